From an optimization exercise on the open Yosys and OpenROAD flow, aimed at small area, a short achievable clock period and few clock cycles; shortcuts taken in it are not production practice.
RTL that was checked went through simulation tests only; none was proved equivalent to the original.
Runs are listed by start time; runs that overlapped did not see each other's results, and the first one shown may already differ from the original design.
Not every run is shown, and edits may drop behaviour that the tests do not exercise.
For runs 2 to 5, 9 to 12, 15, 17, 21, 23, 25, 26, 29, 32, 34 to 36, 40 and 42, only the layout was checked, not whether the RTL still works.
Power figures rest on the tool's default switching activity, not on a simulated workload.

==> flow/design.v <==
`default_nettype none
package riscv_alu_pkg;
	localparam int ALU_OP_WIDTH = 7;
	localparam int XLEN = 32;
	localparam int CNT_WIDTH = 6;
	typedef enum logic [ALU_OP_WIDTH-1:0] {
		ALU_LTS   = 7'b0000000,
		ALU_LTU   = 7'b0000001,
		ALU_SLTS  = 7'b0000010,
		ALU_SLTU  = 7'b0000011,
		ALU_LES   = 7'b0000100,
		ALU_LEU   = 7'b0000101,
		ALU_SLETS = 7'b0000110,
		ALU_SLETU = 7'b0000111,
		ALU_GTS   = 7'b0001000,
		ALU_GTU   = 7'b0001001,
		ALU_GES   = 7'b0001010,
		ALU_GEU   = 7'b0001011,
		ALU_EQ    = 7'b0001100,
		ALU_NE    = 7'b0001101,
		ALU_MIN   = 7'b0010000,
		ALU_MINU  = 7'b0010001,
		ALU_MAX   = 7'b0010010,
		ALU_MAXU  = 7'b0010011,
		ALU_AND   = 7'b0010101,
		ALU_ADD   = 7'b0011000,
		ALU_SUB   = 7'b0011001,
		ALU_SRA   = 7'b0100100,
		ALU_SRL   = 7'b0100101,
		ALU_ROR   = 7'b0100110,
		ALU_SLL   = 7'b0100111,
		ALU_OR    = 7'b0101110,
		ALU_XOR   = 7'b0101111,
		ALU_DIVU  = 7'b0110000,
		ALU_DIV   = 7'b0110001,
		ALU_REMU  = 7'b0110010,
		ALU_REM   = 7'b0110011,
		ALU_CNT   = 7'b0110100,
		ALU_CLB   = 7'b0110101,
		ALU_FF1   = 7'b0110110,
		ALU_FL1   = 7'b0110111
	} alu_op_e;
	typedef struct packed {
		alu_op_e op;
		logic [XLEN-1:0] a;
		logic [XLEN-1:0] b;
	} alu_req_t;
	typedef enum logic [1:0] {
		IDLE = 2'b00,
		BUSY = 2'b01,
		DONE = 2'b10
	} div_state_e;
endpackage
`default_nettype wire
`timescale 1ns/10ps
`default_nettype none
module riscv_alu_arith (
	input  riscv_alu_pkg::alu_req_t      req_i,
	output logic [riscv_alu_pkg::XLEN-1:0] sum_o,
	output logic                         cmp_true_o,
	output logic [riscv_alu_pkg::XLEN-1:0] minmax_o
);
	logic                          sub;
	logic [riscv_alu_pkg::XLEN-1:0] op_b;
	logic                          cmp_signed;
	logic                          is_equal;
	logic                          is_greater;
	logic                          do_min;
	assign sub   = (req_i.op == riscv_alu_pkg::ALU_SUB);
	assign op_b  = sub ? ~req_i.b : req_i.b;
	assign sum_o = req_i.a + op_b + {{(riscv_alu_pkg::XLEN-1){1'b0}}, sub};
	always_comb begin
		cmp_signed = 1'b0;
		case (req_i.op)
			riscv_alu_pkg::ALU_LTS, riscv_alu_pkg::ALU_SLTS,
			riscv_alu_pkg::ALU_LES, riscv_alu_pkg::ALU_SLETS,
			riscv_alu_pkg::ALU_GTS, riscv_alu_pkg::ALU_GES,
			riscv_alu_pkg::ALU_MIN, riscv_alu_pkg::ALU_MAX:
				cmp_signed = 1'b1;
			default: ;
		endcase
	end
	assign is_equal   = (req_i.a == req_i.b);
	assign is_greater = $signed({cmp_signed & req_i.a[riscv_alu_pkg::XLEN-1], req_i.a}) >
		$signed({cmp_signed & req_i.b[riscv_alu_pkg::XLEN-1], req_i.b});
	always_comb begin
		cmp_true_o = is_equal;
		case (req_i.op)
			riscv_alu_pkg::ALU_EQ:
				cmp_true_o = is_equal;
			riscv_alu_pkg::ALU_NE:
				cmp_true_o = ~is_equal;
			riscv_alu_pkg::ALU_GTS, riscv_alu_pkg::ALU_GTU:
				cmp_true_o = is_greater;
			riscv_alu_pkg::ALU_GES, riscv_alu_pkg::ALU_GEU:
				cmp_true_o = is_greater | is_equal;
			riscv_alu_pkg::ALU_LTS, riscv_alu_pkg::ALU_LTU,
			riscv_alu_pkg::ALU_SLTS, riscv_alu_pkg::ALU_SLTU:
				cmp_true_o = ~(is_greater | is_equal);
			riscv_alu_pkg::ALU_LES, riscv_alu_pkg::ALU_LEU,
			riscv_alu_pkg::ALU_SLETS, riscv_alu_pkg::ALU_SLETU:
				cmp_true_o = ~is_greater;
			default: ;
		endcase
	end
	assign do_min   = (req_i.op == riscv_alu_pkg::ALU_MIN) ||
		(req_i.op == riscv_alu_pkg::ALU_MINU);
	assign minmax_o = (is_greater ^ do_min) ? req_i.a : req_i.b;
endmodule
`default_nettype wire
`timescale 1ns/10ps
`default_nettype none
module riscv_alu_shifter (
	input  riscv_alu_pkg::alu_req_t      req_i,
	output logic [riscv_alu_pkg::XLEN-1:0] shift_result_o
);
	logic                            shift_left;
	logic                            shift_arith;
	logic                            rotate;
	logic [riscv_alu_pkg::XLEN-1:0]   op_a_rev;
	logic [riscv_alu_pkg::XLEN-1:0]   op_a;
	logic [riscv_alu_pkg::XLEN-1:0]   fill;
	logic [2*riscv_alu_pkg::XLEN-1:0] wide;
	logic [2*riscv_alu_pkg::XLEN-1:0] wide_shifted;
	logic [riscv_alu_pkg::XLEN-1:0]   right_result;
	logic [riscv_alu_pkg::XLEN-1:0]   right_rev;
	assign shift_left  = (req_i.op == riscv_alu_pkg::ALU_SLL);
	assign shift_arith = (req_i.op == riscv_alu_pkg::ALU_SRA);
	assign rotate      = (req_i.op == riscv_alu_pkg::ALU_ROR);
	always_comb begin
		for (int i = 0; i < riscv_alu_pkg::XLEN; i++) begin
			op_a_rev[i] = req_i.a[riscv_alu_pkg::XLEN-1-i];
		end
	end
	assign op_a     = shift_left ? op_a_rev : req_i.a;
	assign fill = rotate ? op_a :
		{riscv_alu_pkg::XLEN{shift_arith & op_a[riscv_alu_pkg::XLEN-1]}};
	assign wide = {fill, op_a};
	assign wide_shifted = wide >> req_i.b[4:0];
	assign right_result = wide_shifted[riscv_alu_pkg::XLEN-1:0];
	always_comb begin
		for (int i = 0; i < riscv_alu_pkg::XLEN; i++) begin
			right_rev[i] = right_result[riscv_alu_pkg::XLEN-1-i];
		end
	end
	assign shift_result_o = shift_left ? right_rev : right_result;
endmodule
`default_nettype wire
`timescale 1ns/10ps
`default_nettype none
module riscv_alu_bit_count (
	input  riscv_alu_pkg::alu_req_t           req_i,
	input  logic [riscv_alu_pkg::XLEN-1:0]      count_in_i,
	output logic [riscv_alu_pkg::CNT_WIDTH-1:0] count_result_o,
	output logic [4:0]                        first_one_o,
	output logic                              no_ones_o
);
	logic [riscv_alu_pkg::CNT_WIDTH-1:0] popcnt;
	logic [riscv_alu_pkg::CNT_WIDTH-1:0] ff1_idx;
	logic [riscv_alu_pkg::CNT_WIDTH-1:0] fl1_idx;
	logic [riscv_alu_pkg::CNT_WIDTH-1:0] clb_idx;
	logic [4:0]                         first_one;
	always_comb begin
		popcnt = '0;
		for (int i = 0; i < riscv_alu_pkg::XLEN; i++) begin
			popcnt = popcnt + riscv_alu_pkg::CNT_WIDTH'(req_i.a[i]);
		end
	end
	always_comb begin
		first_one = '0;
		for (int i = riscv_alu_pkg::XLEN - 1; i >= 0; i--) begin
			if (count_in_i[i]) begin
				first_one = 5'(i);
			end
		end
	end
	assign no_ones_o   = ~|count_in_i;
	assign first_one_o = first_one;
	assign ff1_idx = {1'b0, first_one};
	assign fl1_idx = riscv_alu_pkg::CNT_WIDTH'(31) - ff1_idx;
	assign clb_idx = ff1_idx - riscv_alu_pkg::CNT_WIDTH'(1);
	always_comb begin
		count_result_o = '0;
		case (req_i.op)
			riscv_alu_pkg::ALU_FF1:
				count_result_o = no_ones_o ? riscv_alu_pkg::CNT_WIDTH'(32) : ff1_idx;
			riscv_alu_pkg::ALU_FL1:
				count_result_o = no_ones_o ? riscv_alu_pkg::CNT_WIDTH'(32) : fl1_idx;
			riscv_alu_pkg::ALU_CNT:
				count_result_o = popcnt;
			riscv_alu_pkg::ALU_CLB: begin
				if (!no_ones_o) begin
					count_result_o = clb_idx;
				end else if (req_i.a[riscv_alu_pkg::XLEN-1]) begin
					count_result_o = riscv_alu_pkg::CNT_WIDTH'(31);
				end else begin
					count_result_o = '0;
				end
			end
			default: ;
		endcase
	end
endmodule
`default_nettype wire
`timescale 1ns/10ps
`default_nettype none
module riscv_alu_div #(
	parameter int WIDTH = 32
) (
	input  logic                    clk_i,
	input  logic                    rst_n_i,
	input  logic                    div_start_i,
	input  riscv_alu_pkg::alu_req_t req_i,
	input  logic [4:0]              first_one_i,
	input  logic                    no_ones_i,
	input  logic                    out_ready_i,
	output logic [WIDTH-1:0]        div_result_o,
	output logic                    div_done_o
);
	localparam int CW = $clog2(WIDTH) + 1;
	riscv_alu_pkg::div_state_e state_q;
	logic [CW-1:0]    cnt_q;
	logic [CW-1:0]    steps;
	logic [CW-1:0]    shift;
	logic             neg_a;
	logic             neg_b;
	logic [WIDTH-1:0] mag_a;
	logic [WIDTH-1:0] mag_b;
	logic [WIDTH-1:0] dvd_q;
	logic [WIDTH-1:0] dvs_q;
	logic [WIDTH-1:0] rem_q;
	logic [WIDTH-1:0] quo_q;
	logic             neg_quo_q;
	logic             neg_rem_q;
	logic             zero_q;
	logic             rem_sel_q;
	logic [WIDTH:0]   partial;
	logic [WIDTH:0]   diff;
	logic             ge;
	logic [WIDTH-1:0] quo_fix;
	logic [WIDTH-1:0] rem_fix;
	assign neg_a = req_i.op[0] & req_i.a[WIDTH-1];
	assign neg_b = req_i.op[0] & req_i.b[WIDTH-1];
	assign mag_a = neg_a ? -req_i.a : req_i.a;
	assign mag_b = neg_b ? -req_i.b : req_i.b;
	assign steps = (no_ones_i ? CW'(1) : CW'(WIDTH) - CW'(first_one_i)) + CW'(neg_a);
	assign shift = CW'(WIDTH) - steps;
	assign partial = {rem_q, dvd_q[WIDTH-1]};
	assign ge      = (partial >= {1'b0, dvs_q});
	assign diff    = partial - {1'b0, dvs_q};
	always_ff @(posedge clk_i or negedge rst_n_i) begin
		if (!rst_n_i) begin
			state_q <= riscv_alu_pkg::IDLE;
			cnt_q   <= '0;
		end else begin
			case (state_q)
				riscv_alu_pkg::IDLE: begin
					if (div_start_i) begin
						cnt_q   <= steps;
						state_q <= riscv_alu_pkg::BUSY;
					end
				end
				riscv_alu_pkg::BUSY: begin
					cnt_q <= cnt_q - CW'(1);
					if (cnt_q == CW'(1)) begin
						state_q <= riscv_alu_pkg::DONE;
					end
				end
				riscv_alu_pkg::DONE: begin
					if (out_ready_i) begin
						state_q <= riscv_alu_pkg::IDLE;
					end
				end
				default: state_q <= riscv_alu_pkg::IDLE;
			endcase
		end
	end
	always_ff @(posedge clk_i) begin
		if (state_q == riscv_alu_pkg::IDLE && div_start_i) begin
			rem_q     <= '0;
			quo_q     <= '0;
			dvd_q     <= mag_a << shift;
			dvs_q     <= mag_b;
			neg_quo_q <= neg_a ^ neg_b;
			neg_rem_q <= neg_a;
			zero_q    <= ~|req_i.b;
			rem_sel_q <= req_i.op[1];
		end else if (state_q == riscv_alu_pkg::BUSY) begin
			rem_q <= ge ? diff[WIDTH-1:0] : partial[WIDTH-1:0];
			quo_q <= {quo_q[WIDTH-2:0], ge};
			dvd_q <= dvd_q << 1;
		end
	end
	assign quo_fix = zero_q ? '1 : (neg_quo_q ? -quo_q : quo_q);
	assign rem_fix = neg_rem_q ? -rem_q : rem_q;
	assign div_result_o = rem_sel_q ? rem_fix : quo_fix;
	assign div_done_o   = (state_q == riscv_alu_pkg::DONE);
endmodule
`default_nettype wire
`timescale 1ns/10ps
`default_nettype none
module riscv_alu (
	input  logic                           clk_i,
	input  logic                           rst_n_i,
	input  logic                           enable_i,
	input  logic [6:0]                     operator_i,
	input  logic [31:0]                    operand_a_i,
	input  logic [31:0]                    operand_b_i,
	input  logic                           ex_ready_i,
	output logic [31:0]                    result_o,
	output logic                           comparison_result_o,
	output logic                           ready_o
);
	riscv_alu_pkg::alu_req_t req;
	logic [riscv_alu_pkg::XLEN-1:0]      sum;
	logic                              cmp_true;
	logic [riscv_alu_pkg::XLEN-1:0]      minmax;
	logic [riscv_alu_pkg::XLEN-1:0]      shift_result;
	logic [riscv_alu_pkg::CNT_WIDTH-1:0] count_result;
	logic [4:0]                        first_one;
	logic                              no_ones;
	logic [riscv_alu_pkg::XLEN-1:0]      a_rev;
	logic [riscv_alu_pkg::XLEN-1:0]      a_neg_rev;
	logic [riscv_alu_pkg::XLEN-1:0]      count_in;
	logic                              is_div;
	logic                              div_start;
	logic [riscv_alu_pkg::XLEN-1:0]      div_result;
	logic                              div_done;
	logic                              div_busy_q;
	assign req = {operator_i, operand_a_i, operand_b_i};
	always_comb begin
		for (int i = 0; i < riscv_alu_pkg::XLEN; i++) begin
			a_rev[i]     = operand_a_i[riscv_alu_pkg::XLEN-1-i];
			a_neg_rev[i] = ~operand_a_i[riscv_alu_pkg::XLEN-1-i];
		end
	end
	always_comb begin
		count_in = '0;
		case (operator_i)
			riscv_alu_pkg::ALU_FF1:
				count_in = operand_a_i;
			riscv_alu_pkg::ALU_FL1, riscv_alu_pkg::ALU_DIVU, riscv_alu_pkg::ALU_REMU:
				count_in = a_rev;
			riscv_alu_pkg::ALU_CLB, riscv_alu_pkg::ALU_DIV, riscv_alu_pkg::ALU_REM:
				count_in = operand_a_i[riscv_alu_pkg::XLEN-1] ? a_neg_rev : a_rev;
			default: ;
		endcase
	end
	assign is_div = (operator_i == riscv_alu_pkg::ALU_DIV) ||
		(operator_i == riscv_alu_pkg::ALU_DIVU) ||
		(operator_i == riscv_alu_pkg::ALU_REM) ||
		(operator_i == riscv_alu_pkg::ALU_REMU);
	assign div_start = enable_i & is_div;
	riscv_alu_arith arith_i (
		.req_i(req), .sum_o(sum), .cmp_true_o(cmp_true), .minmax_o(minmax)
	);
	riscv_alu_shifter shifter_i (
		.req_i(req), .shift_result_o(shift_result)
	);
	riscv_alu_bit_count bit_count_i (
		.req_i(req), .count_in_i(count_in), .count_result_o(count_result),
		.first_one_o(first_one), .no_ones_o(no_ones)
	);
	riscv_alu_div #(.WIDTH(riscv_alu_pkg::XLEN)) div_i (
		.clk_i(clk_i), .rst_n_i(rst_n_i), .div_start_i(div_start), .req_i(req),
		.first_one_i(first_one), .no_ones_i(no_ones), .out_ready_i(ex_ready_i),
		.div_result_o(div_result), .div_done_o(div_done)
	);
	always_comb begin
		result_o = '0;
		case (operator_i)
			riscv_alu_pkg::ALU_AND: result_o = operand_a_i & operand_b_i;
			riscv_alu_pkg::ALU_OR:  result_o = operand_a_i | operand_b_i;
			riscv_alu_pkg::ALU_XOR: result_o = operand_a_i ^ operand_b_i;
			riscv_alu_pkg::ALU_ADD, riscv_alu_pkg::ALU_SUB:
				result_o = sum;
			riscv_alu_pkg::ALU_SLL, riscv_alu_pkg::ALU_SRL,
			riscv_alu_pkg::ALU_SRA, riscv_alu_pkg::ALU_ROR:
				result_o = shift_result;
			riscv_alu_pkg::ALU_MIN, riscv_alu_pkg::ALU_MINU,
			riscv_alu_pkg::ALU_MAX, riscv_alu_pkg::ALU_MAXU:
				result_o = minmax;
			riscv_alu_pkg::ALU_EQ, riscv_alu_pkg::ALU_NE,
			riscv_alu_pkg::ALU_GTS, riscv_alu_pkg::ALU_GTU,
			riscv_alu_pkg::ALU_GES, riscv_alu_pkg::ALU_GEU,
			riscv_alu_pkg::ALU_LTS, riscv_alu_pkg::ALU_LTU,
			riscv_alu_pkg::ALU_LES, riscv_alu_pkg::ALU_LEU,
			riscv_alu_pkg::ALU_SLTS, riscv_alu_pkg::ALU_SLTU,
			riscv_alu_pkg::ALU_SLETS, riscv_alu_pkg::ALU_SLETU:
				result_o = {{(riscv_alu_pkg::XLEN-1){1'b0}}, cmp_true};
			riscv_alu_pkg::ALU_FF1, riscv_alu_pkg::ALU_FL1,
			riscv_alu_pkg::ALU_CNT, riscv_alu_pkg::ALU_CLB:
				result_o = {{(riscv_alu_pkg::XLEN-riscv_alu_pkg::CNT_WIDTH){1'b0}}, count_result};
			riscv_alu_pkg::ALU_DIV, riscv_alu_pkg::ALU_DIVU,
			riscv_alu_pkg::ALU_REM, riscv_alu_pkg::ALU_REMU:
				result_o = div_result;
			default: ;
		endcase
	end
	assign comparison_result_o = cmp_true;
	always_ff @(posedge clk_i or negedge rst_n_i) begin
		if (!rst_n_i) begin
			div_busy_q <= 1'b0;
		end else if (div_done && ex_ready_i) begin
			div_busy_q <= 1'b0;
		end else if (div_start) begin
			div_busy_q <= 1'b1;
		end
	end
	assign ready_o = div_done | (~div_busy_q & ~div_start);
endmodule
`default_nettype wire
==> flow/run.sh <==
#!/bin/bash
# synth_recipe.tcl (not shown) runs the flow's synth.tcl, then flattens the netlist and writes it again
# the make line also repeats each setting of config.mk as NAME=value (left out here)
make -C /OpenROAD-flow-scripts/flow DESIGN_CONFIG=/design/flow/config.mk WORK_HOME=/design/flow/orfs CLKGATE_MAP_FILE= SYNTH_SCRIPT=/design/flow/synth_recipe.tcl finish
==> flow/config.mk <==
export PLATFORM = sky130hd
export DESIGN_NAME = riscv_alu
export DESIGN_NICKNAME = riscv_alu
export VERILOG_FILES = /design/flow/design.v
export SDC_FILE = /design/flow/constraint.sdc
export NUM_CORES = 4
export LEC_CHECK = 0
export CAP_MARGIN = 20
export CORE_MARGIN = 2
export CORE_UTILIZATION = 40
export SLEW_MARGIN = 20
==> flow/constraint.sdc <==
create_clock -name core_clock -period 12.0 [get_ports {clk_i}]
set_input_delay 2.4000 -clock core_clock [delete_from_list [all_inputs] [get_ports {clk_i}]]
set_output_delay 2.4000 -clock core_clock [all_outputs]
set_load 0.01 [all_outputs]
==> flow_results.org, run 1 <==
** Run status
- The flow ran to the end and the layout has no timing, DRC or antenna violations.

** Synth
- After synthesis, flip-flops and latches occupy 15.9% of the total area.
- Average footprint of a synthesized cell :: between 7 and 8 sq um
- Counting flops and latches in the post-synthesis netlist gives between 100 and 150.
- Number of enable-type register cells in the synthesized netlist :: 68
- Count of mapped cells out of synthesis :: about 3000
- Unique cell type count in the Yosys netlist :: around 100
- After synthesis the cells add up to around 22000 sq um.
- For this run, the number of Yosys warnings is 5.
- Async set-reset flop share out of synthesis :: approximately 6.4%
- Predominant post-synthesis flop cell :: edfxtp_1
- When the netlist entered floorplanning its net count stood at between 3000 and 4000.

** Critical path
- The signal on the critical path passes through clkdlybuf4s50_1 > inv_1 > ha_1 > inv_1 > fa_1 > fa_1 > fa_1 > fa_1 > fa_1 > fa_1 > fa_1 > fa_1 > inv_1 > a21o_1 > a21oi_1 > xnor2_1 > a21oi_1 > o211ai_1 > nor3_1 > o21ai_0 > clkdlybuf4s50_1.
- Arr. time, crit path :: slightly below 9 ns
- In this design, the largest share of critical-path delay is due to adder cells.
- The critical path contains buffers and inverters numbering 5 combined.
- Along the worst path, the maximum fanout reaches 4.
- STA classifies the critical path endpoint as an output pin.
- STA classifies the critical path startpoint as an input pin.
- The largest individual stage delay along the critical path comes from the cell clkdlybuf4s50_1.
- Startpoint-to-endpoint class of the critical path :: input pin to output pin
- CP peak stage delay :: between 0.5 and 0.6 ns
- The setup check on the worst reg-to-reg path leaves a slack of slightly above 7 ns.
- Crit path required time :: about 9.6 ns
- In this design, the critical path's most frequently occurring cell is fa_1.

** Clock tree
- Clk sinks :: ~140
- The number of clock buffers added by TritonCTS is 17.
- # Post-CTS Setup Buffers :: 0
- Cell chosen for the clock root :: clkbuf_16
- Post-cts resize count :: 0
- Clock tree from TritonCTS :: done
- At the later pin of the worst-skew pair, clock insertion delay measures roughly 0.45 ns.
- H-tree Lvls :: 4
- The longest clock path from root to sink contains 2 buffers.
- After clock tree synthesis, the clock-pin slew on the worst setup and hold paths is 0.07 ns.
- Post-CTS Hold Fix Bufs :: 0

** Detailed routing
- For this block, the routed nets add up to 96300 um of wire.
- Dividing the detail-routed wire length by the instance count gives 25.8 um.
- The first TritonRoute pass finished after 8 iterations.
- Violation count after the first detailed-route iteration :: 2529
- Overall via count from detail_route :: 23700
- The count of nets left with antenna violations once routing finished came out at 0.
- Via count normalized by instance count :: approximately 6.3
- In the routed design, unresolved DRC markers number 0.

** Finish
- Register Area :: between 3000 and 4000 sq um
- Fill cells in the final layout number 5723.
- Of the cells placed in the final design, the portion with a size suffix greater than 1 is 7.20%.
- Layout net count :: about 3300
- Compared with the post-synthesis result, the final layout area differs by 11.4%.
- Final core utilization :: 45.0%
- In the final layout, the multi-input gates occupy around 17000 sq um.

** Global routing
- The number of antenna violations at the first check in global routing came to 3.
- Largest net degree at the start of global routing :: 70
- The number of global-route vias before repair was roughly 22000.
- Total routing resource utilization after global routing :: about 33%
- Global routing finished with a remaining overflow of 0.
- The first global-routing pass estimated 142000 um of wire.

** Placed design
- IO Port Bufs :: around 110
- The wire-length estimate of the detail-placed layout is between 70000 and 80000 um.
- At the placement stage, the worst setup path has a slack of a little under 0.8 ns.
- At the end of routability-driven placement, the weighted congestion stood at ~1.0.

** Timing
- Final critical delay including setup and external delays :: around 11 ns
- Setup TNS Final :: 0 ns
- Top achievable clock speed :: a little under 90 MHz
- Setup repair after global routing left no endpoint under its margin.
- For the pin with the worst max-slew slack, the measured transition is around 1.0 ns.
- Measured against its own limit, the worst slew margin works out to a little under a third.
- The tightest hold path in the finished design has a slack of 0.494 ns.
- In the finished design, the share of the clock period the worst path needs comes to between 90 and 100%.
- Skew final :: 0.0139 ns
- Max Transition Viols Final :: 0
- Setup violations remaining at the end of the flow were counted as 0.
- Total count of hold-check failures in the final report :: 0
- Once routing completed, OpenROAD measured the worst setup slack at about 0.8 ns.

** Hold path
- Type of the tightest min-delay check :: flop to flop

** Pwr
- Combinational cell fraction of total power :: 64.5%
- Power density cells :: between 150 and 200 nW/um^2
- Worst voltage drop across the vdd grid :: 0.0000987 V
- Switching part of the total :: 49.6%
- Internal Dissipation :: 1.93 mW
- Proportion of power drawn by the clock network :: between 10% and 20%
- For this design the static power due to leakage is approximately 10 nW.
- Share of total power in sequential cells :: between 20% and 30%
- After layout, the design draws a total of around 3.8 mW.
- Switching Power :: ~1.9 mW

** Floorplan
- The die covers 57500 sq um.
- The floorplan step set the die height to between 200 and 250 um.
- Num ports :: around 110
- Standard-cell rows :: 86
- Starting Density :: about two fifths
- The floorplan step defined a core boundary enclosing about 55000 sq um.
- Horizontal die dimension :: 240 um

** Flow run
- The tool flagged a number of max-cap violations equal to 0.
power groups by stage:
stage,clock network (mW),logic (mW),registers [mW]
6_report,0.523,2.47,0.838
5_1_grt,0.552,2.73,0.858
4_1_cts,0.533,2.44,0.836
2_1_floorplan,0,1.79,0.788
3_3_place_gp,0,2.40,0.841
3_5_place_dp,0,2.42,0.844
placed cells by master, fill, tap and decap left out, drive strengths merged, types with 25 or more instances in the layout:
cell type,synthesis,final
clkdlybuf4s50,0,107
a22oi,42,42
xor2,77,77
o211ai,28,28
nor4,32,32
ha,177,177
a21oi,229,229
o21ai,271,271
fa,26,26
dfxtp,64,64
nand2,286,286
buf,51,96
edfxtp,68,68
o221ai,31,31
inv,172,183
nor3,52,52
mux2,25,25
nor2,233,233
xnor2,138,138
a21o,31,31
a221oi,27,27
nor2b,28,28
mux2i,222,222
nand3,49,49
nand2b,32,32
cell usage after synthesis (42+ instances only):
| library cell | count | share of area, % |
|---|---|---|
| a22oi_1 | 42 | 1.4 |
| o21ai_0 | 248 | 5.6 |
| inv_1 | 169 | 2.8 |
| ha_1 | 177 | 9.9 |
| xnor2_1 | 138 | 5.4 |
| nand3_1 | 49 | 1.1 |
| mux2i_1 | 222 | 10 |
| a21oi_1 | 226 | 5.1 |
| xor2_1 | 77 | 3.0 |
| edfxtp_1 | 68 | 9.2 |
| nand2_1 | 283 | 4.8 |
| clkbuf_1 | 148 | 2.5 |
| dfxtp_1 | 64 | 5.8 |
| nor2_1 | 232 | 3.9 |
| nor3_1 | 50 | 1.1 |
through the flow:
| step | std cells | cell area (sq um) |
|---|---|---|
| after floorplan | 2952 | 22300 |
| after global placement | 3704 | 24200 |
| after detailed placement | 3704 | 24200 |
| after CTS | 3736 | 24800 |
| after global routing | 3737 | 24800 |
| final | 3738 | 24800 |
worst paths after layout:
kind	cells past startpoint	endpoint	start
setup / recovery	21	result_o[4]	operand_a_i[1]
hold / removal	2	div_i.quo_q[31]$_SDFFE_PP0P_	div_i.quo_q[31]$_SDFFE_PP0P_
setup reg to reg	17	div_i.rem_q[4]$_SDFFE_PP0P_	div_i.dvs_q[1]$_DFFE_PP_
hold reg to reg	2	div_i.quo_q[31]$_SDFFE_PP0P_	div_i.quo_q[31]$_SDFFE_PP0P_
max in group asynchronous	1	div_i.cnt_q[2]$_DFFE_PN0P_	rst_n_i
min in group asynchronous	1	div_i.cnt_q[5]$_DFFE_PN0P_	rst_n_i
logic make-up after synthesis:
group,synth area share [%]
xor+xnor,8.66
compound gates,26.6
flops,15.9
fa+ha+maj,12.3
buf+inv,6.59
simple gates,18.0
mux,11.9
layout make-up:
cell class | count | share of cell area, %
Antenna cell | 2 | 0.0202
Clock buffer | 17 | 1.72
Clock inverter | 15 | 0.585
Inverter | 175 | 2.65
Multi-Input combinational cell | 2437 | 69.7
Sequential cell | 141 | 14.3
Tap cell | 748 | 3.77
Timing Repair Buffer | 203 | 7.22
registers in the layout (all words and copies together), names as in the netlist:
register,flops
div_i.dvd_q,32
div_i.dvs_q,32
div_i.quo_q,32
div_i.rem_q,32
div_i.cnt_q,6
div_i.state_q,2
div_busy_q,1
div_i.neg_quo_q,1
div_i.neg_rem_q,1
div_i.rem_sel_q,1
div_i.zero_q,1
tightest hold or removal path, cell delays in order, from the launching register on:
cell     delay (ns)
dfxtp_1        0.32
nand2_1        0.06
o21ai_0        0.07
metal layers:
layer / share of wire (%) / vias to the layer above / global-route usage, %
li1: - / 10800 / -
met1: 41 / 11300 / 42.9
met2: 44 / 1255 / 51.7
met3: 9.3 / 259 / 5.69
met4: 5.9 / 2 / 17.4
met5: 0.014 / - / 0
Testbench counts, summed over its fixed seeds: cycles 48,978.
==> run 2, diff against run 1 <==
==> flow/design.v (replaced) <==
`default_nettype none
package riscv_alu_pkg;
	localparam int XLEN = 32;
	function automatic logic [5:0] bit_len(input logic [XLEN-1:0] x);
		bit_len = '0;
		for (int i = 0; i < XLEN; i++) begin
			if (x[i]) bit_len = 6'(i + 1);
		end
	endfunction
	function automatic logic [5:0] first_one(input logic [XLEN-1:0] x);
		first_one = 6'd32;
		for (int i = XLEN - 1; i >= 0; i--) begin
			if (x[i]) first_one = 6'(i);
		end
	endfunction
endpackage
`default_nettype wire
`timescale 1ns/10ps
`default_nettype none
module riscv_alu_arith (
	input  logic [6:0]  op_i,
	input  logic [31:0] a_i,
	input  logic [31:0] b_i,
	output logic [31:0] sum_o,
	output logic        cmp_o,
	output logic [31:0] minmax_o
);
	logic        sub;
	logic [32:0] sum33;
	logic        ltu;
	logic        lt;
	logic        eq;
	assign sub   = ~(op_i[4] & op_i[3] & ~op_i[0]);
	assign sum33 = {1'b0, a_i} + {1'b0, b_i ^ {32{sub}}} + {32'b0, sub};
	assign sum_o = sum33[31:0];
	assign ltu = ~sum33[32];
	assign lt  = op_i[0] ? ltu : (ltu ^ a_i[31] ^ b_i[31]);
	assign eq  = (a_i == b_i);
	always_comb begin
		case (op_i[3:1])
			3'b000, 3'b001: cmp_o = lt;
			3'b010, 3'b011: cmp_o = lt | eq;
			3'b100:         cmp_o = ~(lt | eq);
			3'b101:         cmp_o = ~lt;
			default:        cmp_o = eq ^ op_i[0];
		endcase
	end
	assign minmax_o = (lt ^ op_i[1]) ? a_i : b_i;
endmodule
`default_nettype wire
`timescale 1ns/10ps
`default_nettype none
module riscv_alu_shifter (
	input  logic [6:0]  op_i,
	input  logic [31:0] a_i,
	input  logic [4:0]  amt_i,
	output logic [31:0] result_o
);
	logic        shift_left;
	logic        shift_arith;
	logic        rotate;
	logic [31:0] a_rev;
	logic [31:0] op_a;
	logic [31:0] fill;
	logic [63:0] wide;
	logic [31:0] right_result;
	logic [31:0] right_rev;
	assign shift_left  = ~op_i[4] & op_i[1] & op_i[0];
	assign shift_arith = ~op_i[4] & ~op_i[1] & ~op_i[0];
	assign rotate      = op_i[4] | (op_i[1] & ~op_i[0]);
	always_comb begin
		for (int i = 0; i < 32; i++) begin
			a_rev[i] = a_i[31-i];
		end
	end
	assign op_a = shift_left ? a_rev : a_i;
	assign fill = rotate ? op_a : {32{shift_arith & op_a[31]}};
	assign wide = {fill, op_a} >> amt_i;
	assign right_result = wide[31:0];
	always_comb begin
		for (int i = 0; i < 32; i++) begin
			right_rev[i] = right_result[31-i];
		end
	end
	assign result_o = shift_left ? right_rev : right_result;
endmodule
`default_nettype wire
`timescale 1ns/10ps
`default_nettype none
module riscv_alu_bit_count (
	input  logic [6:0]  op_i,
	input  logic [31:0] a_i,
	output logic [5:0]  count_o,
	output logic [5:0]  a_len_o
);
	logic [2:0]  c4  [8];
	logic [3:0]  c8  [4];
	logic [4:0]  c16 [2];
	logic [5:0]  popcnt;
	logic        inv;
	logic [5:0]  len;
	logic [5:0]  ff1;
	logic        a_zero;
	always_comb begin
		for (int i = 0; i < 8; i++) begin
			c4[i] = 3'(a_i[4*i]) + 3'(a_i[4*i+1]) + 3'(a_i[4*i+2]) + 3'(a_i[4*i+3]);
		end
		for (int i = 0; i < 4; i++) begin
			c8[i] = 4'(c4[2*i]) + 4'(c4[2*i+1]);
		end
		for (int i = 0; i < 2; i++) begin
			c16[i] = 5'(c8[2*i]) + 5'(c8[2*i+1]);
		end
		popcnt = 6'(c16[0]) + 6'(c16[1]);
	end
	assign inv    = a_i[31] & op_i[0] & ~(op_i[2] & op_i[1]);
	assign len    = riscv_alu_pkg::bit_len(a_i ^ {32{inv}});
	assign ff1    = riscv_alu_pkg::first_one(a_i);
	assign a_zero = ~|a_i;
	assign a_len_o = len + 6'(inv);
	always_comb begin
		case (op_i[1:0])
			2'b00:   count_o = popcnt;
			2'b01:   count_o = a_zero ? 6'd0 : {1'b0, ~len[4:0]};
			2'b10:   count_o = ff1;
			default: count_o = a_zero ? 6'd32 : len - 6'd1;
		endcase
	end
endmodule
`default_nettype wire
`timescale 1ns/10ps
`default_nettype none
module riscv_alu_div (
	input  logic        clk_i,
	input  logic        rst_n_i,
	input  logic        req_i,         
	input  logic        ex_ready_i,
	input  logic [6:0]  op_i,
	input  logic [31:0] a_i,
	input  logic [31:0] b_i,
	input  logic [5:0]  a_len_i,       
	input  logic [31:0] rot_i,         
	output logic [4:0]  rot_amt_o,
	output logic [31:0] result_o,
	output logic        ready_o
);
	logic        sgn;
	logic        neg_b;
	logic        b_zero;
	logic [5:0]  b_len;
	logic        fast;
	logic [5:0]  span;
	logic [4:0]  iters;
	logic [3:0]  last_iter;
	logic [31:0] top_mask;
	logic        start;
	logic        last;
	logic        busy_q;
	logic        done_q;
	logic [3:0]  cnt_q;
	logic [31:0] rem_q;
	logic [31:0] dvd_q;
	logic [32:0] sub_b;
	logic [31:0] rem1;
	logic [31:0] rem2;
	logic        q1;
	logic        q0;
	logic [31:0] mag;
	logic        neg_res;
	assign sgn    = op_i[0];
	assign neg_b  = sgn & b_i[31];
	assign b_zero = ~|b_i;
	assign b_len  = riscv_alu_pkg::bit_len(b_i ^ {32{neg_b}});
	assign fast = b_zero | (a_len_i < b_len);
	assign span  = a_len_i - b_len + 6'd2;
	assign iters = (span[5:1] > 5'd16) ? 5'd16 : span[5:1];
	assign last_iter = 4'(iters - 5'd1);
	assign rot_amt_o = {iters[3:0], 1'b0};
	always_comb begin
		for (int i = 0; i < 32; i++) begin
			top_mask[i] = (6'(i) + {iters, 1'b0}) >= 6'd32;
		end
	end
	assign start = req_i & ~fast & ~busy_q & ~done_q;
	assign last  = busy_q & (cnt_q == 4'd0);
	always_ff @(posedge clk_i or negedge rst_n_i) begin
		if (!rst_n_i) begin
			busy_q <= 1'b0;
			done_q <= 1'b0;
		end else begin
			if (start) begin
				busy_q <= 1'b1;
			end else if (last) begin
				busy_q <= 1'b0;
			end
			if (last) begin
				done_q <= 1'b1;
			end else if (ex_ready_i) begin
				done_q <= 1'b0;
			end
		end
	end
	assign sub_b = {1'b1, b_i ^ {32{~neg_b}}};
	function automatic logic [32:0] div_step(input logic [31:0] r, input logic d,
		input logic [32:0] y, input logic cin);
		logic [33:0] t;
		t = {1'b0, r, d} + {1'b0, y} + {33'b0, cin};
		div_step = t[33] ? {t[31:0], 1'b1} : {r[30:0], d, 1'b0};
	endfunction
	assign {rem1, q1} = div_step(rem_q, dvd_q[31], sub_b, ~neg_b);
	assign {rem2, q0} = div_step(rem1, dvd_q[30], sub_b, ~neg_b);
	always_ff @(posedge clk_i) begin
		if (busy_q) begin
			rem_q <= rem2;
			dvd_q <= {dvd_q[29:0], q1, q0};
			cnt_q <= cnt_q - 4'd1;
		end else if (!done_q) begin
			rem_q <= rot_i & ~top_mask;
			dvd_q <= rot_i & top_mask;
			cnt_q <= last_iter;
		end
	end
	assign mag     = op_i[1] ? rem_q : dvd_q;
	assign neg_res = sgn & a_i[31] & (op_i[1] | ~b_i[31]) | neg_b & ~op_i[1] & ~a_i[31];
	always_comb begin
		if (fast) begin
			result_o = op_i[1] ? a_i : {32{b_zero}};
		end else begin
			result_o = (mag ^ {32{neg_res}}) + {31'b0, neg_res};
		end
	end
	assign ready_o = done_q | (~busy_q & ~(req_i & ~fast));
endmodule
`default_nettype wire
`timescale 1ns/10ps
`default_nettype none
module riscv_alu (
	input  logic                           clk_i,
	input  logic                           rst_n_i,
	input  logic                           enable_i,
	input  logic [6:0]                     operator_i,
	input  logic [31:0]                    operand_a_i,
	input  logic [31:0]                    operand_b_i,
	input  logic                           ex_ready_i,
	output logic [31:0]                    result_o,
	output logic                           comparison_result_o,
	output logic                           ready_o
);
	logic [6:0]  op;
	logic [31:0] a;
	logic [31:0] b;
	logic        g_cmp;
	logic        g_minmax;
	logic        g_and;
	logic        g_addsub;
	logic        g_shift;
	logic        g_or;
	logic        g_xor;
	logic        g_div;
	logic        g_count;
	logic [31:0] sum;
	logic        cmp;
	logic [31:0] minmax;
	logic [31:0] shift_in;
	logic [4:0]  shift_amt;
	logic [31:0] shift_result;
	logic [5:0]  count;
	logic [5:0]  a_len;
	logic [4:0]  rot_amt;
	logic [31:0] div_result;
	logic        div_ready;
	assign op = operator_i;
	assign a  = operand_a_i;
	assign b  = operand_b_i;
	assign g_cmp    = ~op[5] & ~op[4];
	assign g_minmax = ~op[5] &  op[4] & ~op[3] & ~op[2];
	assign g_and    = ~op[5] &  op[4] & ~op[3] &  op[2];
	assign g_addsub = ~op[5] &  op[4] &  op[3];
	assign g_shift  =  op[5] & ~op[4] & ~op[3];
	assign g_or     =  op[5] & ~op[4] &  op[3] & ~op[0];
	assign g_xor    =  op[5] & ~op[4] &  op[3] &  op[0];
	assign g_div    =  op[5] &  op[4] & ~op[2];
	assign g_count  =  op[5] &  op[4] &  op[2];
	riscv_alu_arith arith_i (
		.op_i(op), .a_i(a), .b_i(b), .sum_o(sum), .cmp_o(cmp), .minmax_o(minmax)
	);
	assign shift_in  = (op[4] & op[0] & a[31]) ? -a : a;
	assign shift_amt = op[4] ? rot_amt : b[4:0];
	riscv_alu_shifter shifter_i (
		.op_i(op), .a_i(shift_in), .amt_i(shift_amt), .result_o(shift_result)
	);
	riscv_alu_bit_count bit_count_i (
		.op_i(op), .a_i(a), .count_o(count), .a_len_o(a_len)
	);
	riscv_alu_div div_i (
		.clk_i(clk_i), .rst_n_i(rst_n_i), .req_i(enable_i & g_div), .ex_ready_i(ex_ready_i),
		.op_i(op), .a_i(a), .b_i(b), .a_len_i(a_len), .rot_i(shift_result),
		.rot_amt_o(rot_amt), .result_o(div_result), .ready_o(div_ready)
	);
	assign result_o =
		({32{g_cmp}}    & {31'b0, cmp}) |
		({32{g_minmax}} & minmax) |
		({32{g_and}}    & (a & b)) |
		({32{g_addsub}} & sum) |
		({32{g_shift}}  & shift_result) |
		({32{g_or}}     & (a | b)) |
		({32{g_xor}}    & (a ^ b)) |
		({32{g_div}}    & div_result) |
		({32{g_count}}  & {26'b0, count});
	assign comparison_result_o = cmp;
	assign ready_o = div_ready;
endmodule
`default_nettype wire
==> run 2 against run 1 <==
  * Worst hold slack gained 0.064 ns
  * Cell area grew 16%
  * Combinational power grew 100%
  * Maximum frequency shrank 5.6%
  * Sequential power shrank 27%
  * Synthesized area grew 5.3%
  * Die area grew 5.2%
  * Worst setup slack lost 0.66 ns
  * Count of clock-buffer cells in the layout shrank 8
  * Register-to-register slack lost 2.9 ns
  * Sequential share of layout area shrank 7.1 points
==> flow_results.org, run 2 <==
** Synth
- The most common cell in the synthesized netlist is nand2_1.
- The number of distinct standard cells referenced by the synthesized netlist is 103 (+2.0%).
- Cell taking the most area after synthesis :: ha_1
- The portion of synthesized cell area occupied by the leading cell type came to 10.7% (+0.74 points).
- The warning count from the yosys run was 7 (+2).
- The commonest cells after synthesis are nand2_1 (300), nor2_1 (267), a21oi_1 (244).
- The number of storage elements in the synthesis netlist came to 70 (-50%).
- Net count after synthesis :: 3605 (+12%)
- The cell area after technology mapping is 23400 sq um (+5.3%).
- Most area-consuming cells after synthesis :: ha_1 (11%), edfxtp_1 (8.7%), xnor2_1 (5.3%), a21oi_1 (5.2%), nand2_1 (4.8%)
- The sequential-to-total area share from yosys stat was 8.92% (-7.0 points).
- Predominant post-synthesis flop cell :: edfxtp_1
- The post-synthesis cell count came to 3297 (+12%).
- The number of enable flip-flop cells after synthesis was 68 (unchanged).
- Average footprint of a synthesized cell :: 7.11 sq um (-5.7%)
- Async set-reset flop share out of synthesis :: 2.86% (-3.5 points)

** Global routing
- Largest net degree at the start of global routing :: 90 (+29%)
- Via count of the first global-routing pass :: 27500 (+23%)
- Total routing resource utilization after global routing :: 41.0% (+8.2 points)
- The overall overflow remaining after global route was 0 (unchanged).
- The number of antenna violations at the first check in global routing was 6 (+3).
- The wire length of the first global-routing pass is 185000 um (+30%).

** Detailed routing
- Violation count after the first detailed-route iteration :: 4726 (+87%)
- Overall via count from detail_route :: 29900 (+26%)
- Total routed wirelength :: 128000 um (+33%)
- The post-route antenna net violation count was 0 (unchanged).
- The routed length per placed instance is 29.2 um (+13%).
- First-pass DRT Iterations :: 8 (unchanged)
- DRC violations left :: 0 (unchanged)
- Via count normalized by instance count :: 6.80 (+7.3%)

** Pwr
- The internal portion of total power came to 2.63 mW (+36%).
- Share of total power in sequential cells :: 10.4% (-11 points)
- The power dissipated by switching net loads is 3.22 mW (+70%).
- The highest ir drop seen on vdd was 0.000253 V (+160%).
- Combinational cell fraction of total power :: 84.3% (+20 points)
- The ratio of total power to cell area came to 203 nW/um^2 (+31%).
- The static leakage came to 12.0 nW (+15%).
- The power share of the clock group is 5.3% (-8.3 points).
- Switching part of the total :: 55.1% (+5.5 points)

** Timing
- The number of setup violations in the final report was 0 (unchanged).
- Tightest Pin Transition :: 1.11 ns (+0.0943 ns)
- Setup repair after global routing could not meet its margin everywhere.
- Setup TNS Final :: 0 ns (unchanged)
- The share of the clock period used by the worst path after layout was 98.7% (+5.5 points).
- Final critical delay including setup and external delays :: 11.85 ns (+0.664 ns)
- Total count of hold-check failures in the final report :: 0 (unchanged)
- The clock tree skew after final layout came to 0.0121 ns (-0.00184 ns).
- Headroom to the max-slew limit :: 24.9% (-6.7 points)
- The final-report max-slew violation count came to 0 (unchanged).
- The maximum frequency from static timing analysis was 84.4 MHz (-5.6%).

** Critical path
- The logic depth of the worst path, buffers included was 26 (+24%).
- The worst setup path is launched from an input pin.
- Critical path buffer and inverter count :: 4 (-1)
- By startpoint and endpoint, the worst setup path is classified as input pin to output pin.
- Crit path required time :: 9.60 ns (about the same)
- In this design, the largest share of critical-path delay is due to compound AO/OA/AOI/OAI gates.
- The data arrival at the endpoint of the critical path is 9.45 ns (+0.67 ns).
- STA classifies the critical path endpoint as an output pin.
- Critical path fanouts, max :: 10 (+6)
- The most numerous cell type found on the critical path is ha_1.
- CP peak stage delay :: 0.51 ns (-0.06 ns)
- The worst-case register-to-register setup slack is 4.36 ns (-2.86 ns).
- Cell with the largest stage delay on the worst path :: clkdlybuf4s50_1
- Cell depth of the worst flop-to-flop path :: 20 (+3)

** Finish
- Layout net count :: 3941 (+21%)
- In the layout the commonest cells are buf_4 (451), nand2_1 (297), nor2_1 (266).
- The count of antenna diodes in the layout came to 0 (-2).
- Top Registers :: div_i.dvd_q x32, div_i.rem_q x32, div_i.cnt_q x4
- Final core utilization :: 49.9% (+4.9 points)
- Fraction of final layout cells sized beyond drive strength 1 :: 17.6% (+10 points)
- Leading cell type in the layout, fill and taps excluded :: buf_4
- Layout overhead on the synthesized area :: 23.0%

** Run status
- The run finished with no timing, DRC or antenna violations.

** Hold path
- The min-delay analysis places its worst path in the category flop to flop.
- The hold path depth came to 2 (unchanged).

** Clock tree
- Clock latency reported for the late side of the worst-skew pair :: 0.35 ns (-0.10 ns)
- Bufs on Longest Clock Path :: 2 (unchanged)
- The sink count of the clock tree is 70 (-50%).
- The CTS H-tree depth was 3 (-1).
- TritonCTS built the clock tree.
- Clk slew on worst S/H paths :: 0.06 ns (about the same)
- Inserted Clock Buffers :: 9 (-8)
- Cell chosen for the clock root :: clkbuf_16

** Floorplan
- Vertical die dimension :: 246 um (+2.6%)
- The cell row count was 88 (+2.3%).
- Horizontal die dimension :: 246 um (+2.6%)
- Starting Density :: 40.6% (+0.16 points)
- Area of the die :: 60600 sq um (+5.2%)
- The floorplan core area came to 57800 sq um (+4.9%).
- The number of primary I/O pins was 109 (unchanged).

** Flow run
- The number of max-cap violations was 0 (unchanged).

** Placed design
- IO Port Bufs :: 107 (-0.93%)
- DP HPWL :: 103000 um (+38%)
- Placer congestion estimate :: 1.08 (+3.7%)
[run 2: cell count changes in the layout (fill, tap and decap cells not counted), sizes merged, moves of 32 or more]
cell / previous run / this run
mux2i: 222 / 111
xor2: 77 / 45
dfxtp: 64 / 0
nor2: 233 / 268
a22oi: 42 / 10
o211ai: 28 / 60
a211oi: 23 / 65
nand3: 49 / 110
o21ai: 271 / 197
buf: 96 / 465
nor3: 52 / 114
[run 2: final cells by class]
| class | count | area [sq um] |
|---|---|---|
| fillers | 5878 | 29000 |
| multi-input cells | 2814 | 20200 |
| repair buffers | 568 | 4660 |
| flip-flops and latches | 70 | 2090 |
| well taps | 765 | 957 |
| inverters | 170 | 638 |
| clock buffers | 9 | 225 |
| clock inverters | 7 | 105 |
[run 2: metrics by stage]
step | instances | hold WS (ns) | instance area, sq um | power, mW | setup WS (ns)
3_5_place_dp | 4384 | 0.551 | 28100 | 5.27 | -0.562
2_1_floorplan | 3297 | 0.513 | 23400 | 3.50 | 0.742
3_3_place_gp | 4384 | 0.543 | 28100 | 5.25 | -0.517
6_report | 4403 | 0.559 | 28900 | 5.85 | 0.152
4_1_cts | 4401 | 0.559 | 28500 | 5.62 | 0.00385
5_1_grt | 4403 | 0.586 | 28900 | 6.20 | -0.0364
[run 2: worst paths after layout]
path	to	startpoint
max	result_o[13]	operator_i[0]
min in group asynchronous	div_i.done_q$_DFFE_PN0P_	rst_n_i
max in group asynchronous	div_i.busy_q$_DFFE_PN0P_	rst_n_i
max reg2reg	div_i.rem_q[3]$_DFFE_PP_	div_i.rem_q[0]$_DFFE_PP_
min reg2reg	div_i.dvd_q[9]$_DFFE_PP_	div_i.dvd_q[7]$_DFFE_PP_
min	div_i.dvd_q[9]$_DFFE_PP_	div_i.dvd_q[7]$_DFFE_PP_
[run 2: worst reg2reg max path, stage by stage, from the launching register on]
cell,delay [ns]
edfxtp_1,0.58
ha_1,0.37
nand2_1,0.05
o31ai_1,0.52
a21oi_1,0.35
nor4_1,0.73
or3_1,0.26
a31o_2,0.52
buf_4,0.43
mux2_2,0.42
ha_1,0.38
nand4_1,0.24
nor2_1,0.33
nand3_1,0.12
o32ai_1,0.61
o211ai_1,0.25
a21oi_1,0.35
a311oi_4,0.09
buf_12,0.21
mux2_2,0.35
a22o_1,0.23
[run 2: cells by family (layout without fill, tap and decap cells)]
| kind of cell | count (synthesis) | in the layout | share of synthesized area (%) |
|---|---|---|---|
| buffers and inverters | 413 | 754 | 7.03 |
| AO/OA/AOI/OAI | 1106 | 1106 | 32.4 |
| flip-flops | 70 | 70 | 8.92 |
| AND/OR/NAND/NOR | 1142 | 1142 | 24.7 |
| XOR/XNOR | 186 | 186 | 6.95 |
| adder cells (fa/ha/maj) | 233 | 233 | 13.5 |
| multiplexers | 147 | 147 | 6.53 |
[run 2: what timing repair did]
action	in CTS	in global routing
setup buffers	1	2
hold buffers	0	0
pin swaps	1	11
endpoints found under the setup margin	31	32
gates cloned	0	0
gates resized for setup	18	81
[run 2: power by group through the flow]
stage	clock network, mW	logic, mW	registers (mW)
after global routing	0.319	5.26	0.616
final	0.309	4.94	0.608
after CTS	0.308	4.72	0.599
after detailed placement	0	4.66	0.600
after floorplan	0	2.97	0.535
after global placement	0	4.65	0.602
[run 2: metal layers]
metal	vias up	GRT usage, %	wire length, um
met5	-	0	63
met4	10	22.5	8870
met3	450	11.4	17200
met2	2182	59.7	51800
met1	14100	54.4	50500
li1	13200	-	-
==> run 3, diff against run 2 <==
--- a/flow/design.v
+++ b/flow/design.v
@@ -23,3 +23,8 @@
 	input  logic [31:0] b_i,
+	input  logic [31:0] x_i,
+	input  logic [31:0] y_i,
+	input  logic        inv_i,
+	input  logic        cin_i,
 	output logic [31:0] sum_o,
+	output logic        cout_o,
 	output logic        cmp_o,
@@ -27,3 +32,2 @@
 );
-	logic        sub;
 	logic [32:0] sum33;
@@ -32,5 +36,5 @@
 	logic        eq;
-	assign sub   = ~(op_i[4] & op_i[3] & ~op_i[0]);
-	assign sum33 = {1'b0, a_i} + {1'b0, b_i ^ {32{sub}}} + {32'b0, sub};
-	assign sum_o = sum33[31:0];
+	assign sum33  = {1'b0, x_i} + {1'b0, y_i ^ {32{inv_i}}} + {32'b0, cin_i};
+	assign sum_o  = sum33[31:0];
+	assign cout_o = sum33[32];
 	assign ltu = ~sum33[32];
@@ -142,3 +146,10 @@
 	input  logic [31:0] rot_i,         
+	input  logic [31:0] sum_i,         
+	input  logic        cout_i,
 	output logic [4:0]  rot_amt_o,
+	output logic        busy_o,
+	output logic        done_o,
+	output logic [31:0] x_o,           
+	output logic        neg_b_o,
+	output logic        neg_res_o,
 	output logic [31:0] result_o,
@@ -162,8 +173,9 @@
 	logic [31:0] dvd_q;
-	logic [32:0] sub_b;
-	logic [31:0] rem1;
-	logic [31:0] rem2;
+	logic [31:0] p1;
 	logic        q1;
+	logic [31:0] rem1;
+	logic [31:0] p2;
+	logic [32:0] t2;
 	logic        q0;
-	logic [31:0] mag;
+	logic [31:0] rem2;
 	logic        neg_res;
@@ -202,11 +214,9 @@
 	end
-	assign sub_b = {1'b1, b_i ^ {32{~neg_b}}};
-	function automatic logic [32:0] div_step(input logic [31:0] r, input logic d,
-		input logic [32:0] y, input logic cin);
-		logic [33:0] t;
-		t = {1'b0, r, d} + {1'b0, y} + {33'b0, cin};
-		div_step = t[33] ? {t[31:0], 1'b1} : {r[30:0], d, 1'b0};
-	endfunction
-	assign {rem1, q1} = div_step(rem_q, dvd_q[31], sub_b, ~neg_b);
-	assign {rem2, q0} = div_step(rem1, dvd_q[30], sub_b, ~neg_b);
+	assign p1   = {rem_q[30:0], dvd_q[31]};
+	assign q1   = rem_q[31] | cout_i;
+	assign rem1 = q1 ? sum_i : p1;
+	assign p2   = {rem1[30:0], dvd_q[30]};
+	assign t2   = {1'b0, p2} + {1'b0, b_i ^ {32{~neg_b}}} + {32'b0, ~neg_b};
+	assign q0   = rem1[31] | t2[32];
+	assign rem2 = q0 ? t2[31:0] : p2;
 	always_ff @(posedge clk_i) begin
@@ -222,12 +232,10 @@
 	end
-	assign mag     = op_i[1] ? rem_q : dvd_q;
+	assign x_o     = busy_q ? p1 : (op_i[1] ? rem_q : dvd_q);
 	assign neg_res = sgn & a_i[31] & (op_i[1] | ~b_i[31]) | neg_b & ~op_i[1] & ~a_i[31];
-	always_comb begin
-		if (fast) begin
-			result_o = op_i[1] ? a_i : {32{b_zero}};
-		end else begin
-			result_o = (mag ^ {32{neg_res}}) + {31'b0, neg_res};
-		end
-	end
-	assign ready_o = done_q | (~busy_q & ~(req_i & ~fast));
+	assign result_o = fast ? (op_i[1] ? a_i : {32{b_zero}}) : (sum_i ^ {32{neg_res}});
+	assign ready_o   = done_q | (~busy_q & ~(req_i & ~fast));
+	assign busy_o    = busy_q;
+	assign done_o    = done_q;
+	assign neg_b_o   = neg_b;
+	assign neg_res_o = neg_res;
 endmodule
@@ -260,3 +268,10 @@
 	logic        g_count;
+	logic        sub;
+	logic        neg_a;
+	logic [31:0] add_x;
+	logic [31:0] add_y;
+	logic        add_inv;
+	logic        add_cin;
 	logic [31:0] sum;
+	logic        cout;
 	logic        cmp;
@@ -269,2 +284,7 @@
 	logic [4:0]  rot_amt;
+	logic        div_busy;
+	logic        div_done;
+	logic [31:0] div_x;
+	logic        div_neg_b;
+	logic        div_neg_res;
 	logic [31:0] div_result;
@@ -283,6 +303,26 @@
 	assign g_count  =  op[5] &  op[4] &  op[2];
+	assign sub   = ~(op[4] & op[3] & ~op[0]);
+	assign neg_a = op[0] & a[31];
+	assign add_x = (div_busy | div_done) ? div_x : a;
+	assign add_y = (g_div & ~div_busy) ? 32'b0 : b;
+	always_comb begin
+		if (!g_div) begin
+			add_inv = sub;
+			add_cin = sub;
+		end else if (div_busy) begin
+			add_inv = ~div_neg_b;
+			add_cin = ~div_neg_b;
+		end else if (div_done) begin
+			add_inv = div_neg_res;
+			add_cin = 1'b0;
+		end else begin
+			add_inv = neg_a;
+			add_cin = 1'b0;
+		end
+	end
 	riscv_alu_arith arith_i (
-		.op_i(op), .a_i(a), .b_i(b), .sum_o(sum), .cmp_o(cmp), .minmax_o(minmax)
+		.op_i(op), .a_i(a), .b_i(b), .x_i(add_x), .y_i(add_y), .inv_i(add_inv),
+		.cin_i(add_cin), .sum_o(sum), .cout_o(cout), .cmp_o(cmp), .minmax_o(minmax)
 	);
-	assign shift_in  = (op[4] & op[0] & a[31]) ? -a : a;
+	assign shift_in  = op[4] ? (sum ^ {32{neg_a}}) : a;
 	assign shift_amt = op[4] ? rot_amt : b[4:0];
@@ -297,3 +337,5 @@
 		.op_i(op), .a_i(a), .b_i(b), .a_len_i(a_len), .rot_i(shift_result),
-		.rot_amt_o(rot_amt), .result_o(div_result), .ready_o(div_ready)
+		.sum_i(sum), .cout_i(cout), .rot_amt_o(rot_amt), .busy_o(div_busy),
+		.done_o(div_done), .x_o(div_x), .neg_b_o(div_neg_b), .neg_res_o(div_neg_res),
+		.result_o(div_result), .ready_o(div_ready)
 	);
==> run 3 against run 2 <==
  * The layout now fails its checks (setup timing)
  * First-iteration DRC count decreased by 8.6%
  * Synthesized area decreased by 4.3%
  * Sequential power decreased by 4.3%
  * Via count increased by 4.7%
  * Final cell count grew 4.9%
  * Clock power is essentially flat
  * Critical path depth is 7 higher
  * Die area fell by 4.2%
  * Flip-flop and latch count is the same
  * Sequential share of layout area down 0.30 points
  * Register-to-register slack got worse by 1.8 ns
  * Highest routed layer unchanged
==> flow_results.org, run 3 <==
** Run status
- The run finished, with violations left.
- The violated checks flagged are setup timing.

** Detailed routing
- Routed len/inst :: 31.8 um (+9.1%)
- The post-route antenna net violation count came to 0 (unchanged).
- Total routed wirelength :: 147000 um (+14%)
- The number of optimization iterations in the first detailed-route pass came to 8 (unchanged).
- The via density per instance came to 6.79 (-0.16%).
- The total DRC errors in the routed layout was 0 (unchanged).
- Violation count after the first detailed-route iteration :: 4319 (-8.6%)
- Overall via count from detail_route :: 31300 (+4.7%)

** Critical path
- Setup crit start kind :: input pin
- Startpoint-to-endpoint class of the critical path :: input pin to output pin
- The logic depth of the worst path, buffers included came to 33 (+27%).
- Counting stages on the worst path, the most repeated cell is buf_4.
- Crit path required time :: 9.60 ns (about the same)
- The number of buffers and inverters on the critical path is 11 (+7).
- Arr. time, crit path :: 9.65 ns (+0.20 ns)
- Launching instance or port of the critical path :: operand_a_i[8]
- The worst register-to-register path ends at div_i.rem_q[31]$_DFFE_PP_.
- The worst setup path is captured at an output pin.
- Launch point of the worst reg-to-reg path :: div_i.done_q$_DFFE_PN0P_
- On the critical path, the stage with the largest delay is an instance of clkdlybuf4s50_1.
- The critical path ends at result_o[11].
- Critical path fanouts, max :: 12 (+2)
- On the critical path the largest part of the delay comes from compound AO/OA/AOI/OAI gates.
- Worst reg-to-reg setup slack :: 2.55 ns (-1.81 ns)
- The depth of the worst register-to-register path was 29 (+45%).
- CP peak stage delay :: 0.59 ns (+0.08 ns)

** Synth
- The total nets after synthesis was 3566 (-1.1%).
- The number of storage elements in the synthesis netlist came to 70 (unchanged).
- Average footprint of a synthesized cell :: 6.82 sq um (-4.0%)
- Unique cell type count in the Yosys netlist :: 109 (+5.8%)
- Area of the mapped netlist :: 22400 sq um (-4.3%)
- For this run, the leading register cell type out of synthesis is edfxtp_1.
- Count of mapped cells out of synthesis :: 3290 (-0.21%)
- Number of synthesis warnings :: 8 (+1)
- Of all cell types, the one taking the most synthesized area is ha_1.
- In the post-synthesis netlist, the cell with the most instances is nand2_1.
- The sequential-to-total area share from yosys stat is 9.32% (+0.40 points).
- By area the synthesized netlist is led by ha_1 (9.4%), edfxtp_1 (9.1%), a21oi_1 (7.1%), nand2_1 (6.9%), nor2_1 (5.6%).
- Number of enable-type register cells in the synthesized netlist :: 68 (unchanged)
- The portion of synthesized cell area occupied by the leading cell type came to 9.42% (-1.3 points).
- The proportion of synthesized flip-flops having asynchronous set or reset is 2.86% (unchanged).
- By count the netlist is led by nand2_1 (412), nor2_1 (337), a21oi_1 (317).

** Timing
- The maximum frequency from static timing analysis is 83.0 MHz (-1.6%).
- The clock tree skew after final layout is 0.00663 ns (-0.00543 ns).
- The final worst-path setup slack was -0.0468 ns (-0.199 ns).
- The transition time at the pin with the least slew margin is 1.24 ns (+0.124 ns).
- The aggregate negative setup slack was -0.0468 ns (-0.0468 ns).
- The number of setup violations in the final report came to 1 (+1).
- Max Transition Viols Final :: 0 (unchanged)
- Final critical delay including setup and external delays :: 12.05 ns (+0.199 ns)
- The count of endpoints failing hold in the final timing report was 0 (unchanged).
- Period Utilization, post-route :: 100% (+1.7 points)
- Headroom to the max-slew limit :: 16.5% (-8.4 points)
- Setup repair after global routing could not meet its margin everywhere.

** Placed design
- DP HPWL :: 118000 um (+15%)
- Placed Area :: 29000 sq um (+3.1%)
- IO Port Bufs :: 107 (unchanged)
- The last weighted congestion value of the routability-driven placer came to 1.17 (+8.5%).
- The count of placed standard cells including taps came to 4571 (+4.3%).

** Flow run
- The number of max-cap violations was 0 (unchanged).

** Pwr
- The total power came to 9.45 mW (+62%).
- The ratio of total power to cell area was 314 nW/um^2 (+55%).
- The static leakage was 13.5 nW (+13%).
- The highest ir drop seen on vdd was 0.000583 V (+130%).

** Floorplan
- Standard-cell rows :: 86 (-2.3%)
- Horizontal die dimension :: 241 um (-2.1%)
- Vertical die dimension :: 241 um (-2.1%)
- Starting Density :: 40.6% (about the same)
- The number of primary I/O pins was 109 (unchanged).
- Placeable Area :: 55300 sq um (-4.3%)
- Area of the die :: 58000 sq um (-4.2%)

** Global routing
- The wire length of the first global-routing pass is 205000 um (+11%).
- Via count of the first global-routing pass :: 29100 (+6.0%)
- The aggregate global-route resource usage was 49.2% (+8.2 points).
- Initial antenna violation count :: 11 (+5)
- The overall overflow remaining after global route came to 0 (unchanged).
- Largest net degree at the start of global routing :: 102 (+13%)

** Finish
- The fraction of layout instances using a drive strength above 1 is 24.0% (+6.4 points).
- The final layout net count is 4132 (+4.8%).
- Leading cell type in the layout, fill and taps excluded :: buf_4
- The largest registers in the layout are div_i.dvd_q x32, div_i.rem_q x32, div_i.cnt_q x4.
- Leaving out fill and tap cells, the most frequent cells in the layout are buf_4 (678), nand2_1 (409), nor2_1 (332).
- Relative to the synthesized area, the layout overhead comes to 34.2%.
- The total non-filler cell area in the finished layout is 30100 sq um (+4.4%).
- The number of cells in the finished layout apart from fillers came to 4617 (+4.9%).

** Clock tree
- Clock latency reported for the late side of the worst-skew pair :: 0.34 ns (about the same)
- The worst-case clock buffer depth came to 2 (unchanged).
- Clock tree from TritonCTS :: done
- The CTS buffer count is 9 (unchanged).
- The sink count of the clock tree is 70 (unchanged).
- Cell chosen for the clock root :: clkbuf_16
- Clk slew on worst S/H paths :: 0.05 ns (about the same)
- Post-CTS Hold Fix Bufs :: 0 (unchanged)
- The CTS H-tree depth was 3 (unchanged).

** Hold path
- Type of the tightest min-delay check :: flop to flop
[run 3: metal layers]
metal  wire (um)  global-route usage (%)
met4       15700                    42.0
met1       53600                    60.3
met2       57800                    69.6
met5          44                       0
met3       19700                    15.5
[run 3: worst register-to-register path, delay by kind of cell (launching register included)]
kind / cells / cell delay (ns)
AOI/OAI and AO/OA: 18 / 4.84
adders and majority gates: 2 / 0.89
buffers and inverters: 6 / 1.66
DFF: 1 / 0.56
muxes: 1 / 0.28
and+or+nand+nor: 2 / 0.96
[run 3: how the worst min path moves through the flow]
stage / from / to / slack, ns / cells past startpoint
final: div_i.dvd_q[18]$_DFFE_PP_ / div_i.dvd_q[20]$_DFFE_PP_ / 0.58 / 2
after global routing: div_i.dvd_q[15]$_DFFE_PP_ / div_i.dvd_q[17]$_DFFE_PP_ / 0.61 / 2
after CTS: div_i.dvd_q[18]$_DFFE_PP_ / div_i.dvd_q[20]$_DFFE_PP_ / 0.58 / 2
after detailed placement: div_i.dvd_q[20]$_DFFE_PP_ / div_i.dvd_q[22]$_DFFE_PP_ / 0.56 / 2
after global placement: div_i.cnt_q[2]$_DFFE_PP_ / div_i.done_q$_DFFE_PN0P_ / 0.57 / 2
after floorplan: div_i.dvd_q[27]$_DFFE_PP_ / div_i.dvd_q[29]$_DFFE_PP_ / 0.52 / 2
[run 3: cell type report]
| type | instances | area (sq um) |
|---|---|---|
| antenna | 8 | 20.0 |
| clock inverter | 6 | 111 |
| clock buffer | 10 | 229 |
| tap | 748 | 936 |
| multi-input combinational | 2804 | 19400 |
| inverter | 151 | 567 |
| sequential | 70 | 2100 |
| timing repair buffer | 820 | 6760 |
| fill | 5472 | 25200 |
[run 3: per-stage QoR]
step / util (%) / hold slack (ns) / worst slack, ns
floorplan: - / 0.517 / 0.862
global placement: 52.4 / 0.569 / -1.17
detailed placement: 52.4 / 0.560 / -1.25
CTS: 53.9 / 0.579 / -0.0277
global route: 54.4 / 0.613 / -0.0429
finish: 54.5 / 0.577 / -0.0468
[run 3: power breakdown]
group | switching, mW | total (mW) | internal [mW]
clock | 0.108 | 0.311 | 0.203
sequential | 0.116 | 0.582 | 0.466
combinational | 5.19 | 8.56 | 3.37
[run 3: kinds of logic (layout without fill, tap and decap cells)]
logic type                 count (synthesis)  in the layout  synth area share (%)
AOI/OAI and AO/OA                       1152           1152                  34.1
xor gates and xnor gates                 172            172                  7.56
adders and majority gates                202            202                  12.3
buffers and inverters                    416            987                  7.31
DFF                                       70             70                  9.32
muxes                                    141            141                  6.68
other                                      0              8                     0
and+or+nand+nor                         1137           1137                  22.7
[run 3: what timing repair did]
| action | 4_1_cts | 5_1_grt |
|---|---|---|
| gates cloned | 0 | 0 |
| endpoints found under the setup margin | 32 | 60 |
| pin swaps | 26 | 37 |
| gates resized for setup | 130 | 74 |
| setup buffers | 12 | 9 |
==> run 4, diff against run 3 <==
--- a/flow/design.v
+++ b/flow/design.v
@@ -149,2 +149,4 @@
 	output logic [4:0]  rot_amt_o,
+	output logic        align_o,
+	output logic [31:0] dvd_o,
 	output logic        busy_o,
@@ -152,3 +154,3 @@
 	output logic [31:0] x_o,           
-	output logic        neg_b_o,
+	output logic        neg_b_o,       
 	output logic        neg_res_o,
@@ -158,2 +160,3 @@
 	logic        sgn;
+	logic        neg_a;
 	logic        neg_b;
@@ -163,4 +166,2 @@
 	logic [5:0]  span;
-	logic [4:0]  iters;
-	logic [3:0]  last_iter;
 	logic [31:0] top_mask;
@@ -168,16 +169,16 @@
 	logic        last;
+	logic        align_q;
 	logic        busy_q;
 	logic        done_q;
-	logic [3:0]  cnt_q;
+	logic        sel_rem_q;
+	logic        neg_b_q;
+	logic        neg_res_q;
+	logic [4:0]  cnt_q;
 	logic [31:0] rem_q;
 	logic [31:0] dvd_q;
-	logic [31:0] p1;
-	logic        q1;
-	logic [31:0] rem1;
-	logic [31:0] p2;
-	logic [32:0] t2;
-	logic        q0;
-	logic [31:0] rem2;
+	logic [31:0] p;
+	logic        q;
 	logic        neg_res;
 	assign sgn    = op_i[0];
+	assign neg_a  = sgn & a_i[31];
 	assign neg_b  = sgn & b_i[31];
@@ -186,19 +187,19 @@
 	assign fast = b_zero | (a_len_i < b_len);
-	assign span  = a_len_i - b_len + 6'd2;
-	assign iters = (span[5:1] > 5'd16) ? 5'd16 : span[5:1];
-	assign last_iter = 4'(iters - 5'd1);
-	assign rot_amt_o = {iters[3:0], 1'b0};
+	assign span = a_len_i - b_len + 6'd1;
+	assign rot_amt_o = cnt_q;
 	always_comb begin
 		for (int i = 0; i < 32; i++) begin
-			top_mask[i] = (6'(i) + {iters, 1'b0}) >= 6'd32;
+			top_mask[i] = (cnt_q == 5'd0) || ((6'(i) + {1'b0, cnt_q}) >= 6'd32);
 		end
 	end
-	assign start = req_i & ~fast & ~busy_q & ~done_q;
-	assign last  = busy_q & (cnt_q == 4'd0);
+	assign start = req_i & ~fast & ~align_q & ~busy_q & ~done_q;
+	assign last  = busy_q & (cnt_q == 5'd1);
 	always_ff @(posedge clk_i or negedge rst_n_i) begin
 		if (!rst_n_i) begin
-			busy_q <= 1'b0;
-			done_q <= 1'b0;
+			align_q <= 1'b0;
+			busy_q  <= 1'b0;
+			done_q  <= 1'b0;
 		end else begin
-			if (start) begin
+			align_q <= start;
+			if (align_q) begin
 				busy_q <= 1'b1;
@@ -214,28 +215,30 @@
 	end
-	assign p1   = {rem_q[30:0], dvd_q[31]};
-	assign q1   = rem_q[31] | cout_i;
-	assign rem1 = q1 ? sum_i : p1;
-	assign p2   = {rem1[30:0], dvd_q[30]};
-	assign t2   = {1'b0, p2} + {1'b0, b_i ^ {32{~neg_b}}} + {32'b0, ~neg_b};
-	assign q0   = rem1[31] | t2[32];
-	assign rem2 = q0 ? t2[31:0] : p2;
+	assign p = {rem_q[30:0], dvd_q[31]};
+	assign q = rem_q[31] | cout_i;
 	always_ff @(posedge clk_i) begin
 		if (busy_q) begin
-			rem_q <= rem2;
-			dvd_q <= {dvd_q[29:0], q1, q0};
-			cnt_q <= cnt_q - 4'd1;
-		end else if (!done_q) begin
+			rem_q <= q ? sum_i : p;
+			dvd_q <= {dvd_q[30:0], q};
+			cnt_q <= cnt_q - 5'd1;
+		end else if (align_q) begin
 			rem_q <= rot_i & ~top_mask;
 			dvd_q <= rot_i & top_mask;
-			cnt_q <= last_iter;
+		end else if (!done_q) begin
+			dvd_q     <= sum_i ^ {32{neg_a}};
+			cnt_q     <= (span[5] ? 5'd0 : span[4:0]);
+			sel_rem_q <= op_i[1];
+			neg_b_q   <= neg_b;
+			neg_res_q <= neg_res;
 		end
 	end
-	assign x_o     = busy_q ? p1 : (op_i[1] ? rem_q : dvd_q);
+	assign x_o     = busy_q ? p : (sel_rem_q ? rem_q : dvd_q);
 	assign neg_res = sgn & a_i[31] & (op_i[1] | ~b_i[31]) | neg_b & ~op_i[1] & ~a_i[31];
-	assign result_o = fast ? (op_i[1] ? a_i : {32{b_zero}}) : (sum_i ^ {32{neg_res}});
-	assign ready_o   = done_q | (~busy_q & ~(req_i & ~fast));
+	assign result_o = fast ? (op_i[1] ? a_i : {32{b_zero}}) : (sum_i ^ {32{neg_res_q}});
+	assign ready_o   = done_q | (~busy_q & ~align_q & ~(req_i & ~fast));
+	assign align_o   = align_q;
+	assign dvd_o     = dvd_q;
 	assign busy_o    = busy_q;
 	assign done_o    = done_q;
-	assign neg_b_o   = neg_b;
-	assign neg_res_o = neg_res;
+	assign neg_b_o   = neg_b_q;
+	assign neg_res_o = neg_res_q;
 endmodule
@@ -284,2 +287,4 @@
 	logic [4:0]  rot_amt;
+	logic        div_align;
+	logic [31:0] div_dvd;
 	logic        div_busy;
@@ -326,4 +331,4 @@
 	);
-	assign shift_in  = op[4] ? (sum ^ {32{neg_a}}) : a;
-	assign shift_amt = op[4] ? rot_amt : b[4:0];
+	assign shift_in  = div_align ? div_dvd : a;
+	assign shift_amt = div_align ? rot_amt : b[4:0];
 	riscv_alu_shifter shifter_i (
@@ -337,3 +342,3 @@
 		.op_i(op), .a_i(a), .b_i(b), .a_len_i(a_len), .rot_i(shift_result),
-		.sum_i(sum), .cout_i(cout), .rot_amt_o(rot_amt), .busy_o(div_busy),
+		.sum_i(sum), .cout_i(cout), .rot_amt_o(rot_amt), .align_o(div_align), .dvd_o(div_dvd), .busy_o(div_busy),
 		.done_o(div_done), .x_o(div_x), .neg_b_o(div_neg_b), .neg_res_o(div_neg_res),
==> run 4 against run 3 <==
  * The run now finishes clean
  * Largest power group unchanged
  * First-iteration DRC count shrank 24%
  * Total power is 50% lower
  * Flip-flop and latch count rose by 5
  * Worst hold slack gained 0.081 ns
  * Routed wire length shrank 31%
  * Clock power shrank 2%
  * Register-to-register slack better by 3.3 ns
  * Count of clock-buffer cells in the layout decreased by 1
  * Core utilization down 9.6 points
==> flow_results.org, run 4 <==
** Run status
- Result of the run :: finished clean

** Synth
- The proportion of synthesized flip-flops having asynchronous set or reset was 4.00% (+1.1 points).
- Most frequent cells after synthesis :: nand2_1 (318), o21ai_0 (243), nor2_1 (229)
- Unique cell type count in the Yosys netlist :: 89 (-18%)
- By area the synthesized netlist is led by edfxtp_1 (11%), mux2i_1 (10%), ha_1 (9.1%), o21ai_0 (6.3%), nand2_1 (6.2%).
- Area of the mapped netlist :: 19300 sq um (-14%)
- Count of mapped cells out of synthesis :: 2651 (-19%)
- The warning count from the yosys run was 8 (unchanged).
- Sequential cell area fraction in the yosys report :: 11.6% (+2.2 points)
- The average cell area after synthesis is 7.30 sq um (+7.0%).
- Cell taking the most area after synthesis :: edfxtp_1
- The number of storage elements in the synthesis netlist was 75 (+7.1%).
- Number of enable-type register cells in the synthesized netlist :: 72 (+5.9%)
- Predominant post-synthesis flop cell :: edfxtp_1
- Most repeated cell in the gate-level netlist after synthesis :: nand2_1
- The total nets after synthesis is 2897 (-19%).
- The portion of synthesized cell area occupied by the leading cell type came to 11.2% (+1.8 points).

** Critical path
- Critical path buffer and inverter count :: 5 (-6)
- Launching instance or port of the critical path :: operand_a_i[31]
- Nature of the critical path endpoint :: output pin
- The data arrival at the endpoint of the critical path was 9.42 ns (-0.23 ns).
- The signal on the critical path passes through clkdlybuf4s50_1 > buf_4 > nand2_2 > buf_4 > nor2_1 > a21oi_1 > nor2_1 > o31a_2 > xor2_1 > fa_1 > nor2b_1 > o21ai_0 > a21boi_0 > o41ai_1 > buf_4 > a31o_2 > o21ai_0 > a31oi_1 > xnor2_1 > mux2i_1 > a2111oi_0 > o21ai_0 > clkdlybuf4s50_1.
- The worst stage delay on the critical path came to 0.60 ns (about the same).
- Critical path fanouts, max :: 26 (+14)
- Crit path required time :: 9.60 ns (about the same)
- Kind of cell adding the most delay to the critical path :: compound AO/OA/AOI/OAI gates
- Launch point of the worst reg-to-reg path :: div_i.busy_q$_DFFE_PN0P_
- Startpoint-to-endpoint class of the critical path :: input pin to output pin
- STA classifies the critical path startpoint as an input pin.
- Cell with the largest stage delay on the worst path :: o21ai_0

** Global routing
- The wire length of the first global-routing pass was 146000 um (-29%).
- The aggregate global-route resource usage is 39.7% (-9.5 points).
- Initial antenna violation count :: 2 (-9)
- Largest net degree at the start of global routing :: 82 (-20%)
- Via count of the first global-routing pass :: 21000 (-28%)
- Grt total ovfl :: 0 (unchanged)

** Clock tree
- The sink count of the clock tree was 75 (+7.1%).
- Post-cts resize count :: 0 (-100%)
- Bufs on Longest Clock Path :: 2 (unchanged)
- H-tree Lvls :: 3 (unchanged)
- # Post-CTS Setup Buffers :: 0 (-12)
- The CTS buffer count came to 9 (unchanged).
- Clk slew on worst S/H paths :: 0.06 ns (about the same)
- The source-to-sink clock delay at the later pin of the worst-skew pair was 0.36 ns (+0.02 ns).
- Post-CTS Hold Fix Bufs :: 0 (unchanged)
- TritonCTS built the clock tree.
- Cell chosen for the clock root :: clkbuf_16

** Finish
- The fraction of layout instances using a drive strength above 1 came to 8.71% (-15 points).
- The final layout net count is 2905 (-30%).
- Highest-count cells in the layout ignoring fill and taps :: nand2_1 (318), o21ai_0 (242), nor2_1 (227)
- Leading cell type in the layout, fill and taps excluded :: nand2_1
- Post-layout instance count excluding filler cells :: 3280 (-29%)
- Compared with the post-synthesis result, the final layout area differs by 10.8%.
- Top Registers :: div_i.dvd_q x32, div_i.rem_q x32, div_i.cnt_q x5

** Timing
- The count of endpoints failing hold in the final timing report came to 0 (unchanged).
- The maximum frequency from static timing analysis is 84.6 MHz (+1.9%).
- The worst relative slew slack is 27.4% (+11 points).
- The final-report max-slew violation count was 0 (unchanged).
- The final worst-path setup slack was 0.181 ns (+0.228 ns).
- Final critical delay including setup and external delays :: 11.82 ns (-0.228 ns)
- Setup repair after global routing left no endpoint under its margin.
- Tightest Pin Transition :: 1.06 ns (-0.180 ns)
- The share of the clock period used by the worst path after layout was 98.5% (-1.9 points).
- Final setup violation count :: 0 (-1)
- Skew final :: 0.00692 ns (+0.000291 ns)
- The aggregate negative setup slack came to 0 ns (+0.0468 ns).
- Worst hold slack :: 0.658 ns (+0.0806 ns)

** Detailed routing
- DRT antenna net count :: 0 (unchanged)
- Via count normalized by instance count :: 6.84 (+0.77%)
- The total DRC errors in the routed layout is 0 (unchanged).
- The via count was 22400 (-28%).
- Violation count after the first detailed-route iteration :: 3267 (-24%)
- The met3 layer wire length in the routed design came to 10700 um (-46%).
- The routed length per placed instance is 31.1 um (-2.3%).
- Sum of routed wire segments on met1 :: 39100 um (-27%)
- The highest layer touched by signal routing is met5.
- The routed wire length came to 102000 um (-31%).
- The detailed route wirelength on metal2 came to 43500 um (-25%).
- First-pass DRT Iterations :: 7 (-1)

** Hold path
- Type of the tightest min-delay check :: flop to flop
- The worst hold path begins at div_i.dvd_q[6]$_DFFE_PP_.

** Floorplan
- Num ports :: 109 (unchanged)
- Vertical die dimension :: 224 um (-7.0%)
- The full die area is 50100 sq um (-14%).
- Starting Density :: 40.5% (-0.070 points)
- Standard-cell rows :: 80 (-7.0%)
- Placeable Area :: 47700 sq um (-14%)
- The die extent in x came to 224 um (-7.0%).

** Pwr
- Worst voltage drop across the vdd grid :: 0.000109 V (-81%)
- The static leakage came to 8.80 nW (-35%).
- The ratio of total power to cell area is 220 nW/um^2 (-30%).

** Placed design
- IO Port Bufs :: 107 (unchanged)
- Placer congestion estimate :: 1.06 (-9.4%)
- DP Worst Slack :: 0.355 ns (+1.60 ns)
- DP HPWL :: 78800 um (-33%)
- Number of placed instances with taps included :: 3263 (-29%)

** Flow run
- Total of max-cap violations :: 0 (unchanged)
run 4: area by class of cell:
| cell class | count | area (sq um) |
|---|---|---|
| fill | 4879 | 26300 |
| multi-input combinational | 2201 | 15600 |
| sequential | 75 | 2240 |
| timing repair buffer | 224 | 1940 |
| tap | 615 | 769 |
| inverter | 148 | 556 |
| clock buffer | 9 | 225 |
| clock inverter | 7 | 92.6 |
| antenna | 1 | 2.50 |
run 4: tightest hold or removal path, cell delays in order, from the launching register on:
cell and delay (ns):
edfxtp_1 0.40, a22oi_1 0.10, nand2_1 0.06
run 4: worst paths after layout:
path | cells after the start | endpoint | slack [ns]
min reg2reg | 2 | div_i.dvd_q[7]$_DFFE_PP_ | 0.66
max reg2reg | 18 | div_i.dvd_q[31]$_DFFE_PP_ | 5.87
min in group asynchronous | 1 | div_i.busy_q$_DFFE_PN0P_ | 2.27
max | 23 | result_o[27] | 0.18
min | 2 | div_i.dvd_q[7]$_DFFE_PP_ | 0.66
max in group asynchronous | 1 | div_i.busy_q$_DFFE_PN0P_ | 9.50
run 4: metrics by stage:
stage / utilization [%] / instance area [sq um] / total power, mW
floorplan: - / 19300 / 2.98
finish: 44.9 / 21400 / 4.71
CTS: 44.9 / 21400 / 4.58
global placement: 44.2 / 21100 / 4.22
global route: 44.9 / 21400 / 4.95
detailed placement: 44.2 / 21100 / 4.26
run 4: routing by layer:
metal	up-vias	GRT usage, %
li1	9769	-
met3	341	6.32
met4	2	29.1
met5	-	0
met1	10800	51.0
met2	1518	60.4
run 4: cells by family after synthesis:
| kind of cell | Yosys count | synth area share, % |
|---|---|---|
| XOR/XNOR | 118 | 5.34 |
| adder cells (fa/ha/maj) | 171 | 12.2 |
| AND/OR/NAND/NOR | 836 | 19.6 |
| multiplexers | 259 | 16.2 |
| buffers and inverters | 375 | 8.21 |
| AO/OA/AOI/OAI | 817 | 26.9 |
| flip-flops | 75 | 11.6 |
run 4: power by group:
part	total, mW	switching, mW	leakage, nW	internal (mW)
clock	0.305	0.123	0.159	0.182
sequential	0.723	0.209	0.775	0.514
combinational	3.69	2.31	7.87	1.38
total	4.71	2.64	8.80	2.08
==> run 5, diff against run 4 <==
--- a/flow/config.mk
+++ b/flow/config.mk
@@ -10,2 +10,3 @@
 export CORE_UTILIZATION = 40
+export SETUP_SLACK_MARGIN = 3
 export SLEW_MARGIN = 20
==> run 5 against run 4 <==
  * Synthesized area unchanged
  * Clock skew is 0.0044 ns higher
  * Count of clock-buffer cells in the layout is 1 higher
  * Clock power up 25%
==> flow_results.org, run 5 <==
** Run status
- The flow ran to the end and the layout has no timing, DRC or antenna violations.

** Synth
- Number of enable-type register cells in the synthesized netlist :: 72 (unchanged)
- Cell taking the most area after synthesis :: edfxtp_1
- Sequential cell area fraction in the yosys report :: 11.6% (unchanged)
- The number of storage elements in the synthesis netlist is 75 (unchanged).
- Most repeated cell in the gate-level netlist after synthesis :: nand2_1
- Number of synthesis warnings :: 8 (unchanged)
- In the synthesized netlist, the cells that appear most often are nand2_1 (318), o21ai_0 (243), nor2_1 (229).
- The cell area after technology mapping is 19300 sq um (unchanged).
- The total nets after synthesis was 2897 (unchanged).
- The proportion of synthesized flip-flops having asynchronous set or reset was 4.00% (unchanged).
- Average footprint of a synthesized cell :: 7.30 sq um (unchanged)
- Unique cell type count in the Yosys netlist :: 89 (unchanged)
- Predominant post-synthesis flop cell :: edfxtp_1
- By area the synthesized netlist is led by edfxtp_1 (11%), mux2i_1 (10%), ha_1 (9.1%), o21ai_0 (6.3%), nand2_1 (6.2%).
- The portion of synthesized cell area occupied by the leading cell type came to 11.2% (unchanged).
- Count of mapped cells out of synthesis :: 2651 (unchanged)

** Pwr
- The static leakage came to 10.2 nW (+16%).
- Total power draw :: 5.61 mW (+19%)
- Power density cells :: 227 nW/um^2 (+3.2%)
- Worst voltage drop across the vdd grid :: 0.000148 V (+35%)

** Finish
- In the final layout, the registers with the most flip-flops are div_i.dvd_q x32, div_i.rem_q x32, div_i.cnt_q x5.
- Leaving out fill and tap cells, the most frequent cell in the layout is nand2_1.
- Final instance area :: 24700 sq um (+15%)
- The fraction of layout instances using a drive strength above 1 came to 26.4% (+18 points).
- Highest-count cells in the layout ignoring fill and taps :: nand2_1 (309), nor2_1 (216), buf_4 (211)
- The number of cells in the finished layout apart from fillers was 3455 (+5.3%).
- Final core utilization :: 51.8% (+6.9 points)
- The area growth from synthesis to layout is 27.9%.
- The final layout net count was 3076 (+5.9%).

** Global routing
- The number of antenna violations at the first check in global routing came to 9 (+7).
- The aggregate global-route resource usage was 42.4% (+2.6 points).
- Largest net degree at the start of global routing :: 93 (+13%)
- The overall overflow remaining after global route came to 0 (unchanged).
- Wire length of the first global-routing pass :: 155000 um (+6.3%)
- The number of global-route vias before repair came to 22400 (+6.9%).

** Critical path
- Critical path buffer and inverter count :: 9 (+4)
- The worst-path maximum fanout is 2 (-92%).
- Crit path required time :: 9.60 ns (about the same)
- The endpoint identified for the worst register-to-register timing path is div_i.dvd_q[31]$_DFFE_PP_.
- Arr. time, crit path :: 7.35 ns (-2.07 ns)
- Worst reg-to-reg setup slack :: 6.30 ns (+0.43 ns)
- Launch point of the worst reg-to-reg path :: div_i.busy_q$_DFFE_PN0P_
- The largest individual stage delay along the critical path comes from the cell fa_2.
- The depth of the worst register-to-register path was 24 (+6).
- The worst stage delay on the critical path is 0.56 ns (-0.04 ns).
- The setup path with the least slack is of type input pin to output pin.
- On the critical path the largest part of the delay comes from adder cells.
- Setup crit start kind :: input pin
- Nature of the critical path endpoint :: output pin

** Placed design
- Placer congestion estimate :: 1.03 (-2.2%)
- DP Worst Slack :: 0.480 ns (+0.125 ns)
- DP HPWL :: 79800 um (+1.2%)
- IO Port Bufs :: 107 (unchanged)
- Number of placed instances with taps included :: 3267 (+0.12%)
- The cell area reported after detailed placement came to 21300 sq um (+1.0%).

** Detailed routing
- The post-route antenna net violation count is 0 (unchanged).
- The sum of routed wire segments on met1 was 38800 um (-0.71%).
- The routed length per placed instance is 31.7 um (+1.8%).
- The detailed router used layers up to and including met5.
- Overall via count from detail_route :: 23900 (+6.5%)
- The violation count after the first detailed-routing iteration came to 3492 (+6.9%).
- The routed wire length is 109000 um (+7.2%).
- DRC violations left :: 0 (unchanged)
- The number of optimization iterations in the first detailed-route pass is 7 (unchanged).
- Via count normalized by instance count :: 6.92 (+1.1%)
- The met3 layer wire length in the routed design was 13100 um (+23%).
- The detailed route wirelength on metal2 was 46300 um (+6.3%).

** Floorplan
- Placeable Area :: 47700 sq um (unchanged)
- Horizontal die dimension :: 224 um (unchanged)
- The die extent in y is 224 um (unchanged).
- Starting Density :: 40.5% (unchanged)
- Num ports :: 109 (unchanged)
- The cell row count was 80 (unchanged).
- The full die area is 50100 sq um (unchanged).

** Timing
- Setup TNS Final :: 0 ns (unchanged)
- Worst hold slack :: 0.645 ns (-0.0127 ns)
- Final setup violation count :: 0 (unchanged)
- The final-report max-slew violation count was 0 (unchanged).
- Period Utilization, post-route :: 81.2% (-17 points)
- Worst path setup slack after routing :: 2.25 ns (+2.07 ns)
- Setup repair after global routing could not meet its margin everywhere.
- The count of endpoints failing hold in the final timing report was 0 (unchanged).
- The transition time at the pin with the least slew margin was 1.13 ns (+0.0724 ns).
- The clock period minus worst slack was 9.75 ns (-2.07 ns).
- Headroom to the max-slew limit :: 23.8% (-3.6 points)
- Top achievable clock speed :: 103 MHz (+21%)
- Skew final :: 0.0113 ns (+0.00435 ns)

** Clock tree
- Post-CTS Hold Fix Bufs :: 0 (unchanged)
- The worst-case clock buffer depth is 2 (unchanged).
- The CTS H-tree depth came to 3 (unchanged).
- The CTS buffer count is 9 (unchanged).
- Clk sinks :: 75 (unchanged)
- Clk slew on worst S/H paths :: 0.07 ns (about the same)
- TritonCTS built the clock tree.
- Clock latency reported for the late side of the worst-skew pair :: 0.37 ns (about the same)
- Clock tree synthesis selected as its root buffer the cell clkbuf_16.

** Hold path
- Hold wc startpoint :: div_i.dvd_q[1]$_DFFE_PP_
- The hold path depth came to 2 (unchanged).
- Type of the tightest min-delay check :: flop to flop
- For hold timing, the worst endpoint is div_i.dvd_q[2]$_DFFE_PP_.

** Flow run
- The number of max-cap violations is 0 (unchanged).
[run 5: final cells by class]
type                    count  area [sq um]
multi-input cells        2204         17200
flip-flops and latches     75          2240
well taps                 615           769
fillers                  4569         23000
diodes                      5          12.5
inverters                 148           647
clock buffers              10           239
repair buffers            392          3490
clock inverters             6           159
[run 5: cells by family (layout without fill, tap and decap cells)]
group                      after synthesis  after routing  synth area share (%)
AOI/OAI and AO/OA                      817            817                  26.9
muxes                                  259            260                  16.2
DFF                                     75             75                  11.6
other                                    0              5                     0
adders and majority gates              171            171                  12.2
and+or+nand+nor                        836            838                  19.6
xor gates and xnor gates               118            118                  5.34
buffers and inverters                  375            556                  8.21
[run 5: where the power goes]
group	switching, mW	total (mW)	internal (mW)
combinational	2.68	4.52	1.83
clock	0.128	0.380	0.252
sequential	0.204	0.718	0.514
[run 5: how the worst max path moves through the flow]
stage / start / to / slack (ns) / cells after the start
global route: operand_a_i[17] / result_o[5] / 2.16 / 25
detailed placement: operand_a_i[31] / result_o[27] / 0.48 / 24
global placement: operand_a_i[31] / result_o[2] / 0.37 / 24
finish: operand_a_i[17] / result_o[5] / 2.25 / 25
floorplan: operand_a_i[16] / result_o[3] / 2.85 / 21
CTS: operand_a_i[24] / result_o[3] / 2.27 / 23
[run 5: layer usage]
metal,track usage (%),vias to the layer above
met3,10.4,516
li1,-,10100
met1,51.0,11400
met4,34.8,8
met2,64.0,1850
met5,0,-
[run 5: worst min-delay path: stages, from the launching register on]
cell	delay [ns]
edfxtp_1	0.38
a22oi_1	0.09
o21ai_0	0.07
[run 5: what timing repair did]
| action | CTS | global route |
|---|---|---|
| pin swaps | 129 | 99 |
| setup buffers | 130 | 30 |
| gates resized for setup | 665 | 146 |
| cloned | 6 | 0 |
| endpoints found under the setup margin | 34 | 34 |
==> run 6, diff against run 5 <==
--- a/flow/design.v
+++ b/flow/design.v
@@ -29,2 +29,4 @@
 	output logic        cout_o,
+	output logic [31:0] p_o,           
+	output logic [31:0] g_o,           
 	output logic        cmp_o,
@@ -32,3 +34,6 @@
 );
-	logic [32:0] sum33;
+	logic [31:0] yi;
+	logic [31:0] p;
+	logic [31:0] g;
+	logic [31:0] gc;                   
 	logic        ltu;
@@ -36,8 +41,34 @@
 	logic        eq;
-	assign sum33  = {1'b0, x_i} + {1'b0, y_i ^ {32{inv_i}}} + {32'b0, cin_i};
-	assign sum_o  = sum33[31:0];
-	assign cout_o = sum33[32];
-	assign ltu = ~sum33[32];
+	assign yi = y_i ^ {32{inv_i}};
+	assign p  = x_i ^ yi;
+	assign g  = x_i & yi;
+	always_comb begin
+		logic [31:0] gt;
+		logic [31:0] pt;
+		logic [31:0] gn;
+		logic [31:0] pn;
+		gt = g;
+		pt = p;
+		gt[0] = g[0] | (p[0] & cin_i);
+		for (int d = 1; d < 32; d = d * 2) begin
+			gn = gt;
+			pn = pt;
+			for (int i = 0; i < 32; i++) begin
+				if ((i / d) % 2 == 1) begin
+					gn[i] = gt[i] | (pt[i] & gt[(i / d) * d - 1]);
+					pn[i] = pt[i] & pt[(i / d) * d - 1];
+				end
+			end
+			gt = gn;
+			pt = pn;
+		end
+		gc = gt;
+	end
+	assign sum_o  = p ^ {gc[30:0], cin_i};
+	assign cout_o = gc[31];
+	assign p_o    = p;
+	assign g_o    = g;
+	assign ltu = ~gc[31];
 	assign lt  = op_i[0] ? ltu : (ltu ^ a_i[31] ^ b_i[31]);
-	assign eq  = (a_i == b_i);
+	assign eq  = &p;
 	always_comb begin
@@ -65,8 +96,6 @@
 	logic        rotate;
-	logic [31:0] a_rev;
-	logic [31:0] op_a;
-	logic [31:0] fill;
-	logic [63:0] wide;
-	logic [31:0] right_result;
-	logic [31:0] right_rev;
+	logic [4:0]  r;
+	logic [31:0] rot;
+	logic [31:0] keep;
+	logic        fill;
 	assign shift_left  = ~op_i[4] & op_i[1] & op_i[0];
@@ -75,16 +104,21 @@
 	always_comb begin
-		for (int i = 0; i < 32; i++) begin
-			a_rev[i] = a_i[31-i];
+		for (int i = 0; i < 5; i++) begin
+			r[i] = amt_i[i] ^ (shift_left & ((amt_i & 5'((1 << i) - 1)) != 5'd0));
+		end
+	end
+	always_comb begin
+		rot = a_i;
+		for (int k = 0; k < 5; k++) begin
+			if (r[k]) begin
+				rot = (rot >> (1 << k)) | (rot << (32 - (1 << k)));
+			end
 		end
 	end
-	assign op_a = shift_left ? a_rev : a_i;
-	assign fill = rotate ? op_a : {32{shift_arith & op_a[31]}};
-	assign wide = {fill, op_a} >> amt_i;
-	assign right_result = wide[31:0];
 	always_comb begin
 		for (int i = 0; i < 32; i++) begin
-			right_rev[i] = right_result[31-i];
+			keep[i] = rotate | (shift_left ? (5'(i) >= amt_i) : (5'(31 - i) >= amt_i));
 		end
 	end
-	assign result_o = shift_left ? right_rev : right_result;
+	assign fill     = shift_arith & a_i[31];
+	assign result_o = (rot & keep) | ({32{fill}} & ~keep);
 endmodule
@@ -279,2 +313,4 @@
 	logic        cout;
+	logic [31:0] prop;
+	logic [31:0] gen;
 	logic        cmp;
@@ -308,3 +344,3 @@
 	assign g_count  =  op[5] &  op[4] &  op[2];
-	assign sub   = ~(op[4] & op[3] & ~op[0]);
+	assign sub   = ~op[5] & (~op[4] | (~op[3] & ~op[2]) | (op[3] & op[0]));
 	assign neg_a = op[0] & a[31];
@@ -329,3 +365,4 @@
 		.op_i(op), .a_i(a), .b_i(b), .x_i(add_x), .y_i(add_y), .inv_i(add_inv),
-		.cin_i(add_cin), .sum_o(sum), .cout_o(cout), .cmp_o(cmp), .minmax_o(minmax)
+		.cin_i(add_cin), .sum_o(sum), .cout_o(cout), .p_o(prop), .g_o(gen), .cmp_o(cmp),
+		.minmax_o(minmax)
 	);
@@ -349,7 +386,6 @@
 		({32{g_minmax}} & minmax) |
-		({32{g_and}}    & (a & b)) |
+		({32{g_and | g_or}} & gen) |
+		({32{g_or | g_xor}} & prop) |
 		({32{g_addsub}} & sum) |
 		({32{g_shift}}  & shift_result) |
-		({32{g_or}}     & (a | b)) |
-		({32{g_xor}}    & (a ^ b)) |
 		({32{g_div}}    & div_result) |
==> run 6 against run 5 <==
  * Still clean on timing, DRC and antenna
  * Global-route usage is 0.054 points higher
  * Worst hold slack improved by 0.034 ns
  * Core utilization up 0.15 points
  * Worst setup slack better by 0.059 ns
  * Clock skew is 0.0021 ns higher
  * Total power grew 8.1%
  * Critical path type unchanged
  * Largest cell class unchanged
  * Largest power group unchanged
==> flow_results.org, run 6 <==
** Critical path
- Critical path fanouts, max :: 10 (+8)
- Crit path required time :: 9.60 ns (about the same)
- The data arrival at the endpoint of the critical path came to 7.29 ns (-0.06 ns).
- Walking the worst path, the cells encountered are buf_12 > buf_4 > buf_4 > ha_1 > ha_4 > inv_2 > fa_1 > inv_2 > fa_1 > fa_2 > fa_1 > ha_4 > inv_2 > fa_2 > xor2_1 > o211ai_1 > a21oi_1 > o21ai_1 > o211ai_1 > o2111ai_2 > buf_2.
- The worst stage delay on the critical path is 0.54 ns (-0.02 ns).
- The depth of the worst register-to-register path was 16 (-33%).
- The slowest stage of the critical path is the fa_1 cell.
- Nature of the critical path endpoint :: output pin
- The worst setup path is of the input pin to output pin kind.
- Worst reg-to-reg setup slack :: 6.28 ns (-0.02 ns)
- Launch point of the worst reg-to-reg path :: div_i.busy_q$_DFFE_PN0P_
- The worst register-to-register path ends at div_i.rem_q[20]$_DFFE_PP_.
- Setup crit start kind :: input pin

** Global routing
- Grt total ovfl :: 0 (unchanged)
- The pin count of the biggest net entering global routing was 84 (-9.7%).
- The aggregate global-route resource usage is 42.4% (+0.054 points).
- Wire length of the first global-routing pass :: 146000 um (-5.9%)
- Initial antenna violation count :: 3 (-6)
- The number of global-route vias before repair was 20700 (-7.7%).

** Timing
- Final setup violation count :: 0 (unchanged)
- Final critical delay including setup and external delays :: 9.69 ns (-0.0594 ns)
- Tightest Pin Transition :: 1.42 ns (+0.286 ns)
- The clock tree skew after final layout came to 0.0134 ns (+0.00211 ns).
- Max Transition Viols Final :: 0 (unchanged)
- Top achievable clock speed :: 103 MHz (+0.61%)
- The count of endpoints failing hold in the final timing report came to 0 (unchanged).
- The aggregate negative setup slack was 0 ns (unchanged).
- Period Utilization, post-route :: 80.7% (-0.50 points)
- The worst relative slew slack came to 5.26% (-19 points).
- RSZ-0062 raised after global routing :: yes

** Detailed routing
- Total routed wirelength :: 105000 um (-4.1%)
- The violation count after the first detailed-routing iteration came to 3222 (-7.7%).
- The post-route antenna net violation count is 0 (unchanged).
- The via count was 22400 (-6.2%).
- Via count normalized by instance count :: 6.94 (+0.24%)
- Routed len/inst :: 32.5 um (+2.5%)
- DRC violations left :: 0 (unchanged)
- The number of optimization iterations in the first detailed-route pass is 9 (+2).

** Synth
- nand2_1 is the most common cell in the netlist.
- The portion of synthesized cell area occupied by the leading cell type is 11.7% (+0.56 points).
- Unique cell type count in the Yosys netlist :: 103 (+16%)
- Async set-reset flop share out of synthesis :: 4.00% (unchanged)
- Most area-consuming cells after synthesis :: edfxtp_1 (12%), mux2i_1 (11%), nand2_1 (5.7%), o21ai_0 (5.5%), ha_1 (5.4%)
- Number of synthesis warnings :: 8 (unchanged)
- The sequential-to-total area share from yosys stat was 12.1% (+0.58 points).
- Predominant post-synthesis flop cell :: edfxtp_1
- The number of enable flip-flop cells after synthesis came to 72 (unchanged).
- The post-synthesis cell count came to 2437 (-8.1%).
- Net count after synthesis :: 2626 (-9.4%)
- Counting instances in the post-synthesis netlist gives the leading cell types as nand2_1 (279), o21ai_0 (201), mux2i_1 (195).
- The average cell area after synthesis was 7.56 sq um (+3.6%).
- The biggest area contributor in the post-synthesis netlist is edfxtp_1.
- Flip-flop and latch count after synthesis :: 75 (unchanged)
- The cell area after technology mapping was 18400 sq um (-4.8%).

** Finish
- Highest-count cells in the layout ignoring fill and taps :: nand2_1 (268), buf_4 (223), mux2i_1 (189)
- Layout net count :: 2815 (-8.5%)
- Top Registers :: div_i.dvd_q x32, div_i.rem_q x32, div_i.cnt_q x5
- The fraction of layout instances using a drive strength above 1 is 27.6% (+1.1 points).
- The area growth from synthesis to layout is 28.1%.
- The library cell used most frequently in the layout, excluding fill and tap cells, is nand2_1.

** Clock tree
- Inserted Clock Buffers :: 9 (unchanged)
- Cell chosen for the clock root :: clkbuf_16
- Bufs on Longest Clock Path :: 2 (unchanged)
- The sink count of the clock tree is 75 (unchanged).
- H-tree Lvls :: 3 (unchanged)
- Clock latency reported for the late side of the worst-skew pair :: 0.36 ns (about the same)
- Clock tree from TritonCTS :: done
- The clock edge transition at the registers on the reported setup and hold paths is 0.07 ns (about the same).

** Floorplan
- The initial core utilization was 40.6% (+0.074 points).
- The number of primary I/O pins came to 109 (unchanged).
- The die extent in x is 219 um (-2.4%).
- The cell row count came to 78 (-2.5%).
- Placeable Area :: 45400 sq um (-5.0%)
- The full die area is 47800 sq um (-4.7%).
- Vertical die dimension :: 219 um (-2.4%)

** Placed design
- DP HPWL :: 75700 um (-5.1%)
- The count of buffers inserted at the top-level ports is 107 (unchanged).
- Placer congestion estimate :: 1.04 (+0.38%)

** Pwr
- The highest ir drop seen on vdd was 0.000175 V (+19%).
- Cell leakage power :: 9.43 nW (-7.5%)
- Power density cells :: 257 nW/um^2 (+13%)
- Total power draw :: 6.07 mW (+8.1%)

** Hold path
- Type of the tightest min-delay check :: flop to flop
- Hold EP :: div_i.rem_q[27]$_DFFE_PP_
- Hold wc startpoint :: div_i.rem_q[26]$_DFFE_PP_
- The hold path depth came to 2 (unchanged).

** Run status
- The run finished with no timing, DRC or antenna violations.

** Flow run
- The number of max-cap violations is 0 (unchanged).
-- run 6: final cells by class --
cell class	instances	area, sq um
antenna	1	2.50
clock buffer	10	229
clock inverter	6	66.3
fill	4421	21800
inverter	131	576
multi-input combinational	2027	16300
sequential	75	2240
tap	600	751
timing repair buffer	382	3390
-- run 6: layer usage --
| layer | vias up | global-route usage (%) | routed length (um) |
|---|---|---|---|
| met5 | - | 0 | 12 |
| met4 | 2 | 28.4 | 8750 |
| met3 | 445 | 11.1 | 12800 |
| met2 | 1655 | 64.1 | 44300 |
| met1 | 10800 | 52.9 | 39100 |
| li1 | 9483 | - | - |
-- run 6: critical path: cells and delay by family --
| family | cells | cell delay [ns] |
|---|---|---|
| fa+ha+maj | 8 | 2.97 |
| xor+xnor | 1 | 0.15 |
| buf+inv | 7 | 0.89 |
| compound gates | 5 | 0.88 |
-- run 6: cell families (layout without fill, tap and decap cells) --
group	after synthesis	in the layout	share of synthesized area [%]
buffers and inverters	336	529	7.43
and+or+nand+nor	758	758	19.3
adders and majority gates	114	114	9.13
AOI/OAI and AO/OA	750	750	26.8
DFF	75	75	12.1
other	0	1	0
muxes	280	280	18.4
xor gates and xnor gates	124	125	6.80
-- run 6: how the worst max path moves through the flow --
stage                                from      endpoint  slack (ns)  cells after the start
after floorplan           operand_a_i[17]   result_o[4]        2.85                     23
after global placement     operand_a_i[7]  result_o[24]        0.91                     18
after detailed placement   operand_a_i[7]  result_o[21]        0.82                     18
after CTS                 operand_a_i[21]   result_o[4]        2.38                     22
after global routing       operand_a_i[8]   result_o[4]        2.23                     23
final                     operand_a_i[17]   result_o[4]        2.31                     21
-- run 6: timing repair --
item,CTS,global route
hold buffers,0,0
gates resized for setup,604,173
pin swaps,96,73
cloned,5,0
setup buffers,119,46
setup endpoints to repair,34,34
-- run 6: power breakdown --
group	internal, mW	total, mW	leakage (nW)	switching (mW)
clock network	0.161	0.286	0.135	0.125
logic	2.12	5.00	8.52	2.87
registers	0.528	0.785	0.776	0.257
total	2.81	6.07	9.43	3.26
-- run 6: metrics by stage --
step / setup slack (ns) / hold WS, ns / std cells / area [sq um] / util (%)
finish: 2.31 / 0.680 / 3232 / 23600 / 52.0
global route: 2.23 / 0.688 / 3231 / 23600 / 52.0
CTS: 2.38 / 0.664 / 3185 / 22800 / 50.3
detailed placement: 0.817 / 0.648 / 3045 / 20300 / 44.7
global placement: 0.905 / 0.628 / 3045 / 20300 / 44.7
floorplan: 2.85 / 0.569 / 2437 / 18600 / -
Testbench counts for the RTL of run 6, summed over its fixed seeds: cycles 33,415.
==> run 7, diff against run 6 <==
--- a/flow/config.mk
+++ b/flow/config.mk
@@ -7,2 +7,3 @@
 export LEC_CHECK = 0
+export ABC_AREA = 1
 export CAP_MARGIN = 20
==> run 7 against run 6 <==
  * Routed wire length down 17%
  * Combinational power down 23%
  * Count of clock-buffer cells in the layout unchanged
  * Die area down 13%
  * Largest power group unchanged
  * Flip-flop and latch count unchanged
  * Critical endpoint is now result_o[3]
==> flow_results.org, run 7 <==
** Placed design
- The last weighted congestion value of the routability-driven placer was 1.02 (-2.0%).
- The post-detailed-placement half-perimeter wirelength was 64300 um (-15%).
- The count of buffers inserted at the top-level ports came to 107 (unchanged).
- The cell area reported after detailed placement was 17800 sq um (-12%).
- Number of placed instances with taps included :: 3225 (+5.9%)

** Detailed routing
- Total routed wirelength :: 87500 um (-17%)
- The via count was 20800 (-7.1%).
- The total DRC errors in the routed layout is 0 (unchanged).
- Violation count after the first detailed-route iteration :: 2843 (-12%)
- Routed len/inst :: 26.1 um (-20%)
- The number of optimization iterations in the first detailed-route pass is 8 (-1).
- The via density per instance came to 6.22 (-10%).
- The post-route antenna net violation count was 0 (unchanged).

** Global routing
- Initial antenna violation count :: 0 (-3)
- The overall overflow remaining after global route is 0 (unchanged).
- The number of global-route vias before repair came to 19200 (-7.1%).
- The aggregate global-route resource usage came to 40.9% (-1.5 points).
- The pin count of the biggest net entering global routing came to 81 (-3.6%).
- Wire length of the first global-routing pass :: 126000 um (-14%)

** Clock tree
- Bufs on Longest Clock Path :: 2 (unchanged)
- The clock edge transition at the registers on the reported setup and hold paths was 0.06 ns (about the same).
- The sink count of the clock tree came to 75 (unchanged).
- The source-to-sink clock delay at the later pin of the worst-skew pair came to 0.37 ns (about the same).
- The CTS buffer count came to 9 (unchanged).
- Clock tree from TritonCTS :: done
- H-tree Lvls :: 3 (unchanged)
- Cell chosen for the clock root :: clkbuf_16

** Synth
- The total nets after synthesis came to 2862 (+9.0%).
- nand2_1 takes more of the synthesized area than any other cell.
- Count of mapped cells out of synthesis :: 2673 (+9.7%)
- The number of storage elements in the synthesis netlist was 75 (unchanged).
- After synthesis, the most frequently instantiated cells are nand2_1 (647), inv_1 (356), o21ai_0 (276).
- Average footprint of a synthesized cell :: 6.00 sq um (-21%)
- Unique cell type count in the Yosys netlist :: 63 (-39%)
- The cell area after technology mapping came to 16000 sq um (-13%).
- The number of enable flip-flop cells after synthesis came to 72 (unchanged).
- The warning count from the yosys run was 8 (unchanged).
- In the synthesized netlist the dominant register cell turns out to be edfxtp_1.
- In the post-synthesis netlist, the biggest area contributors are nand2_1 (15%), edfxtp_1 (13%), o21ai_0 (8.6%), inv_1 (8.3%), a21oi_1 (6.2%).
- The portion of synthesized cell area occupied by the leading cell type was 15.1% (+3.4 points).
- Async set-reset flop share out of synthesis :: 4.00% (unchanged)
- In the post-synthesis netlist, the cell with the most instances is nand2_1.
- Sequential cell area fraction in the yosys report :: 13.9% (+1.8 points)

** Timing
- Worst hold slack :: 0.624 ns (-0.0555 ns)
- The count of endpoints failing hold in the final timing report is 0 (unchanged).
- Final critical delay including setup and external delays :: 9.88 ns (+0.195 ns)
- Skew final :: 0.00953 ns (-0.00385 ns)
- Headroom to the max-slew limit :: 16.5% (+11 points)
- Tightest Pin Transition :: 1.24 ns (-0.178 ns)
- The share of the clock period used by the worst path after layout is 82.4% (+1.6 points).
- Max Transition Viols Final :: 0 (unchanged)
- RSZ-0062 raised after global routing :: yes
- Final setup violation count :: 0 (unchanged)
- The aggregate negative setup slack came to 0 ns (unchanged).
- The maximum frequency from static timing analysis is 101 MHz (-2.0%).

** Critical path
- Nature of the critical path endpoint :: output pin
- CP peak stage delay :: 0.34 ns (-0.20 ns)
- The worst-path maximum fanout was 25 (+15).
- Total stage count of the critical path :: 35 (+67%)
- The startpoint identified for the worst register-to-register timing path is div_i.busy_q$_DFFE_PN0P_.
- The number of buffers and inverters on the critical path was 7 (unchanged).
- The critical path is of the input pin to output pin type.
- Most numerous cell on the critical path :: nor2_1
- The required time of the critical path came to 9.60 ns (about the same).
- The worst register-to-register path ends at div_i.rem_q[0]$_DFFE_PP_.
- Setup crit start kind :: input pin
- Cell with the largest stage delay on the worst path :: a211oi_2
- Cell depth of the worst flop-to-flop path :: 28 (+12)
- The worst-case register-to-register setup slack is 4.88 ns (-1.40 ns).
- Kind of cell adding the most delay to the critical path :: simple AND/OR/NAND/NOR gates
- The data arrival at the endpoint of the critical path is 7.48 ns (+0.19 ns).

** Hold path
- The worst hold path begins at div_i.rem_q[26]$_DFFE_PP_.
- Cells on Worst Hold Path :: 2 (unchanged)
- The tightest min-delay check is of the flop to flop type.
- Hold EP :: div_i.rem_q[27]$_DFFE_PP_

** Floorplan
- The cell row count is 73 (-6.4%).
- The die extent in x is 204 um (-6.5%).
- The full die area is 41700 sq um (-13%).
- The floorplan core area is 39600 sq um (-13%).
- Num ports :: 109 (unchanged)
- The die extent in y was 204 um (-6.5%).
- Starting Density :: 40.5% (-0.11 points)

** Finish
- The final layout net count came to 3008 (+6.9%).
- The sequential cell area came to 2240 sq um (-0.28%).
- The total non-filler cell area in the finished layout came to 20000 sq um (-15%).
- The number of cells in the finished layout apart from fillers is 3349 (+3.6%).
- The count of antenna diodes in the layout is 0 (-1).
- Layout overhead on the synthesized area :: 24.7%
- Highest-count cells in the layout ignoring fill and taps :: nand2_1 (630), inv_1 (329), o21ai_0 (256)
- Top Registers :: div_i.dvd_q x32, div_i.rem_q x32, div_i.cnt_q x5
- Leading cell type in the layout, fill and taps excluded :: nand2_1
- Fraction of final layout cells sized beyond drive strength 1 :: 16.6% (-11 points)
- Final-layout fill cell count :: 4097 (-7.3%)
- Area of the multi-input gates :: 12800 sq um (-22%)

** Flow run
- The number of max-cap violations was 0 (unchanged).

** Run status
- The flow ran to the end and the layout has no timing, DRC or antenna violations.

** Pwr
- Cell leakage power :: 8.97 nW (-4.8%)
- Power density cells :: 241 nW/um^2 (-6.3%)
- The highest ir drop seen on vdd was 0.000126 V (-28%).
-- run 7: cell types whose count changed after synthesis, moves of 27 or more --
cell,change
mux2i_1,-188
o22ai_1,+28
inv_1,+228
nand3_1,+60
o21a_1,-32
xor2_1,+63
xnor2_1,-51
nand2_1,+368
clkbuf_1,-41
a21oi_1,+27
o21ai_0,+75
mux2_2,-45
-- run 7: worst max-delay path by stage --
stage,start,slack [ns],endpoint
after floorplan,operand_a_i[28],3.00,result_o[3]
after global placement,operator_i[2],0.50,result_o[13]
after detailed placement,operator_i[2],0.49,result_o[13]
after CTS,operator_i[0],2.34,result_o[3]
after global routing,operator_i[0],1.89,result_o[19]
final,operator_i[0],2.12,result_o[3]
-- run 7: cell type report --
cell class,count,share of cell area [%]
inverters,375,7.34
repair inverters,1,0.0813
multi-input cells,2076,63.7
clock buffers,10,1.14
clock inverters,6,0.331
repair buffers,281,12.9
flip-flops and latches,75,11.2
well taps,525,3.28
-- run 7: report_power, final --
| part | switching (mW) | total (mW) | internal, mW |
|---|---|---|---|
| logic | 2.50 | 3.85 | 1.35 |
| registers | 0.147 | 0.674 | 0.527 |
| clock network | 0.135 | 0.296 | 0.162 |
| total | 2.78 | 4.82 | 2.04 |
-- run 7: kinds of logic (layout without fill, tap and decap cells) --
group	after synthesis	in the layout	share of synthesized area, %
buffers and inverters	524	673	12.6
AO/OA/AOI/OAI	764	764	28.3
flip-flops	75	75	13.9
multiplexers	8	8	0.507
adder cells (fa/ha/maj)	114	114	10.5
XOR/XNOR	124	124	6.86
AND/OR/NAND/NOR	1064	1066	27.3
-- run 7: metal layers --
metal / GRT usage [%] / vias to the layer above / share of wire, %
met2: 59.5 / 1535 / 41
met3: 9.69 / 353 / 13
met1: 53.9 / 9603 / 39
met4: 26.3 / 0 / 7.8
li1: - / 9329 / -
met5: 0 / - / 0
-- run 7: what timing repair did --
action	CTS	global route
endpoints found under the setup margin	34	34
resized for setup	496	49
hold buffers	0	0
pin swaps	102	42
cloned	6	1
setup buffers	85	14
-- run 7: worst reg2reg max path, delay by kind of cell, from the launching register on --
| kind | cells | cell delay, ns |
|---|---|---|
| DFF | 1 | 0.64 |
| xor gates and xnor gates | 1 | 0.16 |
| buffers and inverters | 8 | 2.28 |
| and+or+nand+nor | 8 | 1.90 |
| adders and majority gates | 1 | 0.31 |
| AOI/OAI and AO/OA | 10 | 1.57 |
-- run 7: through the flow --
stage               power [mW]  setup WS, ns  util (%)
floorplan                 2.82          3.00         -
global placement          3.88         0.505      44.9
detailed placement        3.93         0.488      44.9
CTS                       4.61          2.34      49.7
global route              5.13          1.89      50.5
finish                    4.82          2.12      50.5
==> run 8, diff against run 7 <==
--- a/flow/config.mk
+++ b/flow/config.mk
@@ -11,3 +11,3 @@
 export CORE_UTILIZATION = 40
-export SETUP_SLACK_MARGIN = 3
+export SETUP_SLACK_MARGIN = 5
 export SLEW_MARGIN = 20
==> run 8 against run 7 <==
  * Sequential power about the same
  * Non-clock buffer count rose by 44
  * Sequential share of layout area is 0.36 points lower
  * Clock power about the same
  * First-iteration DRC count grew 22%
  * Largest cell class unchanged
  * Highest routed layer is now met5
==> flow_results.org, run 8 <==
** Run status
- Result of the run :: finished clean

** Clock tree
- The clock edge transition at the registers on the reported setup and hold paths was 0.08 ns (+0.02 ns).
- The root buffer cell chosen for the clock tree is clkbuf_16.
- The CTS H-tree depth came to 3 (unchanged).
- The worst-case clock buffer depth is 2 (unchanged).
- The sink count of the clock tree came to 75 (unchanged).
- The source-to-sink clock delay at the later pin of the worst-skew pair came to 0.36 ns (about the same).
- The CTS buffer count was 9 (unchanged).
- Clock tree from TritonCTS :: done

** Timing
- The count of endpoints failing hold in the final timing report is 0 (unchanged).
- Setup repair after global routing could not meet its margin everywhere.
- The share of the clock period used by the worst path after layout came to 82.0% (-0.40 points).
- The clock tree skew after final layout is 0.0151 ns (+0.00553 ns).
- The worst relative slew slack is 10.4% (-6.1 points).
- Setup TNS Final :: 0 ns (unchanged)
- The final-report max-slew violation count came to 0 (unchanged).
- Top achievable clock speed :: 102 MHz (+0.49%)
- The final worst-path setup slack was 2.17 ns (+0.0481 ns).
- The clock period minus worst slack is 9.83 ns (-0.0481 ns).
- Tightest Pin Transition :: 1.33 ns (+0.0905 ns)
- Final setup violation count :: 0 (unchanged)

** Global routing
- The wire length of the first global-routing pass was 129000 um (+2.4%).
- Grt total ovfl :: 0 (unchanged)
- The aggregate global-route resource usage is 42.0% (+1.2 points).
- Via count of the first global-routing pass :: 19200 (+0.036%)
- The number of antenna violations at the first check in global routing is 5 (+5).
- The pin count of the biggest net entering global routing came to 55 (-32%).

** Pwr
- The static leakage came to 9.22 nW (+2.8%).
- The sequential power share was 13.0% (-1.0 points).
- Proportion of power drawn by the clock network :: 5.7% (-0.4 points)
- Combinational cell fraction of total power :: 81.2% (+1.3 points)
- Switching part of the total :: 57.9% (+0.14 points)
- Internal Dissipation :: 2.18 mW (+7.0%)
- Switching Power :: 3.00 mW (+7.7%)
- The ratio of total power to cell area was 251 nW/um^2 (+3.9%).
- Worst voltage drop across the vdd grid :: 0.000153 V (+22%)

** Critical path
- Worst reg-to-reg setup slack :: 5.69 ns (+0.81 ns)
- Broken down by cell family, the worst path's largest delay share belongs to simple AND/OR/NAND/NOR gates.
- In this run the critical register-to-register path is captured at div_i.rem_q[6]$_DFFE_PP_.
- The worst stage delay on the critical path was 0.33 ns (about the same).
- Among all stages on the critical path, the largest delay is contributed by fa_2.
- Crit path required time :: 9.60 ns (about the same)
- Startpoint-to-endpoint class of the critical path :: input pin to output pin
- Setup crit start kind :: input pin
- In this run the worst setup path begins at operand_a_i[31].
- Arr. time, crit path :: 7.43 ns (-0.05 ns)
- The logic depth of the worst path, buffers included came to 38 (+8.6%).
- The most numerous cell type found on the critical path is nor2_1.
- Critical path buffer and inverter count :: 10 (+3)
- The depth of the worst register-to-register path was 27 (-3.6%).
- The most critical setup path has its endpoint at result_o[3].
- The worst register-to-register path begins at div_i.busy_q$_DFFE_PN0P_.
- The worst-path maximum fanout is 23 (-8.0%).
- STA classifies the critical path endpoint as an output pin.

** Finish
- Area of the multi-input gates :: 13000 sq um (+1.7%)
- The sequential cell area was 2240 sq um (unchanged).
- Leaving out fill and tap cells, the most frequent cell in the layout is nand2_1.
- Layout net count :: 3054 (+1.5%)
- The largest registers in the layout are div_i.dvd_q x32, div_i.rem_q x32, div_i.cnt_q x5.
- Final instance area :: 20700 sq um (+3.3%)
- Final-layout fill cell count :: 4067 (-0.73%)
- Relative to the synthesized area, the layout overhead comes to 28.8%.
- In the layout the commonest cells are nand2_1 (631), inv_1 (315), o21ai_0 (263).
- Fraction of final layout cells sized beyond drive strength 1 :: 18.6% (+2.1 points)

** Floorplan
- Standard-cell rows :: 73 (unchanged)
- Placeable Area :: 39600 sq um (unchanged)
- The number of primary I/O pins came to 109 (unchanged).
- The initial core utilization was 40.5% (unchanged).
- The die extent in x is 204 um (unchanged).
- The die extent in y was 204 um (unchanged).
- Area of the die :: 41700 sq um (unchanged)

** Synth
- Average footprint of a synthesized cell :: 6.00 sq um (unchanged)
- Most repeated cell in the gate-level netlist after synthesis :: nand2_1
- The number of distinct standard cells referenced by the synthesized netlist was 63 (unchanged).
- The number of storage elements in the synthesis netlist came to 75 (unchanged).
- The commonest cells after synthesis are nand2_1 (647), inv_1 (356), o21ai_0 (276).
- Area of the mapped netlist :: 16000 sq um (unchanged)
- Number of synthesis warnings :: 8 (unchanged)
- The proportion of synthesized flip-flops having asynchronous set or reset came to 4.00% (unchanged).
- Net count after synthesis :: 2862 (unchanged)
- Cell taking the most area after synthesis :: nand2_1
- Sequential cell area fraction in the yosys report :: 13.9% (unchanged)
- Count of mapped cells out of synthesis :: 2673 (unchanged)
- Post-synth top area share :: 15.1% (unchanged)
- Number of enable-type register cells in the synthesized netlist :: 72 (unchanged)
- Predominant post-synthesis flop cell :: edfxtp_1
- In the post-synthesis netlist, the biggest area contributors are nand2_1 (15%), edfxtp_1 (13%), o21ai_0 (8.6%), inv_1 (8.3%), a21oi_1 (6.2%).

** Detailed routing
- Via count normalized by instance count :: 6.29 (+1.2%)
- The met3 layer wire length in the routed design came to 13500 um (+23%).
- The violation count after the first detailed-routing iteration came to 3459 (+22%).
- The total DRC errors in the routed layout came to 0 (unchanged).
- The number of optimization iterations in the first detailed-route pass is 8 (unchanged).
- Sum of routed wire segments on met1 :: 34700 um (+1.7%)
- Routed signal wires occupy layers up through met5.
- The detailed route wirelength on metal2 came to 35400 um (-0.22%).
- DRT antenna net count :: 0 (unchanged)
- Overall via count from detail_route :: 21400 (+2.8%)
- Total routed wirelength :: 91100 um (+4.1%)
- Routed len/inst :: 26.8 um (+2.5%)

** Hold path
- In this run the most critical hold path is launched from div_i.rem_q[18]$_DFFE_PP_.
- Type of the tightest min-delay check :: flop to flop

** Placed design
- DP Worst Slack :: 0.389 ns (-0.0991 ns)
- The post-detailed-placement half-perimeter wirelength is 66600 um (+3.6%).
- IO Port Bufs :: 107 (unchanged)
- The last weighted congestion value of the routability-driven placer was 1.08 (+5.9%).
- The cell area reported after detailed placement was 18100 sq um (+1.5%).

** Flow run
- The number of max-cap violations was 0 (unchanged).
run 8: changes by cell type in the layout (fill, tap and decap cells not counted), moves of 9 or more:
| cell | delta |
|---|---|
| buf_2 | -9 |
| inv_1 | -14 |
| clkinvlp_4 | +10 |
| buf_4 | +44 |
run 8: layout make-up:
| type | instances | area share, % |
|---|---|---|
| antenna | 8 | 0.0968 |
| clock buffer | 9 | 1.09 |
| clock inverter | 7 | 0.333 |
| inverter | 375 | 7.43 |
| multi-input combinational | 2079 | 62.8 |
| sequential | 75 | 10.8 |
| tap | 525 | 3.18 |
| timing repair buffer | 325 | 14.3 |
run 8: worst min path at each step:
stage	to	cells past startpoint	slack, ns
after floorplan	div_i.rem_q[24]$_DFFE_PP_	2	0.56
after global placement	div_i.rem_q[19]$_DFFE_PP_	2	0.59
after detailed placement	div_i.rem_q[25]$_DFFE_PP_	2	0.59
after CTS	div_i.rem_q[19]$_DFFE_PP_	2	0.60
after global routing	div_i.rem_q[19]$_DFFE_PP_	2	0.62
final	div_i.rem_q[19]$_DFFE_PP_	2	0.59
run 8: cell families (layout without fill, tap and decap cells):
logic type	count (synthesis)	after routing	share of synthesized area, %
and+or+nand+nor	1064	1069	27.3
AOI/OAI and AO/OA	764	764	28.3
buffers and inverters	524	716	12.6
xor gates and xnor gates	124	124	6.86
adders and majority gates	114	114	10.5
DFF	75	75	13.9
muxes	8	8	0.507
other	0	8	0
run 8: through the flow:
stage	instances	hold slack, ns	power [mW]	utilization, %
after floorplan	2673	0.556	2.86	-
after global placement	3233	0.591	3.96	45.6
after detailed placement	3233	0.592	4.02	45.6
after CTS	3365	0.599	4.75	50.5
after global routing	3396	0.620	5.45	52.1
final	3403	0.594	5.18	52.1
run 8: power groups by stage:
stage                     Clock, mW  Sequential [mW]  Combinational (mW)
after floorplan                   0            0.599                2.27
after global placement            0            0.666                3.29
after detailed placement          0            0.666                3.35
after CTS                     0.291            0.663                3.80
after global routing          0.299            0.687                4.46
final                         0.297            0.674                4.21
run 8: layer usage:
layer	up-vias	global-route usage (%)
li1	9409	-
met3	380	13.4
met5	-	0
met2	1766	58.4
met1	9854	55.6
met4	4	27.1
run 8: timing repair:
item,4_1_cts,5_1_grt
hold buffers,0,0
gates resized for setup,446,78
cloned,9,2
pin swaps,91,48
setup endpoints to repair,84,43
setup buffers,107,28
run 8: worst min-delay path: stages (launching register included):
cell and delay, ns:
edfxtp_1 0.37, nand2_1 0.06, o221ai_1 0.06
==> run 9, diff against run 8 <==
--- a/flow/design.v
+++ b/flow/design.v
@@ -3,13 +3,24 @@
 	localparam int XLEN = 32;
-	function automatic logic [5:0] bit_len(input logic [XLEN-1:0] x);
-		bit_len = '0;
-		for (int i = 0; i < XLEN; i++) begin
-			if (x[i]) bit_len = 6'(i + 1);
+	function automatic logic [4:0] set_index32(input logic [31:0] x, input logic lowest);
+		logic [31:0] w;
+		w = x;
+		for (int k = 4; k >= 0; k--) begin
+			logic upper;
+			if (lowest) begin
+				upper = ((w & ((32'd1 << (1 << k)) - 32'd1)) == 32'd0);
+			end else begin
+				upper = ((w >> (1 << k)) != 32'd0);
+			end
+			set_index32[k] = upper;
+			if (upper) begin
+				w = w >> (1 << k);
+			end
+			w = w & ((32'd1 << (1 << k)) - 32'd1);
 		end
 	endfunction
+	function automatic logic [5:0] bit_len(input logic [XLEN-1:0] x);
+		bit_len = x[31] ? 6'd32 : {1'b0, set_index32({x[30:0], 1'b1}, 1'b0)};
+	endfunction
 	function automatic logic [5:0] first_one(input logic [XLEN-1:0] x);
-		first_one = 6'd32;
-		for (int i = XLEN - 1; i >= 0; i--) begin
-			if (x[i]) first_one = 6'(i);
-		end
+		first_one = (x == 32'd0) ? 6'd32 : {1'b0, set_index32(x, 1'b1)};
 	endfunction
--- a/flow/config.mk
+++ b/flow/config.mk
@@ -11,3 +11,3 @@
 export CORE_UTILIZATION = 40
-export SETUP_SLACK_MARGIN = 5
+export SETUP_SLACK_MARGIN = 3
 export SLEW_MARGIN = 20
==> run 9 against run 8 <==
  * Still clean
  * Global-route usage is 1.2 points higher
  * Register-to-register slack improved by 0.77 ns
  * Routed wire length is 2.9% higher
  * Clock power rose by 12%
  * Cell area rose by 0.37%
  * First-iteration DRC count fell by 6.0%
  * Final cell count rose by 1.9%
  * Maximum frequency down 2.1%
  * Clock skew shrank 0.0047 ns
  * Via count rose by 1.9%
  * Critical path depth decreased by 19
  * Critical path type unchanged
  * Highest routed layer unchanged
==> flow_results.org, run 9 <==
** Run status
- The run finished with no timing, DRC or antenna violations.

** Critical path
- The required time of the critical path came to 9.60 ns (about the same).
- The worst-path maximum fanout is 4 (-83%).
- Cell depth of the worst flop-to-flop path :: 27 (unchanged)
- The data arrival at the endpoint of the critical path was 7.64 ns (+0.21 ns).
- STA classifies the critical path endpoint as an output pin.
- Crit path cell chain :: clkdlybuf4s15_2 > inv_1 > fa_2 > inv_2 > ha_4 > fa_1 > fa_1 > fa_1 > fa_1 > fa_2 > fa_2 > nand2_2 > nand2_2 > a21oi_2 > xor2_1 > o22ai_1 > a311oi_1 > o21ai_1 > buf_2
- Setup crit start kind :: input pin
- The worst-case register-to-register setup slack came to 6.46 ns (+0.77 ns).
- The worst stage delay on the critical path is 0.54 ns (+0.21 ns).
- Cell with the largest stage delay on the worst path :: fa_2
- Startpoint-to-endpoint class of the critical path :: input pin to output pin
- Counting stages on the worst path, the most repeated cell is fa_1.

** Detailed routing
- The number of optimization iterations in the first detailed-route pass came to 8 (unchanged).
- Violation count after the first detailed-route iteration :: 3250 (-6.0%)
- Total routed wirelength :: 93700 um (+2.9%)
- Overall via count from detail_route :: 21800 (+1.9%)
- The routed length per placed instance came to 27.0 um (+1.0%).
- DRC violations left :: 0 (unchanged)
- The via density per instance came to 6.30 (about the same).
- The post-route antenna net violation count is 0 (unchanged).

** Floorplan
- Num ports :: 109 (unchanged)
- Vertical die dimension :: 206 um (+0.81%)
- Standard-cell rows :: 73 (unchanged)
- Horizontal die dimension :: 206 um (+0.81%)
- The initial core utilization is 40.8% (+0.29 points).
- Placeable Area :: 40000 sq um (+0.92%)
- Area of the die :: 42400 sq um (+1.6%)

** Timing
- Setup repair after global routing could not meet its margin everywhere.
- The clock period minus worst slack was 10.04 ns (+0.207 ns).
- The final-report max-slew violation count is 0 (unchanged).
- Total count of hold-check failures in the final report :: 0 (unchanged)
- The number of setup violations in the final report was 0 (unchanged).
- The transition time at the pin with the least slew margin is 1.12 ns (-0.206 ns).
- Setup TNS Final :: 0 ns (unchanged)
- Period Utilization, post-route :: 83.7% (+1.7 points)
- The clock tree skew after final layout came to 0.0103 ns (-0.00471 ns).
- The maximum frequency from static timing analysis is 99.6 MHz (-2.1%).
- The worst relative slew slack was 24.8% (+14 points).

** Synth
- The portion of synthesized cell area occupied by the leading cell type is 16.3% (+1.2 points).
- Most area-consuming cells after synthesis :: nand2_1 (16%), edfxtp_1 (13%), o21ai_0 (8.3%), inv_1 (6.9%), ha_1 (6.2%)
- Predominant post-synthesis flop cell :: edfxtp_1
- By area, the combinational part of the netlist is dominated by simple AND/OR/NAND/NOR gates.
- The sequential-to-total area share from yosys stat was 13.7% (-0.23 points).
- The number of storage elements in the synthesis netlist was 75 (unchanged).
- The post-synthesis cell count was 2764 (+3.4%).
- Post-synthesis adder-cell area fraction :: 10.1% (-0.34 points)
- Area fraction in compound gates after synthesis :: 28.6% (+0.32 points)
- The area fraction in and, or, nand and nor cells after synthesis is 30.1% (+2.8 points).
- Yosys instantiated no cell more often than nand2_1.
- The proportion of synthesized flip-flops having asynchronous set or reset came to 4.00% (unchanged).
- Unique cell type count in the Yosys netlist :: 57 (-9.5%)
- The average cell area after synthesis came to 5.90 sq um (-1.7%).
- In the synthesized netlist, the cells that appear most often are nand2_1 (709), inv_1 (299), o21ai_0 (271).
- The post-synthesis xor/xnor area fraction was 5.26% (-1.6 points).
- The mux contribution to synthesized area came to 0.368% (-0.14 points).
- Area of the mapped netlist :: 16300 sq um (+1.7%)
- The number of enable flip-flop cells after synthesis came to 72 (unchanged).
- The largest total area in the synthesized netlist belongs to nand2_1.
- The warning count from the yosys run came to 8 (unchanged).
- Net count after synthesis :: 2952 (+3.1%)

** Clock tree
- The source-to-sink clock delay at the later pin of the worst-skew pair came to 0.36 ns (about the same).
- The sink count of the clock tree came to 75 (unchanged).
- The worst-case clock buffer depth is 2 (unchanged).
- Inserted Clock Buffers :: 9 (unchanged)
- The clock edge transition at the registers on the reported setup and hold paths came to 0.07 ns (about the same).
- The CTS H-tree depth is 3 (unchanged).
- Clock tree from TritonCTS :: done
- The root buffer cell chosen for the clock tree is clkbuf_16.

** Placed design
- Number of placed instances with taps included :: 3331 (+3.0%)
- Placer congestion estimate :: 1.02 (-5.1%)
- DP HPWL :: 69000 um (+3.5%)
- The count of buffers inserted at the top-level ports came to 107 (unchanged).

** Finish
- In the final layout, the registers with the most flip-flops are div_i.dvd_q x32, div_i.rem_q x32, div_i.cnt_q x5.
- The sequential cell area is 2240 sq um (about the same).
- The top cell types in the final layout, fill and taps aside, are nand2_1 (669), inv_1 (264), o21ai_0 (259).
- The combined area of the multi-input logic cells was 13200 sq um (+2.0%).
- The library cell used most frequently in the layout, excluding fill and tap cells, is nand2_1.
- Fraction of final layout cells sized beyond drive strength 1 :: 19.2% (+0.58 points)
- The number of cells in the finished layout apart from fillers was 3467 (+1.9%).
- Layout overhead on the synthesized area :: 27.2%
- Layout net count :: 3123 (+2.3%)
- The number of filler instances in the final layout was 4100 (+0.81%).

** Global routing
- The wire length of the first global-routing pass is 133000 um (+3.3%).
- Total routing resource utilization after global routing :: 43.3% (+1.2 points)
- Grt total ovfl :: 0 (unchanged)
- Largest net degree at the start of global routing :: 78 (+42%)
- Initial antenna violation count :: 6 (+1)
- Via count of the first global-routing pass :: 19800 (+3.0%)

** Pwr
- Switching part of the total :: 59.6% (+1.7 points)
- Power density cells :: 245 nW/um^2 (-2.3%)
- Share of total power in sequential cells :: 13.1% (about the same)
- The static leakage came to 9.30 nW (+0.82%).
- The internal portion of total power came to 2.05 mW (-5.9%).
- Proportion of power drawn by the clock network :: 6.6% (+0.9 points)
- The part of the total power dissipated in combinational logic was 80.3% (-0.9 points).
- The highest ir drop seen on vdd came to 0.000208 V (+36%).
- Switching Power :: 3.03 mW (+0.93%)

** Hold path
- Cells on Worst Hold Path :: 2 (unchanged)
- Type of the tightest min-delay check :: flop to flop

** Flow run
- Total of max-cap violations :: 0 (unchanged)
[run 9: changes by cell type in the layout (fill, tap and decap cells not counted), moves of 12 or more]
cell      change
a21oi_1      -19
o211ai_1     +12
nand2_2      +28
inv_2        +20
xor2_1       -21
a21oi_2      +12
inv_1        -51
nand2_1      +38
o31ai_1      +15
o21ai_1      +48
nor2_2       +12
[run 9: routing by layer]
metal	GRT usage, %	wire, um	up-vias
met1	56.8	36200	10100
met3	16.3	14300	299
met2	60.3	36600	1664
li1	-	-	9736
met5	0	101	-
met4	24.3	6460	10
[run 9: per-stage QoR]
step	util, %	cell area, sq um	total power [mW]	hold slack, ns	setup WS (ns)
floorplan	-	16500	2.94	0.551	2.65
detailed placement	45.7	18300	4.19	0.604	0.641
global route	51.8	20700	5.34	0.651	1.80
global placement	45.7	18300	4.15	0.602	0.682
finish	51.9	20700	5.08	0.621	1.96
CTS	50.9	20400	4.77	0.618	1.85
[run 9: cells by family after synthesis]
kind of cell / count (synthesis)
fa+ha+maj: 113
flops: 75
mux: 6
buf+inv: 496
xor+xnor: 98
simple gates: 1169
compound gates: 807
[run 9: final cells by class]
type | count | area share (%)
multi-input combinational | 2200 | 63.8
timing repair buffer | 312 | 14.0
sequential | 75 | 10.8
inverter | 336 | 6.53
tap | 525 | 3.17
clock buffer | 10 | 1.10
clock inverter | 6 | 0.543
timing repair inverter | 1 | 0.0422
antenna | 2 | 0.0241
[run 9: power by group through the flow]
stage	sequential [mW]	combinational, mW	clock, mW
after floorplan	0.596	2.34	0
after global placement	0.659	3.50	0
after detailed placement	0.659	3.53	0
after CTS	0.656	3.78	0.329
after global routing	0.674	4.34	0.334
final	0.665	4.08	0.333
[run 9: repair_timing]
action,4_1_cts,5_1_grt
hold endpoints to repair,0,0
hold buffers,0,0
gates resized for setup,466,68
pin swaps,128,53
setup buffers,85,15
cloned,15,3
setup endpoints to repair,34,34
[run 9: worst max-delay path: cells and delay by family]
kind | cells | cell delay [ns]
fa+ha+maj | 8 | 3.42
buf+inv | 4 | 0.73
compound gates | 4 | 0.65
xor+xnor | 1 | 0.27
simple gates | 2 | 0.15
[run 9: final timing paths]
path / startpoint / endpoint
max in group asynchronous: rst_n_i / div_i.align_q$_DFF_PN0_
worst max-delay path: operand_a_i[15] / result_o[4]
worst min-delay path: div_i.dvd_q[17]$_DFFE_PP_ / div_i.dvd_q[18]$_DFFE_PP_
worst min register to register: div_i.dvd_q[17]$_DFFE_PP_ / div_i.dvd_q[18]$_DFFE_PP_
worst max register to register: div_i.busy_q$_DFFE_PN0P_ / div_i.dvd_q[23]$_DFFE_PP_
min in group asynchronous: rst_n_i / div_i.done_q$_DFFE_PN0P_
==> run 10, diff against run 9 <==
--- a/flow/design.v
+++ b/flow/design.v
@@ -144,5 +144,2 @@
 );
-	logic [2:0]  c4  [8];
-	logic [3:0]  c8  [4];
-	logic [4:0]  c16 [2];
 	logic [5:0]  popcnt;
@@ -152,14 +149,62 @@
 	logic        a_zero;
-	always_comb begin
-		for (int i = 0; i < 8; i++) begin
-			c4[i] = 3'(a_i[4*i]) + 3'(a_i[4*i+1]) + 3'(a_i[4*i+2]) + 3'(a_i[4*i+3]);
-		end
-		for (int i = 0; i < 4; i++) begin
-			c8[i] = 4'(c4[2*i]) + 4'(c4[2*i+1]);
-		end
-		for (int i = 0; i < 2; i++) begin
-			c16[i] = 5'(c8[2*i]) + 5'(c8[2*i+1]);
-		end
-		popcnt = 6'(c16[0]) + 6'(c16[1]);
-	end
+	logic pc_1, pc_2, pc_3, pc_4, pc_5, pc_6, pc_7, pc_8, pc_9, pc_10, pc_11, pc_12, pc_13, pc_14, pc_15, pc_16, pc_17, pc_18, pc_19, pc_20, pc_21, pc_22, pc_23, pc_24, pc_25, pc_26, pc_27, pc_28, pc_29, pc_30, pc_31, pc_32, pc_33, pc_34, pc_35, pc_36, pc_37, pc_38, pc_39, pc_40, pc_41, pc_42, pc_43, pc_44, pc_45, pc_46, pc_47, pc_48, pc_49, pc_50, pc_51, pc_52, pc_53, pc_54, pc_55, pc_56, pc_57, pc_58;
+	assign pc_1 = a_i[0] ^ a_i[1] ^ a_i[2];
+	assign pc_2 = (a_i[0] & a_i[1]) | (a_i[0] & a_i[2]) | (a_i[1] & a_i[2]);
+	assign pc_3 = a_i[3] ^ a_i[4] ^ a_i[5];
+	assign pc_4 = (a_i[3] & a_i[4]) | (a_i[3] & a_i[5]) | (a_i[4] & a_i[5]);
+	assign pc_5 = a_i[6] ^ a_i[7] ^ a_i[8];
+	assign pc_6 = (a_i[6] & a_i[7]) | (a_i[6] & a_i[8]) | (a_i[7] & a_i[8]);
+	assign pc_7 = a_i[9] ^ a_i[10] ^ a_i[11];
+	assign pc_8 = (a_i[9] & a_i[10]) | (a_i[9] & a_i[11]) | (a_i[10] & a_i[11]);
+	assign pc_9 = a_i[12] ^ a_i[13] ^ a_i[14];
+	assign pc_10 = (a_i[12] & a_i[13]) | (a_i[12] & a_i[14]) | (a_i[13] & a_i[14]);
+	assign pc_11 = a_i[15] ^ a_i[16] ^ a_i[17];
+	assign pc_12 = (a_i[15] & a_i[16]) | (a_i[15] & a_i[17]) | (a_i[16] & a_i[17]);
+	assign pc_13 = a_i[18] ^ a_i[19] ^ a_i[20];
+	assign pc_14 = (a_i[18] & a_i[19]) | (a_i[18] & a_i[20]) | (a_i[19] & a_i[20]);
+	assign pc_15 = a_i[21] ^ a_i[22] ^ a_i[23];
+	assign pc_16 = (a_i[21] & a_i[22]) | (a_i[21] & a_i[23]) | (a_i[22] & a_i[23]);
+	assign pc_17 = a_i[24] ^ a_i[25] ^ a_i[26];
+	assign pc_18 = (a_i[24] & a_i[25]) | (a_i[24] & a_i[26]) | (a_i[25] & a_i[26]);
+	assign pc_19 = a_i[27] ^ a_i[28] ^ a_i[29];
+	assign pc_20 = (a_i[27] & a_i[28]) | (a_i[27] & a_i[29]) | (a_i[28] & a_i[29]);
+	assign pc_21 = a_i[30] ^ a_i[31];
+	assign pc_22 = a_i[30] & a_i[31];
+	assign pc_23 = pc_1 ^ pc_3 ^ pc_5;
+	assign pc_24 = (pc_1 & pc_3) | (pc_1 & pc_5) | (pc_3 & pc_5);
+	assign pc_25 = pc_7 ^ pc_9 ^ pc_11;
+	assign pc_26 = (pc_7 & pc_9) | (pc_7 & pc_11) | (pc_9 & pc_11);
+	assign pc_27 = pc_13 ^ pc_15 ^ pc_17;
+	assign pc_28 = (pc_13 & pc_15) | (pc_13 & pc_17) | (pc_15 & pc_17);
+	assign pc_29 = pc_19 ^ pc_21;
+	assign pc_30 = pc_19 & pc_21;
+	assign pc_31 = pc_2 ^ pc_4 ^ pc_6;
+	assign pc_32 = (pc_2 & pc_4) | (pc_2 & pc_6) | (pc_4 & pc_6);
+	assign pc_33 = pc_8 ^ pc_10 ^ pc_12;
+	assign pc_34 = (pc_8 & pc_10) | (pc_8 & pc_12) | (pc_10 & pc_12);
+	assign pc_35 = pc_14 ^ pc_16 ^ pc_18;
+	assign pc_36 = (pc_14 & pc_16) | (pc_14 & pc_18) | (pc_16 & pc_18);
+	assign pc_37 = pc_20 ^ pc_22;
+	assign pc_38 = pc_20 & pc_22;
+	assign pc_39 = pc_23 ^ pc_25 ^ pc_27;
+	assign pc_40 = (pc_23 & pc_25) | (pc_23 & pc_27) | (pc_25 & pc_27);
+	assign pc_41 = pc_24 ^ pc_26 ^ pc_28;
+	assign pc_42 = (pc_24 & pc_26) | (pc_24 & pc_28) | (pc_26 & pc_28);
+	assign pc_43 = pc_30 ^ pc_31 ^ pc_33;
+	assign pc_44 = (pc_30 & pc_31) | (pc_30 & pc_33) | (pc_31 & pc_33);
+	assign pc_45 = pc_35 ^ pc_37;
+	assign pc_46 = pc_35 & pc_37;
+	assign pc_47 = pc_32 ^ pc_34 ^ pc_36;
+	assign pc_48 = (pc_32 & pc_34) | (pc_32 & pc_36) | (pc_34 & pc_36);
+	assign pc_49 = pc_40 ^ pc_41 ^ pc_43;
+	assign pc_50 = (pc_40 & pc_41) | (pc_40 & pc_43) | (pc_41 & pc_43);
+	assign pc_51 = pc_42 ^ pc_44 ^ pc_46;
+	assign pc_52 = (pc_42 & pc_44) | (pc_42 & pc_46) | (pc_44 & pc_46);
+	assign pc_53 = pc_47 ^ pc_38;
+	assign pc_54 = pc_47 & pc_38;
+	assign pc_55 = pc_50 ^ pc_51 ^ pc_53;
+	assign pc_56 = (pc_50 & pc_51) | (pc_50 & pc_53) | (pc_51 & pc_53);
+	assign pc_57 = pc_52 ^ pc_54 ^ pc_48;
+	assign pc_58 = (pc_52 & pc_54) | (pc_52 & pc_48) | (pc_54 & pc_48);
+	assign popcnt = {1'b0 , pc_58 , pc_56 , pc_55 , pc_49 , pc_39} + {1'b0 , 1'b0 , pc_57 , 1'b0 , pc_45 , pc_29};
 	assign inv    = a_i[31] & op_i[0] & ~(op_i[2] & op_i[1]);
==> run 10 against run 9 <==
  * Largest power group unchanged
  * Combinational power down 4%
  * Flip-flop and latch count is the same
  * Sequential power fell by 0.9%
  * Register-to-register slack got worse by 0.38 ns
  * Still clean on timing, DRC and antenna
  * Critical path depth rose by 23
  * Synthesized cell count shrank 1.5%
  * Non-clock buffer count decreased by 12
  * Worst setup slack gained 0.18 ns
==> flow_results.org, run 10 <==
** Hold path
- The path class of the tightest hold or removal check is flop to flop.

** Global routing
- The number of antenna violations at the first check in global routing was 2 (-4).
- The wire length of the first global-routing pass was 135000 um (+1.9%).
- The number of global-route vias before repair came to 19500 (-1.5%).
- Total routing resource utilization after global routing :: 44.7% (+1.5 points)
- Grt total ovfl :: 0 (unchanged)
- The pin count of the biggest net entering global routing is 65 (-17%).

** Timing
- Final setup violation count :: 0 (unchanged)
- Final critical delay including setup and external delays :: 9.86 ns (-0.179 ns)
- Worst hold slack :: 0.608 ns (-0.0130 ns)
- The aggregate negative setup slack was 0 ns (unchanged).
- The final worst-path setup slack is 2.14 ns (+0.179 ns).
- The clock tree skew after final layout was 0.0124 ns (+0.00203 ns).
- Period Utilization, post-route :: 82.2% (-1.5 points)
- Total count of hold-check failures in the final report :: 0 (unchanged)
- Max Transition Viols Final :: 0 (unchanged)
- Headroom to the max-slew limit :: 18.6% (-6.2 points)
- Tightest Pin Transition :: 1.21 ns (+0.0838 ns)
- The maximum frequency from static timing analysis is 101 MHz (+1.8%).
- RSZ-0062 raised after global routing :: yes

** Critical path
- Startpoint-to-endpoint class of the critical path :: input pin to output pin
- The worst stage delay on the critical path was 0.34 ns (-0.20 ns).
- The required time of the critical path was 9.60 ns (about the same).
- The largest individual stage delay along the critical path comes from the cell fa_2.
- The data arrival at the endpoint of the critical path was 7.46 ns (-0.18 ns).
- The worst setup path is captured at an output pin.
- Critical path fanouts, max :: 8 (+4)
- Setup crit start kind :: input pin
- By instance count, the cell type seen most on the critical path is nor2_4.

** Flow run
- Total of max-cap violations :: 0 (unchanged)

** Clock tree
- Inserted Clock Buffers :: 9 (unchanged)
- Clk slew on worst S/H paths :: 0.07 ns (about the same)
- The root buffer cell chosen for the clock tree is clkbuf_16.
- Clk sinks :: 75 (unchanged)
- H-tree Lvls :: 3 (unchanged)
- Bufs on Longest Clock Path :: 2 (unchanged)
- Clock tree from TritonCTS :: done
- The post-cts hold buffer count was 0 (unchanged).
- The source-to-sink clock delay at the later pin of the worst-skew pair was 0.36 ns (about the same).

** Finish
- The combined area of the multi-input logic cells was 13300 sq um (+0.56%).
- Leading cell type in the layout, fill and taps excluded :: nand2_1
- The number of filler instances in the final layout was 4132 (+0.78%).
- The number of cells in the finished layout apart from fillers is 3418 (-1.4%).
- Highest-count cells in the layout ignoring fill and taps :: nand2_1 (665), inv_1 (301), o21ai_0 (283)
- The largest registers in the layout are div_i.dvd_q x32, div_i.rem_q x32, div_i.cnt_q x5.
- The total non-filler cell area in the finished layout came to 20700 sq um (about the same).
- The sequential cell area is 2240 sq um (about the same).
- The fraction of layout instances using a drive strength above 1 is 18.6% (-0.63 points).
- The final standard cell utilization of the core is 52.1% (+0.21 points).
- Compared with the post-synthesis result, the final layout area differs by 28.3%.
- The final layout net count is 3064 (-1.9%).

** Placed design
- The last weighted congestion value of the routability-driven placer was 1.04 (+1.7%).
- IO Port Bufs :: 107 (unchanged)
- Number of placed instances with taps included :: 3289 (-1.3%)
- The post-detailed-placement half-perimeter wirelength is 71400 um (+3.5%).
- Placed Area :: 18000 sq um (-1.7%)
- The worst-case setup slack after placement came to 0.398 ns (-0.243 ns).

** Synth
- The number of storage elements in the synthesis netlist was 75 (unchanged).
- Async set-reset flop share out of synthesis :: 4.00% (unchanged)
- The sequential-to-total area share from yosys stat is 13.8% (+0.13 points).
- The average cell area after synthesis is 5.93 sq um (+0.52%).
- The biggest area contributor in the post-synthesis netlist is nand2_1.
- Predominant post-synthesis flop cell :: edfxtp_1
- Unique cell type count in the Yosys netlist :: 63 (+11%)
- The total nets after synthesis came to 2902 (-1.7%).
- Sorting the synthesized cells by area gives the leading types as nand2_1 (16%), edfxtp_1 (13%), o21ai_0 (9.4%), inv_1 (7.3%), ha_1 (5.4%).
- Post-synth top area share :: 16.4% (+0.14 points)
- The cell area after technology mapping came to 16200 sq um (-0.97%).
- The commonest cells after synthesis are nand2_1 (708), inv_1 (314), o21ai_0 (304).
- Most repeated cell in the gate-level netlist after synthesis :: nand2_1
- Count of mapped cells out of synthesis :: 2723 (-1.5%)
- The number of enable flip-flop cells after synthesis was 72 (unchanged).
- The warning count from the yosys run came to 5 (-3).

** Run status
- The run finished with no timing, DRC or antenna violations.

** Detailed routing
- The number of optimization iterations in the first detailed-route pass is 8 (unchanged).
- The post-route antenna net violation count came to 0 (unchanged).
- The via count was 21600 (-1.1%).
- The violation count after the first detailed-routing iteration is 3278 (+0.86%).
- Routed len/inst :: 28.2 um (+4.2%)
- DRC violations left :: 0 (unchanged)
- The via density per instance was 6.31 (+0.28%).
- Total routed wirelength :: 96300 um (+2.7%)

** Floorplan
- The number of primary I/O pins was 109 (unchanged).
- The floorplan core area came to 39800 sq um (-0.46%).
- The full die area was 42000 sq um (-0.95%).
- The die extent in y came to 205 um (-0.48%).
- The cell row count came to 73 (unchanged).
- Starting Density :: 40.6% (-0.21 points)
- Horizontal die dimension :: 205 um (-0.48%)

** Pwr
- Cell leakage power :: 9.31 nW (+0.18%)
- The total power was 4.87 mW (-4.2%).
- The ratio of total power to cell area is 235 nW/um^2 (-4.1%).
- Worst voltage drop across the vdd grid :: 0.000180 V (-13%)
[run 10: where the power goes]
| part | leakage [nW] | internal [mW] | total [mW] | switching [mW] |
|---|---|---|---|---|
| sequential | 0.769 | 0.526 | 0.659 | 0.133 |
| combinational | 8.39 | 1.27 | 3.90 | 2.63 |
| clock | 0.155 | 0.182 | 0.309 | 0.127 |
| total | 9.31 | 1.98 | 4.87 | 2.89 |
[run 10: path summary, 6_finish.rpt]
kind,start,to,slack (ns),cells after the start
worst max-delay path,operand_a_i[31],result_o[19],2.14,42
worst max register to register,div_i.busy_q$_DFFE_PN0P_,div_i.rem_q[30]$_DFFE_PP_,6.08,20
max in group asynchronous,rst_n_i,div_i.align_q$_DFF_PN0_,9.56,1
worst min-delay path,div_i.dvd_q[1]$_DFFE_PP_,div_i.dvd_q[2]$_DFFE_PP_,0.61,2
worst min register to register,div_i.dvd_q[1]$_DFFE_PP_,div_i.dvd_q[2]$_DFFE_PP_,0.61,2
min in group asynchronous,rst_n_i,div_i.done_q$_DFFE_PN0P_,2.25,1
[run 10: logic make-up (layout without fill, tap and decap cells)]
family	after synthesis	count (layout)	share of synthesized area, %
AOI/OAI and AO/OA	753	753	27.2
xor gates and xnor gates	95	95	5.38
adders and majority gates	104	104	9.63
buffers and inverters	490	652	11.8
DFF	75	75	13.8
muxes	10	10	0.651
other	0	4	0
and+or+nand+nor	1196	1200	31.4
[run 10: layout make-up]
class	count	area share, %
Sequential cell	75	10.8
Timing Repair inverter	1	0.0543
Inverter	336	6.31
Timing Repair Buffer	300	13.9
Antenna cell	4	0.0483
Clock inverter	6	0.441
Tap cell	525	3.17
Clock buffer	9	1.09
Multi-Input combinational cell	2162	64.2
[run 10: per-layer routing]
metal  wire length (um)  vias to the layer above  GRT usage (%)
met5                 57                        -              0
met1              36800                    10100           57.6
met2              38000                     1541           62.5
met4               9020                        2           33.0
li1                   -                     9560              -
met3              12400                      395           13.8
[run 10: worst max-delay path: cells and delay by family]
kind | cells | cell delay [ns]
AO/OA/AOI/OAI | 5 | 0.73
XOR/XNOR | 1 | 0.14
adder cells (fa/ha/maj) | 4 | 0.82
buffers and inverters | 10 | 1.14
AND/OR/NAND/NOR | 22 | 2.17
[run 10: what timing repair did]
action                     in CTS  in global routing
pin swaps                     106                 81
setup endpoints to repair      34                 34
resized for setup             394                162
setup buffers                  76                 22
gates cloned                   11                  1
==> run 11, diff against run 10 <==
--- a/flow/design.v
+++ b/flow/design.v
@@ -3,24 +3,13 @@
 	localparam int XLEN = 32;
-	function automatic logic [4:0] set_index32(input logic [31:0] x, input logic lowest);
-		logic [31:0] w;
-		w = x;
-		for (int k = 4; k >= 0; k--) begin
-			logic upper;
-			if (lowest) begin
-				upper = ((w & ((32'd1 << (1 << k)) - 32'd1)) == 32'd0);
-			end else begin
-				upper = ((w >> (1 << k)) != 32'd0);
-			end
-			set_index32[k] = upper;
-			if (upper) begin
-				w = w >> (1 << k);
-			end
-			w = w & ((32'd1 << (1 << k)) - 32'd1);
-		end
-	endfunction
 	function automatic logic [5:0] bit_len(input logic [XLEN-1:0] x);
-		bit_len = x[31] ? 6'd32 : {1'b0, set_index32({x[30:0], 1'b1}, 1'b0)};
+		bit_len = '0;
+		for (int i = 0; i < XLEN; i++) begin
+			if (x[i]) bit_len = 6'(i + 1);
+		end
 	endfunction
 	function automatic logic [5:0] first_one(input logic [XLEN-1:0] x);
-		first_one = (x == 32'd0) ? 6'd32 : {1'b0, set_index32(x, 1'b1)};
+		first_one = 6'd32;
+		for (int i = XLEN - 1; i >= 0; i--) begin
+			if (x[i]) first_one = 6'(i);
+		end
 	endfunction
==> run 11 against run 10 <==
  * Die area shrank 1.5%
  * Flip-flop and latch count is the same
  * Cell area fell by 6.2%
  * Synthesized cell count down 2.2%
  * Global-route usage shrank 2.4 points
  * Clock power down 3%
  * Still clean on timing, DRC and antenna
  * Final cell count decreased by 3.0%
  * Worst setup slack better by 0.19 ns
  * Routed wire length shrank 6.7%
  * Synthesized area down 1.5%
==> flow_results.org, run 11 <==
** Detailed routing
- The post-route antenna net violation count came to 0 (unchanged).
- The routed wire length came to 89800 um (-6.7%).
- The via count came to 20700 (-4.2%).
- DRC violations left :: 0 (unchanged)
- Violation count after the first detailed-route iteration :: 2840 (-13%)
- The via density per instance was 6.24 (-1.2%).
- The routed length per placed instance was 27.1 um (-3.9%).
- The number of optimization iterations in the first detailed-route pass is 8 (unchanged).

** Flow run
- Total of max-cap violations :: 0 (unchanged)

** Critical path
- The required time of the critical path came to 9.60 ns (about the same).
- Critical path fanouts, max :: 6 (-2)
- Kind of cell adding the most delay to the critical path :: simple AND/OR/NAND/NOR gates
- Most numerous cell on the critical path :: nand2_1
- The critical path is of the input pin to output pin type.
- Nature of the critical path endpoint :: output pin
- The largest individual stage delay along the critical path comes from the cell fa_2.
- The data arrival at the endpoint of the critical path was 7.28 ns (-0.18 ns).
- Setup crit start kind :: input pin
- The worst stage delay on the critical path is 0.38 ns (+0.04 ns).
- Critical path buffer and inverter count :: 9 (-1)

** Floorplan
- The floorplan core area was 39500 sq um (-0.92%).
- The die extent in x came to 203 um (-0.75%).
- The cell row count was 73 (unchanged).
- The full die area was 41400 sq um (-1.5%).
- The initial core utilization came to 40.3% (-0.25 points).
- The die extent in y came to 203 um (-0.75%).
- Num ports :: 109 (unchanged)

** Synth
- The number of distinct standard cells referenced by the synthesized netlist came to 60 (-4.8%).
- The most common cell in the synthesized netlist is nand2_1.
- Average footprint of a synthesized cell :: 5.98 sq um (+0.72%)
- Predominant post-synthesis flop cell :: edfxtp_1
- The area share of fa/ha/maj cells after synthesis is 9.47% (-0.16 points).
- The post-synthesis cell count was 2662 (-2.2%).
- The area fraction in and, or, nand and nor cells after synthesis was 27.6% (-3.8 points).
- Mux share of post-synthesis cell area :: 0.440% (-0.21 points)
- Net count after synthesis :: 2837 (-2.2%)
- Dominant combinational cell family by area after synthesis :: compound AO/OA/AOI/OAI gates
- The number of enable flip-flop cells after synthesis came to 72 (unchanged).
- Most area-consuming cells after synthesis :: nand2_1 (16%), edfxtp_1 (14%), o21ai_0 (10%), inv_1 (7.6%), a21oi_1 (6.3%)
- By count the netlist is led by nand2_1 (671), inv_1 (321), o21ai_0 (318).
- The sequential-to-total area share from yosys stat came to 14.1% (+0.22 points).
- Post-synth top area share :: 15.8% (-0.62 points)
- The cell area after technology mapping was 15900 sq um (-1.5%).
- Area fraction in compound gates after synthesis :: 29.3% (+2.1 points)
- The proportion of synthesized flip-flops having asynchronous set or reset was 4.00% (unchanged).
- Of all cell types, the one taking the most synthesized area is nand2_1.
- The warning count from the yosys run was 5 (unchanged).
- Flip-flop and latch count after synthesis :: 75 (unchanged)
- The post-synthesis xor/xnor area fraction was 6.73% (+1.4 points).

** Pwr
- The highest ir drop seen on vdd is 0.000199 V (+11%).
- The ratio of total power to cell area was 253 nW/um^2 (+7.6%).
- The static leakage is 8.61 nW (-7.6%).

** Placed design
- Placed Area :: 17700 sq um (-1.6%)
- The count of buffers inserted at the top-level ports was 107 (unchanged).
- The last weighted congestion value of the routability-driven placer was 1.07 (+2.8%).
- The post-detailed-placement half-perimeter wirelength was 68600 um (-3.9%).

** Timing
- Final critical delay including setup and external delays :: 9.68 ns (-0.186 ns)
- Max Transition Viols Final :: 0 (unchanged)
- Period Utilization, post-route :: 80.6% (-1.5 points)
- Tightest Pin Transition :: 1.28 ns (+0.0762 ns)
- Skew final :: 0.00769 ns (-0.00468 ns)
- Final setup violation count :: 0 (unchanged)
- The worst relative slew slack is 13.5% (-5.1 points).
- The count of endpoints failing hold in the final timing report came to 0 (unchanged).
- The aggregate negative setup slack is 0 ns (unchanged).
- Top achievable clock speed :: 103 MHz (+1.9%)
- RSZ-0062 raised after global routing :: yes

** Global routing
- The number of antenna violations at the first check in global routing was 1 (-1).
- Largest net degree at the start of global routing :: 70 (+7.7%)
- The aggregate global-route resource usage was 42.4% (-2.4 points).
- The wire length of the first global-routing pass was 128000 um (-5.8%).
- The number of global-route vias before repair was 18800 (-3.7%).
- Grt total ovfl :: 0 (unchanged)

** Clock tree
- The sink count of the clock tree was 75 (unchanged).
- Clock tree from TritonCTS :: done
- The source-to-sink clock delay at the later pin of the worst-skew pair was 0.35 ns (about the same).
- The CTS H-tree depth was 3 (unchanged).
- Inserted Clock Buffers :: 9 (unchanged)
- Bufs on Longest Clock Path :: 2 (unchanged)
- Clk slew on worst S/H paths :: 0.06 ns (about the same)
- In this run the clock root is driven by a clkbuf_16.

** Finish
- Fraction of final layout cells sized beyond drive strength 1 :: 14.2% (-4.4 points)
- The final layout net count came to 2960 (-3.4%).
- Leaving out fill and tap cells, the most frequent cell in the layout is nand2_1.
- Final instance area :: 19500 sq um (-6.2%)
- Layout overhead on the synthesized area :: 22.3%
- The number of filler instances in the final layout came to 4196 (+1.5%).
- The largest registers in the layout are div_i.dvd_q x32, div_i.rem_q x32, div_i.cnt_q x5.
- Highest-count cells in the layout ignoring fill and taps :: nand2_1 (660), inv_1 (303), o21ai_0 (297)

** Run status
- The flow ran to the end and the layout has no timing, DRC or antenna violations.

** Hold path
- Type of the tightest min-delay check :: flop to flop
run 11: stage by stage:
| step | worst slack (ns) | cells | hold slack, ns | util [%] | total power [mW] |
|---|---|---|---|---|---|
| after floorplan | 3.03 | 2662 | 0.556 | - | 2.81 |
| after global placement | 0.624 | 3224 | 0.626 | 44.9 | 4.10 |
| after detailed placement | 0.659 | 3224 | 0.627 | 44.9 | 4.15 |
| after CTS | 2.37 | 3302 | 0.646 | 48.5 | 4.64 |
| after global routing | 1.98 | 3315 | 0.677 | 49.3 | 5.16 |
| final | 2.32 | 3316 | 0.650 | 49.3 | 4.91 |
run 11: what timing repair did:
action | in CTS | in global routing
resized for setup | 373 | 51
endpoints found under the setup margin | 34 | 34
pin swaps | 62 | 33
setup buffers | 54 | 10
hold buffers | 0 | 0
cloned | 8 | 2
run 11: power by group:
part / internal [mW] / switching, mW / leakage, nW / total, mW
Combinational: 1.26 / 2.67 / 7.70 / 3.93
Sequential: 0.524 / 0.164 / 0.764 / 0.689
Clock: 0.181 / 0.118 / 0.148 / 0.299
run 11: kinds of logic after synthesis:
| kind of cell | count (synthesis) |
|---|---|
| compound gates | 799 |
| fa+ha+maj | 100 |
| buf+inv | 499 |
| flops | 75 |
| simple gates | 1064 |
| mux | 7 |
| xor+xnor | 118 |
run 11: path summary, 6_finish.rpt:
| path | start | to | slack (ns) | cells after the start |
|---|---|---|---|---|
| min reg2reg | div_i.rem_q[3]$_DFFE_PP_ | div_i.rem_q[4]$_DFFE_PP_ | 0.65 | 2 |
| max in group asynchronous | rst_n_i | div_i.align_q$_DFF_PN0_ | 9.60 | 1 |
| min | div_i.rem_q[3]$_DFFE_PP_ | div_i.rem_q[4]$_DFFE_PP_ | 0.65 | 2 |
| max | operand_a_i[8] | result_o[18] | 2.32 | 47 |
| max reg2reg | div_i.busy_q$_DFFE_PN0P_ | div_i.rem_q[4]$_DFFE_PP_ | 5.66 | 25 |
| min in group asynchronous | rst_n_i | div_i.busy_q$_DFFE_PN0P_ | 2.22 | 1 |
run 11: final cells by class:
class                      instances  area [sq um]  share of cell area [%]
multi-input combinational       2091         12500                    64.2
inverter                         342          1350                    6.94
tap                              525           657                    3.38
timing repair buffer             264          2380                    12.3
clock inverter                     6          80.1                   0.412
timing repair inverter             2          22.5                   0.116
antenna                            1          2.50                  0.0129
clock buffer                      10           229                    1.18
sequential                        75          2240                    11.5
run 11: worst min-delay path, cell delays in order (launching register included):
cell and delay (ns):
edfxtp_1 0.37, o21ai_0 0.10, o31ai_1 0.07
run 11: layer usage:
layer,track usage [%],vias up,wire (um)
li1,-,9278,-
met2,60.4,1445,36100
met1,57.6,9714,35300
met3,12.1,236,12300
met5,0,-,102
met4,22.5,4,5950
==> run 12, diff against run 11 <==
--- a/flow/design.v
+++ b/flow/design.v
@@ -3,2 +3,13 @@
 	localparam int XLEN = 32;
+	function automatic logic [4:0] high_index(input logic [XLEN-1:0] x);
+		logic [XLEN-1:0] w;
+		w = x;
+		for (int k = 4; k >= 0; k--) begin
+			high_index[k] = ((w >> (1 << k)) != '0);
+			if (high_index[k]) begin
+				w = w >> (1 << k);
+			end
+			w = w & ((XLEN'(1) << (1 << k)) - XLEN'(1));
+		end
+	endfunction
 	function automatic logic [5:0] bit_len(input logic [XLEN-1:0] x);
@@ -135,3 +146,5 @@
 	logic        inv;
-	logic [5:0]  len;
+	logic [31:0] x;
+	logic        fl1;
+	logic [4:0]  hi;
 	logic [5:0]  ff1;
@@ -199,6 +212,8 @@
 	assign inv    = a_i[31] & op_i[0] & ~(op_i[2] & op_i[1]);
-	assign len    = riscv_alu_pkg::bit_len(a_i ^ {32{inv}});
+	assign x      = a_i ^ {32{inv}};
+	assign fl1    = op_i[2] & op_i[1] & op_i[0];
+	assign hi     = riscv_alu_pkg::high_index(fl1 ? a_i : {x[30:0], 1'b1});
 	assign ff1    = riscv_alu_pkg::first_one(a_i);
 	assign a_zero = ~|a_i;
-	assign a_len_o = len + 6'(inv);
+	assign a_len_o = x[31] ? 6'd32 : ({1'b0, hi} + 6'(inv));
 	always_comb begin
@@ -206,5 +221,5 @@
 			2'b00:   count_o = popcnt;
-			2'b01:   count_o = a_zero ? 6'd0 : {1'b0, ~len[4:0]};
+			2'b01:   count_o = a_zero ? 6'd0 : {1'b0, ~hi};
 			2'b10:   count_o = ff1;
-			default: count_o = a_zero ? 6'd32 : len - 6'd1;
+			default: count_o = a_zero ? 6'd32 : {1'b0, hi};
 		endcase
@@ -232,3 +247,4 @@
 	output logic        done_o,
-	output logic [31:0] x_o,           
+	output logic [31:0] p_o,           
+	output logic [31:0] mag_o,         
 	output logic        neg_b_o,       
@@ -312,5 +328,6 @@
 	end
-	assign x_o     = busy_q ? p : (sel_rem_q ? rem_q : dvd_q);
+	assign p_o     = p;
+	assign mag_o   = sel_rem_q ? rem_q : dvd_q;
 	assign neg_res = sgn & a_i[31] & (op_i[1] | ~b_i[31]) | neg_b & ~op_i[1] & ~a_i[31];
-	assign result_o = fast ? (op_i[1] ? a_i : {32{b_zero}}) : (sum_i ^ {32{neg_res_q}});
+	assign result_o = done_q ? sum_i : (op_i[1] ? a_i : {32{b_zero}});
 	assign ready_o   = done_q | (~busy_q & ~align_q & ~(req_i & ~fast));
@@ -372,3 +389,4 @@
 	logic        div_done;
-	logic [31:0] div_x;
+	logic [31:0] div_p;
+	logic [31:0] div_mag;
 	logic        div_neg_b;
@@ -391,4 +409,4 @@
 	assign neg_a = op[0] & a[31];
-	assign add_x = (div_busy | div_done) ? div_x : a;
-	assign add_y = (g_div & ~div_busy) ? 32'b0 : b;
+	assign add_x = div_busy ? div_p : (div_done ? 32'b0 : a);
+	assign add_y = div_done ? div_mag : ((g_div & ~div_busy) ? 32'b0 : b);
 	always_comb begin
@@ -402,3 +420,3 @@
 			add_inv = div_neg_res;
-			add_cin = 1'b0;
+			add_cin = div_neg_res;
 		end else begin
@@ -425,3 +443,3 @@
 		.sum_i(sum), .cout_i(cout), .rot_amt_o(rot_amt), .align_o(div_align), .dvd_o(div_dvd), .busy_o(div_busy),
-		.done_o(div_done), .x_o(div_x), .neg_b_o(div_neg_b), .neg_res_o(div_neg_res),
+		.done_o(div_done), .p_o(div_p), .mag_o(div_mag), .neg_b_o(div_neg_b), .neg_res_o(div_neg_res),
 		.result_o(div_result), .ready_o(div_ready)
==> run 12 against run 11 <==
  * Critical endpoint is now result_o[5]
  * Still clean
  * Via count rose by 1.3%
  * Maximum frequency rose by 0.78%
  * Highest routed layer is now met4
  * Synthesized area rose by 0.33%
  * Clock skew rose by 0.0074 ns
==> flow_results.org, run 12 <==
** Run status
- The flow ran to the end and the layout has no timing, DRC or antenna violations.

** Timing
- RSZ-0062 raised after global routing :: yes
- Skew final :: 0.0151 ns (+0.00744 ns)
- The number of setup violations in the final report is 0 (unchanged).
- The clock period minus worst slack is 9.60 ns (-0.0754 ns).
- Setup TNS Final :: 0 ns (unchanged)
- Tightest Pin Transition :: 1.24 ns (-0.0403 ns)
- The share of the clock period used by the worst path after layout came to 80.0% (-0.63 points).
- Headroom to the max-slew limit :: 16.2% (+2.7 points)
- The maximum frequency from static timing analysis was 104 MHz (+0.78%).
- The count of endpoints failing hold in the final timing report is 0 (unchanged).
- The final-report max-slew violation count was 0 (unchanged).

** Detailed routing
- The number of optimization iterations in the first detailed-route pass was 8 (unchanged).
- The routed length per placed instance came to 25.3 um (-6.5%).
- The violation count after the first detailed-routing iteration is 3142 (+11%).
- The routed wire length came to 85000 um (-5.3%).
- Overall via count from detail_route :: 20900 (+1.3%)
- The post-route antenna net violation count came to 0 (unchanged).
- The total DRC errors in the routed layout was 0 (unchanged).
- Via count normalized by instance count :: 6.24 (about the same)

** Finish
- Fraction of final layout cells sized beyond drive strength 1 :: 15.8% (+1.6 points)
- Relative to the synthesized area, the layout overhead comes to 24.6%.
- Layout net count :: 3006 (+1.6%)
- The library cell used most frequently in the layout, excluding fill and tap cells, is nand2_1.
- In the final layout, the registers with the most flip-flops are div_i.dvd_q x32, div_i.rem_q x32, div_i.cnt_q x5.
- Highest-count cells in the layout ignoring fill and taps :: nand2_1 (636), o21ai_0 (321), inv_1 (308)
- The total non-filler cell area in the finished layout came to 19900 sq um (+2.2%).
- The final standard cell utilization of the core was 50.3% (+0.96 points).

** Clock tree
- Cell chosen for the clock root :: clkbuf_16
- Clk sinks :: 75 (unchanged)
- Inserted Clock Buffers :: 9 (unchanged)
- The post-cts hold buffer count came to 0 (unchanged).
- H-tree Lvls :: 3 (unchanged)
- Bufs on Longest Clock Path :: 2 (unchanged)
- TritonCTS built the clock tree.
- Clock latency reported for the late side of the worst-skew pair :: 0.39 ns (+0.04 ns)
- The clock edge transition at the registers on the reported setup and hold paths came to 0.06 ns (about the same).

** Synth
- Post-synthesis share of cell area spent on xor and xnor gates :: 4.88% (-1.9 points)
- The post-synthesis cell count was 2671 (+0.34%).
- After synthesis, the largest family of logic cells by area is compound AO/OA/AOI/OAI gates.
- Unique cell type count in the Yosys netlist :: 66 (+10%)
- Most repeated cell in the gate-level netlist after synthesis :: nand2_1
- The total nets after synthesis is 2850 (+0.46%).
- The portion of synthesized cell area occupied by the leading cell type is 15.4% (-0.48 points).
- The area share of fa/ha/maj cells after synthesis came to 9.75% (+0.28 points).
- The mux contribution to synthesized area is 0.502% (+0.061 points).
- The number of storage elements in the synthesis netlist came to 75 (unchanged).
- Sequential cell area fraction in the yosys report :: 14.0% (-0.046 points)
- The commonest cells after synthesis are nand2_1 (653), o21ai_0 (349), inv_1 (324).
- The warning count from the yosys run was 5 (unchanged).
- The proportion of synthesized flip-flops having asynchronous set or reset came to 4.00% (unchanged).
- In the synthesized netlist the dominant register cell turns out to be edfxtp_1.
- Area of the mapped netlist :: 16000 sq um (+0.33%)
- Cell taking the most area after synthesis :: nand2_1
- The synthesized-area fraction occupied by ao, oa, aoi and oai cells came to 30.8% (+1.5 points).
- Basic-gate share of the synthesized area counting and, or, nand and nor cells :: 27.8% (+0.12 points)
- By area the synthesized netlist is led by nand2_1 (15%), edfxtp_1 (14%), o21ai_0 (11%), inv_1 (7.6%), ha_1 (5.5%).
- Number of enable-type register cells in the synthesized netlist :: 72 (unchanged)
- The average cell area after synthesis came to 5.98 sq um (about the same).

** Critical path
- Cell with the largest stage delay on the worst path :: nor3_4
- The required time of the critical path came to 9.60 ns (about the same).
- Cell depth of the worst flop-to-flop path :: 22 (-12%)
- The worst stage delay on the critical path is 0.23 ns (-0.15 ns).
- The worst-path maximum fanout came to 6 (unchanged).
- Nature of the critical path endpoint :: output pin
- Arr. time, crit path :: 7.20 ns (-0.08 ns)
- Startpoint-to-endpoint class of the critical path :: input pin to output pin
- The cell that appears most often on the critical path is buf_6.
- The worst setup path is launched from an input pin.

** Floorplan
- The floorplan core area was 39500 sq um (+0.23%).
- The number of primary I/O pins was 109 (unchanged).
- Standard-cell rows :: 73 (unchanged)
- The initial core utilization was 40.4% (about the same).
- The die extent in y is 204 um (+0.16%).
- The full die area was 41500 sq um (+0.32%).
- Horizontal die dimension :: 204 um (+0.16%)

** Global routing
- Largest net degree at the start of global routing :: 61 (-13%)
- Grt total ovfl :: 0 (unchanged)
- Wire length of the first global-routing pass :: 125000 um (-1.9%)
- Via count of the first global-routing pass :: 19400 (+3.3%)
- The aggregate global-route resource usage is 40.5% (-1.9 points).
- The number of antenna violations at the first check in global routing was 1 (unchanged).

** Pwr
- Cell leakage power :: 8.83 nW (+2.5%)
- Power density cells :: 244 nW/um^2 (-3.4%)
- The highest ir drop seen on vdd came to 0.000196 V (-1.6%).

** Placed design
- The last weighted congestion value of the routability-driven placer is 0.987 (-7.7%).
- The post-detailed-placement half-perimeter wirelength is 62400 um (-9.1%).
- The count of buffers inserted at the top-level ports was 107 (unchanged).
- The cell area reported after detailed placement came to 17600 sq um (-0.44%).

** Hold path
- Type of the tightest min-delay check :: flop to flop
- The hold path depth was 2 (unchanged).

** Flow run
- The number of max-cap violations was 0 (unchanged).
## run 12: final timing paths
| check | from | end | slack, ns |
|---|---|---|---|
| setup / recovery | operator_i[2] | result_o[5] | 2.40 |
| hold / removal | div_i.dvd_q[28]$_DFFE_PP_ | div_i.dvd_q[29]$_DFFE_PP_ | 0.60 |
| setup reg to reg | div_i.sel_rem_q$_DFFE_PP_ | div_i.rem_q[9]$_DFFE_PP_ | 6.50 |
| hold reg to reg | div_i.dvd_q[28]$_DFFE_PP_ | div_i.dvd_q[29]$_DFFE_PP_ | 0.60 |
| max in group asynchronous | rst_n_i | div_i.align_q$_DFF_PN0_ | 9.59 |
| min in group asynchronous | rst_n_i | div_i.done_q$_DFFE_PN0P_ | 2.21 |
## run 12: layer usage
layer | wire (um) | GRT usage [%]
met5 | 0 | 0.238
met1 | 32900 | 52.9
met2 | 33900 | 57.5
met3 | 11300 | 11.2
met4 | 6960 | 27.4
## run 12: cells by family (layout without fill, tap and decap cells)
logic type,Yosys count,in the layout
other,0,1
AOI/OAI and AO/OA,835,835
and+or+nand+nor,1054,1056
xor gates and xnor gates,88,88
buffers and inverters,507,666
muxes,8,8
adders and majority gates,104,104
DFF,75,75
## run 12: area by class of cell
class                           count  area, sq um
Clock buffer                        9          225
Fill cell                        4063        19700
Sequential cell                    75         2240
Clock inverter                      7         50.0
Tap cell                          525          657
Timing Repair Buffer              303         2810
Multi-Input combinational cell   2091        12500
Inverter                          345         1360
Timing Repair inverter              2         18.8
Antenna cell                        1         2.50
## run 12: through the flow
| step | hold WS (ns) | cells | setup WS [ns] | total power [mW] |
|---|---|---|---|---|
| floorplan | 0.554 | 2671 | 3.00 | 2.83 |
| finish | 0.603 | 3358 | 2.40 | 4.85 |
| global placement | 0.586 | 3208 | 0.657 | 3.87 |
| detailed placement | 0.588 | 3209 | 0.617 | 3.91 |
| CTS | 0.603 | 3331 | 2.48 | 4.54 |
| global route | 0.648 | 3357 | 2.22 | 5.19 |
## run 12: repair_timing
action | CTS | global route
pin swaps | 72 | 66
setup endpoints to repair | 34 | 34
setup buffers | 99 | 24
resized for setup | 416 | 65
gates cloned | 7 | 1
## run 12: power breakdown
part | internal, mW | switching (mW)
clock network | 0.141 | 0.139
logic | 1.38 | 2.55
registers | 0.530 | 0.108
## run 12: critical path: cells and delay by family
family / cells / cell delay [ns]
AND/OR/NAND/NOR: 1 / 0.23
AO/OA/AOI/OAI: 3 / 0.39
buffers and inverters: 37 / 4.15
==> run 13, diff against run 12 <==
--- a/flow/design.v
+++ b/flow/design.v
@@ -43,3 +43,3 @@
 	output logic        cmp_o,
-	output logic [31:0] minmax_o
+	output logic        take_a_o       
 );
@@ -93,3 +93,3 @@
 	end
-	assign minmax_o = (lt ^ op_i[1]) ? a_i : b_i;
+	assign take_a_o = lt ^ op_i[1];
 endmodule
@@ -251,3 +251,3 @@
 	output logic        neg_res_o,
-	output logic [31:0] result_o,
+	output logic        b_zero_o,
 	output logic        ready_o
@@ -321,3 +321,3 @@
 		end else if (!done_q) begin
-			dvd_q     <= sum_i ^ {32{neg_a}};
+			dvd_q     <= sum_i;
 			cnt_q     <= (span[5] ? 5'd0 : span[4:0]);
@@ -331,3 +331,3 @@
 	assign neg_res = sgn & a_i[31] & (op_i[1] | ~b_i[31]) | neg_b & ~op_i[1] & ~a_i[31];
-	assign result_o = done_q ? sum_i : (op_i[1] ? a_i : {32{b_zero}});
+	assign b_zero_o = b_zero;
 	assign ready_o   = done_q | (~busy_q & ~align_q & ~(req_i & ~fast));
@@ -378,3 +378,8 @@
 	logic        cmp;
-	logic [31:0] minmax;
+	logic        take_a;
+	logic        div_b_zero;
+	logic        sel_a;
+	logic        sel_b;
+	logic        sel_sum;
+	logic        sel_ones;
 	logic [31:0] shift_in;
@@ -393,3 +398,2 @@
 	logic        div_neg_res;
-	logic [31:0] div_result;
 	logic        div_ready;
@@ -409,4 +413,4 @@
 	assign neg_a = op[0] & a[31];
-	assign add_x = div_busy ? div_p : (div_done ? 32'b0 : a);
-	assign add_y = div_done ? div_mag : ((g_div & ~div_busy) ? 32'b0 : b);
+	assign add_x = div_busy ? div_p : ((div_done | g_div) ? 32'b0 : a);
+	assign add_y = div_done ? div_mag : ((g_div & ~div_busy) ? a : b);
 	always_comb begin
@@ -423,3 +427,3 @@
 			add_inv = neg_a;
-			add_cin = 1'b0;
+			add_cin = neg_a;
 		end
@@ -429,3 +433,3 @@
 		.cin_i(add_cin), .sum_o(sum), .cout_o(cout), .p_o(prop), .g_o(gen), .cmp_o(cmp),
-		.minmax_o(minmax)
+		.take_a_o(take_a)
 	);
@@ -444,12 +448,17 @@
 		.done_o(div_done), .p_o(div_p), .mag_o(div_mag), .neg_b_o(div_neg_b), .neg_res_o(div_neg_res),
-		.result_o(div_result), .ready_o(div_ready)
+		.b_zero_o(div_b_zero), .ready_o(div_ready)
 	);
+	assign sel_a    = (g_minmax & take_a) | (g_div & ~div_done & op[1]);
+	assign sel_b    = g_minmax & ~take_a;
+	assign sel_sum  = g_addsub | (g_div & div_done);
+	assign sel_ones = g_div & ~div_done & ~op[1] & div_b_zero;
 	assign result_o =
 		({32{g_cmp}}    & {31'b0, cmp}) |
-		({32{g_minmax}} & minmax) |
+		({32{sel_a}}    & a) |
+		({32{sel_b}}    & b) |
 		({32{g_and | g_or}} & gen) |
 		({32{g_or | g_xor}} & prop) |
-		({32{g_addsub}} & sum) |
+		({32{sel_sum}}  & sum) |
 		({32{g_shift}}  & shift_result) |
-		({32{g_div}}    & div_result) |
+		{32{sel_ones}} |
 		({32{g_count}}  & {26'b0, count});
==> run 13 against run 12 <==
  * Still clean
  * Global-route usage down 0.30 points
  * First-iteration DRC count down 6.9%
  * Synthesized cell count shrank 7.8%
  * Worst hold slack hardly changed
  * Register-to-register slack worse by 0.60 ns
  * Combinational power is 8.1% lower
  * Cell area up 0.31%
  * Non-clock buffer count rose by 36
  * Total power down 6.0%
  * Via count shrank 5.5%
  * Final cell count is 5.6% lower
  * Worst setup slack better by 0.33 ns
  * Highest routed layer is now met5
==> flow_results.org, run 13 <==
** Pwr
- The internal portion of total power came to 2.02 mW (-1.8%).
- Switching Power :: 2.54 mW (-9.1%)
- The switching share of total power is 55.7% (-1.9 points).
- The highest ir drop seen on vdd came to 0.000247 V (+26%).
- The part of the total power dissipated in combinational logic came to 79.3% (-1.8 points).
- Power density cells :: 229 nW/um^2 (-6.3%)
- Share of total power in sequential cells :: 14.6% (+1.5 points)
- The power share of the clock group is 6.1% (+0.3 points).
- Cell leakage power :: 8.95 nW (+1.5%)

** Synth
- Basic-gate share of the synthesized area counting and, or, nand and nor cells :: 27.6% (-0.21 points)
- The synthesized-area fraction occupied by ao, oa, aoi and oai cells is 30.4% (-0.44 points).
- Number of enable-type register cells in the synthesized netlist :: 72 (unchanged)
- The area share of fa/ha/maj cells after synthesis is 10.3% (+0.53 points).
- The total nets after synthesis is 2641 (-7.3%).
- The average cell area after synthesis came to 6.07 sq um (+1.6%).
- Cell taking the most area after synthesis :: nand2_1
- By area, the combinational part of the netlist is dominated by compound AO/OA/AOI/OAI gates.
- Ranked by total cell area, the synthesized netlist is headed by nand2_1 (17%), edfxtp_1 (14%), o21ai_0 (12%), inv_1 (7.2%), ha_1 (5.9%).
- Mux share of post-synthesis cell area :: 0.402% (-0.10 points)
- The number of storage elements in the synthesis netlist was 75 (unchanged).
- Post-synthesis share of cell area spent on xor and xnor gates :: 5.03% (+0.15 points)
- The number of distinct standard cells referenced by the synthesized netlist came to 63 (-4.5%).
- The cell area after technology mapping is 15000 sq um (-6.3%).
- Async set-reset flop share out of synthesis :: 4.00% (unchanged)
- The portion of synthesized cell area occupied by the leading cell type is 17.0% (+1.6 points).
- Most repeated cell in the gate-level netlist after synthesis :: nand2_1
- The warning count from the yosys run was 5 (unchanged).
- By count the netlist is led by nand2_1 (676), o21ai_0 (365), inv_1 (285).
- Count of mapped cells out of synthesis :: 2463 (-7.8%)
- Sequential cell area fraction in the yosys report :: 15.0% (+0.95 points)
- Predominant post-synthesis flop cell :: edfxtp_1

** Detailed routing
- DRC violations left :: 0 (unchanged)
- DRT antenna net count :: 0 (unchanged)
- The violation count after the first detailed-routing iteration was 2926 (-6.9%).
- The number of optimization iterations in the first detailed-route pass is 9 (+1).
- The via count was 19800 (-5.5%).
- The routed length per placed instance is 25.9 um (+2.5%).
- The routed wire length is 82200 um (-3.3%).
- The via density per instance was 6.24 (about the same).

** Floorplan
- Starting Density :: 40.7% (+0.38 points)
- The cell row count was 70 (-4.1%).
- The die extent in y was 197 um (-3.2%).
- The die extent in x was 197 um (-3.2%).
- Area of the die :: 38900 sq um (-6.2%)
- Num ports :: 109 (unchanged)
- Placeable Area :: 36700 sq um (-7.2%)

** Clock tree
- Cell chosen for the clock root :: clkbuf_16
- Clk slew on worst S/H paths :: 0.06 ns (about the same)
- Bufs on Longest Clock Path :: 2 (unchanged)
- The source-to-sink clock delay at the later pin of the worst-skew pair was 0.36 ns (-0.03 ns).
- The CTS H-tree depth came to 3 (unchanged).
- TritonCTS built the clock tree.
- Inserted Clock Buffers :: 9 (unchanged)
- Clk sinks :: 75 (unchanged)

** Timing
- Final critical delay including setup and external delays :: 9.27 ns (-0.332 ns)
- The number of setup violations in the final report is 0 (unchanged).
- Headroom to the max-slew limit :: 28.0% (+12 points)
- The count of endpoints failing hold in the final timing report was 0 (unchanged).
- Max Transition Viols Final :: 0 (unchanged)
- RSZ-0062 raised after global routing :: yes
- The share of the clock period used by the worst path after layout was 77.2% (-2.8 points).
- The clock tree skew after final layout was 0.0112 ns (-0.00389 ns).
- The aggregate negative setup slack is 0 ns (unchanged).
- Worst path setup slack after routing :: 2.73 ns (+0.332 ns)
- The maximum frequency from static timing analysis is 108 MHz (+3.6%).
- Tightest Pin Transition :: 1.07 ns (-0.173 ns)

** Placed design
- IO Port Bufs :: 107 (unchanged)
- DP HPWL :: 60500 um (-3.0%)
- The cell area reported after detailed placement came to 16500 sq um (-6.4%).
- The worst-case setup slack after placement was 0.595 ns (-0.0219 ns).
- The last weighted congestion value of the routability-driven placer came to 0.999 (+1.2%).

** Critical path
- Worst reg-to-reg setup slack :: 5.90 ns (-0.60 ns)
- In this run the worst setup path terminates at result_o[31].
- CP peak stage delay :: 0.31 ns (+0.08 ns)
- In this design, the critical path's most frequently occurring cell is a21oi_2.
- Cell depth of the worst flop-to-flop path :: 28 (+27%)
- Broken down by cell family, the worst path's largest delay share belongs to buffers and inverters.
- Tracing the worst setup path back leads to its startpoint at operator_i[5].
- Critical path buffer and inverter count :: 12 (-68%)
- Cell with the largest stage delay on the worst path :: nor3_4
- STA classifies the critical path endpoint as an output pin.
- Arr. time, crit path :: 6.87 ns (-0.33 ns)
- Capture instance of the worst register-to-register path :: div_i.rem_q[10]$_DFFE_PP_
- Startpoint-to-endpoint class of the critical path :: input pin to output pin
- Crit path required time :: 9.60 ns (about the same)
- Launch point of the worst reg-to-reg path :: div_i.done_q$_DFFE_PN0P_
- The worst-path maximum fanout is 5 (-1).
- The logic depth of the worst path, buffers included was 31 (-24%).
- The worst setup path is launched from an input pin.

** Finish
- Final instance area :: 19900 sq um (+0.31%)
- The fraction of layout instances using a drive strength above 1 is 22.2% (+6.4 points).
- Highest-count cells in the layout ignoring fill and taps :: nand2_1 (644), o21ai_0 (293), inv_1 (241)
- Layout overhead on the synthesized area :: 33.4%
- Leading cell type in the layout, fill and taps excluded :: nand2_1
- Top Registers :: div_i.dvd_q x32, div_i.rem_q x32, div_i.cnt_q x5
- Layout net count :: 2874 (-4.4%)
- The number of filler instances in the final layout was 3712 (-8.6%).
- The count of antenna diodes in the layout is 0 (-1).

** Global routing
- The number of global-route vias before repair came to 17700 (-8.6%).
- The overall overflow remaining after global route came to 0 (unchanged).
- Wire length of the first global-routing pass :: 116000 um (-7.7%)
- The number of antenna violations at the first check in global routing is 2 (+1).
- Total routing resource utilization after global routing :: 40.2% (-0.30 points)
- The pin count of the biggest net entering global routing came to 63 (+3.3%).

** Run status
- The run finished with no timing, DRC or antenna violations.

** Hold path
- Type of the tightest min-delay check :: flop to flop
- Cells on Worst Hold Path :: 2 (unchanged)

** Flow run
- The number of max-cap violations was 0 (unchanged).
run 13: cell types whose count changed in the layout (fill, tap and decap cells not counted), moves of 38 or more:
cell     before  now
inv_1       308  241
a21oi_1     152  110
o21ai_1      21   59
nor2_1      179  125
a31oi_1      67   10
buf_4       142  180
run 13: layout make-up:
| type | instances | area (sq um) | area share, % |
|---|---|---|---|
| Timing Repair inverter | 9 | 73.8 | 0.370 |
| Clock inverter | 6 | 56.3 | 0.282 |
| Timing Repair Buffer | 339 | 3170 | 15.9 |
| Clock buffer | 10 | 229 | 1.15 |
| Tap cell | 468 | 586 | 2.94 |
| Multi-Input combinational cell | 1961 | 12400 | 62.0 |
| Inverter | 301 | 1240 | 6.21 |
| Sequential cell | 75 | 2240 | 11.2 |
run 13: tightest hold or removal path, delay by kind of cell, from the launching register on:
kind	cells	cell delay (ns)
AOI/OAI and AO/OA	2	0.15
DFF	1	0.34
run 13: through the flow:
stage	std cells	hold slack, ns	total power [mW]	utilization (%)
floorplan	2463	0.545	2.53	-
global placement	2963	0.573	3.52	45.0
detailed placement	2964	0.575	3.54	45.0
CTS	3095	0.598	4.06	51.1
global route	3169	0.644	4.82	54.3
finish	3169	0.603	4.56	54.3
run 13: power by group through the flow:
stage,logic (mW),clock network [mW],registers (mW)
3_5_place_dp,2.88,0,0.661
2_1_floorplan,1.93,0,0.600
3_3_place_gp,2.86,0,0.660
6_report,3.61,0.279,0.667
5_1_grt,3.86,0.285,0.680
4_1_cts,3.13,0.277,0.658
run 13: logic make-up after synthesis:
kind of cell | Yosys count
compound gates | 768
xor+xnor | 85
fa+ha+maj | 103
buf+inv | 431
flops | 75
mux | 6
simple gates | 995
run 13: worst min path at each step:
| stage | startpoint | endpoint |
|---|---|---|
| finish | div_i.rem_q[6]$_DFFE_PP_ | div_i.rem_q[7]$_DFFE_PP_ |
| global route | div_i.dvd_q[8]$_DFFE_PP_ | div_i.dvd_q[9]$_DFFE_PP_ |
| CTS | div_i.dvd_q[14]$_DFFE_PP_ | div_i.dvd_q[15]$_DFFE_PP_ |
| detailed placement | div_i.dvd_q[14]$_DFFE_PP_ | div_i.dvd_q[15]$_DFFE_PP_ |
| global placement | div_i.dvd_q[14]$_DFFE_PP_ | div_i.dvd_q[15]$_DFFE_PP_ |
| floorplan | div_i.dvd_q[6]$_DFFE_PP_ | div_i.dvd_q[7]$_DFFE_PP_ |
run 13: what timing repair did:
item	in CTS	in global routing
setup endpoints to repair	39	34
setup buffers	103	65
pin swaps	76	81
gates cloned	12	9
hold buffers	0	0
resized for setup	467	235
run 13: routing by layer:
layer / part of all wire, % / global-route usage, %
met1: 41 / 55.1
met2: 42 / 60.5
met3: 12 / 9.54
met4: 4.9 / 16.0
met5: 0.027 / 0
Testbench counts for the RTL of run 13, summed over its fixed seeds: cycles 33,415.
==> run 14, diff against run 13 <==
--- a/flow/design.v
+++ b/flow/design.v
@@ -26,2 +26,25 @@
 	endfunction
+	function automatic logic [XLEN-1:0] carries(input logic [XLEN-1:0] p,
+		input logic [XLEN-1:0] g, input logic cin);
+		logic [XLEN-1:0] gt;
+		logic [XLEN-1:0] pt;
+		logic [XLEN-1:0] gn;
+		logic [XLEN-1:0] pn;
+		gt = g;
+		pt = p;
+		gt[0] = g[0] | (p[0] & cin);
+		for (int d = 1; d < XLEN; d = d * 2) begin
+			gn = gt;
+			pn = pt;
+			for (int i = 0; i < XLEN; i++) begin
+				if ((i / d) % 2 == 1) begin
+					gn[i] = gt[i] | (pt[i] & gt[(i / d) * d - 1]);
+					pn[i] = pt[i] & pt[(i / d) * d - 1];
+				end
+			end
+			gt = gn;
+			pt = pn;
+		end
+		carries = gt;
+	endfunction
 endpackage
@@ -42,2 +65,3 @@
 	output logic [31:0] g_o,           
+	output logic [31:0] yi_o,          
 	output logic        cmp_o,
@@ -55,24 +79,3 @@
 	assign g  = x_i & yi;
-	always_comb begin
-		logic [31:0] gt;
-		logic [31:0] pt;
-		logic [31:0] gn;
-		logic [31:0] pn;
-		gt = g;
-		pt = p;
-		gt[0] = g[0] | (p[0] & cin_i);
-		for (int d = 1; d < 32; d = d * 2) begin
-			gn = gt;
-			pn = pt;
-			for (int i = 0; i < 32; i++) begin
-				if ((i / d) % 2 == 1) begin
-					gn[i] = gt[i] | (pt[i] & gt[(i / d) * d - 1]);
-					pn[i] = pt[i] & pt[(i / d) * d - 1];
-				end
-			end
-			gt = gn;
-			pt = pn;
-		end
-		gc = gt;
-	end
+	assign gc = riscv_alu_pkg::carries(p, g, cin_i);
 	assign sum_o  = p ^ {gc[30:0], cin_i};
@@ -80,2 +83,3 @@
 	assign p_o    = p;
+	assign yi_o   = yi;
 	assign g_o    = g;
@@ -242,2 +246,3 @@
 	input  logic        cout_i,
+	input  logic [31:0] yi_i,          
 	output logic [4:0]  rot_amt_o,
@@ -275,2 +280,7 @@
 	logic        q;
+	logic [31:0] rem1;
+	logic [31:0] p2;
+	logic [31:0] c2;
+	logic [31:0] t2;
+	logic        q2;
 	logic        neg_res;
@@ -282,7 +292,7 @@
 	assign fast = b_zero | (a_len_i < b_len);
-	assign span = a_len_i - b_len + 6'd1;
-	assign rot_amt_o = cnt_q;
+	assign span = a_len_i - b_len + 6'd2;
+	assign rot_amt_o = {cnt_q[3:0], 1'b0};
 	always_comb begin
 		for (int i = 0; i < 32; i++) begin
-			top_mask[i] = (cnt_q == 5'd0) || ((6'(i) + {1'b0, cnt_q}) >= 6'd32);
+			top_mask[i] = (cnt_q[3:0] == 4'd0) || ((6'(i) + {1'b0, cnt_q[3:0], 1'b0}) >= 6'd32);
 		end
@@ -290,3 +300,3 @@
 	assign start = req_i & ~fast & ~align_q & ~busy_q & ~done_q;
-	assign last  = busy_q & (cnt_q == 5'd1);
+	assign last  = busy_q & (cnt_q[3:0] == 4'd1);
 	always_ff @(posedge clk_i or negedge rst_n_i) begin
@@ -310,8 +320,13 @@
 	end
-	assign p = {rem_q[30:0], dvd_q[31]};
-	assign q = rem_q[31] | cout_i;
+	assign p    = {rem_q[30:0], dvd_q[31]};
+	assign q    = rem_q[31] | cout_i;
+	assign rem1 = q ? sum_i : p;
+	assign p2 = {rem1[30:0], dvd_q[30]};
+	assign c2 = riscv_alu_pkg::carries(p2 ^ yi_i, p2 & yi_i, ~neg_b_q);
+	assign t2 = p2 ^ yi_i ^ {c2[30:0], ~neg_b_q};
+	assign q2 = rem1[31] | c2[31];
 	always_ff @(posedge clk_i) begin
 		if (busy_q) begin
-			rem_q <= q ? sum_i : p;
-			dvd_q <= {dvd_q[30:0], q};
+			rem_q <= q2 ? t2 : p2;
+			dvd_q <= {dvd_q[29:0], q, q2};
 			cnt_q <= cnt_q - 5'd1;
@@ -322,3 +337,3 @@
 			dvd_q     <= sum_i;
-			cnt_q     <= (span[5] ? 5'd0 : span[4:0]);
+			cnt_q     <= {1'b0, (span[5] ? 4'd0 : span[4:1])};
 			sel_rem_q <= op_i[1];
@@ -377,2 +392,3 @@
 	logic [31:0] gen;
+	logic [31:0] add_yi;
 	logic        cmp;
@@ -432,3 +448,3 @@
 		.op_i(op), .a_i(a), .b_i(b), .x_i(add_x), .y_i(add_y), .inv_i(add_inv),
-		.cin_i(add_cin), .sum_o(sum), .cout_o(cout), .p_o(prop), .g_o(gen), .cmp_o(cmp),
+		.cin_i(add_cin), .sum_o(sum), .cout_o(cout), .p_o(prop), .g_o(gen), .yi_o(add_yi), .cmp_o(cmp),
 		.take_a_o(take_a)
@@ -446,3 +462,3 @@
 		.op_i(op), .a_i(a), .b_i(b), .a_len_i(a_len), .rot_i(shift_result),
-		.sum_i(sum), .cout_i(cout), .rot_amt_o(rot_amt), .align_o(div_align), .dvd_o(div_dvd), .busy_o(div_busy),
+		.sum_i(sum), .cout_i(cout), .yi_i(add_yi), .rot_amt_o(rot_amt), .align_o(div_align), .dvd_o(div_dvd), .busy_o(div_busy),
 		.done_o(div_done), .p_o(div_p), .mag_o(div_mag), .neg_b_o(div_neg_b), .neg_res_o(div_neg_res),
==> run 14 against run 13 <==
  * Maximum frequency is 1.7% lower
  * Clock skew is 0.0077 ns higher
  * Flip-flop and latch count is 1 lower
  * Critical endpoint is now ready_o
  * Worst hold slack better by 0.060 ns
  * First-iteration DRC count is 8.4% higher
  * Synthesized area is 9.5% higher
  * Combinational power is 79% higher
  * Sequential power is 13% higher
  * Total power is 64% higher
==> flow_results.org, run 14 <==
** Run status
- The flow ran to the end and the layout has no timing, DRC or antenna violations.

** Synth
- Async set-reset flop share out of synthesis :: 4.05% (+0.054 points)
- The largest total area in the synthesized netlist belongs to nand2_1.
- After synthesis, the most frequently instantiated cells are nand2_1 (712), inv_1 (295), o21ai_0 (294).
- Net count after synthesis :: 2886 (+9.3%)
- For this run, the leading register cell type out of synthesis is edfxtp_1.
- Most repeated cell in the gate-level netlist after synthesis :: nand2_1
- The number of storage elements in the synthesis netlist is 74 (-1.3%).
- Area of the mapped netlist :: 16400 sq um (+9.5%)
- Count of mapped cells out of synthesis :: 2679 (+8.8%)
- Average footprint of a synthesized cell :: 6.11 sq um (+0.67%)
- Sequential cell area fraction in the yosys report :: 13.5% (-1.5 points)
- The warning count from the yosys run came to 5 (unchanged).
- Number of enable-type register cells in the synthesized netlist :: 71 (-1.4%)
- The portion of synthesized cell area occupied by the leading cell type came to 16.3% (-0.65 points).
- Most area-consuming cells after synthesis :: nand2_1 (16%), edfxtp_1 (13%), o21ai_0 (9.0%), ha_1 (7.0%), inv_1 (6.8%)
- Unique cell type count in the Yosys netlist :: 64 (+1.6%)

** Timing
- The clock period minus worst slack came to 9.43 ns (+0.164 ns).
- The clock tree skew after final layout is 0.0189 ns (+0.00766 ns).
- The share of the clock period used by the worst path after layout was 78.6% (+1.4 points).
- Final setup violation count :: 0 (unchanged)
- Max Transition Viols Final :: 0 (unchanged)
- The count of endpoints failing hold in the final timing report came to 0 (unchanged).
- The worst relative slew slack came to 24.0% (-4.0 points).
- The aggregate negative setup slack came to 0 ns (unchanged).
- The maximum frequency from static timing analysis is 106 MHz (-1.7%).
- Tightest Pin Transition :: 1.13 ns (+0.0575 ns)
- RSZ-0062 raised after global routing :: yes

** Finish
- Layout overhead on the synthesized area :: 38.5%
- The library cell used most frequently in the layout, excluding fill and tap cells, is nand2_1.
- Highest-count cells in the layout ignoring fill and taps :: nand2_1 (658), inv_1 (262), o21ai_0 (245)
- Layout net count :: 3178 (+11%)
- The number of cells in the finished layout apart from fillers is 3509 (+11%).
- The final standard cell utilization of the core came to 55.8% (+1.5 points).
- Top Registers :: div_i.dvd_q x32, div_i.rem_q x32, div_i.cnt_q x4
- The fraction of layout instances using a drive strength above 1 is 26.0% (+3.8 points).

** Hold path
- Hold wc startpoint :: div_i.dvd_q[11]$_DFFE_PP_
- Cells on Worst Hold Path :: 2 (unchanged)
- Hold EP :: div_i.dvd_q[13]$_DFFE_PP_
- The path class of the tightest hold or removal check is flop to flop.

** Critical path
- Worst reg-to-reg setup slack :: 4.03 ns (-1.87 ns)
- Total stage count of the critical path :: 32 (+3.2%)
- The data arrival at the endpoint of the critical path was 7.03 ns (+0.16 ns).
- The depth of the worst register-to-register path came to 47 (+68%).
- Cell with the largest stage delay on the worst path :: fa_2
- CP peak stage delay :: 0.35 ns (+0.04 ns)
- The startpoint identified for the worst register-to-register timing path is div_i.done_q$_DFFE_PN0P_.
- The setup path with the least slack is of type input pin to output pin.
- Setup crit start kind :: input pin
- Critical path fanouts, max :: 6 (+1)
- The required time of the critical path is 9.60 ns (about the same).
- Critical path buffer and inverter count :: 8 (-4)
- Launching instance or port of the critical path :: operator_i[0]
- The worst register-to-register path ends at div_i.rem_q[31]$_DFFE_PP_.
- The kind of cell with the highest combined delay along the critical path is simple AND/OR/NAND/NOR gates.
- The cell that appears most often on the critical path is buf_12.
- The worst setup path is captured at an output pin.

** Detailed routing
- The via count was 22000 (+11%).
- First-pass DRT Iterations :: 6 (-3)
- DRC violations left :: 0 (unchanged)
- Routed len/inst :: 27.4 um (+5.4%)
- Violation count after the first detailed-route iteration :: 3171 (+8.4%)
- The via density per instance was 6.27 (+0.46%).
- Total routed wirelength :: 96000 um (+17%)
- DRT antenna net count :: 0 (unchanged)

** Clock tree
- H-tree Lvls :: 3 (unchanged)
- The CTS buffer count came to 9 (unchanged).
- Post-CTS Hold Fix Bufs :: 0 (unchanged)
- Bufs on Longest Clock Path :: 2 (unchanged)
- The sink count of the clock tree was 74 (-1.3%).
- The source-to-sink clock delay at the later pin of the worst-skew pair is 0.37 ns (about the same).
- Clock tree from TritonCTS :: done
- The clock edge transition at the registers on the reported setup and hold paths came to 0.06 ns (about the same).
- Cell chosen for the clock root :: clkbuf_16

** Placed design
- The last weighted congestion value of the routability-driven placer came to 1.04 (+4.4%).
- Number of placed instances with taps included :: 3261 (+10%)
- IO Port Bufs :: 107 (unchanged)
- DP HPWL :: 69200 um (+14%)

** Floorplan
- The die extent in y is 206 um (+4.5%).
- Area of the die :: 42600 sq um (+9.3%)
- The number of primary I/O pins was 109 (unchanged).
- Standard-cell rows :: 74 (+5.7%)
- The initial core utilization is 40.3% (-0.46 points).
- Placeable Area :: 40600 sq um (+11%)
- Horizontal die dimension :: 206 um (+4.5%)

** Flow run
- Total of max-cap violations :: 0 (unchanged)

** Pwr
- Worst voltage drop across the vdd grid :: 0.000369 V (+49%)
- The ratio of total power to cell area was 331 nW/um^2 (+45%).
- The static leakage is 10.1 nW (+13%).

** Global routing
- The wire length of the first global-routing pass is 134000 um (+16%).
- The number of global-route vias before repair came to 20000 (+13%).
- The number of antenna violations at the first check in global routing was 3 (+1).
- The overall overflow remaining after global route came to 0 (unchanged).
- The pin count of the biggest net entering global routing was 55 (-13%).
- The aggregate global-route resource usage came to 43.5% (+3.4 points).
run 14: cell types whose count changed in the layout (fill, tap and decap cells not counted), moves of 13 or more:
| cell | previous run | this run |
|---|---|---|
| inv_1 | 241 | 262 |
| nand3_1 | 91 | 104 |
| buf_4 | 180 | 236 |
| ha_1 | 63 | 77 |
| xor2_2 | 4 | 19 |
| o21ai_0 | 293 | 245 |
| nand2_1 | 644 | 658 |
| nand2_2 | 25 | 53 |
| nor2_1 | 125 | 177 |
| a22oi_1 | 19 | 43 |
| buf_6 | 33 | 55 |
| o211ai_1 | 34 | 68 |
run 14: repair_timing:
item / in CTS / in global routing
gates resized for setup: 585 / 241
gates cloned: 11 / 2
setup buffers: 153 / 65
pin swaps: 117 / 114
endpoints found under the setup margin: 68 / 67
run 14: power by group:
group	leakage, nW	switching, mW	internal [mW]
Sequential	0.770	0.182	0.571
Combinational	9.21	4.00	2.45
Clock	0.143	0.129	0.159
run 14: cell families after synthesis:
group,share of synthesized area [%]
XOR/XNOR,6.05
AND/OR/NAND/NOR,28.8
buffers and inverters,11.1
flip-flops,13.5
multiplexers,0.375
adder cells (fa/ha/maj),11.9
AO/OA/AOI/OAI,28.2
run 14: metrics by stage:
step | total power [mW] | hold slack (ns) | area (sq um) | setup WS [ns]
2_1_floorplan | 4.31 | 0.551 | 16400 | 3.02
3_3_place_gp | 5.79 | 0.632 | 18200 | 0.642
3_5_place_dp | 5.90 | 0.641 | 18200 | 0.618
4_1_cts | 6.69 | 0.659 | 21200 | 2.84
5_1_grt | 8.05 | 0.687 | 22700 | 2.36
6_report | 7.50 | 0.663 | 22700 | 2.57
run 14: cell type report:
class | instances | area (sq um)
timing repair buffer | 418 | 3830
sequential | 74 | 2210
timing repair inverter | 2 | 13.8
tap | 532 | 666
clock inverter | 6 | 57.6
multi-input combinational | 2154 | 14400
fill | 3993 | 18000
antenna | 2 | 5.00
clock buffer | 9 | 225
inverter | 312 | 1290
run 14: worst min-delay path: stages, from the launching register on:
cell      delay [ns]
edfxtp_1        0.39
nand2_1         0.08
o211ai_1        0.08
run 14: per-layer routing:
metal	wire length, um	up-vias	track usage, %
met1	35900	10300	56.6
met5	14	-	0
met3	13800	393	13.0
li1	-	9713	-
met4	7980	2	28.0
met2	38300	1613	62.2
run 14: worst max path at each step:
stage / end / slack, ns
finish: ready_o / 2.57
global route: ready_o / 2.36
CTS: ready_o / 2.84
detailed placement: ready_o / 0.62
global placement: ready_o / 0.64
floorplan: result_o[31] / 3.02
Testbench counts for the RTL of run 14, summed over its fixed seeds: cycles 29,602.
==> run 15, diff against run 14 <==
--- a/flow/design.v
+++ b/flow/design.v
@@ -26,25 +26,2 @@
 	endfunction
-	function automatic logic [XLEN-1:0] carries(input logic [XLEN-1:0] p,
-		input logic [XLEN-1:0] g, input logic cin);
-		logic [XLEN-1:0] gt;
-		logic [XLEN-1:0] pt;
-		logic [XLEN-1:0] gn;
-		logic [XLEN-1:0] pn;
-		gt = g;
-		pt = p;
-		gt[0] = g[0] | (p[0] & cin);
-		for (int d = 1; d < XLEN; d = d * 2) begin
-			gn = gt;
-			pn = pt;
-			for (int i = 0; i < XLEN; i++) begin
-				if ((i / d) % 2 == 1) begin
-					gn[i] = gt[i] | (pt[i] & gt[(i / d) * d - 1]);
-					pn[i] = pt[i] & pt[(i / d) * d - 1];
-				end
-			end
-			gt = gn;
-			pt = pn;
-		end
-		carries = gt;
-	endfunction
 endpackage
@@ -65,3 +42,2 @@
 	output logic [31:0] g_o,           
-	output logic [31:0] yi_o,          
 	output logic        cmp_o,
@@ -79,3 +55,24 @@
 	assign g  = x_i & yi;
-	assign gc = riscv_alu_pkg::carries(p, g, cin_i);
+	always_comb begin
+		logic [31:0] gt;
+		logic [31:0] pt;
+		logic [31:0] gn;
+		logic [31:0] pn;
+		gt = g;
+		pt = p;
+		gt[0] = g[0] | (p[0] & cin_i);
+		for (int d = 1; d < 32; d = d * 2) begin
+			gn = gt;
+			pn = pt;
+			for (int i = 0; i < 32; i++) begin
+				if ((i / d) % 2 == 1) begin
+					gn[i] = gt[i] | (pt[i] & gt[(i / d) * d - 1]);
+					pn[i] = pt[i] & pt[(i / d) * d - 1];
+				end
+			end
+			gt = gn;
+			pt = pn;
+		end
+		gc = gt;
+	end
 	assign sum_o  = p ^ {gc[30:0], cin_i};
@@ -83,3 +80,2 @@
 	assign p_o    = p;
-	assign yi_o   = yi;
 	assign g_o    = g;
@@ -146,3 +142,6 @@
 	output logic [5:0]  count_o,
-	output logic [5:0]  a_len_o
+	output logic [5:0]  a_len_o,
+	output logic [4:0]  a_hi_o,        
+	output logic        a_top_o,
+	output logic        a_inv_o
 );
@@ -222,2 +221,5 @@
 	assign a_len_o = x[31] ? 6'd32 : ({1'b0, hi} + 6'(inv));
+	assign a_hi_o  = hi;
+	assign a_top_o = x[31];
+	assign a_inv_o = inv;
 	always_comb begin
@@ -243,2 +245,5 @@
 	input  logic [5:0]  a_len_i,       
+	input  logic [4:0]  a_hi_i,        
+	input  logic        a_top_i,
+	input  logic        a_inv_i,
 	input  logic [31:0] rot_i,         
@@ -246,3 +251,2 @@
 	input  logic        cout_i,
-	input  logic [31:0] yi_i,          
 	output logic [4:0]  rot_amt_o,
@@ -264,2 +268,6 @@
 	logic [5:0]  b_len;
+	logic [31:0] y;
+	logic [4:0]  b_hi;
+	logic        hi_lt;
+	logic        hi_next;
 	logic        fast;
@@ -280,7 +288,2 @@
 	logic        q;
-	logic [31:0] rem1;
-	logic [31:0] p2;
-	logic [31:0] c2;
-	logic [31:0] t2;
-	logic        q2;
 	logic        neg_res;
@@ -290,9 +293,19 @@
 	assign b_zero = ~|b_i;
-	assign b_len  = riscv_alu_pkg::bit_len(b_i ^ {32{neg_b}});
-	assign fast = b_zero | (a_len_i < b_len);
-	assign span = a_len_i - b_len + 6'd2;
-	assign rot_amt_o = {cnt_q[3:0], 1'b0};
+	assign y      = b_i ^ {32{neg_b}};
+	assign b_hi   = riscv_alu_pkg::high_index({y[30:0], 1'b1});
+	assign b_len  = y[31] ? 6'd32 : {1'b0, b_hi};
+	always_comb begin
+		hi_next = 1'b1;
+		for (int i = 0; i < 5; i++) begin
+			hi_next = hi_next & ((a_hi_i[i] ^ b_hi[i]) ==
+				((a_hi_i & 5'((1 << i) - 1)) == 5'((1 << i) - 1)));
+		end
+	end
+	assign hi_lt = (a_hi_i < b_hi) & ~(a_inv_i & hi_next);
+	assign fast  = b_zero | (~a_top_i & (y[31] | hi_lt));
+	assign span = a_len_i - b_len + 6'd1;
+	assign rot_amt_o = cnt_q;
 	always_comb begin
 		for (int i = 0; i < 32; i++) begin
-			top_mask[i] = (cnt_q[3:0] == 4'd0) || ((6'(i) + {1'b0, cnt_q[3:0], 1'b0}) >= 6'd32);
+			top_mask[i] = (cnt_q == 5'd0) || ((6'(i) + {1'b0, cnt_q}) >= 6'd32);
 		end
@@ -300,3 +313,3 @@
 	assign start = req_i & ~fast & ~align_q & ~busy_q & ~done_q;
-	assign last  = busy_q & (cnt_q[3:0] == 4'd1);
+	assign last  = busy_q & (cnt_q == 5'd1);
 	always_ff @(posedge clk_i or negedge rst_n_i) begin
@@ -320,13 +333,8 @@
 	end
-	assign p    = {rem_q[30:0], dvd_q[31]};
-	assign q    = rem_q[31] | cout_i;
-	assign rem1 = q ? sum_i : p;
-	assign p2 = {rem1[30:0], dvd_q[30]};
-	assign c2 = riscv_alu_pkg::carries(p2 ^ yi_i, p2 & yi_i, ~neg_b_q);
-	assign t2 = p2 ^ yi_i ^ {c2[30:0], ~neg_b_q};
-	assign q2 = rem1[31] | c2[31];
+	assign p = {rem_q[30:0], dvd_q[31]};
+	assign q = rem_q[31] | cout_i;
 	always_ff @(posedge clk_i) begin
 		if (busy_q) begin
-			rem_q <= q2 ? t2 : p2;
-			dvd_q <= {dvd_q[29:0], q, q2};
+			rem_q <= q ? sum_i : p;
+			dvd_q <= {dvd_q[30:0], q};
 			cnt_q <= cnt_q - 5'd1;
@@ -337,3 +345,3 @@
 			dvd_q     <= sum_i;
-			cnt_q     <= {1'b0, (span[5] ? 4'd0 : span[4:1])};
+			cnt_q     <= (span[5] ? 5'd0 : span[4:0]);
 			sel_rem_q <= op_i[1];
@@ -392,3 +400,2 @@
 	logic [31:0] gen;
-	logic [31:0] add_yi;
 	logic        cmp;
@@ -405,2 +412,5 @@
 	logic [5:0]  a_len;
+	logic [4:0]  a_hi;
+	logic        a_top;
+	logic        a_inv;
 	logic [4:0]  rot_amt;
@@ -448,3 +458,3 @@
 		.op_i(op), .a_i(a), .b_i(b), .x_i(add_x), .y_i(add_y), .inv_i(add_inv),
-		.cin_i(add_cin), .sum_o(sum), .cout_o(cout), .p_o(prop), .g_o(gen), .yi_o(add_yi), .cmp_o(cmp),
+		.cin_i(add_cin), .sum_o(sum), .cout_o(cout), .p_o(prop), .g_o(gen), .cmp_o(cmp),
 		.take_a_o(take_a)
@@ -457,3 +467,4 @@
 	riscv_alu_bit_count bit_count_i (
-		.op_i(op), .a_i(a), .count_o(count), .a_len_o(a_len)
+		.op_i(op), .a_i(a), .count_o(count), .a_len_o(a_len), .a_hi_o(a_hi),
+		.a_top_o(a_top), .a_inv_o(a_inv)
 	);
@@ -461,4 +472,4 @@
 		.clk_i(clk_i), .rst_n_i(rst_n_i), .req_i(enable_i & g_div), .ex_ready_i(ex_ready_i),
-		.op_i(op), .a_i(a), .b_i(b), .a_len_i(a_len), .rot_i(shift_result),
-		.sum_i(sum), .cout_i(cout), .yi_i(add_yi), .rot_amt_o(rot_amt), .align_o(div_align), .dvd_o(div_dvd), .busy_o(div_busy),
+		.op_i(op), .a_i(a), .b_i(b), .a_len_i(a_len), .a_hi_i(a_hi), .a_top_i(a_top), .a_inv_i(a_inv), .rot_i(shift_result),
+		.sum_i(sum), .cout_i(cout), .rot_amt_o(rot_amt), .align_o(div_align), .dvd_o(div_dvd), .busy_o(div_busy),
 		.done_o(div_done), .p_o(div_p), .mag_o(div_mag), .neg_b_o(div_neg_b), .neg_res_o(div_neg_res),
==> run 15 against run 14 <==
  * Critical path depth rose by 1
  * Clock skew down 0.0017 ns
  * Count of clock-buffer cells in the layout is 1 higher
  * Still clean on timing, DRC and antenna
  * Critical endpoint is now result_o[19]
  * Synthesized area shrank 7.8%
  * Highest routed layer unchanged
  * Critical path type unchanged
  * Synthesized cell count fell by 7.8%
==> flow_results.org, run 15 <==
** Global routing
- Total routing resource utilization after global routing :: 41.5% (-2.0 points)
- Grt met1 use :: 52.9% (-3.8 points)
- The wire length of the first global-routing pass is 119000 um (-12%).
- Grt total ovfl :: 0 (unchanged)
- The number of antenna violations at the first check in global routing is 2 (-1).
- The pin count of the biggest net entering global routing came to 73 (+33%).
- Via count of the first global-routing pass :: 18100 (-9.2%)
- Met2 layer usage reported by global route :: 61.7% (-0.47 points)
- Gr busiest metal :: met2
- The global routing usage on met3 is 8.91% (-4.1 points).

** Detailed routing
- The routed wire length was 84500 um (-12%).
- Via count normalized by instance count :: 6.27 (about the same)
- The number of optimization iterations in the first detailed-route pass is 6 (unchanged).
- DRC violations left :: 0 (unchanged)
- The routed length per placed instance is 26.6 um (-2.8%).
- The post-route antenna net violation count came to 0 (unchanged).
- The violation count after the first detailed-routing iteration was 2615 (-18%).
- The via count came to 20000 (-9.3%).

** Floorplan
- Horizontal die dimension :: 198 um (-3.9%)
- The initial core utilization came to 40.4% (+0.081 points).
- Standard-cell rows :: 71 (-4.1%)
- Placeable Area :: 37400 sq um (-8.0%)
- Vertical die dimension :: 198 um (-3.9%)
- The number of primary I/O pins came to 109 (unchanged).
- The full die area is 39300 sq um (-7.7%).

** Clock tree
- The clock edge transition at the registers on the reported setup and hold paths was 0.07 ns (about the same).
- The post-cts hold buffer count came to 0 (unchanged).
- Clock latency reported for the late side of the worst-skew pair :: 0.37 ns (about the same)
- Cell chosen for the clock root :: clkbuf_16
- TritonCTS built the clock tree.
- The worst-case clock buffer depth came to 2 (unchanged).
- H-tree Lvls :: 3 (unchanged)
- Clk sinks :: 75 (+1.4%)
- The CTS buffer count came to 9 (unchanged).

** Run status
- Result of the run :: finished clean

** Timing
- Headroom to the max-slew limit :: 11.6% (-12 points)
- Max Transition Viols Final :: 0 (unchanged)
- The share of the clock period used by the worst path after layout was 76.6% (-2.0 points).
- The transition time at the pin with the least slew margin was 1.33 ns (+0.198 ns).
- Setup repair after global routing could not meet its margin everywhere.
- The maximum frequency from static timing analysis is 109 MHz (+2.6%).
- The clock tree skew after final layout is 0.0172 ns (-0.00167 ns).
- The number of setup violations in the final report is 0 (unchanged).
- The aggregate negative setup slack was 0 ns (unchanged).
- Final critical delay including setup and external delays :: 9.19 ns (-0.242 ns)
- The count of endpoints failing hold in the final timing report was 0 (unchanged).

** Critical path
- STA classifies the critical path endpoint as an output pin.
- The slowest stage of the critical path is the ha_1 cell.
- The number of buffers and inverters on the critical path is 9 (+1).
- Arr. time, crit path :: 6.79 ns (-0.24 ns)
- The required time of the critical path is 9.60 ns (about the same).
- On the critical path the largest part of the delay comes from simple AND/OR/NAND/NOR gates.
- Most numerous cell on the critical path :: nand2_2
- The worst stage delay on the critical path was 0.31 ns (-0.04 ns).
- The worst setup path is launched from an input pin.
- Critical path fanouts, max :: 5 (-1)
- The worst setup path is of the input pin to output pin kind.

** Synth
- Of all cell types, the one taking the most synthesized area is nand2_1.
- The average cell area after synthesis came to 6.11 sq um (about the same).
- The number of storage elements in the synthesis netlist was 75 (+1.4%).
- Sequential cell area fraction in the yosys report :: 14.8% (+1.3 points)
- The number of distinct standard cells referenced by the synthesized netlist came to 63 (-1.6%).
- The cell area after technology mapping is 15100 sq um (-7.8%).
- Most repeated cell in the gate-level netlist after synthesis :: nand2_1
- Yosys attributes the largest share of cell area to nand2_1 (15%), edfxtp_1 (14%), o21ai_0 (11%), inv_1 (7.2%), a21oi_1 (5.4%).
- Number of enable-type register cells in the synthesized netlist :: 72 (+1.4%)
- The warning count from the yosys run is 5 (unchanged).
- The total nets after synthesis was 2641 (-8.5%).
- For this run, the leading register cell type out of synthesis is edfxtp_1.
- By count the netlist is led by nand2_1 (615), o21ai_0 (320), inv_1 (291).
- The post-synthesis cell count is 2470 (-7.8%).
- Post-synth top area share :: 15.3% (-1.0 points)
- Async set-reset flop share out of synthesis :: 4.00% (-0.054 points)

** Pwr
- The highest ir drop seen on vdd is 0.000109 V (-71%).
- The static leakage came to 8.96 nW (-11%).
- Power density cells :: 234 nW/um^2 (-29%)

** Placed design
- The last weighted congestion value of the routability-driven placer is 1.01 (-3.6%).
- DP HPWL :: 61100 um (-12%)
- IO Port Bufs :: 107 (unchanged)

** Finish
- Layout net count :: 2835 (-11%)
- From synthesis to final layout, the design area changed by 30.6%.
- The library cell used most frequently in the layout, excluding fill and tap cells, is nand2_1.
- Number of antenna cells inserted :: 0 (-2)
- Fraction of final layout cells sized beyond drive strength 1 :: 21.1% (-4.9 points)
- Final core utilization :: 52.7% (-3.1 points)
- In the final layout, the registers with the most flip-flops are div_i.dvd_q x32, div_i.rem_q x32, div_i.cnt_q x5.
- Highest-count cells in the layout ignoring fill and taps :: nand2_1 (576), inv_1 (254), o21ai_0 (249)

** Flow run
- Total of max-cap violations :: 0 (unchanged)

** Hold path
- In this run the worst hold path is classified as flop to flop.
==> run 15: cell types whose count changed after synthesis, moves of 16 or more <==
cell      previous run  this run
a22oi_1             47        18
ha_1                92        65
nand2_1            712       615
nor2_1             188       152
o211ai_1            68        33
o21a_1               2        18
o21ai_0            294       320
o22ai_1             28         9
o31ai_1             33        62
xor2_1             101        77
==> run 15: cell families after synthesis <==
family / after synthesis / synth area share, %
buffers and inverters: 438 / 11.2
AND/OR/NAND/NOR: 1006 / 28.4
AO/OA/AOI/OAI: 749 / 29.8
flip-flops: 75 / 14.8
adder cells (fa/ha/maj): 96 / 9.50
multiplexers: 18 / 1.20
XOR/XNOR: 88 / 5.16
==> run 15: area by class of cell <==
class                   count  area [sq um]
flip-flops and latches     75          2240
multi-input cells        1959         12400
repair inverters            4          33.8
clock inverters             6          80.1
clock buffers              10           229
inverters                 304          1230
fillers                  3827         17700
repair buffers            311          2880
well taps                 511           639
==> run 15: path summary, 6_finish.rpt <==
| check | cells past startpoint | start | slack (ns) | to |
|---|---|---|---|---|
| setup / recovery | 33 | operator_i[2] | 2.81 | result_o[19] |
| hold / removal | 2 | div_i.dvd_q[1]$_DFFE_PP_ | 0.65 | div_i.dvd_q[2]$_DFFE_PP_ |
| setup reg to reg | 24 | div_i.done_q$_DFFE_PN0P_ | 5.20 | div_i.rem_q[26]$_DFFE_PP_ |
| hold reg to reg | 2 | div_i.dvd_q[1]$_DFFE_PP_ | 0.65 | div_i.dvd_q[2]$_DFFE_PP_ |
| max in group asynchronous | 1 | rst_n_i | 9.62 | div_i.busy_q$_DFFE_PN0P_ |
| min in group asynchronous | 1 | rst_n_i | 2.22 | div_i.busy_q$_DFFE_PN0P_ |
==> run 15: stage by stage <==
stage                     hold WS (ns)  setup slack (ns)  area (sq um)  cells  power [mW]
after detailed placement         0.594             0.453         16700   3004        3.69
after global placement           0.617             0.575         16700   3004        3.67
after global routing             0.686              2.64         19700   3180        4.86
after floorplan                  0.551              3.02         15100   2470        2.63
final                            0.649              2.81         19700   3180        4.61
after CTS                        0.629              2.83         18500   3114        4.24
==> run 15: per-layer routing <==
layer / vias up / routed length, um
met1: 9341 / 31300
met3: 319 / 10500
met2: 1435 / 35400
met4: 2 / 7250
met5: - / 13
li1: 8854 / -
==> run 15: tightest hold or removal path, delay by kind of cell (launching register included) <==
kind            cells  cell delay (ns)
flops               1             0.35
compound gates      2             0.18
==> run 15: where the power goes <==
| group | leakage [nW] | total, mW | internal (mW) | switching [mW] |
|---|---|---|---|---|
| Clock | 0.148 | 0.311 | 0.181 | 0.130 |
| Sequential | 0.782 | 0.656 | 0.545 | 0.111 |
| Combinational | 8.03 | 3.64 | 1.29 | 2.36 |
==> run 15: timing repair <==
action	CTS	global route
setup buffers	86	61
pin swaps	64	104
gates cloned	8	4
setup endpoints to repair	60	34
gates resized for setup	436	219
==> run 16, diff against run 15 <==
--- a/flow/design.v
+++ b/flow/design.v
@@ -142,6 +142,3 @@
 	output logic [5:0]  count_o,
-	output logic [5:0]  a_len_o,
-	output logic [4:0]  a_hi_o,        
-	output logic        a_top_o,
-	output logic        a_inv_o
+	output logic [5:0]  a_len_o
 );
@@ -221,5 +218,2 @@
 	assign a_len_o = x[31] ? 6'd32 : ({1'b0, hi} + 6'(inv));
-	assign a_hi_o  = hi;
-	assign a_top_o = x[31];
-	assign a_inv_o = inv;
 	always_comb begin
@@ -245,5 +239,2 @@
 	input  logic [5:0]  a_len_i,       
-	input  logic [4:0]  a_hi_i,        
-	input  logic        a_top_i,
-	input  logic        a_inv_i,
 	input  logic [31:0] rot_i,         
@@ -268,6 +259,2 @@
 	logic [5:0]  b_len;
-	logic [31:0] y;
-	logic [4:0]  b_hi;
-	logic        hi_lt;
-	logic        hi_next;
 	logic        fast;
@@ -293,14 +280,4 @@
 	assign b_zero = ~|b_i;
-	assign y      = b_i ^ {32{neg_b}};
-	assign b_hi   = riscv_alu_pkg::high_index({y[30:0], 1'b1});
-	assign b_len  = y[31] ? 6'd32 : {1'b0, b_hi};
-	always_comb begin
-		hi_next = 1'b1;
-		for (int i = 0; i < 5; i++) begin
-			hi_next = hi_next & ((a_hi_i[i] ^ b_hi[i]) ==
-				((a_hi_i & 5'((1 << i) - 1)) == 5'((1 << i) - 1)));
-		end
-	end
-	assign hi_lt = (a_hi_i < b_hi) & ~(a_inv_i & hi_next);
-	assign fast  = b_zero | (~a_top_i & (y[31] | hi_lt));
+	assign b_len  = riscv_alu_pkg::bit_len(b_i ^ {32{neg_b}});
+	assign fast = b_zero | (a_len_i < b_len);
 	assign span = a_len_i - b_len + 6'd1;
@@ -412,5 +389,2 @@
 	logic [5:0]  a_len;
-	logic [4:0]  a_hi;
-	logic        a_top;
-	logic        a_inv;
 	logic [4:0]  rot_amt;
@@ -467,4 +441,3 @@
 	riscv_alu_bit_count bit_count_i (
-		.op_i(op), .a_i(a), .count_o(count), .a_len_o(a_len), .a_hi_o(a_hi),
-		.a_top_o(a_top), .a_inv_o(a_inv)
+		.op_i(op), .a_i(a), .count_o(count), .a_len_o(a_len)
 	);
@@ -472,3 +445,3 @@
 		.clk_i(clk_i), .rst_n_i(rst_n_i), .req_i(enable_i & g_div), .ex_ready_i(ex_ready_i),
-		.op_i(op), .a_i(a), .b_i(b), .a_len_i(a_len), .a_hi_i(a_hi), .a_top_i(a_top), .a_inv_i(a_inv), .rot_i(shift_result),
+		.op_i(op), .a_i(a), .b_i(b), .a_len_i(a_len), .rot_i(shift_result),
 		.sum_i(sum), .cout_i(cout), .rot_amt_o(rot_amt), .align_o(div_align), .dvd_o(div_dvd), .busy_o(div_busy),
--- a/flow/config.mk
+++ b/flow/config.mk
@@ -11,3 +11,3 @@
 export CORE_UTILIZATION = 40
-export SETUP_SLACK_MARGIN = 3
+export SETUP_SLACK_MARGIN = 1.5
 export SLEW_MARGIN = 20
==> run 16 against run 15 <==
  * Flip-flop and latch count is the same
  * Total power is 11% lower
  * Sequential power is essentially flat
  * Routed wire length decreased by 7.6%
  * Via count decreased by 6.7%
  * Cell area is 12% lower
  * Clock power down 8.4%
  * First-iteration DRC count decreased by 4.1%
  * Critical path type unchanged
  * Critical endpoint is now ready_o
  * Largest power group unchanged
==> flow_results.org, run 16 <==
** Hold path
- The hold path depth is 2 (unchanged).
- Type of the tightest min-delay check :: flop to flop
- Hold EP :: div_i.dvd_q[9]$_DFFE_PP_
- The worst hold path begins at div_i.dvd_q[8]$_DFFE_PP_.

** Global routing
- The number of antenna violations at the first check in global routing was 1 (-1).
- Largest net degree at the start of global routing :: 74 (+1.4%)
- The wire length of the first global-routing pass is 113000 um (-4.9%).
- The aggregate global-route resource usage came to 39.4% (-2.1 points).
- The number of global-route vias before repair was 17100 (-5.6%).
- The overall overflow remaining after global route was 0 (unchanged).

** Placed design
- The last weighted congestion value of the routability-driven placer came to 1.00 (-0.46%).
- Number of placed instances with taps included :: 2968 (-1.2%)
- DP HPWL :: 62400 um (+2.0%)
- The count of buffers inserted at the top-level ports is 107 (unchanged).
- Placed Area :: 16600 sq um (-0.91%)
- The worst-case setup slack after placement is 0.472 ns (+0.0184 ns).

** Critical path
- In this run the critical register-to-register path is launched from div_i.done_q$_DFFE_PN0P_.
- The number of buffers and inverters on the critical path came to 3 (-6).
- Cell with the largest stage delay on the worst path :: clkdlybuf4s50_1
- The cell that appears most often on the critical path is nor2_4.
- Capture instance of the worst register-to-register path :: div_i.rem_q[1]$_DFFE_PP_
- Startpoint-to-endpoint class of the critical path :: input pin to output pin
- The data arrival at the endpoint of the critical path was 7.91 ns (+1.12 ns).
- Worst reg-to-reg setup slack :: 5.23 ns (+0.03 ns)
- The worst stage delay on the critical path came to 0.59 ns (+0.28 ns).
- Critical path fanouts, max :: 13 (+8)
- Crit path required time :: 9.60 ns (about the same)
- Setup crit start kind :: input pin
- Kind of cell adding the most delay to the critical path :: simple AND/OR/NAND/NOR gates
- STA classifies the critical path endpoint as an output pin.
- The depth of the worst register-to-register path is 26 (+8.3%).

** Synth
- Unique cell type count in the Yosys netlist :: 63 (unchanged)
- Flip-flop and latch count after synthesis :: 75 (unchanged)
- Async set-reset flop share out of synthesis :: 4.00% (unchanged)
- Most frequent cells after synthesis :: nand2_1 (676), o21ai_0 (365), inv_1 (285)
- Post-synth top area share :: 17.0% (+1.7 points)
- The number of enable flip-flop cells after synthesis was 72 (unchanged).
- The post-synthesis cell count was 2463 (-0.28%).
- Cell taking the most area after synthesis :: nand2_1
- Number of synthesis warnings :: 5 (unchanged)
- Most repeated cell in the gate-level netlist after synthesis :: nand2_1
- The sequential-to-total area share from yosys stat is 15.0% (+0.14 points).
- Area of the mapped netlist :: 15000 sq um (-0.95%)
- Most area-consuming cells after synthesis :: nand2_1 (17%), edfxtp_1 (14%), o21ai_0 (12%), inv_1 (7.2%), ha_1 (5.9%)
- The total nets after synthesis was 2641 (unchanged).
- Among all flip-flop cells after synthesis, the most frequent one is edfxtp_1.
- The average cell area after synthesis was 6.07 sq um (-0.66%).

** Finish
- The count of antenna diodes in the layout was 0 (unchanged).
- Layout net count :: 2717 (-4.2%)
- The fraction of layout instances using a drive strength above 1 is 8.61% (-12 points).
- Compared with the post-synthesis result, the final layout area differs by 16.1%.
- The number of cells in the finished layout apart from fillers came to 3012 (-5.3%).
- Final instance area :: 17400 sq um (-12%)
- The largest registers in the layout are div_i.dvd_q x32, div_i.rem_q x32, div_i.cnt_q x5.
- Leaving out fill and tap cells, the most frequent cell in the layout is nand2_1.
- Highest-count cells in the layout ignoring fill and taps :: nand2_1 (669), o21ai_0 (354), inv_1 (275)
- The final standard cell utilization of the core came to 47.3% (-5.4 points).

** Pwr
- Worst voltage drop across the vdd grid :: 0.000224 V (+110%)
- The power dissipated by switching net loads is 2.34 mW (-10%).
- The static leakage came to 7.81 nW (-13%).
- The ratio of total power to cell area came to 236 nW/um^2 (+0.73%).
- The part of the total power dissipated in combinational logic is 77.0% (-2.0 points).
- Total power draw :: 4.09 mW (-11%)
- The sequential power share was 16.0% (+1.8 points).
- Proportion of power drawn by the clock network :: 7.0% (+0.2 points)
- Internal Dissipation :: 1.75 mW (-13%)
- Switching part of the total :: 57.1% (+0.77 points)

** Timing
- RSZ-0062 raised after global routing :: no
- The aggregate negative setup slack was 0 ns (unchanged).
- Headroom to the max-slew limit :: 20.9% (+9.3 points)
- Worst hold slack :: 0.596 ns (-0.0529 ns)
- Worst path setup slack after routing :: 1.69 ns (-1.11 ns)
- The share of the clock period used by the worst path after layout was 85.9% (+9.3 points).
- The count of endpoints failing hold in the final timing report was 0 (unchanged).
- The clock tree skew after final layout came to 0.0104 ns (-0.00685 ns).
- The transition time at the pin with the least slew margin was 1.17 ns (-0.152 ns).
- The number of setup violations in the final report came to 0 (unchanged).
- The maximum frequency from static timing analysis came to 97.0 MHz (-11%).
- Max Transition Viols Final :: 0 (unchanged)
- Final critical delay including setup and external delays :: 10.31 ns (+1.11 ns)

** Clock tree
- Bufs on Longest Clock Path :: 2 (unchanged)
- Clock tree from TritonCTS :: done
- The source-to-sink clock delay at the later pin of the worst-skew pair is 0.37 ns (about the same).
- Clk sinks :: 75 (unchanged)
- Inserted Clock Buffers :: 9 (unchanged)
- The clock edge transition at the registers on the reported setup and hold paths is 0.07 ns (about the same).
- Post-CTS Hold Fix Bufs :: 0 (unchanged)
- The tree is rooted in a clkbuf_16.
- H-tree Lvls :: 3 (unchanged)

** Floorplan
- The die extent in y came to 197 um (-0.46%).
- The die extent in x came to 197 um (-0.46%).
- The floorplan core area is 36700 sq um (-1.9%).
- The cell row count is 70 (-1.4%).
- Num ports :: 109 (unchanged)
- The full die area came to 38900 sq um (-0.93%).
- Starting Density :: 40.7% (+0.38 points)

** Detailed routing
- DRC violations left :: 0 (unchanged)
- Violation count after the first detailed-route iteration :: 2508 (-4.1%)
- The via count came to 18600 (-6.7%).
- The number of optimization iterations in the first detailed-route pass came to 6 (unchanged).
- The routed wire length came to 78100 um (-7.6%).
- The post-route antenna net violation count is 0 (unchanged).
- Via count normalized by instance count :: 6.18 (-1.5%)
- Routed len/inst :: 25.9 um (-2.5%)

** Flow run
- Total of max-cap violations :: 0 (unchanged)

** Run status
- Result of the run :: finished clean
==> run 16: changes by cell type after synthesis, moves of 10 or more <==
cell      change
a21oi_1      -20
o21ai_0      +45
clkbuf_1     -11
o21a_1       -12
o31ai_1      -21
or2_2        -10
o22ai_1      +10
mux2i_1      -11
nor2_1       -22
nand2_1      +61
nand2_2      -19
nand3_1      -20
==> run 16: cell families (layout without fill, tap and decap cells) <==
logic type / count (synthesis) / after routing / synth area share, %
AOI/OAI and AO/OA: 768 / 768 / 30.4
muxes: 6 / 6 / 0.402
DFF: 75 / 75 / 15.0
buffers and inverters: 431 / 511 / 11.4
adders and majority gates: 103 / 103 / 10.3
and+or+nand+nor: 995 / 996 / 27.6
xor gates and xnor gates: 85 / 85 / 5.03
==> run 16: tightest hold or removal path: stages, from the launching register on <==
cell and delay [ns]:
edfxtp_1 0.36, nand2_1 0.06, o221ai_1 0.06
==> run 16: timing repair <==
action | in CTS | in global routing
setup buffers | 8 | 17
setup endpoints to repair | 33 | 33
cloned | 1 | 2
pin swaps | 4 | 8
hold endpoints to repair | 0 | 0
resized for setup | 46 | 50
==> run 16: cell type report <==
type,instances,area [sq um]
Fill cell,3942,19300
Multi-Input combinational cell,1958,11300
Sequential cell,75,2240
Timing Repair Buffer,192,1760
Inverter,301,1160
Tap cell,468,586
Clock buffer,10,229
Clock inverter,6,56.3
Timing Repair inverter,2,12.5
==> run 16: layer usage <==
layer / up-vias / share of wire, % / track usage, %
li1: 8544 / - / -
met2: 1147 / 42 / 59.5
met5: - / 0.018 / 0
met1: 8727 / 43 / 54.8
met4: 2 / 4.2 / 13.8
met3: 186 / 11 / 9.01
==> run 16: worst max path at each step <==
stage | startpoint | to | slack [ns] | depth (start not counted)
after floorplan | operator_i[4] | result_o[11] | 2.91 | 28
final | operand_a_i[19] | ready_o | 1.69 | 29
after detailed placement | operator_i[4] | result_o[0] | 0.47 | 31
after global routing | operand_a_i[31] | ready_o | 1.48 | 37
after global placement | operator_i[4] | result_o[0] | 0.55 | 31
after CTS | operator_i[5] | result_o[0] | 1.40 | 30
==> run 16: power groups by stage <==
| stage | Combinational [mW] | Sequential [mW] | Clock (mW) |
|---|---|---|---|
| 2_1_floorplan | 1.93 | 0.600 | 0 |
| 6_report | 3.15 | 0.654 | 0.285 |
| 3_3_place_gp | 2.91 | 0.653 | 0 |
| 5_1_grt | 3.40 | 0.666 | 0.291 |
| 3_5_place_dp | 2.95 | 0.653 | 0 |
| 4_1_cts | 2.99 | 0.649 | 0.281 |
Testbench counts for the RTL of run 16, summed over its fixed seeds: cycles 33,415.
==> run 17, diff against run 16 <==
--- a/flow/design.v
+++ b/flow/design.v
@@ -142,3 +142,6 @@
 	output logic [5:0]  count_o,
-	output logic [5:0]  a_len_o
+	output logic [5:0]  a_len_o,
+	output logic [4:0]  a_hi_o,        
+	output logic        a_top_o,
+	output logic        a_inv_o
 );
@@ -218,2 +221,5 @@
 	assign a_len_o = x[31] ? 6'd32 : ({1'b0, hi} + 6'(inv));
+	assign a_hi_o  = hi;
+	assign a_top_o = x[31];
+	assign a_inv_o = inv;
 	always_comb begin
@@ -239,2 +245,5 @@
 	input  logic [5:0]  a_len_i,       
+	input  logic [4:0]  a_hi_i,        
+	input  logic        a_top_i,
+	input  logic        a_inv_i,
 	input  logic [31:0] rot_i,         
@@ -259,2 +268,6 @@
 	logic [5:0]  b_len;
+	logic [31:0] y;
+	logic [4:0]  b_hi;
+	logic        hi_lt;
+	logic        hi_next;
 	logic        fast;
@@ -280,4 +293,14 @@
 	assign b_zero = ~|b_i;
-	assign b_len  = riscv_alu_pkg::bit_len(b_i ^ {32{neg_b}});
-	assign fast = b_zero | (a_len_i < b_len);
+	assign y      = b_i ^ {32{neg_b}};
+	assign b_hi   = riscv_alu_pkg::high_index({y[30:0], 1'b1});
+	assign b_len  = y[31] ? 6'd32 : {1'b0, b_hi};
+	always_comb begin
+		hi_next = 1'b1;
+		for (int i = 0; i < 5; i++) begin
+			hi_next = hi_next & ((a_hi_i[i] ^ b_hi[i]) ==
+				((a_hi_i & 5'((1 << i) - 1)) == 5'((1 << i) - 1)));
+		end
+	end
+	assign hi_lt = (a_hi_i < b_hi) & ~(a_inv_i & hi_next);
+	assign fast  = b_zero | (~a_top_i & (y[31] | hi_lt));
 	assign span = a_len_i - b_len + 6'd1;
@@ -389,2 +412,5 @@
 	logic [5:0]  a_len;
+	logic [4:0]  a_hi;
+	logic        a_top;
+	logic        a_inv;
 	logic [4:0]  rot_amt;
@@ -441,3 +467,4 @@
 	riscv_alu_bit_count bit_count_i (
-		.op_i(op), .a_i(a), .count_o(count), .a_len_o(a_len)
+		.op_i(op), .a_i(a), .count_o(count), .a_len_o(a_len), .a_hi_o(a_hi),
+		.a_top_o(a_top), .a_inv_o(a_inv)
 	);
@@ -445,3 +472,3 @@
 		.clk_i(clk_i), .rst_n_i(rst_n_i), .req_i(enable_i & g_div), .ex_ready_i(ex_ready_i),
-		.op_i(op), .a_i(a), .b_i(b), .a_len_i(a_len), .rot_i(shift_result),
+		.op_i(op), .a_i(a), .b_i(b), .a_len_i(a_len), .a_hi_i(a_hi), .a_top_i(a_top), .a_inv_i(a_inv), .rot_i(shift_result),
 		.sum_i(sum), .cout_i(cout), .rot_amt_o(rot_amt), .align_o(div_align), .dvd_o(div_dvd), .busy_o(div_busy),
--- a/flow/config.mk
+++ b/flow/config.mk
@@ -11,3 +11,3 @@
 export CORE_UTILIZATION = 40
-export SETUP_SLACK_MARGIN = 1.5
+export SETUP_SLACK_MARGIN = 2
 export SLEW_MARGIN = 20
==> run 17 against run 16 <==
  * Critical path type unchanged
  * Synthesized area increased by 0.95%
  * Count of clock-buffer cells in the layout is 1 higher
  * Non-clock buffer count shrank 5
  * Sequential share of layout area shrank 0.15 points
  * Clock power is 2% higher
  * Final cell count grew 1.3%
  * Highest routed layer is now met4
  * Register-to-register slack lost 0.16 ns
==> flow_results.org, run 17 <==
** Global routing
- The number of antenna violations at the first check in global routing came to 0 (-1).
- The wire length of the first global-routing pass was 116000 um (+2.7%).
- The aggregate global-route resource usage was 40.4% (+1.1 points).
- Via count of the first global-routing pass :: 17600 (+2.5%)
- Grt total ovfl :: 0 (unchanged)
- The pin count of the biggest net entering global routing came to 72 (-2.7%).

** Timing
- The transition time at the pin with the least slew margin came to 1.28 ns (+0.108 ns).
- The count of endpoints failing hold in the final timing report was 0 (unchanged).
- Setup repair after global routing could not meet its margin everywhere.
- Top achievable clock speed :: 98.3 MHz (+1.3%)
- Worst path setup slack after routing :: 1.83 ns (+0.132 ns)
- Skew final :: 0.0118 ns (+0.00144 ns)
- The number of setup violations in the final report was 0 (unchanged).
- Setup TNS Final :: 0 ns (unchanged)
- The share of the clock period used by the worst path after layout came to 84.8% (-1.1 points).
- Worst hold slack :: 0.644 ns (+0.0488 ns)
- The worst relative slew slack is 13.7% (-7.3 points).
- The final-report max-slew violation count came to 0 (unchanged).
- Final critical delay including setup and external delays :: 10.17 ns (-0.132 ns)

** Synth
- Sequential cell area fraction in the yosys report :: 14.8% (-0.14 points)
- Unique cell type count in the Yosys netlist :: 63 (unchanged)
- The proportion of synthesized flip-flops having asynchronous set or reset came to 4.00% (unchanged).
- Cell taking the most area after synthesis :: nand2_1
- The average cell area after synthesis came to 6.11 sq um (+0.67%).
- Sorting the synthesized cells by area gives the leading types as nand2_1 (15%), edfxtp_1 (14%), o21ai_0 (11%), inv_1 (7.2%), a21oi_1 (5.4%).
- Predominant post-synthesis flop cell :: edfxtp_1
- The post-synthesis cell count was 2470 (+0.28%).
- The portion of synthesized cell area occupied by the leading cell type was 15.3% (-1.7 points).
- Most frequent cells after synthesis :: nand2_1 (615), o21ai_0 (320), inv_1 (291)
- The number of storage elements in the synthesis netlist was 75 (unchanged).
- Most repeated cell in the gate-level netlist after synthesis :: nand2_1
- The number of enable flip-flop cells after synthesis came to 72 (unchanged).
- The cell area after technology mapping was 15100 sq um (+0.95%).
- The total nets after synthesis came to 2641 (unchanged).
- The warning count from the yosys run is 5 (unchanged).

** Clock tree
- The post-cts hold buffer count was 0 (unchanged).
- The clock edge transition at the registers on the reported setup and hold paths was 0.07 ns (about the same).
- The cell sitting at the root of the clock tree is a clkbuf_16.
- H-tree Lvls :: 3 (unchanged)
- The sink count of the clock tree was 75 (unchanged).
- Clock tree from TritonCTS :: done
- Inserted Clock Buffers :: 9 (unchanged)
- The worst-case clock buffer depth was 2 (unchanged).
- The source-to-sink clock delay at the later pin of the worst-skew pair is 0.36 ns (about the same).

** Hold path
- Cells on Worst Hold Path :: 2 (unchanged)
- Hold wc startpoint :: div_i.dvd_q[1]$_DFFE_PP_
- The worst hold path terminates at div_i.dvd_q[2]$_DFFE_PP_.
- Type of the tightest min-delay check :: flop to flop

** Finish
- Final instance area :: 17600 sq um (+1.3%)
- Leaving out fill and tap cells, the most frequent cells in the layout are nand2_1 (608), o21ai_0 (298), inv_1 (282).
- The largest registers in the layout are div_i.dvd_q x32, div_i.rem_q x32, div_i.cnt_q x5.
- The final standard cell utilization of the core is 47.0% (-0.28 points).
- Layout overhead on the synthesized area :: 16.5%
- The number of filler instances in the final layout is 4012 (+1.8%).
- Number of antenna cells inserted :: 0 (unchanged)
- The fraction of layout instances using a drive strength above 1 came to 9.06% (+0.45 points).
- The final layout net count was 2706 (-0.40%).
- Leading cell type in the layout, fill and taps excluded :: nand2_1

** Pwr
- The static leakage is 8.00 nW (+2.3%).
- The highest ir drop seen on vdd is 0.000113 V (-49%).
- The ratio of total power to cell area was 238 nW/um^2 (+1.1%).

** Placed design
- DP HPWL :: 62000 um (-0.62%)
- The last weighted congestion value of the routability-driven placer came to 1.04 (+4.0%).
- Placed Area :: 16700 sq um (+1.1%)
- The worst-case setup slack after placement is 0.722 ns (+0.251 ns).
- The count of buffers inserted at the top-level ports is 107 (unchanged).

** Critical path
- The worst register-to-register path begins at div_i.sel_rem_q$_DFFE_PP_.
- Setup crit start kind :: input pin
- For this design, the slowest cell found on the critical path is o21ai_1.
- Nature of the critical path endpoint :: output pin
- Startpoint-to-endpoint class of the critical path :: input pin to output pin
- The worst-path maximum fanout is 35 (+22).
- The depth of the worst register-to-register path came to 22 (-15%).
- Worst reg-to-reg setup slack :: 5.07 ns (-0.16 ns)
- Capture instance of the worst register-to-register path :: div_i.rem_q[28]$_DFFE_PP_
- The worst stage delay on the critical path came to 0.82 ns (+0.23 ns).
- Walking the worst path, the cells encountered are clkdlybuf4s50_1 > inv_1 > o21ai_1 > nor2_1 > inv_1 > nor2_1 > a21oi_1 > o21a_1 > buf_4 > inv_1 > o21ai_0 > nand2_1 > nand3_1 > o21ai_0 > o221ai_1 > a21oi_1 > o21ai_0 > clkdlybuf4s50_1.
- The data arrival at the endpoint of the critical path came to 7.77 ns (-0.14 ns).
- The required time of the critical path came to 9.60 ns (about the same).

** Run status
- The run finished with no timing, DRC or antenna violations.

** Floorplan
- Starting Density :: 40.4% (-0.38 points)
- Placeable Area :: 37400 sq um (+1.9%)
- The die extent in y came to 198 um (+0.47%).
- Num ports :: 109 (unchanged)
- Area of the die :: 39300 sq um (+0.93%)
- Horizontal die dimension :: 198 um (+0.47%)
- The cell row count was 71 (+1.4%).

** Detailed routing
- Total routed wirelength :: 80500 um (+3.0%)
- The post-route antenna net violation count came to 0 (unchanged).
- DRC violations left :: 0 (unchanged)
- Via count normalized by instance count :: 6.21 (+0.61%)
- The routed length per placed instance is 26.4 um (+1.7%).
- Violation count after the first detailed-route iteration :: 2446 (-2.5%)
- First-pass DRT Iterations :: 6 (unchanged)
- Overall via count from detail_route :: 19000 (+1.9%)

** Flow run
- Total of max-cap violations :: 0 (unchanged)
## run 17: timing repair
item	in CTS	in global routing
setup buffers	10	14
setup endpoints to repair	34	33
resized for setup	96	41
gates cloned	2	0
pin swaps	7	3
## run 17: final cells by class
type                            instances  area [sq um]  share of cell area, %
Clock buffer                           11           233                   1.32
Clock inverter                          5          62.6                  0.356
Inverter                              304          1180                   6.69
Multi-Input combinational cell       1957         11500                   65.4
Sequential cell                        75          2240                   12.8
Tap cell                              511           639                   3.64
Timing Repair Buffer                  187          1730                   9.85
Timing Repair inverter                  1          7.51                 0.0427
## run 17: through the flow
stage / instances / power, mW
4_1_cts: 3037 / 4.04
3_3_place_gp: 3009 / 3.67
2_1_floorplan: 2470 / 2.63
3_5_place_dp: 3009 / 3.70
6_report: 3051 / 4.19
5_1_grt: 3051 / 4.46
## run 17: power by group
part	leakage (nW)	switching (mW)	total [mW]	internal [mW]
Sequential	0.782	0.123	0.667	0.544
Clock	0.136	0.129	0.292	0.163
Combinational	7.08	2.15	3.23	1.08
Total	8.00	2.40	4.19	1.79
## run 17: cells by family after synthesis
group	after synthesis	synth area share, %
xor gates and xnor gates	88	5.16
adders and majority gates	96	9.50
AOI/OAI and AO/OA	749	29.8
DFF	75	14.8
buffers and inverters	438	11.2
and+or+nand+nor	1006	28.4
muxes	18	1.20
## run 17: routing by layer
metal	GRT usage, %	part of all wire [%]
met1	52.8	39
met4	24.6	7.0
met5	0	0
met2	61.0	42
met3	8.50	11
## run 17: how the worst max path moves through the flow
stage / startpoint / end / slack (ns) / depth (start not counted)
after floorplan: operator_i[4] / result_o[28] / 2.56 / 25
after global placement: operator_i[4] / result_o[0] / 0.82 / 28
after detailed placement: operator_i[4] / result_o[0] / 0.72 / 32
after CTS: operator_i[2] / result_o[10] / 1.88 / 30
after global routing: operand_b_i[19] / ready_o / 1.63 / 33
final: operand_b_i[2] / result_o[12] / 1.83 / 18
## run 17: worst max-delay path, delay by kind of cell
family / cells / cell delay (ns)
buffers and inverters: 6 / 2.32
AND/OR/NAND/NOR: 4 / 0.44
AO/OA/AOI/OAI: 8 / 2.58
==> run 18, diff against run 17 <==
--- a/flow/design.v
+++ b/flow/design.v
@@ -142,6 +142,3 @@
 	output logic [5:0]  count_o,
-	output logic [5:0]  a_len_o,
-	output logic [4:0]  a_hi_o,        
-	output logic        a_top_o,
-	output logic        a_inv_o
+	output logic [5:0]  a_len_o
 );
@@ -221,5 +218,2 @@
 	assign a_len_o = x[31] ? 6'd32 : ({1'b0, hi} + 6'(inv));
-	assign a_hi_o  = hi;
-	assign a_top_o = x[31];
-	assign a_inv_o = inv;
 	always_comb begin
@@ -245,5 +239,2 @@
 	input  logic [5:0]  a_len_i,       
-	input  logic [4:0]  a_hi_i,        
-	input  logic        a_top_i,
-	input  logic        a_inv_i,
 	input  logic [31:0] rot_i,         
@@ -268,6 +259,2 @@
 	logic [5:0]  b_len;
-	logic [31:0] y;
-	logic [4:0]  b_hi;
-	logic        hi_lt;
-	logic        hi_next;
 	logic        fast;
@@ -293,14 +280,4 @@
 	assign b_zero = ~|b_i;
-	assign y      = b_i ^ {32{neg_b}};
-	assign b_hi   = riscv_alu_pkg::high_index({y[30:0], 1'b1});
-	assign b_len  = y[31] ? 6'd32 : {1'b0, b_hi};
-	always_comb begin
-		hi_next = 1'b1;
-		for (int i = 0; i < 5; i++) begin
-			hi_next = hi_next & ((a_hi_i[i] ^ b_hi[i]) ==
-				((a_hi_i & 5'((1 << i) - 1)) == 5'((1 << i) - 1)));
-		end
-	end
-	assign hi_lt = (a_hi_i < b_hi) & ~(a_inv_i & hi_next);
-	assign fast  = b_zero | (~a_top_i & (y[31] | hi_lt));
+	assign b_len  = riscv_alu_pkg::bit_len(b_i ^ {32{neg_b}});
+	assign fast = b_zero | (a_len_i < b_len);
 	assign span = a_len_i - b_len + 6'd1;
@@ -412,5 +389,2 @@
 	logic [5:0]  a_len;
-	logic [4:0]  a_hi;
-	logic        a_top;
-	logic        a_inv;
 	logic [4:0]  rot_amt;
@@ -467,4 +441,3 @@
 	riscv_alu_bit_count bit_count_i (
-		.op_i(op), .a_i(a), .count_o(count), .a_len_o(a_len), .a_hi_o(a_hi),
-		.a_top_o(a_top), .a_inv_o(a_inv)
+		.op_i(op), .a_i(a), .count_o(count), .a_len_o(a_len)
 	);
@@ -472,3 +445,3 @@
 		.clk_i(clk_i), .rst_n_i(rst_n_i), .req_i(enable_i & g_div), .ex_ready_i(ex_ready_i),
-		.op_i(op), .a_i(a), .b_i(b), .a_len_i(a_len), .a_hi_i(a_hi), .a_top_i(a_top), .a_inv_i(a_inv), .rot_i(shift_result),
+		.op_i(op), .a_i(a), .b_i(b), .a_len_i(a_len), .rot_i(shift_result),
 		.sum_i(sum), .cout_i(cout), .rot_amt_o(rot_amt), .align_o(div_align), .dvd_o(div_dvd), .busy_o(div_busy),
--- a/flow/config.mk
+++ b/flow/config.mk
@@ -11,3 +11,3 @@
 export CORE_UTILIZATION = 40
-export SETUP_SLACK_MARGIN = 2
+export SETUP_SLACK_MARGIN = 2.5
 export SLEW_MARGIN = 20
==> run 18 against run 17 <==
  * Still clean
  * Count of clock-buffer cells in the layout fell by 1
  * Worst hold slack got worse by 0.050 ns
  * Combinational power hardly changed
  * Critical path depth is 6 higher
  * Critical path type unchanged
  * Critical endpoint is now result_o[2]
==> flow_results.org, run 18 <==
** Run status
- The run finished with no timing, DRC or antenna violations.

** Critical path
- CP peak stage delay :: 0.39 ns (-0.43 ns)
- STA classifies the critical path startpoint as an input pin.
- The critical path goes through buf_4 > nand2_8 > buf_6 > a221oi_1 > nand2_1 > nand2_4 > bufbuf_16 > xor2_1 > ha_1 > inv_1 > nor4_4 > inv_1 > o21ai_4 > nand3_2 > nand2_4 > or2_4 > nand2_2 > nand2_1 > nand2_2 > nor3_4 > buf_12 > inv_1 > o211ai_1 > dlygate4sd2_1.
- Kind of cell adding the most delay to the critical path :: simple AND/OR/NAND/NOR gates
- Critical path fanouts, max :: 11 (-69%)
- The worst setup path is captured at an output pin.
- Most numerous cell on the critical path :: inv_1
- The largest individual stage delay along the critical path comes from the cell o211ai_1.
- The number of buffers and inverters on the critical path is 8 (+2).
- Crit path required time :: 9.60 ns (about the same)
- Startpoint-to-endpoint class of the critical path :: input pin to output pin
- The data arrival at the endpoint of the critical path came to 7.00 ns (-0.77 ns).

** Synth
- Sequential cell area fraction in the yosys report :: 15.0% (+0.14 points)
- The cell area after technology mapping is 15000 sq um (-0.95%).
- The total nets after synthesis came to 2641 (unchanged).
- Unique cell type count in the Yosys netlist :: 63 (unchanged)
- Flip-flop and latch count after synthesis :: 75 (unchanged)
- The portion of synthesized cell area occupied by the leading cell type was 17.0% (+1.7 points).
- Average footprint of a synthesized cell :: 6.07 sq um (-0.66%)
- The number of enable flip-flop cells after synthesis is 72 (unchanged).
- Most area-consuming cells after synthesis :: nand2_1 (17%), edfxtp_1 (14%), o21ai_0 (12%), inv_1 (7.2%), ha_1 (5.9%)
- Most frequent cells after synthesis :: nand2_1 (676), o21ai_0 (365), inv_1 (285)
- Count of mapped cells out of synthesis :: 2463 (-0.28%)
- Most repeated cell in the gate-level netlist after synthesis :: nand2_1
- The warning count from the yosys run is 5 (unchanged).
- Summed over all instances, the cell type with the most area after synthesis is nand2_1.
- The proportion of synthesized flip-flops having asynchronous set or reset came to 4.00% (unchanged).
- The most used flip-flop cell after synthesis is edfxtp_1.

** Finish
- In the layout the commonest cells are nand2_1 (658), o21ai_0 (342), inv_1 (263).
- The library cell used most frequently in the layout, excluding fill and tap cells, is nand2_1.
- The fraction of layout instances using a drive strength above 1 is 14.1% (+5.0 points).
- The combined area of the multi-input logic cells was 11800 sq um (+2.7%).
- The total non-filler cell area in the finished layout was 18400 sq um (+4.6%).
- The largest registers in the layout are div_i.dvd_q x32, div_i.rem_q x32, div_i.cnt_q x5.
- Register Area :: 2240 sq um (-0.17%)
- Layout net count :: 2775 (+2.5%)
- The number of filler instances in the final layout came to 3852 (-4.0%).
- Layout overhead on the synthesized area :: 23.0%

** Pwr
- The highest ir drop seen on vdd was 0.000230 V (+100%).
- The internal portion of total power was 1.79 mW (+0.17%).
- The part of the total power dissipated in combinational logic came to 77.6% (+0.5 points).
- The sequential power share was 15.6% (-0.3 points).
- Switching Power :: 2.41 mW (+0.53%)
- Cell leakage power :: 8.33 nW (+4.2%)
- The power share of the clock group is 6.8% (-0.2 points).
- Switching part of the total :: 57.4% (+0.087 points)
- The ratio of total power to cell area came to 229 nW/um^2 (-4.0%).

** Clock tree
- Post-CTS Hold Fix Bufs :: 0 (unchanged)
- Inserted Clock Buffers :: 9 (unchanged)
- The CTS H-tree depth came to 3 (unchanged).
- Bufs on Longest Clock Path :: 2 (unchanged)
- Clock latency reported for the late side of the worst-skew pair :: 0.37 ns (about the same)
- The cell sitting at the root of the clock tree is a clkbuf_16.
- Clock tree from TritonCTS :: done
- Clk sinks :: 75 (unchanged)
- Clk slew on worst S/H paths :: 0.07 ns (about the same)

** Timing
- The number of setup violations in the final report came to 0 (unchanged).
- Total count of hold-check failures in the final report :: 0 (unchanged)
- The worst relative slew slack came to 20.4% (+6.8 points).
- Max Transition Viols Final :: 0 (unchanged)
- Setup TNS Final :: 0 ns (unchanged)
- Skew final :: 0.0111 ns (-0.000718 ns)
- The final worst-path setup slack is 2.60 ns (+0.774 ns).
- Tightest Pin Transition :: 1.18 ns (-0.100 ns)
- The share of the clock period used by the worst path after layout came to 78.3% (-6.5 points).
- The worst hold slack after final layout is 0.595 ns (-0.0499 ns).
- Setup repair after global routing could not meet its margin everywhere.
- Final critical delay including setup and external delays :: 9.40 ns (-0.774 ns)
- The maximum frequency from static timing analysis was 106 MHz (+8.2%).

** Floorplan
- Placeable Area :: 36700 sq um (-1.9%)
- Horizontal die dimension :: 197 um (-0.46%)
- The die extent in y was 197 um (-0.46%).
- Area of the die :: 38900 sq um (-0.93%)
- Num ports :: 109 (unchanged)
- The cell row count was 70 (-1.4%).
- Starting Density :: 40.7% (+0.38 points)

** Placed design
- The cell area reported after detailed placement is 16600 sq um (-1.1%).
- IO Port Bufs :: 107 (unchanged)
- The last weighted congestion value of the routability-driven placer was 1.00 (-3.9%).
- The worst-case setup slack after placement is 0.472 ns (-0.251 ns).
- DP HPWL :: 62400 um (+0.62%)

** Global routing
- The overall overflow remaining after global route was 0 (unchanged).
- Total routing resource utilization after global routing :: 40.4% (-0.063 points)
- The wire length of the first global-routing pass is 115000 um (-0.47%).
- The number of antenna violations at the first check in global routing was 3 (+3).
- The pin count of the biggest net entering global routing is 74 (+2.8%).
- The number of global-route vias before repair was 17500 (-0.19%).

** Detailed routing
- Total routed wirelength :: 80600 um (+0.17%)
- Via count normalized by instance count :: 6.19 (-0.34%)
- DRT antenna net count :: 0 (unchanged)
- First-pass DRT Iterations :: 7 (+1)
- The violation count after the first detailed-routing iteration was 2535 (+3.6%).
- The routed length per placed instance came to 26.2 um (-0.48%).
- The via count was 19000 (+0.31%).
- DRC violations left :: 0 (unchanged)

** Flow run
- Total of max-cap violations :: 0 (unchanged)

** Hold path
- Type of the tightest min-delay check :: flop to flop
[run 18: cell count changes in the layout (fill, tap and decap cells not counted), sizes merged, moves of 10 or more]
cell,change
nor2,-19
o21a,-12
nand2,+44
o21ai,+57
o31ai,-21
buf,+65
nand3,-22
mux2i,-11
clkdlybuf4s50,-38
o22ai,+10
a21oi,-19
dlygate4sd2,+19
[run 18: per-stage QoR]
stage / utilization [%] / total power [mW] / cells
6_report: 50.1 / 4.20 / 3071
3_3_place_gp: 45.1 / 3.56 / 2967
4_1_cts: 48.2 / 3.98 / 3026
3_5_place_dp: 45.2 / 3.60 / 2968
5_1_grt: 50.1 / 4.47 / 3070
2_1_floorplan: - / 2.53 / 2463
[run 18: timing repair]
action / in CTS / in global routing
cloned: 6 / 4
endpoints found under the setup margin: 34 / 34
pin swaps: 24 / 44
hold endpoints to repair: 0 / 0
setup buffers: 36 / 40
gates resized for setup: 246 / 132
[run 18: cells by family (layout without fill, tap and decap cells)]
family / after synthesis / after routing / synth area share [%]
compound gates: 768 / 768 / 30.4
xor+xnor: 85 / 85 / 5.03
fa+ha+maj: 103 / 103 / 10.3
buf+inv: 431 / 568 / 11.4
flops: 75 / 75 / 15.0
mux: 6 / 6 / 0.402
other cells: 0 / 1 / 0
simple gates: 995 / 997 / 27.6
[run 18: layout make-up]
class,count,area share (%)
timing repair inverter,6,0.293
inverter,301,6.56
multi-input combinational,1959,64.1
antenna,1,0.0136
sequential,75,12.2
clock inverter,6,0.306
tap,468,3.18
timing repair buffer,245,12.1
clock buffer,10,1.24
[run 18: power groups by stage]
stage,logic [mW],registers (mW),clock network [mW]
2_1_floorplan,1.93,0.600,0
3_3_place_gp,2.91,0.653,0
3_5_place_dp,2.95,0.653,0
4_1_cts,3.05,0.649,0.281
5_1_grt,3.52,0.666,0.292
6_report,3.26,0.656,0.284
[run 18: path summary, 6_finish.rpt]
| kind | from | to | slack [ns] | cells after the start |
|---|---|---|---|---|
| max in group asynchronous | rst_n_i | div_i.busy_q$_DFFE_PN0P_ | 9.63 | 1 |
| worst min register to register | div_i.dvd_q[8]$_DFFE_PP_ | div_i.dvd_q[9]$_DFFE_PP_ | 0.59 | 2 |
| min in group asynchronous | rst_n_i | div_i.done_q$_DFFE_PN0P_ | 2.22 | 1 |
| worst min-delay path | div_i.dvd_q[8]$_DFFE_PP_ | div_i.dvd_q[9]$_DFFE_PP_ | 0.59 | 2 |
| worst max-delay path | operand_a_i[31] | result_o[2] | 2.60 | 24 |
| worst max register to register | div_i.done_q$_DFFE_PN0P_ | div_i.rem_q[1]$_DFFE_PP_ | 5.33 | 26 |
[run 18: worst min-delay path, stage by stage (launching register included)]
cell and delay [ns]:
edfxtp_1 0.36, nand2_1 0.06, o221ai_1 0.06
[run 18: layer usage]
layer	share of wire (%)	up-vias	routed length, um	track usage [%]
met2	42	1193	33800	60.4
li1	-	8670	-	-
met5	0	-	0	0
met1	41	8961	33300	55.0
met4	4.3	0	3460	15.1
met3	12	196	10000	11.4
Testbench counts for the RTL of run 18, summed over its fixed seeds: cycles 33,415.
==> run 19, diff against run 18 <==
--- a/flow/config.mk
+++ b/flow/config.mk
@@ -11,3 +11,3 @@
 export CORE_UTILIZATION = 40
-export SETUP_SLACK_MARGIN = 2.5
+export SETUP_SLACK_MARGIN = 2
 export SLEW_MARGIN = 20
==> run 19 against run 18 <==
  * Still clean
  * Sequential share of layout area up 0.56 points
  * Worst setup slack worse by 0.48 ns
  * Synthesized area unchanged
  * Cell area down 4.4%
  * Flip-flop and latch count unchanged
  * Worst hold slack worse by 0.0015 ns
  * Core utilization down 2.2 points
  * Clock skew about the same
  * Total power down 2.0%
  * Critical path depth unchanged
  * Clock power about the same
  * Via count down 1.8%
  * Critical path type unchanged
  * Largest power group unchanged
==> flow_results.org, run 19 <==
** Timing
- Final critical delay including setup and external delays :: 9.88 ns (+0.478 ns)
- Skew final :: 0.0113 ns (+0.000220 ns)
- Final setup violation count :: 0 (unchanged)
- The aggregate negative setup slack was 0 ns (unchanged).
- Tightest Pin Transition :: 1.20 ns (+0.0139 ns)
- Period Utilization, post-route :: 82.3% (+4.0 points)
- Max Transition Viols Final :: 0 (unchanged)
- Headroom to the max-slew limit :: 19.5% (-0.93 points)
- The maximum frequency from static timing analysis was 101 MHz (-4.8%).
- RSZ-0062 raised after global routing :: no
- The count of endpoints failing hold in the final timing report came to 0 (unchanged).

** Synth
- The commonest cells after synthesis are nand2_1 (676), o21ai_0 (365), inv_1 (285).
- The number of distinct standard cells referenced by the synthesized netlist came to 63 (unchanged).
- Most repeated cell in the gate-level netlist after synthesis :: nand2_1
- Predominant post-synthesis flop cell :: edfxtp_1
- Most area-consuming cells after synthesis :: nand2_1 (17%), edfxtp_1 (14%), o21ai_0 (12%), inv_1 (7.2%), ha_1 (5.9%)
- The number of storage elements in the synthesis netlist is 75 (unchanged).
- The post-synthesis cell count is 2463 (unchanged).
- The warning count from the yosys run was 5 (unchanged).
- nand2_1 takes more of the synthesized area than any other cell.
- The average cell area after synthesis was 6.07 sq um (unchanged).
- Area of the mapped netlist :: 15000 sq um (unchanged)
- Net count after synthesis :: 2641 (unchanged)
- The number of enable flip-flop cells after synthesis came to 72 (unchanged).
- Async set-reset flop share out of synthesis :: 4.00% (unchanged)
- Post-synth top area share :: 17.0% (unchanged)
- Sequential cell area fraction in the yosys report :: 15.0% (unchanged)

** Detailed routing
- Overall via count from detail_route :: 18700 (-1.8%)
- The via density per instance is 6.19 (about the same).
- The number of optimization iterations in the first detailed-route pass came to 7 (unchanged).
- The routed length per placed instance was 26.1 um (-0.48%).
- DR top layer :: met5
- Violation count after the first detailed-route iteration :: 2194 (-13%)
- The detailed route wirelength on metal2 came to 32800 um (-2.9%).
- The sum of routed wire segments on met1 is 33400 um (+0.40%).
- The routed wire length was 78800 um (-2.2%).
- Met3 WL post-DR :: 9170 um (-8.3%)
- DRT antenna net count :: 0 (unchanged)
- The total DRC errors in the routed layout is 0 (unchanged).

** Global routing
- Initial antenna violation count :: 2 (-1)
- The number of global-route vias before repair came to 17300 (-1.2%).
- Total routing resource utilization after global routing :: 39.9% (-0.51 points)
- The wire length of the first global-routing pass was 114000 um (-1.1%).
- The pin count of the biggest net entering global routing is 74 (unchanged).
- Grt total ovfl :: 0 (unchanged)

** Clock tree
- Clk sinks :: 75 (unchanged)
- The clock edge transition at the registers on the reported setup and hold paths is 0.07 ns (about the same).
- The CTS H-tree depth came to 3 (unchanged).
- Cell chosen for the clock root :: clkbuf_16
- Clock latency reported for the late side of the worst-skew pair :: 0.37 ns (about the same)
- TritonCTS built the clock tree.
- The CTS buffer count was 9 (unchanged).
- Post-CTS Hold Fix Bufs :: 0 (unchanged)
- Bufs on Longest Clock Path :: 2 (unchanged)

** Placed design
- DP HPWL :: 62400 um (unchanged)
- IO Port Bufs :: 107 (unchanged)
- Placer congestion estimate :: 1.00 (unchanged)

** Critical path
- The number of buffers and inverters on the critical path was 5 (-3).
- By startpoint and endpoint, the worst setup path is classified as input pin to output pin.
- The data arrival at the endpoint of the critical path was 7.48 ns (+0.48 ns).
- The critical path goes through clkdlybuf4s50_1 > inv_1 > o21ai_0 > o21ai_0 > xnor2_1 > ha_1 > nand3_1 > nand2_2 > a21oi_2 > o21ai_2 > a21oi_4 > o21ai_4 > nand3_1 > nand2_4 > or2_1 > nand2_1 > nand2_1 > nand2_2 > nand2_1 > nand2_4 > clkinvlp_4 > buf_12 > o21ai_0 > clkdlybuf4s50_1.
- Critical path fanouts, max :: 8 (-3)
- Kind of cell adding the most delay to the critical path :: buffers and inverters
- Setup crit start kind :: input pin
- The required time of the critical path was 9.60 ns (about the same).
- CP peak stage delay :: 0.83 ns (+0.44 ns)
- On the critical path, the stage with the largest delay is an instance of clkdlybuf4s50_1.
- Cell depth of the worst flop-to-flop path :: 26 (unchanged)
- Nature of the critical path endpoint :: output pin
- Total stage count of the critical path :: 24 (unchanged)

** Floorplan
- The die extent in x was 197 um (unchanged).
- The full die area is 38900 sq um (unchanged).
- Standard-cell rows :: 70 (unchanged)
- Num ports :: 109 (unchanged)
- The die extent in y was 197 um (unchanged).
- The initial core utilization was 40.7% (unchanged).
- The floorplan core area was 36700 sq um (unchanged).

** Finish
- The fraction of layout instances using a drive strength above 1 was 9.96% (-4.1 points).
- Layout overhead on the synthesized area :: 17.6%
- Layout net count :: 2722 (-1.9%)
- The final standard cell utilization of the core is 47.9% (-2.2 points).
- Top Registers :: div_i.dvd_q x32, div_i.rem_q x32, div_i.cnt_q x5
- The top cell types in the final layout, fill and taps aside, are nand2_1 (666), o21ai_0 (351), inv_1 (270).
- Leading cell type in the layout, fill and taps excluded :: nand2_1

** Pwr
- The highest ir drop seen on vdd is 0.000225 V (-2.0%).
- Cell leakage power :: 8.00 nW (-4.0%)
- Total power draw :: 4.12 mW (-2.0%)
- Power density cells :: 234 nW/um^2 (+2.5%)

** Hold path
- Type of the tightest min-delay check :: flop to flop
- The hold path depth was 2 (unchanged).

** Flow run
- The number of max-cap violations came to 0 (unchanged).

** Run status
- Result of the run :: finished clean
run 19: changes by cell type in the layout (fill, tap and decap cells not counted), sizes merged:
cell	before	now
buf	145	93
clkbuf	20	11
clkdlybuf4s15	6	1
dlygate4sd2	42	22
dlymetal6s2s	3	12
clkinv	11	9
inv	289	290
clkdlybuf4s50	38	67
bufbuf	1	0
clkinvlp	12	9
run 19: worst min-delay path, delay by kind of cell, from the launching register on:
family,cells,cell delay [ns]
simple gates,1,0.06
flops,1,0.36
compound gates,1,0.06
run 19: metrics by stage:
stage          hold slack, ns  setup WS [ns]  cell area [sq um]  instances
6_report                0.593           2.12              17600       3018
5_1_grt                 0.641           1.97              17600       3017
4_1_cts                 0.592           1.95              17400       3011
3_5_place_dp            0.577          0.472              16600       2968
3_3_place_gp            0.567          0.553              16500       2967
2_1_floorplan           0.545           2.91              15000       2463
run 19: worst paths after layout:
kind | start | endpoint | slack (ns)
setup / recovery | operand_a_i[2] | result_o[5] | 2.12
hold / removal | div_i.dvd_q[8]$_DFFE_PP_ | div_i.dvd_q[9]$_DFFE_PP_ | 0.59
setup reg to reg | div_i.done_q$_DFFE_PN0P_ | div_i.rem_q[26]$_DFFE_PP_ | 5.27
hold reg to reg | div_i.dvd_q[8]$_DFFE_PP_ | div_i.dvd_q[9]$_DFFE_PP_ | 0.59
max in group asynchronous | rst_n_i | div_i.busy_q$_DFFE_PN0P_ | 9.63
min in group asynchronous | rst_n_i | div_i.done_q$_DFFE_PN0P_ | 2.22
run 19: report_power, final:
group	switching, mW	total (mW)	internal (mW)
Sequential	0.115	0.656	0.541
Combinational	2.12	3.18	1.06
Clock	0.125	0.285	0.160
run 19: cell families after synthesis:
group / count (synthesis) / synth area share, %
AO/OA/AOI/OAI: 768 / 30.4
XOR/XNOR: 85 / 5.03
adder cells (fa/ha/maj): 103 / 10.3
buffers and inverters: 431 / 11.4
flip-flops: 75 / 15.0
multiplexers: 6 / 0.402
AND/OR/NAND/NOR: 995 / 27.6
run 19: metal layers:
layer	up-vias	GRT usage (%)
li1	8562	-
met4	2	14.6
met5	-	0
met3	177	10.7
met2	1120	59.6
met1	8814	54.8
run 19: what timing repair did:
action,CTS,global route
setup buffers,24,5
endpoints found under the setup margin,34,33
gates resized for setup,124,61
cloned,3,1
hold endpoints to repair,0,0
pin swaps,10,9
run 19: cell type report:
type / count / area, sq um
inverter: 301 / 1180
multi-input combinational: 1959 / 11500
tap: 468 / 586
fill: 3918 / 19100
antenna: 1 / 2.50
sequential: 75 / 2240
clock inverter: 6 / 56.3
timing repair buffer: 196 / 1810
clock buffer: 10 / 229
timing repair inverter: 2 / 15.0
==> run 20, diff against run 19 <==
--- a/flow/config.mk
+++ b/flow/config.mk
@@ -10,3 +10,3 @@
 export CORE_MARGIN = 2
-export CORE_UTILIZATION = 40
+export CORE_UTILIZATION = 50
 export SETUP_SLACK_MARGIN = 2
==> run 20 against run 19 <==
  * Register-to-register slack gained 0.97 ns
  * Final cell count shrank 2.6%
  * Synthesized area is the same
  * Via count grew 4.4%
  * Maximum frequency shrank 1.4%
  * Clock skew grew 0.0036 ns
  * Clock power grew 2%
  * Critical path depth grew 3
  * Worst hold slack gained 0.020 ns
  * Core utilization grew 11 points
  * Largest power group unchanged
==> flow_results.org, run 20 <==
** Run status
- Result of the run :: finished clean

** Synth
- The number of storage elements in the synthesis netlist came to 75 (unchanged).
- Number of enable-type register cells in the synthesized netlist :: 72 (unchanged)
- Net count after synthesis :: 2641 (unchanged)
- The post-synthesis cell count was 2463 (unchanged).
- Average footprint of a synthesized cell :: 6.07 sq um (unchanged)
- Sorting the synthesized cells by how often they occur yields nand2_1 (676), o21ai_0 (365), inv_1 (285).
- Cell taking the most area after synthesis :: nand2_1
- Unique cell type count in the Yosys netlist :: 63 (unchanged)
- Sequential cell area fraction in the yosys report :: 15.0% (unchanged)
- The cell area after technology mapping is 15000 sq um (unchanged).
- Post-synth top area share :: 17.0% (unchanged)
- Predominant post-synthesis flop cell :: edfxtp_1
- By instance count, the leading cell after synthesis is nand2_1.
- The warning count from the yosys run was 5 (unchanged).
- In the post-synthesis netlist, the biggest area contributors are nand2_1 (17%), edfxtp_1 (14%), o21ai_0 (12%), inv_1 (7.2%), ha_1 (5.9%).
- Async set-reset flop share out of synthesis :: 4.00% (unchanged)

** Timing
- The clock period minus worst slack is 10.02 ns (+0.142 ns).
- Headroom to the max-slew limit :: 13.9% (-5.6 points)
- RSZ-0062 raised after global routing :: yes
- Total count of hold-check failures in the final report :: 0 (unchanged)
- The worst hold slack after final layout came to 0.613 ns (+0.0202 ns).
- Final setup violation count :: 0 (unchanged)
- Tightest Pin Transition :: 1.28 ns (+0.0832 ns)
- The clock tree skew after final layout is 0.0149 ns (+0.00362 ns).
- The maximum frequency from static timing analysis was 99.8 MHz (-1.4%).
- The aggregate negative setup slack was 0 ns (unchanged).
- The share of the clock period used by the worst path after layout came to 83.5% (+1.2 points).
- The final-report max-slew violation count came to 0 (unchanged).

** Clock tree
- H-tree Lvls :: 3 (unchanged)
- Post-CTS Hold Fix Bufs :: 0 (unchanged)
- The source-to-sink clock delay at the later pin of the worst-skew pair is 0.36 ns (about the same).
- The sink count of the clock tree is 75 (unchanged).
- TritonCTS built the clock tree.
- Inserted Clock Buffers :: 9 (unchanged)
- Cell chosen for the clock root :: clkbuf_16
- Clk slew on worst S/H paths :: 0.07 ns (about the same)
- Bufs on Longest Clock Path :: 2 (unchanged)

** Placed design
- The post-detailed-placement half-perimeter wirelength is 57000 um (-8.5%).
- The count of placed standard cells including taps is 2887 (-2.7%).
- The count of buffers inserted at the top-level ports is 107 (unchanged).
- The last weighted congestion value of the routability-driven placer came to 1.09 (+9.0%).

** Hold path
- The startpoint identified for the worst hold timing path is div_i.dvd_q[17]$_DFFE_PP_.
- In this run the worst hold path is classified as flop to flop.

** Finish
- The count of antenna diodes in the layout came to 0 (-1).
- The fraction of layout instances using a drive strength above 1 came to 10.5% (+0.50 points).
- The top cell types in the final layout, fill and taps aside, are nand2_1 (671), o21ai_0 (352), inv_1 (264).
- The final standard cell utilization of the core came to 59.0% (+11 points).
- The number of cells in the finished layout apart from fillers is 2941 (-2.6%).
- The library cell used most frequently in the layout, excluding fill and tap cells, is nand2_1.
- Layout net count :: 2724 (+0.073%)
- Layout overhead on the synthesized area :: 16.7%
- The largest registers in the layout are div_i.dvd_q x32, div_i.rem_q x32, div_i.cnt_q x5.

** Critical path
- Critical path buffer and inverter count :: 8 (+3)
- Kind of cell adding the most delay to the critical path :: buffers and inverters
- The data arrival at the endpoint of the critical path is 7.62 ns (+0.14 ns).
- The worst setup path is of the input pin to output pin kind.
- Cell with the largest stage delay on the worst path :: clkdlybuf4s50_1
- The worst setup path is launched from an input pin.
- Nature of the critical path endpoint :: output pin
- The startpoint identified for the worst register-to-register timing path is div_i.sel_rem_q$_DFFE_PP_.
- Crit path required time :: 9.60 ns (about the same)
- In this run the worst setup path begins at operator_i[4].
- Most numerous cell on the critical path :: a21oi_1
- The worst-path maximum fanout was 22 (+14).
- The worst stage delay on the critical path is 0.54 ns (-0.29 ns).

** Floorplan
- Horizontal die dimension :: 177 um (-10%)
- The number of primary I/O pins is 109 (unchanged).
- The die extent in y came to 177 um (-10%).
- The full die area was 31300 sq um (-20%).
- The initial core utilization is 50.6% (+9.8 points).
- The cell row count was 63 (-10%).
- The floorplan core area was 29600 sq um (-19%).

** Pwr
- Worst voltage drop across the vdd grid :: 0.000327 V (+45%)
- The static leakage is 7.98 nW (-0.25%).
- Total power draw :: 4.10 mW (-0.46%)
- The ratio of total power to cell area came to 235 nW/um^2 (+0.26%).

** Detailed routing
- Overall via count from detail_route :: 19500 (+4.4%)
- First-pass DRT Iterations :: 7 (unchanged)
- DRT antenna net count :: 0 (unchanged)
- Total routed wirelength :: 76200 um (-3.3%)
- The total DRC errors in the routed layout was 0 (unchanged).
- Routed len/inst :: 25.9 um (-0.81%)
- Violation count after the first detailed-route iteration :: 3457 (+58%)
- The via density per instance is 6.63 (+7.2%).

** Global routing
- Wire length of the first global-routing pass :: 110000 um (-3.7%)
- The pin count of the biggest net entering global routing was 65 (-12%).
- The number of antenna violations at the first check in global routing came to 2 (unchanged).
- The aggregate global-route resource usage was 47.4% (+7.5 points).
- Grt total ovfl :: 0 (unchanged)
- Via count of the first global-routing pass :: 17200 (-0.80%)

** Flow run
- Total of max-cap violations :: 0 (unchanged)
run 20: cell types whose count changed in the layout (fill, tap and decap cells not counted), moves of 5 or more:
cell,change
clkbuf_2,+14
inv_2,+11
clkdlybuf4s15_1,+6
clkdlybuf4s50_1,-6
dlygate4sd2_1,-6
dlymetal6s2s_1,-6
inv_1,-6
a221oi_1,-5
clkinvlp_4,-5
nand2_1,+5
run 20: worst paths after layout:
kind / cells after the start / slack, ns / to
max: 27 / 1.98 / result_o[3]
min: 2 / 0.61 / div_i.dvd_q[18]$_DFFE_PP_
max reg2reg: 22 / 6.24 / div_i.rem_q[23]$_DFFE_PP_
min reg2reg: 2 / 0.61 / div_i.dvd_q[18]$_DFFE_PP_
max in group asynchronous: 1 / 9.62 / div_i.busy_q$_DFFE_PN0P_
min in group asynchronous: 1 / 2.22 / div_i.done_q$_DFFE_PN0P_
run 20: area by class of cell:
| class | instances | area [sq um] |
|---|---|---|
| sequential | 75 | 2240 |
| fill | 2986 | 12100 |
| clock inverter | 7 | 73.8 |
| timing repair inverter | 2 | 16.3 |
| inverter | 301 | 1180 |
| tap | 390 | 488 |
| timing repair buffer | 198 | 1760 |
| multi-input combinational | 1959 | 11500 |
| clock buffer | 9 | 225 |
run 20: kinds of logic (layout without fill, tap and decap cells):
kind of cell / Yosys count / count (layout) / synth area share (%)
AND/OR/NAND/NOR: 995 / 997 / 27.6
AO/OA/AOI/OAI: 768 / 768 / 30.4
buffers and inverters: 431 / 517 / 11.4
adder cells (fa/ha/maj): 103 / 103 / 10.3
XOR/XNOR: 85 / 85 / 5.03
flip-flops: 75 / 75 / 15.0
multiplexers: 6 / 6 / 0.402
run 20: repair_timing:
| action | 4_1_cts | 5_1_grt |
|---|---|---|
| resized for setup | 120 | 102 |
| setup buffers | 12 | 20 |
| gates cloned | 3 | 2 |
| endpoints found under the hold margin | 0 | 0 |
| pin swaps | 9 | 17 |
| endpoints found under the setup margin | 34 | 34 |
run 20: worst reg2reg max path: stages (launching register included):
cell and delay [ns]:
edfxtp_1 0.33, buf_4 0.42, inv_1 0.45, buf_4 0.37, o21ai_0 0.20, a21oi_1 0.06
a21oi_1 0.16, xor2_1 0.25, inv_1 0.07, ha_1 0.20, a21oi_1 0.16, o21ai_0 0.10
a21oi_1 0.25, o21ai_2 0.11, a21oi_1 0.26, nand2_1 0.17, nor2_1 0.11, buf_4 0.32
inv_1 0.56, nand2_1 0.19, buf_4 0.41, a22o_1 0.25, o31ai_1 0.08
run 20: where the power goes:
part | internal [mW] | switching, mW
Combinational | 1.04 | 2.13
Sequential | 0.541 | 0.0974
Clock | 0.163 | 0.130
Total | 1.75 | 2.35
run 20: stage by stage:
step / worst slack, ns / instance area (sq um)
after detailed placement: 0.663 / 16400
after global placement: 0.701 / 16400
after global routing: 1.91 / 17500
final: 1.98 / 17500
after CTS: 1.85 / 17000
after floorplan: 2.91 / 15000
run 20: metal layers:
| layer | track usage, % | vias up | wire length [um] |
|---|---|---|---|
| met4 | 29.4 | 0 | 6100 |
| met3 | 15.1 | 379 | 12400 |
| li1 | - | 8557 | - |
| met2 | 64.8 | 1669 | 29400 |
| met1 | 64.1 | 8900 | 28400 |
| met5 | 0 | - | 0 |
==> run 21, diff against run 20 <==
--- a/flow/design.v
+++ b/flow/design.v
@@ -142,3 +142,6 @@
 	output logic [5:0]  count_o,
-	output logic [5:0]  a_len_o
+	output logic [5:0]  a_len_o,
+	output logic [4:0]  a_hi_o,        
+	output logic        a_top_o,
+	output logic        a_inv_o
 );
@@ -218,2 +221,5 @@
 	assign a_len_o = x[31] ? 6'd32 : ({1'b0, hi} + 6'(inv));
+	assign a_hi_o  = hi;
+	assign a_top_o = x[31];
+	assign a_inv_o = inv;
 	always_comb begin
@@ -239,2 +245,5 @@
 	input  logic [5:0]  a_len_i,       
+	input  logic [4:0]  a_hi_i,        
+	input  logic        a_top_i,
+	input  logic        a_inv_i,
 	input  logic [31:0] rot_i,         
@@ -259,2 +268,6 @@
 	logic [5:0]  b_len;
+	logic [31:0] y;
+	logic [4:0]  b_hi;
+	logic        hi_lt;
+	logic        hi_next;
 	logic        fast;
@@ -280,4 +293,14 @@
 	assign b_zero = ~|b_i;
-	assign b_len  = riscv_alu_pkg::bit_len(b_i ^ {32{neg_b}});
-	assign fast = b_zero | (a_len_i < b_len);
+	assign y      = b_i ^ {32{neg_b}};
+	assign b_hi   = riscv_alu_pkg::high_index({y[30:0], 1'b1});
+	assign b_len  = y[31] ? 6'd32 : {1'b0, b_hi};
+	always_comb begin
+		hi_next = 1'b1;
+		for (int i = 0; i < 5; i++) begin
+			hi_next = hi_next & ((a_hi_i[i] ^ b_hi[i]) ==
+				((a_hi_i & 5'((1 << i) - 1)) == 5'((1 << i) - 1)));
+		end
+	end
+	assign hi_lt = (a_hi_i < b_hi) & ~(a_inv_i & hi_next);
+	assign fast  = b_zero | (~a_top_i & (y[31] | hi_lt));
 	assign span = a_len_i - b_len + 6'd1;
@@ -371,2 +394,4 @@
 	logic [31:0] add_y;
+	logic        dv;
+	logic        div_inv;
 	logic        add_inv;
@@ -389,2 +414,5 @@
 	logic [5:0]  a_len;
+	logic [4:0]  a_hi;
+	logic        a_top;
+	logic        a_inv;
 	logic [4:0]  rot_amt;
@@ -413,19 +441,16 @@
 	assign neg_a = op[0] & a[31];
-	assign add_x = div_busy ? div_p : ((div_done | g_div) ? 32'b0 : a);
-	assign add_y = div_done ? div_mag : ((g_div & ~div_busy) ? a : b);
+	assign dv    = op[5] & op[4];
+	assign add_x = dv ? (div_busy ? div_p : 32'b0) : a;
+	assign add_y = dv ? (div_done ? div_mag : (div_busy ? b : a)) : b;
 	always_comb begin
-		if (!g_div) begin
-			add_inv = sub;
-			add_cin = sub;
-		end else if (div_busy) begin
-			add_inv = ~div_neg_b;
-			add_cin = ~div_neg_b;
+		if (div_busy) begin
+			div_inv = ~div_neg_b;
 		end else if (div_done) begin
-			add_inv = div_neg_res;
-			add_cin = div_neg_res;
+			div_inv = div_neg_res;
 		end else begin
-			add_inv = neg_a;
-			add_cin = neg_a;
+			div_inv = neg_a;
 		end
 	end
+	assign add_inv = dv ? div_inv : sub;
+	assign add_cin = add_inv;
 	riscv_alu_arith arith_i (
@@ -441,3 +466,4 @@
 	riscv_alu_bit_count bit_count_i (
-		.op_i(op), .a_i(a), .count_o(count), .a_len_o(a_len)
+		.op_i(op), .a_i(a), .count_o(count), .a_len_o(a_len), .a_hi_o(a_hi),
+		.a_top_o(a_top), .a_inv_o(a_inv)
 	);
@@ -445,3 +471,3 @@
 		.clk_i(clk_i), .rst_n_i(rst_n_i), .req_i(enable_i & g_div), .ex_ready_i(ex_ready_i),
-		.op_i(op), .a_i(a), .b_i(b), .a_len_i(a_len), .rot_i(shift_result),
+		.op_i(op), .a_i(a), .b_i(b), .a_len_i(a_len), .a_hi_i(a_hi), .a_top_i(a_top), .a_inv_i(a_inv), .rot_i(shift_result),
 		.sum_i(sum), .cout_i(cout), .rot_amt_o(rot_amt), .align_o(div_align), .dvd_o(div_dvd), .busy_o(div_busy),
--- a/flow/config.mk
+++ b/flow/config.mk
@@ -10,3 +10,3 @@
 export CORE_MARGIN = 2
-export CORE_UTILIZATION = 50
+export CORE_UTILIZATION = 40
 export SETUP_SLACK_MARGIN = 2
==> run 21 against run 20 <==
  * Still clean on timing, DRC and antenna
  * Maximum frequency up 1.8%
  * Synthesized area grew 2.4%
  * Sequential power up 3.3%
  * Synthesized cell count grew 3.4%
  * Global-route usage shrank 5.3 points
==> flow_results.org, run 21 <==
** Detailed routing
- DRT antenna net count :: 0 (unchanged)
- The total DRC errors in the routed layout is 0 (unchanged).
- The number of optimization iterations in the first detailed-route pass is 6 (-1).
- Overall via count from detail_route :: 19400 (-0.57%)
- The violation count after the first detailed-routing iteration is 2677 (-23%).
- The routed length per placed instance was 26.9 um (+3.8%).
- The routed wire length came to 84700 um (+11%).
- The via density per instance was 6.15 (-7.2%).

** Clock tree
- Clk slew on worst S/H paths :: 0.06 ns (about the same)
- The sink count of the clock tree came to 75 (unchanged).
- Clock latency reported for the late side of the worst-skew pair :: 0.37 ns (about the same)
- The CTS H-tree depth came to 3 (unchanged).
- The CTS buffer count came to 9 (unchanged).
- Bufs on Longest Clock Path :: 2 (unchanged)
- Clock tree from TritonCTS :: done
- Cell chosen for the clock root :: clkbuf_16

** Floorplan
- Horizontal die dimension :: 200 um (+13%)
- The die extent in y is 200 um (+13%).
- The full die area is 39900 sq um (+27%).
- Placeable Area :: 37700 sq um (+27%)
- Starting Density :: 40.6% (-9.9 points)
- The cell row count came to 71 (+13%).
- Num ports :: 109 (unchanged)

** Global routing
- Total routing resource utilization after global routing :: 42.1% (-5.3 points)
- Largest net degree at the start of global routing :: 60 (-7.7%)
- Via count of the first global-routing pass :: 17800 (+4.0%)
- Initial antenna violation count :: 3 (+1)
- Grt total ovfl :: 0 (unchanged)
- Wire length of the first global-routing pass :: 121000 um (+10%)

** Critical path
- The worst stage delay on the critical path came to 0.71 ns (+0.17 ns).
- The worst-path maximum fanout came to 3 (-86%).
- Cell with the largest stage delay on the worst path :: fa_2
- Crit path cell chain :: clkdlybuf4s50_1 > fa_2 > inv_1 > fa_2 > fa_1 > inv_1 > fa_1 > fa_2 > ha_4 > nand3_1 > nand2_1 > a21oi_1 > o21ai_0 > o221ai_1 > o21ai_2 > o2111ai_2 > a21oi_4 > o21ai_1 > dlygate4sd2_1
- Kind of cell adding the most delay to the critical path :: adder cells
- The required time of the critical path came to 9.60 ns (about the same).
- Nature of the critical path endpoint :: output pin
- Startpoint-to-endpoint class of the critical path :: input pin to output pin
- The data arrival at the endpoint of the critical path is 7.45 ns (-0.17 ns).
- Setup crit start kind :: input pin
- Most numerous cell on the critical path :: fa_2
- The number of buffers and inverters on the critical path is 4 (-4).

** Finish
- Highest-count cells in the layout ignoring fill and taps :: nand2_1 (692), o21ai_0 (356), inv_1 (312)
- Layout net count :: 2803 (+2.9%)
- The fraction of layout instances using a drive strength above 1 was 10.4% (-0.076 points).
- The sequential cell area was 2240 sq um (about the same).
- The combined area of the multi-input logic cells came to 11700 sq um (+1.7%).
- Leading cell type in the layout, fill and taps excluded :: nand2_1
- The largest registers in the layout are div_i.dvd_q x32, div_i.rem_q x32, div_i.cnt_q x5.
- Final-layout fill cell count :: 4124 (+38%)
- Layout overhead on the synthesized area :: 18.3%
- The number of cells in the finished layout apart from fillers came to 3152 (+7.2%).

** Synth
- The average cell area after synthesis is 6.01 sq um (-0.94%).
- The sequential-to-total area share from yosys stat is 14.6% (-0.35 points).
- The warning count from the yosys run came to 5 (unchanged).
- The number of enable flip-flop cells after synthesis was 72 (unchanged).
- The commonest cells after synthesis are nand2_1 (703), o21ai_0 (366), inv_1 (321).
- The number of storage elements in the synthesis netlist was 75 (unchanged).
- Cell taking the most area after synthesis :: nand2_1
- Most area-consuming cells after synthesis :: nand2_1 (17%), edfxtp_1 (14%), o21ai_0 (12%), inv_1 (7.9%), ha_1 (5.3%)
- The proportion of synthesized flip-flops having asynchronous set or reset was 4.00% (unchanged).
- Among all cell types in the netlist, the one instantiated most often is nand2_1.
- Unique cell type count in the Yosys netlist :: 62 (-1.6%)
- The total nets after synthesis came to 2717 (+2.9%).
- Predominant post-synthesis flop cell :: edfxtp_1
- Count of mapped cells out of synthesis :: 2546 (+3.4%)
- Area of the mapped netlist :: 15300 sq um (+2.4%)
- Post-synth top area share :: 17.2% (+0.26 points)

** Timing
- The clock period minus worst slack came to 9.85 ns (-0.173 ns).
- Skew final :: 0.0116 ns (-0.00336 ns)
- The maximum frequency from static timing analysis was 102 MHz (+1.8%).
- Tightest Pin Transition :: 1.29 ns (+0.0161 ns)
- Setup repair after global routing could not meet its margin everywhere.
- Headroom to the max-slew limit :: 12.8% (-1.1 points)
- The number of setup violations in the final report came to 0 (unchanged).
- Period Utilization, post-route :: 82.1% (-1.4 points)
- Total count of hold-check failures in the final report :: 0 (unchanged)
- The final-report max-slew violation count was 0 (unchanged).
- The aggregate negative setup slack came to 0 ns (unchanged).

** Placed design
- Placer congestion estimate :: 1.03 (-5.7%)
- The count of placed standard cells including taps was 3089 (+7.0%).
- DP HPWL :: 65500 um (+15%)
- The count of buffers inserted at the top-level ports is 107 (unchanged).

** Hold path
- The path class of the tightest hold or removal check is flop to flop.

** Run status
- The flow ran to the end and the layout has no timing, DRC or antenna violations.

** Flow run
- The number of max-cap violations came to 0 (unchanged).

** Pwr
- Worst voltage drop across the vdd grid :: 0.000171 V (-48%)
- The ratio of total power to cell area came to 189 nW/um^2 (-20%).
- The static leakage was 8.56 nW (+7.3%).
run 21: cell count changes after synthesis, sizes merged, moves of 7 or more:
cell	change
nand3	+22
o211ai	-8
inv	+35
mux2	+7
a22oi	+25
nand2	+39
a21oi	-43
o2111ai	+16
a221oi	-7
or2	-7
clkbuf	+7
run 21: worst paths after layout:
path	to	slack (ns)	startpoint	cells after the start
hold / removal	div_i.dvd_q[11]$_DFFE_PP_	0.64	div_i.dvd_q[10]$_DFFE_PP_	2
setup reg to reg	div_i.rem_q[16]$_DFFE_PP_	5.79	div_i.done_q$_DFFE_PN0P_	33
max in group asynchronous	div_i.busy_q$_DFFE_PN0P_	9.54	rst_n_i	1
hold reg to reg	div_i.dvd_q[11]$_DFFE_PP_	0.64	div_i.dvd_q[10]$_DFFE_PP_	2
setup / recovery	result_o[4]	2.15	operand_a_i[12]	19
min in group asynchronous	div_i.done_q$_DFFE_PN0P_	2.25	rst_n_i	1
run 21: kinds of logic (layout without fill, tap and decap cells):
logic type	after synthesis	after routing	share of synthesized area (%)
adders and majority gates	96	96	9.37
buffers and inverters	476	563	12.2
muxes	11	11	0.776
other	0	4	0
xor gates and xnor gates	86	86	4.92
AOI/OAI and AO/OA	754	754	29.4
DFF	75	75	14.6
and+or+nand+nor	1048	1052	28.8
run 21: what timing repair did:
| action | CTS | global route |
|---|---|---|
| setup buffers | 25 | 12 |
| endpoints found under the setup margin | 34 | 33 |
| hold buffers | 0 | 0 |
| pin swaps | 15 | 16 |
| cloned | 6 | 0 |
| resized for setup | 113 | 83 |
run 21: per-layer routing:
metal,wire (um),track usage (%),share of wire [%],vias up
li1,-,-,-,8814
met1,33400,54.4,39,9068
met2,35100,61.6,41,1272
met3,10200,12.8,12,237
met4,5990,25.0,7.1,2
met5,12,0,0.014,-
run 21: final cells by class:
cell class	count	share of cell area, %
Antenna cell	4	0.0553
Inverter	336	7.17
Clock inverter	6	0.366
Tap cell	511	3.53
Timing Repair Buffer	210	10.7
Sequential cell	75	12.4
Multi-Input combinational cell	1999	64.5
Timing Repair inverter	1	0.0414
Clock buffer	10	1.26
run 21: report_power, final:
part | switching (mW) | internal (mW)
sequential | 0.143 | 0.516
clock | 0.128 | 0.161
combinational | 1.67 | 0.798
total | 1.94 | 1.48
run 21: through the flow:
stage	area (sq um)	setup WS (ns)	utilization, %	power (mW)	hold slack, ns
floorplan	15300	2.85	-	2.06	0.552
global placement	17000	0.838	45.0	2.92	0.611
detailed placement	17000	0.783	45.0	2.94	0.614
CTS	17800	2.00	47.4	3.28	0.639
global route	18100	1.97	48.1	3.61	0.676
finish	18100	2.15	48.1	3.42	0.641
run 21: worst min-delay path, stage by stage (launching register included):
cell and delay, ns:
edfxtp_1 0.38, nand2_1 0.07, o221ai_1 0.07
==> run 22, diff against run 21 <==
==> flow/design.v: back to that of run 13 <==
--- a/flow/config.mk
+++ b/flow/config.mk
@@ -11,2 +11,3 @@
 export CORE_UTILIZATION = 40
+export PLACE_DENSITY = 0.7
 export SETUP_SLACK_MARGIN = 2
==> run 22 against run 21 <==
  * Critical path depth up 10
  * Maximum frequency is 1.7% lower
  * Clock skew shrank 0.0030 ns
  * Final cell count shrank 4.4%
  * Cell area down 3.0%
  * Critical endpoint is now result_o[14]
  * Combinational power is 27% higher
  * Flip-flop and latch count did not move
  * Synthesized cell count shrank 3.3%
  * Worst hold slack worse by 0.027 ns
  * Still clean
  * Count of clock-buffer cells in the layout down 1
  * Non-clock buffer count decreased by 17
  * Sequential power down 2%
==> flow_results.org, run 22 <==
** Synth
- The total nets after synthesis was 2641 (-2.8%).
- Async set-reset flop share out of synthesis :: 4.00% (unchanged)
- Count of mapped cells out of synthesis :: 2463 (-3.3%)
- Number of enable-type register cells in the synthesized netlist :: 72 (unchanged)
- Area of the mapped netlist :: 15000 sq um (-2.3%)
- Ranked by instance count, the synthesized netlist is headed by nand2_1 (676), o21ai_0 (365), inv_1 (285).
- Predominant post-synthesis flop cell :: edfxtp_1
- Flip-flop and latch count after synthesis :: 75 (unchanged)
- The biggest area contributor in the post-synthesis netlist is nand2_1.
- The sequential-to-total area share from yosys stat was 15.0% (+0.35 points).
- Most area-consuming cells after synthesis :: nand2_1 (17%), edfxtp_1 (14%), o21ai_0 (12%), inv_1 (7.2%), ha_1 (5.9%)
- Unique cell type count in the Yosys netlist :: 63 (+1.6%)
- Number of synthesis warnings :: 5 (unchanged)
- The average cell area after synthesis came to 6.07 sq um (+0.95%).
- Post-synth top area share :: 17.0% (-0.26 points)
- Most repeated cell in the gate-level netlist after synthesis :: nand2_1

** Critical path
- Critical path fanouts, max :: 5 (+2)
- The worst setup path is launched from an input pin.
- Cell with the largest stage delay on the worst path :: clkdlybuf4s50_1
- The required time of the critical path was 9.60 ns (about the same).
- Arr. time, crit path :: 7.62 ns (+0.17 ns)
- STA classifies the critical path endpoint as an output pin.
- CP peak stage delay :: 0.61 ns (-0.10 ns)
- Startpoint-to-endpoint class of the critical path :: input pin to output pin

** Timing
- Max Transition Viols Final :: 0 (unchanged)
- Setup repair after global routing could not meet its margin everywhere.
- The count of endpoints failing hold in the final timing report is 0 (unchanged).
- The aggregate negative setup slack is 0 ns (unchanged).
- The worst relative slew slack is 24.3% (+12 points).
- Worst hold slack :: 0.613 ns (-0.0272 ns)
- Top achievable clock speed :: 99.8 MHz (-1.7%)
- Final critical delay including setup and external delays :: 10.02 ns (+0.174 ns)
- The clock tree skew after final layout is 0.00860 ns (-0.00298 ns).
- Final setup violation count :: 0 (unchanged)
- Period Utilization, post-route :: 83.5% (+1.5 points)
- Tightest Pin Transition :: 1.12 ns (-0.171 ns)

** Global routing
- The number of antenna violations at the first check in global routing came to 1 (-2).
- The number of global-route vias before repair is 17500 (-2.1%).
- In this run the most used layer during global routing was met2.
- Wire length of the first global-routing pass :: 112000 um (-7.2%)
- The met2 track utilization from global routing is 57.9% (-3.7 points).
- The pin count of the biggest net entering global routing was 86 (+43%).
- Grt total ovfl :: 0 (unchanged)
- The global routing usage on met1 is 54.3% (-0.11 points).
- The aggregate global-route resource usage came to 38.6% (-3.5 points).
- The global routing usage on met3 is 7.85% (-5.0 points).

** Pwr
- Proportion of power drawn by the clock network :: 8.0% (-0.5 points)
- Total power draw :: 4.11 mW (+20%)
- Share of total power in sequential cells :: 15.7% (-3.6 points)
- The power dissipated by switching net loads came to 2.33 mW (+20%).
- The ratio of total power to cell area was 234 nW/um^2 (+24%).
- The static leakage was 8.11 nW (-5.3%).
- The internal portion of total power is 1.78 mW (+21%).
- The switching share of total power came to 56.6% (-0.19 points).
- The part of the total power dissipated in combinational logic is 76.3% (+4.0 points).
- The highest ir drop seen on vdd is 0.000341 V (+99%).

** Detailed routing
- DRC violations left :: 0 (unchanged)
- Routed len/inst :: 25.3 um (-5.8%)
- The violation count after the first detailed-routing iteration came to 3220 (+20%).
- DRT antenna net count :: 0 (unchanged)
- The routed wire length was 76200 um (-10%).
- The via count was 18900 (-2.8%).
- First-pass DRT Iterations :: 6 (unchanged)
- The via density per instance came to 6.26 (+1.7%).

** Finish
- Top Registers :: div_i.dvd_q x32, div_i.rem_q x32, div_i.cnt_q x5
- Layout net count :: 2717 (-3.1%)
- Leading cell type in the layout, fill and taps excluded :: nand2_1
- Compared with the post-synthesis result, the final layout area differs by 17.5%.
- Fraction of final layout cells sized beyond drive strength 1 :: 9.00% (-1.4 points)
- Number of antenna cells inserted :: 0 (-4)
- The number of cells in the finished layout apart from fillers came to 3012 (-4.4%).
- Highest-count cells in the layout ignoring fill and taps :: nand2_1 (672), o21ai_0 (348), inv_1 (273)
- The total non-filler cell area in the finished layout is 17600 sq um (-3.0%).

** Floorplan
- The cell row count is 70 (-1.4%).
- Placeable Area :: 36700 sq um (-2.6%)
- Area of the die :: 38900 sq um (-2.3%)
- Vertical die dimension :: 197 um (-1.2%)
- The initial core utilization is 40.7% (+0.094 points).
- Horizontal die dimension :: 197 um (-1.2%)
- The number of primary I/O pins came to 109 (unchanged).

** Placed design
- DP HPWL :: 59400 um (-9.3%)
- The count of buffers inserted at the top-level ports was 107 (unchanged).
- Placed Area :: 16500 sq um (-2.7%)
- The last weighted congestion value of the routability-driven placer came to 1.05 (+2.2%).
- Number of placed instances with taps included :: 2960 (-4.2%)

** Clock tree
- Bufs on Longest Clock Path :: 2 (unchanged)
- Clock latency reported for the late side of the worst-skew pair :: 0.36 ns (about the same)
- TritonCTS built the clock tree.
- Clk slew on worst S/H paths :: 0.06 ns (about the same)
- The CTS buffer count was 9 (unchanged).
- H-tree Lvls :: 3 (unchanged)
- Cell chosen for the clock root :: clkbuf_16
- The sink count of the clock tree was 75 (unchanged).
- Post-CTS Hold Fix Bufs :: 0 (unchanged)

** Hold path
- In this run the worst hold path is classified as flop to flop.

** Run status
- Result of the run :: finished clean

** Flow run
- Total of max-cap violations :: 0 (unchanged)
==> run 22: worst max-delay path, delay by kind of cell <==
family          cells  cell delay, ns
xor+xnor            1            0.22
compound gates      8            1.32
simple gates       10            1.54
buf+inv             9            1.82
fa+ha+maj           1            0.32
==> run 22: per-stage QoR <==
stage,util [%],setup slack [ns]
6_report,47.9,1.98
5_1_grt,47.9,1.79
4_1_cts,47.1,1.74
3_5_place_dp,45.0,0.723
3_3_place_gp,45.0,0.723
2_1_floorplan,-,2.91
==> run 22: what timing repair did <==
| item | 4_1_cts | 5_1_grt |
|---|---|---|
| hold endpoints to repair | 0 | 0 |
| gates cloned | 2 | 2 |
| setup buffers | 19 | 12 |
| pin swaps | 9 | 6 |
| gates resized for setup | 86 | 71 |
| endpoints found under the setup margin | 34 | 34 |
==> run 22: final timing paths <==
| check | start | end | slack (ns) | cells past startpoint |
|---|---|---|---|---|
| worst min-delay path | div_i.dvd_q[17]$_DFFE_PP_ | div_i.dvd_q[18]$_DFFE_PP_ | 0.61 | 2 |
| min in group asynchronous | rst_n_i | div_i.align_q$_DFF_PN0_ | 2.21 | 1 |
| worst max-delay path | operator_i[4] | result_o[14] | 1.98 | 29 |
| worst min register to register | div_i.dvd_q[17]$_DFFE_PP_ | div_i.dvd_q[18]$_DFFE_PP_ | 0.61 | 2 |
| max in group asynchronous | rst_n_i | div_i.busy_q$_DFFE_PN0P_ | 9.63 | 1 |
| worst max register to register | div_i.done_q$_DFFE_PN0P_ | div_i.rem_q[0]$_DFFE_PP_ | 5.95 | 27 |
==> run 22: logic make-up (layout without fill, tap and decap cells) <==
| group | Yosys count | in the layout | synth area share (%) |
|---|---|---|---|
| compound gates | 768 | 768 | 30.4 |
| xor+xnor | 85 | 85 | 5.03 |
| flops | 75 | 75 | 15.0 |
| fa+ha+maj | 103 | 103 | 10.3 |
| mux | 6 | 6 | 0.402 |
| buf+inv | 431 | 511 | 11.4 |
| simple gates | 995 | 996 | 27.6 |
==> run 22: power by group through the flow <==
stage	clock network (mW)	registers [mW]	logic (mW)
floorplan	0	0.600	1.93
global placement	0	0.637	2.88
detailed placement	0	0.641	2.90
CTS	0.326	0.637	2.97
global route	0.336	0.655	3.39
finish	0.330	0.644	3.13
==> run 22: routing by layer <==
metal | part of all wire, % | up-vias | routed length (um)
met1 | 41 | 8784 | 31600
li1 | - | 8543 | -
met3 | 12 | 217 | 9080
met4 | 4.8 | 2 | 3670
met2 | 42 | 1306 | 31900
met5 | 0.021 | - | 16
==> run 22: layout make-up <==
| cell class | instances | area [sq um] |
|---|---|---|
| clock buffer | 9 | 225 |
| clock inverter | 7 | 115 |
| fill | 3884 | 19100 |
| inverter | 301 | 1170 |
| multi-input combinational | 1958 | 11400 |
| sequential | 75 | 2240 |
| tap | 468 | 586 |
| timing repair buffer | 193 | 1860 |
| timing repair inverter | 1 | 5.00 |
Testbench counts for the RTL of run 22, summed over its fixed seeds: cycles 33,415.
==> run 23, diff against run 22 <==
--- a/flow/design.v
+++ b/flow/design.v
@@ -142,3 +142,6 @@
 	output logic [5:0]  count_o,
-	output logic [5:0]  a_len_o
+	output logic [5:0]  a_len_o,
+	output logic [4:0]  a_hi_o,        
+	output logic        a_top_o,
+	output logic        a_inv_o
 );
@@ -218,2 +221,5 @@
 	assign a_len_o = x[31] ? 6'd32 : ({1'b0, hi} + 6'(inv));
+	assign a_hi_o  = hi;
+	assign a_top_o = x[31];
+	assign a_inv_o = inv;
 	always_comb begin
@@ -239,2 +245,5 @@
 	input  logic [5:0]  a_len_i,       
+	input  logic [4:0]  a_hi_i,        
+	input  logic        a_top_i,
+	input  logic        a_inv_i,
 	input  logic [31:0] rot_i,         
@@ -249,3 +258,3 @@
 	output logic [31:0] mag_o,         
-	output logic        neg_b_o,       
+	output logic        neg_b_o,
 	output logic        neg_res_o,
@@ -259,2 +268,6 @@
 	logic [5:0]  b_len;
+	logic [31:0] y;
+	logic [4:0]  b_hi;
+	logic        hi_lt;
+	logic        hi_next;
 	logic        fast;
@@ -267,5 +280,2 @@
 	logic        done_q;
-	logic        sel_rem_q;
-	logic        neg_b_q;
-	logic        neg_res_q;
 	logic [4:0]  cnt_q;
@@ -280,4 +290,14 @@
 	assign b_zero = ~|b_i;
-	assign b_len  = riscv_alu_pkg::bit_len(b_i ^ {32{neg_b}});
-	assign fast = b_zero | (a_len_i < b_len);
+	assign y      = b_i ^ {32{neg_b}};
+	assign b_hi   = riscv_alu_pkg::high_index({y[30:0], 1'b1});
+	assign b_len  = y[31] ? 6'd32 : {1'b0, b_hi};
+	always_comb begin
+		hi_next = 1'b1;
+		for (int i = 0; i < 5; i++) begin
+			hi_next = hi_next & ((a_hi_i[i] ^ b_hi[i]) ==
+				((a_hi_i & 5'((1 << i) - 1)) == 5'((1 << i) - 1)));
+		end
+	end
+	assign hi_lt = (a_hi_i < b_hi) & ~(a_inv_i & hi_next);
+	assign fast  = b_zero | (~a_top_i & (y[31] | hi_lt));
 	assign span = a_len_i - b_len + 6'd1;
@@ -323,5 +343,2 @@
 			cnt_q     <= (span[5] ? 5'd0 : span[4:0]);
-			sel_rem_q <= op_i[1];
-			neg_b_q   <= neg_b;
-			neg_res_q <= neg_res;
 		end
@@ -329,3 +346,3 @@
 	assign p_o     = p;
-	assign mag_o   = sel_rem_q ? rem_q : dvd_q;
+	assign mag_o   = op_i[1] ? rem_q : dvd_q;
 	assign neg_res = sgn & a_i[31] & (op_i[1] | ~b_i[31]) | neg_b & ~op_i[1] & ~a_i[31];
@@ -337,4 +354,4 @@
 	assign done_o    = done_q;
-	assign neg_b_o   = neg_b_q;
-	assign neg_res_o = neg_res_q;
+	assign neg_b_o   = neg_b;
+	assign neg_res_o = neg_res;
 endmodule
@@ -371,2 +388,4 @@
 	logic [31:0] add_y;
+	logic        dv;
+	logic        div_inv;
 	logic        add_inv;
@@ -389,2 +408,5 @@
 	logic [5:0]  a_len;
+	logic [4:0]  a_hi;
+	logic        a_top;
+	logic        a_inv;
 	logic [4:0]  rot_amt;
@@ -413,19 +435,16 @@
 	assign neg_a = op[0] & a[31];
-	assign add_x = div_busy ? div_p : ((div_done | g_div) ? 32'b0 : a);
-	assign add_y = div_done ? div_mag : ((g_div & ~div_busy) ? a : b);
+	assign dv    = op[5] & op[4];
+	assign add_x = dv ? (div_busy ? div_p : 32'b0) : a;
+	assign add_y = dv ? (div_done ? div_mag : (div_busy ? b : a)) : b;
 	always_comb begin
-		if (!g_div) begin
-			add_inv = sub;
-			add_cin = sub;
-		end else if (div_busy) begin
-			add_inv = ~div_neg_b;
-			add_cin = ~div_neg_b;
+		if (div_busy) begin
+			div_inv = ~div_neg_b;
 		end else if (div_done) begin
-			add_inv = div_neg_res;
-			add_cin = div_neg_res;
+			div_inv = div_neg_res;
 		end else begin
-			add_inv = neg_a;
-			add_cin = neg_a;
+			div_inv = neg_a;
 		end
 	end
+	assign add_inv = dv ? div_inv : sub;
+	assign add_cin = add_inv;
 	riscv_alu_arith arith_i (
@@ -441,3 +460,4 @@
 	riscv_alu_bit_count bit_count_i (
-		.op_i(op), .a_i(a), .count_o(count), .a_len_o(a_len)
+		.op_i(op), .a_i(a), .count_o(count), .a_len_o(a_len), .a_hi_o(a_hi),
+		.a_top_o(a_top), .a_inv_o(a_inv)
 	);
@@ -445,3 +465,3 @@
 		.clk_i(clk_i), .rst_n_i(rst_n_i), .req_i(enable_i & g_div), .ex_ready_i(ex_ready_i),
-		.op_i(op), .a_i(a), .b_i(b), .a_len_i(a_len), .rot_i(shift_result),
+		.op_i(op), .a_i(a), .b_i(b), .a_len_i(a_len), .a_hi_i(a_hi), .a_top_i(a_top), .a_inv_i(a_inv), .rot_i(shift_result),
 		.sum_i(sum), .cout_i(cout), .rot_amt_o(rot_amt), .align_o(div_align), .dvd_o(div_dvd), .busy_o(div_busy),
--- a/flow/config.mk
+++ b/flow/config.mk
@@ -11,3 +11,2 @@
 export CORE_UTILIZATION = 40
-export PLACE_DENSITY = 0.7
 export SETUP_SLACK_MARGIN = 2
==> run 23 against run 22 <==
  * Still clean on timing, DRC and antenna
  * Sequential power fell by 5.3%
  * Synthesized cell count rose by 2.8%
  * Synthesized area rose by 0.80%
  * Non-clock buffer count rose by 3
  * Global-route usage rose by 2.5 points
  * Flip-flop and latch count fell by 3
  * Routed wire length rose by 7.0%
  * Largest cell class unchanged
  * Highest routed layer is now met4
==> flow_results.org, run 23 <==
** Floorplan
- Num ports :: 109 (unchanged)
- Area of the die :: 39200 sq um (+0.79%)
- Vertical die dimension :: 198 um (+0.39%)
- Standard-cell rows :: 71 (+1.4%)
- The floorplan core area is 37400 sq um (+1.9%).
- The initial core utilization was 40.3% (-0.44 points).
- Horizontal die dimension :: 198 um (+0.39%)

** Global routing
- Grt total ovfl :: 0 (unchanged)
- The number of antenna violations at the first check in global routing came to 2 (+1).
- Total routing resource utilization after global routing :: 41.2% (+2.5 points)
- Largest net degree at the start of global routing :: 79 (-8.1%)
- The wire length of the first global-routing pass is 118000 um (+5.1%).
- The number of global-route vias before repair came to 17600 (+0.69%).

** Critical path
- The critical path in this run is classified as input pin to output pin.
- The worst-path maximum fanout is 16 (+11).
- The slowest stage of the critical path is the clkdlybuf4s50_1 cell.
- Broken down by cell family, the worst path's largest delay share belongs to simple AND/OR/NAND/NOR gates.
- The number of buffers and inverters on the critical path was 7 (-2).
- The logic depth of the worst path, buffers included came to 35 (+21%).
- Nature of the critical path endpoint :: output pin
- The data arrival at the endpoint of the critical path was 7.54 ns (-0.08 ns).
- Crit path required time :: 9.60 ns (about the same)
- STA classifies the critical path startpoint as an input pin.
- Most numerous cell on the critical path :: nand2_1
- The worst stage delay on the critical path came to 0.53 ns (-0.08 ns).
- Cell depth of the worst flop-to-flop path :: 24 (-11%)
- Worst reg-to-reg setup slack :: 6.00 ns (+0.05 ns)

** Detailed routing
- The via count came to 19300 (+2.4%).
- The post-route antenna net violation count is 0 (unchanged).
- First-pass DRT Iterations :: 8 (+2)
- The routed wire length was 81600 um (+7.0%).
- Via count normalized by instance count :: 6.18 (-1.2%)
- The violation count after the first detailed-routing iteration is 2885 (-10%).
- The routed length per placed instance came to 26.1 um (+3.2%).
- The total DRC errors in the routed layout is 0 (unchanged).

** Finish
- Highest-count cells in the layout ignoring fill and taps :: nand2_1 (731), o21ai_0 (359), inv_1 (267)
- Leading cell type in the layout, fill and taps excluded :: nand2_1
- Layout net count :: 2776 (+2.2%)
- The largest registers in the layout are div_i.dvd_q x32, div_i.rem_q x32, div_i.cnt_q x5.
- Final instance area :: 17400 sq um (-0.70%)
- The sequential cell area came to 2150 sq um (-4.0%).
- Fraction of final layout cells sized beyond drive strength 1 :: 8.58% (-0.42 points)
- Final-layout fill cell count :: 4130 (+6.3%)
- Area of the multi-input gates :: 11400 sq um (+0.27%)
- The area growth from synthesis to layout is 15.7%.

** Synth
- The mux contribution to synthesized area came to 0.531% (+0.13 points).
- The number of distinct standard cells referenced by the synthesized netlist came to 60 (-4.8%).
- For this run, the leading register cell type out of synthesis is edfxtp_1.
- Most area-consuming cells after synthesis :: nand2_1 (18%), edfxtp_1 (14%), o21ai_0 (12%), inv_1 (7.0%), ha_1 (5.4%)
- Number of enable-type register cells in the synthesized netlist :: 69 (-4.2%)
- The total nets after synthesis was 2702 (+2.3%).
- Post-synthesis adder-cell area fraction :: 9.51% (-0.76 points)
- Most repeated cell in the gate-level netlist after synthesis :: nand2_1
- The average cell area after synthesis is 5.95 sq um (-1.9%).
- Area of the mapped netlist :: 15100 sq um (+0.80%)
- Async set-reset flop share out of synthesis :: 4.17% (+0.17 points)
- The area fraction in and, or, nand and nor cells after synthesis is 30.5% (+3.0 points).
- The warning count from the yosys run was 5 (unchanged).
- Area fraction in compound gates after synthesis :: 28.8% (-1.6 points)
- The biggest area contributor in the post-synthesis netlist is nand2_1.
- Dominant combinational cell family by area after synthesis :: simple AND/OR/NAND/NOR gates
- The sequential-to-total area share from yosys stat came to 14.2% (-0.72 points).
- The portion of synthesized cell area occupied by the leading cell type was 18.4% (+1.4 points).
- By count the netlist is led by nand2_1 (738), o21ai_0 (371), inv_1 (280).
- Count of mapped cells out of synthesis :: 2531 (+2.8%)
- Post-synthesis share of cell area spent on xor and xnor gates :: 5.06% (+0.026 points)
- The number of storage elements in the synthesis netlist is 72 (-4.0%).

** Timing
- The number of setup violations in the final report came to 0 (unchanged).
- Setup repair after global routing could not meet its margin everywhere.
- The maximum frequency from static timing analysis came to 101 MHz (+0.79%).
- The clock period minus worst slack is 9.94 ns (-0.0783 ns).
- The clock tree skew after final layout is 0.0145 ns (+0.00592 ns).
- The aggregate negative setup slack was 0 ns (unchanged).
- Headroom to the max-slew limit :: 25.3% (+1.0 points)
- Total count of hold-check failures in the final report :: 0 (unchanged)
- Tightest Pin Transition :: 1.11 ns (-0.0106 ns)
- The share of the clock period used by the worst path after layout is 82.9% (-0.65 points).
- The final-report max-slew violation count is 0 (unchanged).

** Clock tree
- The clock edge transition at the registers on the reported setup and hold paths is 0.08 ns (+0.02 ns).
- Post-CTS Hold Fix Bufs :: 0 (unchanged)
- H-tree Lvls :: 3 (unchanged)
- Clock tree from TritonCTS :: done
- Bufs on Longest Clock Path :: 2 (unchanged)
- The sink count of the clock tree is 72 (-4.0%).
- Cell chosen for the clock root :: clkbuf_16
- The source-to-sink clock delay at the later pin of the worst-skew pair came to 0.37 ns (about the same).
- The CTS buffer count is 9 (unchanged).

** Run status
- Result of the run :: finished clean

** Placed design
- The last weighted congestion value of the routability-driven placer was 1.06 (+0.60%).
- Placed Area :: 16700 sq um (+1.0%)
- IO Port Bufs :: 107 (unchanged)
- DP HPWL :: 64800 um (+9.0%)

** Hold path
- Cells on Worst Hold Path :: 2 (unchanged)
- Type of the tightest min-delay check :: flop to flop

** Pwr
- The highest ir drop seen on vdd came to 0.000158 V (-54%).
- Power density cells :: 187 nW/um^2 (-20%)
- The total power is 3.26 mW (-21%).
- The static leakage is 7.92 nW (-2.3%).

** Flow run
- The number of max-cap violations came to 0 (unchanged).
run 23: cell types whose count changed in the layout (fill, tap and decap cells not counted), moves of 11 or more:
| cell | change |
|---|---|
| o211ai_1 | -16 |
| o22ai_1 | -11 |
| nand2_2 | +12 |
| a22oi_1 | +24 |
| xor2_1 | -19 |
| nand3_1 | +31 |
| o2111ai_1 | +14 |
| xnor2_1 | +18 |
| dlymetal6s2s_1 | -12 |
| a21oi_1 | -43 |
| nand2_1 | +59 |
| o21ai_0 | +11 |
run 23: cell type report:
type,count,share of cell area (%)
Timing Repair inverter,2,0.0717
Inverter,305,6.84
Tap cell,511,3.67
Clock inverter,7,0.394
Timing Repair Buffer,196,10.0
Antenna cell,2,0.0287
Sequential cell,72,12.3
Multi-Input combinational cell,2019,65.4
Clock buffer,9,1.29
run 23: path summary, 6_finish.rpt:
path	endpoint	from
min reg2reg	div_i.done_q$_DFFE_PN0P_	div_i.done_q$_DFFE_PN0P_
min in group asynchronous	div_i.done_q$_DFFE_PN0P_	rst_n_i
max reg2reg	div_i.rem_q[2]$_DFFE_PN_	div_i.busy_q$_DFFE_PN0P_
min	div_i.done_q$_DFFE_PN0P_	div_i.done_q$_DFFE_PN0P_
max in group asynchronous	div_i.busy_q$_DFFE_PN0P_	rst_n_i
max	ready_o	operand_a_i[19]
run 23: worst register-to-register path: stages (launching register included):
cell      delay (ns)
dfrtp_2         0.70
inv_1           0.29
nand2_1         0.58
o21ai_0         0.23
a22oi_2         0.28
a21oi_1         0.16
fa_2            0.39
nand3_1         0.11
nand2_2         0.09
a21oi_1         0.18
nand2_2         0.12
nand2_1         0.08
nand2_1         0.08
inv_1           0.13
o21ai_4         0.11
a31oi_4         0.27
o21bai_4        0.08
nor2_1          0.09
buf_4           0.31
inv_1           0.43
nand2_1         0.16
buf_4           0.41
nand2_1         0.12
o21ai_0         0.08
o21ai_0         0.18
run 23: logic make-up (layout without fill, tap and decap cells):
kind of cell / after synthesis / after routing
multiplexers: 8 / 8
AND/OR/NAND/NOR: 1098 / 1099
buffers and inverters: 441 / 519
XOR/XNOR: 87 / 87
other: 0 / 2
flip-flops: 72 / 72
adder cells (fa/ha/maj): 96 / 96
AO/OA/AOI/OAI: 729 / 729
run 23: what timing repair did:
item,CTS,global route
setup buffers,23,9
resized for setup,62,64
setup endpoints to repair,34,33
pin swaps,9,7
cloned,2,1
run 23: power breakdown:
| group | switching (mW) | internal [mW] | total, mW |
|---|---|---|---|
| combinational | 1.60 | 0.770 | 2.37 |
| sequential | 0.114 | 0.496 | 0.610 |
| clock | 0.135 | 0.147 | 0.283 |
run 23: metal layers:
layer  global-route usage [%]  wire length [um]
met5                        0                 0
met1                     57.0             33100
met4                     21.7              5230
met3                     8.84             10200
met2                     59.6             33000
run 23: per-stage QoR:
step | setup WS [ns] | util [%] | std cells | hold WS, ns
after floorplan | 2.56 | - | 2531 | 0.556
after global placement | 0.853 | 44.6 | 3070 | 0.586
after detailed placement | 0.841 | 44.6 | 3070 | 0.597
after CTS | 2.01 | 46.1 | 3111 | 0.611
after global routing | 1.70 | 46.6 | 3123 | 0.643
final | 2.06 | 46.6 | 3123 | 0.596
==> run 24, diff against run 23 <==
==> flow/design.v: back to that of run 13 <==
==> flow/flow/run.sh (new file) <==
#!/bin/bash
# The standard layout, with the port buffers that buffer_ports inserts
# chosen as buf_2 instead of its default pick (a slow delay buffer).
set -e
echo 'export BUFFER_PORTS_ARGS = -buffer_cell sky130_fd_sc_hd__buf_2' >> config.mk
bash standard.sh > standard.log 2>&1
==> flow/standard.sh (new file) <==
#!/bin/bash
# synth_recipe.tcl (not shown) runs the flow's synth.tcl, then flattens the netlist and writes it again
# the make line also repeats each setting of config.mk as NAME=value (left out here)
make -C /OpenROAD-flow-scripts/flow DESIGN_CONFIG=/design/flow/config.mk WORK_HOME=/design/flow/orfs CLKGATE_MAP_FILE= SYNTH_SCRIPT=/design/flow/synth_recipe.tcl "${@:-finish}"
--- a/flow/config.mk
+++ b/flow/config.mk
@@ -13 +13,2 @@
 export SLEW_MARGIN = 20
+export BUFFER_PORTS_ARGS = -buffer_cell sky130_fd_sc_hd__buf_2
removed: flow/run.sh
==> run 24 against run 23 <==
  * Critical path depth is 3 lower
  * Final cell count is 4.2% lower
  * Maximum frequency is 1.6% higher
  * Die area is 0.78% lower
==> flow_results.org, run 24 <==
** Run status
- Result of the run :: finished clean

** Placed design
- IO Port Bufs :: 107 (unchanged)
- The post-detailed-placement half-perimeter wirelength is 59100 um (-8.7%).
- Placer congestion estimate :: 1.07 (+1.4%)

** Finish
- The fraction of layout instances using a drive strength above 1 is 11.0% (+2.4 points).
- Final-layout fill cell count :: 3942 (-4.6%)
- Leading cell type in the layout, fill and taps excluded :: nand2_1
- Highest-count cells in the layout ignoring fill and taps :: nand2_1 (671), o21ai_0 (362), inv_1 (282)
- The final layout net count came to 2695 (-2.9%).
- In the final layout, the registers with the most flip-flops are div_i.dvd_q x32, div_i.rem_q x32, div_i.cnt_q x5.
- Layout overhead on the synthesized area :: 11.3%

** Hold path
- The hold path depth came to 2 (unchanged).
- Hold wc startpoint :: div_i.dvd_q[26]$_DFFE_PP_
- The path with the worst hold slack has its endpoint at div_i.dvd_q[27]$_DFFE_PP_.
- In this run the worst hold path is classified as flop to flop.

** Global routing
- The aggregate global-route resource usage was 37.2% (-4.0 points).
- The pin count of the biggest net entering global routing is 75 (-5.1%).
- Wire length of the first global-routing pass :: 107000 um (-8.8%)
- The number of global-route vias before repair came to 16900 (-3.9%).
- Grt met3 use :: 9.66% (+0.82 points)
- In this run the most used layer during global routing was met2.
- Grt total ovfl :: 0 (unchanged)
- The number of antenna violations at the first check in global routing was 2 (unchanged).
- The met2 track utilization from global routing came to 56.2% (-3.4 points).
- Grt met1 use :: 50.0% (-7.0 points)

** Synth
- After synthesis, the largest family of logic cells by area is compound AO/OA/AOI/OAI gates.
- Most repeated cell in the gate-level netlist after synthesis :: nand2_1
- Async set-reset flop share out of synthesis :: 4.00% (-0.17 points)
- The area fraction in and, or, nand and nor cells after synthesis is 27.6% (-3.0 points).
- The number of storage elements in the synthesis netlist was 75 (+4.2%).
- Cell taking the most area after synthesis :: nand2_1
- Net count after synthesis :: 2641 (-2.3%)
- The number of distinct standard cells referenced by the synthesized netlist is 63 (+5.0%).
- The synthesized-area fraction occupied by ao, oa, aoi and oai cells was 30.4% (+1.6 points).
- Sequential cell area fraction in the yosys report :: 15.0% (+0.72 points)
- Post-synthesis adder-cell area fraction :: 10.3% (+0.76 points)
- Predominant post-synthesis flop cell :: edfxtp_1
- Number of enable-type register cells in the synthesized netlist :: 72 (+4.3%)
- The mux contribution to synthesized area came to 0.402% (-0.13 points).
- The average cell area after synthesis came to 6.07 sq um (+1.9%).
- The cell area after technology mapping came to 15000 sq um (-0.80%).
- Sorting the synthesized cells by how often they occur yields nand2_1 (676), o21ai_0 (365), inv_1 (285).
- Count of mapped cells out of synthesis :: 2463 (-2.7%)
- Most area-consuming cells after synthesis :: nand2_1 (17%), edfxtp_1 (14%), o21ai_0 (12%), inv_1 (7.2%), ha_1 (5.9%)
- The post-synthesis xor/xnor area fraction is 5.03% (-0.026 points).
- Post-synth top area share :: 17.0% (-1.4 points)
- The warning count from the yosys run came to 5 (unchanged).

** Clock tree
- Bufs on Longest Clock Path :: 2 (unchanged)
- The clock edge transition at the registers on the reported setup and hold paths came to 0.06 ns (-0.02 ns).
- Clock tree from TritonCTS :: done
- Inserted Clock Buffers :: 9 (unchanged)
- The sink count of the clock tree was 75 (+4.2%).
- Cell chosen for the clock root :: clkbuf_16
- The source-to-sink clock delay at the later pin of the worst-skew pair came to 0.36 ns (about the same).
- H-tree Lvls :: 3 (unchanged)
- Post-CTS Hold Fix Bufs :: 0 (unchanged)

** Floorplan
- The die extent in x came to 197 um (-0.39%).
- Standard-cell rows :: 70 (-1.4%)
- Num ports :: 109 (unchanged)
- Placeable Area :: 36700 sq um (-1.9%)
- The initial core utilization was 40.7% (+0.44 points).
- Area of the die :: 38900 sq um (-0.78%)
- The die extent in y was 197 um (-0.39%).

** Critical path
- The worst setup path is captured at an output pin.
- The number of buffers and inverters on the critical path is 6 (-1).
- Counting stages on the worst path, the most repeated cell is nand2_1.
- Kind of cell adding the most delay to the critical path :: simple AND/OR/NAND/NOR gates
- The worst-path maximum fanout was 9 (-7).
- The depth of the worst register-to-register path came to 27 (+13%).
- The slowest stage of the critical path is the fa_1 cell.
- Crit path required time :: 9.60 ns (about the same)
- Startpoint-to-endpoint class of the critical path :: input pin to output pin
- The data arrival at the endpoint of the critical path is 7.38 ns (-0.16 ns).
- Worst reg-to-reg setup slack :: 6.24 ns (+0.24 ns)
- Setup crit start kind :: input pin
- Capture instance of the worst register-to-register path :: div_i.rem_q[26]$_DFFE_PP_
- The startpoint identified for the worst register-to-register timing path is div_i.done_q$_DFFE_PN0P_.
- The worst stage delay on the critical path was 0.37 ns (-0.16 ns).

** Pwr
- The switching share of total power is 58.4% (+1.8 points).
- The highest ir drop seen on vdd came to 0.000246 V (+56%).
- Internal Dissipation :: 1.69 mW (+19%)
- The sequential power share is 16.0% (-2.7 points).
- Cell leakage power :: 7.71 nW (-2.6%)
- Combinational cell fraction of total power :: 76.5% (+3.9 points)
- The power dissipated by switching net loads is 2.37 mW (+28%).
- The ratio of total power to cell area came to 244 nW/um^2 (+30%).
- The total power came to 4.06 mW (+24%).
- Proportion of power drawn by the clock network :: 7.5% (-1.2 points)

** Timing
- Setup TNS Final :: 0 ns (unchanged)
- The final-report max-slew violation count is 0 (unchanged).
- Final critical delay including setup and external delays :: 9.78 ns (-0.158 ns)
- Final setup violation count :: 0 (unchanged)
- RSZ-0062 raised after global routing :: yes
- Tightest Pin Transition :: 1.19 ns (+0.0770 ns)
- The worst relative slew slack came to 19.8% (-5.5 points).
- The count of endpoints failing hold in the final timing report was 0 (unchanged).
- Skew final :: 0.0141 ns (-0.000391 ns)
- Top achievable clock speed :: 102 MHz (+1.6%)
- Period Utilization, post-route :: 81.5% (-1.3 points)

** Detailed routing
- The post-route antenna net violation count is 0 (unchanged).
- Routed len/inst :: 24.8 um (-5.1%)
- The violation count after the first detailed-routing iteration was 2503 (-13%).
- Via count normalized by instance count :: 6.21 (+0.38%)
- The via count came to 18600 (-3.9%).
- The total DRC errors in the routed layout is 0 (unchanged).
- The routed wire length came to 74100 um (-9.2%).
- The number of optimization iterations in the first detailed-route pass is 8 (unchanged).

** Flow run
- Total of max-cap violations :: 0 (unchanged)
run 24: changes by cell type after synthesis, sizes merged, moves of 10 or more:
cell,change
nand2,-74
xor2,+17
a21oi,+45
nand3,-32
o2111ai,-14
a22oi,-25
clkbuf,-10
o211ai,+17
o22ai,+12
xnor2,-19
run 24: worst max-delay path by stage:
stage / to / slack, ns / depth (start not counted) / start
final: ready_o / 2.22 / 32 / operator_i[0]
after detailed placement: ready_o / 1.50 / 31 / operator_i[1]
after CTS: ready_o / 1.88 / 31 / operator_i[1]
after global routing: ready_o / 1.92 / 35 / operator_i[0]
after floorplan: result_o[11] / 2.91 / 28 / operator_i[4]
after global placement: ready_o / 1.56 / 31 / operator_i[1]
run 24: tightest hold or removal path, cell delays in order, from the launching register on:
cell and delay (ns):
edfxtp_1 0.37, nand2_1 0.06, o221ai_1 0.06
run 24: timing repair:
| action | in CTS | in global routing |
|---|---|---|
| cloned | 0 | 2 |
| endpoints found under the setup margin | 29 | 33 |
| pin swaps | 2 | 10 |
| resized for setup | 11 | 48 |
| setup buffers | 4 | 23 |
run 24: power groups by stage:
stage | registers, mW | clock network (mW) | logic [mW]
3_5_place_dp | 0.648 | 0 | 2.92
2_1_floorplan | 0.600 | 0 | 1.93
3_3_place_gp | 0.645 | 0 | 2.90
6_report | 0.648 | 0.304 | 3.10
5_1_grt | 0.662 | 0.311 | 3.36
4_1_cts | 0.643 | 0.301 | 2.95
run 24: routing by layer:
metal | routed length, um | vias up
li1 | - | 8508
met1 | 30600 | 8708
met2 | 31100 | 1128
met3 | 8540 | 218
met4 | 3880 | 2
met5 | 13 | -
run 24: stage by stage:
step                      cells  utilization, %  area [sq um]  hold slack [ns]  setup WS [ns]
after detailed placement   2944            43.1         15800            0.578           1.50
after floorplan            2463               -         15000            0.545           2.91
after CTS                  2964            44.2         16200            0.607           1.88
after global routing       2990            45.4         16600            0.651           1.92
after global placement     2944            43.1         15800            0.566           1.56
final                      2991            45.4         16600            0.606           2.22
run 24: final cells by class:
cell class                 count  area (sq um)  share of cell area, %
clock buffer                   9           225                   1.35
multi-input combinational   1958         11200                   67.5
timing repair buffer         171          1090                   6.57
timing repair inverter         1          8.76                 0.0526
tap                          468           586                   3.52
clock inverter                 7          90.1                  0.541
antenna                        1          2.50                 0.0150
inverter                     301          1170                   7.02
sequential                    75          2240                   13.4
run 24: cells by family after synthesis:
logic type | Yosys count
DFF | 75
AOI/OAI and AO/OA | 768
muxes | 6
buffers and inverters | 431
and+or+nand+nor | 995
xor gates and xnor gates | 85
adders and majority gates | 103
Testbench counts for the RTL of run 24, summed over its fixed seeds: cycles 33,415.
==> run 25, diff against run 24 <==
==> flow/design.v: back to that of run 23 <==
==> flow/run.sh (new file) <==
#!/bin/bash
# synth_recipe.tcl (not shown) runs the flow's synth.tcl, then flattens the netlist and writes it again
# the make line also repeats each setting of config.mk as NAME=value (left out here)
make -C /OpenROAD-flow-scripts/flow DESIGN_CONFIG=/design/flow/config.mk WORK_HOME=/design/flow/orfs CLKGATE_MAP_FILE= SYNTH_SCRIPT=/design/flow/synth_recipe.tcl finish
--- a/flow/config.mk
+++ b/flow/config.mk
@@ -11,4 +11,3 @@
 export CORE_UTILIZATION = 40
-export SETUP_SLACK_MARGIN = 2
+export SETUP_SLACK_MARGIN = 2.5
 export SLEW_MARGIN = 20
-export BUFFER_PORTS_ARGS = -buffer_cell sky130_fd_sc_hd__buf_2
removed: flow/flow/run.sh
removed: flow/standard.sh
==> run 25 against run 24 <==
  * Combinational power fell by 22%
  * Non-clock buffer count increased by 70
  * Final cell count rose by 5.9%
  * Still clean on timing, DRC and antenna
  * Routed wire length rose by 12%
  * Maximum frequency up 4.0%
  * Synthesized area up 0.80%
==> flow_results.org, run 25 <==
** Floorplan
- The number of primary I/O pins was 109 (unchanged).
- The initial core utilization was 40.3% (-0.44 points).
- Standard-cell rows :: 71 (+1.4%)
- Placeable Area :: 37400 sq um (+1.9%)
- The full die area was 39200 sq um (+0.79%).
- Vertical die dimension :: 198 um (+0.39%)
- The die extent in x was 198 um (+0.39%).

** Detailed routing
- First-pass DRT Iterations :: 7 (-1)
- DRT antenna net count :: 0 (unchanged)
- Overall via count from detail_route :: 19700 (+6.0%)
- Violation count after the first detailed-route iteration :: 2902 (+16%)
- Via count normalized by instance count :: 6.21 (about the same)
- Routed len/inst :: 26.2 um (+5.7%)
- The total DRC errors in the routed layout came to 0 (unchanged).
- The routed wire length was 83000 um (+12%).

** Finish
- In the final layout, the registers with the most flip-flops are div_i.dvd_q x32, div_i.rem_q x32, div_i.cnt_q x5.
- The total non-filler cell area in the finished layout came to 18200 sq um (+9.2%).
- Layout overhead on the synthesized area :: 20.6%
- The library cell used most frequently in the layout, excluding fill and tap cells, is nand2_1.
- The fraction of layout instances using a drive strength above 1 is 12.8% (+1.8 points).
- Layout net count :: 2822 (+4.7%)
- Leaving out fill and tap cells, the most frequent cells in the layout are nand2_1 (716), o21ai_0 (353), inv_1 (260).
- The number of filler instances in the final layout was 4089 (+3.7%).

** Pwr
- Worst voltage drop across the vdd grid :: 0.000158 V (-36%)
- The static leakage was 8.40 nW (+8.9%).
- Power density cells :: 183 nW/um^2 (-25%)
- Total power draw :: 3.33 mW (-18%)

** Synth
- The cell area after technology mapping is 15100 sq um (+0.80%).
- Number of synthesis warnings :: 5 (unchanged)
- The average cell area after synthesis came to 5.95 sq um (-1.9%).
- Most repeated cell in the gate-level netlist after synthesis :: nand2_1
- By area the synthesized netlist is led by nand2_1 (18%), edfxtp_1 (14%), o21ai_0 (12%), inv_1 (7.0%), ha_1 (5.4%).
- After synthesis, the most frequently instantiated cells are nand2_1 (738), o21ai_0 (371), inv_1 (280).
- The total nets after synthesis is 2702 (+2.3%).
- The number of enable flip-flop cells after synthesis is 69 (-4.2%).
- The largest total area in the synthesized netlist belongs to nand2_1.
- Unique cell type count in the Yosys netlist :: 60 (-4.8%)
- The sequential-to-total area share from yosys stat is 14.2% (-0.72 points).
- Async set-reset flop share out of synthesis :: 4.17% (+0.17 points)
- The post-synthesis cell count is 2531 (+2.8%).
- The portion of synthesized cell area occupied by the leading cell type came to 18.4% (+1.4 points).
- Predominant post-synthesis flop cell :: edfxtp_1
- The number of storage elements in the synthesis netlist is 72 (-4.0%).

** Critical path
- Critical path fanouts, max :: 8 (-1)
- Crit path required time :: 9.60 ns (about the same)
- The critical path is of the input pin to output pin type.
- The kind of cell with the highest combined delay along the critical path is simple AND/OR/NAND/NOR gates.
- By instance count, the cell type seen most on the critical path is nand2_1.
- The worst stage delay on the critical path was 0.37 ns (about the same).
- The number of buffers and inverters on the critical path was 8 (+2).
- The data arrival at the endpoint of the critical path was 7.01 ns (-0.37 ns).
- The worst setup path is launched from an input pin.
- STA classifies the critical path endpoint as an output pin.
- For this design, the slowest cell found on the critical path is ha_1.

** Global routing
- Grt met3 use :: 9.57% (-0.091 points)
- The pin count of the biggest net entering global routing is 79 (+5.3%).
- The aggregate global-route resource usage was 41.5% (+4.4 points).
- The number of antenna violations at the first check in global routing came to 2 (unchanged).
- Met2 layer usage reported by global route :: 59.5% (+3.4 points)
- The global routing usage on met1 came to 57.2% (+7.2 points).
- The wire length of the first global-routing pass was 119000 um (+11%).
- Grt total ovfl :: 0 (unchanged)
- Gr busiest metal :: met2
- The number of global-route vias before repair is 17700 (+4.7%).

** Timing
- The maximum frequency from static timing analysis came to 106 MHz (+4.0%).
- The transition time at the pin with the least slew margin was 1.15 ns (-0.0416 ns).
- The clock tree skew after final layout is 0.0150 ns (+0.000889 ns).
- Setup TNS Final :: 0 ns (unchanged)
- Worst path setup slack after routing :: 2.59 ns (+0.372 ns)
- The share of the clock period used by the worst path after layout is 78.4% (-3.1 points).
- Max Transition Viols Final :: 0 (unchanged)
- The count of endpoints failing hold in the final timing report is 0 (unchanged).
- The clock period minus worst slack is 9.41 ns (-0.372 ns).
- The worst relative slew slack came to 22.6% (+2.8 points).
- Final setup violation count :: 0 (unchanged)
- RSZ-0062 raised after global routing :: yes

** Clock tree
- Inserted Clock Buffers :: 9 (unchanged)
- The CTS H-tree depth was 3 (unchanged).
- The source-to-sink clock delay at the later pin of the worst-skew pair came to 0.37 ns (about the same).
- Clk sinks :: 72 (-4.0%)
- Cell chosen for the clock root :: clkbuf_16
- Bufs on Longest Clock Path :: 2 (unchanged)
- Clock tree from TritonCTS :: done
- The clock edge transition at the registers on the reported setup and hold paths is 0.08 ns (+0.02 ns).

** Placed design
- The cell area reported after detailed placement came to 16700 sq um (+5.3%).
- Placer congestion estimate :: 1.06 (-1.3%)
- The post-detailed-placement half-perimeter wirelength came to 64800 um (+9.5%).
- The count of buffers inserted at the top-level ports is 107 (unchanged).
- DP Worst Slack :: 0.841 ns (-0.662 ns)

** Flow run
- Total of max-cap violations :: 0 (unchanged)

** Hold path
- The min-delay analysis places its worst path in the category flop to flop.

** Run status
- Result of the run :: finished clean
## run 25: changes by cell type after synthesis, moves of 9 or more
cell	change
a22oi_1	+25
xnor2_1	+19
o22ai_1	-12
xor2_1	-16
nand2_2	+9
nor2_1	+10
nand3_1	+30
o2111ai_1	+14
a21oi_1	-44
clkbuf_1	+10
nand2_1	+62
o211ai_1	-16
## run 25: where the power goes
| group | internal (mW) | switching, mW | total, mW |
|---|---|---|---|
| Sequential | 0.496 | 0.114 | 0.610 |
| Combinational | 0.801 | 1.63 | 2.43 |
| Clock | 0.147 | 0.136 | 0.283 |
## run 25: kinds of logic after synthesis
group                    share of synthesized area, %
XOR/XNOR                                         5.06
flip-flops                                       14.2
buffers and inverters                            11.4
adder cells (fa/ha/maj)                          9.51
AND/OR/NAND/NOR                                  30.5
multiplexers                                    0.531
AO/OA/AOI/OAI                                    28.8
## run 25: stage by stage
stage / util (%) / std cells / hold slack, ns
finish: 48.6 / 3168 / 0.595
global route: 48.6 / 3167 / 0.643
CTS: 46.9 / 3127 / 0.610
detailed placement: 44.6 / 3070 / 0.597
global placement: 44.6 / 3070 / 0.586
floorplan: - / 2531 / 0.556
## run 25: final timing paths
check | startpoint | end | slack (ns) | cells after the start
min in group asynchronous | rst_n_i | div_i.done_q$_DFFE_PN0P_ | 2.22 | 1
worst max-delay path | operator_i[1] | result_o[11] | 2.59 | 34
worst max register to register | div_i.busy_q$_DFFE_PN0P_ | div_i.rem_q[2]$_DFFE_PN_ | 6.06 | 23
worst min register to register | div_i.done_q$_DFFE_PN0P_ | div_i.done_q$_DFFE_PN0P_ | 0.60 | 2
worst min-delay path | div_i.done_q$_DFFE_PN0P_ | div_i.done_q$_DFFE_PN0P_ | 0.60 | 2
max in group asynchronous | rst_n_i | div_i.busy_q$_DFFE_PN0P_ | 9.60 | 1
## run 25: timing repair
action,in CTS,in global routing
setup buffers,39,38
endpoints found under the setup margin,34,34
pin swaps,21,42
resized for setup,167,114
hold buffers,0,0
gates cloned,2,2
## run 25: area by class of cell
cell class / instances / area (sq um) / area share (%)
clock inverter: 7 / 68.8 / 0.379
clock buffer: 9 / 225 / 1.24
inverter: 305 / 1210 / 6.64
timing repair buffer: 241 / 2140 / 11.8
antenna: 1 / 2.50 / 0.0138
sequential: 72 / 2150 / 11.8
timing repair inverter: 1 / 7.51 / 0.0413
tap: 511 / 639 / 3.52
multi-input combinational: 2021 / 11700 / 64.6
## run 25: routing by layer
layer  routed length [um]  vias up
met5                   23        -
met4                 5590        2
met3                10600      267
met2                33500     1437
met1                33300     9151
li1                     -     8822
## run 25: worst register-to-register path, stage by stage (launching register included)
cell and delay (ns):
dfrtp_2 0.70, inv_1 0.29, nand2_1 0.57, buf_4 0.35, o21ai_0 0.10, nand2_1 0.07, o21ai_0 0.09, xor2_1 0.18
ha_1 0.34, a21oi_1 0.20, o21ai_0 0.11, a21oi_1 0.23, o221ai_2 0.16, a31oi_4 0.22, o21bai_4 0.09, buf_4 0.13
nor2_1 0.07, buf_4 0.32, inv_1 0.43, nand2_1 0.16, buf_4 0.41, nand2_1 0.13, o21ai_0 0.08, o21ai_0 0.17
==> run 26, diff against run 25 <==
--- a/flow/design.v
+++ b/flow/design.v
@@ -258,3 +258,3 @@
 	output logic [31:0] mag_o,         
-	output logic        neg_b_o,
+	output logic        neg_b_o,       
 	output logic        neg_res_o,
@@ -280,2 +280,5 @@
 	logic        done_q;
+	logic        sel_rem_q;
+	logic        neg_b_q;
+	logic        neg_res_q;
 	logic [4:0]  cnt_q;
@@ -343,2 +346,5 @@
 			cnt_q     <= (span[5] ? 5'd0 : span[4:0]);
+			sel_rem_q <= op_i[1];
+			neg_b_q   <= neg_b;
+			neg_res_q <= neg_res;
 		end
@@ -346,3 +352,3 @@
 	assign p_o     = p;
-	assign mag_o   = op_i[1] ? rem_q : dvd_q;
+	assign mag_o   = sel_rem_q ? rem_q : dvd_q;
 	assign neg_res = sgn & a_i[31] & (op_i[1] | ~b_i[31]) | neg_b & ~op_i[1] & ~a_i[31];
@@ -354,4 +360,4 @@
 	assign done_o    = done_q;
-	assign neg_b_o   = neg_b;
-	assign neg_res_o = neg_res;
+	assign neg_b_o   = neg_b_q;
+	assign neg_res_o = neg_res_q;
 endmodule
==> run 26 against run 25 <==
  * Still clean
  * Clock skew down 0.0038 ns
  * Via count up 0.61%
  * Critical path depth down 15
  * Final cell count up 1.2%
  * Total power up 5.2%
  * Cell area up 4.1%
  * Sequential power up 8.2%
  * Largest cell class unchanged
==> flow_results.org, run 26 <==
** Clock tree
- TritonCTS built the clock tree.
- The post-cts hold buffer count is 0 (unchanged).
- The sink count of the clock tree was 75 (+4.2%).
- Bufs on Longest Clock Path :: 2 (unchanged)
- The source-to-sink clock delay at the later pin of the worst-skew pair was 0.37 ns (about the same).
- Inserted Clock Buffers :: 9 (unchanged)
- The tree is rooted in a clkbuf_16.
- The CTS H-tree depth was 3 (unchanged).
- Clk slew on worst S/H paths :: 0.06 ns (-0.02 ns)

** Detailed routing
- The via density per instance is 6.18 (-0.58%).
- DRC violations left :: 0 (unchanged)
- The routed wire length was 86300 um (+3.9%).
- The number of optimization iterations in the first detailed-route pass was 18 (+11).
- DRT antenna net count :: 0 (unchanged)
- The via count was 19800 (+0.61%).
- Routed len/inst :: 26.9 um (+2.7%)
- Violation count after the first detailed-route iteration :: 2641 (-9.0%)

** Timing
- The transition time at the pin with the least slew margin is 1.28 ns (+0.134 ns).
- Worst hold slack :: 0.643 ns (+0.0474 ns)
- The count of endpoints failing hold in the final timing report came to 0 (unchanged).
- The share of the clock period used by the worst path after layout came to 78.6% (+0.19 points).
- The final-report max-slew violation count came to 0 (unchanged).
- Skew final :: 0.0112 ns (-0.00385 ns)
- The number of setup violations in the final report came to 0 (unchanged).
- RSZ-0062 raised after global routing :: yes
- Final critical delay including setup and external delays :: 9.44 ns (+0.0222 ns)
- The final worst-path setup slack is 2.56 ns (-0.0223 ns).
- The worst relative slew slack is 13.6% (-9.0 points).
- The maximum frequency from static timing analysis was 106 MHz (-0.24%).
- Setup TNS Final :: 0 ns (unchanged)

** Global routing
- Via count of the first global-routing pass :: 18100 (+2.2%)
- Initial antenna violation count :: 3 (+1)
- The aggregate global-route resource usage is 42.6% (+1.0 points).
- The pin count of the biggest net entering global routing is 60 (-24%).
- Grt total ovfl :: 0 (unchanged)
- The wire length of the first global-routing pass came to 122000 um (+2.7%).

** Critical path
- Cell depth of the worst flop-to-flop path :: 33 (+43%)
- STA classifies the critical path endpoint as an output pin.
- The data arrival at the endpoint of the critical path is 7.04 ns (+0.03 ns).
- Startpoint-to-endpoint class of the critical path :: input pin to output pin
- STA classifies the critical path startpoint as an input pin.
- Crit path required time :: 9.60 ns (about the same)
- The worst-path maximum fanout is 5 (-3).

** Placed design
- DP HPWL :: 65500 um (+1.2%)
- The cell area reported after detailed placement is 17000 sq um (+1.7%).
- Placer congestion estimate :: 1.03 (-2.7%)
- IO Port Bufs :: 107 (unchanged)
- DP Worst Slack :: 0.783 ns (-0.0577 ns)

** Synth
- The post-synthesis cell count was 2546 (+0.59%).
- The most used flip-flop cell after synthesis is edfxtp_1.
- The portion of synthesized cell area occupied by the leading cell type was 17.2% (-1.1 points).
- Unique cell type count in the Yosys netlist :: 62 (+3.3%)
- In the post-synthesis netlist, the biggest area contributors are nand2_1 (17%), edfxtp_1 (14%), o21ai_0 (12%), inv_1 (7.9%), ha_1 (5.3%).
- The number of storage elements in the synthesis netlist is 75 (+4.2%).
- Number of enable-type register cells in the synthesized netlist :: 72 (+4.3%)
- Area of the mapped netlist :: 15300 sq um (+1.6%)
- The total nets after synthesis came to 2717 (+0.56%).
- Number of synthesis warnings :: 5 (unchanged)
- Sequential cell area fraction in the yosys report :: 14.6% (+0.37 points)
- Most repeated cell in the gate-level netlist after synthesis :: nand2_1
- The largest total area in the synthesized netlist belongs to nand2_1.
- Most frequent cells after synthesis :: nand2_1 (703), o21ai_0 (366), inv_1 (321)
- The average cell area after synthesis is 6.01 sq um (+0.99%).
- The proportion of synthesized flip-flops having asynchronous set or reset was 4.00% (-0.17 points).

** Hold path
- Type of the tightest min-delay check :: flop to flop
- The hold path depth was 2 (unchanged).

** Finish
- Register Area :: 2240 sq um (+4.2%)
- Fraction of final layout cells sized beyond drive strength 1 :: 15.4% (+2.6 points)
- Layout overhead on the synthesized area :: 23.5%
- Leading cell type in the layout, fill and taps excluded :: nand2_1
- Top Registers :: div_i.dvd_q x32, div_i.rem_q x32, div_i.cnt_q x5
- Final instance area :: 18900 sq um (+4.1%)
- The top cell types in the final layout, fill and taps aside, are nand2_1 (677), o21ai_0 (348), inv_1 (304).
- Final-layout fill cell count :: 4079 (-0.24%)
- The final layout net count was 2859 (+1.3%).
- The combined area of the multi-input logic cells is 12000 sq um (+2.3%).

** Floorplan
- Num ports :: 109 (unchanged)
- The cell row count is 71 (unchanged).
- The die extent in y came to 200 um (+0.77%).
- Horizontal die dimension :: 200 um (+0.77%)
- The initial core utilization is 40.6% (+0.35 points).
- The full die area is 39900 sq um (+1.6%).
- Placeable Area :: 37700 sq um (+0.71%)

** Flow run
- The number of max-cap violations is 0 (unchanged).

** Pwr
- The ratio of total power to cell area is 185 nW/um^2 (+1.0%).
- The highest ir drop seen on vdd was 0.000170 V (+7.5%).
- The static leakage is 8.80 nW (+4.7%).
- The total power is 3.50 mW (+5.2%).

** Run status
- The run finished with no timing, DRC or antenna violations.
==> run 26: changes by cell type in the layout (fill, tap and decap cells not counted), moves of 8 or more <==
cell	change
buf_4	+11
buf_6	+8
clkbuf_2	+15
dlygate4sd2_1	-14
fa_1	-8
fa_2	+8
inv_1	+44
nand2_1	-39
o211ai_1	+9
xnor2_1	-16
xor2_2	+9
==> run 26: final timing paths <==
check / start / endpoint / slack, ns
max: operand_a_i[10] / result_o[4] / 2.56
min: div_i.dvd_q[10]$_DFFE_PP_ / div_i.dvd_q[11]$_DFFE_PP_ / 0.64
max reg2reg: div_i.done_q$_DFFE_PN0P_ / div_i.rem_q[10]$_DFFE_PP_ / 5.94
min reg2reg: div_i.dvd_q[10]$_DFFE_PP_ / div_i.dvd_q[11]$_DFFE_PP_ / 0.64
max in group asynchronous: rst_n_i / div_i.busy_q$_DFFE_PN0P_ / 9.54
min in group asynchronous: rst_n_i / div_i.done_q$_DFFE_PN0P_ / 2.26
==> run 26: routing by layer <==
| layer | share of wire (%) | vias to the layer above | wire, um | global-route usage, % |
|---|---|---|---|---|
| li1 | - | 8918 | - | - |
| met3 | 13 | 308 | 10900 | 13.2 |
| met2 | 41 | 1335 | 35400 | 62.1 |
| met1 | 39 | 9231 | 33500 | 54.5 |
| met5 | 0.067 | - | 58 | 0 |
| met4 | 7.5 | 8 | 6460 | 26.3 |
==> run 26: final cells by class <==
class / instances / share of cell area, %
Inverter: 336 / 7.00
Sequential cell: 75 / 11.8
Multi-Input combinational cell: 1999 / 63.5
Clock inverter: 6 / 0.351
Clock buffer: 10 / 1.21
Timing Repair Buffer: 266 / 12.7
Timing Repair inverter: 1 / 0.0397
Tap cell: 511 / 3.38
Antenna cell: 2 / 0.0265
==> run 26: timing repair <==
item	4_1_cts	5_1_grt
setup endpoints to repair	34	34
endpoints found under the hold margin	0	0
cloned	8	1
setup buffers	51	39
pin swaps	30	55
gates resized for setup	226	183
==> run 26: cells by family after synthesis <==
kind of cell | count (synthesis) | share of synthesized area [%]
compound gates | 754 | 29.4
buf+inv | 476 | 12.2
mux | 11 | 0.776
simple gates | 1048 | 28.8
flops | 75 | 14.6
xor+xnor | 86 | 4.92
fa+ha+maj | 96 | 9.37
==> run 26: critical path, cell delays in order <==
cell	delay, ns
clkdlybuf4s50_1	0.50
inv_2	0.09
fa_1	0.42
inv_1	0.08
fa_2	0.47
fa_2	0.37
fa_1	0.41
fa_1	0.49
ha_4	0.29
nand3_1	0.07
nand2_1	0.09
a21oi_1	0.06
o21ai_1	0.11
o221ai_2	0.13
o21ai_4	0.27
o2111ai_2	0.22
a21oi_4	0.29
o21ai_2	0.10
buf_2	0.15
==> run 26: per-stage QoR <==
| stage | utilization [%] | cells |
|---|---|---|
| after floorplan | - | 2546 |
| after global placement | 45.0 | 3089 |
| after detailed placement | 45.0 | 3089 |
| after CTS | 48.5 | 3164 |
| after global routing | 50.2 | 3204 |
| final | 50.2 | 3206 |
==> run 26: where the power goes <==
part / switching, mW / internal, mW
Sequential: 0.144 / 0.516
Clock: 0.129 / 0.161
Combinational: 1.71 / 0.838
Total: 1.98 / 1.52
==> run 27, diff against run 26 <==
==> flow/design.v: back to that of run 13 <==
==> flow/flow/run.sh (new file) <==
#!/bin/bash
# The standard layout, with the port buffers that buffer_ports inserts
# chosen as buf_2 instead of its default pick (a slow delay buffer).
set -e
echo 'export BUFFER_PORTS_ARGS = -buffer_cell sky130_fd_sc_hd__buf_2' >> config.mk
bash standard.sh > standard.log 2>&1
==> flow/standard.sh (new file) <==
#!/bin/bash
# synth_recipe.tcl (not shown) runs the flow's synth.tcl, then flattens the netlist and writes it again
# the make line also repeats each setting of config.mk as NAME=value (left out here)
make -C /OpenROAD-flow-scripts/flow DESIGN_CONFIG=/design/flow/config.mk WORK_HOME=/design/flow/orfs CLKGATE_MAP_FILE= SYNTH_SCRIPT=/design/flow/synth_recipe.tcl "${@:-finish}"
--- a/flow/config.mk
+++ b/flow/config.mk
@@ -11,3 +11,4 @@
 export CORE_UTILIZATION = 40
-export SETUP_SLACK_MARGIN = 2.5
+export SETUP_SLACK_MARGIN = 3
 export SLEW_MARGIN = 20
+export BUFFER_PORTS_ARGS = -buffer_cell sky130_fd_sc_hd__buf_2
removed: flow/run.sh
==> run 27 against run 26 <==
  * Synthesized cell count is 3.3% lower
  * Synthesized area fell by 2.3%
  * Critical path depth rose by 12
  * Cell area is 1.9% lower
  * Sequential share of layout area increased by 0.22 points
  * Via count fell by 1.6%
  * Sequential power is 1% lower
  * Routed wire length is 6.9% lower
  * Clock skew about the same
  * Maximum frequency up 2.2%
  * Non-clock buffer count increased by 9
  * Global-route usage down 2.2 points
  * Critical path type unchanged
  * Largest cell class unchanged
==> flow_results.org, run 27 <==
** Timing
- Period Utilization, post-route :: 76.9% (-1.7 points)
- Max Transition Viols Final :: 0 (unchanged)
- The worst relative slew slack was 12.3% (-1.3 points).
- Total count of hold-check failures in the final report :: 0 (unchanged)
- The maximum frequency from static timing analysis came to 108 MHz (+2.2%).
- The aggregate negative setup slack is 0 ns (unchanged).
- The number of setup violations in the final report was 0 (unchanged).
- Tightest Pin Transition :: 1.30 ns (+0.0192 ns)
- Setup repair after global routing could not meet its margin everywhere.
- The clock period minus worst slack came to 9.23 ns (-0.206 ns).
- Skew final :: 0.0108 ns (-0.000377 ns)

** Critical path
- The number of buffers and inverters on the critical path is 9 (+5).
- Among all stages on the critical path, the largest delay is contributed by fa_2.
- Startpoint-to-endpoint class of the critical path :: input pin to output pin
- Setup crit start kind :: input pin
- CP peak stage delay :: 0.40 ns (-0.10 ns)
- On the critical path the largest part of the delay comes from simple AND/OR/NAND/NOR gates.
- The data arrival at the endpoint of the critical path is 6.83 ns (-0.21 ns).
- Crit path required time :: 9.60 ns (about the same)
- The worst setup path is captured at an output pin.
- Critical path fanouts, max :: 6 (+1)

** Synth
- Number of enable-type register cells in the synthesized netlist :: 72 (unchanged)
- The average cell area after synthesis is 6.07 sq um (+0.95%).
- The cell area after technology mapping is 15000 sq um (-2.3%).
- The number of distinct standard cells referenced by the synthesized netlist was 63 (+1.6%).
- The proportion of synthesized flip-flops having asynchronous set or reset was 4.00% (unchanged).
- The most used flip-flop cell after synthesis is edfxtp_1.
- Most frequent cells after synthesis :: nand2_1 (676), o21ai_0 (365), inv_1 (285)
- The total nets after synthesis was 2641 (-2.8%).
- Post-synth top area share :: 17.0% (-0.26 points)
- Cell taking the most area after synthesis :: nand2_1
- The sequential-to-total area share from yosys stat is 15.0% (+0.35 points).
- The number of storage elements in the synthesis netlist is 75 (unchanged).
- Sorting the synthesized cells by area gives the leading types as nand2_1 (17%), edfxtp_1 (14%), o21ai_0 (12%), inv_1 (7.2%), ha_1 (5.9%).
- By instance count, the leading cell after synthesis is nand2_1.
- The warning count from the yosys run was 5 (unchanged).
- Count of mapped cells out of synthesis :: 2463 (-3.3%)

** Floorplan
- The number of primary I/O pins is 109 (unchanged).
- Standard-cell rows :: 70 (-1.4%)
- Starting Density :: 40.7% (+0.094 points)
- The die extent in x is 197 um (-1.2%).
- The full die area is 38900 sq um (-2.3%).
- The die extent in y came to 197 um (-1.2%).
- Placeable Area :: 36700 sq um (-2.6%)

** Finish
- Layout net count :: 2803 (-2.0%)
- The number of cells in the finished layout apart from fillers came to 3097 (-3.4%).
- Final-layout fill cell count :: 3839 (-5.9%)
- Final core utilization :: 50.6% (+0.35 points)
- Top Registers :: div_i.dvd_q x32, div_i.rem_q x32, div_i.cnt_q x5
- Leaving out fill and tap cells, the most frequent cells in the layout are nand2_1 (647), o21ai_0 (313), inv_1 (261).
- Number of antenna cells inserted :: 0 (-2)
- The fraction of layout instances using a drive strength above 1 is 20.2% (+4.8 points).
- Area of the multi-input gates :: 12100 sq um (+0.77%)
- The area growth from synthesis to layout is 24.1%.
- The library cell used most frequently in the layout, excluding fill and tap cells, is nand2_1.
- Register Area :: 2240 sq um (about the same)

** Placed design
- The post-detailed-placement half-perimeter wirelength came to 60700 um (-7.3%).
- The count of placed standard cells including taps came to 2948 (-4.6%).
- The last weighted congestion value of the routability-driven placer was 1.01 (-1.5%).
- The count of buffers inserted at the top-level ports was 107 (unchanged).

** Global routing
- Wire length of the first global-routing pass :: 116000 um (-5.1%)
- The number of global-route vias before repair is 17900 (-0.90%).
- The aggregate global-route resource usage is 40.3% (-2.2 points).
- The overall overflow remaining after global route is 0 (unchanged).
- Largest net degree at the start of global routing :: 66 (+10%)
- The number of antenna violations at the first check in global routing came to 1 (-2).

** Detailed routing
- The violation count after the first detailed-routing iteration was 2702 (+2.3%).
- Via count normalized by instance count :: 6.29 (+1.9%)
- Overall via count from detail_route :: 19500 (-1.6%)
- DRT antenna net count :: 0 (unchanged)
- First-pass DRT Iterations :: 8 (-10)
- Total routed wirelength :: 80300 um (-6.9%)
- The total DRC errors in the routed layout came to 0 (unchanged).
- Routed len/inst :: 25.9 um (-3.6%)

** Clock tree
- Clk slew on worst S/H paths :: 0.06 ns (about the same)
- The CTS buffer count is 9 (unchanged).
- Clock tree from TritonCTS :: done
- The sink count of the clock tree came to 75 (unchanged).
- The source-to-sink clock delay at the later pin of the worst-skew pair came to 0.36 ns (about the same).
- The worst-case clock buffer depth is 2 (unchanged).
- The CTS H-tree depth is 3 (unchanged).
- Cell chosen for the clock root :: clkbuf_16

** Run status
- Result of the run :: finished clean

** Pwr
- Total power draw :: 4.40 mW (+26%)
- The highest ir drop seen on vdd was 0.000230 V (+35%).
- Power density cells :: 237 nW/um^2 (+28%)
- Cell leakage power :: 8.43 nW (-4.2%)

** Hold path
- The min-delay analysis places its worst path in the category flop to flop.

** Flow run
- Total of max-cap violations :: 0 (unchanged)
==> run 27: cell types whose count changed after synthesis, sizes merged, moves of 8 or more <==
cell	delta
a21oi	+43
a22oi	-25
inv	-35
nand2	-39
nand3	-22
o2111ai	-16
o211ai	+8
==> run 27: timing repair <==
action | in CTS | in global routing
gates resized for setup | 247 | 110
pin swaps | 71 | 81
setup buffers | 90 | 36
gates cloned | 6 | 2
endpoints found under the setup margin | 35 | 34
hold buffers | 0 | 0
==> run 27: cell families (layout without fill, tap and decap cells) <==
family / Yosys count / after routing / synth area share (%)
multiplexers: 6 / 6 / 0.402
buffers and inverters: 431 / 596 / 11.4
AO/OA/AOI/OAI: 768 / 768 / 30.4
flip-flops: 75 / 75 / 15.0
AND/OR/NAND/NOR: 995 / 996 / 27.6
adder cells (fa/ha/maj): 103 / 103 / 10.3
XOR/XNOR: 85 / 85 / 5.03
==> run 27: layout make-up <==
class | count | share of cell area [%]
clock buffer | 11 | 1.25
timing repair inverter | 5 | 0.263
clock inverter | 4 | 0.101
timing repair buffer | 275 | 11.4
sequential | 75 | 12.1
tap | 468 | 3.16
multi-input combinational | 1958 | 65.2
inverter | 301 | 6.57
==> run 27: power breakdown <==
group	total (mW)	internal [mW]	leakage, nW	switching (mW)
sequential	0.651	0.541	0.780	0.110
clock	0.254	0.137	0.127	0.117
combinational	3.50	1.19	7.53	2.31
==> run 27: per-layer routing <==
layer | part of all wire (%) | vias up | track usage (%) | wire [um]
li1 | - | 8731 | - | -
met1 | 39 | 9111 | 54.9 | 31700
met2 | 41 | 1365 | 59.4 | 33000
met3 | 13 | 280 | 10.9 | 10800
met4 | 6.0 | 2 | 18.0 | 4810
met5 | 0.016 | - | 0 | 13
==> run 27: final timing paths <==
path	from	to	slack [ns]	cells after the start
worst min register to register	div_i.dvd_q[17]$_DFFE_PP_	div_i.dvd_q[18]$_DFFE_PP_	0.60	2
max in group asynchronous	rst_n_i	div_i.busy_q$_DFFE_PN0P_	10.05	1
worst max register to register	div_i.sel_rem_q$_DFFE_PP_	div_i.rem_q[10]$_DFFE_PP_	6.83	26
min in group asynchronous	rst_n_i	div_i.align_q$_DFF_PN0_	1.83	1
worst min-delay path	div_i.dvd_q[17]$_DFFE_PP_	div_i.dvd_q[18]$_DFFE_PP_	0.60	2
worst max-delay path	operator_i[4]	result_o[12]	2.77	31
==> run 27: metrics by stage <==
stage | setup WS [ns] | cell area, sq um | hold slack (ns)
after floorplan | 3.04 | 15000 | 0.545
after global placement | 1.29 | 15900 | 0.574
after detailed placement | 1.22 | 15900 | 0.573
after CTS | 2.85 | 17800 | 0.589
after global routing | 2.61 | 18600 | 0.610
final | 2.77 | 18600 | 0.597
==> run 27: worst reg2reg max path, stage by stage (launching register included) <==
cell      delay (ns)
edfxtp_1        0.46
inv_1           0.45
buf_4           0.44
o21ai_0         0.21
nand2_1         0.11
inv_1           0.08
or2_2           0.29
nand2_1         0.07
inv_1           0.05
fa_2            0.36
nand3_2         0.09
nand2_2         0.07
a21oi_2         0.15
o21ai_2         0.09
a21oi_2         0.17
o21ai_1         0.08
buf_4           0.16
nand3_4         0.11
nand2_8         0.08
buf_4           0.15
nor2_2          0.17
inv_1           0.08
nand2_1         0.25
buf_4           0.39
nand2_1         0.09
o21ai_0         0.13
o31ai_1         0.11
Testbench counts for the RTL of run 27, summed over its fixed seeds: cycles 33,415.
==> run 28, diff against run 27 <==
==> flow/flow/run.sh (replaced) <==
#!/bin/bash
# The standard layout, with the port buffers that buffer_ports inserts
# chosen as buf_2 instead of its default pick (a slow delay buffer), and
# power recovery (downsizing) on the paths with slack to spare.
set -e
echo 'export BUFFER_PORTS_ARGS = -buffer_cell sky130_fd_sc_hd__buf_2' >> config.mk
echo 'export RECOVER_POWER = 100' >> config.mk
bash standard.sh > standard.log 2>&1
--- a/flow/config.mk
+++ b/flow/config.mk
@@ -11,4 +11,5 @@
 export CORE_UTILIZATION = 40
-export SETUP_SLACK_MARGIN = 3
+export SETUP_SLACK_MARGIN = 2
 export SLEW_MARGIN = 20
 export BUFFER_PORTS_ARGS = -buffer_cell sky130_fd_sc_hd__buf_2
+export RECOVER_POWER = 100
==> run 28 against run 27 <==
  * The layout now fails its checks (capacitance limit, slew limit)
  * Critical path depth shrank 5
  * Final cell count shrank 3.4%
  * Flip-flop and latch count unchanged
  * Clock skew is 0.0030 ns higher
  * Largest cell class unchanged
  * Largest power group unchanged
  * Highest routed layer unchanged
==> flow_results.org, run 28 <==
** Pwr
- The total power is 4.04 mW (-8.4%).
- Power density cells :: 244 nW/um^2 (+2.9%)
- Cell leakage power :: 7.57 nW (-10%)
- Share of total power in sequential cells :: 16.2% (+1.4 points)
- The switching share of total power was 58.7% (+1.2 points).
- Proportion of power drawn by the clock network :: 7.6% (+1.8 points)
- The power dissipated by switching net loads was 2.37 mW (-6.5%).
- The highest ir drop seen on vdd is 0.000249 V (+8.1%).
- The internal portion of total power was 1.67 mW (-11%).
- The part of the total power dissipated in combinational logic was 76.2% (-3.2 points).

** Hold path
- The hold path depth came to 2 (unchanged).
- Hold EP :: div_i.dvd_q[27]$_DFFE_PP_
- The worst hold path belongs to the class flop to flop.
- Hold wc startpoint :: div_i.dvd_q[26]$_DFFE_PP_

** Global routing
- Total routing resource utilization after global routing :: 37.2% (-3.2 points)
- The wire length of the first global-routing pass was 107000 um (-7.2%).
- Grt total ovfl :: 0 (unchanged)
- In this run the most used layer during global routing was met2.
- Largest net degree at the start of global routing :: 75 (+14%)
- The met2 track utilization from global routing is 56.2% (-3.3 points).
- The number of antenna violations at the first check in global routing is 2 (+1).
- The global routing usage on met1 came to 50.0% (-4.8 points).
- The number of global-route vias before repair was 16900 (-5.7%).
- Grt met3 use :: 9.66% (-1.2 points)

** Clock tree
- TritonCTS built the clock tree.
- The CTS buffer count came to 9 (unchanged).
- CTS placed an instance of clkbuf_16 at the clock tree root.
- Clock latency reported for the late side of the worst-skew pair :: 0.36 ns (about the same)
- Clk sinks :: 75 (unchanged)
- The CTS H-tree depth is 3 (unchanged).
- The clock edge transition at the registers on the reported setup and hold paths came to 0.06 ns (about the same).
- Bufs on Longest Clock Path :: 2 (unchanged)

** Critical path
- Launch point of the worst reg-to-reg path :: div_i.done_q$_DFFE_PN0P_
- Cell with the largest stage delay on the worst path :: nand2_1
- Critical path buffer and inverter count :: 8 (-1)
- Among the stages of the critical path, the cell type that occurs most often is nand2_1.
- The required time of the critical path was 9.60 ns (about the same).
- Nature of the critical path endpoint :: output pin
- Worst reg-to-reg setup slack :: 4.54 ns (-2.29 ns)
- Cell depth of the worst flop-to-flop path :: 27 (+3.8%)
- Startpoint-to-endpoint class of the critical path :: input pin to output pin
- The worst stage delay on the critical path came to 0.53 ns (+0.13 ns).
- Launching instance or port of the critical path :: operator_i[0]
- On the critical path the largest part of the delay comes from simple AND/OR/NAND/NOR gates.
- The data arrival at the endpoint of the critical path came to 8.32 ns (+1.49 ns).
- In this run the critical register-to-register path is captured at div_i.rem_q[26]$_DFFE_PP_.
- The worst-path maximum fanout is 26 (+20).
- Setup crit start kind :: input pin

** Timing
- The clock period minus worst slack is 10.72 ns (+1.49 ns).
- The transition time at the pin with the least slew margin came to 3.06 ns (+1.76 ns).
- The clock tree skew after final layout is 0.0138 ns (+0.00297 ns).
- The aggregate negative setup slack came to 0 ns (unchanged).
- The worst relative slew slack came to -104% (-120 points).
- Top achievable clock speed :: 93.3 MHz (-14%)
- RSZ-0062 raised after global routing :: yes
- The count of endpoints failing hold in the final timing report is 0 (unchanged).
- Max Transition Viols Final :: 172 (+172)
- The share of the clock period used by the worst path after layout is 89.3% (+12 points).
- Final setup violation count :: 0 (unchanged)

** Detailed routing
- Via count normalized by instance count :: 6.19 (-1.6%)
- The via count was 18500 (-5.0%).
- Violation count after the first detailed-route iteration :: 2533 (-6.3%)
- First-pass DRT Iterations :: 6 (-2)
- Total routed wirelength :: 74000 um (-7.9%)
- DRC violations left :: 0 (unchanged)
- The routed length per placed instance came to 24.8 um (-4.6%).
- DRT antenna net count :: 0 (unchanged)

** Synth
- Number of synthesis warnings :: 5 (unchanged)
- Most frequent cells after synthesis :: nand2_1 (676), o21ai_0 (365), inv_1 (285)
- The portion of synthesized cell area occupied by the leading cell type is 17.0% (unchanged).
- The number of storage elements in the synthesis netlist came to 75 (unchanged).
- Predominant post-synthesis flop cell :: edfxtp_1
- Summed over all instances, the cell type with the most area after synthesis is nand2_1.
- Most area-consuming cells after synthesis :: nand2_1 (17%), edfxtp_1 (14%), o21ai_0 (12%), inv_1 (7.2%), ha_1 (5.9%)
- Async set-reset flop share out of synthesis :: 4.00% (unchanged)
- Unique cell type count in the Yosys netlist :: 63 (unchanged)
- The number of enable flip-flop cells after synthesis is 72 (unchanged).
- Average footprint of a synthesized cell :: 6.07 sq um (unchanged)
- The sequential-to-total area share from yosys stat came to 15.0% (unchanged).
- Net count after synthesis :: 2641 (unchanged)
- The post-synthesis cell count was 2463 (unchanged).
- The cell area after technology mapping came to 15000 sq um (unchanged).
- Among all cell types in the netlist, the one instantiated most often is nand2_1.

** Finish
- Leading cell type in the layout, fill and taps excluded :: nand2_1
- Layout overhead on the synthesized area :: 10.5%
- Post-layout instance count excluding filler cells :: 2991 (-3.4%)
- The fraction of layout instances using a drive strength above 1 was 9.16% (-11 points).
- Top Registers :: div_i.dvd_q x32, div_i.rem_q x32, div_i.cnt_q x5
- Final-layout fill cell count :: 3975 (+3.5%)
- Highest-count cells in the layout ignoring fill and taps :: nand2_1 (676), o21ai_0 (367), inv_1 (283)
- The final layout net count was 2695 (-3.9%).

** Flow run
- The number of max-cap violations is 5 (+5).

** Placed design
- The last weighted congestion value of the routability-driven placer is 1.07 (+5.8%).
- The count of placed standard cells including taps was 2944 (-0.14%).
- IO Port Bufs :: 107 (unchanged)
- The post-detailed-placement half-perimeter wirelength was 59100 um (-2.6%).

** Floorplan
- Vertical die dimension :: 197 um (unchanged)
- The floorplan core area is 36700 sq um (unchanged).
- The number of primary I/O pins came to 109 (unchanged).
- The cell row count came to 70 (unchanged).
- Area of the die :: 38900 sq um (unchanged)
- The initial core utilization came to 40.7% (unchanged).
- The die extent in x came to 197 um (unchanged).

** Run status
- The flow ran to the end, but the layout failed its checks.
- Layout check faults :: capacitance limit, slew limit
[run 28: cell counts after synthesis]
No cell type changed its count.
[run 28: how the worst max path moves through the flow]
stage / end / depth (start not counted)
3_3_place_gp: ready_o / 31
5_1_grt: result_o[28] / 28
2_1_floorplan: result_o[11] / 28
6_report: result_o[29] / 26
4_1_cts: ready_o / 31
3_5_place_dp: ready_o / 31
[run 28: final cells by class]
cell class	count	area [sq um]	share of cell area (%)
multi-input combinational	1958	11200	67.8
sequential	75	2240	13.5
inverter	301	1170	7.07
timing repair buffer	171	1010	6.09
tap	468	586	3.54
clock buffer	9	225	1.36
clock inverter	7	90.1	0.545
timing repair inverter	1	8.76	0.0530
antenna	1	2.50	0.0151
[run 28: timing repair]
item,in CTS,in global routing
endpoints found under the setup margin,29,33
cloned,0,2
resized for setup,11,48
setup buffers,4,23
hold buffers,0,0
pin swaps,2,10
[run 28: tightest hold or removal path, stage by stage (launching register included)]
cell      delay [ns]
edfxtp_1        0.37
nand2_1         0.06
o221ai_1        0.07
[run 28: power groups by stage]
stage | combinational [mW] | sequential [mW] | clock, mW
detailed placement | 2.92 | 0.648 | 0
floorplan | 1.93 | 0.600 | 0
global route | 3.33 | 0.668 | 0.311
CTS | 2.95 | 0.643 | 0.301
finish | 3.08 | 0.654 | 0.305
global placement | 2.90 | 0.645 | 0
[run 28: kinds of logic after synthesis]
| logic type | Yosys count | synth area share (%) |
|---|---|---|
| AOI/OAI and AO/OA | 768 | 30.4 |
| buffers and inverters | 431 | 11.4 |
| and+or+nand+nor | 995 | 27.6 |
| muxes | 6 | 0.402 |
| DFF | 75 | 15.0 |
| adders and majority gates | 103 | 10.3 |
| xor gates and xnor gates | 85 | 5.03 |
[run 28: per-stage QoR]
step	utilization, %	hold slack (ns)	instance area, sq um	setup WS [ns]
2_1_floorplan	-	0.545	15000	2.91
3_3_place_gp	43.1	0.566	15800	1.56
3_5_place_dp	43.1	0.578	15800	1.50
4_1_cts	44.2	0.607	16200	1.88
5_1_grt	45.0	0.651	16500	1.01
6_report	45.0	0.614	16500	1.28
[run 28: metal layers]
| layer | share of wire [%] | up-vias | wire (um) |
|---|---|---|---|
| met5 | 0.018 | - | 13 |
| met4 | 5.0 | 2 | 3720 |
| met3 | 12 | 214 | 8630 |
| met2 | 42 | 1126 | 31000 |
| met1 | 41 | 8673 | 30700 |
| li1 | - | 8502 | - |
==> run 29, diff against run 28 <==
==> flow/design.v: back to that of run 23 <==
==> flow/flow/run.sh (replaced) <==
#!/bin/bash
# The standard layout, with the port buffers that buffer_ports inserts
# chosen as buf_2 instead of its default pick (a slow delay buffer).
set -e
echo 'export BUFFER_PORTS_ARGS = -buffer_cell sky130_fd_sc_hd__buf_2' >> config.mk
bash standard.sh > standard.log 2>&1
--- a/flow/config.mk
+++ b/flow/config.mk
@@ -11,5 +11,4 @@
 export CORE_UTILIZATION = 40
-export SETUP_SLACK_MARGIN = 2
+export SETUP_SLACK_MARGIN = 2.5
 export SLEW_MARGIN = 20
 export BUFFER_PORTS_ARGS = -buffer_cell sky130_fd_sc_hd__buf_2
-export RECOVER_POWER = 100
==> run 29 against run 28 <==
  * The run now finishes clean
  * Register-to-register slack improved by 1.2 ns
  * Combinational power decreased by 24%
  * Clock skew decreased by 0.0085 ns
  * Final cell count increased by 4.1%
  * Die area increased by 0.79%
  * Via count increased by 6.0%
  * Count of clock-buffer cells in the layout increased by 2
  * Synthesized cell count increased by 2.8%
  * Routed wire length increased by 9.3%
  * Non-clock buffer count increased by 14
  * Maximum frequency increased by 13%
==> flow_results.org, run 29 <==
** Run status
- Result of the run :: finished clean

** Global routing
- The number of antenna violations at the first check in global routing came to 3 (+1).
- The pin count of the biggest net entering global routing came to 65 (-13%).
- The aggregate global-route resource usage was 40.1% (+3.0 points).
- The number of global-route vias before repair came to 17500 (+3.5%).
- Wire length of the first global-routing pass :: 115000 um (+7.3%)
- The overall overflow remaining after global route is 0 (unchanged).

** Critical path
- The worst-case register-to-register setup slack came to 5.76 ns (+1.22 ns).
- Setup crit start kind :: input pin
- Nature of the critical path endpoint :: output pin
- The most critical setup path has its endpoint at result_o[11].
- Cell with the largest stage delay on the worst path :: ha_1
- The depth of the worst register-to-register path is 24 (-11%).
- The worst stage delay on the critical path came to 0.42 ns (-0.11 ns).
- Launch point of the worst reg-to-reg path :: div_i.busy_q$_DFFE_PN0P_
- Tracing the worst setup path back leads to its startpoint at operator_i[4].
- Arr. time, crit path :: 7.05 ns (-1.27 ns)
- Critical path fanouts, max :: 17 (-35%)
- The required time of the critical path came to 9.60 ns (about the same).
- Startpoint-to-endpoint class of the critical path :: input pin to output pin
- By instance count, the cell type seen most on the critical path is nand2_2.
- Capture instance of the worst register-to-register path :: div_i.rem_q[12]$_DFFE_PN_

** Finish
- The number of filler instances in the final layout is 4078 (+2.6%).
- Leading cell type in the layout, fill and taps excluded :: nand2_1
- Compared with the post-synthesis result, the final layout area differs by 14.7%.
- The fraction of layout instances using a drive strength above 1 was 13.0% (+3.8 points).
- Highest-count cells in the layout ignoring fill and taps :: nand2_1 (720), o21ai_0 (359), inv_1 (273)
- Top Registers :: div_i.dvd_q x32, div_i.rem_q x32, div_i.cnt_q x5
- Final core utilization :: 46.2% (+1.2 points)
- Layout net count :: 2766 (+2.6%)

** Pwr
- The highest ir drop seen on vdd was 0.000239 V (-4.0%).
- The power dissipated by switching net loads came to 1.84 mW (-22%).
- The sequential power share was 18.6% (+2.4 points).
- The part of the total power dissipated in combinational logic is 71.8% (-4.4 points).
- Cell leakage power :: 7.98 nW (+5.4%)
- Total power draw :: 3.27 mW (-19%)
- The internal portion of total power is 1.43 mW (-14%).
- Proportion of power drawn by the clock network :: 9.6% (+2.0 points)
- The switching share of total power came to 56.3% (-2.3 points).
- Power density cells :: 189 nW/um^2 (-23%)

** Synth
- The most common cell in the synthesized netlist is nand2_1.
- Unique cell type count in the Yosys netlist :: 60 (-4.8%)
- Average footprint of a synthesized cell :: 5.95 sq um (-1.9%)
- The number of enable flip-flop cells after synthesis was 69 (-4.2%).
- Most frequent cells after synthesis :: nand2_1 (738), o21ai_0 (371), inv_1 (280)
- The proportion of synthesized flip-flops having asynchronous set or reset is 4.17% (+0.17 points).
- Flip-flop and latch count after synthesis :: 72 (-4.0%)
- Predominant post-synthesis flop cell :: edfxtp_1
- Number of synthesis warnings :: 5 (unchanged)
- Cell taking the most area after synthesis :: nand2_1
- Count of mapped cells out of synthesis :: 2531 (+2.8%)
- The total nets after synthesis is 2702 (+2.3%).
- The portion of synthesized cell area occupied by the leading cell type is 18.4% (+1.4 points).
- By area the synthesized netlist is led by nand2_1 (18%), edfxtp_1 (14%), o21ai_0 (12%), inv_1 (7.0%), ha_1 (5.4%).
- Area of the mapped netlist :: 15100 sq um (+0.80%)
- Sequential cell area fraction in the yosys report :: 14.2% (-0.72 points)

** Timing
- The maximum frequency from static timing analysis is 106 MHz (+13%).
- RSZ-0062 raised after global routing :: no
- The worst relative slew slack came to 22.4% (+130 points).
- Worst path setup slack after routing :: 2.55 ns (+1.27 ns)
- Skew final :: 0.00531 ns (-0.00845 ns)
- Max Transition Viols Final :: 0 (-100%)
- Final critical delay including setup and external delays :: 9.45 ns (-1.27 ns)
- Period Utilization, post-route :: 78.8% (-11 points)
- The number of setup violations in the final report is 0 (unchanged).
- The aggregate negative setup slack was 0 ns (unchanged).
- The count of endpoints failing hold in the final timing report is 0 (unchanged).
- Tightest Pin Transition :: 1.15 ns (-1.91 ns)

** Clock tree
- Clock latency reported for the late side of the worst-skew pair :: 0.37 ns (about the same)
- Clock tree from TritonCTS :: done
- The sink count of the clock tree came to 72 (-4.0%).
- The clock edge transition at the registers on the reported setup and hold paths came to 0.07 ns (about the same).
- Cell chosen for the clock root :: clkbuf_16
- Inserted Clock Buffers :: 9 (unchanged)
- The post-cts hold buffer count is 0 (unchanged).
- The worst-case clock buffer depth came to 2 (unchanged).
- The CTS H-tree depth is 3 (unchanged).

** Placed design
- IO Port Bufs :: 107 (unchanged)
- Placer congestion estimate :: 1.02 (-4.6%)
- The worst-case setup slack after placement came to 1.21 ns (-0.296 ns).
- DP HPWL :: 62000 um (+4.9%)

** Detailed routing
- Total routed wirelength :: 80900 um (+9.3%)
- The violation count after the first detailed-routing iteration came to 3440 (+36%).
- DRC violations left :: 0 (unchanged)
- Via count normalized by instance count :: 6.31 (+1.9%)
- Routed len/inst :: 26.0 um (+5.0%)
- First-pass DRT Iterations :: 9 (+3)
- DRT antenna net count :: 0 (unchanged)
- Overall via count from detail_route :: 19600 (+6.0%)

** Floorplan
- The initial core utilization came to 40.3% (-0.44 points).
- Standard-cell rows :: 71 (+1.4%)
- The die extent in x was 198 um (+0.39%).
- The full die area is 39200 sq um (+0.79%).
- The die extent in y is 198 um (+0.39%).
- Placeable Area :: 37400 sq um (+1.9%)
- Num ports :: 109 (unchanged)

** Hold path
- The min-delay analysis places its worst path in the category flop to flop.
- Cells on Worst Hold Path :: 2 (unchanged)

** Flow run
- Total of max-cap violations :: 0 (-5)
==> run 29: logic make-up (layout without fill, tap and decap cells) <==
group	count (synthesis)	count (layout)	share of synthesized area, %
other	0	2	0
buffers and inverters	441	506	11.4
adder cells (fa/ha/maj)	96	96	9.51
AO/OA/AOI/OAI	729	729	28.8
flip-flops	72	72	14.2
multiplexers	8	8	0.531
XOR/XNOR	87	87	5.06
AND/OR/NAND/NOR	1098	1102	30.5
==> run 29: how the worst min path moves through the flow <==
stage | from | end | slack, ns
after detailed placement | div_i.dvd_q[19]$_DFFE_PP_ | div_i.dvd_q[20]$_DFFE_PP_ | 0.59
after CTS | div_i.dvd_q[27]$_DFFE_PP_ | div_i.dvd_q[28]$_DFFE_PP_ | 0.60
final | div_i.dvd_q[27]$_DFFE_PP_ | div_i.dvd_q[28]$_DFFE_PP_ | 0.61
after global placement | div_i.dvd_q[27]$_DFFE_PP_ | div_i.dvd_q[28]$_DFFE_PP_ | 0.58
after floorplan | div_i.dvd_q[9]$_DFFE_PP_ | div_i.dvd_q[10]$_DFFE_PP_ | 0.56
after global routing | div_i.dvd_q[27]$_DFFE_PP_ | div_i.dvd_q[28]$_DFFE_PP_ | 0.64
==> run 29: power groups by stage <==
stage	sequential, mW	clock (mW)	combinational (mW)
2_1_floorplan	0.550	0	1.46
3_3_place_gp	0.602	0	2.11
3_5_place_dp	0.604	0	2.14
4_1_cts	0.601	0.311	2.19
5_1_grt	0.622	0.320	2.53
6_report	0.608	0.314	2.35
==> run 29: final cells by class <==
| class | count | area (sq um) | share of cell area (%) |
|---|---|---|---|
| Clock inverter | 5 | 80.1 | 0.463 |
| Timing Repair Buffer | 185 | 1310 | 7.60 |
| Tap cell | 511 | 639 | 3.70 |
| Sequential cell | 72 | 2150 | 12.4 |
| Antenna cell | 2 | 5.00 | 0.0289 |
| Inverter | 305 | 1190 | 6.88 |
| Multi-Input combinational cell | 2022 | 11700 | 67.5 |
| Clock buffer | 11 | 243 | 1.40 |
==> run 29: worst max-delay path: cells and delay by family <==
| family | cells | cell delay, ns |
|---|---|---|
| adder cells (fa/ha/maj) | 1 | 0.42 |
| XOR/XNOR | 2 | 0.34 |
| buffers and inverters | 8 | 1.23 |
| AO/OA/AOI/OAI | 7 | 1.23 |
| AND/OR/NAND/NOR | 11 | 1.40 |
==> run 29: per-layer routing <==
metal / global-route usage [%] / up-vias / routed length, um / share of wire [%]
li1: - / 8708 / - / -
met1: 54.6 / 9043 / 31500 / 39
met2: 56.4 / 1588 / 31900 / 39
met3: 10.1 / 293 / 11600 / 14
met4: 24.6 / 2 / 5940 / 7.3
met5: 0 / - / 11 / 0.014
==> run 29: timing repair <==
| item | 4_1_cts | 5_1_grt |
|---|---|---|
| endpoints found under the setup margin | 34 | 33 |
| setup buffers | 6 | 29 |
| pin swaps | 6 | 29 |
| gates resized for setup | 47 | 87 |
| cloned | 3 | 3 |
==> run 29: metrics by stage <==
stage	instances	hold slack (ns)	cell area, sq um
after floorplan	2531	0.556	15100
after global placement	3052	0.575	16000
after detailed placement	3053	0.589	16000
after CTS	3078	0.602	16600
after global routing	3111	0.637	17300
final	3113	0.614	17300
==> run 30, diff against run 29 <==
==> flow/design.v: back to that of run 13 <==
==> run 30 against run 29 <==
  * Die area is 0.78% lower
  * Routed wire length is 6.6% lower
  * Sequential share of layout area is 0.37 points higher
  * Clock power is 3% lower
  * Worst setup slack better by 0.051 ns
  * Critical endpoint is now result_o[4]
  * Largest cell class unchanged
  * Largest power group unchanged
==> flow_results.org, run 30 <==
** Floorplan
- Area of the die :: 38900 sq um (-0.78%)
- The initial core utilization came to 40.7% (+0.44 points).
- The number of primary I/O pins is 109 (unchanged).
- Horizontal die dimension :: 197 um (-0.39%)
- The cell row count is 70 (-1.4%).
- The die extent in y was 197 um (-0.39%).
- The floorplan core area is 36700 sq um (-1.9%).

** Critical path
- The critical path is of the input pin to output pin type.
- The worst stage delay on the critical path came to 0.60 ns (+0.18 ns).
- Setup crit start kind :: input pin
- For this design, the slowest cell found on the critical path is fa_1.
- The cell that appears most often on the critical path is fa_1.
- The logic depth of the worst path, buffers included is 16 (-45%).
- The number of buffers and inverters on the critical path was 5 (-3).
- Arr. time, crit path :: 7.00 ns (-0.05 ns)
- Nature of the critical path endpoint :: output pin
- Launching instance or port of the critical path :: operand_a_i[9]
- The required time of the critical path is 9.60 ns (about the same).
- The worst-case register-to-register setup slack is 6.39 ns (+0.63 ns).
- The depth of the worst register-to-register path was 28 (+17%).
- Crit path cell chain :: buf_2 > inv_1 > fa_1 > fa_1 > fa_1 > inv_1 > fa_1 > fa_1 > ha_1 > inv_1 > nand2_2 > o21ai_0 > o311ai_0 > o21ai_1 > o2111ai_1 > buf_2
- In this design, the largest share of critical-path delay is due to adder cells.
- Launch point of the worst reg-to-reg path :: div_i.done_q$_DFFE_PN0P_
- The worst-path maximum fanout was 6 (-11).
- CP endpoint :: result_o[4]
- The worst register-to-register path ends at div_i.rem_q[26]$_DFFE_PP_.

** Placed design
- The post-detailed-placement half-perimeter wirelength was 59100 um (-4.7%).
- Number of placed instances with taps included :: 2944 (-3.6%)
- IO Port Bufs :: 107 (unchanged)
- Placer congestion estimate :: 1.07 (+4.8%)
- The cell area reported after detailed placement came to 15800 sq um (-1.2%).

** Clock tree
- H-tree Lvls :: 3 (unchanged)
- The root buffer cell chosen for the clock tree is clkbuf_16.
- Post-CTS Hold Fix Bufs :: 0 (unchanged)
- TritonCTS built the clock tree.
- The clock edge transition at the registers on the reported setup and hold paths is 0.06 ns (about the same).
- Inserted Clock Buffers :: 9 (unchanged)
- The worst-case clock buffer depth is 2 (unchanged).
- The source-to-sink clock delay at the later pin of the worst-skew pair came to 0.36 ns (about the same).
- The sink count of the clock tree was 75 (+4.2%).

** Synth
- The number of storage elements in the synthesis netlist was 75 (+4.2%).
- The total nets after synthesis is 2641 (-2.3%).
- Area of the mapped netlist :: 15000 sq um (-0.80%)
- Basic-gate share of the synthesized area counting and, or, nand and nor cells :: 27.6% (-3.0 points)
- The number of enable flip-flop cells after synthesis is 72 (+4.3%).
- Most frequent cells after synthesis :: nand2_1 (676), o21ai_0 (365), inv_1 (285)
- The number of distinct standard cells referenced by the synthesized netlist was 63 (+5.0%).
- Predominant post-synthesis flop cell :: edfxtp_1
- Area fraction in compound gates after synthesis :: 30.4% (+1.6 points)
- nand2_1 takes more of the synthesized area than any other cell.
- The sequential-to-total area share from yosys stat is 15.0% (+0.72 points).
- Post-synthesis adder-cell area fraction :: 10.3% (+0.76 points)
- The post-synthesis cell count is 2463 (-2.7%).
- The average cell area after synthesis is 6.07 sq um (+1.9%).
- Dominant combinational cell family by area after synthesis :: compound AO/OA/AOI/OAI gates
- Most repeated cell in the gate-level netlist after synthesis :: nand2_1
- The portion of synthesized cell area occupied by the leading cell type is 17.0% (-1.4 points).
- The warning count from the yosys run was 5 (unchanged).
- Mux share of post-synthesis cell area :: 0.402% (-0.13 points)
- Post-synthesis share of cell area spent on xor and xnor gates :: 5.03% (-0.026 points)
- Async set-reset flop share out of synthesis :: 4.00% (-0.17 points)
- By area the synthesized netlist is led by nand2_1 (17%), edfxtp_1 (14%), o21ai_0 (12%), inv_1 (7.2%), ha_1 (5.9%).

** Timing
- Total count of hold-check failures in the final report :: 0 (unchanged)
- Period Utilization, post-route :: 78.3% (-0.42 points)
- Skew final :: 0.0118 ns (+0.00650 ns)
- The aggregate negative setup slack came to 0 ns (unchanged).
- The maximum frequency from static timing analysis came to 106 MHz (+0.54%).
- Final critical delay including setup and external delays :: 9.40 ns (-0.0509 ns)
- Final setup violation count :: 0 (unchanged)
- The worst relative slew slack came to 18.6% (-3.8 points).
- The final-report max-slew violation count was 0 (unchanged).
- Setup repair after global routing could not meet its margin everywhere.
- The transition time at the pin with the least slew margin came to 1.21 ns (+0.0549 ns).

** Finish
- Layout net count :: 2741 (-0.90%)
- Layout overhead on the synthesized area :: 16.9%
- Fraction of final layout cells sized beyond drive strength 1 :: 14.6% (+1.7 points)
- The combined area of the multi-input logic cells was 11600 sq um (-1.0%).
- The total non-filler cell area in the finished layout is 17500 sq um (+1.1%).
- Final-layout fill cell count :: 3870 (-5.1%)
- Final core utilization :: 47.6% (+1.4 points)
- Top Registers :: div_i.dvd_q x32, div_i.rem_q x32, div_i.cnt_q x5
- The sequential cell area is 2240 sq um (+4.1%).
- Highest-count cells in the layout ignoring fill and taps :: nand2_1 (661), o21ai_0 (336), inv_1 (274)
- Leaving out fill and tap cells, the most frequent cell in the layout is nand2_1.
- Post-layout instance count excluding filler cells :: 3037 (-2.4%)

** Global routing
- The overall overflow remaining after global route is 0 (unchanged).
- Via count of the first global-routing pass :: 17000 (-2.8%)
- Wire length of the first global-routing pass :: 108000 um (-6.1%)
- Largest net degree at the start of global routing :: 75 (+15%)
- The aggregate global-route resource usage was 37.4% (-2.7 points).
- The number of antenna violations at the first check in global routing is 2 (-1).

** Detailed routing
- The total DRC errors in the routed layout came to 0 (unchanged).
- Routed len/inst :: 24.9 um (-4.3%)
- The via count was 18900 (-3.8%).
- The routed wire length is 75500 um (-6.6%).
- Via count normalized by instance count :: 6.22 (-1.4%)
- The number of optimization iterations in the first detailed-route pass was 8 (-1).
- Violation count after the first detailed-route iteration :: 2734 (-21%)
- DRT antenna net count :: 0 (unchanged)

** Pwr
- Worst voltage drop across the vdd grid :: 0.000244 V (+2.0%)
- Share of total power in sequential cells :: 15.3% (-3.3 points)
- The static leakage came to 8.00 nW (+0.25%).
- The power dissipated by switching net loads came to 2.46 mW (+34%).
- Combinational cell fraction of total power :: 77.6% (+5.8 points)
- The ratio of total power to cell area came to 244 nW/um^2 (+29%).
- Switching part of the total :: 57.8% (+1.4 points)
- The internal portion of total power was 1.80 mW (+26%).
- Proportion of power drawn by the clock network :: 7.2% (-2.4 points)

** Hold path
- The path class of the tightest hold or removal check is flop to flop.
- The startpoint identified for the worst hold timing path is div_i.dvd_q[26]$_DFFE_PP_.

** Flow run
- Total of max-cap violations :: 0 (unchanged)

** Run status
- Result of the run :: finished clean
run 30: cell count changes in the layout (fill, tap and decap cells not counted), moves of 14 or more:
cell	delta
o2111ai_1	-14
xnor2_1	-16
a22oi_1	-23
nand2_1	-59
o21ai_0	-23
o211ai_1	+16
buf_4	+29
xor2_1	+20
a21oi_1	+36
nand3_1	-32
run 30: stage by stage:
| stage | worst slack [ns] | power, mW | hold slack [ns] |
|---|---|---|---|
| after global routing | 2.45 | 4.52 | 0.651 |
| after floorplan | 2.91 | 2.53 | 0.545 |
| after global placement | 1.56 | 3.54 | 0.566 |
| final | 2.60 | 4.26 | 0.605 |
| after detailed placement | 1.50 | 3.57 | 0.578 |
| after CTS | 2.49 | 3.92 | 0.607 |
run 30: power groups by stage:
stage	Sequential, mW	Clock, mW	Combinational [mW]
after floorplan	0.600	0	1.93
after global placement	0.645	0	2.90
after detailed placement	0.648	0	2.92
after CTS	0.643	0.301	2.98
after global routing	0.663	0.311	3.55
final	0.650	0.305	3.31
run 30: final cells by class:
class                      instances  share of cell area, %
antenna                            1                 0.0143
inverter                         301                   6.96
clock inverter                     7                  0.516
clock buffer                       9                   1.29
tap                              468                   3.35
multi-input combinational       1960                   66.1
timing repair buffer             214                   8.85
timing repair inverter             2                  0.115
sequential                        75                   12.8
run 30: worst min-delay path: stages (launching register included):
cell and delay (ns):
edfxtp_1 0.37, nand2_1 0.06, o221ai_1 0.06
run 30: cells by family (layout without fill, tap and decap cells):
group / Yosys count / after routing
AOI/OAI and AO/OA: 768 / 768
xor gates and xnor gates: 85 / 85
adders and majority gates: 103 / 103
buffers and inverters: 431 / 533
DFF: 75 / 75
muxes: 6 / 6
other: 0 / 1
and+or+nand+nor: 995 / 998
run 30: timing repair:
action / in CTS / in global routing
cloned: 1 / 7
setup buffers: 16 / 51
pin swaps: 11 / 47
resized for setup: 70 / 115
hold endpoints to repair: 0 / 0
endpoints found under the setup margin: 34 / 33
run 30: how the worst min path moves through the flow:
| stage | end | slack (ns) | depth (start not counted) |
|---|---|---|---|
| after floorplan | div_i.dvd_q[7]$_DFFE_PP_ | 0.54 | 2 |
| after global placement | div_i.dvd_q[19]$_DFFE_PP_ | 0.57 | 2 |
| after detailed placement | div_i.dvd_q[19]$_DFFE_PP_ | 0.58 | 2 |
| after CTS | div_i.dvd_q[27]$_DFFE_PP_ | 0.61 | 2 |
| after global routing | div_i.dvd_q[30]$_DFFE_PP_ | 0.65 | 2 |
| final | div_i.dvd_q[27]$_DFFE_PP_ | 0.60 | 2 |
run 30: metal layers:
| metal | GRT usage (%) | up-vias | share of wire (%) |
|---|---|---|---|
| li1 | - | 8600 | - |
| met1 | 50.8 | 8797 | 41 |
| met2 | 56.1 | 1258 | 42 |
| met3 | 9.46 | 223 | 12 |
| met4 | 16.2 | 2 | 5.1 |
| met5 | 0 | - | 0.017 |
Testbench counts for the RTL of run 30, summed over its fixed seeds: cycles 33,415.
==> run 31, diff against run 30 <==
==> flow/flow/run.sh (replaced) <==
#!/bin/bash
# The standard layout, with the port buffers that buffer_ports inserts
# chosen as buf_2 instead of its default pick (a slow delay buffer), and
# timing repair by sizing and pin swaps only.
set -e
echo 'export BUFFER_PORTS_ARGS = -buffer_cell sky130_fd_sc_hd__buf_2' >> config.mk
echo 'export SETUP_MOVE_SEQUENCE = unbuffer,sizeup,swap' >> config.mk
bash standard.sh > standard.log 2>&1
--- a/flow/config.mk
+++ b/flow/config.mk
@@ -14 +14,2 @@
 export BUFFER_PORTS_ARGS = -buffer_cell sky130_fd_sc_hd__buf_2
+export SETUP_MOVE_SEQUENCE = unbuffer,sizeup,swap
==> run 31 against run 30 <==
  * Clock skew up 0.0028 ns
  * Register-to-register slack better by 0.03 ns
  * Global-route usage down 0.18 points
  * Worst hold slack worse by 0.0012 ns
  * Via count down 3.3%
  * Combinational power down 5%
  * Maximum frequency down 2.7%
  * Non-clock buffer count down 70
  * Flip-flop and latch count unchanged
  * Sequential share of layout area up 0.55 points
  * Synthesized area unchanged
  * First-iteration DRC count down 12%
  * Largest cell class unchanged
==> flow_results.org, run 31 <==
** Global routing
- Wire length of the first global-routing pass :: 108000 um (-0.43%)
- Total routing resource utilization after global routing :: 37.3% (-0.18 points)
- Initial antenna violation count :: 1 (-1)
- The number of global-route vias before repair is 17000 (-0.15%).
- The pin count of the biggest net entering global routing came to 75 (unchanged).
- Grt total ovfl :: 0 (unchanged)

** Critical path
- The worst-case register-to-register setup slack is 6.42 ns (+0.03 ns).
- Setup crit start kind :: input pin
- The data arrival at the endpoint of the critical path came to 7.26 ns (+0.26 ns).
- Nature of the critical path endpoint :: output pin
- The required time of the critical path came to 9.60 ns (about the same).
- The worst-path maximum fanout came to 26 (+20).
- The critical path is of the input pin to output pin type.

** Clock tree
- The source-to-sink clock delay at the later pin of the worst-skew pair was 0.36 ns (about the same).
- TritonCTS built the clock tree.
- The CTS H-tree depth came to 3 (unchanged).
- Clk sinks :: 75 (unchanged)
- The worst-case clock buffer depth came to 2 (unchanged).
- Post-CTS Hold Fix Bufs :: 0 (unchanged)
- # Post-CTS Setup Buffers :: 0 (-16)
- Cell chosen for the clock root :: clkbuf_16
- The CTS buffer count came to 9 (unchanged).
- The clock edge transition at the registers on the reported setup and hold paths came to 0.06 ns (about the same).

** Finish
- In the final layout, the registers with the most flip-flops are div_i.dvd_q x32, div_i.rem_q x32, div_i.cnt_q x5.
- The top cell types in the final layout, fill and taps aside, are nand2_1 (662), o21ai_0 (337), inv_1 (275).
- The fraction of layout instances using a drive strength above 1 came to 12.1% (-2.6 points).
- Final instance area :: 16800 sq um (-4.1%)
- Layout net count :: 2666 (-2.7%)
- The count of antenna diodes in the layout is 0 (-1).
- Leading cell type in the layout, fill and taps excluded :: nand2_1
- The number of filler instances in the final layout was 3925 (+1.4%).
- Layout overhead on the synthesized area :: 12.1%

** Timing
- The count of endpoints failing hold in the final timing report came to 0 (unchanged).
- The maximum frequency from static timing analysis came to 104 MHz (-2.7%).
- The worst hold slack after final layout is 0.604 ns (-0.00122 ns).
- The share of the clock period used by the worst path after layout came to 80.5% (+2.1 points).
- Setup TNS Final :: 0 ns (unchanged)
- Final critical delay including setup and external delays :: 9.66 ns (+0.258 ns)
- Setup repair after global routing could not meet its margin everywhere.
- Headroom to the max-slew limit :: 21.5% (+2.8 points)
- The clock tree skew after final layout was 0.0146 ns (+0.00280 ns).
- Final setup violation count :: 0 (unchanged)
- Tightest Pin Transition :: 1.17 ns (-0.0423 ns)
- Max Transition Viols Final :: 0 (unchanged)

** Hold path
- Type of the tightest min-delay check :: flop to flop

** Detailed routing
- Violation count after the first detailed-route iteration :: 2396 (-12%)
- Overall via count from detail_route :: 18300 (-3.3%)
- DR top layer :: met5
- First-pass DRT Iterations :: 6 (-2)
- Via count normalized by instance count :: 6.17 (-0.77%)
- DRC violations left :: 0 (unchanged)
- The detailed route wirelength on metal2 came to 31200 um (-1.0%).
- DRT antenna net count :: 0 (unchanged)
- The routed wire length is 73400 um (-2.8%).
- The routed length per placed instance was 24.8 um (-0.31%).
- Met3 WL post-DR :: 8000 um (-15%)
- The sum of routed wire segments on met1 is 30600 um (-0.31%).

** Synth
- nand2_1 takes more of the synthesized area than any other cell.
- Most frequent cells after synthesis :: nand2_1 (676), o21ai_0 (365), inv_1 (285)
- Predominant post-synthesis flop cell :: edfxtp_1
- In the post-synthesis netlist, the biggest area contributors are nand2_1 (17%), edfxtp_1 (14%), o21ai_0 (12%), inv_1 (7.2%), ha_1 (5.9%).
- The cell area after technology mapping came to 15000 sq um (unchanged).
- The portion of synthesized cell area occupied by the leading cell type came to 17.0% (unchanged).
- The total nets after synthesis was 2641 (unchanged).
- Average footprint of a synthesized cell :: 6.07 sq um (unchanged)
- Number of enable-type register cells in the synthesized netlist :: 72 (unchanged)
- Most repeated cell in the gate-level netlist after synthesis :: nand2_1
- The number of distinct standard cells referenced by the synthesized netlist was 63 (unchanged).
- Flip-flop and latch count after synthesis :: 75 (unchanged)
- The proportion of synthesized flip-flops having asynchronous set or reset came to 4.00% (unchanged).
- The post-synthesis cell count was 2463 (unchanged).
- The sequential-to-total area share from yosys stat came to 15.0% (unchanged).
- The warning count from the yosys run came to 5 (unchanged).

** Pwr
- The static leakage was 7.63 nW (-4.6%).
- The ratio of total power to cell area is 246 nW/um^2 (+0.66%).
- Worst voltage drop across the vdd grid :: 0.000244 V (-0.11%)

** Placed design
- The last weighted congestion value of the routability-driven placer is 1.07 (unchanged).
- Placed Area :: 15800 sq um (unchanged)
- DP HPWL :: 59100 um (unchanged)
- The count of buffers inserted at the top-level ports is 107 (unchanged).

** Floorplan
- Standard-cell rows :: 70 (unchanged)
- Num ports :: 109 (unchanged)
- The full die area is 38900 sq um (unchanged).
- Starting Density :: 40.7% (unchanged)
- Vertical die dimension :: 197 um (unchanged)
- Placeable Area :: 36700 sq um (unchanged)
- Horizontal die dimension :: 197 um (unchanged)

** Run status
- Result of the run :: finished clean

** Flow run
- Total of max-cap violations :: 0 (unchanged)
## run 31: layout make-up
type / instances / area, sq um / area share [%]
clock buffer: 9 / 225 / 1.34
clock inverter: 7 / 90.1 / 0.538
inverter: 301 / 1180 / 7.03
multi-input combinational: 1957 / 11500 / 68.7
sequential: 75 / 2240 / 13.4
tap: 468 / 586 / 3.50
timing repair buffer: 144 / 932 / 5.56
## run 31: routing by layer
| layer | global-route usage [%] | up-vias |
|---|---|---|
| met4 | 16.1 | 2 |
| li1 | - | 8450 |
| met1 | 50.3 | 8578 |
| met2 | 56.3 | 1043 |
| met3 | 9.24 | 193 |
| met5 | 0 | - |
## run 31: timing repair
action / 4_1_cts / 5_1_grt
hold endpoints to repair: 0 / 0
cloned: 0 / 0
pin swaps: 41 / 25
gates resized for setup: 121 / 47
setup endpoints to repair: 34 / 33
## run 31: metrics by stage
step | setup WS (ns) | instances | util (%) | total power [mW]
3_5_place_dp | 1.50 | 2944 | 43.1 | 3.57
6_report | 2.34 | 2961 | 45.7 | 4.11
3_3_place_gp | 1.56 | 2944 | 43.1 | 3.54
2_1_floorplan | 2.91 | 2463 | - | 2.53
4_1_cts | 2.48 | 2960 | 45.2 | 3.95
5_1_grt | 2.11 | 2961 | 45.7 | 4.38
## run 31: worst max-delay path, cell delays in order
cell and delay, ns:
buf_4 0.23, nand2_8 0.17, a221oi_1 0.32, nand2_1 0.10, nand2_2 0.22, buf_12 0.26
inv_1 0.13, xor2_1 0.18, ha_1 0.37, a21oi_1 0.16, inv_1 0.07, a21oi_1 0.13
o21ai_1 0.09, a21oi_2 0.21, o21ai_4 0.12, nand3_1 0.11, nand2_2 0.12, or2_1 0.27
nand3_1 0.09, nand2_2 0.08, nor3_4 0.43, buf_12 0.23, clkinvlp_4 0.25, o211ai_1 0.31
buf_2 0.18
## run 31: path summary, 6_finish.rpt
| kind | cells past startpoint | startpoint | to |
|---|---|---|---|
| setup reg to reg | 27 | div_i.done_q$_DFFE_PN0P_ | div_i.rem_q[26]$_DFFE_PP_ |
| max in group asynchronous | 1 | rst_n_i | div_i.busy_q$_DFFE_PN0P_ |
| hold reg to reg | 2 | div_i.dvd_q[26]$_DFFE_PP_ | div_i.dvd_q[27]$_DFFE_PP_ |
| min in group asynchronous | 1 | rst_n_i | div_i.align_q$_DFF_PN0_ |
| setup / recovery | 25 | operand_a_i[31] | result_o[2] |
| hold / removal | 2 | div_i.dvd_q[26]$_DFFE_PP_ | div_i.dvd_q[27]$_DFFE_PP_ |
## run 31: logic make-up after synthesis
family | after synthesis | share of synthesized area (%)
simple gates | 995 | 27.6
compound gates | 768 | 30.4
buf+inv | 431 | 11.4
fa+ha+maj | 103 | 10.3
xor+xnor | 85 | 5.03
flops | 75 | 15.0
mux | 6 | 0.402
## run 31: power by group
| group | switching [mW] | internal [mW] |
|---|---|---|
| clock | 0.124 | 0.182 |
| sequential | 0.108 | 0.541 |
| combinational | 2.18 | 0.984 |
| total | 2.41 | 1.71 |
==> run 32, diff against run 31 <==
==> flow/design.v: back to that of run 23 <==
==> run 32 against run 31 <==
  * Count of clock-buffer cells in the layout up 2
  * Core utilization up 0.20 points
  * Final cell count up 3.7%
  * Clock power up 3%
  * Combinational power down 26%
  * Die area up 0.79%
  * Routed wire length up 8.2%
  * Maximum frequency up 1.3%
  * Clock skew down 0.0067 ns
  * Flip-flop and latch count down 3
  * Sequential power down 6.0%
==> flow_results.org, run 32 <==
** Run status
- The run finished with no timing, DRC or antenna violations.

** Pwr
- The ratio of total power to cell area came to 190 nW/um^2 (-23%).
- The static leakage came to 7.81 nW (+2.3%).
- Worst voltage drop across the vdd grid :: 0.000241 V (-1.0%)
- Total power draw :: 3.25 mW (-21%)

** Synth
- Number of enable-type register cells in the synthesized netlist :: 69 (-4.2%)
- The post-synthesis cell count was 2531 (+2.8%).
- The sequential-to-total area share from yosys stat was 14.2% (-0.72 points).
- The total nets after synthesis is 2702 (+2.3%).
- Number of synthesis warnings :: 5 (unchanged)
- The commonest cells after synthesis are nand2_1 (738), o21ai_0 (371), inv_1 (280).
- Most area-consuming cells after synthesis :: nand2_1 (18%), edfxtp_1 (14%), o21ai_0 (12%), inv_1 (7.0%), ha_1 (5.4%)
- Flip-flop and latch count after synthesis :: 72 (-4.0%)
- Most repeated cell in the gate-level netlist after synthesis :: nand2_1
- The average cell area after synthesis is 5.95 sq um (-1.9%).
- Cell taking the most area after synthesis :: nand2_1
- Async set-reset flop share out of synthesis :: 4.17% (+0.17 points)
- Post-synth top area share :: 18.4% (+1.4 points)
- The cell area after technology mapping came to 15100 sq um (+0.80%).
- The number of distinct standard cells referenced by the synthesized netlist is 60 (-4.8%).
- Predominant post-synthesis flop cell :: edfxtp_1

** Detailed routing
- Via count normalized by instance count :: 6.26 (+1.5%)
- The via count came to 19200 (+5.3%).
- The routed wire length is 79500 um (+8.2%).
- The routed length per placed instance is 25.9 um (+4.4%).
- DRC violations left :: 0 (unchanged)
- The post-route antenna net violation count was 0 (unchanged).
- First-pass DRT Iterations :: 8 (+2)
- Violation count after the first detailed-route iteration :: 3017 (+26%)

** Timing
- Top achievable clock speed :: 105 MHz (+1.3%)
- The aggregate negative setup slack is 0 ns (unchanged).
- Headroom to the max-slew limit :: 22.9% (+1.4 points)
- Max Transition Viols Final :: 0 (unchanged)
- Total count of hold-check failures in the final report :: 0 (unchanged)
- The final worst-path setup slack is 2.46 ns (+0.121 ns).
- RSZ-0062 raised after global routing :: yes
- Period Utilization, post-route :: 79.5% (-1.0 points)
- Final setup violation count :: 0 (unchanged)
- Final critical delay including setup and external delays :: 9.54 ns (-0.121 ns)
- Tightest Pin Transition :: 1.14 ns (-0.0208 ns)
- The clock tree skew after final layout was 0.00795 ns (-0.00666 ns).

** Finish
- Leading cell type in the layout, fill and taps excluded :: nand2_1
- The number of filler instances in the final layout came to 4091 (+4.2%).
- Layout net count :: 2725 (+2.2%)
- The sequential cell area is 2150 sq um (-4.0%).
- Top Registers :: div_i.dvd_q x32, div_i.rem_q x32, div_i.cnt_q x5
- Area of the multi-input gates :: 11800 sq um (+3.0%)
- The fraction of layout instances using a drive strength above 1 is 13.1% (+1.0 points).
- Layout overhead on the synthesized area :: 13.8%
- Highest-count cells in the layout ignoring fill and taps :: nand2_1 (701), o21ai_0 (355), inv_1 (270)

** Critical path
- Arr. time, crit path :: 7.14 ns (-0.12 ns)
- The critical path in this run is classified as input pin to output pin.
- Most numerous cell on the critical path :: nand2_2
- The worst setup path is launched from an input pin.
- CP peak stage delay :: 0.34 ns (-0.09 ns)
- Crit path required time :: 9.60 ns (about the same)
- The worst-path maximum fanout came to 28 (+7.7%).
- Nature of the critical path endpoint :: output pin
- Cell with the largest stage delay on the worst path :: nand2_8

** Global routing
- The global routing usage on met1 was 54.3% (+4.0 points).
- Via count of the first global-routing pass :: 17300 (+2.2%)
- Wire length of the first global-routing pass :: 114000 um (+6.1%)
- Largest net degree at the start of global routing :: 65 (-13%)
- The overall overflow remaining after global route came to 0 (unchanged).
- The global routing usage on met3 is 9.61% (+0.37 points).
- Initial antenna violation count :: 2 (+1)
- The aggregate global-route resource usage came to 39.8% (+2.5 points).
- The met2 track utilization from global routing is 56.4% (+0.10 points).
- met2 is the most crowded layer.

** Clock tree
- TritonCTS built the clock tree.
- Clock latency reported for the late side of the worst-skew pair :: 0.36 ns (about the same)
- H-tree Lvls :: 3 (unchanged)
- The post-cts hold buffer count was 0 (unchanged).
- Inserted Clock Buffers :: 9 (unchanged)
- The clock edge transition at the registers on the reported setup and hold paths came to 0.07 ns (about the same).
- Bufs on Longest Clock Path :: 2 (unchanged)
- The sink count of the clock tree is 72 (-4.0%).
- Clock tree synthesis selected as its root buffer the cell clkbuf_16.
- The buffers inserted during post-CTS setup optimization is 0 (unchanged).

** Hold path
- The worst hold path belongs to the class flop to flop.

** Floorplan
- Standard-cell rows :: 71 (+1.4%)
- Horizontal die dimension :: 198 um (+0.39%)
- Vertical die dimension :: 198 um (+0.39%)
- The initial core utilization is 40.3% (-0.44 points).
- Placeable Area :: 37400 sq um (+1.9%)
- Num ports :: 109 (unchanged)
- Area of the die :: 39200 sq um (+0.79%)

** Placed design
- The count of buffers inserted at the top-level ports was 107 (unchanged).
- The worst-case setup slack after placement is 1.21 ns (-0.296 ns).
- The post-detailed-placement half-perimeter wirelength was 62000 um (+4.9%).
- Placer congestion estimate :: 1.02 (-4.6%)

** Flow run
- The number of max-cap violations was 0 (unchanged).
[run 32: cell count changes in the layout (fill, tap and decap cells not counted), moves of 16 or more]
cell      change
xor2_1       -21
o21ai_0      +18
nand2_1      +39
nand3_1      +28
a21oi_1      -39
a22oi_1      +20
o211ai_1     -16
nand2_2      +27
[run 32: logic make-up after synthesis]
logic type / synth area share (%)
buffers and inverters: 11.4
multiplexers: 0.531
flip-flops: 14.2
AND/OR/NAND/NOR: 30.5
XOR/XNOR: 5.06
AO/OA/AOI/OAI: 28.8
adder cells (fa/ha/maj): 9.51
[run 32: where the power goes]
group	total, mW	internal, mW	switching (mW)
clock	0.313	0.188	0.125
sequential	0.609	0.496	0.113
combinational	2.33	0.734	1.60
total	3.25	1.42	1.84
[run 32: worst max-delay path, delay by kind of cell]
family,cells,cell delay [ns]
AND/OR/NAND/NOR,14,1.91
buffers and inverters,4,0.55
AO/OA/AOI/OAI,8,1.37
XOR/XNOR,2,0.51
adder cells (fa/ha/maj),1,0.31
[run 32: final timing paths]
check / from / end / slack (ns) / cells after the start
worst min-delay path: div_i.dvd_q[27]$_DFFE_PP_ / div_i.dvd_q[28]$_DFFE_PP_ / 0.61 / 2
max in group asynchronous: rst_n_i / div_i.align_q$_DFF_PN0_ / 10.03 / 1
min in group asynchronous: rst_n_i / div_i.done_q$_DFFE_PN0P_ / 1.83 / 1
worst max register to register: div_i.busy_q$_DFFE_PN0P_ / div_i.rem_q[4]$_DFFE_PN_ / 5.44 / 24
worst min register to register: div_i.dvd_q[27]$_DFFE_PP_ / div_i.dvd_q[28]$_DFFE_PP_ / 0.61 / 2
worst max-delay path: operator_i[0] / result_o[11] / 2.46 / 29
[run 32: area by class of cell]
class,instances,area share [%]
multi-input combinational,2018,69.1
sequential,72,12.5
inverter,305,6.98
timing repair buffer,148,5.77
tap,511,3.73
clock buffer,11,1.42
clock inverter,5,0.467
antenna,1,0.0146
[run 32: repair_timing]
item	4_1_cts	5_1_grt
endpoints found under the hold margin	0	0
pin swaps	20	58
gates resized for setup	77	118
setup endpoints to repair	34	33
[run 32: layer usage]
layer  wire length (um)  vias to the layer above  share of wire, %
met5                 12                        -             0.015
met4               5620                        2               7.1
met3              10700                      274                13
met2              31700                     1420                40
met1              31400                     8924                40
li1                   -                     8615                 -
[run 32: through the flow]
stage | cell area [sq um] | utilization [%] | instances | hold slack, ns
2_1_floorplan | 15100 | - | 2531 | 0.556
3_3_place_gp | 16000 | 42.8 | 3052 | 0.575
3_5_place_dp | 16000 | 42.8 | 3053 | 0.589
4_1_cts | 16700 | 44.5 | 3069 | 0.602
5_1_grt | 17100 | 45.8 | 3070 | 0.637
6_report | 17100 | 45.8 | 3071 | 0.612
==> run 33, diff against run 32 <==
==> flow/design.v: back to that of run 13 <==
--- a/flow/config.mk
+++ b/flow/config.mk
@@ -11,3 +11,3 @@
 export CORE_UTILIZATION = 40
-export SETUP_SLACK_MARGIN = 2.5
+export SETUP_SLACK_MARGIN = 3
 export SLEW_MARGIN = 20
==> run 33 against run 32 <==
  * Sequential share of layout area up 0.75 points
  * Still clean on timing, DRC and antenna
  * Critical path depth down 2
  * Register-to-register slack better by 1.3 ns
==> flow_results.org, run 33 <==
** Run status
- Result of the run :: finished clean

** Critical path
- The number of buffers and inverters on the critical path is 8 (+4).
- Cell with the largest stage delay on the worst path :: nor3_4
- The worst setup path is captured at an output pin.
- The worst-path maximum fanout was 21 (-25%).
- Kind of cell adding the most delay to the critical path :: simple AND/OR/NAND/NOR gates
- The data arrival at the endpoint of the critical path was 7.82 ns (+0.68 ns).
- STA classifies the critical path startpoint as an input pin.
- The worst setup path is of the input pin to output pin kind.
- Crit path required time :: 9.60 ns (about the same)
- The worst stage delay on the critical path is 0.76 ns (+0.42 ns).

** Global routing
- Largest net degree at the start of global routing :: 66 (+1.5%)
- The met2 track utilization from global routing was 57.3% (+0.93 points).
- The aggregate global-route resource usage came to 39.1% (-0.64 points).
- Grt met3 use :: 10.5% (+0.93 points)
- The number of antenna violations at the first check in global routing was 1 (-1).
- Gr busiest metal :: met2
- Grt met1 use :: 53.3% (-0.98 points)
- The overall overflow remaining after global route is 0 (unchanged).
- The wire length of the first global-routing pass came to 112000 um (-1.6%).
- Via count of the first global-routing pass :: 17300 (-0.046%)

** Clock tree
- Clk sinks :: 75 (+4.2%)
- The source-to-sink clock delay at the later pin of the worst-skew pair is 0.36 ns (about the same).
- # Post-CTS Setup Buffers :: 0 (unchanged)
- The root buffer cell chosen for the clock tree is clkbuf_16.
- The CTS buffer count came to 9 (unchanged).
- H-tree Lvls :: 3 (unchanged)
- Clk slew on worst S/H paths :: 0.06 ns (about the same)
- Clock tree from TritonCTS :: done
- Bufs on Longest Clock Path :: 2 (unchanged)

** Synth
- Most frequent cells after synthesis :: nand2_1 (676), o21ai_0 (365), inv_1 (285)
- The portion of synthesized cell area occupied by the leading cell type is 17.0% (-1.4 points).
- Async set-reset flop share out of synthesis :: 4.00% (-0.17 points)
- The number of distinct standard cells referenced by the synthesized netlist came to 63 (+5.0%).
- The cell area after technology mapping came to 15000 sq um (-0.80%).
- Most repeated cell in the gate-level netlist after synthesis :: nand2_1
- Sequential cell area fraction in the yosys report :: 15.0% (+0.72 points)
- Most area-consuming cells after synthesis :: nand2_1 (17%), edfxtp_1 (14%), o21ai_0 (12%), inv_1 (7.2%), ha_1 (5.9%)
- Net count after synthesis :: 2641 (-2.3%)
- The post-synthesis cell count was 2463 (-2.7%).
- The average cell area after synthesis is 6.07 sq um (+1.9%).
- Cell taking the most area after synthesis :: nand2_1
- Among all flip-flop cells after synthesis, the most frequent one is edfxtp_1.
- The warning count from the yosys run is 5 (unchanged).
- The number of enable flip-flop cells after synthesis is 72 (+4.3%).
- The number of storage elements in the synthesis netlist was 75 (+4.2%).

** Placed design
- IO Port Bufs :: 107 (unchanged)
- The post-detailed-placement half-perimeter wirelength came to 60700 um (-2.1%).
- The last weighted congestion value of the routability-driven placer is 1.01 (-0.93%).

** Detailed routing
- DRC violations left :: 0 (unchanged)
- First-pass DRT Iterations :: 7 (-1)
- The via count came to 18700 (-2.8%).
- The post-route antenna net violation count was 0 (unchanged).
- Routed len/inst :: 25.9 um (+0.11%)
- Violation count after the first detailed-route iteration :: 2508 (-17%)
- Via count normalized by instance count :: 6.31 (+0.72%)
- The routed wire length came to 76800 um (-3.4%).

** Floorplan
- The full die area came to 38900 sq um (-0.78%).
- Num ports :: 109 (unchanged)
- The floorplan core area came to 36700 sq um (-1.9%).
- The die extent in y was 197 um (-0.39%).
- Standard-cell rows :: 70 (-1.4%)
- The die extent in x is 197 um (-0.39%).
- The initial core utilization was 40.7% (+0.44 points).

** Finish
- Top Registers :: div_i.dvd_q x32, div_i.rem_q x32, div_i.cnt_q x5
- The area growth from synthesis to layout is 12.7%.
- The final layout net count is 2669 (-2.1%).
- Highest-count cells in the layout ignoring fill and taps :: nand2_1 (660), o21ai_0 (323), inv_1 (268)
- The fraction of layout instances using a drive strength above 1 came to 13.2% (+0.14 points).
- Leading cell type in the layout, fill and taps excluded :: nand2_1

** Timing
- Worst hold slack :: 0.595 ns (-0.0173 ns)
- Setup repair after global routing could not meet its margin everywhere.
- Max Transition Viols Final :: 0 (unchanged)
- The count of endpoints failing hold in the final timing report is 0 (unchanged).
- Setup TNS Final :: 0 ns (unchanged)
- Final setup violation count :: 0 (unchanged)
- The maximum frequency from static timing analysis came to 97.9 MHz (-6.7%).
- Tightest Pin Transition :: 1.23 ns (+0.0845 ns)
- Final critical delay including setup and external delays :: 10.22 ns (+0.683 ns)
- The share of the clock period used by the worst path after layout was 85.2% (+5.7 points).
- Skew final :: 0.00888 ns (+0.000928 ns)
- Headroom to the max-slew limit :: 17.2% (-5.7 points)

** Hold path
- Type of the tightest min-delay check :: flop to flop

** Pwr
- Cell leakage power :: 7.62 nW (-2.4%)
- Worst voltage drop across the vdd grid :: 0.000202 V (-16%)
- The ratio of total power to cell area was 243 nW/um^2 (+28%).

** Flow run
- The number of max-cap violations came to 0 (unchanged).
run 33: per-layer routing:
metal	share of wire, %	vias up
met3	12	243
met1	41	8776
met5	0	-
met2	41	1225
li1	-	8454
met4	5.7	0
run 33: final timing paths:
kind	start	endpoint	slack, ns	cells after the start
max in group asynchronous	rst_n_i	div_i.busy_q$_DFFE_PN0P_	10.05	1
worst min-delay path	div_i.dvd_q[17]$_DFFE_PP_	div_i.dvd_q[18]$_DFFE_PP_	0.59	2
worst max register to register	div_i.busy_q$_DFFE_PN0P_	div_i.rem_q[23]$_DFFE_PP_	6.72	24
worst min register to register	div_i.dvd_q[17]$_DFFE_PP_	div_i.dvd_q[18]$_DFFE_PP_	0.59	2
worst max-delay path	operator_i[4]	result_o[2]	1.78	27
min in group asynchronous	rst_n_i	div_i.align_q$_DFF_PN0_	1.83	1
run 33: area by class of cell:
| class | instances | area [sq um] |
|---|---|---|
| Timing Repair Buffer | 147 | 925 |
| Antenna cell | 1 | 2.50 |
| Inverter | 301 | 1180 |
| Tap cell | 468 | 586 |
| Clock inverter | 4 | 18.8 |
| Clock buffer | 11 | 233 |
| Sequential cell | 75 | 2240 |
| Multi-Input combinational cell | 1957 | 11700 |
| Fill cell | 3947 | 19800 |
run 33: report_power, final:
part	leakage (nW)	internal (mW)	switching, mW
Clock	0.127	0.137	0.117
Combinational	6.71	1.00	2.19
Sequential	0.780	0.541	0.110
run 33: metrics by stage:
stage	util, %	power [mW]	instances	cell area, sq um	worst slack, ns
2_1_floorplan	-	2.53	2463	15000	3.04
3_3_place_gp	43.2	3.54	2948	15900	1.29
3_5_place_dp	43.2	3.56	2948	15900	1.22
4_1_cts	45.4	3.91	2963	16700	2.00
5_1_grt	45.9	4.37	2964	16900	1.56
6_report	45.9	4.10	2964	16900	1.78
run 33: what timing repair did:
action,4_1_cts,5_1_grt
endpoints found under the setup margin,35,34
hold buffers,0,0
pin swaps,61,58
resized for setup,155,62
run 33: worst reg2reg max path, cell delays in order, from the launching register on:
cell	delay [ns]
dfrtp_2	0.75
nor2_1	0.15
a221oi_1	0.28
nand2_1	0.11
nand2_2	0.26
buf_4	0.52
xor2_1	0.15
ha_1	0.33
inv_1	0.09
nor3_2	0.24
a21oi_2	0.09
o21ai_2	0.12
a21oi_2	0.12
o21ai_1	0.14
buf_4	0.19
a21boi_0	0.12
or2_2	0.32
nand2_1	0.07
nand2_1	0.08
nand2_1	0.07
nand2_1	0.06
nand2_1	0.07
xor2_1	0.41
a22o_1	0.21
o31ai_1	0.06
run 33: kinds of logic after synthesis:
| family | share of synthesized area [%] |
|---|---|
| XOR/XNOR | 5.03 |
| multiplexers | 0.402 |
| AO/OA/AOI/OAI | 30.4 |
| adder cells (fa/ha/maj) | 10.3 |
| AND/OR/NAND/NOR | 27.6 |
| flip-flops | 15.0 |
| buffers and inverters | 11.4 |
Testbench counts for the RTL of run 33, summed over its fixed seeds: cycles 33,415.
==> run 34, diff against run 33 <==
--- a/flow/design.v
+++ b/flow/design.v
@@ -142,3 +142,6 @@
 	output logic [5:0]  count_o,
-	output logic [5:0]  a_len_o
+	output logic [5:0]  a_len_o,
+	output logic [4:0]  a_hi_o,        
+	output logic        a_top_o,
+	output logic        a_inv_o
 );
@@ -218,2 +221,5 @@
 	assign a_len_o = x[31] ? 6'd32 : ({1'b0, hi} + 6'(inv));
+	assign a_hi_o  = hi;
+	assign a_top_o = x[31];
+	assign a_inv_o = inv;
 	always_comb begin
@@ -239,2 +245,5 @@
 	input  logic [5:0]  a_len_i,       
+	input  logic [4:0]  a_hi_i,        
+	input  logic        a_top_i,
+	input  logic        a_inv_i,
 	input  logic [31:0] rot_i,         
@@ -242,2 +251,3 @@
 	input  logic        cout_i,
+	input  logic [31:0] abs_a_i,       
 	output logic [4:0]  rot_amt_o,
@@ -259,2 +269,6 @@
 	logic [5:0]  b_len;
+	logic [31:0] y;
+	logic [4:0]  b_hi;
+	logic        hi_lt;
+	logic        hi_next;
 	logic        fast;
@@ -280,4 +294,14 @@
 	assign b_zero = ~|b_i;
-	assign b_len  = riscv_alu_pkg::bit_len(b_i ^ {32{neg_b}});
-	assign fast = b_zero | (a_len_i < b_len);
+	assign y      = b_i ^ {32{neg_b}};
+	assign b_hi   = riscv_alu_pkg::high_index({y[30:0], 1'b1});
+	assign b_len  = y[31] ? 6'd32 : {1'b0, b_hi};
+	always_comb begin
+		hi_next = 1'b1;
+		for (int i = 0; i < 5; i++) begin
+			hi_next = hi_next & ((a_hi_i[i] ^ b_hi[i]) ==
+				((a_hi_i & 5'((1 << i) - 1)) == 5'((1 << i) - 1)));
+		end
+	end
+	assign hi_lt = (a_hi_i < b_hi) & ~(a_inv_i & hi_next);
+	assign fast  = b_zero | (~a_top_i & (y[31] | hi_lt));
 	assign span = a_len_i - b_len + 6'd1;
@@ -321,3 +345,3 @@
 		end else if (!done_q) begin
-			dvd_q     <= sum_i;
+			dvd_q     <= abs_a_i;
 			cnt_q     <= (span[5] ? 5'd0 : span[4:0]);
@@ -371,2 +395,5 @@
 	logic [31:0] add_y;
+	logic        dv;
+	logic        div_inv;
+	logic [31:0] abs_a;
 	logic        add_inv;
@@ -389,2 +416,5 @@
 	logic [5:0]  a_len;
+	logic [4:0]  a_hi;
+	logic        a_top;
+	logic        a_inv;
 	logic [4:0]  rot_amt;
@@ -411,19 +441,16 @@
 	assign g_count  =  op[5] &  op[4] &  op[2];
-	assign sub   = ~op[5] & (~op[4] | (~op[3] & ~op[2]) | (op[3] & op[0]));
-	assign neg_a = op[0] & a[31];
-	assign add_x = div_busy ? div_p : ((div_done | g_div) ? 32'b0 : a);
-	assign add_y = div_done ? div_mag : ((g_div & ~div_busy) ? a : b);
+	assign sub     = ~op[5] & (~op[4] | (~op[3] & ~op[2]) | (op[3] & op[0]));
+	assign neg_a   = op[0] & a[31];
+	assign dv      = op[5] & op[4];
+	assign add_x   = div_busy ? div_p : (div_done ? 32'b0 : a);
+	assign add_y   = div_done ? div_mag : b;
+	assign div_inv = div_busy ? ~div_neg_b : div_neg_res;
+	assign add_inv = dv ? div_inv : sub;
+	assign add_cin = add_inv;
 	always_comb begin
-		if (!g_div) begin
-			add_inv = sub;
-			add_cin = sub;
-		end else if (div_busy) begin
-			add_inv = ~div_neg_b;
-			add_cin = ~div_neg_b;
-		end else if (div_done) begin
-			add_inv = div_neg_res;
-			add_cin = div_neg_res;
-		end else begin
-			add_inv = neg_a;
-			add_cin = neg_a;
+		logic below;
+		below = 1'b0;
+		for (int i = 0; i < 32; i++) begin
+			abs_a[i] = a[i] ^ (neg_a & below);
+			below    = below | a[i];
 		end
@@ -441,3 +468,4 @@
 	riscv_alu_bit_count bit_count_i (
-		.op_i(op), .a_i(a), .count_o(count), .a_len_o(a_len)
+		.op_i(op), .a_i(a), .count_o(count), .a_len_o(a_len), .a_hi_o(a_hi),
+		.a_top_o(a_top), .a_inv_o(a_inv)
 	);
@@ -445,4 +473,4 @@
 		.clk_i(clk_i), .rst_n_i(rst_n_i), .req_i(enable_i & g_div), .ex_ready_i(ex_ready_i),
-		.op_i(op), .a_i(a), .b_i(b), .a_len_i(a_len), .rot_i(shift_result),
-		.sum_i(sum), .cout_i(cout), .rot_amt_o(rot_amt), .align_o(div_align), .dvd_o(div_dvd), .busy_o(div_busy),
+		.op_i(op), .a_i(a), .b_i(b), .a_len_i(a_len), .a_hi_i(a_hi), .a_top_i(a_top), .a_inv_i(a_inv), .rot_i(shift_result),
+		.sum_i(sum), .cout_i(cout), .abs_a_i(abs_a), .rot_amt_o(rot_amt), .align_o(div_align), .dvd_o(div_dvd), .busy_o(div_busy),
 		.done_o(div_done), .p_o(div_p), .mag_o(div_mag), .neg_b_o(div_neg_b), .neg_res_o(div_neg_res),
--- a/flow/config.mk
+++ b/flow/config.mk
@@ -11,3 +11,3 @@
 export CORE_UTILIZATION = 40
-export SETUP_SLACK_MARGIN = 3
+export SETUP_SLACK_MARGIN = 2.5
 export SLEW_MARGIN = 20
==> run 34 against run 33 <==
  * Sequential power is 2% lower
  * Non-clock buffer count increased by 21
  * Count of clock-buffer cells in the layout fell by 2
  * Still clean on timing, DRC and antenna
  * Critical path type unchanged
  * Critical path depth is 3 lower
  * Clock skew is 0.0061 ns higher
  * Cell area rose by 5.4%
  * Synthesized area rose by 2.8%
  * Flip-flop and latch count unchanged
  * Synthesized cell count rose by 3.6%
  * Core utilization grew 1.1 points
  * Global-route usage increased by 1.1 points
==> flow_results.org, run 34 <==
** Synth
- The warning count from the yosys run is 5 (unchanged).
- Average footprint of a synthesized cell :: 6.03 sq um (-0.70%)
- Count of mapped cells out of synthesis :: 2551 (+3.6%)
- Predominant post-synthesis flop cell :: edfxtp_1
- nand2_1 is the most common cell in the netlist.
- Flip-flop and latch count after synthesis :: 75 (unchanged)
- The proportion of synthesized flip-flops having asynchronous set or reset came to 4.00% (unchanged).
- The number of distinct standard cells referenced by the synthesized netlist is 63 (unchanged).
- Most frequent cells after synthesis :: nand2_1 (679), o21ai_0 (360), inv_1 (230)
- Area of the mapped netlist :: 15400 sq um (+2.8%)
- Sequential cell area fraction in the yosys report :: 14.5% (-0.41 points)
- Cell taking the most area after synthesis :: nand2_1
- The number of enable flip-flop cells after synthesis is 72 (unchanged).
- After synthesis, the cell types taking the most area are nand2_1 (17%), edfxtp_1 (14%), o21ai_0 (12%), inv_1 (5.6%), ha_1 (5.3%).
- Post-synth top area share :: 16.6% (-0.40 points)
- The total nets after synthesis is 2722 (+3.1%).

** Flow run
- The number of max-cap violations was 0 (unchanged).

** Placed design
- Placed Area :: 16400 sq um (+3.6%)
- The last weighted congestion value of the routability-driven placer was 1.03 (+1.2%).
- The count of placed standard cells including taps is 3090 (+4.8%).
- DP HPWL :: 63600 um (+4.7%)
- The count of buffers inserted at the top-level ports was 107 (unchanged).

** Timing
- Final setup violation count :: 0 (unchanged)
- Total count of hold-check failures in the final report :: 0 (unchanged)
- Headroom to the max-slew limit :: 17.2% (+0.047 points)
- Setup TNS Final :: 0 ns (unchanged)
- The clock period minus worst slack was 9.70 ns (-0.522 ns).
- Max Transition Viols Final :: 0 (unchanged)
- Setup repair after global routing could not meet its margin everywhere.
- The share of the clock period used by the worst path after layout came to 80.8% (-4.3 points).
- The clock tree skew after final layout came to 0.0150 ns (+0.00610 ns).
- Tightest Pin Transition :: 1.24 ns (+0.00928 ns)
- Top achievable clock speed :: 103 MHz (+5.4%)

** Hold path
- The min-delay analysis places its worst path in the category flop to flop.

** Detailed routing
- Via count normalized by instance count :: 6.21 (-1.5%)
- Overall via count from detail_route :: 19300 (+3.3%)
- Violation count after the first detailed-route iteration :: 2471 (-1.5%)
- DRC violations left :: 0 (unchanged)
- The number of optimization iterations in the first detailed-route pass was 7 (unchanged).
- Routed len/inst :: 26.0 um (+0.37%)
- The post-route antenna net violation count is 0 (unchanged).
- The routed wire length is 80800 um (+5.2%).

** Finish
- The number of cells in the finished layout apart from fillers came to 3108 (+4.9%).
- Compared with the post-synthesis result, the final layout area differs by 15.5%.
- Leading cell type in the layout, fill and taps excluded :: nand2_1
- Highest-count cells in the layout ignoring fill and taps :: nand2_1 (652), o21ai_0 (339), inv_1 (220)
- The total non-filler cell area in the finished layout is 17800 sq um (+5.4%).
- Layout net count :: 2761 (+3.4%)
- Final-layout fill cell count :: 4066 (+3.0%)
- The fraction of layout instances using a drive strength above 1 is 14.5% (+1.2 points).
- The final standard cell utilization of the core came to 47.1% (+1.1 points).
- In the final layout, the registers with the most flip-flops are div_i.dvd_q x32, div_i.rem_q x32, div_i.cnt_q x5.

** Global routing
- Total routing resource utilization after global routing :: 40.3% (+1.1 points)
- Wire length of the first global-routing pass :: 116000 um (+3.4%)
- The number of global-route vias before repair was 17700 (+2.2%).
- Largest net degree at the start of global routing :: 77 (+17%)
- Initial antenna violation count :: 5 (+4)
- The overall overflow remaining after global route came to 0 (unchanged).

** Clock tree
- Clock tree from TritonCTS :: done
- The worst-case clock buffer depth is 2 (unchanged).
- H-tree Lvls :: 3 (unchanged)
- Inserted Clock Buffers :: 9 (unchanged)
- Clk slew on worst S/H paths :: 0.08 ns (+0.02 ns)
- # Post-CTS Setup Buffers :: 0 (unchanged)
- The sink count of the clock tree was 75 (unchanged).
- Clock latency reported for the late side of the worst-skew pair :: 0.38 ns (+0.02 ns)
- Cell chosen for the clock root :: clkbuf_16

** Pwr
- Power density cells :: 225 nW/um^2 (-7.6%)
- Worst voltage drop across the vdd grid :: 0.000200 V (-1.0%)
- The static leakage came to 7.71 nW (+1.2%).

** Critical path
- Among all stages on the critical path, the largest delay is contributed by clkinvlp_4.
- Crit path required time :: 9.60 ns (about the same)
- Critical path fanouts, max :: 33 (+57%)
- CP peak stage delay :: 0.78 ns (+0.02 ns)
- Arr. time, crit path :: 7.30 ns (-0.52 ns)
- Startpoint-to-endpoint class of the critical path :: input pin to output pin
- Nature of the critical path endpoint :: output pin
- STA classifies the critical path startpoint as an input pin.
- Crit path cell chain :: buf_12 > clkinvlp_4 > nand2_2 > nor3b_4 > clkbuf_16 > xnor2_1 > ha_1 > inv_1 > nor3_1 > nand2_2 > nand2_4 > inv_2 > o21ai_4 > a21oi_2 > buf_6 > o21ai_4 > xor2_2 > nand2_1 > nand2_1 > nand2_2 > o21ai_4 > clkinvlp_4 > o21ai_1 > buf_2

** Floorplan
- Vertical die dimension :: 200 um (+1.4%)
- Horizontal die dimension :: 200 um (+1.4%)
- The floorplan core area is 37800 sq um (+2.9%).
- Num ports :: 109 (unchanged)
- The cell row count was 71 (+1.4%).
- Area of the die :: 40000 sq um (+2.8%)
- The initial core utilization was 40.7% (about the same).

** Run status
- The run finished with no timing, DRC or antenna violations.
## run 34: cell count changes after synthesis, sizes merged, moves of 12 or more
cell and change:
nor2 +61, nand3 +58, inv -57, xnor2 +33, a31oi +30, o221ai -25
o21ai -21, nand2 +20, nand3b +13, o211ai -13, buf +12
## run 34: worst paths after layout
kind | slack [ns] | to | start | cells past startpoint
hold / removal | 0.65 | div_i.rem_q[6]$_DFFE_PP_ | div_i.rem_q[5]$_DFFE_PP_ | 2
setup / recovery | 2.30 | result_o[5] | operator_i[4] | 24
min in group asynchronous | 1.82 | div_i.align_q$_DFF_PN0_ | rst_n_i | 1
hold reg to reg | 0.65 | div_i.rem_q[6]$_DFFE_PP_ | div_i.rem_q[5]$_DFFE_PP_ | 2
max in group asynchronous | 10.06 | div_i.align_q$_DFF_PN0_ | rst_n_i | 1
setup reg to reg | 5.91 | div_i.rem_q[2]$_DFFE_PP_ | div_i.busy_q$_DFFE_PN0P_ | 22
## run 34: final cells by class
class	instances	area [sq um]	area share, %
Tap cell	511	639	3.60
Antenna cell	2	5.00	0.0282
Inverter	255	1000	5.64
Multi-Input combinational cell	2081	12400	69.9
Clock buffer	9	225	1.27
Sequential cell	75	2240	12.6
Clock inverter	7	116	0.655
Timing Repair Buffer	168	1110	6.23
## run 34: cell families after synthesis
kind of cell	synth area share, %
buf+inv	10.2
compound gates	27.2
fa+ha+maj	9.33
mux	0.269
simple gates	32.1
flops	14.5
xor+xnor	6.32
## run 34: timing repair
item                                    4_1_cts  5_1_grt
endpoints found under the setup margin       33       30
pin swaps                                    30       58
hold buffers                                  0        0
endpoints found under the hold margin         0        0
gates resized for setup                     108      118
## run 34: report_power, final
part	switching (mW)	total (mW)	leakage (nW)	internal, mW
Clock	0.133	0.336	0.165	0.203
Combinational	2.01	3.02	6.78	1.01
Sequential	0.128	0.638	0.764	0.510
Total	2.27	3.99	7.71	1.72
## run 34: worst max-delay path: cells and delay by family
family | cells | cell delay, ns
compound gates | 5 | 1.08
fa+ha+maj | 1 | 0.33
simple gates | 8 | 1.15
buf+inv | 8 | 1.94
xor+xnor | 2 | 0.33
## run 34: layer usage
layer | vias up | track usage [%] | wire (um)
met5 | - | 0 | 0
met1 | 9043 | 52.5 | 31800
li1 | 8763 | - | -
met3 | 294 | 7.93 | 8300
met2 | 1212 | 60.4 | 34300
met4 | 0 | 26.7 | 6410
## run 34: metrics by stage
step | setup WS, ns | total power [mW] | hold slack [ns]
final | 2.30 | 3.99 | 0.647
after floorplan | 2.98 | 2.46 | 0.546
after global placement | 1.50 | 3.35 | 0.600
after detailed placement | 1.45 | 3.38 | 0.622
after global routing | 2.24 | 4.24 | 0.669
after CTS | 2.47 | 3.82 | 0.642
==> run 35, diff against run 34 <==
--- a/flow/config.mk
+++ b/flow/config.mk
@@ -11,3 +11,3 @@
 export CORE_UTILIZATION = 40
-export SETUP_SLACK_MARGIN = 2.5
+export SETUP_SLACK_MARGIN = 3
 export SLEW_MARGIN = 20
==> run 35 against run 34 <==
  * Still clean on timing, DRC and antenna
  * Count of clock-buffer cells in the layout grew 2
  * Routed wire length shrank 0.88%
  * Worst hold slack lost 0.015 ns
  * Final cell count shrank 0.19%
==> flow_results.org, run 35 <==
** Run status
- The run finished with no timing, DRC or antenna violations.

** Global routing
- The number of antenna violations at the first check in global routing is 0 (-5).
- Wire length of the first global-routing pass :: 115000 um (-1.5%)
- The number of global-route vias before repair came to 17700 (+0.017%).
- Total routing resource utilization after global routing :: 39.5% (-0.74 points)
- The pin count of the biggest net entering global routing was 70 (-9.1%).
- The overall overflow remaining after global route was 0 (unchanged).

** Timing
- The transition time at the pin with the least slew margin came to 1.16 ns (-0.0760 ns).
- Final critical delay including setup and external delays :: 9.12 ns (-0.577 ns)
- RSZ-0062 raised after global routing :: yes
- Total count of hold-check failures in the final report :: 0 (unchanged)
- The maximum frequency from static timing analysis came to 110 MHz (+6.3%).
- The clock tree skew after final layout is 0.0136 ns (-0.00139 ns).
- The aggregate negative setup slack was 0 ns (unchanged).
- The worst relative slew slack is 21.7% (+4.4 points).
- The number of setup violations in the final report came to 0 (unchanged).
- The share of the clock period used by the worst path after layout is 76.0% (-4.8 points).
- Max Transition Viols Final :: 0 (unchanged)

** Pwr
- Share of total power in sequential cells :: 15.6% (-0.4 points)
- The ratio of total power to cell area is 228 nW/um^2 (+1.7%).
- Internal Dissipation :: 1.80 mW (+4.8%)
- The static leakage is 7.78 nW (+0.87%).
- The switching share of total power was 56.6% (-0.31 points).
- The power dissipated by switching net loads is 2.35 mW (+3.5%).
- Combinational cell fraction of total power :: 76.5% (+0.9 points)
- Proportion of power drawn by the clock network :: 8.0% (-0.4 points)
- The highest ir drop seen on vdd came to 0.000185 V (-7.4%).

** Synth
- Most frequent cells after synthesis :: nand2_1 (679), o21ai_0 (360), inv_1 (230)
- The sequential-to-total area share from yosys stat came to 14.5% (unchanged).
- The cell area after technology mapping is 15400 sq um (unchanged).
- The number of distinct standard cells referenced by the synthesized netlist is 63 (unchanged).
- The number of storage elements in the synthesis netlist is 75 (unchanged).
- Number of synthesis warnings :: 5 (unchanged)
- The portion of synthesized cell area occupied by the leading cell type is 16.6% (unchanged).
- Async set-reset flop share out of synthesis :: 4.00% (unchanged)
- The number of enable flip-flop cells after synthesis was 72 (unchanged).
- Yosys instantiated no cell more often than nand2_1.
- The average cell area after synthesis is 6.03 sq um (unchanged).
- Count of mapped cells out of synthesis :: 2551 (unchanged)
- Cell taking the most area after synthesis :: nand2_1
- Net count after synthesis :: 2722 (unchanged)
- For this run, the leading register cell type out of synthesis is edfxtp_1.
- Most area-consuming cells after synthesis :: nand2_1 (17%), edfxtp_1 (14%), o21ai_0 (12%), inv_1 (5.6%), ha_1 (5.3%)

** Detailed routing
- The total DRC errors in the routed layout came to 0 (unchanged).
- The violation count after the first detailed-routing iteration was 2403 (-2.8%).
- The routed wire length is 80100 um (-0.88%).
- Via count normalized by instance count :: 6.24 (+0.44%)
- The post-route antenna net violation count is 0 (unchanged).
- The via count was 19400 (+0.25%).
- Routed len/inst :: 25.8 um (-0.69%)
- First-pass DRT Iterations :: 8 (+1)

** Clock tree
- Bufs on Longest Clock Path :: 2 (unchanged)
- The CTS H-tree depth came to 3 (unchanged).
- The source-to-sink clock delay at the later pin of the worst-skew pair came to 0.36 ns (-0.02 ns).
- The clock edge transition at the registers on the reported setup and hold paths was 0.06 ns (-0.02 ns).
- Clk sinks :: 75 (unchanged)
- Inserted Clock Buffers :: 9 (unchanged)
- TritonCTS built the clock tree.
- Cell chosen for the clock root :: clkbuf_16

** Critical path
- CP peak stage delay :: 0.27 ns (-0.51 ns)
- Counting stages on the worst path, the most repeated cell is nand2_1.
- The worst-path maximum fanout came to 31 (-6.1%).
- Crit path required time :: 9.60 ns (about the same)
- The depth of the worst register-to-register path was 23 (+4.5%).
- Startpoint-to-endpoint class of the critical path :: input pin to output pin
- The largest individual stage delay along the critical path comes from the cell nor2_8.
- Nature of the critical path endpoint :: output pin
- In this run the critical register-to-register path is launched from div_i.sel_rem_q$_DFFE_PP_.
- Arr. time, crit path :: 6.72 ns (-0.58 ns)
- The endpoint identified for the worst register-to-register timing path is div_i.rem_q[29]$_DFFE_PP_.
- Worst reg-to-reg setup slack :: 5.59 ns (-0.32 ns)
- Setup crit start kind :: input pin

** Finish
- Number of antenna cells inserted :: 0 (-2)
- Top Registers :: div_i.dvd_q x32, div_i.rem_q x32, div_i.cnt_q x5
- The library cell used most frequently in the layout, excluding fill and tap cells, is nand2_1.
- Layout overhead on the synthesized area :: 18.2%
- Post-layout instance count excluding filler cells :: 3102 (-0.19%)
- Fraction of final layout cells sized beyond drive strength 1 :: 16.7% (+2.3 points)
- The library cells used most frequently in the layout, excluding fill and tap cells, are nand2_1 (643), o21ai_0 (319), inv_1 (209).
- Final instance area :: 18200 sq um (+2.3%)
- The final layout net count is 2757 (-0.14%).

** Floorplan
- Horizontal die dimension :: 200 um (unchanged)
- The die extent in y is 200 um (unchanged).
- The number of primary I/O pins was 109 (unchanged).
- Placeable Area :: 37800 sq um (unchanged)
- The cell row count is 71 (unchanged).
- The initial core utilization is 40.7% (unchanged).
- The full die area was 40000 sq um (unchanged).

** Hold path
- Type of the tightest min-delay check :: flop to flop
- The worst hold path begins at div_i.dvd_q[3]$_DFFE_PP_.
- Hold EP :: div_i.dvd_q[4]$_DFFE_PP_
- Cells on Worst Hold Path :: 2 (unchanged)

** Placed design
- Placer congestion estimate :: 1.03 (+0.13%)
- Number of placed instances with taps included :: 3086 (-0.13%)
- The post-detailed-placement half-perimeter wirelength is 62800 um (-1.3%).
- IO Port Bufs :: 107 (unchanged)
- The cell area reported after detailed placement came to 16400 sq um (-0.22%).

** Flow run
- The number of max-cap violations was 0 (unchanged).
run 35: cell counts after synthesis:
Identical to the previous run, type by type.
run 35: area by class of cell:
cell class	count	area (sq um)
tap	511	639
multi-input combinational	2081	12800
sequential	75	2240
clock inverter	5	101
timing repair buffer	164	1140
clock buffer	11	233
fill	4036	19600
inverter	255	1050
run 35: worst max-delay path by stage:
stage / startpoint / endpoint / slack (ns)
floorplan: operator_i[4] / result_o[19] / 3.21
finish: operator_i[0] / ready_o / 2.88
detailed placement: operator_i[4] / result_o[19] / 1.48
global route: operator_i[0] / ready_o / 2.63
CTS: operator_i[0] / ready_o / 2.93
global placement: operator_i[4] / result_o[19] / 1.52
run 35: what timing repair did:
action,in CTS,in global routing
pin swaps,68,71
setup buffers,0,0
resized for setup,186,162
hold buffers,0,0
endpoints found under the setup margin,34,33
run 35: logic make-up (layout without fill, tap and decap cells):
kind of cell	Yosys count	after routing	share of synthesized area, %
AOI/OAI and AO/OA	719	719	27.2
muxes	4	4	0.269
adders and majority gates	96	96	9.33
DFF	75	75	14.5
and+or+nand+nor	1151	1151	32.1
buffers and inverters	395	435	10.2
xor gates and xnor gates	111	111	6.32
run 35: worst max-delay path: cells and delay by family:
kind	cells	cell delay (ns)
AND/OR/NAND/NOR	31	3.25
adder cells (fa/ha/maj)	1	0.21
buffers and inverters	5	0.61
AO/OA/AOI/OAI	2	0.19
run 35: metal layers:
layer  track usage [%]  part of all wire, %  routed length, um
met1              50.3                   38              30800
met2              59.6                   43              34300
met3              8.59                   10               8340
met4              27.5                  8.3               6640
met5                 0                    0                  0
run 35: through the flow:
step                      total power, mW  hold slack (ns)  setup WS (ns)  utilization (%)
after global routing                 4.40            0.652           2.63             48.1
final                                4.15            0.631           2.88             48.1
after floorplan                      2.46            0.546           3.21                -
after detailed placement             3.37            0.615           1.48             43.4
after global placement               3.33            0.594           1.52             43.4
after CTS                            3.86            0.631           2.93             46.4
run 35: power by group through the flow:
stage               Clock (mW)  Combinational, mW  Sequential (mW)
floorplan                    0               1.89            0.571
detailed placement           0               2.72            0.641
global placement             0               2.69            0.639
CTS                      0.326               2.89            0.637
global route             0.335               3.41            0.657
finish                   0.330               3.18            0.646
==> run 36, diff against run 35 <==
--- a/flow/config.mk
+++ b/flow/config.mk
@@ -11,3 +11,3 @@
 export CORE_UTILIZATION = 40
-export SETUP_SLACK_MARGIN = 3
+export SETUP_SLACK_MARGIN = 2
 export SLEW_MARGIN = 20
==> run 36 against run 35 <==
  * Largest power group unchanged
  * Worst hold slack gained 0.0095 ns
  * Non-clock buffer count grew 4
  * Combinational power shrank 7.9%
  * Global-route usage grew 0.63 points
  * Core utilization shrank 2.8 points
  * Cell area shrank 5.9%
  * Synthesized area is the same
  * Critical path depth shrank 22
  * Register-to-register slack gained 0.23 ns
  * Highest routed layer is now met5
  * Count of clock-buffer cells in the layout shrank 2
==> flow_results.org, run 36 <==
** Finish
- The top cell types in the final layout, fill and taps aside, are nand2_1 (673), o21ai_0 (342), inv_1 (226).
- The final layout net count is 2761 (+0.15%).
- Post-layout instance count excluding filler cells :: 3106 (+0.13%)
- Leading cell type in the layout, fill and taps excluded :: nand2_1
- Layout overhead on the synthesized area :: 11.3%
- The count of antenna diodes in the layout came to 0 (unchanged).
- The final standard cell utilization of the core came to 45.3% (-2.8 points).
- Final instance area :: 17100 sq um (-5.9%)
- Fraction of final layout cells sized beyond drive strength 1 :: 11.9% (-4.8 points)
- Top Registers :: div_i.dvd_q x32, div_i.rem_q x32, div_i.cnt_q x5

** Clock tree
- The CTS buffer count was 9 (unchanged).
- The clock edge transition at the registers on the reported setup and hold paths was 0.08 ns (+0.02 ns).
- The worst-case clock buffer depth was 2 (unchanged).
- Clk sinks :: 75 (unchanged)
- Post-CTS Hold Fix Bufs :: 0 (unchanged)
- The buffers inserted during post-CTS setup optimization is 0 (unchanged).
- Clock latency reported for the late side of the worst-skew pair :: 0.37 ns (about the same)
- The CTS H-tree depth came to 3 (unchanged).
- Clock tree from TritonCTS :: done
- Cell chosen for the clock root :: clkbuf_16

** Critical path
- Critical path buffer and inverter count :: 5 (unchanged)
- The worst-path maximum fanout is 6 (-81%).
- In this design, the critical path's most frequently occurring cell is fa_1.
- Nature of the critical path endpoint :: output pin
- Crit path cell chain :: buf_2 > clkinvlp_4 > fa_1 > fa_1 > fa_1 > inv_1 > fa_1 > fa_1 > ha_1 > inv_1 > o21ai_0 > or2_2 > a31oi_1 > o21ai_0 > a221oi_2 > o221ai_2 > buf_2
- Setup crit start kind :: input pin
- Crit path required time :: 9.60 ns (about the same)
- The worst stage delay on the critical path came to 0.58 ns (+0.31 ns).
- The cell family contributing the most delay on the critical path is adder cells.
- The data arrival at the endpoint of the critical path came to 7.49 ns (+0.77 ns).
- Cell with the largest stage delay on the worst path :: fa_1
- Startpoint-to-endpoint class of the critical path :: input pin to output pin

** Global routing
- Largest net degree at the start of global routing :: 77 (+10%)
- The wire length of the first global-routing pass was 116000 um (+1.2%).
- The number of antenna violations at the first check in global routing is 4 (+4).
- Via count of the first global-routing pass :: 17700 (-0.28%)
- The global routing usage on met3 was 8.43% (-0.15 points).
- The met2 track utilization from global routing was 60.2% (+0.63 points).
- Grt met1 use :: 52.3% (+2.0 points)
- The overall overflow remaining after global route came to 0 (unchanged).
- The aggregate global-route resource usage is 40.1% (+0.63 points).
- The global routing stage identified its most utilized layer as met2.

** Floorplan
- The die extent in y was 200 um (unchanged).
- The full die area came to 40000 sq um (unchanged).
- The number of primary I/O pins came to 109 (unchanged).
- The cell row count came to 71 (unchanged).
- Horizontal die dimension :: 200 um (unchanged)
- The floorplan core area is 37800 sq um (unchanged).
- Starting Density :: 40.7% (unchanged)

** Pwr
- The total power came to 3.90 mW (-6.1%).
- Worst voltage drop across the vdd grid :: 0.000194 V (+5.1%)
- The static leakage is 7.59 nW (-2.4%).
- Power density cells :: 228 nW/um^2 (-0.21%)

** Timing
- The clock period minus worst slack is 9.89 ns (+0.768 ns).
- Tightest Pin Transition :: 1.24 ns (+0.0731 ns)
- The final-report max-slew violation count is 0 (unchanged).
- RSZ-0062 raised after global routing :: yes
- Period Utilization, post-route :: 82.4% (+6.4 points)
- The count of endpoints failing hold in the final timing report was 0 (unchanged).
- The maximum frequency from static timing analysis came to 101 MHz (-7.8%).
- The worst relative slew slack came to 17.4% (-4.3 points).
- The number of setup violations in the final report is 0 (unchanged).
- The clock tree skew after final layout is 0.0143 ns (+0.000692 ns).
- Worst path setup slack after routing :: 2.11 ns (-0.768 ns)
- Worst hold slack :: 0.641 ns (+0.00949 ns)
- The aggregate negative setup slack is 0 ns (unchanged).

** Detailed routing
- Overall via count from detail_route :: 19200 (-0.91%)
- The routed length per placed instance was 25.8 um (about the same).
- The violation count after the first detailed-routing iteration came to 2425 (+0.92%).
- First-pass DRT Iterations :: 6 (-2)
- The post-route antenna net violation count came to 0 (unchanged).
- The via density per instance is 6.18 (-1.0%).
- DRC violations left :: 0 (unchanged)
- Total routed wirelength :: 80200 um (+0.17%)

** Synth
- The post-synthesis cell count came to 2551 (unchanged).
- Post-synth top area share :: 16.6% (unchanged)
- Async set-reset flop share out of synthesis :: 4.00% (unchanged)
- Sorting the synthesized cells by area gives the leading types as nand2_1 (17%), edfxtp_1 (14%), o21ai_0 (12%), inv_1 (5.6%), ha_1 (5.3%).
- The number of enable flip-flop cells after synthesis is 72 (unchanged).
- By instance count, the leading cell after synthesis is nand2_1.
- The sequential-to-total area share from yosys stat was 14.5% (unchanged).
- Unique cell type count in the Yosys netlist :: 63 (unchanged)
- Number of synthesis warnings :: 5 (unchanged)
- For this run, the leading register cell type out of synthesis is edfxtp_1.
- The number of storage elements in the synthesis netlist came to 75 (unchanged).
- Most frequent cells after synthesis :: nand2_1 (679), o21ai_0 (360), inv_1 (230)
- The cell area after technology mapping came to 15400 sq um (unchanged).
- Average footprint of a synthesized cell :: 6.03 sq um (unchanged)
- Net count after synthesis :: 2722 (unchanged)
- Cell taking the most area after synthesis :: nand2_1

** Placed design
- The post-detailed-placement half-perimeter wirelength came to 63600 um (+1.3%).
- IO Port Bufs :: 107 (unchanged)
- The last weighted congestion value of the routability-driven placer came to 1.03 (-0.13%).
- The cell area reported after detailed placement is 16400 sq um (+0.22%).
- Number of placed instances with taps included :: 3090 (+0.13%)
- DP Worst Slack :: 1.45 ns (-0.0243 ns)

** Hold path
- The tightest min-delay check is of the flop to flop type.

** Run status
- The flow ran to the end and the layout has no timing, DRC or antenna violations.

** Flow run
- The number of max-cap violations was 0 (unchanged).
## run 36: cell counts after synthesis
Identical to the previous run, type by type.
## run 36: path summary, 6_finish.rpt
check | from | endpoint | slack [ns] | depth (start not counted)
hold / removal | div_i.rem_q[20]$_DFFE_PP_ | div_i.rem_q[21]$_DFFE_PP_ | 0.64 | 2
hold reg to reg | div_i.rem_q[20]$_DFFE_PP_ | div_i.rem_q[21]$_DFFE_PP_ | 0.64 | 2
setup / recovery | operand_a_i[11] | result_o[4] | 2.11 | 17
setup reg to reg | div_i.busy_q$_DFFE_PN0P_ | div_i.rem_q[25]$_DFFE_PP_ | 5.82 | 19
min in group asynchronous | rst_n_i | div_i.align_q$_DFF_PN0_ | 1.82 | 1
max in group asynchronous | rst_n_i | div_i.align_q$_DFF_PN0_ | 10.05 | 1
## run 36: layout make-up
cell class	instances	area, sq um
clock buffers	9	225
inverters	255	981
clock inverters	7	116
well taps	511	639
multi-input cells	2081	11900
flip-flops and latches	75	2240
repair buffers	168	1030
fillers	4147	20600
## run 36: power by group
group / switching, mW / internal, mW / leakage [nW]
logic: 1.96 / 0.964 / 6.67
registers: 0.127 / 0.509 / 0.764
clock network: 0.132 / 0.203 / 0.165
## run 36: cells by family (layout without fill, tap and decap cells)
kind of cell               after synthesis  after routing  share of synthesized area (%)
muxes                                    4              4                          0.269
buffers and inverters                  395            439                           10.2
AOI/OAI and AO/OA                      719            719                           27.2
DFF                                     75             75                           14.5
and+or+nand+nor                       1151           1151                           32.1
xor gates and xnor gates               111            111                           6.32
adders and majority gates               96             96                           9.33
## run 36: worst register-to-register path: cells and delay by family, from the launching register on
| family | cells | cell delay, ns |
|---|---|---|
| adder cells (fa/ha/maj) | 1 | 0.28 |
| buffers and inverters | 7 | 1.65 |
| AND/OR/NAND/NOR | 3 | 1.91 |
| flip-flops | 1 | 0.40 |
| AO/OA/AOI/OAI | 8 | 1.68 |
## run 36: layer usage
| metal | vias up | share of wire [%] |
|---|---|---|
| met5 | - | 0.016 |
| met4 | 2 | 8.1 |
| met3 | 306 | 10 |
| met2 | 1180 | 42 |
| met1 | 8926 | 39 |
| li1 | 8770 | - |
## run 36: timing repair
action / CTS / global route
endpoints found under the setup margin: 27 / 30
gates resized for setup: 39 / 50
pin swaps: 3 / 9
==> run 37, diff against run 36 <==
==> flow/design.v: back to that of run 13 <==
==> flow/flow/run.sh (replaced) <==
#!/bin/bash
# The standard layout, with the port buffers that buffer_ports inserts
# chosen as buf_1 instead of its default pick (a slow delay buffer), and
# timing repair limited to the moves: unbuffer,sizeup,swap.
set -e
echo 'export BUFFER_PORTS_ARGS = -buffer_cell sky130_fd_sc_hd__buf_1' >> config.mk
echo 'export SETUP_MOVE_SEQUENCE = unbuffer,sizeup,swap' >> config.mk
bash standard.sh > standard.log 2>&1
--- a/flow/config.mk
+++ b/flow/config.mk
@@ -11,5 +11,5 @@
 export CORE_UTILIZATION = 40
-export SETUP_SLACK_MARGIN = 2
+export SETUP_SLACK_MARGIN = 2.5
 export SLEW_MARGIN = 20
-export BUFFER_PORTS_ARGS = -buffer_cell sky130_fd_sc_hd__buf_2
+export BUFFER_PORTS_ARGS = -buffer_cell sky130_fd_sc_hd__buf_1
 export SETUP_MOVE_SEQUENCE = unbuffer,sizeup,swap
==> run 37 against run 36 <==
  * Flip-flop and latch count unchanged
  * Maximum frequency up 3.0%
  * Synthesized cell count down 3.4%
  * Final cell count down 4.5%
  * Cell area down 1.2%
  * First-iteration DRC count up 14%
  * Count of clock-buffer cells in the layout up 3
  * Register-to-register slack worse by 0.20 ns
  * Total power up 3.7%
  * Core utilization up 0.76 points
  * Largest cell class unchanged
  * Highest routed layer is now met4
==> flow_results.org, run 37 <==
** Run status
- Result of the run :: finished clean

** Critical path
- The worst stage delay on the critical path came to 0.33 ns (-0.25 ns).
- The cell that appears most often on the critical path is nor2_4.
- Crit path required time :: 9.60 ns (about the same)
- Nature of the critical path endpoint :: output pin
- The data arrival at the endpoint of the critical path is 7.20 ns (-0.29 ns).
- Setup crit start kind :: input pin
- Startpoint-to-endpoint class of the critical path :: input pin to output pin
- The worst-path maximum fanout was 49 (+43).
- Among all stages on the critical path, the largest delay is contributed by fa_2.

** Synth
- Predominant post-synthesis flop cell :: edfxtp_1
- By area the synthesized netlist is led by nand2_1 (17%), edfxtp_1 (14%), o21ai_0 (12%), inv_1 (7.2%), ha_1 (5.9%).
- In the synthesized netlist, the cells that appear most often are nand2_1 (676), o21ai_0 (365), inv_1 (285).
- The proportion of synthesized flip-flops having asynchronous set or reset came to 4.00% (unchanged).
- Number of synthesis warnings :: 5 (unchanged)
- Net count after synthesis :: 2641 (-3.0%)
- The most common cell in the synthesized netlist is nand2_1.
- Sequential cell area fraction in the yosys report :: 15.0% (+0.41 points)
- Number of enable-type register cells in the synthesized netlist :: 72 (unchanged)
- Post-synth top area share :: 17.0% (+0.40 points)
- Count of mapped cells out of synthesis :: 2463 (-3.4%)
- Cell taking the most area after synthesis :: nand2_1
- The cell area after technology mapping is 15000 sq um (-2.8%).
- The number of distinct standard cells referenced by the synthesized netlist was 63 (unchanged).
- The average cell area after synthesis was 6.07 sq um (+0.71%).
- The number of storage elements in the synthesis netlist is 75 (unchanged).

** Finish
- Layout overhead on the synthesized area :: 13.1%
- The library cells used most frequently in the layout, excluding fill and tap cells, are nand2_1 (653), o21ai_0 (336), inv_1 (272).
- In the final layout, the registers with the most flip-flops are div_i.dvd_q x32, div_i.rem_q x32, div_i.cnt_q x5.
- Final core utilization :: 46.1% (+0.76 points)
- Layout net count :: 2670 (-3.3%)
- The fraction of layout instances using a drive strength above 1 is 10.0% (-1.9 points).
- The count of antenna diodes in the layout was 0 (unchanged).
- Leading cell type in the layout, fill and taps excluded :: nand2_1

** Clock tree
- The sink count of the clock tree came to 75 (unchanged).
- The clock edge transition at the registers on the reported setup and hold paths was 0.07 ns (about the same).
- The CTS H-tree depth came to 3 (unchanged).
- Bufs on Longest Clock Path :: 2 (unchanged)
- Inserted Clock Buffers :: 9 (unchanged)
- Clock tree synthesis selected as its root buffer the cell clkbuf_16.
- The post-cts hold buffer count is 0 (unchanged).
- TritonCTS built the clock tree.
- The buffers inserted during post-CTS setup optimization is 0 (unchanged).
- Clock latency reported for the late side of the worst-skew pair :: 0.36 ns (about the same)

** Pwr
- Combinational cell fraction of total power :: 76.1% (+1.0 points)
- The power dissipated by switching net loads was 2.35 mW (+5.6%).
- The switching share of total power was 58.0% (+1.0 points).
- The static leakage came to 7.43 nW (-2.2%).
- Power density cells :: 239 nW/um^2 (+5.0%)
- The internal portion of total power came to 1.70 mW (+1.3%).
- The power share of the clock group is 7.4% (-1.2 points).
- Worst voltage drop across the vdd grid :: 0.000221 V (+14%)
- Total power draw :: 4.05 mW (+3.7%)
- The sequential power share came to 16.6% (+0.3 points).

** Timing
- The maximum frequency from static timing analysis came to 104 MHz (+3.0%).
- The clock tree skew after final layout came to 0.00980 ns (-0.00448 ns).
- Setup repair after global routing could not meet its margin everywhere.
- The worst relative slew slack is 20.8% (+3.4 points).
- Period Utilization, post-route :: 80.0% (-2.4 points)
- Tightest Pin Transition :: 1.18 ns (-0.0601 ns)
- The final-report max-slew violation count is 0 (unchanged).
- Final setup violation count :: 0 (unchanged)
- Setup TNS Final :: 0 ns (unchanged)
- The clock period minus worst slack is 9.60 ns (-0.288 ns).
- The count of endpoints failing hold in the final timing report came to 0 (unchanged).

** Global routing
- Wire length of the first global-routing pass :: 108000 um (-6.6%)
- The number of antenna violations at the first check in global routing is 0 (-4).
- The aggregate global-route resource usage came to 37.2% (-3.0 points).
- Largest net degree at the start of global routing :: 64 (-17%)
- Grt total ovfl :: 0 (unchanged)
- Via count of the first global-routing pass :: 17400 (-1.6%)

** Placed design
- Placer congestion estimate :: 1.04 (+1.8%)
- The post-detailed-placement half-perimeter wirelength is 56900 um (-11%).
- The count of buffers inserted at the top-level ports came to 107 (unchanged).

** Detailed routing
- The total DRC errors in the routed layout was 0 (unchanged).
- First-pass DRT Iterations :: 8 (+2)
- The post-route antenna net violation count was 0 (unchanged).
- The routed wire length is 73500 um (-8.4%).
- Violation count after the first detailed-route iteration :: 2764 (+14%)
- Via count normalized by instance count :: 6.32 (+2.4%)
- The via count was 18800 (-2.3%).
- The routed length per placed instance is 24.8 um (-4.0%).

** Floorplan
- Standard-cell rows :: 70 (-1.4%)
- Area of the die :: 38900 sq um (-2.7%)
- Starting Density :: 40.7% (about the same)
- Num ports :: 109 (unchanged)
- Placeable Area :: 36700 sq um (-2.8%)
- The die extent in x was 197 um (-1.4%).
- The die extent in y is 197 um (-1.4%).

** Hold path
- The path class of the tightest hold or removal check is flop to flop.

** Flow run
- Total of max-cap violations :: 0 (unchanged)
-- run 37: cell types whose count changed after synthesis, sizes merged, moves of 20 or more --
cell / before / now
a31oi: 41 / 11
inv: 239 / 296
nand2: 705 / 685
nand3: 162 / 104
nor2: 203 / 142
o21ai: 372 / 393
o221ai: 12 / 37
xnor2: 45 / 12
-- run 37: cell families (layout without fill, tap and decap cells) --
| family | count (synthesis) | after routing | synth area share (%) |
|---|---|---|---|
| adder cells (fa/ha/maj) | 103 | 103 | 10.3 |
| multiplexers | 6 | 6 | 0.402 |
| XOR/XNOR | 85 | 85 | 5.03 |
| AO/OA/AOI/OAI | 768 | 768 | 30.4 |
| AND/OR/NAND/NOR | 995 | 995 | 27.6 |
| buffers and inverters | 431 | 465 | 11.4 |
| flip-flops | 75 | 75 | 15.0 |
-- run 37: final cells by class --
type,instances,area [sq um]
Fill cell,3949,19800
Multi-Input combinational cell,1957,11700
Sequential cell,75,2240
Inverter,301,1210
Timing Repair Buffer,148,830
Tap cell,468,586
Clock buffer,12,256
Clock inverter,4,50.0
-- run 37: metrics by stage --
step / area [sq um] / worst slack [ns] / cells / hold WS [ns]
after floorplan: 15000 / 2.91 / 2463 / 0.545
after global placement: 15700 / 1.24 / 2949 / 0.572
after detailed placement: 15700 / 1.18 / 2949 / 0.583
after CTS: 16600 / 2.44 / 2965 / 0.598
after global routing: 16900 / 2.17 / 2965 / 0.624
final: 16900 / 2.40 / 2965 / 0.602
-- run 37: layer usage --
metal / global-route usage (%) / share of wire [%] / vias up
li1: - / - / 8452
met4: 16.9 / 5.6 / 0
met3: 10.9 / 14 / 249
met5: 0 / 0 / -
met2: 55.3 / 41 / 1287
met1: 49.5 / 39 / 8763
-- run 37: power by group through the flow --
stage / registers [mW] / clock network, mW / logic (mW)
5_1_grt: 0.682 / 0.303 / 3.34
2_1_floorplan: 0.600 / 0 / 1.93
3_5_place_dp: 0.664 / 0 / 2.79
4_1_cts: 0.660 / 0.293 / 2.89
6_report: 0.670 / 0.298 / 3.08
3_3_place_gp: 0.661 / 0 / 2.75
-- run 37: final timing paths --
check                      cells past startpoint  slack (ns)                   endpoint                      from
setup reg to reg                              26        5.62  div_i.rem_q[10]$_DFFE_PP_  div_i.done_q$_DFFE_PN0P_
max in group asynchronous                      1       10.00   div_i.busy_q$_DFFE_PN0P_                   rst_n_i
min in group asynchronous                      1        1.83    div_i.align_q$_DFF_PN0_                   rst_n_i
hold / removal                                 2        0.60   div_i.dvd_q[9]$_DFFE_PP_  div_i.dvd_q[8]$_DFFE_PP_
setup / recovery                              34        2.40                    ready_o             operator_i[0]
hold reg to reg                                2        0.60   div_i.dvd_q[9]$_DFFE_PP_  div_i.dvd_q[8]$_DFFE_PP_
-- run 37: what timing repair did --
item / 4_1_cts / 5_1_grt
pin swaps: 41 / 46
endpoints found under the setup margin: 34 / 34
resized for setup: 146 / 94
-- run 37: critical path: cells and delay by family --
| kind | cells | cell delay, ns |
|---|---|---|
| and+or+nand+nor | 20 | 2.53 |
| buffers and inverters | 5 | 0.75 |
| adders and majority gates | 4 | 0.88 |
| AOI/OAI and AO/OA | 5 | 0.61 |
Testbench counts for the RTL of run 37, summed over its fixed seeds: cycles 33,415.
==> run 38, diff against run 37 <==
==> flow/flow/run.sh (replaced) <==
#!/bin/bash
# The standard layout, with the port buffers that buffer_ports inserts
# chosen as buf_2 instead of its default pick (a slow delay buffer), and
# timing repair limited to the moves: unbuffer,sizeup,swap,buffer.
set -e
echo 'export BUFFER_PORTS_ARGS = -buffer_cell sky130_fd_sc_hd__buf_2' >> config.mk
echo 'export SETUP_MOVE_SEQUENCE = unbuffer,sizeup,swap,buffer' >> config.mk
bash standard.sh > standard.log 2>&1
--- a/flow/config.mk
+++ b/flow/config.mk
@@ -13,3 +13,3 @@
 export SLEW_MARGIN = 20
-export BUFFER_PORTS_ARGS = -buffer_cell sky130_fd_sc_hd__buf_1
-export SETUP_MOVE_SEQUENCE = unbuffer,sizeup,swap
+export BUFFER_PORTS_ARGS = -buffer_cell sky130_fd_sc_hd__buf_2
+export SETUP_MOVE_SEQUENCE = unbuffer,sizeup,swap,buffer
==> run 38 against run 37 <==
  * Clock power is 2% higher
  * Routed wire length is 1.1% higher
  * First-iteration DRC count is 1.9% higher
  * Largest power group unchanged
  * Count of clock-buffer cells in the layout is 3 lower
  * Synthesized cell count stayed put
  * Synthesized area stayed put
  * Maximum frequency is 1.3% higher
  * Still clean on timing, DRC and antenna
  * Core utilization is 0.24 points higher
  * Largest cell class unchanged
==> flow_results.org, run 38 <==
** Timing
- The final-report max-slew violation count was 0 (unchanged).
- Period Utilization, post-route :: 79.0% (-1.0 points)
- The number of setup violations in the final report is 0 (unchanged).
- The aggregate negative setup slack is 0 ns (unchanged).
- The worst relative slew slack is 16.6% (-4.2 points).
- Tightest Pin Transition :: 1.24 ns (+0.0623 ns)
- The count of endpoints failing hold in the final timing report was 0 (unchanged).
- Top achievable clock speed :: 105 MHz (+1.3%)
- The clock tree skew after final layout is 0.0106 ns (+0.000834 ns).
- Final critical delay including setup and external delays :: 9.48 ns (-0.121 ns)
- RSZ-0062 raised after global routing :: yes

** Synth
- The number of enable flip-flop cells after synthesis was 72 (unchanged).
- Count of mapped cells out of synthesis :: 2463 (unchanged)
- The sequential-to-total area share from yosys stat is 15.0% (unchanged).
- The total nets after synthesis was 2641 (unchanged).
- The proportion of synthesized flip-flops having asynchronous set or reset came to 4.00% (unchanged).
- The number of distinct standard cells referenced by the synthesized netlist came to 63 (unchanged).
- Flip-flop and latch count after synthesis :: 75 (unchanged)
- Most area-consuming cells after synthesis :: nand2_1 (17%), edfxtp_1 (14%), o21ai_0 (12%), inv_1 (7.2%), ha_1 (5.9%)
- Number of synthesis warnings :: 5 (unchanged)
- By instance count, the leading cell after synthesis is nand2_1.
- By count the netlist is led by nand2_1 (676), o21ai_0 (365), inv_1 (285).
- The biggest area contributor in the post-synthesis netlist is nand2_1.
- The average cell area after synthesis was 6.07 sq um (unchanged).
- Among all flip-flop cells after synthesis, the most frequent one is edfxtp_1.
- The cell area after technology mapping came to 15000 sq um (unchanged).
- The portion of synthesized cell area occupied by the leading cell type was 17.0% (unchanged).

** Placed design
- Placer congestion estimate :: 1.07 (+2.7%)
- The post-detailed-placement half-perimeter wirelength is 59100 um (+3.9%).
- Placed Area :: 15800 sq um (+0.61%)
- The count of buffers inserted at the top-level ports is 107 (unchanged).

** Pwr
- The sequential power share was 15.5% (-1.1 points).
- The switching share of total power came to 58.2% (+0.12 points).
- The internal portion of total power came to 1.75 mW (+3.2%).
- Proportion of power drawn by the clock network :: 7.2% (-0.2 points)
- The ratio of total power to cell area is 246 nW/um^2 (+3.0%).
- The static leakage is 7.83 nW (+5.4%).
- The power dissipated by switching net loads is 2.44 mW (+3.7%).
- The part of the total power dissipated in combinational logic came to 77.3% (+1.2 points).
- Worst voltage drop across the vdd grid :: 0.000244 V (+10%)

** Floorplan
- The die extent in y was 197 um (unchanged).
- The number of primary I/O pins came to 109 (unchanged).
- Starting Density :: 40.7% (unchanged)
- The floorplan core area is 36700 sq um (unchanged).
- The cell row count came to 70 (unchanged).
- Area of the die :: 38900 sq um (unchanged)
- Horizontal die dimension :: 197 um (unchanged)

** Critical path
- Nature of the critical path endpoint :: output pin
- The worst register-to-register path begins at div_i.done_q$_DFFE_PN0P_.
- By instance count, the cell type seen most on the critical path is nor2_4.
- Launching instance or port of the critical path :: operand_a_i[31]
- The worst-path maximum fanout was 21 (-57%).
- The worst register-to-register path ends at div_i.rem_q[26]$_DFFE_PP_.
- The number of buffers and inverters on the critical path is 4 (-1).
- Startpoint-to-endpoint class of the critical path :: input pin to output pin
- The logic depth of the worst path, buffers included is 32 (-5.9%).
- The most critical setup path has its endpoint at ready_o.
- The depth of the worst register-to-register path was 28 (+7.7%).
- The required time of the critical path is 9.60 ns (about the same).
- Worst reg-to-reg setup slack :: 6.37 ns (+0.75 ns)
- Kind of cell adding the most delay to the critical path :: simple AND/OR/NAND/NOR gates
- The largest individual stage delay along the critical path comes from the cell fa_1.
- Arr. time, crit path :: 7.08 ns (-0.12 ns)
- The worst stage delay on the critical path was 0.37 ns (+0.04 ns).
- Setup crit start kind :: input pin

** Detailed routing
- The routed length per placed instance is 24.7 um (-0.20%).
- Via count normalized by instance count :: 6.20 (-2.0%)
- Overall via count from detail_route :: 18600 (-0.72%)
- The post-route antenna net violation count came to 0 (unchanged).
- First-pass DRT Iterations :: 6 (-2)
- The total DRC errors in the routed layout is 0 (unchanged).
- The routed wire length is 74300 um (+1.1%).
- Violation count after the first detailed-route iteration :: 2817 (+1.9%)

** Global routing
- Largest net degree at the start of global routing :: 75 (+17%)
- The aggregate global-route resource usage was 37.4% (+0.21 points).
- The overall overflow remaining after global route came to 0 (unchanged).
- The wire length of the first global-routing pass came to 108000 um (-0.27%).
- Initial antenna violation count :: 2 (+2)
- Via count of the first global-routing pass :: 17000 (-2.2%)

** Hold path
- Type of the tightest min-delay check :: flop to flop
- The worst hold path begins at div_i.dvd_q[26]$_DFFE_PP_.

** Clock tree
- Clk slew on worst S/H paths :: 0.06 ns (about the same)
- Clock tree from TritonCTS :: done
- The tree is rooted in a clkbuf_16.
- Clock latency reported for the late side of the worst-skew pair :: 0.36 ns (about the same)
- The CTS H-tree depth was 3 (unchanged).
- Clk sinks :: 75 (unchanged)
- Inserted Clock Buffers :: 9 (unchanged)
- The worst-case clock buffer depth is 2 (unchanged).

** Run status
- The flow ran to the end and the layout has no timing, DRC or antenna violations.

** Finish
- Compared with the post-synthesis result, the final layout area differs by 13.7%.
- Top Registers :: div_i.dvd_q x32, div_i.rem_q x32, div_i.cnt_q x5
- Leading cell type in the layout, fill and taps excluded :: nand2_1
- Number of antenna cells inserted :: 0 (unchanged)
- Leaving out fill and tap cells, the most frequent cells in the layout are nand2_1 (666), o21ai_0 (342), inv_1 (279).
- The total non-filler cell area in the finished layout came to 17000 sq um (+0.52%).
- Layout net count :: 2708 (+1.4%)
- The fraction of layout instances using a drive strength above 1 was 13.0% (+3.0 points).

** Flow run
- The number of max-cap violations was 0 (unchanged).
-- run 38: cell counts after synthesis --
No cell type changed its count.
-- run 38: cells by family after synthesis --
family / Yosys count / share of synthesized area (%)
buffers and inverters: 431 / 11.4
DFF: 75 / 15.0
and+or+nand+nor: 995 / 27.6
muxes: 6 / 0.402
adders and majority gates: 103 / 10.3
xor gates and xnor gates: 85 / 5.03
AOI/OAI and AO/OA: 768 / 30.4
-- run 38: how the worst min path moves through the flow --
stage                                      endpoint  slack, ns  cells after the start
after global routing      div_i.dvd_q[30]$_DFFE_PP_       0.65                      2
after floorplan            div_i.dvd_q[7]$_DFFE_PP_       0.54                      2
after CTS                 div_i.dvd_q[27]$_DFFE_PP_       0.61                      2
after global placement    div_i.dvd_q[19]$_DFFE_PP_       0.57                      2
final                     div_i.dvd_q[27]$_DFFE_PP_       0.60                      2
after detailed placement  div_i.dvd_q[19]$_DFFE_PP_       0.58                      2
-- run 38: final cells by class --
type                       count  area, sq um
sequential                    75         2240
inverter                     301         1200
fill                        3913        19700
timing repair buffer         186         1230
multi-input combinational   1957        11400
clock buffer                   9          225
clock inverter                 7         90.1
tap                          468          586
-- run 38: per-layer routing --
| metal | global-route usage [%] | up-vias | routed length [um] | part of all wire, % |
|---|---|---|---|---|
| li1 | - | 8532 | - | - |
| met2 | 56.4 | 1199 | 31500 | 42 |
| met3 | 9.36 | 202 | 8810 | 12 |
| met5 | 0 | - | 13 | 0.017 |
| met4 | 16.0 | 2 | 3600 | 4.8 |
| met1 | 50.6 | 8681 | 30300 | 41 |
-- run 38: power groups by stage --
| stage | Sequential [mW] | Combinational, mW | Clock [mW] |
|---|---|---|---|
| final | 0.649 | 3.24 | 0.304 |
| after global routing | 0.662 | 3.47 | 0.310 |
| after CTS | 0.643 | 2.98 | 0.301 |
| after detailed placement | 0.648 | 2.92 | 0 |
| after global placement | 0.645 | 2.90 | 0 |
| after floorplan | 0.600 | 1.93 | 0 |
-- run 38: timing repair --
action	4_1_cts	5_1_grt
gates resized for setup	62	79
gates cloned	0	0
setup buffers	16	26
hold endpoints to repair	0	0
pin swaps	9	32
hold buffers	0	0
setup endpoints to repair	34	33
-- run 38: through the flow --
step | std cells | hold slack (ns) | utilization [%] | power, mW | setup WS (ns)
2_1_floorplan | 2463 | 0.545 | - | 2.53 | 2.91
3_3_place_gp | 2944 | 0.566 | 43.1 | 3.54 | 1.56
3_5_place_dp | 2944 | 0.578 | 43.1 | 3.57 | 1.50
4_1_cts | 2976 | 0.607 | 45.0 | 3.92 | 2.49
5_1_grt | 3003 | 0.651 | 46.3 | 4.45 | 2.33
6_report | 3003 | 0.602 | 46.3 | 4.19 | 2.52
-- run 38: tightest hold or removal path: stages (launching register included) --
cell and delay (ns):
edfxtp_1 0.36, nand2_1 0.06, o221ai_1 0.06
==> run 39, diff against run 38 <==
==> flow/flow/run.sh (replaced) <==
#!/bin/bash
# The standard layout, with the port buffers that buffer_ports inserts
# chosen as buf_2 instead of its default pick (a slow delay buffer), and
# timing repair limited to the moves: unbuffer,sizeup,swap.
set -e
echo 'export BUFFER_PORTS_ARGS = -buffer_cell sky130_fd_sc_hd__buf_2' >> config.mk
echo 'export SETUP_MOVE_SEQUENCE = unbuffer,sizeup,swap' >> config.mk
bash standard.sh > standard.log 2>&1
--- a/flow/config.mk
+++ b/flow/config.mk
@@ -11,5 +11,5 @@
 export CORE_UTILIZATION = 40
-export SETUP_SLACK_MARGIN = 2.5
+export SETUP_SLACK_MARGIN = 2.2
 export SLEW_MARGIN = 20
 export BUFFER_PORTS_ARGS = -buffer_cell sky130_fd_sc_hd__buf_2
-export SETUP_MOVE_SEQUENCE = unbuffer,sizeup,swap,buffer
+export SETUP_MOVE_SEQUENCE = unbuffer,sizeup,swap
==> run 39 against run 38 <==
  * Still clean
  * Non-clock buffer count fell by 42
  * Sequential share of layout area increased by 0.24 points
  * Register-to-register slack improved by 0.09 ns
  * Clock power about the same
  * First-iteration DRC count down 12%
  * Cell area is 1.8% lower
  * Largest power group unchanged
  * Final cell count shrank 1.4%
  * Flip-flop and latch count unchanged
  * Via count fell by 1.7%
  * Clock skew rose by 0.0045 ns
  * Synthesized area stayed put
  * Worst hold slack better by 0.013 ns
==> flow_results.org, run 39 <==
** Critical path
- Counting stages on the worst path, the most repeated cell is nor2_4.
- CP peak stage delay :: 0.40 ns (+0.03 ns)
- By startpoint and endpoint, the worst setup path is classified as input pin to output pin.
- Setup crit start kind :: input pin
- Launching instance or port of the critical path :: operator_i[1]
- Nature of the critical path endpoint :: output pin
- The required time of the critical path was 9.60 ns (about the same).
- Critical path buffer and inverter count :: 3 (-1)
- Grouping stages by cell kind, the critical path spends the most delay in simple AND/OR/NAND/NOR gates.
- Launch point of the worst reg-to-reg path :: div_i.done_q$_DFFE_PN0P_
- Cell depth of the worst flop-to-flop path :: 27 (-3.6%)
- Cell with the largest stage delay on the worst path :: nor2_4
- The worst-case register-to-register setup slack was 6.46 ns (+0.09 ns).
- Capture instance of the worst register-to-register path :: div_i.rem_q[26]$_DFFE_PP_
- The worst-path maximum fanout was 49 (+130%).
- Arr. time, crit path :: 7.36 ns (+0.28 ns)

** Pwr
- The highest ir drop seen on vdd came to 0.000245 V (+0.33%).
- The static leakage is 7.59 nW (-3.1%).
- The ratio of total power to cell area is 245 nW/um^2 (-0.41%).

** Placed design
- Placer congestion estimate :: 1.07 (unchanged)
- DP HPWL :: 59100 um (unchanged)
- IO Port Bufs :: 107 (unchanged)
- DP Worst Slack :: 1.50 ns (unchanged)
- The cell area reported after detailed placement came to 15800 sq um (unchanged).

** Finish
- Layout net count :: 2666 (-1.6%)
- The fraction of layout instances using a drive strength above 1 came to 11.7% (-1.3 points).
- The total non-filler cell area in the finished layout was 16700 sq um (-1.8%).
- Leaving out fill and tap cells, the most frequent cells in the layout are nand2_1 (663), o21ai_0 (349), inv_1 (277).
- Top Registers :: div_i.dvd_q x32, div_i.rem_q x32, div_i.cnt_q x5
- The count of antenna diodes in the layout came to 0 (unchanged).
- Final-layout fill cell count :: 3924 (+0.28%)
- The area growth from synthesis to layout is 11.7%.
- The library cell used most frequently in the layout, excluding fill and tap cells, is nand2_1.

** Global routing
- Via count of the first global-routing pass :: 16900 (-0.71%)
- In this run the most used layer during global routing was met2.
- Largest net degree at the start of global routing :: 75 (unchanged)
- The global routing usage on met1 is 50.1% (-0.51 points).
- The met2 track utilization from global routing came to 56.1% (-0.29 points).
- Wire length of the first global-routing pass :: 107000 um (-0.55%)
- The aggregate global-route resource usage is 37.2% (-0.19 points).
- Initial antenna violation count :: 1 (-1)
- Grt total ovfl :: 0 (unchanged)
- The global routing usage on met3 is 9.83% (+0.48 points).

** Synth
- Net count after synthesis :: 2641 (unchanged)
- Cell taking the most area after synthesis :: nand2_1
- Number of synthesis warnings :: 5 (unchanged)
- Area of the mapped netlist :: 15000 sq um (unchanged)
- Sequential cell area fraction in the yosys report :: 15.0% (unchanged)
- The synthesized-area fraction occupied by ao, oa, aoi and oai cells is 30.4% (unchanged).
- After synthesis, the cell types taking the most area are nand2_1 (17%), edfxtp_1 (14%), o21ai_0 (12%), inv_1 (7.2%), ha_1 (5.9%).
- By instance count, the leading cell after synthesis is nand2_1.
- The post-synthesis xor/xnor area fraction is 5.03% (unchanged).
- The most used flip-flop cell after synthesis is edfxtp_1.
- Flip-flop and latch count after synthesis :: 75 (unchanged)
- The post-synthesis cell count was 2463 (unchanged).
- Average footprint of a synthesized cell :: 6.07 sq um (unchanged)
- The portion of synthesized cell area occupied by the leading cell type was 17.0% (unchanged).
- Most frequent cells after synthesis :: nand2_1 (676), o21ai_0 (365), inv_1 (285)
- Dominant combinational cell family by area after synthesis :: compound AO/OA/AOI/OAI gates
- The mux contribution to synthesized area was 0.402% (unchanged).
- The area share of fa/ha/maj cells after synthesis came to 10.3% (unchanged).
- Basic-gate share of the synthesized area counting and, or, nand and nor cells :: 27.6% (unchanged)
- Unique cell type count in the Yosys netlist :: 63 (unchanged)
- The number of enable flip-flop cells after synthesis came to 72 (unchanged).
- The proportion of synthesized flip-flops having asynchronous set or reset came to 4.00% (unchanged).

** Hold path
- The worst hold path belongs to the class flop to flop.
- The worst hold path begins at div_i.dvd_q[26]$_DFFE_PP_.
- Cells on Worst Hold Path :: 2 (unchanged)
- Hold EP :: div_i.dvd_q[27]$_DFFE_PP_

** Clock tree
- Inserted Clock Buffers :: 9 (unchanged)
- Post-CTS Hold Fix Bufs :: 0 (unchanged)
- Clock tree from TritonCTS :: done
- H-tree Lvls :: 3 (unchanged)
- The sink count of the clock tree is 75 (unchanged).
- Clk slew on worst S/H paths :: 0.06 ns (about the same)
- Cell chosen for the clock root :: clkbuf_16
- The worst-case clock buffer depth came to 2 (unchanged).
- The source-to-sink clock delay at the later pin of the worst-skew pair was 0.37 ns (about the same).

** Floorplan
- The number of primary I/O pins was 109 (unchanged).
- Standard-cell rows :: 70 (unchanged)
- Area of the die :: 38900 sq um (unchanged)
- The floorplan core area was 36700 sq um (unchanged).
- The die extent in x was 197 um (unchanged).
- The die extent in y was 197 um (unchanged).
- The initial core utilization is 40.7% (unchanged).

** Timing
- Period Utilization, post-route :: 81.4% (+2.4 points)
- Headroom to the max-slew limit :: 20.3% (+3.7 points)
- The number of setup violations in the final report is 0 (unchanged).
- The clock period minus worst slack came to 9.76 ns (+0.283 ns).
- The maximum frequency from static timing analysis is 102 MHz (-2.9%).
- The final worst-path setup slack is 2.24 ns (-0.283 ns).
- Skew final :: 0.0151 ns (+0.00449 ns)
- Setup TNS Final :: 0 ns (unchanged)
- Tightest Pin Transition :: 1.18 ns (-0.0552 ns)
- Total count of hold-check failures in the final report :: 0 (unchanged)
- RSZ-0062 raised after global routing :: yes
- The worst hold slack after final layout was 0.615 ns (+0.0127 ns).
- Max Transition Viols Final :: 0 (unchanged)

** Detailed routing
- Total routed wirelength :: 73300 um (-1.4%)
- The total DRC errors in the routed layout came to 0 (unchanged).
- Overall via count from detail_route :: 18300 (-1.7%)
- The via density per instance was 6.18 (-0.31%).
- The post-route antenna net violation count was 0 (unchanged).
- The routed length per placed instance was 24.7 um (about the same).
- The violation count after the first detailed-routing iteration was 2491 (-12%).
- First-pass DRT Iterations :: 6 (unchanged)

** Flow run
- Total of max-cap violations :: 0 (unchanged)

** Run status
- The flow ran to the end and the layout has no timing, DRC or antenna violations.
==> run 39: cell count changes in the layout (fill, tap and decap cells not counted), sizes merged <==
cell / change
clkinvlp: -1
clkinv: +1
buf: -41
clkbuf: -1
==> run 39: what timing repair did <==
action | in CTS | in global routing
pin swaps | 8 | 40
setup endpoints to repair | 32 | 30
cloned | 0 | 0
hold endpoints to repair | 0 | 0
resized for setup | 47 | 95
setup buffers | 0 | 0
==> run 39: final cells by class <==
class                   count  area [sq um]  area share [%]
inverters                 301          1170            7.01
flip-flops and latches     75          2240            13.4
clock buffers               9           225            1.35
well taps                 468           586            3.51
repair buffers            144           905            5.42
multi-input cells        1957         11500            68.8
clock inverters             7          90.1           0.540
==> run 39: cells by family (layout without fill, tap and decap cells) <==
| group | Yosys count | in the layout |
|---|---|---|
| AND/OR/NAND/NOR | 995 | 995 |
| AO/OA/AOI/OAI | 768 | 768 |
| buffers and inverters | 431 | 461 |
| adder cells (fa/ha/maj) | 103 | 103 |
| XOR/XNOR | 85 | 85 |
| flip-flops | 75 | 75 |
| multiplexers | 6 | 6 |
==> run 39: worst reg2reg max path, delay by kind of cell (launching register included) <==
family / cells / cell delay, ns
AOI/OAI and AO/OA: 7 / 0.99
adders and majority gates: 1 / 0.38
buffers and inverters: 7 / 1.84
DFF: 1 / 0.35
and+or+nand+nor: 12 / 1.69
==> run 39: metrics by stage <==
step                      cells  total power [mW]  utilization, %
after global routing       2961              4.37            45.5
after global placement     2944              3.54            43.1
after detailed placement   2944              3.57            43.1
after floorplan            2463              2.53               -
final                      2961              4.10            45.5
after CTS                  2960              3.91            44.5
==> run 39: worst max-delay path by stage <==
stage                        end  depth (start not counted)
floorplan           result_o[11]                         28
global placement         ready_o                         31
detailed placement       ready_o                         31
CTS                      ready_o                         31
global route             ready_o                         32
finish                   ready_o                         30
==> run 39: report_power, final <==
part	switching (mW)	total [mW]	internal [mW]	leakage, nW
Combinational	2.17	3.14	0.975	6.66
Sequential	0.108	0.649	0.541	0.780
Clock	0.124	0.305	0.182	0.153
Total	2.40	4.10	1.70	7.59
==> run 39: metal layers <==
layer,wire length [um],vias up
met5,13,-
li1,-,8450
met1,30000,8556
met2,30900,1093
met3,8730,197
met4,3670,2
==> run 40, diff against run 39 <==
--- a/flow/design.v
+++ b/flow/design.v
@@ -142,3 +142,6 @@
 	output logic [5:0]  count_o,
-	output logic [5:0]  a_len_o
+	output logic [5:0]  a_len_o,
+	output logic [4:0]  a_hi_o,        
+	output logic        a_top_o,
+	output logic        a_inv_o
 );
@@ -218,2 +221,5 @@
 	assign a_len_o = x[31] ? 6'd32 : ({1'b0, hi} + 6'(inv));
+	assign a_hi_o  = hi;
+	assign a_top_o = x[31];
+	assign a_inv_o = inv;
 	always_comb begin
@@ -239,2 +245,5 @@
 	input  logic [5:0]  a_len_i,       
+	input  logic [4:0]  a_hi_i,        
+	input  logic        a_top_i,
+	input  logic        a_inv_i,
 	input  logic [31:0] rot_i,         
@@ -259,2 +268,6 @@
 	logic [5:0]  b_len;
+	logic [31:0] y;
+	logic [4:0]  b_hi;
+	logic        hi_lt;
+	logic        hi_next;
 	logic        fast;
@@ -280,4 +293,14 @@
 	assign b_zero = ~|b_i;
-	assign b_len  = riscv_alu_pkg::bit_len(b_i ^ {32{neg_b}});
-	assign fast = b_zero | (a_len_i < b_len);
+	assign y      = b_i ^ {32{neg_b}};
+	assign b_hi   = riscv_alu_pkg::high_index({y[30:0], 1'b1});
+	assign b_len  = y[31] ? 6'd32 : {1'b0, b_hi};
+	always_comb begin
+		hi_next = 1'b1;
+		for (int i = 0; i < 5; i++) begin
+			hi_next = hi_next & ((a_hi_i[i] ^ b_hi[i]) ==
+				((a_hi_i & 5'((1 << i) - 1)) == 5'((1 << i) - 1)));
+		end
+	end
+	assign hi_lt = (a_hi_i < b_hi) & ~(a_inv_i & hi_next);
+	assign fast  = b_zero | (~a_top_i & (y[31] | hi_lt));
 	assign span = a_len_i - b_len + 6'd1;
@@ -389,2 +412,5 @@
 	logic [5:0]  a_len;
+	logic [4:0]  a_hi;
+	logic        a_top;
+	logic        a_inv;
 	logic [4:0]  rot_amt;
@@ -441,3 +467,4 @@
 	riscv_alu_bit_count bit_count_i (
-		.op_i(op), .a_i(a), .count_o(count), .a_len_o(a_len)
+		.op_i(op), .a_i(a), .count_o(count), .a_len_o(a_len), .a_hi_o(a_hi),
+		.a_top_o(a_top), .a_inv_o(a_inv)
 	);
@@ -445,3 +472,3 @@
 		.clk_i(clk_i), .rst_n_i(rst_n_i), .req_i(enable_i & g_div), .ex_ready_i(ex_ready_i),
-		.op_i(op), .a_i(a), .b_i(b), .a_len_i(a_len), .rot_i(shift_result),
+		.op_i(op), .a_i(a), .b_i(b), .a_len_i(a_len), .a_hi_i(a_hi), .a_top_i(a_top), .a_inv_i(a_inv), .rot_i(shift_result),
 		.sum_i(sum), .cout_i(cout), .rot_amt_o(rot_amt), .align_o(div_align), .dvd_o(div_dvd), .busy_o(div_busy),
--- a/flow/config.mk
+++ b/flow/config.mk
@@ -11,3 +11,3 @@
 export CORE_UTILIZATION = 40
-export SETUP_SLACK_MARGIN = 2.2
+export SETUP_SLACK_MARGIN = 2.5
 export SLEW_MARGIN = 20
==> run 40 against run 39 <==
  * Cell area up 3.1%
  * Synthesized area up 0.95%
  * First-iteration DRC count down 16%
  * Sequential share of layout area down 0.38 points
  * Worst hold slack better by 0.017 ns
  * Largest power group unchanged
==> flow_results.org, run 40 <==
** Run status
- Result of the run :: finished clean

** Detailed routing
- Violation count after the first detailed-route iteration :: 2084 (-16%)
- The total DRC errors in the routed layout is 0 (unchanged).
- DRT antenna net count :: 0 (unchanged)
- The via density per instance is 6.19 (+0.21%).
- Routed len/inst :: 26.0 um (+5.0%)
- The via count is 18700 (+2.0%).
- Total routed wirelength :: 78300 um (+6.9%)
- The number of optimization iterations in the first detailed-route pass was 6 (unchanged).

** Pwr
- Share of total power in sequential cells :: 15.8% (about the same)
- Power density cells :: 244 nW/um^2 (-0.66%)
- Proportion of power drawn by the clock network :: 7.6% (about the same)
- Switching Power :: 2.42 mW (+0.85%)
- Worst voltage drop across the vdd grid :: 0.000121 V (-51%)
- Internal Dissipation :: 1.78 mW (+4.6%)
- The total power came to 4.20 mW (+2.4%).
- The switching share of total power is 57.7% (-0.89 points).
- The static leakage is 7.88 nW (+3.9%).
- Combinational cell fraction of total power :: 76.6% (about the same)

** Finish
- From synthesis to final layout, the design area changed by 14.0%.
- The final standard cell utilization of the core came to 46.0% (+0.52 points).
- Highest-count cells in the layout ignoring fill and taps :: nand2_1 (601), o21ai_0 (287), inv_1 (281)
- The fraction of layout instances using a drive strength above 1 was 13.7% (+2.0 points).
- The final layout net count is 2670 (+0.15%).
- Leading cell type in the layout, fill and taps excluded :: nand2_1
- The count of antenna diodes in the layout was 0 (unchanged).
- The largest registers in the layout are div_i.dvd_q x32, div_i.rem_q x32, div_i.cnt_q x5.

** Clock tree
- The worst-case clock buffer depth came to 2 (unchanged).
- The source-to-sink clock delay at the later pin of the worst-skew pair is 0.36 ns (about the same).
- TritonCTS built the clock tree.
- Cell chosen for the clock root :: clkbuf_16
- The sink count of the clock tree came to 75 (unchanged).
- Inserted Clock Buffers :: 9 (unchanged)
- The clock edge transition at the registers on the reported setup and hold paths was 0.07 ns (about the same).
- The CTS H-tree depth is 3 (unchanged).

** Synth
- Predominant post-synthesis flop cell :: edfxtp_1
- The number of enable flip-flop cells after synthesis was 72 (unchanged).
- The sequential-to-total area share from yosys stat came to 14.8% (-0.14 points).
- Most area-consuming cells after synthesis :: nand2_1 (15%), edfxtp_1 (14%), o21ai_0 (11%), inv_1 (7.2%), a21oi_1 (5.4%)
- The synthesized design spends more area on one cell type than any other, namely nand2_1.
- Most repeated cell in the gate-level netlist after synthesis :: nand2_1
- The proportion of synthesized flip-flops having asynchronous set or reset was 4.00% (unchanged).
- The cell area after technology mapping came to 15100 sq um (+0.95%).
- The portion of synthesized cell area occupied by the leading cell type is 15.3% (-1.7 points).
- In the synthesized netlist, the cells that appear most often are nand2_1 (615), o21ai_0 (320), inv_1 (291).
- The warning count from the yosys run is 5 (unchanged).
- Unique cell type count in the Yosys netlist :: 63 (unchanged)
- Net count after synthesis :: 2641 (unchanged)
- The post-synthesis cell count came to 2470 (+0.28%).
- Flip-flop and latch count after synthesis :: 75 (unchanged)
- Average footprint of a synthesized cell :: 6.11 sq um (+0.67%)

** Hold path
- The hold path depth is 2 (unchanged).
- In this run the most critical hold path is launched from div_i.dvd_q[1]$_DFFE_PP_.
- In this run the worst hold path is classified as flop to flop.
- The worst hold path terminates at div_i.dvd_q[2]$_DFFE_PP_.

** Global routing
- Via count of the first global-routing pass :: 16900 (+0.34%)
- The wire length of the first global-routing pass came to 112000 um (+4.1%).
- The number of antenna violations at the first check in global routing is 0 (-1).
- The pin count of the biggest net entering global routing came to 72 (-4.0%).
- The overall overflow remaining after global route was 0 (unchanged).
- The aggregate global-route resource usage is 39.1% (+1.9 points).

** Floorplan
- The die extent in x was 198 um (+0.47%).
- The number of primary I/O pins came to 109 (unchanged).
- Vertical die dimension :: 198 um (+0.47%)
- Starting Density :: 40.4% (-0.38 points)
- Placeable Area :: 37400 sq um (+1.9%)
- Standard-cell rows :: 71 (+1.4%)
- Area of the die :: 39300 sq um (+0.93%)

** Timing
- The clock tree skew after final layout is 0.00753 ns (-0.00759 ns).
- Setup repair after global routing could not meet its margin everywhere.
- The worst hold slack after final layout is 0.632 ns (+0.0173 ns).
- The transition time at the pin with the least slew margin is 1.14 ns (-0.0473 ns).
- The number of setup violations in the final report was 0 (unchanged).
- Total count of hold-check failures in the final report :: 0 (unchanged)
- Worst path setup slack after routing :: 1.79 ns (-0.450 ns)
- Headroom to the max-slew limit :: 23.5% (+3.2 points)
- The share of the clock period used by the worst path after layout was 85.1% (+3.7 points).
- The aggregate negative setup slack came to 0 ns (unchanged).
- The clock period minus worst slack is 10.21 ns (+0.450 ns).
- Top achievable clock speed :: 97.9 MHz (-4.4%)
- Max Transition Viols Final :: 0 (unchanged)

** Critical path
- Kind of cell adding the most delay to the critical path :: buffers and inverters
- The worst-case register-to-register setup slack is 4.79 ns (-1.67 ns).
- Arr. time, crit path :: 7.81 ns (+0.45 ns)
- The slowest stage of the critical path is the clkinvlp_4 cell.
- The setup path with the least slack is of type input pin to output pin.
- CP peak stage delay :: 0.51 ns (+0.11 ns)
- The worst setup path is captured at an output pin.
- The worst setup path is launched from an input pin.
- Crit path required time :: 9.60 ns (about the same)
- Critical path buffer and inverter count :: 8 (+5)
- Critical path fanouts, max :: 22 (-55%)
- Launch point of the worst reg-to-reg path :: div_i.done_q$_DFFE_PN0P_
- In this run the critical register-to-register path is captured at div_i.rem_q[24]$_DFFE_PP_.
- Cell depth of the worst flop-to-flop path :: 23 (-15%)

** Placed design
- The last weighted congestion value of the routability-driven placer was 0.996 (-7.0%).
- The count of buffers inserted at the top-level ports was 107 (unchanged).
- The post-detailed-placement half-perimeter wirelength was 60500 um (+2.2%).
- DP Worst Slack :: 1.03 ns (-0.470 ns)

** Flow run
- The number of max-cap violations came to 0 (unchanged).
-- run 40: cell types whose count changed after synthesis, moves of 10 or more --
cell | previous run | this run
o31ai_1 | 41 | 62
nand3_1 | 103 | 123
nand2_1 | 676 | 615
clkbuf_1 | 97 | 108
nor2_1 | 130 | 152
nand2_2 | 5 | 24
a21oi_1 | 143 | 163
o21ai_0 | 365 | 320
o22ai_1 | 19 | 9
o21a_1 | 6 | 18
mux2i_1 | 6 | 17
or2_2 | 9 | 19
-- run 40: layout make-up --
| class | instances | area, sq um |
|---|---|---|
| Fill cell | 4032 | 20200 |
| Timing Repair Buffer | 152 | 1030 |
| Tap cell | 511 | 639 |
| Sequential cell | 75 | 2240 |
| Multi-Input combinational cell | 1957 | 11800 |
| Clock inverter | 6 | 87.6 |
| Inverter | 304 | 1190 |
| Clock buffer | 10 | 239 |
-- run 40: what timing repair did --
action	4_1_cts	5_1_grt
resized for setup	102	97
setup buffers	0	0
hold buffers	0	0
pin swaps	26	39
endpoints found under the setup margin	34	34
-- run 40: worst max-delay path by stage --
stage	startpoint	cells past startpoint	slack (ns)	to
finish	operator_i[4]	31	1.79	result_o[28]
global route	operator_i[4]	27	1.52	result_o[24]
CTS	operator_i[5]	26	1.78	result_o[0]
detailed placement	operator_i[4]	31	1.03	result_o[28]
global placement	operator_i[4]	31	1.17	result_o[24]
floorplan	operator_i[4]	25	2.56	result_o[28]
-- run 40: worst reg2reg max path: stages (launching register included) --
cell and delay (ns):
dfrtp_1 0.33, buf_4 0.31, clkinv_1 0.75, o211ai_1 0.54
o311ai_4 0.29, buf_8 0.25, xor2_1 0.19, ha_2 0.34
a21oi_2 0.15, nand2_2 0.11, a21oi_2 0.16, o21ai_2 0.11
nand2_2 0.10, nand2_2 0.06, nand2_2 0.09, nand2_4 0.09
nand3_4 0.09, nand2_4 0.07, nor2_1 0.09, buf_4 0.35
clkinv_1 0.91, nand2_2 1.15, nand2_1 0.13, a32o_1 0.28
-- run 40: cells by family (layout without fill, tap and decap cells) --
| group | count (synthesis) | in the layout | share of synthesized area (%) |
|---|---|---|---|
| flops | 75 | 75 | 14.8 |
| fa+ha+maj | 96 | 96 | 9.50 |
| simple gates | 1006 | 1006 | 28.4 |
| compound gates | 749 | 749 | 29.8 |
| mux | 18 | 18 | 1.20 |
| buf+inv | 438 | 472 | 11.2 |
| xor+xnor | 88 | 88 | 5.16 |
-- run 40: per-stage QoR --
stage | std cells | area (sq um)
global route | 3015 | 17200
floorplan | 2470 | 15100
detailed placement | 2996 | 16100
global placement | 2996 | 16100
finish | 3015 | 17200
CTS | 3012 | 16800
-- run 40: power by group through the flow --
stage	registers, mW	logic (mW)	clock network [mW]
final	0.663	3.21	0.320
after global routing	0.674	3.46	0.330
after CTS	0.656	3.04	0.317
after detailed placement	0.659	2.95	0
after global placement	0.659	2.94	0
after floorplan	0.595	2.03	0
-- run 40: per-layer routing --
| layer | GRT usage, % | vias up | part of all wire, % |
|---|---|---|---|
| li1 | - | 8503 | - |
| met1 | 50.6 | 8736 | 39 |
| met2 | 59.7 | 1163 | 42 |
| met3 | 7.94 | 268 | 11 |
| met4 | 24.0 | 0 | 7.3 |
| met5 | 0 | - | 0 |
==> run 41, diff against run 40 <==
==> flow/design.v: back to that of run 14 <==
==> flow/flow/run.sh (replaced) <==
#!/bin/bash
# The standard layout, with the port buffers that buffer_ports inserts
# chosen as buf_2 instead of its default pick (a slow delay buffer), and
# timing repair limited to the moves: unbuffer,sizeup,swap,buffer.
set -e
echo 'export BUFFER_PORTS_ARGS = -buffer_cell sky130_fd_sc_hd__buf_2' >> config.mk
echo 'export SETUP_MOVE_SEQUENCE = unbuffer,sizeup,swap,buffer' >> config.mk
bash standard.sh > standard.log 2>&1
--- a/flow/config.mk
+++ b/flow/config.mk
@@ -11,5 +11,5 @@
 export CORE_UTILIZATION = 40
-export SETUP_SLACK_MARGIN = 2.5
+export SETUP_SLACK_MARGIN = 2
 export SLEW_MARGIN = 20
 export BUFFER_PORTS_ARGS = -buffer_cell sky130_fd_sc_hd__buf_2
-export SETUP_MOVE_SEQUENCE = unbuffer,sizeup,swap
+export SETUP_MOVE_SEQUENCE = unbuffer,sizeup,swap,buffer
==> run 41 against run 40 <==
  * Flip-flop and latch count is 1 lower
  * Maximum frequency is 2.3% higher
  * Final cell count is 8.1% higher
  * Clock skew is 0.0041 ns higher
  * Synthesized cell count is 8.5% higher
  * First-iteration DRC count is 46% higher
  * Critical path type unchanged
  * Critical endpoint is now result_o[4]
  * Largest power group unchanged
  * Highest routed layer is now met5
==> flow_results.org, run 41 <==
** Run status
- Result of the run :: finished clean

** Critical path
- Arr. time, crit path :: 7.59 ns (-0.22 ns)
- Startpoint-to-endpoint class of the critical path :: input pin to output pin
- CP peak stage delay :: 0.44 ns (-0.07 ns)
- The worst-path maximum fanout was 15 (-32%).
- Crit path required time :: 9.60 ns (about the same)
- Kind of cell adding the most delay to the critical path :: simple AND/OR/NAND/NOR gates
- STA classifies the critical path startpoint as an input pin.
- Most numerous cell on the critical path :: nand2_1
- Nature of the critical path endpoint :: output pin
- Critical path buffer and inverter count :: 8 (unchanged)
- Cell with the largest stage delay on the worst path :: o31ai_1

** Synth
- Area fraction in compound gates after synthesis :: 28.2% (-1.5 points)
- Most frequent cells after synthesis :: nand2_1 (712), inv_1 (295), o21ai_0 (294)
- Predominant post-synthesis flop cell :: edfxtp_1
- Most repeated cell in the gate-level netlist after synthesis :: nand2_1
- The post-synthesis xor/xnor area fraction is 6.05% (+0.89 points).
- Number of synthesis warnings :: 5 (unchanged)
- The number of distinct standard cells referenced by the synthesized netlist came to 64 (+1.6%).
- The average cell area after synthesis is 6.11 sq um (about the same).
- Most area-consuming cells after synthesis :: nand2_1 (16%), edfxtp_1 (13%), o21ai_0 (9.0%), ha_1 (7.0%), inv_1 (6.8%)
- The area share of fa/ha/maj cells after synthesis was 11.9% (+2.4 points).
- The mux contribution to synthesized area is 0.375% (-0.83 points).
- Number of enable-type register cells in the synthesized netlist :: 71 (-1.4%)
- Async set-reset flop share out of synthesis :: 4.05% (+0.054 points)
- The portion of synthesized cell area occupied by the leading cell type is 16.3% (+1.0 points).
- Flip-flop and latch count after synthesis :: 74 (-1.3%)
- Sequential cell area fraction in the yosys report :: 13.5% (-1.3 points)
- The area fraction in and, or, nand and nor cells after synthesis is 28.8% (+0.46 points).
- Summed over all instances, the cell type with the most area after synthesis is nand2_1.
- The post-synthesis cell count was 2679 (+8.5%).
- The total nets after synthesis is 2886 (+9.3%).
- The cell area after technology mapping is 16400 sq um (+8.5%).
- Dominant combinational cell family by area after synthesis :: simple AND/OR/NAND/NOR gates

** Global routing
- Via count of the first global-routing pass :: 18200 (+7.2%)
- The number of antenna violations at the first check in global routing came to 4 (+4).
- Wire length of the first global-routing pass :: 118000 um (+5.3%)
- Grt total ovfl :: 0 (unchanged)
- Total routing resource utilization after global routing :: 37.7% (-1.4 points)
- Largest net degree at the start of global routing :: 68 (-5.6%)

** Floorplan
- The floorplan core area is 40600 sq um (+8.7%).
- The number of primary I/O pins was 109 (unchanged).
- Vertical die dimension :: 206 um (+4.1%)
- Area of the die :: 42600 sq um (+8.3%)
- The initial core utilization is 40.3% (-0.081 points).
- Horizontal die dimension :: 206 um (+4.1%)
- The cell row count is 74 (+4.2%).

** Detailed routing
- First-pass DRT Iterations :: 6 (unchanged)
- The routed length per placed instance was 25.2 um (-3.1%).
- The post-route antenna net violation count is 0 (unchanged).
- DRC violations left :: 0 (unchanged)
- The routed wire length is 82000 um (+4.7%).
- Via count normalized by instance count :: 6.22 (+0.49%)
- The violation count after the first detailed-routing iteration was 3043 (+46%).
- Overall via count from detail_route :: 20300 (+8.6%)

** Clock tree
- TritonCTS built the clock tree.
- Post-CTS Hold Fix Bufs :: 0 (unchanged)
- Clk sinks :: 74 (-1.3%)
- H-tree Lvls :: 3 (unchanged)
- The source-to-sink clock delay at the later pin of the worst-skew pair came to 0.36 ns (about the same).
- The clock edge transition at the registers on the reported setup and hold paths was 0.07 ns (about the same).
- The CTS buffer count came to 9 (unchanged).
- Cell chosen for the clock root :: clkbuf_16
- The worst-case clock buffer depth is 2 (unchanged).

** Hold path
- The path class of the tightest hold or removal check is flop to flop.

** Finish
- Leaving out fill and tap cells, the most frequent cell in the layout is nand2_1.
- The number of cells in the finished layout apart from fillers was 3259 (+8.1%).
- The final layout net count came to 2929 (+9.7%).
- The count of antenna diodes in the layout is 0 (unchanged).
- Final-layout fill cell count :: 4385 (+8.8%)
- Final core utilization :: 44.6% (-1.5 points)
- Fraction of final layout cells sized beyond drive strength 1 :: 11.2% (-2.5 points)
- Top Registers :: div_i.dvd_q x32, div_i.rem_q x32, div_i.cnt_q x4
- Compared with the post-synthesis result, the final layout area differs by 10.6%.
- Highest-count cells in the layout ignoring fill and taps :: nand2_1 (707), inv_1 (290), o21ai_0 (282)

** Placed design
- The count of buffers inserted at the top-level ports came to 107 (unchanged).
- The last weighted congestion value of the routability-driven placer was 1.08 (+8.9%).
- The worst-case setup slack after placement is 1.43 ns (+0.395 ns).
- Number of placed instances with taps included :: 3220 (+7.5%)
- DP HPWL :: 65100 um (+7.6%)

** Timing
- The count of endpoints failing hold in the final timing report was 0 (unchanged).
- The transition time at the pin with the least slew margin came to 1.14 ns (+0.00574 ns).
- RSZ-0062 raised after global routing :: no
- Max Transition Viols Final :: 0 (unchanged)
- Final setup violation count :: 0 (unchanged)
- Period Utilization, post-route :: 83.2% (-1.9 points)
- The clock period minus worst slack was 9.99 ns (-0.225 ns).
- Worst path setup slack after routing :: 2.01 ns (+0.225 ns)
- Setup TNS Final :: 0 ns (unchanged)
- Skew final :: 0.0116 ns (+0.00409 ns)
- Top achievable clock speed :: 100 MHz (+2.3%)
- Headroom to the max-slew limit :: 23.1% (-0.39 points)

** Pwr
- Total power draw :: 6.27 mW (+50%)
- The static leakage was 8.37 nW (+6.2%).
- The highest ir drop seen on vdd is 0.000307 V (+150%).
- The ratio of total power to cell area came to 346 nW/um^2 (+42%).

** Flow run
- Total of max-cap violations :: 0 (unchanged)
run 41: cell count changes in the layout (fill, tap and decap cells not counted), sizes merged, moves of 24 or more:
cell | previous run | this run
a22oi | 18 | 47
buf | 150 | 174
ha | 65 | 92
nand2 | 643 | 728
nor2 | 161 | 200
o211ai | 33 | 68
o31ai | 62 | 33
run 41: power breakdown:
part / internal [mW] / switching (mW) / total (mW)
sequential: 0.571 / 0.160 / 0.731
combinational: 1.81 / 3.47 / 5.28
clock: 0.138 / 0.128 / 0.266
total: 2.52 / 3.75 / 6.27
run 41: per-stage QoR:
stage,hold WS (ns),cell area [sq um]
CTS,0.618,17700
global placement,0.605,17300
finish,0.620,18100
global route,0.663,18100
detailed placement,0.609,17300
floorplan,0.551,16400
run 41: per-layer routing:
| layer | vias to the layer above | track usage (%) | routed length, um |
|---|---|---|---|
| met5 | - | 0 | 23 |
| met1 | 9391 | 51.4 | 32700 |
| met4 | 4 | 22.8 | 5770 |
| li1 | 9204 | - | - |
| met3 | 249 | 9.10 | 11000 |
| met2 | 1432 | 53.2 | 32600 |
run 41: worst paths after layout:
check                                     startpoint                   endpoint  slack, ns  cells after the start
hold reg to reg            div_i.dvd_q[21]$_DFFE_PP_  div_i.dvd_q[23]$_DFFE_PP_       0.62                      2
max in group asynchronous                    rst_n_i   div_i.busy_q$_DFFE_PN0P_       9.99                      1
setup reg to reg            div_i.done_q$_DFFE_PN0P_  div_i.rem_q[26]$_DFFE_PP_       4.01                     43
hold / removal             div_i.dvd_q[21]$_DFFE_PP_  div_i.dvd_q[23]$_DFFE_PP_       0.62                      2
min in group asynchronous                    rst_n_i    div_i.align_q$_DFF_PN0_       1.85                      1
setup / recovery                       operator_i[2]                result_o[4]       2.01                     28
run 41: area by class of cell:
class / count / area [sq um] / share of cell area (%)
well taps: 532 / 666 / 3.68
multi-input cells: 2149 / 12600 / 69.8
flip-flops and latches: 74 / 2210 / 12.2
clock buffers: 9 / 225 / 1.24
repair buffers: 176 / 1140 / 6.27
clock inverters: 7 / 36.3 / 0.200
inverters: 312 / 1190 / 6.57
run 41: repair_timing:
action                     4_1_cts  5_1_grt
resized for setup               25       55
setup endpoints to repair       65       66
setup buffers                    5       18
cloned                           0        0
pin swaps                        3       12
run 41: kinds of logic (layout without fill, tap and decap cells):
group                      Yosys count  after routing
buffers and inverters              456            504
and+or+nand+nor                   1131           1131
xor gates and xnor gates           113            113
DFF                                 74             74
muxes                                6              6
adders and majority gates          132            132
AOI/OAI and AO/OA                  767            767
run 41: worst register-to-register path, delay by kind of cell, from the launching register on:
| family | cells | cell delay (ns) |
|---|---|---|
| xor gates and xnor gates | 1 | 0.18 |
| DFF | 1 | 0.59 |
| buffers and inverters | 6 | 1.64 |
| AOI/OAI and AO/OA | 12 | 2.12 |
| and+or+nand+nor | 22 | 2.39 |
| adders and majority gates | 2 | 0.84 |
Testbench counts for the RTL of run 41, summed over its fixed seeds: cycles 29,602.
==> run 42, diff against run 41 <==
--- a/flow/design.v
+++ b/flow/design.v
@@ -146,3 +146,6 @@
 	output logic [5:0]  count_o,
-	output logic [5:0]  a_len_o
+	output logic [5:0]  a_len_o,
+	output logic [4:0]  a_hi_o,        
+	output logic        a_top_o,
+	output logic        a_inv_o
 );
@@ -222,2 +225,5 @@
 	assign a_len_o = x[31] ? 6'd32 : ({1'b0, hi} + 6'(inv));
+	assign a_hi_o  = hi;
+	assign a_top_o = x[31];
+	assign a_inv_o = inv;
 	always_comb begin
@@ -243,2 +249,5 @@
 	input  logic [5:0]  a_len_i,       
+	input  logic [4:0]  a_hi_i,        
+	input  logic        a_top_i,
+	input  logic        a_inv_i,
 	input  logic [31:0] rot_i,         
@@ -264,2 +273,6 @@
 	logic [5:0]  b_len;
+	logic [31:0] y;
+	logic [4:0]  b_hi;
+	logic        hi_lt;
+	logic        hi_next;
 	logic        fast;
@@ -290,4 +303,14 @@
 	assign b_zero = ~|b_i;
-	assign b_len  = riscv_alu_pkg::bit_len(b_i ^ {32{neg_b}});
-	assign fast = b_zero | (a_len_i < b_len);
+	assign y      = b_i ^ {32{neg_b}};
+	assign b_hi   = riscv_alu_pkg::high_index({y[30:0], 1'b1});
+	assign b_len  = y[31] ? 6'd32 : {1'b0, b_hi};
+	always_comb begin
+		hi_next = 1'b1;
+		for (int i = 0; i < 5; i++) begin
+			hi_next = hi_next & ((a_hi_i[i] ^ b_hi[i]) ==
+				((a_hi_i & 5'((1 << i) - 1)) == 5'((1 << i) - 1)));
+		end
+	end
+	assign hi_lt = (a_hi_i < b_hi) & ~(a_inv_i & hi_next);
+	assign fast  = b_zero | (~a_top_i & (y[31] | hi_lt));
 	assign span = a_len_i - b_len + 6'd2;
@@ -405,2 +428,5 @@
 	logic [5:0]  a_len;
+	logic [4:0]  a_hi;
+	logic        a_top;
+	logic        a_inv;
 	logic [4:0]  rot_amt;
@@ -457,3 +483,4 @@
 	riscv_alu_bit_count bit_count_i (
-		.op_i(op), .a_i(a), .count_o(count), .a_len_o(a_len)
+		.op_i(op), .a_i(a), .count_o(count), .a_len_o(a_len), .a_hi_o(a_hi),
+		.a_top_o(a_top), .a_inv_o(a_inv)
 	);
@@ -461,3 +488,3 @@
 		.clk_i(clk_i), .rst_n_i(rst_n_i), .req_i(enable_i & g_div), .ex_ready_i(ex_ready_i),
-		.op_i(op), .a_i(a), .b_i(b), .a_len_i(a_len), .rot_i(shift_result),
+		.op_i(op), .a_i(a), .b_i(b), .a_len_i(a_len), .a_hi_i(a_hi), .a_top_i(a_top), .a_inv_i(a_inv), .rot_i(shift_result),
 		.sum_i(sum), .cout_i(cout), .yi_i(add_yi), .rot_amt_o(rot_amt), .align_o(div_align), .dvd_o(div_dvd), .busy_o(div_busy),
--- a/flow/config.mk
+++ b/flow/config.mk
@@ -11,3 +11,3 @@
 export CORE_UTILIZATION = 40
-export SETUP_SLACK_MARGIN = 2
+export SETUP_SLACK_MARGIN = 2.5
 export SLEW_MARGIN = 20
==> run 42 against run 41 <==
  * Cell area increased by 6.6%
  * Critical path depth increased by 1
  * Synthesized area increased by 0.22%
  * Routed wire length increased by 5.5%
  * Clock skew rose by 0.011 ns
  * Core utilization rose by 2.9 points
  * Total power is 9.4% higher
  * Die area up 0.21%
  * Critical path type unchanged
  * Largest power group unchanged
  * Highest routed layer is now met4
==> flow_results.org, run 42 <==
** Run status
- The run finished with no timing, DRC or antenna violations.

** Floorplan
- The floorplan core area is 40600 sq um (unchanged).
- Starting Density :: 40.4% (+0.089 points)
- The number of primary I/O pins is 109 (unchanged).
- Horizontal die dimension :: 207 um (+0.11%)
- The die extent in y is 207 um (+0.11%).
- The full die area came to 42700 sq um (+0.21%).
- The cell row count was 74 (unchanged).

** Timing
- The final worst-path setup slack came to 2.47 ns (+0.457 ns).
- The final-report max-slew violation count was 0 (unchanged).
- The share of the clock period used by the worst path after layout came to 79.4% (-3.8 points).
- The aggregate negative setup slack was 0 ns (unchanged).
- The number of setup violations in the final report was 0 (unchanged).
- Skew final :: 0.0230 ns (+0.0114 ns)
- Total count of hold-check failures in the final report :: 0 (unchanged)
- Setup repair after global routing could not meet its margin everywhere.
- The transition time at the pin with the least slew margin is 1.22 ns (+0.0789 ns).
- The clock period minus worst slack was 9.53 ns (-0.457 ns).
- Top achievable clock speed :: 105 MHz (+4.8%)
- Headroom to the max-slew limit :: 17.8% (-5.3 points)

** Clock tree
- The worst-case clock buffer depth is 2 (unchanged).
- The CTS H-tree depth was 3 (unchanged).
- Clock tree from TritonCTS :: done
- The CTS buffer count came to 9 (unchanged).
- Clock latency reported for the late side of the worst-skew pair :: 0.39 ns (+0.03 ns)
- Cell chosen for the clock root :: clkbuf_16
- Clk sinks :: 74 (unchanged)
- The clock edge transition at the registers on the reported setup and hold paths is 0.09 ns (+0.02 ns).

** Hold path
- The worst hold path belongs to the class flop to flop.

** Global routing
- Grt total ovfl :: 0 (unchanged)
- The number of global-route vias before repair was 19200 (+5.8%).
- Total routing resource utilization after global routing :: 39.5% (+1.9 points)
- The wire length of the first global-routing pass came to 123000 um (+4.4%).
- Initial antenna violation count :: 1 (-3)
- The pin count of the biggest net entering global routing is 62 (-8.8%).

** Critical path
- Worst reg-to-reg setup slack :: 3.71 ns (-0.30 ns)
- Setup crit start kind :: input pin
- The worst stage delay on the critical path came to 0.79 ns (+0.35 ns).
- Among the stages of the critical path, the cell type that occurs most often is nand2_4.
- The slowest stage of the critical path is the nor2_4 cell.
- Crit path required time :: 9.60 ns (about the same)
- Startpoint-to-endpoint class of the critical path :: input pin to output pin
- Critical path fanouts, max :: 29 (+14)
- The data arrival at the endpoint of the critical path came to 7.13 ns (-0.46 ns).
- The worst setup path is captured at an output pin.

** Synth
- Most repeated cell in the gate-level netlist after synthesis :: nand2_1
- The portion of synthesized cell area occupied by the leading cell type is 16.1% (-0.22 points).
- Flip-flop and latch count after synthesis :: 74 (unchanged)
- The commonest cells after synthesis are nand2_1 (704), o21ai_0 (398), inv_1 (330).
- The number of enable flip-flop cells after synthesis is 71 (unchanged).
- Async set-reset flop share out of synthesis :: 4.05% (unchanged)
- The number of distinct standard cells referenced by the synthesized netlist is 57 (-11%).
- Average footprint of a synthesized cell :: 5.99 sq um (-1.9%)
- The total nets after synthesis was 2944 (+2.0%).
- The post-synthesis cell count is 2737 (+2.2%).
- Cell taking the most area after synthesis :: nand2_1
- In the post-synthesis netlist, the biggest area contributors are nand2_1 (16%), edfxtp_1 (13%), o21ai_0 (12%), inv_1 (7.5%), ha_1 (7.2%).
- The most used flip-flop cell after synthesis is edfxtp_1.
- Sequential cell area fraction in the yosys report :: 13.5% (-0.030 points)
- The warning count from the yosys run is 5 (unchanged).
- The cell area after technology mapping came to 16400 sq um (+0.22%).

** Detailed routing
- The violation count after the first detailed-routing iteration was 3042 (-0.033%).
- The routed wire length is 86600 um (+5.5%).
- The post-route antenna net violation count is 0 (unchanged).
- The via count was 21200 (+4.6%).
- The total DRC errors in the routed layout came to 0 (unchanged).
- The number of optimization iterations in the first detailed-route pass is 7 (+1).
- The via density per instance was 6.29 (+1.0%).
- The routed length per placed instance came to 25.6 um (+1.9%).

** Placed design
- The last weighted congestion value of the routability-driven placer came to 1.08 (-0.35%).
- The count of buffers inserted at the top-level ports is 107 (unchanged).
- DP Worst Slack :: 0.951 ns (-0.477 ns)
- The post-detailed-placement half-perimeter wirelength came to 66400 um (+2.0%).

** Flow run
- Total of max-cap violations :: 0 (unchanged)

** Finish
- Area of the multi-input gates :: 13100 sq um (+3.6%)
- The number of filler instances in the final layout was 4329 (-1.3%).
- Highest-count cells in the layout ignoring fill and taps :: nand2_1 (691), o21ai_0 (372), inv_1 (310)
- The final standard cell utilization of the core is 47.5% (+2.9 points).
- In the final layout, the registers with the most flip-flops are div_i.dvd_q x32, div_i.rem_q x32, div_i.cnt_q x4.
- Compared with the post-synthesis result, the final layout area differs by 17.6%.
- Layout net count :: 3044 (+3.9%)
- Fraction of final layout cells sized beyond drive strength 1 :: 14.5% (+3.3 points)
- Leaving out fill and tap cells, the most frequent cell in the layout is nand2_1.
- Register Area :: 2210 sq um (-0.11%)

** Pwr
- Cell leakage power :: 8.89 nW (+6.3%)
- Worst voltage drop across the vdd grid :: 0.000372 V (+21%)
- Power density cells :: 356 nW/um^2 (+2.6%)
run 42: where the power goes:
group	internal [mW]	switching, mW	leakage, nW
clock network	0.165	0.147	0.145
registers	0.569	0.125	0.770
logic	2.06	3.79	7.98
total	2.80	4.07	8.89
run 42: routing by layer:
| metal | GRT usage, % | up-vias | wire length, um | part of all wire, % |
|---|---|---|---|---|
| met4 | 27.2 | 0 | 7070 | 8.2 |
| met1 | 50.1 | 9750 | 31900 | 37 |
| met5 | 0 | - | 0 | 0 |
| li1 | - | 9472 | - | - |
| met3 | 9.68 | 393 | 11900 | 14 |
| met2 | 59.1 | 1607 | 35800 | 41 |
run 42: final cells by class:
cell class | count | area share [%]
Antenna cell | 2 | 0.0259
Clock buffer | 9 | 1.17
Clock inverter | 7 | 0.428
Inverter | 342 | 7.05
Multi-Input combinational cell | 2184 | 67.9
Sequential cell | 74 | 11.4
Tap cell | 532 | 3.45
Timing Repair Buffer | 226 | 8.56
run 42: through the flow:
stage / total power [mW] / instances / instance area, sq um / hold slack [ns]
after floorplan: 4.32 / 2737 / 16400 / 0.545
after global placement: 5.76 / 3280 / 17400 / 0.591
after detailed placement: 5.88 / 3280 / 17400 / 0.593
after CTS: 6.39 / 3330 / 18400 / 0.598
after global routing: 7.39 / 3374 / 19300 / 0.647
final: 6.86 / 3376 / 19300 / 0.587
run 42: kinds of logic after synthesis:
kind of cell | share of synthesized area [%]
AND/OR/NAND/NOR | 29.4
AO/OA/AOI/OAI | 27.7
buffers and inverters | 11.3
adder cells (fa/ha/maj) | 11.8
XOR/XNOR | 5.50
flip-flops | 13.5
multiplexers | 0.877
run 42: worst paths after layout:
kind / start / to / cells past startpoint
worst min register to register: div_i.dvd_q[20]$_DFFE_PP_ / div_i.dvd_q[22]$_DFFE_PP_ / 2
worst min-delay path: div_i.dvd_q[20]$_DFFE_PP_ / div_i.dvd_q[22]$_DFFE_PP_ / 2
worst max-delay path: operator_i[5] / result_o[2] / 29
worst max register to register: div_i.busy_q$_DFFE_PN0P_ / div_i.rem_q[15]$_DFFE_PP_ / 46
max in group asynchronous: rst_n_i / div_i.busy_q$_DFFE_PN0P_ / 1
min in group asynchronous: rst_n_i / div_i.busy_q$_DFFE_PN0P_ / 1
run 42: repair_timing:
item	CTS	global route
pin swaps	21	58
resized for setup	96	121
hold buffers	0	0
setup buffers	34	44
endpoints found under the setup margin	67	66
run 42: worst max-delay path, delay by kind of cell:
| family | cells | cell delay [ns] |
|---|---|---|
| AO/OA/AOI/OAI | 6 | 1.08 |
| adder cells (fa/ha/maj) | 1 | 0.26 |
| buffers and inverters | 9 | 1.24 |
| AND/OR/NAND/NOR | 13 | 2.11 |
==> run 43, diff against run 42 <==
--- a/flow/design.v
+++ b/flow/design.v
@@ -146,6 +146,3 @@
 	output logic [5:0]  count_o,
-	output logic [5:0]  a_len_o,
-	output logic [4:0]  a_hi_o,        
-	output logic        a_top_o,
-	output logic        a_inv_o
+	output logic [5:0]  a_len_o
 );
@@ -225,5 +222,2 @@
 	assign a_len_o = x[31] ? 6'd32 : ({1'b0, hi} + 6'(inv));
-	assign a_hi_o  = hi;
-	assign a_top_o = x[31];
-	assign a_inv_o = inv;
 	always_comb begin
@@ -249,5 +243,2 @@
 	input  logic [5:0]  a_len_i,       
-	input  logic [4:0]  a_hi_i,        
-	input  logic        a_top_i,
-	input  logic        a_inv_i,
 	input  logic [31:0] rot_i,         
@@ -273,6 +264,2 @@
 	logic [5:0]  b_len;
-	logic [31:0] y;
-	logic [4:0]  b_hi;
-	logic        hi_lt;
-	logic        hi_next;
 	logic        fast;
@@ -303,14 +290,4 @@
 	assign b_zero = ~|b_i;
-	assign y      = b_i ^ {32{neg_b}};
-	assign b_hi   = riscv_alu_pkg::high_index({y[30:0], 1'b1});
-	assign b_len  = y[31] ? 6'd32 : {1'b0, b_hi};
-	always_comb begin
-		hi_next = 1'b1;
-		for (int i = 0; i < 5; i++) begin
-			hi_next = hi_next & ((a_hi_i[i] ^ b_hi[i]) ==
-				((a_hi_i & 5'((1 << i) - 1)) == 5'((1 << i) - 1)));
-		end
-	end
-	assign hi_lt = (a_hi_i < b_hi) & ~(a_inv_i & hi_next);
-	assign fast  = b_zero | (~a_top_i & (y[31] | hi_lt));
+	assign b_len  = riscv_alu_pkg::bit_len(b_i ^ {32{neg_b}});
+	assign fast = b_zero | (a_len_i < b_len);
 	assign span = a_len_i - b_len + 6'd2;
@@ -428,5 +405,2 @@
 	logic [5:0]  a_len;
-	logic [4:0]  a_hi;
-	logic        a_top;
-	logic        a_inv;
 	logic [4:0]  rot_amt;
@@ -483,4 +457,3 @@
 	riscv_alu_bit_count bit_count_i (
-		.op_i(op), .a_i(a), .count_o(count), .a_len_o(a_len), .a_hi_o(a_hi),
-		.a_top_o(a_top), .a_inv_o(a_inv)
+		.op_i(op), .a_i(a), .count_o(count), .a_len_o(a_len)
 	);
@@ -488,3 +461,3 @@
 		.clk_i(clk_i), .rst_n_i(rst_n_i), .req_i(enable_i & g_div), .ex_ready_i(ex_ready_i),
-		.op_i(op), .a_i(a), .b_i(b), .a_len_i(a_len), .a_hi_i(a_hi), .a_top_i(a_top), .a_inv_i(a_inv), .rot_i(shift_result),
+		.op_i(op), .a_i(a), .b_i(b), .a_len_i(a_len), .rot_i(shift_result),
 		.sum_i(sum), .cout_i(cout), .yi_i(add_yi), .rot_amt_o(rot_amt), .align_o(div_align), .dvd_o(div_dvd), .busy_o(div_busy),
--- a/flow/config.mk
+++ b/flow/config.mk
@@ -11,3 +11,3 @@
 export CORE_UTILIZATION = 40
-export SETUP_SLACK_MARGIN = 2.5
+export SETUP_SLACK_MARGIN = 3
 export SLEW_MARGIN = 20
==> run 43 against run 42 <==
  * Worst hold slack better by 0.030 ns
  * Count of clock-buffer cells in the layout up 2
  * Critical path depth up 1
  * Total power shrank 0.45%
  * Register-to-register slack better by 0.72 ns
  * Routed wire length about the same
==> flow_results.org, run 43 <==
** Timing
- Final setup violation count :: 0 (unchanged)
- Skew final :: 0.0125 ns (-0.0105 ns)
- Max Transition Viols Final :: 0 (unchanged)
- The transition time at the pin with the least slew margin came to 1.17 ns (-0.0530 ns).
- The clock period minus worst slack is 9.44 ns (-0.0903 ns).
- The count of endpoints failing hold in the final timing report was 0 (unchanged).
- Setup TNS Final :: 0 ns (unchanged)
- Setup repair after global routing could not meet its margin everywhere.
- The worst relative slew slack came to 21.4% (+3.6 points).
- Top achievable clock speed :: 106 MHz (+0.96%)
- The share of the clock period used by the worst path after layout was 78.7% (-0.75 points).

** Detailed routing
- The via density per instance came to 6.23 (-0.83%).
- The total DRC errors in the routed layout was 0 (unchanged).
- Overall via count from detail_route :: 20900 (-1.6%)
- The routed length per placed instance was 25.8 um (+0.68%).
- The post-route antenna net violation count came to 0 (unchanged).
- The violation count after the first detailed-routing iteration came to 3307 (+8.7%).
- Total routed wirelength :: 86500 um (about the same)
- First-pass DRT Iterations :: 6 (-1)

** Global routing
- Total routing resource utilization after global routing :: 39.6% (+0.10 points)
- The wire length of the first global-routing pass was 123000 um (about the same).
- The overall overflow remaining after global route was 0 (unchanged).
- The number of antenna violations at the first check in global routing was 2 (+1).
- Via count of the first global-routing pass :: 18800 (-2.3%)
- The pin count of the biggest net entering global routing came to 79 (+27%).

** Synth
- The number of distinct standard cells referenced by the synthesized netlist came to 64 (+12%).
- Area of the mapped netlist :: 16400 sq um (-0.22%)
- The post-synthesis cell count was 2679 (-2.1%).
- Predominant post-synthesis flop cell :: edfxtp_1
- The proportion of synthesized flip-flops having asynchronous set or reset is 4.05% (unchanged).
- Most repeated cell in the gate-level netlist after synthesis :: nand2_1
- The commonest cells after synthesis are nand2_1 (712), inv_1 (295), o21ai_0 (294).
- The portion of synthesized cell area occupied by the leading cell type is 16.3% (+0.22 points).
- Average footprint of a synthesized cell :: 6.11 sq um (+1.9%)
- Cell taking the most area after synthesis :: nand2_1
- Most area-consuming cells after synthesis :: nand2_1 (16%), edfxtp_1 (13%), o21ai_0 (9.0%), ha_1 (7.0%), inv_1 (6.8%)
- The total nets after synthesis came to 2886 (-2.0%).
- The sequential-to-total area share from yosys stat was 13.5% (+0.030 points).
- Number of synthesis warnings :: 5 (unchanged)
- The number of enable flip-flop cells after synthesis came to 71 (unchanged).
- Flip-flop and latch count after synthesis :: 74 (unchanged)

** Flow run
- Total of max-cap violations :: 0 (unchanged)

** Floorplan
- Num ports :: 109 (unchanged)
- The die extent in x was 206 um (-0.11%).
- Starting Density :: 40.3% (-0.089 points)
- Standard-cell rows :: 74 (unchanged)
- Area of the die :: 42600 sq um (-0.21%)
- Vertical die dimension :: 206 um (-0.11%)
- The floorplan core area was 40600 sq um (unchanged).

** Finish
- Relative to the synthesized area, the layout overhead comes to 20.7%.
- Highest-count cells in the layout ignoring fill and taps :: nand2_1 (687), inv_1 (273), o21ai_0 (264)
- Fraction of final layout cells sized beyond drive strength 1 :: 18.8% (+4.2 points)
- Layout net count :: 3018 (-0.85%)
- The final standard cell utilization of the core came to 48.6% (+1.1 points).
- Leaving out fill and tap cells, the most frequent cell in the layout is nand2_1.
- Final-layout fill cell count :: 4241 (-2.0%)
- Top Registers :: div_i.dvd_q x32, div_i.rem_q x32, div_i.cnt_q x4

** Critical path
- Startpoint-to-endpoint class of the critical path :: input pin to output pin
- Arr. time, crit path :: 7.04 ns (-0.09 ns)
- Most numerous cell on the critical path :: buf_4
- The required time of the critical path is 9.60 ns (about the same).
- STA classifies the critical path endpoint as an output pin.
- Launch point of the worst reg-to-reg path :: div_i.done_q$_DFFE_PN0P_
- The slowest stage of the critical path is the buf_4 cell.
- The worst setup path is launched from an input pin.
- CP peak stage delay :: 0.42 ns (-0.37 ns)
- Critical path fanouts, max :: 12 (-59%)
- Tracing the worst setup path back leads to its startpoint at operator_i[5].

** Placed design
- The count of buffers inserted at the top-level ports was 107 (unchanged).
- The last weighted congestion value of the routability-driven placer is 1.11 (+2.9%).
- The post-detailed-placement half-perimeter wirelength came to 66200 um (-0.22%).

** Clock tree
- Cell chosen for the clock root :: clkbuf_16
- Clock tree from TritonCTS :: done
- Inserted Clock Buffers :: 9 (unchanged)
- Post-CTS Hold Fix Bufs :: 0 (unchanged)
- Clock latency reported for the late side of the worst-skew pair :: 0.36 ns (-0.03 ns)
- The worst-case clock buffer depth was 2 (unchanged).
- Clk sinks :: 74 (unchanged)
- The clock edge transition at the registers on the reported setup and hold paths came to 0.06 ns (-0.03 ns).
- H-tree Lvls :: 3 (unchanged)

** Pwr
- Proportion of power drawn by the clock network :: 3.9% (-0.7 points)
- Switching part of the total :: 58.8% (-0.51 points)
- Internal Dissipation :: 2.82 mW (+0.78%)
- Share of total power in sequential cells :: 10.7% (+0.6 points)
- The static leakage was 8.92 nW (+0.31%).
- Combinational cell fraction of total power :: 85.4% (about the same)
- The highest ir drop seen on vdd is 0.000371 V (-0.34%).
- The power dissipated by switching net loads came to 4.01 mW (-1.3%).
- The ratio of total power to cell area was 346 nW/um^2 (-2.7%).

** Hold path
- In this run the most critical hold path is launched from div_i.dvd_q[26]$_DFFE_PP_.
- Type of the tightest min-delay check :: flop to flop

** Run status
- Result of the run :: finished clean
## run 43: kinds of logic (layout without fill, tap and decap cells)
family	Yosys count	count (layout)	share of synthesized area [%]
other	0	4	0
buffers and inverters	456	592	11.1
AO/OA/AOI/OAI	767	767	28.2
multiplexers	6	6	0.375
adder cells (fa/ha/maj)	132	132	11.9
XOR/XNOR	113	113	6.05
AND/OR/NAND/NOR	1131	1131	28.8
flip-flops	74	74	13.5
## run 43: timing repair
item / 4_1_cts / 5_1_grt
pin swaps: 67 / 43
endpoints found under the setup margin: 67 / 66
resized for setup: 235 / 62
setup buffers: 92 / 22
## run 43: worst max-delay path, delay by kind of cell
family	cells	cell delay, ns
compound gates	3	0.66
buf+inv	23	3.14
simple gates	4	0.82
## run 43: metrics by stage
step	hold WS, ns	instances	area (sq um)	setup slack [ns]	total power [mW]
finish	0.617	3351	19800	2.56	6.83
global route	0.666	3347	19700	2.46	7.41
CTS	0.611	3325	19300	2.78	6.42
detailed placement	0.593	3218	17400	1.06	5.81
global placement	0.588	3217	17300	1.20	5.71
floorplan	0.551	2679	16400	3.02	4.31
## run 43: per-layer routing
layer / vias up / global-route usage, % / wire, um
li1: 9387 / - / -
met5: - / 0 / 10
met4: 2 / 23.8 / 6330
met1: 9660 / 53.2 / 33500
met2: 1529 / 56.9 / 35000
met3: 311 / 10.0 / 11700
## run 43: power groups by stage
stage | Combinational, mW | Clock, mW | Sequential (mW)
floorplan | 3.67 | 0 | 0.641
global placement | 4.99 | 0 | 0.723
detailed placement | 5.08 | 0 | 0.723
CTS | 5.44 | 0.262 | 0.720
global route | 6.40 | 0.272 | 0.738
finish | 5.83 | 0.267 | 0.731
## run 43: worst paths after layout
check | end | slack [ns] | cells after the start
setup reg to reg | div_i.rem_q[30]$_DFFE_PP_ | 4.43 | 45
hold / removal | div_i.dvd_q[28]$_DFFE_PP_ | 0.62 | 2
min in group asynchronous | div_i.done_q$_DFFE_PN0P_ | 1.84 | 1
setup / recovery | result_o[15] | 2.56 | 30
max in group asynchronous | div_i.busy_q$_DFFE_PN0P_ | 10.00 | 1
hold reg to reg | div_i.dvd_q[28]$_DFFE_PP_ | 0.62 | 2
## run 43: cell type report
| cell class | instances | area [sq um] | area share [%] |
|---|---|---|---|
| clock buffers | 11 | 233 | 1.18 |
| flip-flops and latches | 74 | 2210 | 11.2 |
| multi-input cells | 2149 | 13400 | 67.9 |
| clock inverters | 4 | 20.0 | 0.101 |
| diodes | 4 | 10.0 | 0.0507 |
| repair buffers | 265 | 1940 | 9.83 |
| well taps | 532 | 666 | 3.37 |
| inverters | 312 | 1250 | 6.35 |
Testbench counts for the RTL of run 43, summed over its fixed seeds: cycles 29,602.
==> run 44, diff against run 43 <==
--- a/flow/config.mk
+++ b/flow/config.mk
@@ -11,3 +11,3 @@
 export CORE_UTILIZATION = 40
-export SETUP_SLACK_MARGIN = 3
+export SETUP_SLACK_MARGIN = 2.5
 export SLEW_MARGIN = 20
==> run 44 against run 43 <==
  * Still clean
  * Worst setup slack got worse by 0.071 ns
  * Synthesized area unchanged
  * Combinational power decreased by 6.2%
  * Highest routed layer unchanged
  * Non-clock buffer count decreased by 44
  * Flip-flop and latch count unchanged
  * Critical path depth increased by 2
==> flow_results.org, run 44 <==
** Clock tree
- Clk slew on worst S/H paths :: 0.07 ns (about the same)
- H-tree Lvls :: 3 (unchanged)
- The CTS buffer count is 9 (unchanged).
- Clk sinks :: 74 (unchanged)
- Clock latency reported for the late side of the worst-skew pair :: 0.36 ns (about the same)
- The post-cts hold buffer count was 0 (unchanged).
- Clock tree from TritonCTS :: done
- The root buffer cell chosen for the clock tree is clkbuf_16.
- Bufs on Longest Clock Path :: 2 (unchanged)

** Critical path
- Cell with the largest stage delay on the worst path :: fa_2
- Startpoint-to-endpoint class of the critical path :: input pin to output pin
- STA classifies the critical path endpoint as an output pin.
- The worst setup path is launched from an input pin.
- The data arrival at the endpoint of the critical path is 7.11 ns (+0.07 ns).
- Critical path buffer and inverter count :: 6 (-74%)
- By instance count, the cell type seen most on the critical path is nor2_4.
- The worst-path maximum fanout was 61 (+49).
- The required time of the critical path came to 9.60 ns (about the same).
- CP peak stage delay :: 0.40 ns (-0.02 ns)
- Kind of cell adding the most delay to the critical path :: simple AND/OR/NAND/NOR gates

** Global routing
- Grt total ovfl :: 0 (unchanged)
- Initial antenna violation count :: 4 (+2)
- The wire length of the first global-routing pass was 119000 um (-3.2%).
- The number of global-route vias before repair came to 18400 (-1.8%).
- The pin count of the biggest net entering global routing is 68 (-14%).
- The aggregate global-route resource usage came to 38.1% (-1.5 points).

** Timing
- Final critical delay including setup and external delays :: 9.51 ns (+0.0714 ns)
- The aggregate negative setup slack came to 0 ns (unchanged).
- Headroom to the max-slew limit :: 20.5% (-0.84 points)
- The number of setup violations in the final report is 0 (unchanged).
- Tightest Pin Transition :: 1.18 ns (+0.0125 ns)
- The share of the clock period used by the worst path after layout was 79.3% (+0.60 points).
- Top achievable clock speed :: 105 MHz (-0.75%)
- Setup repair after global routing could not meet its margin everywhere.
- Worst hold slack :: 0.633 ns (+0.0163 ns)
- The clock tree skew after final layout was 0.0107 ns (-0.00178 ns).
- The final-report max-slew violation count is 0 (unchanged).
- Total count of hold-check failures in the final report :: 0 (unchanged)

** Detailed routing
- The via count came to 20500 (-1.9%).
- The routed wire length came to 83500 um (-3.5%).
- The violation count after the first detailed-routing iteration was 3032 (-8.3%).
- The routed length per placed instance was 25.3 um (-2.1%).
- DRC violations left :: 0 (unchanged)
- The via density per instance was 6.20 (-0.56%).
- DRT antenna net count :: 0 (unchanged)
- First-pass DRT Iterations :: 6 (unchanged)

** Floorplan
- Horizontal die dimension :: 206 um (unchanged)
- The full die area came to 42600 sq um (unchanged).
- The floorplan core area was 40600 sq um (unchanged).
- The die extent in y was 206 um (unchanged).
- Num ports :: 109 (unchanged)
- The cell row count is 74 (unchanged).
- Starting Density :: 40.3% (unchanged)

** Run status
- The flow ran to the end and the layout has no timing, DRC or antenna violations.

** Synth
- The number of distinct standard cells referenced by the synthesized netlist was 64 (unchanged).
- Most area-consuming cells after synthesis :: nand2_1 (16%), edfxtp_1 (13%), o21ai_0 (9.0%), ha_1 (7.0%), inv_1 (6.8%)
- Cell taking the most area after synthesis :: nand2_1
- The sequential-to-total area share from yosys stat came to 13.5% (unchanged).
- Net count after synthesis :: 2886 (unchanged)
- Async set-reset flop share out of synthesis :: 4.05% (unchanged)
- The commonest cells after synthesis are nand2_1 (712), inv_1 (295), o21ai_0 (294).
- Number of enable-type register cells in the synthesized netlist :: 71 (unchanged)
- Flip-flop and latch count after synthesis :: 74 (unchanged)
- Count of mapped cells out of synthesis :: 2679 (unchanged)
- Average footprint of a synthesized cell :: 6.11 sq um (unchanged)
- The portion of synthesized cell area occupied by the leading cell type was 16.3% (unchanged).
- Number of synthesis warnings :: 5 (unchanged)
- Yosys instantiated no cell more often than nand2_1.
- Area of the mapped netlist :: 16400 sq um (unchanged)
- Predominant post-synthesis flop cell :: edfxtp_1

** Pwr
- The ratio of total power to cell area is 339 nW/um^2 (-1.9%).
- Cell leakage power :: 8.68 nW (-2.7%)
- Switching part of the total :: 59.7% (+0.90 points)
- Share of total power in sequential cells :: 11.3% (+0.6 points)
- The power share of the clock group is 4.1% (+0.2 points).
- The internal portion of total power came to 2.61 mW (-7.4%).
- Switching Power :: 3.86 mW (-3.9%)
- The total power was 6.47 mW (-5.3%).
- Combinational cell fraction of total power :: 84.6% (-0.8 points)
- Worst voltage drop across the vdd grid :: 0.000329 V (-11%)

** Finish
- Final-layout fill cell count :: 4317 (+1.8%)
- Register Area :: 2210 sq um (unchanged)
- Relative to the synthesized area, the layout overhead comes to 16.4%.
- The combined area of the multi-input logic cells was 13200 sq um (-1.8%).
- The final layout net count is 2974 (-1.5%).
- Leading cell type in the layout, fill and taps excluded :: nand2_1
- Fraction of final layout cells sized beyond drive strength 1 :: 15.7% (-3.1 points)
- The largest registers in the layout are div_i.dvd_q x32, div_i.rem_q x32, div_i.cnt_q x4.
- Highest-count cells in the layout ignoring fill and taps :: nand2_1 (697), inv_1 (280), o21ai_0 (272)

** Placed design
- Placer congestion estimate :: 1.08 (-2.4%)
- The post-detailed-placement half-perimeter wirelength was 65100 um (-1.8%).
- The count of buffers inserted at the top-level ports is 107 (unchanged).

** Flow run
- The number of max-cap violations was 0 (unchanged).

** Hold path
- The tightest min-delay check is of the flop to flop type.
-- run 44: cell counts after synthesis --
No cell type changed its count.
-- run 44: stage by stage --
step           instances  setup WS [ns]  cell area [sq um]  utilization, %
6_report            3306           2.49              19100            46.9
5_1_grt             3304           2.35              19100            46.9
4_1_cts             3261           2.45              18200            44.7
3_5_place_dp        3220           1.43              17300            42.7
3_3_place_gp        3220           1.50              17300            42.7
2_1_floorplan       2679           2.66              16400               -
-- run 44: final timing paths --
kind	end	start	slack, ns	depth (start not counted)
min in group asynchronous	div_i.align_q$_DFF_PN0_	rst_n_i	1.85	1
worst max register to register	div_i.rem_q[26]$_DFFE_PP_	div_i.done_q$_DFFE_PN0P_	4.26	36
worst min-delay path	div_i.dvd_q[23]$_DFFE_PP_	div_i.dvd_q[21]$_DFFE_PP_	0.63	2
worst min register to register	div_i.dvd_q[23]$_DFFE_PP_	div_i.dvd_q[21]$_DFFE_PP_	0.63	2
worst max-delay path	ready_o	operator_i[1]	2.49	32
max in group asynchronous	div_i.busy_q$_DFFE_PN0P_	rst_n_i	9.99	1
-- run 44: layer usage --
| metal | share of wire [%] | GRT usage [%] |
|---|---|---|
| met3 | 14 | 9.95 |
| met1 | 39 | 51.2 |
| met4 | 6.8 | 23.0 |
| met5 | 0.011 | 0 |
| met2 | 40 | 54.3 |
-- run 44: cell type report --
type | instances | share of cell area (%)
timing repair buffer | 221 | 7.96
antenna | 2 | 0.0263
multi-input combinational | 2149 | 69.1
sequential | 74 | 11.6
clock buffer | 9 | 1.18
clock inverter | 7 | 0.190
inverter | 312 | 6.43
tap | 532 | 3.49
-- run 44: cells by family after synthesis --
logic type,share of synthesized area (%)
XOR/XNOR,6.05
AO/OA/AOI/OAI,28.2
adder cells (fa/ha/maj),11.9
AND/OR/NAND/NOR,28.8
multiplexers,0.375
buffers and inverters,11.1
flip-flops,13.5
-- run 44: power by group through the flow --
stage | Sequential, mW | Combinational [mW] | Clock, mW
2_1_floorplan | 0.641 | 3.66 | 0
3_3_place_gp | 0.720 | 4.93 | 0
3_5_place_dp | 0.723 | 5.01 | 0
4_1_cts | 0.721 | 5.17 | 0.265
5_1_grt | 0.739 | 6.00 | 0.272
6_report | 0.731 | 5.47 | 0.267
-- run 44: tightest hold or removal path, stage by stage (launching register included) --
cell      delay (ns)
edfxtp_1        0.39
nand2_1         0.08
o221ai_1        0.06
-- run 44: repair_timing --
item,4_1_cts,5_1_grt
hold endpoints to repair,0,0
setup endpoints to repair,67,67
setup buffers,25,43
pin swaps,18,47
resized for setup,80,142
==> run 45, diff against run 44 <==
==> flow/flow/run.sh (replaced) <==
#!/bin/bash
# The standard layout, with the port buffers that buffer_ports inserts
# chosen as buf_2 instead of its default pick (a slow delay buffer), and
# timing repair limited to the moves: unbuffer,sizeup,swap.
set -e
echo 'export BUFFER_PORTS_ARGS = -buffer_cell sky130_fd_sc_hd__buf_2' >> config.mk
echo 'export SETUP_MOVE_SEQUENCE = unbuffer,sizeup,swap' >> config.mk
bash standard.sh > standard.log 2>&1
--- a/flow/config.mk
+++ b/flow/config.mk
@@ -14,2 +14,2 @@
 export BUFFER_PORTS_ARGS = -buffer_cell sky130_fd_sc_hd__buf_2
-export SETUP_MOVE_SEQUENCE = unbuffer,sizeup,swap,buffer
+export SETUP_MOVE_SEQUENCE = unbuffer,sizeup,swap
==> run 45 against run 44 <==
  * Combinational power grew 1%
  * Cell area fell by 1.6%
  * Die area unchanged
  * Maximum frequency down 1.0%
  * Synthesized cell count did not move
  * Non-clock buffer count decreased by 68
==> flow_results.org, run 45 <==
** Run status
- Result of the run :: finished clean

** Clock tree
- Clock latency reported for the late side of the worst-skew pair :: 0.36 ns (about the same)
- The tree is rooted in a clkbuf_16.
- The sink count of the clock tree was 74 (unchanged).
- Clock tree from TritonCTS :: done
- The CTS H-tree depth came to 3 (unchanged).
- The CTS buffer count came to 9 (unchanged).
- Clk slew on worst S/H paths :: 0.07 ns (about the same)
- The worst-case clock buffer depth was 2 (unchanged).

** Timing
- The final-report max-slew violation count was 0 (unchanged).
- The count of endpoints failing hold in the final timing report is 0 (unchanged).
- The worst relative slew slack was 18.9% (-1.6 points).
- Final setup violation count :: 0 (unchanged)
- Top achievable clock speed :: 104 MHz (-1.0%)
- Period Utilization, post-route :: 80.1% (+0.80 points)
- Skew final :: 0.0114 ns (+0.000723 ns)
- The worst hold slack after final layout is 0.612 ns (-0.0211 ns).
- Final critical delay including setup and external delays :: 9.61 ns (+0.0957 ns)

** Critical path
- Setup crit start kind :: input pin
- Arr. time, crit path :: 7.21 ns (+0.10 ns)
- Cell with the largest stage delay on the worst path :: o211ai_1
- CP peak stage delay :: 0.35 ns (-0.05 ns)

** Synth
- Most area-consuming cells after synthesis :: nand2_1 (16%), edfxtp_1 (13%), o21ai_0 (9.0%), ha_1 (7.0%), inv_1 (6.8%)
- Number of enable-type register cells in the synthesized netlist :: 71 (unchanged)
- Area of the mapped netlist :: 16400 sq um (unchanged)
- Unique cell type count in the Yosys netlist :: 64 (unchanged)
- The portion of synthesized cell area occupied by the leading cell type is 16.3% (unchanged).
- Number of synthesis warnings :: 5 (unchanged)
- The total nets after synthesis is 2886 (unchanged).
- The sequential-to-total area share from yosys stat was 13.5% (unchanged).
- Of all cell types, the one taking the most synthesized area is nand2_1.
- Among all flip-flop cells after synthesis, the most frequent one is edfxtp_1.
- Flip-flop and latch count after synthesis :: 74 (unchanged)

** Pwr
- Worst voltage drop across the vdd grid :: 0.000337 V (+2.6%)
- Total power draw :: 6.53 mW (+1.0%)
- The ratio of total power to cell area is 348 nW/um^2 (+2.7%).
- The static leakage is 8.40 nW (-3.2%).

** Placed design
- Number of placed instances with taps included :: 3220 (unchanged)
- DP Worst Slack :: 1.43 ns (unchanged)
- The cell area reported after detailed placement is 17300 sq um (unchanged).
- IO Port Bufs :: 107 (unchanged)

** Global routing
- The pin count of the biggest net entering global routing is 68 (unchanged).
- Wire length of the first global-routing pass :: 119000 um (-0.23%)
- The overall overflow remaining after global route was 0 (unchanged).
- The number of antenna violations at the first check in global routing is 3 (-1).
- Total routing resource utilization after global routing :: 38.0% (-0.096 points)

** Floorplan
- Vertical die dimension :: 206 um (unchanged)
- Starting Density :: 40.3% (unchanged)
- The number of primary I/O pins is 109 (unchanged).
- Horizontal die dimension :: 206 um (unchanged)
- The full die area came to 42600 sq um (unchanged).
- Standard-cell rows :: 74 (unchanged)

** Detailed routing
- Routed len/inst :: 25.5 um (+0.94%)
- Total routed wirelength :: 82600 um (-1.1%)
- Violation count after the first detailed-route iteration :: 3084 (+1.7%)
- The total DRC errors in the routed layout came to 0 (unchanged).
- DRT antenna net count :: 0 (unchanged)
- Overall via count from detail_route :: 20200 (-1.6%)
- First-pass DRT Iterations :: 9 (+3)

** Finish
- The final layout net count was 2906 (-2.3%).
- Final core utilization :: 46.1% (-0.75 points)
- The number of cells in the finished layout apart from fillers came to 3239 (-2.0%).
- The total non-filler cell area in the finished layout came to 18800 sq um (-1.6%).
- From synthesis to final layout, the design area changed by 14.5%.
- Leaving out fill and tap cells, the most frequent cell in the layout is nand2_1.
- Top Registers :: div_i.dvd_q x32, div_i.rem_q x32, div_i.cnt_q x4
- The fraction of layout instances using a drive strength above 1 was 13.8% (-1.9 points).
- Final-layout fill cell count :: 4324 (+0.16%)

** Hold path
- The min-delay analysis places its worst path in the category flop to flop.
- Cells on Worst Hold Path :: 2 (unchanged)

** Flow run
- Total of max-cap violations :: 0 (unchanged)
[run 45: cell counts after synthesis]
No cell type changed its count.
[run 45: final cells by class]
cell class	count	area, sq um	share of cell area (%)
sequential	74	2210	11.8
tap	532	666	3.55
inverter	312	1250	6.67
timing repair buffer	153	1080	5.75
clock inverter	7	36.3	0.194
antenna	3	7.51	0.0400
clock buffer	9	225	1.20
multi-input combinational	2149	13300	70.8
[run 45: path summary, 6_finish.rpt]
check	startpoint	end
worst min register to register	div_i.dvd_q[21]$_DFFE_PP_	div_i.dvd_q[23]$_DFFE_PP_
min in group asynchronous	rst_n_i	div_i.align_q$_DFF_PN0_
max in group asynchronous	rst_n_i	div_i.busy_q$_DFFE_PN0P_
worst min-delay path	div_i.dvd_q[21]$_DFFE_PP_	div_i.dvd_q[23]$_DFFE_PP_
worst max-delay path	operator_i[2]	result_o[2]
worst max register to register	div_i.done_q$_DFFE_PN0P_	div_i.rem_q[17]$_DFFE_PP_
[run 45: cells by family after synthesis]
| group | count (synthesis) | share of synthesized area (%) |
|---|---|---|
| compound gates | 767 | 28.2 |
| simple gates | 1131 | 28.8 |
| buf+inv | 456 | 11.1 |
| mux | 6 | 0.375 |
| flops | 74 | 13.5 |
| fa+ha+maj | 132 | 11.9 |
| xor+xnor | 113 | 6.05 |
[run 45: routing by layer]
metal	part of all wire [%]	GRT usage (%)
met1	40	51.7
met2	40	53.7
met3	13	8.94
met4	7.2	24.0
met5	0.013	0
[run 45: critical path: cells and delay by family]
family | cells | cell delay [ns]
fa+ha+maj | 1 | 0.34
xor+xnor | 1 | 0.23
simple gates | 8 | 1.35
buf+inv | 7 | 1.23
compound gates | 7 | 1.59
[run 45: what timing repair did]
action,4_1_cts,5_1_grt
endpoints found under the setup margin,67,67
hold buffers,0,0
pin swaps,42,37
gates resized for setup,145,115
setup buffers,0,0
[run 45: report_power, final]
part / switching, mW / internal, mW
Clock: 0.127 / 0.138
Sequential: 0.162 / 0.571
Combinational: 3.61 / 1.92

## separate check: timing with driven ports
The flow's constraints put no driver on any port. The routed layouts listed below were extracted and timed again, unchanged, in two steps. Step 1: set_driving_cell puts a clkbuf_16 on clk_i and a buf_2 on each other input, an assumption about the parent block. Step 2 also shifts input and output timing later by t, the mid clock arrival at the registers, as if the neighbouring blocks saw the same clock. Three values: no drivers, after step 1, after step 2; two values: the first two.
run | t (ns) | slack for setup (ns) | worst slew at a driven data input, ns
run 1 | 0.490 | 0.816 / 0.794 / 0.794 | 0.06
run 2 | 0.390 | 0.152 / 0.130 / 0.130 | 0.07
run 3 | 0.370 | -0.047 / -0.082 / -0.082 | 0.06
run 4 | 0.408 | 0.181 / 0.160 / 0.160 | 0.05
run 5 | 0.416 | 2.254 / 2.196 / 2.196 | 0.07
run 6 | 0.400 | 2.313 / 2.240 / 2.240 | 0.08
run 7 | 0.410 | 2.118 / 2.056 / 2.056 | 0.07
run 8 | 0.391 | 2.166 / 2.118 / 2.118 | 0.07
run 9 | 0.403 | 1.959 / 1.912 / 1.912 | 0.06
run 10 | 0.404 | 2.137 / 2.101 / 2.101 | 0.08
run 11 | 0.393 | 2.323 / 2.291 / 2.291 | 0.05
run 12 | 0.434 | 2.398 / 2.330 / 2.330 | 0.08
run 13 | 0.400 | 2.731 / 2.663 / 2.663 | 0.06
run 14 | 0.410 | 2.567 / 2.491 / 2.491 | 0.07
run 15 | 0.412 | 2.809 / 2.708 / 2.708 | 0.10
run 16 | 0.405 | 1.694 / 1.663 / 1.663 | 0.06
run 17 | 0.405 | 1.826 / 1.801 / 1.801 | 0.07
run 18 | 0.403 | 2.600 / 2.541 / 2.541 | 0.06
run 19 | 0.405 | 2.122 / 2.091 / 2.091 | 0.06
run 20 | 0.404 | 1.980 / 1.954 / 1.954 | 0.04
run 21 | 0.401 | 2.153 / 2.116 / 2.116 | 0.06
run 22 | 0.406 | 1.979 / 1.951 / 1.951 | 0.07
run 23 | 0.406 | 2.057 / 2.035 / 2.035 | 0.04
run 24 | 0.402 | 2.215 / 2.185 / 2.185 | 0.06
run 25 | 0.405 | 2.587 / 2.560 / 2.560 | 0.05
run 26 | 0.401 | 2.565 / 2.537 / 2.537 | 0.06
run 27 | 0.397 | 2.771 / 2.707 / 2.707 | 0.08
run 28 | 0.399 | 1.281 / 1.251 / 1.251 | 0.06
run 29 | 0.408 | 2.549 / 2.500 / 2.500 | 0.06
run 30 | 0.404 | 2.600 / 2.577 / 2.577 | 0.08
run 31 | 0.404 | 2.342 / 2.260 / 2.260 | 0.08
run 32 | 0.403 | 2.463 / 2.372 / 2.372 | 0.09
run 33 | 0.399 | 1.781 / 1.717 / 1.717 | 0.08
run 34 | 0.415 | 2.302 / 2.239 / 2.239 | 0.06
run 35 | 0.404 | 2.880 / 2.817 / 2.817 | 0.06
run 36 | 0.411 | 2.111 / 2.086 / 2.086 | 0.04
run 37 | 0.406 | 2.400 / 2.372 / 2.372 | 0.06
run 38 | 0.401 | 2.521 / 2.480 / 2.480 | 0.06
run 39 | 0.405 | 2.238 / 2.153 / 2.153 | 0.08
run 40 | 0.405 | 1.788 / 1.686 / 1.686 | 0.10
run 41 | 0.401 | 2.013 / 1.992 / 1.992 | 0.06
run 42 | 0.438 | 2.470 / 2.416 / 2.375 | 0.09
run 43 | 0.403 | 2.560 / 2.530 / 2.530 | 0.09
run 44 | 0.404 | 2.489 / 2.437 / 2.437 | 0.07
run 45 | 0.404 | 2.393 / 2.338 / 2.338 | 0.09
For run 40, which loses most, drivers alone change the setup slack by -0.102 ns; drivers and shift together by -0.102 ns.
